From an optimization exercise on the open Yosys and OpenROAD flow, aimed at small area, a short achievable clock period and few clock cycles per item; shortcuts taken in it are not production practice.
RTL that was checked went through simulation tests only; none was proved equivalent to the original.
Runs are listed by start time; runs that overlapped did not see each other's results, and the first one shown may already differ from the original design.
Not every run is shown, and edits may drop behaviour that the tests do not exercise.
Only the layout flow was run in runs 12, 20 and 21; the RTL was not checked for function there.

`design/flow/design.v`:
```
package aes_pkg;
    localparam int AES_NB_BYTE  = 8;
    localparam int AES_NB_STATE = 128;
    localparam logic [7:0] AES_POLY        = 8'h1b;
    localparam logic [7:0] INV_AFFINE_CONST = 8'h05;
    localparam logic [7:0] FWD_AFFINE_CONST = 8'h63;
    localparam logic [1:0] ST_IDLE = 2'd0;
    localparam logic [1:0] ST_BUSY = 2'd1;
    localparam logic [1:0] ST_DONE = 2'd2;
endpackage
import aes_pkg::*;
module inv_byte_substitution_algorithm
(
    input  logic [7:0] i_byte,
    output logic [7:0] o_byte
);
    function automatic [7:0] gf_mul;
        input [7:0] a;
        input [7:0] b;
        reg   [7:0] acc;
        reg   [7:0] aa;
        integer     i;
        begin
            acc = 8'h00;
            aa  = a;
            for (i = 0; i < 8; i = i + 1) begin
                if (b[i]) acc = acc ^ aa;
                aa = aa[7] ? ({aa[6:0], 1'b0} ^ AES_POLY) : {aa[6:0], 1'b0};
            end
            gf_mul = acc;
        end
    endfunction
    function automatic [7:0] gf_inv;
        input [7:0] a;
        reg   [7:0] sq;
        reg   [7:0] acc;
        integer     i;
        begin
            sq  = a;
            acc = 8'h01;
            for (i = 1; i < 8; i = i + 1) begin
                sq  = gf_mul(sq, sq);
                acc = gf_mul(acc, sq);
            end
            gf_inv = acc;
        end
    endfunction
    function automatic [7:0] inv_affine;
        input [7:0] x;
        inv_affine = {x[6:0], x[7]} ^ {x[4:0], x[7:5]} ^ {x[1:0], x[7:2]} ^ INV_AFFINE_CONST;
    endfunction
    logic [7:0] affine_s;
    always_comb begin
        affine_s = inv_affine(i_byte);
        o_byte   = gf_inv(affine_s);
    end
endmodule
import aes_pkg::*;
module inv_byte_substitution_state
#(
    parameter int NB_BYTE     = 8,
    parameter int NB_STATE    = 128,
    parameter int NB_PARALLEL = 4
) (
    input  logic                         i_clock,
    input  logic                         i_reset,
    input  logic [NB_STATE-1:0]          i_state,
    input  logic                         i_valid,
    output logic                         o_ready,
    output logic [NB_STATE-1:0]          o_state,
    output logic                         o_valid,
    input  logic                         i_ready
);
    localparam bit PAR_OK   = (NB_PARALLEL == 1) || (NB_PARALLEL == 2) || (NB_PARALLEL == 4) ||
                              (NB_PARALLEL == 8) || (NB_PARALLEL == 16);
    localparam bit BAD_CONF = (NB_BYTE != 8) || (NB_STATE != 128) || !PAR_OK;
    localparam int NB_BEATS = PAR_OK ? (16 / NB_PARALLEL) : 1;
    localparam int NB_CHUNK = AES_NB_BYTE * NB_PARALLEL;
    localparam logic [3:0] LAST_CNT = 4'(NB_BEATS - 1);
    if (BAD_CONF) begin : g_bad_conf
        $error("inv_byte_substitution_state: illegal NB_BYTE/NB_STATE/NB_PARALLEL");
    end
    logic [1:0]              state_q, state_d;
    logic [3:0]              cnt_q, cnt_d;
    logic [AES_NB_STATE-1:0] work_q, work_d;
    logic                    o_valid_q, o_valid_d;
    logic                    ready_s;
    logic [NB_CHUNK-1:0]     chunk_in_s;
    logic [NB_CHUNK-1:0]     chunk_out_s;
    always_comb begin
        chunk_in_s = work_q[int'(cnt_q) * NB_CHUNK +: NB_CHUNK];
    end
    for (genvar l = 0; l < NB_PARALLEL; l++) begin : g_lane
        inv_byte_substitution_algorithm u_alg (
            .i_byte (chunk_in_s[l * AES_NB_BYTE +: AES_NB_BYTE]),
            .o_byte (chunk_out_s[l * AES_NB_BYTE +: AES_NB_BYTE])
        );
    end
    always_comb begin
        state_d = state_q;
        cnt_d   = cnt_q;
        work_d  = work_q;
        ready_s = 1'b0;
        case (state_q)
            ST_IDLE: begin
                ready_s = 1'b1;
                if (i_valid) begin
                    work_d  = i_state;
                    cnt_d   = 4'd0;
                    state_d = ST_BUSY;
                end else begin
                    state_d = ST_IDLE;
                end
            end
            ST_BUSY: begin
                work_d[int'(cnt_q) * NB_CHUNK +: NB_CHUNK] = chunk_out_s;
                if (cnt_q == LAST_CNT) begin
                    cnt_d   = 4'd0;
                    state_d = ST_DONE;
                end else begin
                    cnt_d   = cnt_q + 4'd1;
                end
            end
            ST_DONE: begin
                if (i_ready) begin
                    ready_s = 1'b1;
                    if (i_valid) begin
                        work_d  = i_state;
                        cnt_d   = 4'd0;
                        state_d = ST_BUSY;
                    end else begin
                        state_d = ST_IDLE;
                    end
                end else begin
                    state_d = ST_DONE;
                end
            end
            default: begin
                cnt_d   = 4'd0;
                state_d = ST_IDLE;
            end
        endcase
        o_valid_d = (state_d == ST_DONE);
    end
    always_ff @(posedge i_clock) begin
        if (i_reset) begin
            state_q   <= ST_IDLE;
            cnt_q     <= 4'd0;
            work_q    <= {AES_NB_STATE{1'b0}};
            o_valid_q <= 1'b0;
        end else begin
            state_q   <= state_d;
            cnt_q     <= cnt_d;
            work_q    <= work_d;
            o_valid_q <= o_valid_d;
        end
    end
    assign o_ready = ready_s & ~i_reset;
    assign o_valid = o_valid_q;
    assign o_state = work_q;
endmodule
```
`design/flow/run.sh`:
```
#!/bin/bash
# synth_recipe.tcl (not shown) runs the flow's synth.tcl, then flattens the netlist and writes it again
# the make line also repeats each setting of config.mk as NAME=value (left out here)
make -C /OpenROAD-flow-scripts/flow DESIGN_CONFIG=/design/flow/config.mk WORK_HOME=/design/flow/orfs CLKGATE_MAP_FILE= SYNTH_SCRIPT=/design/flow/synth_recipe.tcl finish
```
`design/flow/config.mk`:
```
export PLATFORM = sky130hd
export DESIGN_NAME = inv_byte_substitution_state
export DESIGN_NICKNAME = inv_byte_substitution_state
export VERILOG_FILES = /design/flow/design.v
export SDC_FILE = /design/flow/constraint.sdc
export NUM_CORES = 4
export LEC_CHECK = 0
export CAP_MARGIN = 20
export CORE_MARGIN = 2
export CORE_UTILIZATION = 40
export SLEW_MARGIN = 20
```
`design/flow/constraint.sdc`:
```
create_clock -name core_clock -period 16.0 [get_ports {i_clock}]
set_input_delay 3.2000 -clock core_clock [delete_from_list [all_inputs] [get_ports {i_clock}]]
set_output_delay 3.2000 -clock core_clock [all_outputs]
set_load 0.01 [all_outputs]
```
==> impl_metrics.tcl, run 1 <==
set metrics [dict create \
    run_status "finished clean" \
    design.portCount 262 \
    grt_first_pass_wirelength_um 389000 \
    drc_errors 0 \
    syn-instance-count 9188 \
    area.growth.synth_to_final_pct 24.5 \
    met2RoutedLength_um 120000 \
    grt_max_degree 90 \
    clk_pin_slew_worst_paths_ps 80 \
    cell_total_after_placement 12012 \
    synth-warning-count 2 \
    cts_hold_buf 0 \
    synthesized_nets 9351 \
    hp-class "register to register" \
    met3RoutedLength_um 18000 \
    initialDrtViolationCount 6876 \
    port_buffers 261 \
    tritoncts "done" \
    clock-root-buffer "sky130_fd_sc_hd__clkbuf_16" \
    yosys_most_used_dff "sky130_fd_sc_hd__dfxtp_1" \
    cell_with_the_largest_stage_delay_on_the_worst_path "sky130_fd_sc_hd__xnor2_1" \
    finalSetupViolCount 0 \
    final_cells 12249 \
    number_of_hold_violations_in_the_final_report 0 \
    finalCoreUtilization_pct 50.0 \
    numCtsBuffers 17 \
    first_pass_iters 7 \
    drive_gt1_share_pct 21.8 \
    min_period_ps 15700 \
    synth_async_sr_flop_share_pct 0 \
    finalClockSkew_ps 17.8 \
    netlist.top_cell.by_area "sky130_fd_sc_hd__xnor2_1" \
    core-area_um2 166000 \
    dpl_cell_area_um2 77600 \
    detailroute.via_count 71687 \
    wirelength_um 256000 \
    vias_in_the_first_global_route 66439 \
    die_width_um 413 \
    cp.arrival_ps 16050 \
    route.top_layer_used "met5" \
    die-area_um2 170000 \
    grt_overflow_total 0 \
    dpl.hpwl_um 195000 \
    routed_wire_length_per_instance_um 20.9 \
    max-slew-margin-rel_pct 15.6 \
    number_of_synthesized_flops_with_an_enable_pin 0 \
    mappedNetlistArea_um2 66800 \
    cp.required_ps 16360 \
    postSynthAreaPerCell_um2 7.27 \
    timing.critical_path.from_type "register" \
    rows 150 \
    cts_num_sinks 135 \
    final_max_slew_viol_count 0 \
    end_kind "register" \
    grt_antenna_before_repair 19 \
    initial_utilization_pct 40.1 \
    rsz0062_at_grt "true" \
    clock.fmax_mhz 63.7 \
    final_antenna_net_count 0 \
    layout_worst_path_cycle_share_pct 98.1 \
    finalWeightedCongestion 0.989 \
    worst-slew-pin-transition_ps 1260 \
    fin_area_um2 83200 \
    final_cell_mix "sky130_fd_sc_hd__xnor2_1 (1496), sky130_fd_sc_hd__nor2_1 (1439), sky130_fd_sc_hd__buf_4 (1118)" \
    synth_seq_area_share_pct 4.04 \
    final_nets 10182 \
    mostFrequentLayoutCell "sky130_fd_sc_hd__xnor2_1" \
    critical-path-max-stage-delay_ps 580 \
    floorplan.die.height_um 413 \
    maxCapViolCount 0 \
    crit_path_max_fanout 8 \
    ctsHtreeMaxLevel 4 \
    routed_length_on_met1_um 109000 \
    post_synth_main_area_contributors "sky130_fd_sc_hd__xnor2_1 (22%), sky130_fd_sc_hd__nor2_1 (8.3%), sky130_fd_sc_hd__xnor3_1 (8.1%)" \
    clkLatencyLatePin_ps 480 \
    postSynthRegisterBits 135 \
    cts_buffer_depth 2 \
    post_synth_num_cell_types 149 \
    timing.hold.ws_ps 471 \
    groute.usage.overall_pct 28.3 \
    post-synth-top-area-fraction_pct 22.1 \
    critPathKind "register to register" \
    vias_per_cell 5.85 \
    cpMostUsedCell "sky130_fd_sc_hd__xnor2_1" \
]
[worst paths after layout]
path,to,slack [ps],depth (start not counted),start
min,work_q[60],470,2,work_q[60]
max reg2reg,work_q[71],300,73,cnt_q[0]
min reg2reg,work_q[60],470,2,work_q[60]
max,work_q[71],300,73,cnt_q[0]
[per-stage QoR]
stage / TNS (ps) / setup slack, ps
after floorplan: 0 / 0.908
after global placement: -3960 / -263
after detailed placement: -20220 / -400
after CTS: 0 / 7.81
after global routing: -16820 / -362
final: 0 / 302
[logic make-up (layout without fill, tap and decap cells)]
group           count (synthesis)  count (layout)  share of synthesized area [%]
compound gates               2090            2090                           21.0
xor+xnor                     2565            2567                           42.0
fa+ha+maj                      33              33                          0.610
buf+inv                       751            1593                           5.59
flops                         135             135                           4.04
mux                           272             272                           4.83
other cells                     0              13                              0
simple gates                 3342            3342                           22.0
[synthesized netlist by cell type, drive strengths merged (95+ instances only)]
master	number
nor3	266
a211oi	112
xnor3	250
nand2	856
mux2i	195
xnor2	1812
clkbuf	318
o22ai	105
a21oi	522
o21ai	501
nor2	1486
a31oi	98
nand3	248
xor2	466
buf	313
inv	95
dfxtp	135
[worst max-delay path, delay by kind of cell, from the launching register on]
kind                     cells  cell delay (ps)
AO/OA/AOI/OAI               20             4260
XOR/XNOR                    22             5140
adder cells (fa/ha/maj)      3              820
buffers and inverters       13             1530
flip-flops                   1              410
multiplexers                 4             1390
AND/OR/NAND/NOR             11             2010
[routing by layer]
| metal | global-route usage, % | up-vias |
|---|---|---|
| li1 | - | 33790 |
| met1 | 38.1 | 34567 |
| met2 | 46.7 | 2830 |
| met3 | 3.60 | 486 |
| met4 | 8.75 | 14 |
| met5 | 0 | - |
[flip-flops by register name (all words and copies together), names as in the netlist]
register and flops:
o_valid_q 1, cnt_q 4, work_q 128, state_q 2
[timing repair]
| action | in CTS | in global routing |
|---|---|---|
| resized for setup | 35 | 582 |
| gates cloned | 1 | 4 |
| pin swaps | 17 | 206 |
| setup buffers | 20 | 167 |
| setup endpoints to repair | 123 | 128 |
[layout make-up]
type / count / area (um^2)
diodes: 13 / 32.5
clock buffers: 17 / 425
clock inverters: 15 / 201
fillers: 16161 / 83200
inverters: 113 / 439
multi-input cells: 8304 / 64600
flip-flops and latches: 135 / 2710
well taps: 2204 / 2760
repair buffers: 1448 / 12000
Testbench counts, summed over its fixed seeds: cycles 8,008, items 1,600.
Power of run 1 is left out: the tool's default activity adds up to more than one toggle a clock period on the data nets, which glitch-free logic cannot reach.
==> inputs of run 2 (changes only) <==
==> design/flow/design.v (replaced) <==
package aes_pkg;
    localparam int AES_NB_BYTE  = 8;
    localparam int AES_NB_STATE = 128;
endpackage
module inv_byte_substitution_algorithm (input logic [7:0] i_byte, output logic [7:0] o_byte);
    logic t0, t1, t2, t3, t4, t5, t6, t7, t8, t9, t10, t11, t12, t13, t14, t15, t16, t17, t18, t19, t20, t21, t22, t23, t24, t25, t26, t27, t28, t29, t30, t31, t32, t33, t34, t35, t36, t37, t55, t56, t57, t58, t59, t60, t61, t62, t63, t64, t65, t66, t67, t68, t69, t70, t71, t72, t73, t74, t75, t76, t77, t82, t83, t84, t85, t86, t87, t88, t89, t90, t91, t92, t93, t94, t95, t96, t97, t98, t99, t100, t101, t102, t103, t104, t105, t106, t107, t108, t109, t110, t111, t112, t113, t114, t115, t116, t117, t118, t119, t120, t121, t122, t123, t124, t125, t126, t127, t128, t129, t130, t131, t132, t133, t134;
    logic [3:0] t78_v;
    isb_xor2 u0 (.a(i_byte[0]), .b(i_byte[2]), .y(t0));
    isb_xor2 u1 (.a(i_byte[1]), .b(i_byte[6]), .y(t1));
    isb_xor2 u2 (.a(i_byte[3]), .b(t0), .y(t2));
    isb_xor2 u3 (.a(i_byte[4]), .b(i_byte[5]), .y(t3));
    isb_xor2 u4 (.a(i_byte[7]), .b(t1), .y(t4));
    isb_xnor2 u5 (.a(i_byte[0]), .b(i_byte[3]), .y(t5));
    isb_xor2 u6 (.a(i_byte[7]), .b(t0), .y(t6));
    isb_xnor2 u7 (.a(i_byte[5]), .b(t1), .y(t7));
    isb_xnor2 u8 (.a(i_byte[1]), .b(i_byte[4]), .y(t8));
    isb_xor2 u9 (.a(i_byte[2]), .b(t4), .y(t9));
    isb_xnor2 u10 (.a(t2), .b(t4), .y(t10));
    isb_xor2 u11 (.a(i_byte[6]), .b(t3), .y(t11));
    isb_xor2 u12 (.a(t3), .b(t6), .y(t12));
    isb_xor2 u13 (.a(t0), .b(t3), .y(t13));
    isb_xnor2 u14 (.a(i_byte[7]), .b(t2), .y(t14));
    isb_xor2 u15 (.a(i_byte[7]), .b(t5), .y(t15));
    isb_xnor2 u16 (.a(i_byte[0]), .b(t11), .y(t16));
    isb_xnor2 u17 (.a(i_byte[3]), .b(t3), .y(t17));
    isb_xnor2 u18 (.a(i_byte[6]), .b(t5), .y(t18));
    isb_xnor2 u19 (.a(i_byte[1]), .b(t12), .y(t19));
    isb_xor2 u20 (.a(t4), .b(t13), .y(t20));
    isb_xnor2 u21 (.a(t2), .b(t7), .y(t21));
    isb_xnor2 u22 (.a(i_byte[5]), .b(t10), .y(t22));
    isb_xor2 u23 (.a(t8), .b(t14), .y(t23));
    isb_xnor2 u24 (.a(t2), .b(t11), .y(t24));
    isb_xnor2 u25 (.a(t2), .b(t8), .y(t25));
    isb_xnor2 u26 (.a(i_byte[5]), .b(t15), .y(t26));
    isb_xnor2 u27 (.a(i_byte[0]), .b(t7), .y(t27));
    isb_xor2 u28 (.a(i_byte[4]), .b(t9), .y(t28));
    isb_xor2 u29 (.a(i_byte[3]), .b(t4), .y(t29));
    isb_xnor2 u30 (.a(i_byte[4]), .b(t6), .y(t30));
    isb_xor2 u31 (.a(i_byte[4]), .b(t1), .y(t31));
    isb_xnor2 u32 (.a(t2), .b(t31), .y(t32));
    isb_xor2 u33 (.a(i_byte[2]), .b(t1), .y(t33));
    isb_xor2 u34 (.a(t3), .b(t33), .y(t34));
    isb_xor2 u35 (.a(t1), .b(t13), .y(t35));
    isb_xor2 u36 (.a(i_byte[1]), .b(i_byte[5]), .y(t36));
    isb_xor2 u37 (.a(t2), .b(t36), .y(t37));
    isb_nand2 u38 (.a(t9), .b(t21), .y(t55));
    isb_nand2 u39 (.a(t10), .b(t22), .y(t56));
    isb_nand2 u40 (.a(t5), .b(i_byte[7]), .y(t57));
    isb_nand2 u41 (.a(t16), .b(t8), .y(t58));
    isb_nand2 u42 (.a(t17), .b(t14), .y(t59));
    isb_nand2 u43 (.a(t18), .b(t23), .y(t60));
    isb_nand2 u44 (.a(t19), .b(t24), .y(t61));
    isb_nand2 u45 (.a(t20), .b(t7), .y(t62));
    isb_nand2b u46 (.a_n(i_byte[6]), .b(t25), .y(t63));
    isb_xor2 u47 (.a(t57), .b(t59), .y(t64));
    isb_xor2 u48 (.a(t59), .b(t62), .y(t65));
    isb_xor2 u49 (.a(t56), .b(t58), .y(t66));
    isb_xor2 u50 (.a(t34), .b(t64), .y(t67));
    isb_xor2 u51 (.a(t66), .b(t67), .y(t68));
    isb_xor2 u52 (.a(t55), .b(t60), .y(t69));
    isb_xor2 u53 (.a(t6), .b(t64), .y(t70));
    isb_xor2 u54 (.a(t69), .b(t70), .y(t71));
    isb_xor2 u55 (.a(t58), .b(t61), .y(t72));
    isb_xor2 u56 (.a(t35), .b(t65), .y(t73));
    isb_xor2 u57 (.a(t72), .b(t73), .y(t74));
    isb_xor2 u58 (.a(t60), .b(t63), .y(t75));
    isb_xor2 u59 (.a(t37), .b(t65), .y(t76));
    isb_xor2 u60 (.a(t75), .b(t76), .y(t77));
    isb_inv16_p11 u61 (.i({t77, t74, t71, t68}), .o(t78_v));
    isb_xor2 u62 (.a(t78_v[2]), .b(t78_v[3]), .y(t82));
    isb_xor2 u63 (.a(t78_v[0]), .b(t78_v[1]), .y(t83));
    isb_xor2 u64 (.a(t78_v[1]), .b(t78_v[3]), .y(t84));
    isb_xor2 u65 (.a(t78_v[0]), .b(t78_v[2]), .y(t85));
    isb_xor2 u66 (.a(t82), .b(t83), .y(t86));
    isb_nand2 u67 (.a(t9), .b(t78_v[3]), .y(t87));
    isb_nand2 u68 (.a(t10), .b(t78_v[2]), .y(t88));
    isb_nand2 u69 (.a(t5), .b(t82), .y(t89));
    isb_nand2 u70 (.a(t16), .b(t78_v[1]), .y(t90));
    isb_nand2 u71 (.a(t17), .b(t78_v[0]), .y(t91));
    isb_nand2 u72 (.a(t18), .b(t83), .y(t92));
    isb_nand2 u73 (.a(t19), .b(t84), .y(t93));
    isb_nand2 u74 (.a(t20), .b(t85), .y(t94));
    isb_nand2b u75 (.a_n(i_byte[6]), .b(t86), .y(t95));
    isb_nand2 u76 (.a(t26), .b(t78_v[3]), .y(t96));
    isb_nand2b u77 (.a_n(i_byte[5]), .b(t78_v[2]), .y(t97));
    isb_nand2 u78 (.a(t15), .b(t82), .y(t98));
    isb_nand2 u79 (.a(t27), .b(t78_v[1]), .y(t99));
    isb_nand2 u80 (.a(t12), .b(t78_v[0]), .y(t100));
    isb_nand2 u81 (.a(t28), .b(t83), .y(t101));
    isb_nand2 u82 (.a(t29), .b(t84), .y(t102));
    isb_nand2 u83 (.a(t30), .b(t85), .y(t103));
    isb_nand2 u84 (.a(t32), .b(t86), .y(t104));
    isb_xor2 u85 (.a(t96), .b(t98), .y(t105));
    isb_xor2 u86 (.a(t94), .b(t95), .y(t106));
    isb_xor2 u87 (.a(t102), .b(t106), .y(t107));
    isb_xor2 u88 (.a(t100), .b(t105), .y(t108));
    isb_xor2 u89 (.a(t91), .b(t92), .y(t109));
    isb_xor2 u90 (.a(t103), .b(t107), .y(t110));
    isb_xor2 u91 (.a(t87), .b(t88), .y(t111));
    isb_xor2 u92 (.a(t109), .b(t110), .y(t112));
    isb_xor2 u93 (.a(t99), .b(t104), .y(t113));
    isb_xor2 u94 (.a(t108), .b(t113), .y(t114));
    isb_xor2 u95 (.a(t87), .b(t89), .y(t115));
    isb_xor2 u96 (.a(t93), .b(t101), .y(t116));
    isb_xor2 u97 (.a(t108), .b(t111), .y(t117));
    isb_xor2 u98 (.a(t116), .b(t117), .y(t118));
    isb_xor2 u99 (.a(t97), .b(t98), .y(t119));
    isb_xor2 u100 (.a(t112), .b(t119), .y(t120));
    isb_xor2 u101 (.a(t90), .b(t92), .y(t121));
    isb_xor2 u102 (.a(t111), .b(t121), .y(t122));
    isb_xor2 u103 (.a(t102), .b(t114), .y(t123));
    isb_xor2 u104 (.a(t107), .b(t114), .y(t124));
    isb_xor2 u105 (.a(t115), .b(t124), .y(t125));
    isb_xor2 u106 (.a(t99), .b(t101), .y(t126));
    isb_xor2 u107 (.a(t105), .b(t110), .y(t127));
    isb_xor2 u108 (.a(t115), .b(t126), .y(t128));
    isb_xor2 u109 (.a(t127), .b(t128), .y(t129));
    isb_xor2 u110 (.a(t94), .b(t109), .y(t130));
    isb_xor2 u111 (.a(t118), .b(t130), .y(t131));
    isb_xor2 u112 (.a(t99), .b(t100), .y(t132));
    isb_xor2 u113 (.a(t112), .b(t132), .y(t133));
    isb_xor2 u114 (.a(t95), .b(t118), .y(t134));
    assign o_byte[0] = t120;
    assign o_byte[1] = t122;
    assign o_byte[2] = t123;
    assign o_byte[3] = t125;
    assign o_byte[4] = t129;
    assign o_byte[5] = t131;
    assign o_byte[6] = t133;
    assign o_byte[7] = t134;
endmodule
module isb_xor2 (input logic a, input logic b, output logic y);
    assign y = a ^ b;
endmodule
module isb_xnor2 (input logic a, input logic b, output logic y);
    assign y = ~(a ^ b);
endmodule
module isb_nand2 (input logic a, input logic b, output logic y);
    assign y = ~(a & b);
endmodule
module isb_nand2b (input logic a_n, input logic b, output logic y);
    assign y = ~(~a_n & b);
endmodule
module isb_inv16_p11 (input logic [3:0] i, output logic [3:0] o);
    always_comb begin
        case (i)
            4'd0: o = 4'd7;
            4'd1: o = 4'd8;
            4'd2: o = 4'd6;
            4'd3: o = 4'd10;
            4'd4: o = 4'd4;
            4'd5: o = 4'd13;
            4'd6: o = 4'd14;
            4'd7: o = 4'd5;
            4'd8: o = 4'd2;
            4'd9: o = 4'd3;
            4'd10: o = 4'd1;
            4'd11: o = 4'd0;
            4'd12: o = 4'd11;
            4'd13: o = 4'd9;
            4'd14: o = 4'd12;
            4'd15: o = 4'd15;
            default: o = 4'd0;
        endcase
    end
endmodule
import aes_pkg::*;
module inv_byte_substitution_state (
    input  logic           i_clock,
    input  logic           i_reset,
    input  logic [127:0]   i_state,
    input  logic           i_valid,
    output logic           o_ready,
    output logic [127:0]   o_state,
    output logic           o_valid,
    input  logic           i_ready
);
    logic [127:0] slot0_q, slot1_q;
    logic         v0_q, v1_q;
    logic         wp_q, rp_q;
    logic         ready_q;
    logic [127:0] out_q;
    logic         vout_q;
    logic [127:0] sb_in, sb_out;
    logic         accept, load_out, take;
    logic         v0_d, v1_d;
    assign sb_in = rp_q ? slot1_q : slot0_q;
    for (genvar k = 0; k < 16; k++) begin : g_lane
        inv_byte_substitution_algorithm u_alg (
            .i_byte (sb_in[8*k +: 8]),
            .o_byte (sb_out[8*k +: 8])
        );
    end
    assign accept   = i_valid & ready_q;
    assign load_out = ~vout_q | i_ready;
    assign take     = load_out & (rp_q ? v1_q : v0_q);
    always_comb begin
        v0_d = v0_q;
        v1_d = v1_q;
        if (take & ~rp_q) v0_d = 1'b0;
        if (take &  rp_q) v1_d = 1'b0;
        if (accept & ~wp_q) v0_d = 1'b1;
        if (accept &  wp_q) v1_d = 1'b1;
    end
    always_ff @(posedge i_clock) begin
        if (!v0_q) slot0_q <= i_state;
        if (!v1_q) slot1_q <= i_state;
        if (load_out) out_q <= sb_out;
    end
    always_ff @(posedge i_clock) begin
        if (i_reset) begin
            v0_q    <= 1'b0;
            v1_q    <= 1'b0;
            wp_q    <= 1'b0;
            rp_q    <= 1'b0;
            ready_q <= 1'b1;
            vout_q  <= 1'b0;
        end else begin
            v0_q    <= v0_d;
            v1_q    <= v1_d;
            if (accept) wp_q <= ~wp_q;
            if (take)   rp_q <= ~rp_q;
            ready_q <= ~(v0_d & v1_d);
            if (load_out) vout_q <= take;
        end
    end
    assign o_ready = ready_q;
    assign o_valid = vout_q;
    assign o_state = out_q;
endmodule
--- a/design/flow/config.mk
+++ b/design/flow/config.mk
@@ -9,3 +9,4 @@
 export CORE_MARGIN = 2
 export CORE_UTILIZATION = 40
 export SLEW_MARGIN = 20
+export SYNTH_HIERARCHICAL = 1
==> run 2 against run 1 <==
  * Still clean
  * First-iteration DRC count fell by 88%
  * Global-route usage decreased by 12 points
  * Critical path depth shrank 52
==> impl_metrics.tcl, run 2 <==
set metrics [dict create \
    worstReg2RegEnd "out_q[126]" \
    vias_in_the_first_global_route 19567 \
    ctsHtreeMaxLevel 2 \
    synth.most_common_cell "sky130_fd_sc_hd__xor2_1" \
    grt_first_pass_wirelength_um 103000 \
    grt_antenna_before_repair 12 \
    reg2regPathDepth 21 \
    final_antenna_net_count 0 \
    final_cell_mix "sky130_fd_sc_hd__xor2_1 (1121), sky130_fd_sc_hd__nand2_1 (385), sky130_fd_sc_hd__edfxtp_1 (384)" \
    post-cts-setup-buffers 0 \
    post-synth-top-area-fraction_pct 37.8 \
    end_kind "register" \
    postSynthRegisterBits 390 \
    netlist.top_cell.by_area "sky130_fd_sc_hd__edfxtp_1" \
    global_route.peak_usage_layer "met2" \
    finalSetupViolCount 0 \
    grt_util_met1_pct 20.8 \
    post_synth_num_cell_types 25 \
    cp.arrival_ps 7770 \
    cpMostUsedCell "sky130_fd_sc_hd__xor2_1" \
    routed_wire_length_per_instance_um 16.5 \
    worst-slew-pin-transition_ps 928 \
    initial_utilization_pct 40.3 \
    run_status "finished clean" \
    numCtsBuffers 47 \
    die_width_um 280 \
    vias_per_cell 4.68 \
    clkLatencyLatePin_ps 590 \
    floorplan.die.height_um 280 \
    min_period_ps 7450 \
    die-area_um2 78400 \
    area.growth.synth_to_final_pct 14.5 \
    detailroute.via_count 18443 \
    number_of_synthesized_flops_with_an_enable_pin 384 \
    cp-endpoint "out_q[126]" \
    synth_async_sr_flop_share_pct 0 \
    startpoint "rp_q" \
    maxCapViolCount 0 \
    port_buffers 261 \
    wirelength_um 65000 \
    rows 101 \
    clock.fmax_mhz 134 \
    r2r_setup_slack_ps 8550 \
    grt_max_degree 85 \
    drive_gt1_share_pct 8.38 \
    final_nets 3115 \
    mappedNetlistArea_um2 30500 \
    finalWeightedCongestion 0.861 \
    initialDrtViolationCount 819 \
    post_synth_main_area_contributors "sky130_fd_sc_hd__edfxtp_1 (38%), sky130_fd_sc_hd__xor2_1 (32%), sky130_fd_sc_hd__xnor2_1 (7.8%)" \
    number_of_hold_violations_in_the_final_report 0 \
    groute.layer.met2.usage_pct 28.2 \
    design.portCount 262 \
    rsz0062_at_grt "false" \
    post_synth_top_cells "sky130_fd_sc_hd__xor2_1 (1121), sky130_fd_sc_hd__nand2_1 (385), sky130_fd_sc_hd__edfxtp_1 (384)" \
    first_pass_iters 4 \
    cp.required_ps 16310 \
    use_met3_pct 3.04 \
    postSynthAreaPerCell_um2 11.1 \
    critical_path.reg2reg.startpoint "rp_q" \
    cts_num_sinks 390 \
    synth_seq_area_share_pct 38.2 \
    cell_with_the_largest_stage_delay_on_the_worst_path "sky130_fd_sc_hd__buf_4" \
    synth-warning-count 8 \
    hp-class "register to register" \
    crit_path_max_fanout 60 \
    cts_hold_buf 0 \
    largest_registers "out_q: 128 flops, slot0_q: 128 flops, slot1_q: 128 flops" \
    num-fill-cells 6891 \
    ctsResizeCount 0 \
    synthesized_nets 2943 \
    clk_pin_slew_worst_paths_ps 60 \
    layout_worst_path_cycle_share_pct 46.6 \
    final_tns_setup_ps 0 \
    groute.usage.overall_pct 16.3 \
    final_max_slew_viol_count 0 \
    yosys_most_used_dff "sky130_fd_sc_hd__edfxtp_1" \
    critPathKind "register to register" \
    crit_path_cell_trace "buf_4 -> mux2_2 -> xor2_1 -> xor2_1 -> xnor2_1 -> nand2_1 -> xor2_1 -> xor2_1 -> xor2_1 -> inv_1 -> ha_1 -> inv_1 -> mux4_2 -> xor2_1 -> xor2_1 -> nand2b_1 -> xor2_1 -> xor2_1 -> xor2_1 -> xor2_1 -> xor2_1" \
    mostFrequentLayoutCell "sky130_fd_sc_hd__xor2_1" \
    syn-instance-count 2747 \
    drc_errors 0 \
    dpl.hpwl_um 49800 \
    cts_buffer_depth 3 \
    critical-path-max-stage-delay_ps 820 \
    timing.critical_path.from_type "register" \
    tritoncts "done" \
    core-area_um2 75700 \
    clock-root-buffer "sky130_fd_sc_hd__clkbuf_16" \
    finalClockSkew_ps 26.3 \
    max-slew-margin-rel_pct 38.1 \
    grt_overflow_total 0 \
]
==> run 2: logic make-up (layout without fill, tap and decap cells) <==
kind of cell,after synthesis,count (layout),synth area share [%]
XOR/XNOR,1393,1393,40.0
AND/OR/NAND/NOR,455,455,6.04
flip-flops,390,390,38.2
buffers and inverters,227,438,4.62
multiplexers,161,161,7.13
adder cells (fa/ha/maj),64,64,2.63
AO/OA/AOI/OAI,57,57,1.33
other,0,3,0
==> run 2: final cells by class <==
class	count	area [um^2]	area share [%]
inverter	84	330	0.947
antenna	3	7.51	0.0215
clock inverter	29	345	0.990
sequential	390	11700	33.4
tap	978	1220	3.51
clock buffer	59	1260	3.61
multi-input combinational	2130	17400	49.9
timing repair buffer	266	2650	7.59
==> run 2: how the worst min path moves through the flow <==
| stage | startpoint | endpoint | slack, ps | cells after the start |
|---|---|---|---|---|
| 2_1_floorplan | wp_q | v0_q | 480 | 1 |
| 3_3_place_gp | wp_q | v0_q | 500 | 1 |
| 3_5_place_dp | wp_q | v0_q | 510 | 1 |
| 4_1_cts | wp_q | v0_q | 530 | 1 |
| 5_1_grt | wp_q | v0_q | 560 | 1 |
| 6_report | wp_q | v0_q | 520 | 1 |
==> run 2: worst max-delay path: cells and delay by family (launching register included) <==
family	cells	cell delay, ps
mux	2	1020
fa+ha+maj	1	340
buf+inv	3	1020
simple gates	2	270
xor+xnor	13	3790
flops	1	720
==> run 2: metal layers <==
layer | part of all wire, % | vias up
li1 | - | 9201
met1 | 45 | 8859
met2 | 49 | 270
met3 | 4.0 | 99
met4 | 2.5 | 14
met5 | 0.14 | -
==> run 2: modules after synthesis (local to each module, per instance) <==
module | times used | cells inside | flops+latches | area [um^2]
isb_nand2b | 48 | 1 | 0 | 6.26
inv_byte_substitution_state | 1 | 555 | 390 | 13400
isb_inv16_p11 | 16 | 15 | 0 | 139
isb_xor2 | 1120 | 1 | 0 | 8.76
inv_byte_substitution_algorithm | 16 | 8 | 0 | 60.1
isb_xnor2 | 272 | 1 | 0 | 8.76
isb_nand2 | 384 | 1 | 0 | 3.75
==> run 2: stage by stage <==
stage	hold WS [ps]	setup WS [ps]	std cells	util, %	instance area [um^2]
floorplan	484	9470	2747	-	30500
global placement	501	8620	3848	44.0	33300
detailed placement	515	8440	3848	44.0	33300
CTS	526	8440	3936	46.1	34900
global route	563	7940	3939	46.1	34900
finish	523	8550	3939	46.1	34900
Testbench counts for the RTL of run 2, summed over its fixed seeds: cycles 1,616, items 1,600.
Power of run 2 is left out for the same reason.
==> inputs of run 3 (changes only) <==
--- a/design/flow/design.v
+++ b/design/flow/design.v
@@ -175,56 +175,65 @@
     output logic           o_valid,
     input  logic           i_ready
 );
-    logic [127:0] slot0_q, slot1_q;
-    logic         v0_q, v1_q;
-    logic         wp_q, rp_q;
-    logic         ready_q;
-    logic [127:0] out_q;
-    logic         vout_q;
-    logic [127:0] sb_in, sb_out;
-    logic         accept, load_out, take;
-    logic         v0_d, v1_d;
-    assign sb_in = rp_q ? slot1_q : slot0_q;
+    logic vout_q, va_q, vs_q, ready_q;
+    logic lo, la, acc;
+    assign acc = i_valid & ready_q;
+    assign lo  = ~vout_q | i_ready;    
+    assign la  = ~va_q | lo;           
     for (genvar k = 0; k < 16; k++) begin : g_lane
-        inv_byte_substitution_algorithm u_alg (
-            .i_byte (sb_in[8*k +: 8]),
-            .o_byte (sb_out[8*k +: 8])
+        inv_byte_lane u_lane (
+            .i_clock (i_clock),
+            .i_byte  (i_state[8*k +: 8]),
+            .i_ready (i_ready),
+            .i_vout  (vout_q),
+            .i_va    (va_q),
+            .i_vs    (vs_q),
+            .o_byte  (o_state[8*k +: 8])
         );
-    end
-    assign accept   = i_valid & ready_q;
-    assign load_out = ~vout_q | i_ready;
-    assign take     = load_out & (rp_q ? v1_q : v0_q);
-    always_comb begin
-        v0_d = v0_q;
-        v1_d = v1_q;
-        if (take & ~rp_q) v0_d = 1'b0;
-        if (take &  rp_q) v1_d = 1'b0;
-        if (accept & ~wp_q) v0_d = 1'b1;
-        if (accept &  wp_q) v1_d = 1'b1;
-    end
-    always_ff @(posedge i_clock) begin
-        if (!v0_q) slot0_q <= i_state;
-        if (!v1_q) slot1_q <= i_state;
-        if (load_out) out_q <= sb_out;
     end
     always_ff @(posedge i_clock) begin
         if (i_reset) begin
-            v0_q    <= 1'b0;
-            v1_q    <= 1'b0;
-            wp_q    <= 1'b0;
-            rp_q    <= 1'b0;
+            vout_q  <= 1'b0;
+            va_q    <= 1'b0;
+            vs_q    <= 1'b0;
             ready_q <= 1'b1;
-            vout_q  <= 1'b0;
         end else begin
-            v0_q    <= v0_d;
-            v1_q    <= v1_d;
-            if (accept) wp_q <= ~wp_q;
-            if (take)   rp_q <= ~rp_q;
-            ready_q <= ~(v0_d & v1_d);
-            if (load_out) vout_q <= take;
+            if (lo) vout_q <= va_q;
+            if (la) begin
+                va_q    <= vs_q | acc;
+                vs_q    <= vs_q & acc;
+                ready_q <= ~(vs_q & acc);
+            end else begin
+                vs_q    <= vs_q | acc;
+                ready_q <= ~(vs_q | acc);
+            end
         end
     end
     assign o_ready = ready_q;
     assign o_valid = vout_q;
-    assign o_state = out_q;
-endmodule
+endmodule
+module inv_byte_lane (
+    input  logic       i_clock,
+    input  logic [7:0] i_byte,
+    input  logic       i_ready,
+    input  logic       i_vout,
+    input  logic       i_va,
+    input  logic       i_vs,
+    output logic [7:0] o_byte
+);
+    logic [7:0] a_q, s_q, out_q, sb;
+    logic       lo, la, ls;
+    assign lo = ~i_vout | i_ready;
+    assign la = ~i_va | lo;
+    assign ls = ~i_vs | la;
+    inv_byte_substitution_algorithm u_alg (
+        .i_byte (a_q),
+        .o_byte (sb)
+    );
+    always_ff @(posedge i_clock) begin
+        if (lo) out_q <= sb;
+        if (la) a_q   <= i_vs ? s_q : i_byte;
+        if (ls) s_q   <= i_byte;
+    end
+    assign o_byte = out_q;
+endmodule
==> run 3 against run 2 <==
  * Global-route usage down 0.38 points
  * Still clean on timing, DRC and antenna
  * Critical path depth decreased by 2
  * Maximum frequency increased by 26%
  * Die area grew 2.9%
  * Hold slack worse by 14 ps
  * Synthesized cell count rose by 1.3%
==> impl_metrics.tcl, run 3 <==
set metrics [dict create \
    grt_overflow_total 0 \
    post-synth-top-area-fraction_pct 36.8 \
    vias_in_the_first_global_route 19709 \
    wirelength_um 65900 \
    final_nets 3150 \
    synth.most_common_cell "sky130_fd_sc_hd__xor2_1" \
    tritoncts "done" \
    initialDrtViolationCount 841 \
    min_period_ps 5940 \
    clock.fmax_mhz 168 \
    vias_per_cell 4.65 \
    maxCapViolCount 0 \
    crit_path_max_fanout 7 \
    final_max_slew_viol_count 0 \
    core-area_um2 77600 \
    cpMostUsedCell "sky130_fd_sc_hd__xor2_1" \
    cts_num_sinks 388 \
    rows 102 \
    design.portCount 262 \
    cp.arrival_ps 6240 \
    ctsHtreeMaxLevel 2 \
    port_buffers 261 \
    cell_with_the_largest_stage_delay_on_the_worst_path "sky130_fd_sc_hd__xor2_1" \
    hold_start "ready_q" \
    synth_async_sr_flop_share_pct 0 \
    critPathKind "register to register" \
    syn-instance-count 2782 \
    synth_seq_area_share_pct 37.0 \
    floorplan.die.height_um 284 \
    numCtsBuffers 47 \
    run_status "finished clean" \
    first_pass_iters 5 \
    end_kind "register" \
    cts_buffer_depth 3 \
    groute.usage.overall_pct 16.0 \
    grt_max_degree 51 \
    initial_utilization_pct 40.4 \
    number_of_hold_violations_in_the_final_report 0 \
    yosys_most_used_dff "sky130_fd_sc_hd__edfxtp_1" \
    worstReg2RegEnd "g_lane[2].u_lane.out_q[6]" \
    area.growth.synth_to_final_pct 14.1 \
    crit_path_cell_trace "xor2_1 -> xor2_1 -> xnor2_1 -> nand2_1 -> xor2_1 -> xor2_1 -> xor2_1 -> inv_1 -> ha_1 -> inv_1 -> mux4_1 -> xor2_1 -> xor2_1 -> nand2b_1 -> xor2_1 -> xor2_1 -> xor2_1 -> xor2_1 -> xor2_1" \
    die-area_um2 80700 \
    ctsResizeCount 0 \
    timing.critical_path.from_type "register" \
    post_synth_main_area_contributors "sky130_fd_sc_hd__edfxtp_1 (37%), sky130_fd_sc_hd__xor2_1 (31%), sky130_fd_sc_hd__xnor2_1 (7.6%)" \
    final_cell_mix "sky130_fd_sc_hd__xor2_1 (1120), sky130_fd_sc_hd__nand2_1 (385), sky130_fd_sc_hd__edfxtp_1 (384)" \
    grt_first_pass_wirelength_um 105000 \
    die_width_um 284 \
    drive_gt1_share_pct 7.05 \
    r2r_setup_slack_ps 10060 \
    worst-slew-pin-transition_ps 968 \
    fin_area_um2 35800 \
    finalSetupViolCount 0 \
    clock-root-buffer "sky130_fd_sc_hd__clkbuf_16" \
    final_cells 4036 \
    max-slew-margin-rel_pct 35.5 \
    cts_hold_buf 0 \
    post_synth_num_cell_types 23 \
    number_of_synthesized_flops_with_an_enable_pin 384 \
    cell_total_after_placement 3945 \
    routed_wire_length_per_instance_um 16.3 \
    final_antenna_net_count 0 \
    drc_errors 0 \
    min_to "vs_q" \
    synth-warning-count 9 \
    critical-path-max-stage-delay_ps 700 \
    clkLatencyLatePin_ps 590 \
    timing.hold.ws_ps 509 \
    critical_path.reg2reg.startpoint "g_lane[2].u_lane.a_q[0]" \
    worstHoldPathCells 2 \
    mappedNetlistArea_um2 31400 \
    hp-class "register to register" \
    finalWeightedCongestion 0.903 \
    dpl_cell_area_um2 34200 \
    mostFrequentLayoutCell "sky130_fd_sc_hd__xor2_1" \
    grt_antenna_before_repair 13 \
    postSynthAreaPerCell_um2 11.3 \
    clk_pin_slew_worst_paths_ps 60 \
    final_tns_setup_ps 0 \
    post-cts-setup-buffers 0 \
    cp.required_ps 16310 \
    reg2regPathDepth 19 \
    dpl.hpwl_um 51100 \
    rsz0062_at_grt "false" \
    layout_worst_path_cycle_share_pct 37.1 \
    finalClockSkew_ps 28.3 \
    post_synth_top_cells "sky130_fd_sc_hd__xor2_1 (1120), sky130_fd_sc_hd__nand2_1 (385), sky130_fd_sc_hd__edfxtp_1 (384)" \
    netlist.top_cell.by_area "sky130_fd_sc_hd__edfxtp_1" \
    largest_registers "g_lane.u_lane.a_q: 128 flops, g_lane.u_lane.out_q: 128 flops, g_lane.u_lane.s_q: 128 flops" \
    synthesized_nets 2978 \
    detailroute.via_count 18777 \
    postSynthRegisterBits 388 \
]
## run 3: changes by cell type in the layout (fill, tap and decap cells not counted), sizes merged, moves of 2 or more
cell,before,now
buf,5,7
clkinv,11,14
dfxtp,6,4
inv,90,85
nand2b,48,64
nand3,2,0
nand3b,0,16
nand4b,0,16
nor2b,2,0
o21ai,18,16
## run 3: metrics by stage
step | worst slack [ps] | utilization [%]
final | 10060 | 46.1
after global routing | 9400 | 46.1
after CTS | 10030 | 46.1
after detailed placement | 10070 | 44.1
after global placement | 10170 | 44.1
after floorplan | 10700 | -
## run 3: area by class of cell
| cell class | instances | area [um^2] |
|---|---|---|
| Timing Repair Buffer | 267 | 2650 |
| Fill cell | 7212 | 41800 |
| Sequential cell | 388 | 11600 |
| Antenna cell | 3 | 7.51 |
| Inverter | 81 | 304 |
| Clock buffer | 59 | 1240 |
| Multi-Input combinational cell | 2169 | 18300 |
| Clock inverter | 29 | 342 |
| Tap cell | 1040 | 1300 |
## run 3: kinds of logic (layout without fill, tap and decap cells)
group	Yosys count	in the layout	share of synthesized area (%)
AO/OA/AOI/OAI	53	53	1.20
AND/OR/NAND/NOR	500	500	6.96
other	0	3	0
multiplexers	160	160	8.81
buffers and inverters	225	436	4.61
XOR/XNOR	1392	1392	38.9
adder cells (fa/ha/maj)	64	64	2.55
flip-flops	388	388	37.0
## run 3: worst max-delay path by stage
stage | start | end | slack (ps) | cells after the start
after floorplan | g_lane[0].u_lane.a_q[0] | g_lane[0].u_lane.out_q[0] | 10700 | 20
after global placement | g_lane[2].u_lane.a_q[0] | g_lane[2].u_lane.out_q[6] | 10170 | 19
after detailed placement | g_lane[2].u_lane.a_q[0] | g_lane[2].u_lane.out_q[0] | 10070 | 19
after CTS | g_lane[12].u_lane.a_q[0] | g_lane[12].u_lane.out_q[0] | 10030 | 19
after global routing | g_lane[2].u_lane.a_q[0] | g_lane[2].u_lane.out_q[0] | 9400 | 19
final | g_lane[2].u_lane.a_q[0] | g_lane[2].u_lane.out_q[6] | 10060 | 19
## run 3: modules after synthesis, one instance, submodules excluded, excerpt
module,cell area (um^2),cells,flops+latches,copies in the design
inv_byte_lane,875,36,24,16
isb_inv16_p11,146,15,0,16
inv_byte_substitution_state,143,14,4,1
isb_nand2b,6.26,1,0,48
inv_byte_substitution_algorithm,60.1,8,0,16
isb_xor2,8.76,1,0,1120
## run 3: worst max-delay path: cells and delay by family (launching register included)
kind,cells,cell delay (ps)
xor+xnor,13,3810
fa+ha+maj,1,350
buf+inv,2,200
flops,1,500
mux,1,560
simple gates,2,260
## run 3: per-layer routing
| metal | up-vias | wire (um) | track usage [%] |
|---|---|---|---|
| met5 | - | 120 | 0 |
| met4 | 20 | 1410 | 4.13 |
| met3 | 105 | 3590 | 3.55 |
| met2 | 351 | 31300 | 26.8 |
| met1 | 8926 | 29500 | 20.7 |
| li1 | 9375 | - | - |
Testbench counts for the RTL of run 3, summed over its fixed seeds: cycles 1,616, items 1,600.
Power of run 3 is left out for the same reason.
==> inputs of run 4 (changes only) <==
==> design/flow/design.v (replaced) <==
package aes_pkg;
    localparam int AES_NB_BYTE  = 8;
    localparam int AES_NB_STATE = 128;
endpackage
module inv_byte_substitution_algorithm (input logic [7:0] i_byte, output logic [7:0] o_byte);
    logic t0, t1, t2, t3, t4, t5, t6, t7, t8, t9, t10, t11, t12, t13, t14, t15, t16, t17, t18, t19, t20, t21, t22, t23, t24, t25, t26, t27, t28, t29, t30, t31, t32, t33, t34, t35, t36, t37, t38, t52, t53, t54, t55, t56, t57, t58, t59, t60, t61, t62, t63, t64, t65, t66, t67, t68, t69, t70, t71, t72, t73, t74, t84, t85, t86, t87, t88, t89, t90, t91, t92, t93, t94, t95, t96, t97, t98, t99, t100, t101, t102, t103, t104, t105, t106, t107, t108, t109, t110, t111, t112, t113, t114, t115, t116, t117, t118, t119, t120, t121, t122, t123, t124, t125, t126, t127, t128, t129, t130, t131, t132, t133, t134, t135, t136;
    logic [8:0] blk_o;
    logic [3:0] blk_i;
    logic b_00_, b_01_, b_02_, b_03_, b_04_, b_05_, b_06_, b_07_, b_08_, b_09_, b_10_, b_11_, b_12_, b_13_, b_14_, b_15_, b_16_, b_17_, b_18_, b_19_, b_20_, b_21_, b_22_, b_23_, b_24_, b_25_, b_26_, b_27_, b_28_, b_29_, b_30_, b_31_, b_32_, b_33_, b_34_, b_35_, b_36_, b_37_, b_38_;
    isb_xnor2 u0 (.a(i_byte[1]), .b(i_byte[2]), .y(t0));
    isb_xor2 u1 (.a(i_byte[6]), .b(i_byte[7]), .y(t1));
    isb_xor2 u2 (.a(i_byte[0]), .b(i_byte[5]), .y(t2));
    isb_xor2 u3 (.a(i_byte[4]), .b(t0), .y(t3));
    isb_xor2 u4 (.a(i_byte[3]), .b(i_byte[5]), .y(t4));
    isb_xnor2 u5 (.a(i_byte[0]), .b(i_byte[3]), .y(t5));
    isb_xnor2 u6 (.a(i_byte[0]), .b(i_byte[4]), .y(t6));
    isb_xor2 u7 (.a(t0), .b(t2), .y(t7));
    isb_xor2 u8 (.a(t0), .b(t5), .y(t8));
    isb_xor2 u9 (.a(i_byte[2]), .b(t1), .y(t9));
    isb_xor2 u10 (.a(i_byte[4]), .b(i_byte[6]), .y(t10));
    isb_xor2 u11 (.a(i_byte[0]), .b(i_byte[7]), .y(t11));
    isb_xnor2 u12 (.a(i_byte[4]), .b(t4), .y(t12));
    isb_xnor2 u13 (.a(t0), .b(t1), .y(t13));
    isb_xnor2 u14 (.a(t1), .b(t8), .y(t14));
    isb_xnor2 u15 (.a(t10), .b(t2), .y(t15));
    isb_xnor2 u16 (.a(i_byte[6]), .b(t5), .y(t16));
    isb_xor2 u17 (.a(i_byte[7]), .b(t2), .y(t17));
    isb_xor2 u18 (.a(t3), .b(t17), .y(t18));
    isb_xor2 u19 (.a(t1), .b(t2), .y(t19));
    isb_xnor2 u20 (.a(t3), .b(t19), .y(t20));
    isb_xnor2 u21 (.a(i_byte[0]), .b(t3), .y(t21));
    isb_xnor2 u22 (.a(i_byte[1]), .b(t2), .y(t22));
    isb_xor2 u23 (.a(i_byte[2]), .b(i_byte[4]), .y(t23));
    isb_xnor2 u24 (.a(i_byte[5]), .b(t23), .y(t24));
    isb_xnor2 u25 (.a(i_byte[1]), .b(t6), .y(t25));
    isb_xnor2 u26 (.a(t1), .b(t6), .y(t26));
    isb_xor2 u27 (.a(i_byte[3]), .b(t1), .y(t27));
    isb_xnor2 u28 (.a(t3), .b(t27), .y(t28));
    isb_xor2 u29 (.a(i_byte[1]), .b(t10), .y(t29));
    isb_xnor2 u30 (.a(i_byte[1]), .b(t12), .y(t30));
    isb_xor2 u31 (.a(i_byte[6]), .b(t4), .y(t31));
    isb_xor2 u32 (.a(i_byte[1]), .b(t11), .y(t32));
    isb_xor2 u33 (.a(i_byte[5]), .b(t9), .y(t33));
    isb_xnor2 u34 (.a(i_byte[6]), .b(t7), .y(t34));
    isb_xor2 u35 (.a(i_byte[0]), .b(t9), .y(t35));
    isb_xor2 u36 (.a(t4), .b(t3), .y(t36));
    isb_xor2 u37 (.a(i_byte[3]), .b(i_byte[6]), .y(t37));
    isb_xor2 u38 (.a(t37), .b(t3), .y(t38));
    isb_nand2 u39 (.a(t13), .b(t21), .y(t52));
    isb_nand2 u40 (.a(t14), .b(t6), .y(t53));
    isb_nand2 u41 (.a(t5), .b(t0), .y(t54));
    isb_nand2 u42 (.a(t15), .b(t22), .y(t55));
    isb_nand2b u43 (.a_n(i_byte[1]), .b(t12), .y(t56));
    isb_nand2 u44 (.a(t16), .b(t2), .y(t57));
    isb_nand2 u45 (.a(t18), .b(t24), .y(t58));
    isb_nand2 u46 (.a(t20), .b(t25), .y(t59));
    isb_nand2b u47 (.a_n(i_byte[6]), .b(t7), .y(t60));
    isb_xor2 u48 (.a(t56), .b(t57), .y(t61));
    isb_xor2 u49 (.a(t55), .b(t56), .y(t62));
    isb_xor2 u50 (.a(t11), .b(t54), .y(t63));
    isb_xor2 u51 (.a(t63), .b(t53), .y(t64));
    isb_xnor2 u52 (.a(t62), .b(t64), .y(t65));
    isb_xor2 u53 (.a(t54), .b(t35), .y(t66));
    isb_xor2 u54 (.a(t52), .b(t61), .y(t67));
    isb_xor2 u55 (.a(t66), .b(t67), .y(t68));
    isb_xor2 u56 (.a(t36), .b(t58), .y(t69));
    isb_xor2 u57 (.a(t59), .b(t62), .y(t70));
    isb_xnor2 u58 (.a(t69), .b(t70), .y(t71));
    isb_xor2 u59 (.a(t60), .b(t38), .y(t72));
    isb_xor2 u60 (.a(t59), .b(t61), .y(t73));
    isb_xnor2 u61 (.a(t72), .b(t73), .y(t74));
    assign blk_i = {t74, t71, t68, t65};
    isb_clkinv_1 u62 (.A(blk_i[1]), .Y(b_00_));
    isb_nand2_1 u63 (.A(blk_i[2]), .B(blk_i[0]), .Y(b_01_));
    isb_nand2_1 u64 (.A(b_01_), .B(blk_i[1]), .Y(b_02_));
    isb_nand2_1 u65 (.A(b_02_), .B(blk_i[0]), .Y(b_03_));
    isb_clkinv_1 u66 (.A(blk_i[3]), .Y(b_04_));
    isb_clkinv_1 u67 (.A(blk_i[2]), .Y(b_05_));
    isb_o21ai_0 u68 (.A1(blk_i[1]), .A2(b_05_), .B1(blk_i[0]), .Y(b_06_));
    isb_nand2_1 u69 (.A(b_06_), .B(b_04_), .Y(b_07_));
    isb_o21ai_0 u70 (.A1(b_00_), .A2(b_07_), .B1(b_03_), .Y(blk_o[7]));
    isb_clkinv_1 u71 (.A(blk_i[0]), .Y(b_08_));
    isb_nand2_1 u72 (.A(b_01_), .B(blk_i[3]), .Y(b_09_));
    isb_o21a_1 u73 (.A1(blk_i[1]), .A2(b_09_), .B1(b_07_), .X(blk_o[8]));
    isb_o21ai_0 u74 (.A1(b_08_), .A2(blk_o[8]), .B1(b_02_), .Y(blk_o[6]));
    isb_a21oi_1 u75 (.A1(b_05_), .A2(b_04_), .B1(b_08_), .Y(b_10_));
    isb_nor2_1 u76 (.A(b_05_), .B(b_00_), .Y(b_11_));
    isb_nor2_1 u77 (.A(blk_i[0]), .B(b_11_), .Y(b_12_));
    isb_o22ai_1 u78 (.A1(blk_i[1]), .A2(b_04_), .B1(b_10_), .B2(b_12_), .Y(blk_o[5]));
    isb_o22ai_1 u79 (.A1(b_05_), .A2(blk_i[1]), .B1(b_04_), .B2(b_12_), .Y(blk_o[1]));
    isb_xnor2_1 u80 (.A(b_09_), .B(b_11_), .Y(blk_o[2]));
    isb_nand2_1 u81 (.A(blk_o[2]), .B(blk_o[1]), .Y(b_13_));
    isb_o21ai_0 u82 (.A1(blk_i[2]), .A2(blk_i[3]), .B1(b_13_), .Y(b_14_));
    isb_xnor2_1 u83 (.A(blk_o[6]), .B(b_14_), .Y(blk_o[3]));
    isb_xor2_1 u84 (.A(blk_o[5]), .B(blk_o[3]), .X(blk_o[4]));
    isb_clkinv_1 u85 (.A(b_14_), .Y(blk_o[0]));
    isb_nand2 u86 (.a(t13), .b(blk_o[0]), .y(t84));
    isb_nand2 u87 (.a(t14), .b(blk_o[1]), .y(t85));
    isb_nand2 u88 (.a(t5), .b(blk_o[2]), .y(t86));
    isb_nand2 u89 (.a(t15), .b(blk_o[3]), .y(t87));
    isb_nand2 u90 (.a(t12), .b(blk_o[4]), .y(t88));
    isb_nand2 u91 (.a(t16), .b(blk_o[5]), .y(t89));
    isb_nand2 u92 (.a(t18), .b(blk_o[6]), .y(t90));
    isb_nand2 u93 (.a(t20), .b(blk_o[7]), .y(t91));
    isb_nand2b u94 (.a_n(i_byte[6]), .b(blk_o[8]), .y(t92));
    isb_nand2 u95 (.a(t26), .b(blk_o[0]), .y(t93));
    isb_nand2 u96 (.a(t28), .b(blk_o[1]), .y(t94));
    isb_nand2 u97 (.a(t8), .b(blk_o[2]), .y(t95));
    isb_nand2 u98 (.a(t29), .b(blk_o[3]), .y(t96));
    isb_nand2 u99 (.a(t30), .b(blk_o[4]), .y(t97));
    isb_nand2 u100 (.a(t31), .b(blk_o[5]), .y(t98));
    isb_nand2 u101 (.a(t32), .b(blk_o[6]), .y(t99));
    isb_nand2 u102 (.a(t33), .b(blk_o[7]), .y(t100));
    isb_nand2 u103 (.a(t34), .b(blk_o[8]), .y(t101));
    isb_xor2 u104 (.a(t84), .b(t95), .y(t102));
    isb_xor2 u105 (.a(t86), .b(t102), .y(t103));
    isb_xor2 u106 (.a(t92), .b(t103), .y(t104));
    isb_xor2 u107 (.a(t96), .b(t99), .y(t105));
    isb_xor2 u108 (.a(t93), .b(t97), .y(t106));
    isb_xor2 u109 (.a(t87), .b(t88), .y(t107));
    isb_xor2 u110 (.a(t105), .b(t106), .y(t108));
    isb_xor2 u111 (.a(t98), .b(t106), .y(t109));
    isb_xor2 u112 (.a(t105), .b(t107), .y(t110));
    isb_xor2 u113 (.a(t91), .b(t94), .y(t111));
    isb_xor2 u114 (.a(t99), .b(t100), .y(t112));
    isb_xor2 u115 (.a(t111), .b(t112), .y(t113));
    isb_xor2 u116 (.a(t113), .b(t104), .y(t114));
    isb_xor2 u117 (.a(t84), .b(t85), .y(t115));
    isb_xor2 u118 (.a(t87), .b(t89), .y(t116));
    isb_xor2 u119 (.a(t115), .b(t116), .y(t117));
    isb_xor2 u120 (.a(t91), .b(t101), .y(t118));
    isb_xor2 u121 (.a(t118), .b(t108), .y(t119));
    isb_xor2 u122 (.a(t104), .b(t119), .y(t120));
    isb_xor2 u123 (.a(t95), .b(t101), .y(t121));
    isb_xor2 u124 (.a(t121), .b(t108), .y(t122));
    isb_xor2 u125 (.a(t90), .b(t93), .y(t123));
    isb_xor2 u126 (.a(t98), .b(t100), .y(t124));
    isb_xor2 u127 (.a(t123), .b(t124), .y(t125));
    isb_xor2 u128 (.a(t110), .b(t125), .y(t126));
    isb_xor2 u129 (.a(t104), .b(t126), .y(t127));
    isb_xor2 u130 (.a(t91), .b(t109), .y(t128));
    isb_xor2 u131 (.a(t104), .b(t128), .y(t129));
    isb_xor2 u132 (.a(t85), .b(t86), .y(t130));
    isb_xor2 u133 (.a(t97), .b(t100), .y(t131));
    isb_xor2 u134 (.a(t130), .b(t131), .y(t132));
    isb_xor2 u135 (.a(t110), .b(t132), .y(t133));
    isb_xor2 u136 (.a(t88), .b(t89), .y(t134));
    isb_xor2 u137 (.a(t134), .b(t103), .y(t135));
    isb_xor2 u138 (.a(t109), .b(t135), .y(t136));
    assign o_byte[0] = t114;
    assign o_byte[1] = t117;
    assign o_byte[2] = t120;
    assign o_byte[3] = t122;
    assign o_byte[4] = t127;
    assign o_byte[5] = t129;
    assign o_byte[6] = t133;
    assign o_byte[7] = t136;
endmodule
module isb_xor2 (input logic a, input logic b, output logic y);
    assign y = a ^ b;
endmodule
module isb_xnor2 (input logic a, input logic b, output logic y);
    assign y = ~(a ^ b);
endmodule
module isb_nand2 (input logic a, input logic b, output logic y);
    assign y = ~(a & b);
endmodule
module isb_nand2b (input logic a_n, input logic b, output logic y);
    assign y = ~(~a_n & b);
endmodule
module isb_a21oi_1 (input logic A1, input logic A2, input logic B1, output logic Y);
    assign Y = (~A1&~B1) | (~A2&~B1);
endmodule
module isb_clkinv_1 (input logic A, output logic Y);
    assign Y = (~A);
endmodule
module isb_nand2_1 (input logic A, input logic B, output logic Y);
    assign Y = (~A) | (~B);
endmodule
module isb_nor2_1 (input logic A, input logic B, output logic Y);
    assign Y = (~A&~B);
endmodule
module isb_o21a_1 (input logic A1, input logic A2, input logic B1, output logic X);
    assign X = (A1&B1) | (A2&B1);
endmodule
module isb_o21ai_0 (input logic A1, input logic A2, input logic B1, output logic Y);
    assign Y = (~A1&~A2) | (~B1);
endmodule
module isb_o22ai_1 (input logic A1, input logic A2, input logic B1, input logic B2, output logic Y);
    assign Y = (~B1&~B2) | (~A1&~A2);
endmodule
module isb_xnor2_1 (input logic A, input logic B, output logic Y);
    assign Y = (~A&~B) | (A&B);
endmodule
module isb_xor2_1 (input logic A, input logic B, output logic X);
    assign X = (A&~B) | (~A&B);
endmodule
import aes_pkg::*;
module inv_byte_substitution_state (
    input  logic           i_clock,
    input  logic           i_reset,
    input  logic [127:0]   i_state,
    input  logic           i_valid,
    output logic           o_ready,
    output logic [127:0]   o_state,
    output logic           o_valid,
    input  logic           i_ready
);
    logic vout_q, va_q, vs_q, ready_q;
    logic lo, la, acc;
    assign acc = i_valid & ready_q;
    assign lo  = ~vout_q | i_ready;    
    assign la  = ~va_q | lo;           
    for (genvar k = 0; k < 16; k++) begin : g_lane
        inv_byte_lane u_lane (
            .i_clock (i_clock),
            .i_byte  (i_state[8*k +: 8]),
            .i_ready (i_ready),
            .i_vout  (vout_q),
            .i_va    (va_q),
            .i_vs    (vs_q),
            .o_byte  (o_state[8*k +: 8])
        );
    end
    always_ff @(posedge i_clock) begin
        if (i_reset) begin
            vout_q  <= 1'b0;
            va_q    <= 1'b0;
            vs_q    <= 1'b0;
            ready_q <= 1'b1;
        end else begin
            if (lo) vout_q <= va_q;
            if (la) begin
                va_q    <= vs_q | acc;
                vs_q    <= vs_q & acc;
                ready_q <= ~(vs_q & acc);
            end else begin
                vs_q    <= vs_q | acc;
                ready_q <= ~(vs_q | acc);
            end
        end
    end
    assign o_ready = ready_q;
    assign o_valid = vout_q;
endmodule
module inv_byte_lane (
    input  logic       i_clock,
    input  logic [7:0] i_byte,
    input  logic       i_ready,
    input  logic       i_vout,
    input  logic       i_va,
    input  logic       i_vs,
    output logic [7:0] o_byte
);
    logic [7:0] a_q, s_q, out_q, sb;
    logic       lo, la, ls;
    assign lo = ~i_vout | i_ready;
    assign la = ~i_va | lo;
    assign ls = ~i_vs | la;
    inv_byte_substitution_algorithm u_alg (
        .i_byte (a_q),
        .o_byte (sb)
    );
    always_ff @(posedge i_clock) begin
        if (lo) out_q <= sb;
        if (la) a_q   <= i_vs ? s_q : i_byte;
        if (ls) s_q   <= i_byte;
    end
    assign o_byte = out_q;
endmodule
==> run 4 against run 3 <==
  * Still clean on timing, DRC and antenna
  * Area after synthesis is 0.70% lower
  * Maximum frequency rose by 9.2%
  * Hold slack better by 21 ps
==> impl_metrics.tcl, run 4 <==
set metrics [dict create \
    vias_per_cell 4.62 \
    ctsResizeCount 0 \
    cts_hold_buf 0 \
    place_ws_ps 10730 \
    mappedNetlistArea_um2 31200 \
    first_pass_iters 6 \
    largest_registers "g_lane.u_lane.a_q: 128 flops, g_lane.u_lane.out_q: 128 flops, g_lane.u_lane.s_q: 128 flops" \
    synth-warning-count 8 \
    initialDrtViolationCount 993 \
    worst-path-buf-inv 1 \
    clkLatencyLatePin_ps 570 \
    clk_pin_slew_worst_paths_ps 60 \
    synthesized_nets 3074 \
    final_nets 3244 \
    post_synth_main_area_contributors "sky130_fd_sc_hd__edfxtp_1 (37%), sky130_fd_sc_hd__xor2_1 (31%), sky130_fd_sc_hd__xnor2_1 (9.9%)" \
    port_buffers 261 \
    grt_overflow_total 0 \
    setup_ws_ps 10560 \
    number_of_hold_violations_in_the_final_report 0 \
    floorplan.die.height_um 283 \
    rsz0062_at_grt "false" \
    final_max_slew_viol_count 0 \
    ctsHtreeMaxLevel 2 \
    worst-slew-pin-transition_ps 1010 \
    post_synth_top_cells "sky130_fd_sc_hd__xor2_1 (1104), sky130_fd_sc_hd__nand2_1 (481), sky130_fd_sc_hd__edfxtp_1 (384)" \
    cp.arrival_ps 2240 \
    post-synth-top-area-fraction_pct 37.0 \
    clock-root-buffer "sky130_fd_sc_hd__clkbuf_16" \
    cell_with_the_largest_stage_delay_on_the_worst_path "sky130_fd_sc_hd__dfxtp_4" \
    worstReg2RegEnd "g_lane[11].u_lane.out_q[2]" \
    cp.required_ps 12800 \
    critical_path.reg2reg.startpoint "g_lane[11].u_lane.a_q[1]" \
    finalWeightedCongestion 0.910 \
    cp_top_family "flip-flops" \
    post-cts-setup-buffers 0 \
    grt_antenna_before_repair 2 \
    reg2regPathDepth 19 \
    yosys_most_used_dff "sky130_fd_sc_hd__edfxtp_1" \
    core-area_um2 77300 \
    postSynthRegisterBits 388 \
    hp-class "register to register" \
    fin_area_um2 35600 \
    cts_num_sinks 388 \
    numCtsBuffers 47 \
    die_width_um 283 \
    cp-endpoint "o_valid" \
    synth_seq_area_share_pct 37.3 \
    rows 102 \
    grt_first_pass_wirelength_um 105000 \
    crit_path_max_fanout 51 \
    final_tns_setup_ps 0 \
    dpl.hpwl_um 50700 \
    groute.usage.overall_pct 15.9 \
    cts_buffer_depth 3 \
    routed_wire_length_per_instance_um 15.4 \
    area.growth.synth_to_final_pct 14.2 \
    finalCoreUtilization_pct 46.0 \
    netlist.top_cell.by_area "sky130_fd_sc_hd__edfxtp_1" \
    run_status "finished clean" \
    final_antenna_net_count 0 \
    drive_gt1_share_pct 7.18 \
    die-area_um2 80100 \
    dpl_cell_area_um2 34000 \
    postSynthAreaPerCell_um2 10.6 \
    design.portCount 262 \
    r2r_setup_slack_ps 10700 \
    finalSetupViolCount 0 \
    critPathKind "register to output pin" \
    timing.critical_path.from_type "register" \
    maxCapViolCount 0 \
    tritoncts "done" \
    post_synth_num_cell_types 22 \
    finalClockSkew_ps 16.1 \
    initial_utilization_pct 40.3 \
    layout_worst_path_cycle_share_pct 34.0 \
    drc_errors 0 \
    max-slew-margin-rel_pct 32.7 \
    grt_max_degree 55 \
    min_period_ps 5440 \
    mostFrequentLayoutCell "sky130_fd_sc_hd__xor2_1" \
    detailroute.via_count 19345 \
    final_cell_mix "sky130_fd_sc_hd__xor2_1 (1104), sky130_fd_sc_hd__nand2_1 (481), sky130_fd_sc_hd__edfxtp_1 (384)" \
    synth.most_common_cell "sky130_fd_sc_hd__xor2_1" \
    crit_path_cell_trace "clkdlybuf4s50_1" \
    synth_async_sr_flop_share_pct 0 \
    critical-path-max-stage-delay_ps 970 \
    end_kind "output pin" \
    startpoint "vout_q" \
    clock.fmax_mhz 184 \
    vias_in_the_first_global_route 20175 \
    number_of_synthesized_flops_with_an_enable_pin 384 \
    wirelength_um 64600 \
    worstSetupPathDepth 1 \
    syn-instance-count 2942 \
]
## run 4: cell types whose count changed after synthesis, sizes merged
| cell | delta |
|---|---|
| a21oi | +16 |
| a2bb2oi | -16 |
| ha | -64 |
| mux4 | -32 |
| nand2 | +96 |
| nor2 | +16 |
| o21a | +16 |
| o21ai | +48 |
| o22ai | +32 |
| o31ai | -16 |
| xnor2 | +80 |
| xor2 | -16 |
## run 4: per-stage QoR
step,hold slack (ps),cells
5_1_grt,545,4189
3_5_place_dp,521,4103
2_1_floorplan,523,2942
6_report,529,4189
3_3_place_gp,506,4103
4_1_cts,538,4187
## run 4: area by class of cell
class	count	area (um^2)
timing repair buffer	265	2640
antenna	2	5.00
fill	7222	41800
sequential	388	11600
multi-input combinational	2329	18100
clock buffer	63	1320
clock inverter	21	299
tap	1040	1300
inverter	81	304
## run 4: per-module statistics from Yosys (local to each module, per instance), a selection
| module | cells inside | times used | flip-flops and latches |
|---|---|---|---|
| isb_xnor2 | 1 | 320 | 0 |
| inv_byte_lane | 36 | 16 | 24 |
| isb_clkinv_1 | 1 | 80 | 0 |
| inv_byte_substitution_state | 14 | 1 | 4 |
| inv_byte_substitution_algorithm | 8 | 16 | 0 |
| isb_nand2 | 1 | 384 | 0 |
| isb_o21ai_0 | 1 | 64 | 0 |
| isb_nor2_1 | 1 | 32 | 0 |
| isb_xnor2_1 | 1 | 32 | 0 |
| isb_o22ai_1 | 1 | 32 | 0 |
## run 4: layer usage
metal | vias to the layer above | GRT usage (%) | part of all wire (%)
met5 | - | 0 | 0
met4 | 0 | 4.70 | 2.5
met3 | 92 | 2.95 | 4.6
met2 | 363 | 28.2 | 50
met1 | 9104 | 19.6 | 43
li1 | 9786 | - | -
## run 4: worst min-delay path by stage
stage / startpoint / slack, ps / end / cells past startpoint
after floorplan: ready_q / 520 / vs_q / 2
after global placement: ready_q / 510 / vs_q / 2
after detailed placement: ready_q / 520 / vs_q / 2
after CTS: ready_q / 540 / vs_q / 2
after global routing: g_lane[10].u_lane.s_q[5] / 540 / g_lane[10].u_lane.a_q[5] / 1
final: ready_q / 530 / vs_q / 2
## run 4: kinds of logic after synthesis
family                 synth area share, %
AO/OA/AOI/OAI                         2.63
XOR/XNOR                              40.9
buffers and inverters                 4.64
flip-flops                            37.3
multiplexers                          6.17
AND/OR/NAND/NOR                       8.36
Testbench counts for the RTL of run 4, summed over its fixed seeds: cycles 1,616, items 1,600.
Power of run 4 is left out for the same reason.
==> inputs of run 5 (changes only) <==
==> design/flow/flow/run.sh (new file) <==
#!/bin/bash
# The standard layout, with plain buf_2 cells as the port buffers instead of the delay
# buffer that buffer_ports picks by default. Everything else is the standard flow.
set -euo pipefail
bash standard.sh "BUFFER_PORTS_ARGS=-buffer_cell sky130_fd_sc_hd__buf_2" finish > standard_flow.log 2>&1
==> design/flow/standard.sh (new file) <==
#!/bin/bash
# synth_recipe.tcl (not shown) runs the flow's synth.tcl, then flattens the netlist and writes it again
# the make line also repeats each setting of config.mk as NAME=value (left out here)
make -C /OpenROAD-flow-scripts/flow DESIGN_CONFIG=/design/flow/config.mk WORK_HOME=/design/flow/orfs CLKGATE_MAP_FILE= SYNTH_SCRIPT=/design/flow/synth_recipe.tcl "${@:-finish}"
removed: design/flow/run.sh
==> run 5 against run 4 <==
  * Non-clock buffer count rose by 1
  * Setup slack improved by 270 ps
  * Via count fell by 3.3%
  * Register-to-register slack improved by 140 ps
  * Hold slack got worse by 7.9 ps
  * Count of clock-buffer cells in the layout fell by 4
  * Wire length fell by 5.3%
  * First-iteration DRC count fell by 15%
  * Cell area fell by 4.0%
  * Clock skew rose by 2.1 ps
  * Core utilization fell by 1.8 points
  * Sequential share of layout area rose by 1.4 points
  * Critical endpoint is now g_lane[4].u_lane.out_q[2]
==> impl_metrics.tcl, run 5 <==
set metrics [dict create \
    min_period_ps 5160 \
    detailroute.via_count 18716 \
    netlist.top_cell.by_area "sky130_fd_sc_hd__edfxtp_1" \
    layout_worst_path_cycle_share_pct 32.3 \
    hp-class "register to register" \
    initial_utilization_pct 40.3 \
    grt_max_degree 56 \
    tritoncts "done" \
    post-synth-top-area-fraction_pct 37.0 \
    routed_wire_length_per_instance_um 14.6 \
    final_max_slew_viol_count 0 \
    crit_path_max_fanout 7 \
    mappedNetlistArea_um2 31200 \
    worst-slew-pin-transition_ps 1010 \
    area.growth.synth_to_final_pct 9.64 \
    rows 102 \
    critPathKind "register to register" \
    crit_path_cell_trace "xnor2_1 -> xor2_1 -> xnor2_1 -> nand2_1 -> xor2_1 -> xor2_1 -> inv_1 -> nor2_1 -> nor2_1 -> o22ai_1 -> nand2_1 -> o21ai_1 -> xnor2_1 -> xor2_1 -> nand2_1 -> xor2_1 -> xor2_1 -> xor2_1 -> xor2_1" \
    post_synth_top_cells "sky130_fd_sc_hd__xor2_1 (1104), sky130_fd_sc_hd__nand2_1 (481), sky130_fd_sc_hd__edfxtp_1 (384)" \
    num-fill-cells 7418 \
    synth_async_sr_flop_share_pct 0 \
    cell_with_the_largest_stage_delay_on_the_worst_path "sky130_fd_sc_hd__xor2_1" \
    synth.mux.area_fraction_pct 6.17 \
    clkLatencyLatePin_ps 570 \
    post_synth_num_cell_types 22 \
    end_kind "register" \
    critical-path-max-stage-delay_ps 610 \
    cp.arrival_ps 5460 \
    postSynthAreaPerCell_um2 10.6 \
    synth.most_common_cell "sky130_fd_sc_hd__xor2_1" \
    grt_antenna_before_repair 4 \
    run_status "finished clean" \
    maxCapViolCount 0 \
    final_antenna_net_count 0 \
    clk_pin_slew_worst_paths_ps 60 \
    wirelength_um 61200 \
    cp.required_ps 16300 \
    final_tns_setup_ps 0 \
    ctsHtreeMaxLevel 2 \
    ctsResizeCount 0 \
    first_pass_iters 5 \
    grt_overflow_total 0 \
    grt_first_pass_wirelength_um 99200 \
    initialDrtViolationCount 843 \
    yosys_most_used_dff "sky130_fd_sc_hd__edfxtp_1" \
    max-slew-margin-rel_pct 32.4 \
    finalSetupViolCount 0 \
    mostFrequentLayoutCell "sky130_fd_sc_hd__xor2_1" \
    final_nets 3245 \
    cts_buffer_depth 3 \
    rsz0062_at_grt "false" \
    drc_errors 0 \
    numCtsBuffers 47 \
    finalClockSkew_ps 18.3 \
    synth_seq_area_share_pct 37.3 \
    final_cell_mix "sky130_fd_sc_hd__xor2_1 (1104), sky130_fd_sc_hd__nand2_1 (481), sky130_fd_sc_hd__edfxtp_1 (384)" \
    cpMostUsedCell "sky130_fd_sc_hd__xor2_1" \
    timing.critical_path.from_type "register" \
    clock.fmax_mhz 194 \
    number_of_hold_violations_in_the_final_report 0 \
    number_of_synthesized_flops_with_an_enable_pin 384 \
    vias_per_cell 4.46 \
    synth_simple_gate_area_share_pct 8.36 \
    groute.usage.overall_pct 15.1 \
    final_cells 4193 \
    post_synth_xor_area_fraction_pct 40.9 \
    core-area_um2 77300 \
    largest_registers "g_lane.u_lane.a_q: 128 flops, g_lane.u_lane.out_q: 128 flops, g_lane.u_lane.s_q: 128 flops" \
    finalWeightedCongestion 0.846 \
    clock-root-buffer "sky130_fd_sc_hd__clkbuf_16" \
    drive_gt1_share_pct 15.4 \
    cell_total_after_placement 4104 \
    vias_in_the_first_global_route 19084 \
    synthesized_nets 3074 \
    dpl.hpwl_um 48400 \
    floorplan.die.height_um 283 \
    post_synth_main_area_contributors "sky130_fd_sc_hd__edfxtp_1 (37%), sky130_fd_sc_hd__xor2_1 (31%), sky130_fd_sc_hd__xnor2_1 (9.9%)" \
    post_synth_fa_ha_maj_area_fraction_pct 0 \
    largest_family_of_logic_cells_by_synthesized_area "XOR/XNOR gates" \
    design.portCount 262 \
    compound_gate_fraction_of_synth_area_pct 2.63 \
    synth-warning-count 8 \
    die-area_um2 80100 \
    finalCoreUtilization_pct 44.2 \
    cts_num_sinks 388 \
    post-cts-setup-buffers 0 \
    place_ws_ps 10850 \
    cts_hold_buf 0 \
    setup_ws_ps 10840 \
    postSynthRegisterBits 388 \
    port_buffers 261 \
    die_width_um 283 \
    syn-instance-count 2942 \
]
==> run 5: cell counts after synthesis <==
Identical to the previous run, type by type.
==> run 5: critical path: cells and delay by family (launching register included) <==
kind,cells,cell delay (ps)
AOI/OAI and AO/OA,2,410
xor gates and xnor gates,11,3270
buffers and inverters,1,110
and+or+nand+nor,5,550
DFF,1,540
==> run 5: logic make-up (layout without fill, tap and decap cells) <==
logic type / Yosys count / after routing
muxes: 128 / 128
other: 0 / 3
DFF: 388 / 388
xor gates and xnor gates: 1456 / 1456
AOI/OAI and AO/OA: 133 / 133
and+or+nand+nor: 612 / 612
buffers and inverters: 225 / 433
==> run 5: modules after synthesis, one instance, submodules excluded, excerpt <==
module,cell area [um^2],copies in the design,flops+latches
inv_byte_substitution_state,143,1,4
inv_byte_substitution_algorithm,60.1,16,0
isb_xnor2_1,8.76,32,0
isb_xor2,8.76,1088,0
isb_o21ai_0,5.00,64,0
isb_nand2,3.75,384,0
==> run 5: layer usage <==
layer  wire (um)  up-vias  GRT usage [%]  share of wire [%]
met5          40        -              0              0.065
li1            -     9787              -                  -
met1       27700     8560           19.2                 45
met2       28900      277           25.7                 47
met4        1650        6           4.55                2.7
met3        2880       86           3.17                4.7
==> run 5: area by class of cell <==
cell class                 instances  area, um^2  share of cell area, %
multi-input combinational       2329       18100                   53.0
sequential                       388       11600                   34.0
timing repair buffer             266        1340                   3.93
tap                             1040        1300                   3.81
clock buffer                      59        1260                   3.70
inverter                          81         304                  0.890
clock inverter                    27         220                  0.645
antenna                            3        7.51                 0.0220
==> run 5: worst paths after layout <==
check             slack, ps                         to  cells past startpoint                    start
setup reg to reg      10840  g_lane[4].u_lane.out_q[2]                     19  g_lane[4].u_lane.a_q[1]
hold reg to reg         520                       vs_q                      2                  ready_q
setup / recovery      10840  g_lane[4].u_lane.out_q[2]                     19  g_lane[4].u_lane.a_q[1]
hold / removal          520                       vs_q                      2                  ready_q
==> run 5: through the flow <==
step / hold slack, ps / area [um^2]
after floorplan: 523 / 31200
after global placement: 509 / 32700
after detailed placement: 507 / 32700
after CTS: 520 / 34100
after global routing: 550 / 34200
final: 521 / 34200
Power of run 5 is left out for the same reason.
==> inputs of run 6 (changes only) <==
==> design/flow/flow/run.sh (replaced) <==
#!/bin/bash
# The standard layout, with plain buf_2 cells as the port buffers instead of the delay
# buffer that buffer_ports picks by default. Everything else is the standard flow.
set -euo pipefail
bash standard.sh "BUFFER_PORTS_ARGS=-buffer_cell sky130_fd_sc_hd__buf_2" SETUP_SLACK_MARGIN=11.0 finish > standard_flow.log 2>&1
==> run 6 against run 5 <==
  * Still clean on timing, DRC and antenna
  * Sequential cell count did not move
  * Count of clock-buffer cells in the layout did not move
  * Wire length rose by 1.8%
  * Critical path type unchanged
==> impl_metrics.tcl, run 6 <==
set metrics [dict create \
    run_status "finished clean" \
    timing.critical_path.from_type "register" \
    detailroute.via_count 18940 \
    grt_first_pass_wirelength_um 99400 \
    min_to "vs_q" \
    grt_overflow_total 0 \
    cpMostUsedCell "sky130_fd_sc_hd__xor2_1" \
    post_synth_main_area_contributors "sky130_fd_sc_hd__edfxtp_1 (37%), sky130_fd_sc_hd__xor2_1 (31%), sky130_fd_sc_hd__xnor2_1 (9.9%)" \
    number_of_synthesized_flops_with_an_enable_pin 384 \
    tritoncts "done" \
    startpoint "g_lane[14].u_lane.a_q[5]" \
    first_pass_iters 7 \
    core-area_um2 77300 \
    final_cell_mix "sky130_fd_sc_hd__xor2_1 (1024), sky130_fd_sc_hd__nand2_1 (481), sky130_fd_sc_hd__edfxtp_1 (384)" \
    syn-instance-count 2942 \
    critPathKind "register to register" \
    finalSetupViolCount 0 \
    final_max_slew_viol_count 0 \
    drc_errors 0 \
    vias_per_cell 4.47 \
    multi_input_area_um2 19400 \
    num-fill-cells 7248 \
    cp.arrival_ps 4970 \
    maxCapViolCount 0 \
    die-area_um2 80100 \
    critical_path.reg2reg.startpoint "g_lane[14].u_lane.a_q[5]" \
    groute.usage.overall_pct 15.1 \
    grt_max_degree 56 \
    cell_with_the_largest_stage_delay_on_the_worst_path "sky130_fd_sc_hd__edfxtp_1" \
    worstReg2RegEnd "g_lane[14].u_lane.out_q[2]" \
    final_antenna_net_count 0 \
    end_kind "register" \
    postSynthAreaPerCell_um2 10.6 \
    area.growth.synth_to_final_pct 15.0 \
    critical-path-max-stage-delay_ps 520 \
    largest_registers "g_lane.u_lane.a_q: 128 flops, g_lane.u_lane.out_q: 128 flops, g_lane.u_lane.s_q: 128 flops" \
    hp-class "register to register" \
    hold_start "ready_q" \
    mappedNetlistArea_um2 31200 \
    rsz0062_at_grt "false" \
    cp.required_ps 16290 \
    r2r_setup_slack_ps 11320 \
    worstHoldPathCells 2 \
    ctsHtreeMaxLevel 2 \
    design.portCount 262 \
    synthesized_nets 3074 \
    dpl.hpwl_um 48400 \
    reg2regPathDepth 19 \
    drive_gt1_share_pct 20.4 \
    clock.fmax_mhz 214 \
    post_synth_top_cells "sky130_fd_sc_hd__xor2_1 (1104), sky130_fd_sc_hd__nand2_1 (481), sky130_fd_sc_hd__edfxtp_1 (384)" \
    die_width_um 283 \
    routed_wire_length_per_instance_um 14.7 \
    initialDrtViolationCount 761 \
    netlist.top_cell.by_area "sky130_fd_sc_hd__edfxtp_1" \
    initial_utilization_pct 40.3 \
    register_area_um2 11600 \
    rows 102 \
    cts_num_sinks 388 \
    synth.most_common_cell "sky130_fd_sc_hd__xor2_1" \
    crit_path_cell_trace "xor2_2 -> xnor2_1 -> nand2b_1 -> xor2_1 -> xor2_1 -> xor2_2 -> inv_1 -> nor2_1 -> nor2_1 -> o22ai_1 -> nand2_1 -> o21ai_1 -> xnor2_1 -> xor2_1 -> nand2_1 -> xor2_1 -> xor2_1 -> xor2_1 -> xor2_1" \
    final_nets 3290 \
    synth_async_sr_flop_share_pct 0 \
    min_period_ps 4680 \
    clk_pin_slew_worst_paths_ps 60 \
    cts_hold_buf 0 \
    post_synth_num_cell_types 22 \
    cts_buffer_depth 3 \
    max-slew-margin-rel_pct 32.1 \
    clkLatencyLatePin_ps 570 \
    finalClockSkew_ps 17.2 \
    port_buffers 261 \
    number_of_hold_violations_in_the_final_report 0 \
    crit_path_max_fanout 6 \
    clock-root-buffer "sky130_fd_sc_hd__clkbuf_16" \
    floorplan.die.height_um 283 \
    post-synth-top-area-fraction_pct 37.0 \
    grt_antenna_before_repair 4 \
    final_tns_setup_ps 0 \
    mostFrequentLayoutCell "sky130_fd_sc_hd__xor2_1" \
    vias_in_the_first_global_route 19119 \
    yosys_most_used_dff "sky130_fd_sc_hd__edfxtp_1" \
    finalWeightedCongestion 0.846 \
    synth-warning-count 8 \
    layout_worst_path_cycle_share_pct 29.3 \
    postSynthRegisterBits 388 \
    wirelength_um 62300 \
    synth_seq_area_share_pct 37.3 \
    numCtsBuffers 47 \
    worst-slew-pin-transition_ps 1020 \
]
## run 6: cell counts after synthesis
No cell type changed its count.
## run 6: per-module statistics from Yosys (local to each module, per instance), a selection
module	flip-flops and latches	copies in the design
isb_xor2	0	1088
inv_byte_lane	24	16
isb_o21a_1	0	16
isb_o21ai_0	0	64
isb_nand2b	0	48
isb_nand2	0	384
## run 6: worst max-delay path: cells and delay by family (launching register included)
kind,cells,cell delay [ps]
compound gates,2,420
xor+xnor,11,2720
buf+inv,1,100
flops,1,520
simple gates,5,620
## run 6: worst max-delay path by stage
stage	slack, ps	cells after the start	to
detailed placement	10850	19	g_lane[11].u_lane.out_q[5]
CTS	11020	19	g_lane[4].u_lane.out_q[2]
finish	11320	19	g_lane[14].u_lane.out_q[2]
global route	10970	19	g_lane[9].u_lane.out_q[2]
global placement	10870	19	g_lane[10].u_lane.out_q[5]
floorplan	11450	20	g_lane[0].u_lane.out_q[2]
## run 6: cell type report
cell class                      instances  share of cell area (%)
Timing Repair Buffer                  311                    4.70
Tap cell                             1040                    3.63
Sequential cell                       388                    32.4
Multi-Input combinational cell       2329                    54.2
Clock inverter                         27                   0.615
Antenna cell                            3                  0.0210
Inverter                               81                   0.849
Clock buffer                           59                    3.53
## run 6: timing repair
item | in CTS | in global routing
endpoints found under the setup margin | 20 | 111
setup buffers | 0 | 45
pin swaps | 0 | 13
gates cloned | 0 | 0
resized for setup | 11 | 147
## run 6: kinds of logic after synthesis
logic type	count (synthesis)	synth area share, %
xor gates and xnor gates	1456	40.9
and+or+nand+nor	612	8.36
DFF	388	37.3
buffers and inverters	225	4.64
AOI/OAI and AO/OA	133	2.63
muxes	128	6.17
## run 6: routing by layer
| layer | part of all wire (%) | global-route usage (%) | vias to the layer above |
|---|---|---|---|
| li1 | - | - | 9820 |
| met5 | 0.064 | 0 | - |
| met2 | 49 | 25.8 | 268 |
| met1 | 44 | 19.2 | 8762 |
| met3 | 4.5 | 3.17 | 84 |
| met4 | 2.6 | 4.55 | 6 |
## run 6: per-stage QoR
step           setup slack (ps)  std cells  area [um^2]  util, %  hold slack (ps)
3_5_place_dp              10850       4104        32700     42.2              507
4_1_cts                   11020       4190        34200     44.3              520
3_3_place_gp              10870       4104        32700     42.2              509
6_report                  11320       4238        35800     46.3              520
5_1_grt                   10970       4236        35800     46.3              550
2_1_floorplan             11450       2942        31200        -              523
Power of run 6 is left out for the same reason.
==> inputs of run 7 (changes only) <==
==> design/flow/flow/run.sh (replaced) <==
#!/bin/bash
# The standard layout, with plain buf_2 cells as the port buffers instead of the delay
# buffer that buffer_ports picks by default. Everything else is the standard flow.
set -euo pipefail
bash standard.sh "BUFFER_PORTS_ARGS=-buffer_cell sky130_fd_sc_hd__buf_2" SETUP_SLACK_MARGIN=11.6 finish > standard_flow.log 2>&1
==> run 7 against run 6 <==
  * Still clean
  * Sequential share of layout area decreased by 4.2 points
  * Synthesized cell count unchanged
  * Hold slack got worse by 9.8 ps
  * Final cell count increased by 9.0%
  * Critical endpoint is now o_state[86]
==> impl_metrics.tcl, run 7 <==
set metrics [dict create \
    clkLatencyLatePin_ps 580 \
    cp.arrival_ps 1240 \
    syn-instance-count 2942 \
    num-fill-cells 6621 \
    drive_gt1_share_pct 37.4 \
    clk_pin_slew_worst_paths_ps 60 \
    grt_overflow_total 0 \
    ctsHtreeMaxLevel 2 \
    worst-path-buf-inv 1 \
    floorplan.die.height_um 283 \
    worstHoldPathCells 2 \
    end_kind "output pin" \
    clock.fmax_mhz 225 \
    drc_errors 0 \
    post-synth-top-area-fraction_pct 37.0 \
    dpl.hpwl_um 48800 \
    final_nets 3666 \
    tritoncts "done" \
    vias_in_the_first_global_route 20423 \
    crit_path_cell_trace "buf_2" \
    synth_seq_area_share_pct 37.3 \
    routed_wire_length_per_instance_um 15.4 \
    synthesized_nets 3074 \
    critPathKind "register to output pin" \
    final_cell_mix "sky130_fd_sc_hd__xor2_1 (882), sky130_fd_sc_hd__nand2_1 (475), sky130_fd_sc_hd__buf_4 (420)" \
    cts_buffer_depth 3 \
    rsz0062_at_grt "true" \
    run_status "finished clean" \
    port_buffers 261 \
    initialDrtViolationCount 1030 \
    number_of_hold_violations_in_the_final_report 0 \
    mappedNetlistArea_um2 31200 \
    grt_antenna_before_repair 13 \
    grt_max_degree 51 \
    worst-slew-pin-transition_ps 870 \
    largest_registers "g_lane.u_lane.a_q: 128 flops, g_lane.u_lane.out_q: 128 flops, g_lane.u_lane.s_q: 128 flops" \
    clock-root-buffer "sky130_fd_sc_hd__clkbuf_16" \
    mostFrequentLayoutCell "sky130_fd_sc_hd__xor2_1" \
    die-area_um2 80100 \
    final_max_slew_viol_count 0 \
    cell_with_the_largest_stage_delay_on_the_worst_path "sky130_fd_sc_hd__edfxtp_1" \
    area.growth.synth_to_final_pct 32.2 \
    synth-warning-count 8 \
    min_period_ps 4440 \
    post_synth_top_cells "sky130_fd_sc_hd__xor2_1 (1104), sky130_fd_sc_hd__nand2_1 (481), sky130_fd_sc_hd__edfxtp_1 (384)" \
    reg2regPathDepth 20 \
    crit_path_max_fanout 1 \
    cts_hold_buf 0 \
    maxCapViolCount 0 \
    number_of_synthesized_flops_with_an_enable_pin 384 \
    die_width_um 283 \
    netlist.top_cell.by_area "sky130_fd_sc_hd__edfxtp_1" \
    core-area_um2 77300 \
    groute.usage.overall_pct 16.3 \
    cp_top_family "flip-flops" \
    post_synth_num_cell_types 22 \
    initial_utilization_pct 40.3 \
    critical-path-max-stage-delay_ps 480 \
    post_synth_main_area_contributors "sky130_fd_sc_hd__edfxtp_1 (37%), sky130_fd_sc_hd__xor2_1 (31%), sky130_fd_sc_hd__xnor2_1 (9.9%)" \
    layout_worst_path_cycle_share_pct 27.8 \
    timing.critical_path.from_type "register" \
    postSynthRegisterBits 388 \
    final_antenna_net_count 0 \
    postSynthAreaPerCell_um2 10.6 \
    finalSetupViolCount 0 \
    cp.required_ps 12800 \
    worstSetupPathDepth 1 \
    rows 102 \
    wirelength_um 71300 \
    max-slew-margin-rel_pct 42.0 \
    hp-class "register to register" \
    vias_per_cell 4.51 \
    grt_first_pass_wirelength_um 106000 \
    synth.most_common_cell "sky130_fd_sc_hd__xor2_1" \
    detailroute.via_count 20812 \
    finalClockSkew_ps 14.8 \
    numCtsBuffers 48 \
    design.portCount 262 \
    final_tns_setup_ps 0 \
    first_pass_iters 5 \
    synth_async_sr_flop_share_pct 0 \
    yosys_most_used_dff "sky130_fd_sc_hd__edfxtp_1" \
    finalWeightedCongestion 0.855 \
    cts_num_sinks 388 \
]
-- run 7: cell counts after synthesis --
Identical to the previous run, type by type.
-- run 7: through the flow --
stage	cell area (um^2)	setup WS, ps	cells	hold WS (ps)	util (%)
after floorplan	31400	11660	2942	523	-
after global placement	32900	11140	4105	508	42.6
after detailed placement	32900	11140	4105	508	42.6
after CTS	37500	11510	4374	519	48.5
after global routing	41200	11460	4617	547	53.2
final	41200	11560	4619	511	53.3
-- run 7: final timing paths --
path	from	to	slack (ps)
worst max register to register	g_lane[5].u_lane.a_q[3]	g_lane[5].u_lane.out_q[2]	11740
worst min register to register	ready_q	vs_q	510
worst min-delay path	ready_q	vs_q	510
worst max-delay path	g_lane[10].u_lane.out_q[6]	o_state[86]	11560
-- run 7: worst register-to-register path, delay by kind of cell, from the launching register on --
kind / cells / cell delay, ps
AO/OA/AOI/OAI: 2 / 330
XOR/XNOR: 11 / 2220
buffers and inverters: 2 / 320
flip-flops: 1 / 500
AND/OR/NAND/NOR: 5 / 590
-- run 7: cell type report --
class                      count  area [um^2]  share of cell area, %
multi-input combinational   2329        21800                   53.0
sequential                   388        11600                   28.2
timing repair buffer         686         4550                   11.0
tap                         1040         1300                   3.16
clock buffer                  51         1240                   3.02
clock inverter                39          323                  0.784
inverter                      81          304                  0.738
antenna                        5         12.5                 0.0304
-- run 7: per-layer routing --
layer | vias up | wire length (um) | track usage [%]
met1 | 9858 | 30200 | 20.8
met2 | 373 | 36600 | 28.5
met4 | 8 | 1550 | 3.97
met5 | - | 57 | 0
met3 | 110 | 2840 | 2.78
li1 | 10463 | - | -
-- run 7: Yosys stat by module, one instance, submodules excluded, excerpt --
module / cells / flip-flops and latches / copies in the design / cell area (um^2)
isb_clkinv_1: 1 / 0 / 80 / 3.75
isb_xnor2_1: 1 / 0 / 32 / 8.76
isb_nand2: 1 / 0 / 384 / 3.75
inv_byte_substitution_state: 14 / 4 / 1 / 143
isb_nand2_1: 1 / 0 / 96 / 3.75
isb_a21oi_1: 1 / 0 / 16 / 8.76
isb_xor2_1: 1 / 0 / 16 / 8.76
isb_nand2b: 1 / 0 / 48 / 6.26
-- run 7: what timing repair did --
item                                    CTS  global route
setup buffers                           179           240
resized for setup                       187           291
hold endpoints to repair                  0             0
endpoints found under the setup margin  118           116
pin swaps                                76           196
-- run 7: kinds of logic (layout without fill, tap and decap cells) --
kind of cell / Yosys count / in the layout / share of synthesized area, %
AOI/OAI and AO/OA: 133 / 133 / 2.63
xor gates and xnor gates: 1456 / 1456 / 40.9
buffers and inverters: 225 / 857 / 4.64
DFF: 388 / 388 / 37.3
muxes: 128 / 128 / 6.17
other: 0 / 5 / 0
and+or+nand+nor: 612 / 612 / 8.36
Power of run 7 is left out for the same reason.
==> inputs of run 8 (changes only) <==
==> design/flow/design.v (replaced) <==
package aes_pkg;
    localparam int AES_NB_BYTE  = 8;
    localparam int AES_NB_STATE = 128;
endpackage
module inv_byte_substitution_algorithm (input logic [7:0] i_byte, output logic [7:0] o_byte);
    logic t0, t1, t2, t3, t4, t5, t6, t7, t8, t9, t10, t11, t12, t13, t14, t15, t16, t17, t18, t19, t20, t21, t22, t23, t24, t25, t26, t27, t28, t29, t38, t39, t40, t41, t42, t43, t44, t45, t46, t47, t48, t49, t50, t51, t52, t53, t54, t55, t56, t57, t58, t59, t60, t70, t71, t72, t73, t74, t75, t76, t77, t78, t79, t80, t81, t82, t83, t84, t85, t86, t87, t88, t89, t90, t91, t92, t93, t94, t95, t96, t97, t98, t99, t100, t101, t102, t103, t104, t105, t106, t107, t108, t109, t110, t111, t112, t113, t114, t115, t116, t117, t118, t119, t120, t121, t122, t123;
    logic [8:0] blk_o;
    logic [3:0] blk_i;
    logic b_00_, b_01_, b_02_, b_03_, b_04_, b_05_, b_06_, b_07_, b_08_, b_09_, b_10_, b_11_, b_12_, b_13_, b_14_, b_15_, b_16_, b_17_, b_18_, b_19_, b_20_, b_21_, b_22_, b_23_, b_24_, b_25_, b_26_, b_27_, b_28_, b_29_, b_30_, b_31_, b_32_;
    isb_xor2 u0 (.a(i_byte[0]), .b(i_byte[1]), .y(t0));
    isb_xor2 u1 (.a(i_byte[4]), .b(i_byte[6]), .y(t1));
    isb_xor2 u2 (.a(i_byte[2]), .b(i_byte[5]), .y(t2));
    isb_xnor2 u3 (.a(t0), .b(t2), .y(t3));
    isb_xor2 u4 (.a(i_byte[7]), .b(t1), .y(t4));
    isb_xor2 u5 (.a(i_byte[3]), .b(i_byte[6]), .y(t5));
    isb_xor2 u6 (.a(i_byte[2]), .b(i_byte[3]), .y(t6));
    isb_xor2 u7 (.a(i_byte[0]), .b(i_byte[5]), .y(t7));
    isb_xnor2 u8 (.a(i_byte[4]), .b(t0), .y(t8));
    isb_xnor2 u9 (.a(i_byte[2]), .b(t8), .y(t9));
    isb_xnor2 u10 (.a(i_byte[1]), .b(i_byte[2]), .y(t10));
    isb_xnor2 u11 (.a(i_byte[0]), .b(i_byte[4]), .y(t11));
    isb_xor2 u12 (.a(i_byte[5]), .b(t0), .y(t12));
    isb_xor2 u13 (.a(i_byte[4]), .b(t2), .y(t13));
    isb_xor2 u14 (.a(i_byte[0]), .b(t4), .y(t14));
    isb_xor2 u15 (.a(t0), .b(t6), .y(t15));
    isb_xor2 u16 (.a(i_byte[1]), .b(t6), .y(t16));
    isb_xor2 u17 (.a(t4), .b(t16), .y(t17));
    isb_xnor2 u18 (.a(i_byte[1]), .b(t1), .y(t18));
    isb_xnor2 u19 (.a(i_byte[5]), .b(t5), .y(t19));
    isb_xor2 u20 (.a(i_byte[1]), .b(i_byte[3]), .y(t20));
    isb_xor2 u21 (.a(i_byte[4]), .b(i_byte[5]), .y(t21));
    isb_xor2 u22 (.a(t20), .b(t21), .y(t22));
    isb_xnor2 u23 (.a(i_byte[7]), .b(t0), .y(t23));
    isb_xor2 u24 (.a(i_byte[6]), .b(t3), .y(t24));
    isb_xor2 u25 (.a(i_byte[6]), .b(i_byte[7]), .y(t25));
    isb_xor2 u26 (.a(t2), .b(t25), .y(t26));
    isb_xor2 u27 (.a(t3), .b(t4), .y(t27));
    isb_xor2 u28 (.a(t1), .b(t7), .y(t28));
    isb_xor2 u29 (.a(i_byte[0]), .b(t5), .y(t29));
    isb_nand2 u30 (.a(t9), .b(t14), .y(t38));
    isb_nand2 u31 (.a(t10), .b(t15), .y(t39));
    isb_nand2 u32 (.a(t11), .b(t17), .y(t40));
    isb_nand2 u33 (.a(t12), .b(t18), .y(t41));
    isb_nand2 u34 (.a(t7), .b(t19), .y(t42));
    isb_nand2 u35 (.a(i_byte[1]), .b(t22), .y(t43));
    isb_nand2 u36 (.a(t13), .b(t23), .y(t44));
    isb_nand2 u37 (.a(t3), .b(t24), .y(t45));
    isb_nand2 u38 (.a(t8), .b(t26), .y(t46));
    isb_xor2 u39 (.a(t41), .b(t42), .y(t47));
    isb_xor2 u40 (.a(t42), .b(t43), .y(t48));
    isb_xor2 u41 (.a(i_byte[6]), .b(t38), .y(t49));
    isb_xor2 u42 (.a(t40), .b(t47), .y(t50));
    isb_xor2 u43 (.a(t49), .b(t50), .y(t51));
    isb_xor2 u44 (.a(t39), .b(t27), .y(t52));
    isb_xor2 u45 (.a(t38), .b(t48), .y(t53));
    isb_xor2 u46 (.a(t52), .b(t53), .y(t54));
    isb_xor2 u47 (.a(t28), .b(t44), .y(t55));
    isb_xor2 u48 (.a(t45), .b(t47), .y(t56));
    isb_xnor2 u49 (.a(t55), .b(t56), .y(t57));
    isb_xor2 u50 (.a(t29), .b(t46), .y(t58));
    isb_xor2 u51 (.a(t45), .b(t48), .y(t59));
    isb_xnor2 u52 (.a(t58), .b(t59), .y(t60));
    assign blk_i = {t60, t57, t54, t51};
    isb_clkinv_1 u53 (.A(blk_i[1]), .Y(b_00_));
    isb_clkinv_1 u54 (.A(blk_i[2]), .Y(b_01_));
    isb_nand3_1 u55 (.A(b_00_), .B(b_01_), .C(blk_i[0]), .Y(b_02_));
    isb_clkinv_1 u56 (.A(blk_i[3]), .Y(b_03_));
    isb_o21ai_0 u57 (.A1(b_00_), .A2(b_03_), .B1(blk_i[0]), .Y(b_04_));
    isb_nand2_1 u58 (.A(b_04_), .B(blk_i[1]), .Y(b_05_));
    isb_nand2_1 u59 (.A(b_05_), .B(b_02_), .Y(blk_o[7]));
    isb_o21ai_0 u60 (.A1(b_00_), .A2(b_03_), .B1(blk_i[2]), .Y(b_06_));
    isb_o21ai_0 u61 (.A1(blk_i[3]), .A2(b_00_), .B1(b_01_), .Y(b_07_));
    isb_a22o_1 u62 (.A1(blk_i[0]), .A2(b_02_), .B1(b_06_), .B2(b_07_), .X(blk_o[6]));
    isb_o21ai_0 u63 (.A1(b_00_), .A2(blk_o[6]), .B1(b_04_), .Y(blk_o[8]));
    isb_clkinv_1 u64 (.A(blk_i[0]), .Y(b_08_));
    isb_o21ai_0 u65 (.A1(blk_i[2]), .A2(b_08_), .B1(blk_i[3]), .Y(b_09_));
    isb_o21ai_0 u66 (.A1(b_00_), .A2(b_01_), .B1(b_09_), .Y(blk_o[1]));
    isb_nand2_1 u67 (.A(blk_i[0]), .B(blk_i[3]), .Y(b_10_));
    isb_xor2_1 u68 (.A(b_10_), .B(b_06_), .X(blk_o[0]));
    isb_xor2_1 u69 (.A(blk_o[1]), .B(blk_o[0]), .X(blk_o[2]));
    isb_xor2_1 u70 (.A(blk_o[8]), .B(blk_o[2]), .X(blk_o[5]));
    isb_o21ai_0 u71 (.A1(b_08_), .A2(b_01_), .B1(b_07_), .Y(b_11_));
    isb_o21ai_0 u72 (.A1(blk_i[1]), .A2(b_10_), .B1(b_11_), .Y(blk_o[3]));
    isb_xor2_1 u73 (.A(blk_o[3]), .B(blk_o[5]), .X(blk_o[4]));
    isb_nand2 u74 (.a(t14), .b(blk_o[0]), .y(t70));
    isb_nand2 u75 (.a(t15), .b(blk_o[1]), .y(t71));
    isb_nand2 u76 (.a(t17), .b(blk_o[2]), .y(t72));
    isb_nand2 u77 (.a(t18), .b(blk_o[3]), .y(t73));
    isb_nand2 u78 (.a(t19), .b(blk_o[4]), .y(t74));
    isb_nand2 u79 (.a(t22), .b(blk_o[5]), .y(t75));
    isb_nand2 u80 (.a(t23), .b(blk_o[6]), .y(t76));
    isb_nand2 u81 (.a(t24), .b(blk_o[7]), .y(t77));
    isb_nand2 u82 (.a(t26), .b(blk_o[8]), .y(t78));
    isb_nand2 u83 (.a(t9), .b(blk_o[0]), .y(t79));
    isb_nand2 u84 (.a(t10), .b(blk_o[1]), .y(t80));
    isb_nand2 u85 (.a(t11), .b(blk_o[2]), .y(t81));
    isb_nand2 u86 (.a(t12), .b(blk_o[3]), .y(t82));
    isb_nand2 u87 (.a(t7), .b(blk_o[4]), .y(t83));
    isb_nand2 u88 (.a(i_byte[1]), .b(blk_o[5]), .y(t84));
    isb_nand2 u89 (.a(t13), .b(blk_o[6]), .y(t85));
    isb_nand2 u90 (.a(t3), .b(blk_o[7]), .y(t86));
    isb_nand2 u91 (.a(t8), .b(blk_o[8]), .y(t87));
    isb_xor2 u92 (.a(t79), .b(t80), .y(t88));
    isb_xor2 u93 (.a(t86), .b(t88), .y(t89));
    isb_xor2 u94 (.a(t75), .b(t89), .y(t90));
    isb_xor2 u95 (.a(t82), .b(t84), .y(t91));
    isb_xor2 u96 (.a(t73), .b(t76), .y(t92));
    isb_xor2 u97 (.a(t70), .b(t77), .y(t93));
    isb_xor2 u98 (.a(t72), .b(t81), .y(t94));
    isb_xor2 u99 (.a(t74), .b(t77), .y(t95));
    isb_xor2 u100 (.a(t78), .b(t87), .y(t96));
    isb_xor2 u101 (.a(t78), .b(t91), .y(t97));
    isb_xor2 u102 (.a(t72), .b(t76), .y(t98));
    isb_xor2 u103 (.a(t87), .b(t93), .y(t99));
    isb_xor2 u104 (.a(t98), .b(t89), .y(t100));
    isb_xor2 u105 (.a(t99), .b(t100), .y(t101));
    isb_xor2 u106 (.a(t70), .b(t73), .y(t102));
    isb_xor2 u107 (.a(t74), .b(t79), .y(t103));
    isb_xor2 u108 (.a(t82), .b(t83), .y(t104));
    isb_xor2 u109 (.a(t94), .b(t102), .y(t105));
    isb_xor2 u110 (.a(t103), .b(t104), .y(t106));
    isb_xor2 u111 (.a(t105), .b(t106), .y(t107));
    isb_xor2 u112 (.a(t92), .b(t96), .y(t108));
    isb_xor2 u113 (.a(t108), .b(t90), .y(t109));
    isb_xor2 u114 (.a(t71), .b(t75), .y(t110));
    isb_xor2 u115 (.a(t92), .b(t93), .y(t111));
    isb_xor2 u116 (.a(t110), .b(t111), .y(t112));
    isb_xor2 u117 (.a(t85), .b(t95), .y(t113));
    isb_xor2 u118 (.a(t97), .b(t113), .y(t114));
    isb_xor2 u119 (.a(t90), .b(t114), .y(t115));
    isb_xor2 u120 (.a(t95), .b(t96), .y(t116));
    isb_xor2 u121 (.a(t116), .b(t90), .y(t117));
    isb_xor2 u122 (.a(t71), .b(t76), .y(t118));
    isb_xor2 u123 (.a(t80), .b(t94), .y(t119));
    isb_xor2 u124 (.a(t118), .b(t97), .y(t120));
    isb_xor2 u125 (.a(t119), .b(t120), .y(t121));
    isb_xor2 u126 (.a(t83), .b(t84), .y(t122));
    isb_xor2 u127 (.a(t88), .b(t122), .y(t123));
    assign o_byte[0] = t101;
    assign o_byte[1] = t107;
    assign o_byte[2] = t109;
    assign o_byte[3] = t112;
    assign o_byte[4] = t115;
    assign o_byte[5] = t117;
    assign o_byte[6] = t121;
    assign o_byte[7] = t123;
endmodule
module isb_xor2 (input logic a, input logic b, output logic y);
    assign y = a ^ b;
endmodule
module isb_xnor2 (input logic a, input logic b, output logic y);
    assign y = ~(a ^ b);
endmodule
module isb_nand2 (input logic a, input logic b, output logic y);
    assign y = ~(a & b);
endmodule
module isb_a22o_1 (input logic A1, input logic A2, input logic B1, input logic B2, output logic X);
    assign X = (B1&B2) | (A1&A2);
endmodule
module isb_clkinv_1 (input logic A, output logic Y);
    assign Y = (~A);
endmodule
module isb_nand2_1 (input logic A, input logic B, output logic Y);
    assign Y = (~A) | (~B);
endmodule
module isb_nand3_1 (input logic A, input logic B, input logic C, output logic Y);
    assign Y = (~A) | (~B) | (~C);
endmodule
module isb_o21ai_0 (input logic A1, input logic A2, input logic B1, output logic Y);
    assign Y = (~A1&~A2) | (~B1);
endmodule
module isb_xor2_1 (input logic A, input logic B, output logic X);
    assign X = (A&~B) | (~A&B);
endmodule
import aes_pkg::*;
module inv_byte_substitution_state (
    input  logic           i_clock,
    input  logic           i_reset,
    input  logic [127:0]   i_state,
    input  logic           i_valid,
    output logic           o_ready,
    output logic [127:0]   o_state,
    output logic           o_valid,
    input  logic           i_ready
);
    logic vout_q, va_q, vs_q, ready_q;
    logic lo, la, acc;
    inv_byte_flag u_ovalid (
        .i_clock (i_clock),
        .i_reset (i_reset),
        .i_en    (lo),
        .i_d     (va_q),
        .o_q     (o_valid)
    );
    assign acc = i_valid & ready_q;
    assign lo  = ~vout_q | i_ready;    
    assign la  = ~va_q | lo;           
    for (genvar k = 0; k < 16; k++) begin : g_lane
        inv_byte_lane u_lane (
            .i_clock (i_clock),
            .i_byte  (i_state[8*k +: 8]),
            .i_ready (i_ready),
            .i_vout  (vout_q),
            .i_va    (va_q),
            .i_vs    (vs_q),
            .o_byte  (o_state[8*k +: 8])
        );
    end
    always_ff @(posedge i_clock) begin
        if (i_reset) begin
            vout_q  <= 1'b0;
            va_q    <= 1'b0;
            vs_q    <= 1'b0;
            ready_q <= 1'b1;
        end else begin
            if (lo) vout_q <= va_q;
            if (la) begin
                va_q    <= vs_q | acc;
                vs_q    <= vs_q & acc;
                ready_q <= ~(vs_q & acc);
            end else begin
                vs_q    <= vs_q | acc;
                ready_q <= ~(vs_q | acc);
            end
        end
    end
    assign o_ready = ready_q;
endmodule
module inv_byte_lane (
    input  logic       i_clock,
    input  logic [7:0] i_byte,
    input  logic       i_ready,
    input  logic       i_vout,
    input  logic       i_va,
    input  logic       i_vs,
    output logic [7:0] o_byte
);
    logic [7:0] a_q, s_q, out_q, sb, a_d;
    logic       lo, la, ls;
    assign lo = ~i_vout | i_ready;
    assign la = ~i_va | lo;
    assign ls = ~i_vs | la;
    for (genvar b = 0; b < 8; b++) begin : g_bit
        inv_byte_mux2i u_mux (
            .i_a0 (i_byte[b]),
            .i_a1 (s_q[b]),
            .i_s  (i_vs),
            .o_y  (a_d[b])
        );
    end
    inv_byte_substitution_algorithm u_alg (
        .i_byte (a_q),
        .o_byte (sb)
    );
    always_ff @(posedge i_clock) begin
        if (lo) out_q <= sb;
        if (la) a_q   <= a_d;
        if (ls) s_q   <= i_byte;
    end
    assign o_byte = out_q;
endmodule
module inv_byte_flag (
    input  logic i_clock,
    input  logic i_reset,
    input  logic i_en,
    input  logic i_d,
    output logic o_q
);
    always_ff @(posedge i_clock) begin
        if (i_reset)   o_q <= 1'b0;
        else if (i_en) o_q <= i_d;
    end
endmodule
module inv_byte_mux2i (
    input  logic i_a0,
    input  logic i_a1,
    input  logic i_s,
    output logic o_y
);
    assign o_y = ~(i_s ? i_a1 : i_a0);
endmodule
==> design/flow/flow/run.sh (replaced) <==
#!/bin/bash
# The standard layout, with plain buf_2 cells as the port buffers instead of the delay
# buffer that buffer_ports picks by default. Everything else is the standard flow.
set -euo pipefail
bash standard.sh "BUFFER_PORTS_ARGS=-buffer_cell sky130_fd_sc_hd__buf_2" SETUP_SLACK_MARGIN=11.0 finish > standard_flow.log 2>&1
==> run 8 against run 7 <==
  * Hold slack got worse by 9.1 ps
  * Die area fell by 6.9%
  * First-iteration DRC count fell by 20%
  * Global-route usage fell by 0.057 points
  * Area after synthesis fell by 7.0%
==> impl_metrics.tcl, run 8 <==
set metrics [dict create \
    final_max_slew_viol_count 0 \
    numCtsBuffers 47 \
    post_synth_main_area_contributors "sky130_fd_sc_hd__edfxtp_1 (40%), sky130_fd_sc_hd__xor2_1 (36%), sky130_fd_sc_hd__nand2_1 (6.2%)" \
    die-area_um2 74600 \
    worstHoldPathCells 2 \
    final_tns_setup_ps 0 \
    vias_in_the_first_global_route 19406 \
    synth.most_common_cell "sky130_fd_sc_hd__xor2_1" \
    worstSetupPathDepth 17 \
    crit_path_max_fanout 7 \
    grt_max_degree 55 \
    cpMostUsedCell "sky130_fd_sc_hd__xor2_1" \
    postSynthAreaPerCell_um2 10.5 \
    netlist.top_cell.by_area "sky130_fd_sc_hd__edfxtp_1" \
    synth-warning-count 9 \
    design.portCount 262 \
    cp.arrival_ps 4930 \
    number_of_synthesized_flops_with_an_enable_pin 384 \
    worst-slew-pin-transition_ps 895 \
    detailroute.via_count 18447 \
    post_synth_num_cell_types 18 \
    end_kind "register" \
    tritoncts "done" \
    final_cell_mix "sky130_fd_sc_hd__xor2_1 (1133), sky130_fd_sc_hd__nand2_1 (480), sky130_fd_sc_hd__edfxtp_1 (384)" \
    cp.required_ps 16290 \
    number_of_hold_violations_in_the_final_report 0 \
    groute.usage.overall_pct 16.2 \
    initial_utilization_pct 40.5 \
    reg2regPathDepth 17 \
    rsz0062_at_grt "false" \
    cts_buffer_depth 3 \
    drive_gt1_share_pct 14.4 \
    synth_seq_area_share_pct 40.1 \
    dpl_cell_area_um2 30600 \
    worst-path-buf-inv 1 \
    grt_util_met1_pct 20.2 \
    largest_registers "g_lane.u_lane.a_q: 128 flops, g_lane.u_lane.out_q: 128 flops, g_lane.u_lane.s_q: 128 flops" \
    yosys_most_used_dff "sky130_fd_sc_hd__edfxtp_1" \
    port_buffers 261 \
    finalWeightedCongestion 0.903 \
    fin_area_um2 33000 \
    syn-instance-count 2753 \
    synthesized_nets 2885 \
    min_period_ps 4640 \
    groute.layer.met2.usage_pct 28.3 \
    clk_pin_slew_worst_paths_ps 60 \
    r2r_setup_slack_ps 11360 \
    post-synth-top-area-fraction_pct 39.8 \
    hp-class "register to register" \
    clock-root-buffer "sky130_fd_sc_hd__clkbuf_16" \
    floorplan.die.height_um 273 \
    wirelength_um 62100 \
    run_status "finished clean" \
    use_met3_pct 3.02 \
    routed_wire_length_per_instance_um 15.7 \
    critPathKind "register to register" \
    grt_antenna_before_repair 12 \
    mostFrequentLayoutCell "sky130_fd_sc_hd__xor2_1" \
    clock.fmax_mhz 216 \
    mappedNetlistArea_um2 29000 \
    drc_errors 0 \
    grt_overflow_total 0 \
    clkLatencyLatePin_ps 580 \
    layout_worst_path_cycle_share_pct 29.0 \
    final_nets 3089 \
    finalSetupViolCount 0 \
    vias_per_cell 4.67 \
    ctsHtreeMaxLevel 2 \
    synth_async_sr_flop_share_pct 0 \
    final_antenna_net_count 0 \
    core-area_um2 71600 \
    postSynthRegisterBits 389 \
    crit_path_cell_trace "xor2_4 -> xnor2_1 -> xnor2_1 -> nand2_1 -> xor2_1 -> xor2_1 -> inv_1 -> o21ai_1 -> xor2_1 -> xor2_1 -> xor2_1 -> xor2_1 -> nand2_1 -> xor2_1 -> xor2_1 -> xor2_1 -> xor2_1" \
    max-slew-margin-rel_pct 40.4 \
    first_pass_iters 5 \
    grt_first_pass_wirelength_um 98100 \
    cell_with_the_largest_stage_delay_on_the_worst_path "sky130_fd_sc_hd__edfxtp_1" \
    rows 98 \
    area.growth.synth_to_final_pct 13.9 \
    post_synth_top_cells "sky130_fd_sc_hd__xor2_1 (1184), sky130_fd_sc_hd__nand2_1 (480), sky130_fd_sc_hd__edfxtp_1 (384)" \
    die_width_um 273 \
    timing.critical_path.from_type "register" \
    global_route.peak_usage_layer "met2" \
    cts_num_sinks 389 \
    finalClockSkew_ps 22.6 \
    critical-path-max-stage-delay_ps 580 \
    cp_top_family "XOR/XNOR gates" \
    initialDrtViolationCount 823 \
    maxCapViolCount 0 \
    dpl.hpwl_um 49200 \
]
## run 8: changes by cell type after synthesis, moves of 46 or more
| cell | delta |
|---|---|
| sky130_fd_sc_hd__o21ai_1 | +64 |
| sky130_fd_sc_hd__xnor2_1 | -192 |
| sky130_fd_sc_hd__mux2i_1 | +129 |
| sky130_fd_sc_hd__mux2_4 | -128 |
| sky130_fd_sc_hd__nand2b_1 | -46 |
| sky130_fd_sc_hd__xor2_1 | +80 |
## run 8: cells by family after synthesis
group	synth area share, %
and+or+nand+nor	7.84
buffers and inverters	4.16
AOI/OAI and AO/OA	2.81
DFF	40.1
xor gates and xnor gates	40.6
muxes	4.46
## run 8: final timing paths
| check | endpoint | startpoint |
|---|---|---|
| min | u_ovalid.o_q | u_ovalid.o_q |
| min reg2reg | u_ovalid.o_q | u_ovalid.o_q |
| max reg2reg | g_lane[5].u_lane.out_q[4] | g_lane[5].u_lane.a_q[1] |
| max | g_lane[5].u_lane.out_q[4] | g_lane[5].u_lane.a_q[1] |
## run 8: stage by stage
| stage | instances | util (%) | hold WS, ps | setup WS [ps] |
|---|---|---|---|---|
| 6_report | 3950 | 46.1 | 501 | 11360 |
| 5_1_grt | 3950 | 46.1 | 531 | 10980 |
| 4_1_cts | 3929 | 45.0 | 510 | 11100 |
| 3_5_place_dp | 3841 | 42.7 | 493 | 11150 |
| 3_3_place_gp | 3841 | 42.7 | 482 | 11260 |
| 2_1_floorplan | 2753 | - | 526 | 11660 |
## run 8: Yosys stat by module, one instance, submodules excluded, a selection
module | area [um^2] | flops+latches | copies in the design | cells
inv_byte_substitution_algorithm | 60.1 | 0 | 16 | 8
isb_clkinv_1 | 3.75 | 0 | 64 | 1
isb_xor2_1 | 8.76 | 0 | 64 | 1
isb_a22o_1 | 8.76 | 0 | 16 | 1
isb_o21ai_0 | 5.00 | 0 | 128 | 1
isb_nand3_1 | 5.00 | 0 | 16 | 1
## run 8: routing by layer
metal | wire length, um | part of all wire (%)
met2 | 30600 | 49
met5 | 107 | 0.17
met4 | 1680 | 2.7
met3 | 3050 | 4.9
met1 | 26600 | 43
## run 8: repair_timing
| item | CTS | global route |
|---|---|---|
| gates resized for setup | 0 | 82 |
| hold buffers | 0 | 0 |
| setup buffers | 0 | 17 |
| setup endpoints to repair | 0 | 47 |
## run 8: area by class of cell
cell class,instances,area (um^2)
Fill cell,6667,38600
Multi-Input combinational cell,2171,16800
Sequential cell,389,11600
Timing Repair Buffer,283,1470
Clock buffer,57,1280
Tap cell,950,1190
Clock inverter,31,354
Inverter,65,244
Antenna cell,4,10.0
## run 8: worst register-to-register path: cells and delay by family (launching register included)
kind	cells	cell delay, ps
XOR/XNOR	13	3160
AO/OA/AOI/OAI	1	210
flip-flops	1	580
AND/OR/NAND/NOR	2	260
buffers and inverters	1	160
Testbench counts for the RTL of run 8, summed over its fixed seeds: cycles 1,616, items 1,600.
Power of run 8 is left out for the same reason.
==> inputs of run 9 (changes only) <==
==> design/flow/flow/run.sh (replaced) <==
#!/bin/bash
# The standard layout, with plain buf_2 cells as the port buffers instead of the delay
# buffer that buffer_ports picks by default. Everything else is the standard flow.
set -euo pipefail
bash standard.sh "BUFFER_PORTS_ARGS=-buffer_cell sky130_fd_sc_hd__buf_2" finish > standard_flow.log 2>&1
==> run 9 against run 8 <==
  * Die area is the same
  * Core utilization fell by 1.3 points
  * Area after synthesis did not move
  * Wire length fell by 2.2%
  * Hold slack improved by 38 ps
  * Maximum frequency down 5.5%
  * Non-clock buffer count fell by 18
  * Highest routed layer unchanged
==> impl_metrics.tcl, run 9 <==
set metrics [dict create \
    largest_registers "g_lane.u_lane.a_q: 128 flops, g_lane.u_lane.out_q: 128 flops, g_lane.u_lane.s_q: 128 flops" \
    routed_wire_length_per_instance_um 15.5 \
    final_nets 3068 \
    critPathKind "register to register" \
    worst-slew-pin-transition_ps 880 \
    cell_with_the_largest_stage_delay_on_the_worst_path "sky130_fd_sc_hd__edfxtp_1" \
    layout_worst_path_cycle_share_pct 30.7 \
    fin_area_um2 32000 \
    final_tns_setup_ps 0 \
    min_period_ps 4910 \
    mostFrequentLayoutCell "sky130_fd_sc_hd__xor2_1" \
    area.growth.synth_to_final_pct 10.6 \
    final_cell_mix "sky130_fd_sc_hd__xor2_1 (1184), sky130_fd_sc_hd__nand2_1 (480), sky130_fd_sc_hd__edfxtp_1 (384)" \
    crit_path_cell_trace "xor2_1 -> xnor2_1 -> xor2_1 -> nand2_1 -> xor2_1 -> xnor2_1 -> inv_1 -> o21ai_1 -> xor2_1 -> xor2_1 -> xor2_1 -> xor2_1 -> nand2_1 -> xor2_1 -> xor2_1 -> xor2_1 -> xor2_1" \
    core-area_um2 71600 \
    mappedNetlistArea_um2 29000 \
    syn-instance-count 2753 \
    worst-path-buf-inv 1 \
    dpl.hpwl_um 48100 \
    synth_async_sr_flop_share_pct 0 \
    drc_errors 0 \
    die_width_um 273 \
    grt_first_pass_wirelength_um 97400 \
    num-fill-cells 6694 \
    cts_hold_buf 0 \
    synth-warning-count 9 \
    rsz0062_at_grt "false" \
    clk_pin_slew_worst_paths_ps 60 \
    number_of_hold_violations_in_the_final_report 0 \
    timing.critical_path.from_type "register" \
    postSynthRegisterBits 389 \
    cp.arrival_ps 5210 \
    vias_per_cell 4.72 \
    maxCapViolCount 0 \
    tritoncts "done" \
    finalSetupViolCount 0 \
    post_synth_num_cell_types 18 \
    post_synth_main_area_contributors "sky130_fd_sc_hd__edfxtp_1 (40%), sky130_fd_sc_hd__xor2_1 (36%), sky130_fd_sc_hd__nand2_1 (6.2%)" \
    die-area_um2 74600 \
    clkLatencyLatePin_ps 590 \
    detailroute.via_count 18515 \
    dpl_cell_area_um2 30600 \
    grt_max_degree 109 \
    rows 98 \
    post-cts-setup-buffers 0 \
    crit_path_max_fanout 7 \
    port_buffers 261 \
    hp-class "register to register" \
    critical-path-max-stage-delay_ps 550 \
    yosys_most_used_dff "sky130_fd_sc_hd__edfxtp_1" \
    finalClockSkew_ps 28.0 \
    netlist.top_cell.by_area "sky130_fd_sc_hd__edfxtp_1" \
    run_status "finished clean" \
    final_antenna_net_count 0 \
    final_max_slew_viol_count 0 \
    post_synth_top_cells "sky130_fd_sc_hd__xor2_1 (1184), sky130_fd_sc_hd__nand2_1 (480), sky130_fd_sc_hd__edfxtp_1 (384)" \
    finalWeightedCongestion 0.900 \
    wirelength_um 60700 \
    numCtsBuffers 44 \
    ctsHtreeMaxLevel 2 \
    max-slew-margin-rel_pct 41.4 \
    grt_antenna_before_repair 13 \
    first_pass_iters 5 \
    clock.fmax_mhz 204 \
    design.portCount 262 \
    timing.hold.ws_ps 539 \
    cts_num_sinks 389 \
    cts_buffer_depth 3 \
    ctsResizeCount 0 \
    post-synth-top-area-fraction_pct 39.8 \
    synthesized_nets 2885 \
    synth.most_common_cell "sky130_fd_sc_hd__xor2_1" \
    vias_in_the_first_global_route 19192 \
    initialDrtViolationCount 741 \
    initial_utilization_pct 40.5 \
    grt_overflow_total 0 \
    clock-root-buffer "sky130_fd_sc_hd__clkbuf_16" \
    floorplan.die.height_um 273 \
    groute.usage.overall_pct 16.0 \
    cp.required_ps 16300 \
    number_of_synthesized_flops_with_an_enable_pin 384 \
    cpMostUsedCell "sky130_fd_sc_hd__xor2_1" \
    end_kind "register" \
    place_ws_ps 11070 \
    synth_seq_area_share_pct 40.1 \
    setup_ws_ps 11090 \
    cp_top_family "XOR/XNOR gates" \
    drive_gt1_share_pct 11.4 \
    postSynthAreaPerCell_um2 10.5 \
]
## run 9: cell counts after synthesis
No cell type changed its count.
## run 9: routing by layer
metal	GRT usage, %	part of all wire, %
met1	19.6	43
met2	28.8	50
met3	2.61	4.4
met4	4.23	2.0
met5	0	0.084
## run 9: path summary, 6_finish.rpt
| kind | to | slack (ps) | startpoint | cells past startpoint |
|---|---|---|---|---|
| worst min register to register | g_lane[14].u_lane.a_q[2] | 540 | g_lane[14].u_lane.s_q[2] | 1 |
| worst min-delay path | g_lane[14].u_lane.a_q[2] | 540 | g_lane[14].u_lane.s_q[2] | 1 |
| worst max-delay path | g_lane[6].u_lane.out_q[4] | 11090 | g_lane[6].u_lane.a_q[1] | 17 |
| worst max register to register | g_lane[6].u_lane.out_q[4] | 11090 | g_lane[6].u_lane.a_q[1] | 17 |
## run 9: per-stage QoR
stage                     utilization [%]  cells
after floorplan                         -   2753
after global placement               42.7   3840
after detailed placement             42.7   3840
after CTS                            44.7   3920
after global routing                 44.7   3921
final                                44.7   3922
## run 9: logic make-up after synthesis
| logic type | after synthesis | share of synthesized area (%) |
|---|---|---|
| simple gates | 549 | 7.84 |
| xor+xnor | 1344 | 40.6 |
| compound gates | 149 | 2.81 |
| mux | 129 | 4.46 |
| flops | 389 | 40.1 |
| buf+inv | 193 | 4.16 |
## run 9: area by class of cell
class | count | area (um^2) | area share (%)
Timing Repair Buffer | 265 | 1350 | 4.21
Tap cell | 950 | 1190 | 3.71
Clock inverter | 29 | 344 | 1.07
Inverter | 65 | 244 | 0.761
Sequential cell | 389 | 11600 | 36.3
Antenna cell | 2 | 5.00 | 0.0156
Multi-Input combinational cell | 2171 | 16100 | 50.4
Clock buffer | 51 | 1130 | 3.52
## run 9: modules after synthesis, one instance, submodules excluded, a selection
module / copies in the design / area, um^2
isb_nand2: 432 / 3.75
isb_nand2_1: 48 / 3.75
inv_byte_mux2i: 128 / 10.0
inv_byte_flag: 1 / 33.8
inv_byte_lane: 16 / 743
isb_xnor2: 160 / 8.76
isb_nand3_1: 16 / 5.00
isb_o21ai_0: 128 / 5.00
## run 9: worst reg2reg max path, cell delays in order, from the launching register on
cell and delay (ps):
sky130_fd_sc_hd__edfxtp_1 550, sky130_fd_sc_hd__xor2_1 550, sky130_fd_sc_hd__xnor2_1 320, sky130_fd_sc_hd__xor2_1 280
sky130_fd_sc_hd__nand2_1 140, sky130_fd_sc_hd__xor2_1 180, sky130_fd_sc_hd__xnor2_1 340, sky130_fd_sc_hd__inv_1 100
sky130_fd_sc_hd__o21ai_1 230, sky130_fd_sc_hd__xor2_1 280, sky130_fd_sc_hd__xor2_1 300, sky130_fd_sc_hd__xor2_1 300
sky130_fd_sc_hd__xor2_1 210, sky130_fd_sc_hd__nand2_1 120, sky130_fd_sc_hd__xor2_1 260, sky130_fd_sc_hd__xor2_1 210
sky130_fd_sc_hd__xor2_1 200, sky130_fd_sc_hd__xor2_1 80
Power of run 9 is left out for the same reason.
==> inputs of run 10 (changes only) <==
--- a/design/flow/design.v
+++ b/design/flow/design.v
@@ -6,7 +6,7 @@
     logic t0, t1, t2, t3, t4, t5, t6, t7, t8, t9, t10, t11, t12, t13, t14, t15, t16, t17, t18, t19, t20, t21, t22, t23, t24, t25, t26, t27, t28, t29, t38, t39, t40, t41, t42, t43, t44, t45, t46, t47, t48, t49, t50, t51, t52, t53, t54, t55, t56, t57, t58, t59, t60, t70, t71, t72, t73, t74, t75, t76, t77, t78, t79, t80, t81, t82, t83, t84, t85, t86, t87, t88, t89, t90, t91, t92, t93, t94, t95, t96, t97, t98, t99, t100, t101, t102, t103, t104, t105, t106, t107, t108, t109, t110, t111, t112, t113, t114, t115, t116, t117, t118, t119, t120, t121, t122, t123;
     logic [8:0] blk_o;
     logic [3:0] blk_i;
-    logic b_00_, b_01_, b_02_, b_03_, b_04_, b_05_, b_06_, b_07_, b_08_, b_09_, b_10_, b_11_, b_12_, b_13_, b_14_, b_15_, b_16_, b_17_, b_18_, b_19_, b_20_, b_21_, b_22_, b_23_, b_24_, b_25_, b_26_, b_27_, b_28_, b_29_, b_30_, b_31_, b_32_;
+    logic b_00_, b_01_, b_02_, b_03_, b_04_, b_05_, b_06_, b_07_, b_08_, b_09_, b_10_, b_11_, b_12_, b_13_, b_14_, b_15_, b_16_, b_17_, b_18_, b_19_, b_20_, b_21_, b_22_, b_23_, b_24_, b_25_, b_26_, b_27_, b_28_, b_29_, b_30_, b_31_, b_32_, b_33_, b_34_, b_35_, b_36_, b_37_, b_38_, b_39_, b_40_, b_41_, b_42_, b_43_, b_44_, b_45_, b_46_, b_47_, b_48_, b_49_, b_50_, b_51_, b_52_, b_53_, b_54_, b_55_, b_56_, b_57_, b_58_;
     isb_xor2 u0 (.a(i_byte[0]), .b(i_byte[1]), .y(t0));
     isb_xor2 u1 (.a(i_byte[4]), .b(i_byte[6]), .y(t1));
     isb_xor2 u2 (.a(i_byte[2]), .b(i_byte[5]), .y(t2));
@@ -61,81 +61,94 @@
     isb_xor2 u51 (.a(t45), .b(t48), .y(t59));
     isb_xnor2 u52 (.a(t58), .b(t59), .y(t60));
     assign blk_i = {t60, t57, t54, t51};
-    isb_clkinv_1 u53 (.A(blk_i[1]), .Y(b_00_));
-    isb_clkinv_1 u54 (.A(blk_i[2]), .Y(b_01_));
-    isb_nand3_1 u55 (.A(b_00_), .B(b_01_), .C(blk_i[0]), .Y(b_02_));
-    isb_clkinv_1 u56 (.A(blk_i[3]), .Y(b_03_));
-    isb_o21ai_0 u57 (.A1(b_00_), .A2(b_03_), .B1(blk_i[0]), .Y(b_04_));
-    isb_nand2_1 u58 (.A(b_04_), .B(blk_i[1]), .Y(b_05_));
-    isb_nand2_1 u59 (.A(b_05_), .B(b_02_), .Y(blk_o[7]));
-    isb_o21ai_0 u60 (.A1(b_00_), .A2(b_03_), .B1(blk_i[2]), .Y(b_06_));
-    isb_o21ai_0 u61 (.A1(blk_i[3]), .A2(b_00_), .B1(b_01_), .Y(b_07_));
-    isb_a22o_1 u62 (.A1(blk_i[0]), .A2(b_02_), .B1(b_06_), .B2(b_07_), .X(blk_o[6]));
-    isb_o21ai_0 u63 (.A1(b_00_), .A2(blk_o[6]), .B1(b_04_), .Y(blk_o[8]));
-    isb_clkinv_1 u64 (.A(blk_i[0]), .Y(b_08_));
-    isb_o21ai_0 u65 (.A1(blk_i[2]), .A2(b_08_), .B1(blk_i[3]), .Y(b_09_));
-    isb_o21ai_0 u66 (.A1(b_00_), .A2(b_01_), .B1(b_09_), .Y(blk_o[1]));
-    isb_nand2_1 u67 (.A(blk_i[0]), .B(blk_i[3]), .Y(b_10_));
-    isb_xor2_1 u68 (.A(b_10_), .B(b_06_), .X(blk_o[0]));
-    isb_xor2_1 u69 (.A(blk_o[1]), .B(blk_o[0]), .X(blk_o[2]));
-    isb_xor2_1 u70 (.A(blk_o[8]), .B(blk_o[2]), .X(blk_o[5]));
-    isb_o21ai_0 u71 (.A1(b_08_), .A2(b_01_), .B1(b_07_), .Y(b_11_));
-    isb_o21ai_0 u72 (.A1(blk_i[1]), .A2(b_10_), .B1(b_11_), .Y(blk_o[3]));
-    isb_xor2_1 u73 (.A(blk_o[3]), .B(blk_o[5]), .X(blk_o[4]));
-    isb_nand2 u74 (.a(t14), .b(blk_o[0]), .y(t70));
-    isb_nand2 u75 (.a(t15), .b(blk_o[1]), .y(t71));
-    isb_nand2 u76 (.a(t17), .b(blk_o[2]), .y(t72));
-    isb_nand2 u77 (.a(t18), .b(blk_o[3]), .y(t73));
-    isb_nand2 u78 (.a(t19), .b(blk_o[4]), .y(t74));
-    isb_nand2 u79 (.a(t22), .b(blk_o[5]), .y(t75));
-    isb_nand2 u80 (.a(t23), .b(blk_o[6]), .y(t76));
-    isb_nand2 u81 (.a(t24), .b(blk_o[7]), .y(t77));
-    isb_nand2 u82 (.a(t26), .b(blk_o[8]), .y(t78));
-    isb_nand2 u83 (.a(t9), .b(blk_o[0]), .y(t79));
-    isb_nand2 u84 (.a(t10), .b(blk_o[1]), .y(t80));
-    isb_nand2 u85 (.a(t11), .b(blk_o[2]), .y(t81));
-    isb_nand2 u86 (.a(t12), .b(blk_o[3]), .y(t82));
-    isb_nand2 u87 (.a(t7), .b(blk_o[4]), .y(t83));
-    isb_nand2 u88 (.a(i_byte[1]), .b(blk_o[5]), .y(t84));
-    isb_nand2 u89 (.a(t13), .b(blk_o[6]), .y(t85));
-    isb_nand2 u90 (.a(t3), .b(blk_o[7]), .y(t86));
-    isb_nand2 u91 (.a(t8), .b(blk_o[8]), .y(t87));
-    isb_xor2 u92 (.a(t79), .b(t80), .y(t88));
-    isb_xor2 u93 (.a(t86), .b(t88), .y(t89));
-    isb_xor2 u94 (.a(t75), .b(t89), .y(t90));
-    isb_xor2 u95 (.a(t82), .b(t84), .y(t91));
-    isb_xor2 u96 (.a(t73), .b(t76), .y(t92));
-    isb_xor2 u97 (.a(t70), .b(t77), .y(t93));
-    isb_xor2 u98 (.a(t72), .b(t81), .y(t94));
-    isb_xor2 u99 (.a(t74), .b(t77), .y(t95));
-    isb_xor2 u100 (.a(t78), .b(t87), .y(t96));
-    isb_xor2 u101 (.a(t78), .b(t91), .y(t97));
-    isb_xor2 u102 (.a(t72), .b(t76), .y(t98));
-    isb_xor2 u103 (.a(t87), .b(t93), .y(t99));
-    isb_xor2 u104 (.a(t98), .b(t89), .y(t100));
-    isb_xor2 u105 (.a(t99), .b(t100), .y(t101));
-    isb_xor2 u106 (.a(t70), .b(t73), .y(t102));
-    isb_xor2 u107 (.a(t74), .b(t79), .y(t103));
-    isb_xor2 u108 (.a(t82), .b(t83), .y(t104));
-    isb_xor2 u109 (.a(t94), .b(t102), .y(t105));
-    isb_xor2 u110 (.a(t103), .b(t104), .y(t106));
-    isb_xor2 u111 (.a(t105), .b(t106), .y(t107));
-    isb_xor2 u112 (.a(t92), .b(t96), .y(t108));
-    isb_xor2 u113 (.a(t108), .b(t90), .y(t109));
-    isb_xor2 u114 (.a(t71), .b(t75), .y(t110));
-    isb_xor2 u115 (.a(t92), .b(t93), .y(t111));
-    isb_xor2 u116 (.a(t110), .b(t111), .y(t112));
-    isb_xor2 u117 (.a(t85), .b(t95), .y(t113));
-    isb_xor2 u118 (.a(t97), .b(t113), .y(t114));
-    isb_xor2 u119 (.a(t90), .b(t114), .y(t115));
-    isb_xor2 u120 (.a(t95), .b(t96), .y(t116));
-    isb_xor2 u121 (.a(t116), .b(t90), .y(t117));
-    isb_xor2 u122 (.a(t71), .b(t76), .y(t118));
-    isb_xor2 u123 (.a(t80), .b(t94), .y(t119));
-    isb_xor2 u124 (.a(t118), .b(t97), .y(t120));
-    isb_xor2 u125 (.a(t119), .b(t120), .y(t121));
-    isb_xor2 u126 (.a(t83), .b(t84), .y(t122));
-    isb_xor2 u127 (.a(t88), .b(t122), .y(t123));
+    isb_clkinv_1 u53 (.A(blk_i[3]), .Y(b_00_));
+    isb_clkinv_1 u54 (.A(blk_i[0]), .Y(b_01_));
+    isb_nor2_1 u55 (.A(blk_i[2]), .B(b_01_), .Y(b_02_));
+    isb_nor2_1 u56 (.A(blk_i[1]), .B(b_02_), .Y(b_03_));
+    isb_a31oi_1 u57 (.A1(blk_i[1]), .A2(blk_i[0]), .A3(b_00_), .B1(b_03_), .Y(blk_o[7]));
+    isb_clkinv_1 u58 (.A(blk_i[1]), .Y(b_04_));
+    isb_nor2_1 u59 (.A(b_04_), .B(b_00_), .Y(b_05_));
+    isb_o21ai_0 u60 (.A1(blk_i[0]), .A2(b_05_), .B1(blk_i[2]), .Y(b_06_));
+    isb_nor2_1 u61 (.A(blk_i[2]), .B(blk_i[3]), .Y(b_07_));
+    isb_nor2_1 u62 (.A(b_07_), .B(b_02_), .Y(b_08_));
+    isb_o21ai_0 u63 (.A1(b_04_), .A2(b_08_), .B1(b_06_), .Y(blk_o[6]));
+    isb_clkinv_1 u64 (.A(blk_i[2]), .Y(b_09_));
+    isb_nor2_1 u65 (.A(blk_i[0]), .B(b_04_), .Y(b_10_));
+    isb_nor2_1 u66 (.A(blk_i[1]), .B(b_01_), .Y(b_11_));
+    isb_o21ai_0 u67 (.A1(b_11_), .A2(b_10_), .B1(b_09_), .Y(b_12_));
+    isb_o21ai_0 u68 (.A1(b_09_), .A2(b_10_), .B1(b_12_), .Y(b_13_));
+    isb_nor2_1 u69 (.A(b_09_), .B(b_11_), .Y(b_14_));
+    isb_o21ai_0 u70 (.A1(b_02_), .A2(b_14_), .B1(b_00_), .Y(b_15_));
+    isb_o21ai_0 u71 (.A1(b_00_), .A2(b_13_), .B1(b_15_), .Y(blk_o[5]));
+    isb_clkinv_1 u72 (.A(b_02_), .Y(b_16_));
+    isb_nand3_1 u73 (.A(blk_i[1]), .B(blk_i[0]), .C(blk_i[2]), .Y(b_17_));
+    isb_a32oi_1 u74 (.A1(b_12_), .A2(b_00_), .A3(b_17_), .B1(b_16_), .B2(b_05_), .Y(blk_o[4]));
+    isb_nor2_1 u75 (.A(blk_i[1]), .B(blk_i[3]), .Y(b_18_));
+    isb_clkinv_1 u76 (.A(b_18_), .Y(b_19_));
+    isb_o21ai_0 u77 (.A1(b_07_), .A2(b_11_), .B1(b_19_), .Y(b_20_));
+    isb_o21ai_0 u78 (.A1(blk_i[0]), .A2(b_09_), .B1(b_20_), .Y(blk_o[3]));
+    isb_nor2_1 u79 (.A(b_11_), .B(b_10_), .Y(b_21_));
+    isb_nand2_1 u80 (.A(b_21_), .B(blk_i[2]), .Y(b_22_));
+    isb_nand2_1 u81 (.A(b_22_), .B(blk_i[3]), .Y(b_23_));
+    isb_o21ai_0 u82 (.A1(b_09_), .A2(b_19_), .B1(b_23_), .Y(blk_o[2]));
+    isb_and2_1 u83 (.A(b_08_), .B(b_19_), .X(blk_o[1]));
+    isb_a31oi_1 u84 (.A1(b_22_), .A2(blk_i[3]), .A3(b_16_), .B1(b_07_), .Y(blk_o[0]));
+    isb_o21ai_0 u85 (.A1(b_04_), .A2(b_09_), .B1(b_01_), .Y(b_24_));
+    isb_xor2_1 u86 (.A(b_05_), .B(b_24_), .X(blk_o[8]));
+    isb_nand2 u87 (.a(t14), .b(blk_o[0]), .y(t70));
+    isb_nand2 u88 (.a(t15), .b(blk_o[1]), .y(t71));
+    isb_nand2 u89 (.a(t17), .b(blk_o[2]), .y(t72));
+    isb_nand2 u90 (.a(t18), .b(blk_o[3]), .y(t73));
+    isb_nand2 u91 (.a(t19), .b(blk_o[4]), .y(t74));
+    isb_nand2 u92 (.a(t22), .b(blk_o[5]), .y(t75));
+    isb_nand2 u93 (.a(t23), .b(blk_o[6]), .y(t76));
+    isb_nand2 u94 (.a(t24), .b(blk_o[7]), .y(t77));
+    isb_nand2 u95 (.a(t26), .b(blk_o[8]), .y(t78));
+    isb_nand2 u96 (.a(t9), .b(blk_o[0]), .y(t79));
+    isb_nand2 u97 (.a(t10), .b(blk_o[1]), .y(t80));
+    isb_nand2 u98 (.a(t11), .b(blk_o[2]), .y(t81));
+    isb_nand2 u99 (.a(t12), .b(blk_o[3]), .y(t82));
+    isb_nand2 u100 (.a(t7), .b(blk_o[4]), .y(t83));
+    isb_nand2 u101 (.a(i_byte[1]), .b(blk_o[5]), .y(t84));
+    isb_nand2 u102 (.a(t13), .b(blk_o[6]), .y(t85));
+    isb_nand2 u103 (.a(t3), .b(blk_o[7]), .y(t86));
+    isb_nand2 u104 (.a(t8), .b(blk_o[8]), .y(t87));
+    isb_xor2 u105 (.a(t79), .b(t80), .y(t88));
+    isb_xor2 u106 (.a(t86), .b(t88), .y(t89));
+    isb_xor2 u107 (.a(t75), .b(t89), .y(t90));
+    isb_xor2 u108 (.a(t82), .b(t84), .y(t91));
+    isb_xor2 u109 (.a(t73), .b(t76), .y(t92));
+    isb_xor2 u110 (.a(t70), .b(t77), .y(t93));
+    isb_xor2 u111 (.a(t72), .b(t81), .y(t94));
+    isb_xor2 u112 (.a(t74), .b(t77), .y(t95));
+    isb_xor2 u113 (.a(t78), .b(t87), .y(t96));
+    isb_xor2 u114 (.a(t78), .b(t91), .y(t97));
+    isb_xor2 u115 (.a(t72), .b(t76), .y(t98));
+    isb_xor2 u116 (.a(t87), .b(t93), .y(t99));
+    isb_xor2 u117 (.a(t98), .b(t89), .y(t100));
+    isb_xor2 u118 (.a(t99), .b(t100), .y(t101));
+    isb_xor2 u119 (.a(t70), .b(t73), .y(t102));
+    isb_xor2 u120 (.a(t74), .b(t79), .y(t103));
+    isb_xor2 u121 (.a(t82), .b(t83), .y(t104));
+    isb_xor2 u122 (.a(t94), .b(t102), .y(t105));
+    isb_xor2 u123 (.a(t103), .b(t104), .y(t106));
+    isb_xor2 u124 (.a(t105), .b(t106), .y(t107));
+    isb_xor2 u125 (.a(t92), .b(t96), .y(t108));
+    isb_xor2 u126 (.a(t108), .b(t90), .y(t109));
+    isb_xor2 u127 (.a(t71), .b(t75), .y(t110));
+    isb_xor2 u128 (.a(t92), .b(t93), .y(t111));
+    isb_xor2 u129 (.a(t110), .b(t111), .y(t112));
+    isb_xor2 u130 (.a(t85), .b(t95), .y(t113));
+    isb_xor2 u131 (.a(t97), .b(t113), .y(t114));
+    isb_xor2 u132 (.a(t90), .b(t114), .y(t115));
+    isb_xor2 u133 (.a(t95), .b(t96), .y(t116));
+    isb_xor2 u134 (.a(t116), .b(t90), .y(t117));
+    isb_xor2 u135 (.a(t71), .b(t76), .y(t118));
+    isb_xor2 u136 (.a(t80), .b(t94), .y(t119));
+    isb_xor2 u137 (.a(t118), .b(t97), .y(t120));
+    isb_xor2 u138 (.a(t119), .b(t120), .y(t121));
+    isb_xor2 u139 (.a(t83), .b(t84), .y(t122));
+    isb_xor2 u140 (.a(t88), .b(t122), .y(t123));
     assign o_byte[0] = t101;
     assign o_byte[1] = t107;
     assign o_byte[2] = t109;
@@ -154,8 +167,14 @@
 module isb_nand2 (input logic a, input logic b, output logic y);
     assign y = ~(a & b);
 endmodule
-module isb_a22o_1 (input logic A1, input logic A2, input logic B1, input logic B2, output logic X);
-    assign X = (B1&B2) | (A1&A2);
+module isb_a31oi_1 (input logic A1, input logic A2, input logic A3, input logic B1, output logic Y);
+    assign Y = (~A1&~B1) | (~A2&~B1) | (~A3&~B1);
+endmodule
+module isb_a32oi_1 (input logic A1, input logic A2, input logic A3, input logic B1, input logic B2, output logic Y);
+    assign Y = (~A1&~B1) | (~A1&~B2) | (~A2&~B1) | (~A3&~B1) | (~A2&~B2) | (~A3&~B2);
+endmodule
+module isb_and2_1 (input logic A, input logic B, output logic X);
+    assign X = (A&B);
 endmodule
 module isb_clkinv_1 (input logic A, output logic Y);
     assign Y = (~A);
@@ -165,6 +184,9 @@
 endmodule
 module isb_nand3_1 (input logic A, input logic B, input logic C, output logic Y);
     assign Y = (~A) | (~B) | (~C);
+endmodule
+module isb_nor2_1 (input logic A, input logic B, output logic Y);
+    assign Y = (~A&~B);
 endmodule
 module isb_o21ai_0 (input logic A1, input logic A2, input logic B1, output logic Y);
     assign Y = (~A1&~A2) | (~B1);
==> run 10 against run 9 <==
  * Still clean on timing, DRC and antenna
  * Non-clock buffer count grew 1
  * Global-route usage shrank 0.27 points
  * Core utilization shrank 0.054 points
  * Setup slack gained 400 ps
  * Critical path type unchanged
  * Highest routed layer unchanged
==> impl_metrics.tcl, run 10 <==
set metrics [dict create \
    drc_errors 0 \
    ctsResizeCount 0 \
    cts_num_sinks 389 \
    die_width_um 276 \
    post-synth-top-area-fraction_pct 38.8 \
    numCtsBuffers 44 \
    max-slew-margin-rel_pct 38.2 \
    cell_with_the_largest_stage_delay_on_the_worst_path "sky130_fd_sc_hd__edfxtp_1" \
    rsz0062_at_grt "false" \
    run_status "finished clean" \
    cts_buffer_depth 3 \
    post_synth_num_cell_types 20 \
    wirelength_um 61200 \
    worst-slew-pin-transition_ps 927 \
    largest_registers "g_lane.u_lane.a_q: 128 flops, g_lane.u_lane.out_q: 128 flops, g_lane.u_lane.s_q: 128 flops" \
    vias_per_cell 4.62 \
    critical-path-max-stage-delay_ps 550 \
    synth_async_sr_flop_share_pct 0 \
    timing.critical_path.from_type "register" \
    detailroute.via_count 19128 \
    cp.arrival_ps 4810 \
    number_of_hold_violations_in_the_final_report 0 \
    critPathKind "register to register" \
    post_synth_main_area_contributors "sky130_fd_sc_hd__edfxtp_1 (39%), sky130_fd_sc_hd__xor2_1 (34%), sky130_fd_sc_hd__nand2_1 (5.9%)" \
    clock.fmax_mhz 222 \
    finalSetupViolCount 0 \
    synth-warning-count 9 \
    crit_path_max_fanout 7 \
    first_pass_iters 5 \
    netlist.top_cell.by_area "sky130_fd_sc_hd__edfxtp_1" \
    final_antenna_net_count 0 \
    synth.most_common_cell "sky130_fd_sc_hd__xor2_1" \
    critical_path.reg2reg.startpoint "g_lane[5].u_lane.a_q[1]" \
    area.growth.synth_to_final_pct 10.2 \
    initialDrtViolationCount 779 \
    groute.usage.overall_pct 15.7 \
    crit_path_cell_trace "xor2_1 -> xnor2_1 -> xnor2_1 -> nand2_1 -> xor2_1 -> xor2_1 -> inv_1 -> nor2_1 -> inv_1 -> a31oi_1 -> nand2_1 -> xor2_1 -> xor2_1 -> xor2_1 -> xor2_1" \
    core-area_um2 73200 \
    rows 99 \
    cpMostUsedCell "sky130_fd_sc_hd__xor2_1" \
    final_nets 3277 \
    vias_in_the_first_global_route 19046 \
    clkLatencyLatePin_ps 570 \
    dpl.hpwl_um 48600 \
    post_synth_top_cells "sky130_fd_sc_hd__xor2_1 (1136), sky130_fd_sc_hd__nand2_1 (464), sky130_fd_sc_hd__edfxtp_1 (384)" \
    postSynthAreaPerCell_um2 10.0 \
    die-area_um2 76400 \
    routed_wire_length_per_instance_um 14.8 \
    reg2regPathDepth 15 \
    port_buffers 261 \
    clock-root-buffer "sky130_fd_sc_hd__clkbuf_16" \
    postSynthRegisterBits 389 \
    cp.required_ps 16300 \
    post-cts-setup-buffers 0 \
    yosys_most_used_dff "sky130_fd_sc_hd__edfxtp_1" \
    number_of_synthesized_flops_with_an_enable_pin 384 \
    synthesized_nets 3093 \
    syn-instance-count 2961 \
    grt_max_degree 52 \
    min_period_ps 4510 \
    worstReg2RegEnd "g_lane[5].u_lane.out_q[5]" \
    end_kind "register" \
    final_tns_setup_ps 0 \
    mappedNetlistArea_um2 29700 \
    design.portCount 262 \
    maxCapViolCount 0 \
    grt_overflow_total 0 \
    finalWeightedCongestion 0.889 \
    cts_hold_buf 0 \
    min_to "u_ovalid.o_q" \
    ctsHtreeMaxLevel 2 \
    final_cell_mix "sky130_fd_sc_hd__xor2_1 (1136), sky130_fd_sc_hd__nand2_1 (464), sky130_fd_sc_hd__edfxtp_1 (384)" \
    mostFrequentLayoutCell "sky130_fd_sc_hd__xor2_1" \
    hp-class "register to register" \
    floorplan.die.height_um 276 \
    drive_gt1_share_pct 10.5 \
    synth_seq_area_share_pct 39.2 \
    clk_pin_slew_worst_paths_ps 60 \
    finalClockSkew_ps 21.1 \
    worstHoldPathCells 2 \
    tritoncts "done" \
    initial_utilization_pct 40.5 \
    r2r_setup_slack_ps 11490 \
    startpoint "g_lane[5].u_lane.a_q[1]" \
    hold_start "u_ovalid.o_q" \
    final_max_slew_viol_count 0 \
    layout_worst_path_cycle_share_pct 28.2 \
    grt_first_pass_wirelength_um 97800 \
    grt_antenna_before_repair 11 \
]
==> run 10: cell type report <==
class / count / area (um^2)
Clock buffer: 52 / 1150
Inverter: 97 / 364
Antenna cell: 2 / 5.00
Fill cell: 6960 / 40500
Sequential cell: 389 / 11600
Tap cell: 959 / 1200
Multi-Input combinational cell: 2347 / 16700
Timing Repair Buffer: 266 / 1340
Clock inverter: 27 / 285
==> run 10: critical path, delay by kind of cell (launching register included) <==
family / cells / cell delay, ps
xor gates and xnor gates: 9 / 2720
DFF: 1 / 550
and+or+nand+nor: 3 / 520
buffers and inverters: 2 / 230
AOI/OAI and AO/OA: 1 / 230
==> run 10: per-layer routing <==
layer  vias to the layer above  global-route usage, %  part of all wire [%]
li1                      10017                      -                     -
met1                      8630                   20.5                    46
met2                       370                   26.6                    47
met3                        99                   2.88                   4.4
met4                        12                   4.23                   2.4
met5                         -                      0                  0.14
==> run 10: Yosys stat by module (local to each module, per instance), a selection <==
module | area, um^2 | flip-flops and latches | times used
isb_nor2_1 | 3.75 | 0 | 160
inv_byte_substitution_algorithm | 60.1 | 0 | 16
isb_a32oi_1 | 8.76 | 0 | 16
isb_xor2 | 8.76 | 0 | 1120
isb_nand2_1 | 3.75 | 0 | 32
isb_nand2 | 3.75 | 0 | 432
isb_nand3_1 | 5.00 | 0 | 16
isb_o21ai_0 | 5.00 | 0 | 160
isb_clkinv_1 | 3.75 | 0 | 96
inv_byte_lane | 743 | 24 | 16
inv_byte_flag | 33.8 | 1 | 1
isb_xnor2 | 8.76 | 0 | 160
isb_a31oi_1 | 6.26 | 0 | 32
isb_xor2_1 | 8.76 | 0 | 16
==> run 10: worst max path at each step <==
| stage | endpoint | cells after the start |
|---|---|---|
| detailed placement | g_lane[3].u_lane.s_q[0] | 3 |
| CTS | g_lane[14].u_lane.out_q[5] | 15 |
| floorplan | g_lane[0].u_lane.s_q[0] | 1 |
| finish | g_lane[5].u_lane.out_q[5] | 15 |
| global placement | g_lane[3].u_lane.s_q[4] | 3 |
| global route | g_lane[1].u_lane.out_q[4] | 15 |
==> run 10: stage by stage <==
step	utilization, %	hold slack, ps	worst slack (ps)	area [um^2]	instances
5_1_grt	44.7	537	10990	32700	4139
4_1_cts	44.7	508	11480	32700	4137
2_1_floorplan	-	526	9870	29700	2961
3_5_place_dp	42.7	493	10970	31300	4058
6_report	44.7	497	11490	32700	4139
3_3_place_gp	42.7	509	10960	31300	4058
==> run 10: logic make-up after synthesis <==
logic type,count (synthesis),synth area share (%)
mux,129,4.35
xor+xnor,1296,38.2
buf+inv,225,4.46
simple gates,709,9.81
flops,389,39.2
compound gates,213,3.96
Testbench counts for the RTL of run 10, summed over its fixed seeds: cycles 1,616, items 1,600.
Power of run 10 is left out for the same reason.
==> inputs of run 11 (changes only) <==
==> design/flow/flow/run.sh (replaced) <==
#!/bin/bash
# The standard layout, with plain buf_2 cells as the port buffers instead of the delay
# buffer that buffer_ports picks by default. Everything else is the standard flow.
set -euo pipefail
bash standard.sh "BUFFER_PORTS_ARGS=-buffer_cell sky130_fd_sc_hd__buf_2" SETUP_SLACK_MARGIN=11.4 finish > standard_flow.log 2>&1
==> run 11 against run 10 <==
  * Count of clock-buffer cells in the layout rose by 1
  * Maximum frequency rose by 2.5%
  * Sequential share of layout area shrank 0.62 points
  * Wire length up 1.6%
  * Final cell count hardly changed
  * First-iteration DRC count up 22%
  * Area after synthesis unchanged
  * Register-to-register slack improved by 210 ps
==> impl_metrics.tcl, run 11 <==
set metrics [dict create \
    design.portCount 262 \
    post_synth_top_cells "sky130_fd_sc_hd__xor2_1 (1136), sky130_fd_sc_hd__nand2_1 (464), sky130_fd_sc_hd__edfxtp_1 (384)" \
    cp.arrival_ps 1190 \
    worst-slew-pin-transition_ps 983 \
    numCtsBuffers 45 \
    die_width_um 276 \
    number_of_synthesized_flops_with_an_enable_pin 384 \
    ctsHtreeMaxLevel 2 \
    area.growth.synth_to_final_pct 12.2 \
    cell_with_the_largest_stage_delay_on_the_worst_path "sky130_fd_sc_hd__edfxtp_1" \
    cp.required_ps 12800 \
    cts_buffer_depth 3 \
    detailroute.via_count 19264 \
    clock.fmax_mhz 228 \
    final_antenna_net_count 0 \
    cts_num_sinks 389 \
    hp-class "register to register" \
    num-fill-cells 6960 \
    synth-warning-count 9 \
    finalCoreUtilization_pct 45.5 \
    floorplan.die.height_um 276 \
    postSynthRegisterBits 389 \
    die-area_um2 76400 \
    dpl.hpwl_um 49000 \
    dpl_cell_area_um2 31300 \
    netlist.top_cell.by_area "sky130_fd_sc_hd__edfxtp_1" \
    grt_first_pass_wirelength_um 97900 \
    critical-path-max-stage-delay_ps 450 \
    port_buffers 261 \
    crit_path_cell_trace "buf_2" \
    groute.usage.overall_pct 15.7 \
    grt_antenna_before_repair 11 \
    post_synth_num_cell_types 20 \
    synth.most_common_cell "sky130_fd_sc_hd__xor2_1" \
    min_period_ps 4390 \
    mostFrequentLayoutCell "sky130_fd_sc_hd__xor2_1" \
    wirelength_um 62200 \
    synthesized_nets 3093 \
    mappedNetlistArea_um2 29700 \
    cts_hold_buf 0 \
    rsz0062_at_grt "false" \
    final_nets 3284 \
    postSynthAreaPerCell_um2 10.0 \
    vias_in_the_first_global_route 19214 \
    number_of_hold_violations_in_the_final_report 0 \
    first_pass_iters 8 \
    final_max_slew_viol_count 0 \
    grt_max_degree 58 \
    yosys_most_used_dff "sky130_fd_sc_hd__edfxtp_1" \
    core-area_um2 73200 \
    end_kind "output pin" \
    clk_pin_slew_worst_paths_ps 60 \
    vias_per_cell 4.65 \
    clkLatencyLatePin_ps 570 \
    initial_utilization_pct 40.5 \
    layout_worst_path_cycle_share_pct 27.5 \
    max-slew-margin-rel_pct 34.5 \
    worst-path-buf-inv 1 \
    fin_area_um2 33300 \
    cp_top_family "flip-flops" \
    finalClockSkew_ps 13.1 \
    grt_overflow_total 0 \
    synth_async_sr_flop_share_pct 0 \
    rows 99 \
    post-synth-top-area-fraction_pct 38.8 \
    synth_seq_area_share_pct 39.2 \
    timing.critical_path.from_type "register" \
    maxCapViolCount 0 \
    syn-instance-count 2961 \
    finalWeightedCongestion 0.870 \
    crit_path_max_fanout 1 \
    critPathKind "register to output pin" \
    finalSetupViolCount 0 \
    post_synth_main_area_contributors "sky130_fd_sc_hd__edfxtp_1 (39%), sky130_fd_sc_hd__xor2_1 (34%), sky130_fd_sc_hd__nand2_1 (5.9%)" \
    clock-root-buffer "sky130_fd_sc_hd__clkbuf_16" \
    drc_errors 0 \
    drive_gt1_share_pct 12.7 \
    final_tns_setup_ps 0 \
    initialDrtViolationCount 954 \
    final_cell_mix "sky130_fd_sc_hd__xor2_1 (1077), sky130_fd_sc_hd__nand2_1 (464), sky130_fd_sc_hd__edfxtp_1 (384)" \
    largest_registers "g_lane.u_lane.a_q: 128 flops, g_lane.u_lane.out_q: 128 flops, g_lane.u_lane.s_q: 128 flops" \
    run_status "finished clean" \
    routed_wire_length_per_instance_um 15.0 \
    tritoncts "done" \
]
==> run 11: repair_timing <==
item	in CTS	in global routing
gates resized for setup	0	69
setup buffers	0	6
hold endpoints to repair	0	0
setup endpoints to repair	0	72
==> run 11: final cells by class <==
cell class / instances / area, um^2 / share of cell area (%)
tap: 959 / 1200 / 3.60
multi-input combinational: 2347 / 17300 / 51.9
sequential: 389 / 11600 / 35.0
clock buffer: 53 / 1200 / 3.60
inverter: 97 / 364 / 1.09
antenna: 2 / 5.00 / 0.0150
clock inverter: 24 / 235 / 0.707
timing repair buffer: 272 / 1390 / 4.17
==> run 11: stage by stage <==
| step | hold slack [ps] | cells | worst slack (ps) |
|---|---|---|---|
| 2_1_floorplan | 526 | 2961 | 12010 |
| 4_1_cts | 539 | 4135 | 11500 |
| 3_5_place_dp | 535 | 4058 | 11260 |
| 6_report | 539 | 4143 | 11610 |
| 3_3_place_gp | 533 | 4058 | 11260 |
| 5_1_grt | 548 | 4143 | 11390 |
==> run 11: per-module statistics from Yosys, one instance, submodules excluded, excerpt <==
| module | copies in the design | area [um^2] | flops+latches |
|---|---|---|---|
| isb_nand3_1 | 16 | 5.00 | 0 |
| isb_clkinv_1 | 96 | 3.75 | 0 |
| isb_xor2 | 1120 | 8.76 | 0 |
| inv_byte_lane | 16 | 743 | 24 |
| inv_byte_substitution_state | 1 | 143 | 4 |
| inv_byte_substitution_algorithm | 16 | 60.1 | 0 |
| inv_byte_flag | 1 | 33.8 | 1 |
| isb_nand2 | 432 | 3.75 | 0 |
==> run 11: worst paths after layout <==
kind	endpoint	startpoint	slack [ps]	cells after the start
worst min register to register	g_lane[4].u_lane.a_q[3]	g_lane[4].u_lane.s_q[3]	540	1
worst max-delay path	o_state[85]	g_lane[10].u_lane.out_q[5]	11610	1
worst min-delay path	g_lane[4].u_lane.a_q[3]	g_lane[4].u_lane.s_q[3]	540	1
worst max register to register	g_lane[1].u_lane.out_q[2]	g_lane[1].u_lane.a_q[6]	11700	15
==> run 11: cells by family after synthesis <==
kind of cell | synth area share (%)
muxes | 4.35
DFF | 39.2
AOI/OAI and AO/OA | 3.96
buffers and inverters | 4.46
xor gates and xnor gates | 38.2
and+or+nand+nor | 9.81
==> run 11: per-layer routing <==
metal	share of wire [%]	vias to the layer above	global-route usage, %
met5	0.16	-	0
met4	2.4	16	4.50
met3	3.9	103	2.52
met2	49	379	27.7
met1	44	8780	19.8
li1	-	9986	-
Power of run 11 is left out for the same reason.
==> inputs of run 12 (changes only) <==
--- a/design/flow/design.v
+++ b/design/flow/design.v
@@ -207,6 +207,10 @@
 );
     logic vout_q, va_q, vs_q, ready_q;
     logic lo, la, acc;
+    logic fo, fa, fs;
+    assign fo = ~vout_q;
+    assign fa = ~(va_q & vout_q);
+    assign fs = ~(vs_q & va_q & vout_q);
     inv_byte_flag u_ovalid (
         .i_clock (i_clock),
         .i_reset (i_reset),
@@ -222,8 +226,9 @@
             .i_clock (i_clock),
             .i_byte  (i_state[8*k +: 8]),
             .i_ready (i_ready),
-            .i_vout  (vout_q),
-            .i_va    (va_q),
+            .i_fo    (fo),
+            .i_fa    (fa),
+            .i_fs    (fs),
             .i_vs    (vs_q),
             .o_byte  (o_state[8*k +: 8])
         );
@@ -252,22 +257,47 @@
     input  logic       i_clock,
     input  logic [7:0] i_byte,
     input  logic       i_ready,
-    input  logic       i_vout,
-    input  logic       i_va,
+    input  logic       i_fo,
+    input  logic       i_fa,
+    input  logic       i_fs,
     input  logic       i_vs,
     output logic [7:0] o_byte
 );
-    logic [7:0] a_q, s_q, out_q, sb, a_d;
-    logic       lo, la, ls;
-    assign lo = ~i_vout | i_ready;
-    assign la = ~i_va | lo;
-    assign ls = ~i_vs | la;
+    logic [7:0] a_q, s_q, out_q, sb, a_n, a_d, s_d, out_d;
+    logic       lo, la, ls, lo_n, la_n, ls_n;
+    assign lo_n = ~(i_ready | i_fo);
+    assign la_n = ~(i_ready | i_fa);
+    assign ls_n = ~(i_ready | i_fs);
+    assign lo   = ~lo_n;
+    assign la   = ~la_n;
+    assign ls   = ~ls_n;
     for (genvar b = 0; b < 8; b++) begin : g_bit
         inv_byte_mux2i u_mux (
             .i_a0 (i_byte[b]),
             .i_a1 (s_q[b]),
             .i_s  (i_vs),
-            .o_y  (a_d[b])
+            .o_y  (a_n[b])
+        );
+        inv_byte_hold u_hold_a (
+            .i_ld   (la),
+            .i_ld_n (la_n),
+            .i_d    (a_n[b]),
+            .i_q    (a_q[b]),
+            .o_d    (a_d[b])
+        );
+        inv_byte_hold u_hold_s (
+            .i_ld   (ls),
+            .i_ld_n (ls_n),
+            .i_d    (i_byte[b]),
+            .i_q    (s_q[b]),
+            .o_d    (s_d[b])
+        );
+        inv_byte_hold u_hold_o (
+            .i_ld   (lo),
+            .i_ld_n (lo_n),
+            .i_d    (sb[b]),
+            .i_q    (out_q[b]),
+            .o_d    (out_d[b])
         );
     end
     inv_byte_substitution_algorithm u_alg (
@@ -275,12 +305,21 @@
         .o_byte (sb)
     );
     always_ff @(posedge i_clock) begin
-        if (lo) out_q <= sb;
-        if (la) a_q   <= a_d;
-        if (ls) s_q   <= i_byte;
+        out_q <= out_d;
+        a_q   <= a_d;
+        s_q   <= s_d;
     end
     assign o_byte = out_q;
 endmodule
+module inv_byte_hold (
+    input  logic i_ld,
+    input  logic i_ld_n,
+    input  logic i_d,
+    input  logic i_q,
+    output logic o_d
+);
+    assign o_d = (i_ld & i_d) | (i_ld_n & i_q);
+endmodule
 module inv_byte_flag (
     input  logic i_clock,
     input  logic i_reset,
==> run 12 against run 11 <==
  * Global-route usage increased by 2.1 points
  * Via count is 17% higher
  * Wire length grew 13%
  * Non-clock buffer count is 7 lower
  * Sequential share of layout area decreased by 11 points
  * Register-to-register slack hardly changed
  * Critical path depth is 3 higher
  * Hold slack worse by 81 ps
  * Critical path type is now primary input to register
==> impl_metrics.tcl, run 12 <==
set metrics [dict create \
    syn-instance-count 3396 \
    netlist.top_cell.by_area "sky130_fd_sc_hd__xor2_1" \
    cts_hold_buf 0 \
    design.portCount 262 \
    wirelength_um 70500 \
    grt_first_pass_wirelength_um 111000 \
    synthesized_nets 3528 \
    mostFrequentLayoutCell "sky130_fd_sc_hd__xor2_1" \
    r2r_setup_slack_ps 11710 \
    critPathKind "primary input to register" \
    groute.usage.overall_pct 17.8 \
    final_nets 3713 \
    crit_path_max_fanout 54 \
    synth-warning-count 9 \
    run_status "finished clean" \
    post-synth-top-area-fraction_pct 33.9 \
    synth_seq_area_share_pct 26.5 \
    yosys_most_used_dff "sky130_fd_sc_hd__dfxtp_1" \
    first_pass_iters 5 \
    finalClockSkew_ps 12.4 \
    final_cells 4582 \
    postSynthRegisterBits 389 \
    number_of_synthesized_flops_with_an_enable_pin 0 \
    post_synth_main_area_contributors "sky130_fd_sc_hd__xor2_1 (34%), sky130_fd_sc_hd__dfxtp_1 (27%), sky130_fd_sc_hd__a22o_1 (11%)" \
    post_synth_top_cells "sky130_fd_sc_hd__xor2_1 (1136), sky130_fd_sc_hd__nand2_1 (466), sky130_fd_sc_hd__dfxtp_1 (389)" \
    drive_gt1_share_pct 12.3 \
    drc_errors 0 \
    synth_async_sr_flop_share_pct 0 \
    timing.critical_path.from_type "primary input" \
    maxCapViolCount 0 \
    finalWeightedCongestion 0.891 \
    area.growth.synth_to_final_pct 12.9 \
    mappedNetlistArea_um2 29300 \
    final_cell_mix "sky130_fd_sc_hd__xor2_1 (1069), sky130_fd_sc_hd__nand2_1 (465), sky130_fd_sc_hd__a22o_1 (384)" \
    end_kind "register" \
    min_period_ps 4490 \
    layout_worst_path_cycle_share_pct 28.1 \
    port_buffers 261 \
    ctsHtreeMaxLevel 2 \
    crit_path_cell_trace "buf_4 -> buf_4 -> nor2_1 -> a22o_1" \
    grt_antenna_before_repair 13 \
    cell_with_the_largest_stage_delay_on_the_worst_path "sky130_fd_sc_hd__buf_4" \
    clk_pin_slew_worst_paths_ps 60 \
    cts_num_sinks 389 \
    postSynthAreaPerCell_um2 8.64 \
    final_tns_setup_ps 0 \
    synth.most_common_cell "sky130_fd_sc_hd__xor2_1" \
    rsz0062_at_grt "false" \
    clock-root-buffer "sky130_fd_sc_hd__clkbuf_16" \
    initial_utilization_pct 40.3 \
    initialDrtViolationCount 1207 \
    cp.arrival_ps 4940 \
    largest_registers "g_lane.u_lane.a_q: 128 flops, g_lane.u_lane.out_q: 128 flops, g_lane.u_lane.s_q: 128 flops" \
    cell_total_after_placement 4492 \
    worst-slew-pin-transition_ps 1030 \
    grt_max_degree 55 \
    post_synth_num_cell_types 19 \
    max-slew-margin-rel_pct 30.9 \
    rows 99 \
    grt_overflow_total 0 \
    vias_per_cell 4.92 \
    floorplan.die.height_um 275 \
    cp.required_ps 16450 \
    detailroute.via_count 22551 \
    vias_in_the_first_global_route 21672 \
    core-area_um2 72800 \
    tritoncts "done" \
    timing.hold.ws_ps 459 \
    cpMostUsedCell "sky130_fd_sc_hd__buf_4" \
    routed_wire_length_per_instance_um 15.4 \
    final_antenna_net_count 0 \
    numCtsBuffers 46 \
    critical-path-max-stage-delay_ps 660 \
    final_max_slew_viol_count 0 \
    clock.fmax_mhz 223 \
    hp-class "register to register" \
    cts_buffer_depth 3 \
    die-area_um2 75500 \
    clkLatencyLatePin_ps 570 \
    finalSetupViolCount 0 \
    dpl.hpwl_um 54600 \
    number_of_hold_violations_in_the_final_report 0 \
    die_width_um 275 \
]
## run 12: cell types whose count changed in the layout (fill, tap and decap cells not counted), sizes merged, moves of 14 or more
cell	before	now
or2	0	49
nor2	161	210
edfxtp	384	0
nand2b	18	0
nand4b	16	0
nand3b	17	1
a22o	0	384
clkbuf	53	67
dfxtp	5	389
## run 12: per-layer routing
metal	vias up	wire length, um	GRT usage [%]	part of all wire [%]
li1	11655	-	-	-
met1	10433	33600	24.2	48
met2	392	32400	29.5	46
met3	63	3510	3.36	5.0
met4	8	929	3.49	1.3
met5	-	49	0	0.070
## run 12: critical path, delay by kind of cell
kind,cells,cell delay (ps)
and+or+nand+nor,1,290
buffers and inverters,2,1100
AOI/OAI and AO/OA,1,290
## run 12: modules after synthesis (local to each module, per instance), a selection
module | flip-flops and latches | cells | times used | cell area [um^2]
isb_nand3_1 | 0 | 1 | 16 | 5.00
isb_nand2 | 0 | 1 | 432 | 3.75
inv_byte_mux2i | 0 | 1 | 128 | 10.0
inv_byte_lane | 24 | 30 | 16 | 510
isb_nand2_1 | 0 | 1 | 32 | 3.75
isb_nor2_1 | 0 | 1 | 160 | 3.75
## run 12: logic make-up after synthesis
kind of cell	synth area share [%]
buf+inv	4.54
mux	4.40
xor+xnor	38.7
simple gates	10.4
fa+ha+maj	0.0384
flops	26.5
compound gates	15.4
## run 12: final timing paths
| check | cells after the start | start | end |
|---|---|---|---|
| setup / recovery | 4 | i_ready | g_lane[3].u_lane.out_q[5] |
| hold / removal | 1 | g_lane[1].u_lane.out_q[4] | g_lane[1].u_lane.out_q[4] |
| setup reg to reg | 16 | g_lane[13].u_lane.a_q[4] | g_lane[13].u_lane.out_q[5] |
| hold reg to reg | 1 | g_lane[1].u_lane.out_q[4] | g_lane[1].u_lane.out_q[4] |
## run 12: layout make-up
class,count,area (um^2)
antenna,7,17.5
timing repair buffer,265,1340
clock buffer,67,1400
fill,7176,39700
inverter,99,372
multi-input combinational,2780,20800
clock inverter,16,201
sequential,389,7830
tap,959,1200
## run 12: stage by stage
| step | util (%) | instance area, um^2 | setup slack, ps |
|---|---|---|---|
| 6_report | 45.5 | 33100 | 11510 |
| 5_1_grt | 45.5 | 33100 | 11360 |
| 4_1_cts | 44.7 | 32500 | 11410 |
| 3_5_place_dp | 42.5 | 30900 | 10900 |
| 3_3_place_gp | 42.5 | 30900 | 10950 |
| 2_1_floorplan | - | 29300 | 11540 |
## run 12: timing repair
item                                    CTS  global route
resized for setup                         0           101
setup buffers                             0             0
endpoints found under the setup margin    0            79
Power of run 12 is left out for the same reason.
==> inputs of run 13 (changes only) <==
--- a/design/flow/design.v
+++ b/design/flow/design.v
@@ -207,10 +207,9 @@
 );
     logic vout_q, va_q, vs_q, ready_q;
     logic lo, la, acc;
-    logic fo, fa, fs;
+    logic fo, fa;
     assign fo = ~vout_q;
     assign fa = ~(va_q & vout_q);
-    assign fs = ~(vs_q & va_q & vout_q);
     inv_byte_flag u_ovalid (
         .i_clock (i_clock),
         .i_reset (i_reset),
@@ -228,7 +227,6 @@
             .i_ready (i_ready),
             .i_fo    (fo),
             .i_fa    (fa),
-            .i_fs    (fs),
             .i_vs    (vs_q),
             .o_byte  (o_state[8*k +: 8])
         );
@@ -259,7 +257,6 @@
     input  logic       i_ready,
     input  logic       i_fo,
     input  logic       i_fa,
-    input  logic       i_fs,
     input  logic       i_vs,
     output logic [7:0] o_byte
 );
@@ -267,10 +264,10 @@
     logic       lo, la, ls, lo_n, la_n, ls_n;
     assign lo_n = ~(i_ready | i_fo);
     assign la_n = ~(i_ready | i_fa);
-    assign ls_n = ~(i_ready | i_fs);
     assign lo   = ~lo_n;
     assign la   = ~la_n;
-    assign ls   = ~ls_n;
+    assign ls   = ~i_vs;
+    assign ls_n = i_vs;
     for (genvar b = 0; b < 8; b++) begin : g_bit
         inv_byte_mux2i u_mux (
             .i_a0 (i_byte[b]),
==> run 13 against run 12 <==
  * Still clean
  * Wire length fell by 3.0%
  * Critical path depth fell by 3
  * First-iteration DRC count fell by 22%
  * Critical path type is now register to output pin
  * Highest routed layer unchanged
==> impl_metrics.tcl, run 13 <==
set metrics [dict create \
    setup_ws_ps 11650 \
    groute.usage.overall_pct 17.4 \
    grt_max_degree 132 \
    cp_top_family "flip-flops" \
    end_kind "output pin" \
    cp.required_ps 12800 \
    initial_utilization_pct 40.2 \
    timing.critical_path.from_type "register" \
    num-fill-cells 7126 \
    postSynthAreaPerCell_um2 8.65 \
    crit_path_cell_trace "buf_2" \
    final_antenna_net_count 0 \
    layout_worst_path_cycle_share_pct 27.2 \
    ctsHtreeMaxLevel 2 \
    final_cell_mix "sky130_fd_sc_hd__xor2_1 (1071), sky130_fd_sc_hd__nand2_1 (464), sky130_fd_sc_hd__a22o_1 (384)" \
    synth.most_common_cell "sky130_fd_sc_hd__xor2_1" \
    mostFrequentLayoutCell "sky130_fd_sc_hd__xor2_1" \
    dpl.hpwl_um 52500 \
    grt_first_pass_wirelength_um 108000 \
    worst-slew-pin-transition_ps 1120 \
    cell_total_after_placement 4474 \
    post-synth-top-area-fraction_pct 34.0 \
    post_synth_num_cell_types 20 \
    hp-class "register to register" \
    mappedNetlistArea_um2 29200 \
    finalClockSkew_ps 22.7 \
    syn-instance-count 3379 \
    die-area_um2 75300 \
    final_tns_setup_ps 0 \
    first_pass_iters 5 \
    wirelength_um 68300 \
    place_ws_ps 11290 \
    cts_buffer_depth 3 \
    area.growth.synth_to_final_pct 12.9 \
    maxCapViolCount 0 \
    detailroute.via_count 22231 \
    final_max_slew_viol_count 0 \
    netlist.top_cell.by_area "sky130_fd_sc_hd__xor2_1" \
    largest_registers "g_lane.u_lane.a_q: 128 flops, g_lane.u_lane.out_q: 128 flops, g_lane.u_lane.s_q: 128 flops" \
    grt_antenna_before_repair 11 \
    tritoncts "done" \
    clock-root-buffer "sky130_fd_sc_hd__clkbuf_16" \
    final_nets 3697 \
    synth_async_sr_flop_share_pct 0 \
    vias_in_the_first_global_route 20976 \
    worst-path-buf-inv 1 \
    cp.arrival_ps 1150 \
    clkLatencyLatePin_ps 580 \
    core-area_um2 72700 \
    number_of_hold_violations_in_the_final_report 0 \
    initialDrtViolationCount 941 \
    synth-warning-count 9 \
    final_cells 4564 \
    drc_errors 0 \
    rows 99 \
    clock.fmax_mhz 230 \
    vias_per_cell 4.87 \
    synth_seq_area_share_pct 26.6 \
    die_width_um 274 \
    clk_pin_slew_worst_paths_ps 50 \
    finalCoreUtilization_pct 45.4 \
    cts_num_sinks 389 \
    run_status "finished clean" \
    numCtsBuffers 47 \
    drive_gt1_share_pct 11.9 \
    cell_with_the_largest_stage_delay_on_the_worst_path "sky130_fd_sc_hd__dfxtp_1" \
    post_synth_main_area_contributors "sky130_fd_sc_hd__xor2_1 (34%), sky130_fd_sc_hd__dfxtp_1 (27%), sky130_fd_sc_hd__a22o_1 (12%)" \
    floorplan.die.height_um 274 \
    post_synth_top_cells "sky130_fd_sc_hd__xor2_1 (1136), sky130_fd_sc_hd__nand2_1 (465), sky130_fd_sc_hd__dfxtp_1 (389)" \
    number_of_synthesized_flops_with_an_enable_pin 0 \
    critical-path-max-stage-delay_ps 410 \
    yosys_most_used_dff "sky130_fd_sc_hd__dfxtp_1" \
    routed_wire_length_per_instance_um 15.0 \
    port_buffers 261 \
    postSynthRegisterBits 389 \
    finalWeightedCongestion 0.901 \
    crit_path_max_fanout 2 \
    rsz0062_at_grt "false" \
    design.portCount 262 \
    grt_overflow_total 0 \
    synthesized_nets 3511 \
    post-cts-setup-buffers 0 \
    max-slew-margin-rel_pct 25.1 \
    critPathKind "register to output pin" \
    finalSetupViolCount 0 \
    min_period_ps 4350 \
]
run 13: cell count changes in the layout (fill, tap and decap cells not counted), sizes merged, moves of 2 or more:
cell      change
inv          +15
nand2b        +2
diode         -4
a21oi         +2
clkinv        +3
nor2         -17
or2          -17
clkinvlp      -2
run 13: kinds of logic after synthesis:
logic type	after synthesis	share of synthesized area, %
simple gates	726	9.84
xor+xnor	1296	38.8
mux	129	4.42
buf+inv	242	4.75
flops	389	26.6
compound gates	597	15.5
run 13: layout make-up:
type	count	area [um^2]	area share (%)
sequential	389	7820	23.7
multi-input combinational	2748	20600	62.3
timing repair buffer	265	1360	4.13
inverter	114	428	1.30
tap	959	1200	3.64
clock buffer	68	1370	4.15
clock inverter	18	245	0.743
antenna	3	7.51	0.0228
run 13: per-layer routing:
metal,wire length [um],part of all wire (%),global-route usage (%)
met3,3540,5.2,3.48
met1,32900,48,23.8
met5,60,0.088,0
met2,30400,45,27.8
met4,1430,2.1,4.59
run 13: path summary, 6_finish.rpt:
check / start / end / slack (ps) / cells after the start
worst min register to register: g_lane[0].u_lane.out_q[5] / g_lane[0].u_lane.out_q[5] / 460 / 1
worst max register to register: g_lane[5].u_lane.a_q[1] / g_lane[5].u_lane.out_q[5] / 11700 / 16
worst min-delay path: g_lane[0].u_lane.out_q[5] / g_lane[0].u_lane.out_q[5] / 460 / 1
worst max-delay path: g_lane[15].u_lane.out_q[7] / o_state[127] / 11650 / 1
run 13: timing repair:
| action | in CTS | in global routing |
|---|---|---|
| pin swaps | 0 | 6 |
| endpoints found under the hold margin | 0 | 0 |
| hold buffers | 0 | 0 |
| endpoints found under the setup margin | 1 | 78 |
| resized for setup | 1 | 88 |
run 13: modules after synthesis, one instance, submodules excluded, excerpt:
module,flip-flops and latches,cells,cell area (um^2)
inv_byte_lane,24,29,504
inv_byte_substitution_algorithm,0,8,60.1
inv_byte_flag,1,3,33.8
inv_byte_hold,0,1,8.76
isb_and2_1,0,1,6.26
isb_nand3_1,0,1,5.00
isb_nand2_1,0,1,3.75
isb_nand2,0,1,3.75
run 13: metrics by stage:
stage	hold slack [ps]	cell area, um^2
4_1_cts	465	32400
3_5_place_dp	448	30800
2_1_floorplan	439	29200
5_1_grt	479	33000
3_3_place_gp	449	30800
6_report	464	33000
Testbench counts for the RTL of run 13, summed over its fixed seeds: cycles 1,616, items 1,600.
Power of run 13 is left out for the same reason.
==> inputs of run 14 (changes only) <==
--- a/design/flow/config.mk
+++ b/design/flow/config.mk
@@ -8,5 +8,6 @@
 export CAP_MARGIN = 20
 export CORE_MARGIN = 2
 export CORE_UTILIZATION = 40
+export CTS_BUF_LIST = sky130_fd_sc_hd__clkbuf_8
 export SLEW_MARGIN = 20
 export SYNTH_HIERARCHICAL = 1
==> run 14 against run 13 <==
  * Wire length up 0.80%
  * Sequential share of layout area up 0.13 points
  * Sequential cell count unchanged
  * Clock skew up 30 ps
  * Hold slack worse by 2.3 ps
  * Via count up 0.42%
  * Area after synthesis unchanged
  * Core utilization down 0.24 points
==> impl_metrics.tcl, run 14 <==
set metrics [dict create \
    grt_util_met1_pct 23.7 \
    post_synth_num_cell_types 20 \
    postSynthAreaPerCell_um2 8.65 \
    rows 99 \
    mappedNetlistArea_um2 29200 \
    synthesized_nets 3511 \
    worst-path-buf-inv 1 \
    crit_path_cell_trace "buf_2" \
    run_status "finished clean" \
    synth-warning-count 9 \
    use_met3_pct 3.91 \
    area.growth.synth_to_final_pct 12.3 \
    grt_max_degree 132 \
    mostFrequentLayoutCell "sky130_fd_sc_hd__xor2_1" \
    clk_pin_slew_worst_paths_ps 60 \
    final_cell_mix "sky130_fd_sc_hd__xor2_1 (1070), sky130_fd_sc_hd__nand2_1 (464), sky130_fd_sc_hd__a22o_1 (384)" \
    initialDrtViolationCount 982 \
    post_synth_top_cells "sky130_fd_sc_hd__xor2_1 (1136), sky130_fd_sc_hd__nand2_1 (465), sky130_fd_sc_hd__dfxtp_1 (389)" \
    multi_input_area_um2 20600 \
    grt_overflow_total 0 \
    yosys_most_used_dff "sky130_fd_sc_hd__dfxtp_1" \
    synth.most_common_cell "sky130_fd_sc_hd__xor2_1" \
    dpl.hpwl_um 52500 \
    cp_top_family "flip-flops" \
    timing.critical_path.from_type "register" \
    register_area_um2 7820 \
    number_of_synthesized_flops_with_an_enable_pin 0 \
    finalWeightedCongestion 0.901 \
    vias_per_cell 4.86 \
    floorplan.die.height_um 274 \
    tritoncts "done" \
    synth_async_sr_flop_share_pct 0 \
    groute.usage.overall_pct 17.6 \
    synth_seq_area_share_pct 26.6 \
    hp-class "register to register" \
    detailroute.via_count 22325 \
    syn-instance-count 3379 \
    largest_registers "g_lane.u_lane.a_q: 128 flops, g_lane.u_lane.out_q: 128 flops, g_lane.u_lane.s_q: 128 flops" \
    final_nets 3719 \
    grt_first_pass_wirelength_um 109000 \
    initial_utilization_pct 40.2 \
    groute.layer.met2.usage_pct 27.8 \
    drive_gt1_share_pct 12.7 \
    ctsHtreeMaxLevel 3 \
    port_buffers 261 \
    finalClockSkew_ps 53.0 \
    vias_in_the_first_global_route 21220 \
    post_synth_main_area_contributors "sky130_fd_sc_hd__xor2_1 (34%), sky130_fd_sc_hd__dfxtp_1 (27%), sky130_fd_sc_hd__a22o_1 (12%)" \
    finalSetupViolCount 0 \
    core-area_um2 72700 \
    cp.arrival_ps 1220 \
    die_width_um 274 \
    clkLatencyLatePin_ps 660 \
    cp.required_ps 12800 \
    routed_wire_length_per_instance_um 15.0 \
    cts_num_sinks 389 \
    rsz0062_at_grt "false" \
    final_antenna_net_count 0 \
    end_kind "output pin" \
    grt_antenna_before_repair 12 \
    max-slew-margin-rel_pct 21.6 \
    final_max_slew_viol_count 0 \
    min_period_ps 4420 \
    number_of_hold_violations_in_the_final_report 0 \
    clock.fmax_mhz 226 \
    cts_buffer_depth 3 \
    layout_worst_path_cycle_share_pct 27.6 \
    netlist.top_cell.by_area "sky130_fd_sc_hd__xor2_1" \
    worst-slew-pin-transition_ps 1170 \
    crit_path_max_fanout 2 \
    drc_errors 0 \
    r2r_setup_slack_ps 11710 \
    clock-root-buffer "sky130_fd_sc_hd__clkbuf_8" \
    maxCapViolCount 0 \
    cts_hold_buf 0 \
    cell_with_the_largest_stage_delay_on_the_worst_path "sky130_fd_sc_hd__dfxtp_1" \
    design.portCount 262 \
    numCtsBuffers 70 \
    critPathKind "register to output pin" \
    post-synth-top-area-fraction_pct 34.0 \
    final_tns_setup_ps 0 \
    postSynthRegisterBits 389 \
    wirelength_um 68900 \
    first_pass_iters 5 \
    critical-path-max-stage-delay_ps 410 \
    num-fill-cells 7144 \
    global_route.peak_usage_layer "met2" \
    die-area_um2 75300 \
]
[run 14: cell counts after synthesis]
Identical to the previous run, type by type.
[run 14: metal layers]
layer | share of wire (%) | wire [um]
met1 | 48 | 33100
met2 | 44 | 30500
met3 | 4.9 | 3390
met4 | 2.7 | 1830
met5 | 0.11 | 75
[run 14: per-stage QoR]
| step | utilization, % | area [um^2] | instances | setup WS [ps] | hold WS [ps] |
|---|---|---|---|---|---|
| after floorplan | - | 29200 | 3379 | 12060 | 439 |
| after global placement | 42.4 | 30800 | 4474 | 11300 | 449 |
| after detailed placement | 42.4 | 30800 | 4474 | 11290 | 448 |
| after CTS | 44.4 | 32300 | 4590 | 11420 | 466 |
| after global routing | 45.1 | 32800 | 4593 | 11340 | 480 |
| final | 45.1 | 32800 | 4595 | 11580 | 462 |
[run 14: final timing paths]
| check | from | endpoint | cells after the start |
|---|---|---|---|
| max | g_lane[15].u_lane.out_q[7] | o_state[127] | 1 |
| min | g_lane[6].u_lane.out_q[0] | g_lane[6].u_lane.out_q[0] | 1 |
| max reg2reg | g_lane[5].u_lane.a_q[1] | g_lane[5].u_lane.out_q[5] | 16 |
| min reg2reg | g_lane[6].u_lane.out_q[0] | g_lane[6].u_lane.out_q[0] | 1 |
[run 14: area by class of cell]
type                       instances  area share [%]
sequential                       389            23.8
multi-input combinational       2748            62.7
timing repair buffer             264            4.09
inverter                         114            1.30
clock inverter                    33           0.926
antenna                            5          0.0381
clock buffer                      83            3.48
tap                              959            3.66
[run 14: Yosys stat by module (local to each module, per instance), excerpt]
module,cells inside,flops+latches
isb_nand2,1,0
inv_byte_substitution_algorithm,8,0
inv_byte_hold,1,0
isb_o21ai_0,1,0
inv_byte_mux2i,1,0
isb_clkinv_1,1,0
inv_byte_flag,3,1
isb_xor2_1,1,0
isb_xor2,1,0
[run 14: what timing repair did]
item | 4_1_cts | 5_1_grt
endpoints found under the hold margin | 0 | 0
setup buffers | 0 | 0
resized for setup | 0 | 92
endpoints found under the setup margin | 0 | 77
[run 14: cell families (layout without fill, tap and decap cells)]
| group | after synthesis | after routing | share of synthesized area (%) |
|---|---|---|---|
| xor gates and xnor gates | 1296 | 1296 | 38.8 |
| other | 0 | 5 | 0 |
| DFF | 389 | 389 | 26.6 |
| and+or+nand+nor | 726 | 726 | 9.84 |
| muxes | 129 | 129 | 4.42 |
| AOI/OAI and AO/OA | 597 | 597 | 15.5 |
| buffers and inverters | 242 | 494 | 4.75 |
Power of run 14 is left out for the same reason.
==> inputs of run 15 (changes only) <==
--- a/design/flow/config.mk
+++ b/design/flow/config.mk
@@ -8,6 +8,6 @@
 export CAP_MARGIN = 20
 export CORE_MARGIN = 2
 export CORE_UTILIZATION = 40
-export CTS_BUF_LIST = sky130_fd_sc_hd__clkbuf_8
+export CTS_CLUSTER_SIZE = 24
 export SLEW_MARGIN = 20
 export SYNTH_HIERARCHICAL = 1
==> run 15 against run 14 <==
  * Hold slack better by 2.3 ps
  * Sequential cell count unchanged
  * Non-clock buffer count grew 1
  * Wire length down 0.80%
  * Count of clock-buffer cells in the layout fell by 15
==> impl_metrics.tcl, run 15 <==
set metrics [dict create \
    rsz0062_at_grt "false" \
    core-area_um2 72700 \
    cell_total_after_placement 4474 \
    syn-instance-count 3379 \
    finalWeightedCongestion 0.901 \
    final_tns_setup_ps 0 \
    yosys_most_used_dff "sky130_fd_sc_hd__dfxtp_1" \
    crit_path_cell_trace "buf_2" \
    clkLatencyLatePin_ps 580 \
    number_of_hold_violations_in_the_final_report 0 \
    finalClockSkew_ps 22.7 \
    routed_wire_length_per_instance_um 15.0 \
    cts_num_sinks 389 \
    cp.required_ps 12800 \
    grt_antenna_before_repair 11 \
    finalSetupViolCount 0 \
    initialDrtViolationCount 941 \
    layout_worst_path_cycle_share_pct 27.2 \
    mostFrequentLayoutCell "sky130_fd_sc_hd__xor2_1" \
    dpl.hpwl_um 52500 \
    ctsHtreeMaxLevel 2 \
    max-slew-margin-rel_pct 25.1 \
    end_kind "output pin" \
    min_period_ps 4350 \
    first_pass_iters 5 \
    synthesized_nets 3511 \
    clock-root-buffer "sky130_fd_sc_hd__clkbuf_16" \
    die-area_um2 75300 \
    cell_with_the_largest_stage_delay_on_the_worst_path "sky130_fd_sc_hd__dfxtp_1" \
    die_width_um 274 \
    vias_per_cell 4.87 \
    synth_async_sr_flop_share_pct 0 \
    worst-path-buf-inv 1 \
    synth_seq_area_share_pct 26.6 \
    rows 99 \
    number_of_synthesized_flops_with_an_enable_pin 0 \
    post_synth_main_area_contributors "sky130_fd_sc_hd__xor2_1 (34%), sky130_fd_sc_hd__dfxtp_1 (27%), sky130_fd_sc_hd__a22o_1 (12%)" \
    critical-path-max-stage-delay_ps 410 \
    hp-class "register to register" \
    detailroute.via_count 22231 \
    finalCoreUtilization_pct 45.4 \
    cts_buffer_depth 3 \
    tritoncts "done" \
    final_cells 4564 \
    worst-slew-pin-transition_ps 1120 \
    post-cts-setup-buffers 0 \
    postSynthRegisterBits 389 \
    groute.usage.overall_pct 17.4 \
    numCtsBuffers 47 \
    drive_gt1_share_pct 11.9 \
    maxCapViolCount 0 \
    grt_max_degree 132 \
    final_max_slew_viol_count 0 \
    largest_registers "g_lane.u_lane.a_q: 128 flops, g_lane.u_lane.out_q: 128 flops, g_lane.u_lane.s_q: 128 flops" \
    grt_overflow_total 0 \
    cp_top_family "flip-flops" \
    grt_first_pass_wirelength_um 108000 \
    postSynthAreaPerCell_um2 8.65 \
    synth-warning-count 9 \
    initial_utilization_pct 40.2 \
    post_synth_top_cells "sky130_fd_sc_hd__xor2_1 (1136), sky130_fd_sc_hd__nand2_1 (465), sky130_fd_sc_hd__dfxtp_1 (389)" \
    final_antenna_net_count 0 \
    num-fill-cells 7126 \
    synth.most_common_cell "sky130_fd_sc_hd__xor2_1" \
    final_cell_mix "sky130_fd_sc_hd__xor2_1 (1071), sky130_fd_sc_hd__nand2_1 (464), sky130_fd_sc_hd__a22o_1 (384)" \
    crit_path_max_fanout 2 \
    clock.fmax_mhz 230 \
    post_synth_num_cell_types 20 \
    netlist.top_cell.by_area "sky130_fd_sc_hd__xor2_1" \
    run_status "finished clean" \
    cp.arrival_ps 1150 \
    drc_errors 0 \
    vias_in_the_first_global_route 20976 \
    mappedNetlistArea_um2 29200 \
    final_nets 3697 \
    port_buffers 261 \
    timing.hold.ws_ps 464 \
    critPathKind "register to output pin" \
    design.portCount 262 \
    clk_pin_slew_worst_paths_ps 50 \
    timing.critical_path.from_type "register" \
    area.growth.synth_to_final_pct 12.9 \
    floorplan.die.height_um 274 \
    wirelength_um 68300 \
    post-synth-top-area-fraction_pct 34.0 \
]
## run 15: cell counts after synthesis
No cell type changed its count.
## run 15: metal layers
metal	track usage (%)	share of wire, %	vias up	wire [um]
li1	-	-	11586	-
met1	23.8	48	10167	32900
met2	27.8	45	384	30400
met3	3.48	5.2	84	3540
met4	4.59	2.1	10	1430
met5	0	0.088	-	60
## run 15: area by class of cell
cell class              count  area (um^2)  share of cell area [%]
multi-input cells        2748        20600                    62.3
flip-flops and latches    389         7820                    23.7
clock buffers              68         1370                    4.15
repair buffers            265         1360                    4.13
well taps                 959         1200                    3.64
inverters                 114          428                    1.30
clock inverters            18          245                   0.743
diodes                      3         7.51                  0.0228
## run 15: worst register-to-register path, delay by kind of cell, from the launching register on
kind / cells / cell delay (ps)
DFF: 1 / 580
xor gates and xnor gates: 9 / 2480
AOI/OAI and AO/OA: 2 / 450
buffers and inverters: 2 / 200
and+or+nand+nor: 3 / 470
## run 15: cells by family (layout without fill, tap and decap cells)
family / after synthesis / after routing / share of synthesized area (%)
flops: 389 / 389 / 26.6
simple gates: 726 / 726 / 9.84
xor+xnor: 1296 / 1296 / 38.8
compound gates: 597 / 597 / 15.5
mux: 129 / 129 / 4.42
other cells: 0 / 3 / 0
buf+inv: 242 / 465 / 4.75
## run 15: stage by stage
step / cell area, um^2 / setup slack, ps
floorplan: 29200 / 12060
global placement: 30800 / 11300
global route: 33000 / 11340
finish: 33000 / 11650
CTS: 32400 / 11420
detailed placement: 30800 / 11290
## run 15: modules after synthesis, one instance, submodules excluded, excerpt
module                           cell area, um^2  copies in the design  cells inside  flip-flops and latches
isb_a32oi_1                                 8.76                    16             1                       0
isb_xor2                                    8.76                  1120             1                       0
isb_a31oi_1                                 6.26                    32             1                       0
isb_clkinv_1                                3.75                    96             1                       0
isb_o21ai_0                                 5.00                   160             1                       0
isb_xnor2                                   8.76                   160             1                       0
isb_nand3_1                                 5.00                    16             1                       0
isb_and2_1                                  6.26                    16             1                       0
inv_byte_lane                                504                    16            29                      24
isb_nor2_1                                  3.75                   160             1                       0
inv_byte_substitution_algorithm             60.1                    16             8                       0
isb_nand2                                   3.75                   432             1                       0
## run 15: final timing paths
check	start	end	slack, ps	cells after the start
min reg2reg	g_lane[0].u_lane.out_q[5]	g_lane[0].u_lane.out_q[5]	460	1
max	g_lane[15].u_lane.out_q[7]	o_state[127]	11650	1
max reg2reg	g_lane[5].u_lane.a_q[1]	g_lane[5].u_lane.out_q[5]	11700	16
min	g_lane[0].u_lane.out_q[5]	g_lane[0].u_lane.out_q[5]	460	1
## run 15: what timing repair did
action / 4_1_cts / 5_1_grt
hold buffers: 0 / 0
pin swaps: 0 / 6
resized for setup: 1 / 88
setup endpoints to repair: 1 / 78
hold endpoints to repair: 0 / 0
Power of run 15 is left out for the same reason.
==> inputs of run 16 (changes only) <==
--- a/design/flow/config.mk
+++ b/design/flow/config.mk
@@ -8,6 +8,7 @@
 export CAP_MARGIN = 20
 export CORE_MARGIN = 2
 export CORE_UTILIZATION = 40
-export CTS_CLUSTER_SIZE = 24
+export CTS_BUF_LIST = sky130_fd_sc_hd__clkbuf_8
+export CTS_CLUSTER_SIZE = 16
 export SLEW_MARGIN = 20
 export SYNTH_HIERARCHICAL = 1
==> run 16 against run 15 <==
  * Wire length up 0.80%
  * Clock skew rose by 30 ps
  * Non-clock buffer count shrank 1
  * Sequential share of layout area grew 0.13 points
  * Final cell count rose by 0.68%
  * Via count increased by 0.42%
  * Synthesized cell count unchanged
  * Die area unchanged
  * Setup slack got worse by 63 ps
==> impl_metrics.tcl, run 16 <==
set metrics [dict create \
    run_status "finished clean" \
    post_synth_num_cell_types 20 \
    postSynthAreaPerCell_um2 8.65 \
    hp-class "register to register" \
    synth_seq_area_share_pct 26.6 \
    ctsHtreeMaxLevel 3 \
    rows 99 \
    cp.arrival_ps 1220 \
    final_antenna_net_count 0 \
    timing.critical_path.from_type "register" \
    drc_errors 0 \
    cell_with_the_largest_stage_delay_on_the_worst_path "sky130_fd_sc_hd__dfxtp_1" \
    mostFrequentLayoutCell "sky130_fd_sc_hd__xor2_1" \
    vias_in_the_first_global_route 21220 \
    num-fill-cells 7144 \
    post_synth_top_cells "sky130_fd_sc_hd__xor2_1 (1136), sky130_fd_sc_hd__nand2_1 (465), sky130_fd_sc_hd__dfxtp_1 (389)" \
    post_synth_main_area_contributors "sky130_fd_sc_hd__xor2_1 (34%), sky130_fd_sc_hd__dfxtp_1 (27%), sky130_fd_sc_hd__a22o_1 (12%)" \
    netlist.top_cell.by_area "sky130_fd_sc_hd__xor2_1" \
    groute.usage.overall_pct 17.6 \
    synth.most_common_cell "sky130_fd_sc_hd__xor2_1" \
    detailroute.via_count 22325 \
    post-synth-top-area-fraction_pct 34.0 \
    dpl.hpwl_um 52500 \
    wirelength_um 68900 \
    area.growth.synth_to_final_pct 12.3 \
    clock-root-buffer "sky130_fd_sc_hd__clkbuf_8" \
    min_period_ps 4420 \
    yosys_most_used_dff "sky130_fd_sc_hd__dfxtp_1" \
    cp_top_family "flip-flops" \
    die-area_um2 75300 \
    drive_gt1_share_pct 12.7 \
    grt_max_degree 132 \
    clock.fmax_mhz 226 \
    finalSetupViolCount 0 \
    finalWeightedCongestion 0.901 \
    crit_path_max_fanout 2 \
    cts_hold_buf 0 \
    port_buffers 261 \
    number_of_synthesized_flops_with_an_enable_pin 0 \
    design.portCount 262 \
    final_max_slew_viol_count 0 \
    die_width_um 274 \
    met2RoutedLength_um 30500 \
    worst-slew-pin-transition_ps 1170 \
    synthesized_nets 3511 \
    grt_antenna_before_repair 12 \
    maxCapViolCount 0 \
    max-slew-margin-rel_pct 21.6 \
    grt_first_pass_wirelength_um 109000 \
    mappedNetlistArea_um2 29200 \
    postSynthRegisterBits 389 \
    initial_utilization_pct 40.2 \
    crit_path_cell_trace "buf_2" \
    clkLatencyLatePin_ps 660 \
    tritoncts "done" \
    floorplan.die.height_um 274 \
    routed_wire_length_per_instance_um 15.0 \
    numCtsBuffers 70 \
    rsz0062_at_grt "false" \
    finalClockSkew_ps 53.0 \
    worst-path-buf-inv 1 \
    core-area_um2 72700 \
    synth-warning-count 9 \
    routed_length_on_met1_um 33100 \
    end_kind "output pin" \
    critPathKind "register to output pin" \
    final_cell_mix "sky130_fd_sc_hd__xor2_1 (1070), sky130_fd_sc_hd__nand2_1 (464), sky130_fd_sc_hd__a22o_1 (384)" \
    final_tns_setup_ps 0 \
    cts_buffer_depth 3 \
    cts_num_sinks 389 \
    clk_pin_slew_worst_paths_ps 60 \
    number_of_hold_violations_in_the_final_report 0 \
    r2r_setup_slack_ps 11710 \
    met3RoutedLength_um 3390 \
    first_pass_iters 5 \
    syn-instance-count 3379 \
    critical-path-max-stage-delay_ps 410 \
    synth_async_sr_flop_share_pct 0 \
    final_nets 3719 \
    vias_per_cell 4.86 \
    cp.required_ps 12800 \
    largest_registers "g_lane.u_lane.a_q: 128 flops, g_lane.u_lane.out_q: 128 flops, g_lane.u_lane.s_q: 128 flops" \
    timing.hold.ws_ps 462 \
    layout_worst_path_cycle_share_pct 27.6 \
    grt_overflow_total 0 \
    route.top_layer_used "met5" \
    initialDrtViolationCount 982 \
]
## run 16: cell count changes in the layout (fill, tap and decap cells not counted), moves of 2 or more
cell                        before  now
sky130_fd_sc_hd__clkbuf_1       12    0
sky130_fd_sc_hd__clkbuf_16      49    0
sky130_fd_sc_hd__clkbuf_8        7   83
sky130_fd_sc_hd__clkinv_2        5    7
sky130_fd_sc_hd__clkinv_4        3    1
sky130_fd_sc_hd__dfxtp_1       365  363
sky130_fd_sc_hd__dfxtp_2        23   25
sky130_fd_sc_hd__diode_2         3    5
sky130_fd_sc_hd__inv_1         113  127
## run 16: what timing repair did
| item | 4_1_cts | 5_1_grt |
|---|---|---|
| setup buffers | 0 | 0 |
| endpoints found under the setup margin | 0 | 77 |
| hold endpoints to repair | 0 | 0 |
| resized for setup | 0 | 92 |
## run 16: area by class of cell
type / instances / area (um^2) / area share (%)
Clock inverter: 33 / 304 / 0.926
Antenna cell: 5 / 12.5 / 0.0381
Tap cell: 959 / 1200 / 3.66
Clock buffer: 83 / 1140 / 3.48
Inverter: 114 / 428 / 1.30
Timing Repair Buffer: 264 / 1340 / 4.09
Sequential cell: 389 / 7820 / 23.8
Multi-Input combinational cell: 2748 / 20600 / 62.7
## run 16: cell families (layout without fill, tap and decap cells)
logic type	count (synthesis)	after routing	synth area share (%)
flip-flops	389	389	26.6
AO/OA/AOI/OAI	597	597	15.5
multiplexers	129	129	4.42
buffers and inverters	242	494	4.75
AND/OR/NAND/NOR	726	726	9.84
XOR/XNOR	1296	1296	38.8
other	0	5	0
## run 16: per-layer routing
layer,track usage [%],vias up
li1,-,11622
met1,23.7,10207
met2,27.8,379
met3,3.91,105
met4,5.65,12
met5,0,-
## run 16: worst paths after layout
kind | startpoint | cells past startpoint | endpoint
max | g_lane[15].u_lane.out_q[7] | 1 | o_state[127]
min | g_lane[6].u_lane.out_q[0] | 1 | g_lane[6].u_lane.out_q[0]
max reg2reg | g_lane[5].u_lane.a_q[1] | 16 | g_lane[5].u_lane.out_q[5]
min reg2reg | g_lane[6].u_lane.out_q[0] | 1 | g_lane[6].u_lane.out_q[0]
## run 16: stage by stage
step | util, % | worst slack [ps] | cell area [um^2] | cells
3_3_place_gp | 42.4 | 11300 | 30800 | 4474
3_5_place_dp | 42.4 | 11290 | 30800 | 4474
2_1_floorplan | - | 12060 | 29200 | 3379
4_1_cts | 44.4 | 11420 | 32300 | 4590
6_report | 45.1 | 11580 | 32800 | 4595
5_1_grt | 45.1 | 11340 | 32800 | 4593
## run 16: modules after synthesis (local to each module, per instance), a selection
module | copies in the design | flops+latches
inv_byte_flag | 1 | 1
inv_byte_mux2i | 128 | 0
isb_clkinv_1 | 96 | 0
isb_a32oi_1 | 16 | 0
isb_nand2 | 432 | 0
inv_byte_lane | 16 | 24
inv_byte_substitution_state | 1 | 4
inv_byte_hold | 384 | 0
isb_a31oi_1 | 32 | 0
inv_byte_substitution_algorithm | 16 | 0
isb_nand2_1 | 32 | 0
isb_o21ai_0 | 160 | 0
isb_xnor2 | 160 | 0
isb_xor2 | 1120 | 0
isb_nor2_1 | 160 | 0
Power of run 16 is left out for the same reason.
==> inputs of run 17 (changes only) <==
--- a/design/flow/config.mk
+++ b/design/flow/config.mk
@@ -9,6 +9,7 @@
 export CORE_MARGIN = 2
 export CORE_UTILIZATION = 40
 export CTS_BUF_LIST = sky130_fd_sc_hd__clkbuf_8
+export CTS_CLUSTER_DIAMETER = 60
 export CTS_CLUSTER_SIZE = 16
 export SLEW_MARGIN = 20
 export SYNTH_HIERARCHICAL = 1
==> run 17 against run 16 <==
  * Still clean on timing, DRC and antenna
  * Sequential share of layout area rose by 0.36 points
  * Hold slack improved by 6.0 ps
  * Setup slack got worse by 12 ps
  * Register-to-register slack improved by 20 ps
  * Synthesized cell count did not move
  * Core utilization fell by 0.64 points
  * Area after synthesis did not move
  * Die area did not move
  * Global-route usage fell by 0.33 points
  * Critical path type unchanged
  * Highest routed layer unchanged
==> impl_metrics.tcl, run 17 <==
set metrics [dict create \
    run_status "finished clean" \
    initial_utilization_pct 40.2 \
    postSynthAreaPerCell_um2 8.65 \
    grt_max_degree 132 \
    area.growth.synth_to_final_pct 10.7 \
    worst-slew-pin-transition_ps 1120 \
    crit_path_cell_trace "buf_2" \
    vias_per_cell 4.89 \
    final_cell_mix "sky130_fd_sc_hd__xor2_1 (1072), sky130_fd_sc_hd__nand2_1 (464), sky130_fd_sc_hd__a22o_1 (384)" \
    design.portCount 262 \
    wirelength_um 68000 \
    die_width_um 274 \
    mostFrequentLayoutCell "sky130_fd_sc_hd__xor2_1" \
    cp.arrival_ps 1230 \
    synth.mux.area_fraction_pct 4.42 \
    synth-warning-count 9 \
    cts_buffer_depth 3 \
    routed_wire_length_per_instance_um 14.9 \
    mappedNetlistArea_um2 29200 \
    worstSetupPathDepth 1 \
    reg2regPathDepth 16 \
    post_synth_top_cells "sky130_fd_sc_hd__xor2_1 (1136), sky130_fd_sc_hd__nand2_1 (465), sky130_fd_sc_hd__dfxtp_1 (389)" \
    min_to "g_lane[6].u_lane.out_q[0]" \
    syn-instance-count 3379 \
    post_synth_main_area_contributors "sky130_fd_sc_hd__xor2_1 (34%), sky130_fd_sc_hd__dfxtp_1 (27%), sky130_fd_sc_hd__a22o_1 (12%)" \
    clock-root-buffer "sky130_fd_sc_hd__clkbuf_8" \
    groute.usage.overall_pct 17.3 \
    floorplan.die.height_um 274 \
    dpl.hpwl_um 52500 \
    synth_simple_gate_area_share_pct 9.84 \
    number_of_hold_violations_in_the_final_report 0 \
    end_kind "output pin" \
    numCtsBuffers 41 \
    core-area_um2 72700 \
    final_cells 4551 \
    hp-class "register to register" \
    hold_start "g_lane[6].u_lane.out_q[0]" \
    use_met3_pct 3.21 \
    netlist.top_cell.by_area "sky130_fd_sc_hd__xor2_1" \
    final_tns_setup_ps 0 \
    critical-path-max-stage-delay_ps 360 \
    synthesized_nets 3511 \
    post_synth_num_cell_types 20 \
    layout_worst_path_cycle_share_pct 27.7 \
    synth_seq_area_share_pct 26.6 \
    synth_async_sr_flop_share_pct 0 \
    largest_family_of_logic_cells_by_synthesized_area "XOR/XNOR gates" \
    largest_registers "g_lane.u_lane.a_q: 128 flops, g_lane.u_lane.out_q: 128 flops, g_lane.u_lane.s_q: 128 flops" \
    final_nets 3690 \
    cts_num_sinks 389 \
    timing.critical_path.from_type "register" \
    postSynthRegisterBits 389 \
    number_of_synthesized_flops_with_an_enable_pin 0 \
    rows 99 \
    final_antenna_net_count 0 \
    tritoncts "done" \
    yosys_most_used_dff "sky130_fd_sc_hd__dfxtp_1" \
    initialDrtViolationCount 1036 \
    grt_overflow_total 0 \
    grt_antenna_before_repair 11 \
    min_period_ps 4430 \
    first_pass_iters 5 \
    post_synth_fa_ha_maj_area_fraction_pct 0 \
    drc_errors 0 \
    drive_gt1_share_pct 12.0 \
    detailroute.via_count 22251 \
    maxCapViolCount 0 \
    critPathKind "register to output pin" \
    synth.most_common_cell "sky130_fd_sc_hd__xor2_1" \
    worstReg2RegEnd "g_lane[6].u_lane.out_q[4]" \
    grt_util_met1_pct 23.8 \
    die-area_um2 75300 \
    post_synth_xor_area_fraction_pct 38.8 \
    clock.fmax_mhz 226 \
    crit_path_max_fanout 2 \
    final_max_slew_viol_count 0 \
    cell_with_the_largest_stage_delay_on_the_worst_path "sky130_fd_sc_hd__dfxtp_1" \
    rsz0062_at_grt "false" \
    max-slew-margin-rel_pct 25.1 \
    grt_first_pass_wirelength_um 107000 \
    critical_path.reg2reg.startpoint "g_lane[6].u_lane.a_q[1]" \
    r2r_setup_slack_ps 11730 \
    vias_in_the_first_global_route 20886 \
    cp_top_family "flip-flops" \
    port_buffers 261 \
    cell_total_after_placement 4474 \
    clk_pin_slew_worst_paths_ps 90 \
    ctsHtreeMaxLevel 2 \
    finalClockSkew_ps 66.4 \
    finalSetupViolCount 0 \
    finalWeightedCongestion 0.901 \
    cp.required_ps 12800 \
    global_route.peak_usage_layer "met2" \
    groute.layer.met2.usage_pct 27.7 \
    post-synth-top-area-fraction_pct 34.0 \
    compound_gate_fraction_of_synth_area_pct 15.5 \
    worstHoldPathCells 1 \
    clkLatencyLatePin_ps 660 \
    worst-path-buf-inv 1 \
]
[run 17: cell types whose count changed in the layout (fill, tap and decap cells not counted), sizes merged]
cell	before	now
diode	5	4
clkinvlp	2	3
clkbuf	83	44
clkinv	9	7
inv	131	128
[run 17: how the worst max path moves through the flow]
stage          slack (ps)                       from                    endpoint
6_report            11570  g_lane[8].u_lane.out_q[4]                 o_state[68]
5_1_grt             11350   g_lane[15].u_lane.a_q[1]  g_lane[15].u_lane.out_q[5]
4_1_cts             11420   g_lane[10].u_lane.a_q[1]  g_lane[10].u_lane.out_q[5]
3_5_place_dp        11290                    i_ready    g_lane[10].u_lane.a_q[1]
3_3_place_gp        11300                    i_ready   g_lane[9].u_lane.out_q[7]
2_1_floorplan       12060    g_lane[0].u_lane.a_q[1]   g_lane[0].u_lane.out_q[4]
[run 17: cells by family after synthesis]
family | Yosys count
xor gates and xnor gates | 1296
muxes | 129
AOI/OAI and AO/OA | 597
DFF | 389
and+or+nand+nor | 726
buffers and inverters | 242
[run 17: area by class of cell]
| cell class | instances | area [um^2] |
|---|---|---|
| inverters | 114 | 428 |
| fillers | 7182 | 40400 |
| diodes | 4 | 10.0 |
| multi-input cells | 2748 | 20500 |
| clock buffers | 44 | 606 |
| well taps | 959 | 1200 |
| flip-flops and latches | 389 | 7830 |
| repair buffers | 264 | 1340 |
| clock inverters | 29 | 389 |
[run 17: through the flow]
step | cell area, um^2 | utilization (%) | setup slack (ps) | hold slack (ps)
floorplan | 29200 | - | 12060 | 439
global placement | 30800 | 42.4 | 11300 | 449
detailed placement | 30800 | 42.4 | 11290 | 448
CTS | 31800 | 43.8 | 11420 | 473
global route | 32400 | 44.5 | 11350 | 488
finish | 32400 | 44.5 | 11570 | 468
[run 17: routing by layer]
layer	wire length, um	share of wire (%)
met1	32800	48
met3	3320	4.9
met2	30400	45
met4	1350	2.0
met5	60	0.088
[run 17: what timing repair did]
action | 4_1_cts | 5_1_grt
hold buffers | 0 | 0
setup buffers | 0 | 0
endpoints found under the setup margin | 0 | 78
gates resized for setup | 0 | 96
[run 17: modules after synthesis, one instance, submodules excluded, a selection]
module,cells,area [um^2],times used
isb_nand2_1,1,3.75,32
isb_and2_1,1,6.26,16
isb_nand2,1,3.75,432
inv_byte_mux2i,1,10.0,128
isb_xor2_1,1,8.76,16
inv_byte_substitution_state,16,150,1
isb_clkinv_1,1,3.75,96
inv_byte_hold,1,8.76,384
isb_o21ai_0,1,5.00,160
isb_xnor2,1,8.76,160
isb_nand3_1,1,5.00,16
isb_a32oi_1,1,8.76,16
Power of run 17 is left out for the same reason.
==> inputs of run 18 (changes only) <==
--- a/design/flow/config.mk
+++ b/design/flow/config.mk
@@ -8,8 +8,7 @@
 export CAP_MARGIN = 20
 export CORE_MARGIN = 2
 export CORE_UTILIZATION = 40
-export CTS_BUF_LIST = sky130_fd_sc_hd__clkbuf_8
-export CTS_CLUSTER_DIAMETER = 60
-export CTS_CLUSTER_SIZE = 16
+export CTS_CLUSTER_DIAMETER = 100
+export CTS_CLUSTER_SIZE = 30
 export SLEW_MARGIN = 20
 export SYNTH_HIERARCHICAL = 1
==> run 18 against run 17 <==
  * Still clean on timing, DRC and antenna
  * Setup slack better by 48 ps
  * Highest routed layer unchanged
  * Count of clock-buffer cells in the layout down 20
  * Cell area down 0.42%
==> impl_metrics.tcl, run 18 <==
set metrics [dict create \
    tritoncts "done" \
    finalSetupViolCount 0 \
    timing.critical_path.from_type "register" \
    rsz0062_at_grt "false" \
    final_cells 4517 \
    wirelength_um 67700 \
    design.portCount 262 \
    final_antenna_net_count 0 \
    mappedNetlistArea_um2 29200 \
    cts_buffer_depth 3 \
    synth_async_sr_flop_share_pct 0 \
    grt_first_pass_wirelength_um 107000 \
    core-area_um2 72700 \
    cts_hold_buf 0 \
    final_nets 3672 \
    cts_num_sinks 389 \
    max-slew-margin-rel_pct 25.2 \
    detailroute.via_count 22073 \
    postSynthAreaPerCell_um2 8.65 \
    number_of_synthesized_flops_with_an_enable_pin 0 \
    yosys_most_used_dff "sky130_fd_sc_hd__dfxtp_1" \
    synth_seq_area_share_pct 26.6 \
    layout_worst_path_cycle_share_pct 27.4 \
    synth.mux.area_fraction_pct 4.42 \
    crit_path_max_fanout 2 \
    cp.arrival_ps 1180 \
    final_cell_mix "sky130_fd_sc_hd__xor2_1 (1073), sky130_fd_sc_hd__nand2_1 (464), sky130_fd_sc_hd__a22o_1 (384)" \
    vias_per_cell 4.89 \
    numCtsBuffers 23 \
    groute.usage.overall_pct 17.1 \
    netlist.top_cell.by_area "sky130_fd_sc_hd__xor2_1" \
    compound_gate_fraction_of_synth_area_pct 15.5 \
    critPathKind "register to output pin" \
    critical-path-max-stage-delay_ps 420 \
    floorplan.die.height_um 274 \
    initial_utilization_pct 40.2 \
    cell_total_after_placement 4474 \
    final_max_slew_viol_count 0 \
    synth-warning-count 9 \
    cp_top_family "flip-flops" \
    min_period_ps 4380 \
    mostFrequentLayoutCell "sky130_fd_sc_hd__xor2_1" \
    worst-slew-pin-transition_ps 1120 \
    largest_registers "g_lane.u_lane.a_q: 128 flops, g_lane.u_lane.out_q: 128 flops, g_lane.u_lane.s_q: 128 flops" \
    post_synth_fa_ha_maj_area_fraction_pct 0 \
    dpl.hpwl_um 52500 \
    number_of_hold_violations_in_the_final_report 0 \
    clkLatencyLatePin_ps 600 \
    vias_in_the_first_global_route 20698 \
    clk_pin_slew_worst_paths_ps 90 \
    drive_gt1_share_pct 11.4 \
    end_kind "output pin" \
    post_synth_xor_area_fraction_pct 38.8 \
    finalWeightedCongestion 0.901 \
    die_width_um 274 \
    worst-path-buf-inv 1 \
    grt_overflow_total 0 \
    syn-instance-count 3379 \
    drc_errors 0 \
    run_status "finished clean" \
    maxCapViolCount 0 \
    synth.most_common_cell "sky130_fd_sc_hd__xor2_1" \
    synth_simple_gate_area_share_pct 9.84 \
    clock-root-buffer "sky130_fd_sc_hd__clkbuf_16" \
    rows 99 \
    largest_family_of_logic_cells_by_synthesized_area "XOR/XNOR gates" \
    grt_max_degree 132 \
    post-synth-top-area-fraction_pct 34.0 \
    postSynthRegisterBits 389 \
    hp-class "register to register" \
    ctsHtreeMaxLevel 1 \
    ctsResizeCount 0 \
    cp.required_ps 12800 \
    crit_path_cell_trace "buf_2" \
    first_pass_iters 5 \
    post_synth_top_cells "sky130_fd_sc_hd__xor2_1 (1136), sky130_fd_sc_hd__nand2_1 (465), sky130_fd_sc_hd__dfxtp_1 (389)" \
    area.growth.synth_to_final_pct 10.2 \
    synthesized_nets 3511 \
    final_tns_setup_ps 0 \
    cell_with_the_largest_stage_delay_on_the_worst_path "sky130_fd_sc_hd__dfxtp_1" \
    grt_antenna_before_repair 11 \
    post-cts-setup-buffers 0 \
    clock.fmax_mhz 228 \
    finalClockSkew_ps 27.5 \
    initialDrtViolationCount 939 \
    die-area_um2 75300 \
    post_synth_num_cell_types 20 \
    routed_wire_length_per_instance_um 15.0 \
    post_synth_main_area_contributors "sky130_fd_sc_hd__xor2_1 (34%), sky130_fd_sc_hd__dfxtp_1 (27%), sky130_fd_sc_hd__a22o_1 (12%)" \
    port_buffers 261 \
]
-- run 18: cell counts after synthesis --
Identical to the previous run, type by type.
-- run 18: final cells by class --
| type | count | area (um^2) |
|---|---|---|
| Fill cell | 7181 | 40500 |
| Clock buffer | 24 | 589 |
| Clock inverter | 16 | 277 |
| Inverter | 114 | 428 |
| Multi-Input combinational cell | 2748 | 20500 |
| Tap cell | 959 | 1200 |
| Timing Repair Buffer | 264 | 1340 |
| Sequential cell | 389 | 7830 |
| Antenna cell | 3 | 7.51 |
-- run 18: worst paths after layout --
| kind | start | endpoint | slack, ps | cells past startpoint |
|---|---|---|---|---|
| min reg2reg | g_lane[6].u_lane.out_q[0] | g_lane[6].u_lane.out_q[0] | 470 | 1 |
| min | g_lane[6].u_lane.out_q[0] | g_lane[6].u_lane.out_q[0] | 470 | 1 |
| max | g_lane[15].u_lane.out_q[7] | o_state[127] | 11620 | 1 |
| max reg2reg | g_lane[5].u_lane.a_q[1] | g_lane[5].u_lane.out_q[5] | 11720 | 16 |
-- run 18: kinds of logic after synthesis --
group,Yosys count
AO/OA/AOI/OAI,597
multiplexers,129
AND/OR/NAND/NOR,726
XOR/XNOR,1296
buffers and inverters,242
flip-flops,389
-- run 18: per-stage QoR --
stage          cell area, um^2  utilization (%)  setup slack (ps)  hold WS (ps)
3_5_place_dp             30800             42.4             11290           448
5_1_grt                  32200             44.3             11350           492
6_report                 32200             44.3             11620           470
2_1_floorplan            29200                -             12060           439
3_3_place_gp             30800             42.4             11300           449
4_1_cts                  31700             43.6             11420           474
-- run 18: modules after synthesis (local to each module, per instance), excerpt --
module	flops+latches	cells inside
inv_byte_flag	1	3
isb_clkinv_1	0	1
isb_a31oi_1	0	1
inv_byte_substitution_state	4	16
isb_a32oi_1	0	1
isb_o21ai_0	0	1
isb_nand2_1	0	1
isb_and2_1	0	1
-- run 18: routing by layer --
| layer | wire [um] | up-vias | part of all wire (%) | track usage (%) |
|---|---|---|---|---|
| met3 | 3160 | 58 | 4.7 | 3.04 |
| met1 | 33000 | 10119 | 49 | 23.9 |
| met5 | 74 | - | 0.11 | 0 |
| met2 | 30300 | 375 | 45 | 27.7 |
| li1 | - | 11509 | - | - |
| met4 | 1240 | 12 | 1.8 | 3.19 |
Power of run 18 is left out for the same reason.
==> inputs of run 19 (changes only) <==
--- a/design/flow/config.mk
+++ b/design/flow/config.mk
@@ -8,7 +8,7 @@
 export CAP_MARGIN = 20
 export CORE_MARGIN = 2
 export CORE_UTILIZATION = 40
-export CTS_CLUSTER_DIAMETER = 100
-export CTS_CLUSTER_SIZE = 30
+export CTS_CLUSTER_DIAMETER = 120
+export CTS_CLUSTER_SIZE = 24
 export SLEW_MARGIN = 20
 export SYNTH_HIERARCHICAL = 1
==> run 19 against run 18 <==
  * Still clean on timing, DRC and antenna
  * First-iteration DRC count increased by 11%
  * Die area unchanged
  * Sequential share of layout area increased by 0.12 points
  * Area after synthesis stayed put
  * Critical path type unchanged
  * Largest cell class unchanged
  * Highest routed layer unchanged
==> impl_metrics.tcl, run 19 <==
set metrics [dict create \
    run_status "finished clean" \
    hp-class "register to register" \
    final_tns_setup_ps 0 \
    vias_in_the_first_global_route 20638 \
    clk_pin_slew_worst_paths_ps 100 \
    finalWeightedCongestion 0.901 \
    first_pass_iters 5 \
    number_of_synthesized_flops_with_an_enable_pin 0 \
    crit_path_cell_trace "buf_2" \
    core-area_um2 72700 \
    cts_buffer_depth 3 \
    dpl.hpwl_um 52500 \
    postSynthAreaPerCell_um2 8.65 \
    floorplan.die.height_um 274 \
    critical-path-max-stage-delay_ps 430 \
    synth-warning-count 9 \
    rows 99 \
    finalSetupViolCount 0 \
    netlist.top_cell.by_area "sky130_fd_sc_hd__xor2_1" \
    grt_antenna_before_repair 11 \
    post_synth_num_cell_types 20 \
    wirelength_um 67700 \
    cp.arrival_ps 1190 \
    groute.usage.overall_pct 17.1 \
    clock.fmax_mhz 228 \
    worst-path-buf-inv 1 \
    end_kind "output pin" \
    yosys_most_used_dff "sky130_fd_sc_hd__dfxtp_1" \
    number_of_hold_violations_in_the_final_report 0 \
    post-synth-top-area-fraction_pct 34.0 \
    finalCoreUtilization_pct 44.1 \
    max-slew-margin-rel_pct 25.6 \
    synthesized_nets 3511 \
    die_width_um 274 \
    initialDrtViolationCount 1042 \
    numCtsBuffers 22 \
    port_buffers 261 \
    min_period_ps 4390 \
    largest_registers "g_lane.u_lane.a_q: 128 flops, g_lane.u_lane.out_q: 128 flops, g_lane.u_lane.s_q: 128 flops" \
    drc_errors 0 \
    mappedNetlistArea_um2 29200 \
    detailroute.via_count 22004 \
    final_max_slew_viol_count 0 \
    post_synth_main_area_contributors "sky130_fd_sc_hd__xor2_1 (34%), sky130_fd_sc_hd__dfxtp_1 (27%), sky130_fd_sc_hd__a22o_1 (12%)" \
    grt_first_pass_wirelength_um 107000 \
    ctsHtreeMaxLevel 1 \
    post_synth_top_cells "sky130_fd_sc_hd__xor2_1 (1136), sky130_fd_sc_hd__nand2_1 (465), sky130_fd_sc_hd__dfxtp_1 (389)" \
    synth_async_sr_flop_share_pct 0 \
    mostFrequentLayoutCell "sky130_fd_sc_hd__xor2_1" \
    cp_top_family "flip-flops" \
    tritoncts "done" \
    rsz0062_at_grt "false" \
    cts_hold_buf 0 \
    synth_seq_area_share_pct 26.6 \
    area.growth.synth_to_final_pct 9.66 \
    clkLatencyLatePin_ps 580 \
    maxCapViolCount 0 \
    final_nets 3671 \
    initial_utilization_pct 40.2 \
    worst-slew-pin-transition_ps 1110 \
    syn-instance-count 3379 \
    grt_max_degree 132 \
    crit_path_max_fanout 2 \
    cts_num_sinks 389 \
    clock-root-buffer "sky130_fd_sc_hd__clkbuf_16" \
    die-area_um2 75300 \
    final_cell_mix "sky130_fd_sc_hd__xor2_1 (1071), sky130_fd_sc_hd__nand2_1 (464), sky130_fd_sc_hd__a22o_1 (384)" \
    timing.hold.ws_ps 471 \
    postSynthRegisterBits 389 \
    drive_gt1_share_pct 11.1 \
    synth.most_common_cell "sky130_fd_sc_hd__xor2_1" \
    vias_per_cell 4.88 \
    layout_worst_path_cycle_share_pct 27.4 \
    finalClockSkew_ps 18.5 \
    cp.required_ps 12800 \
    timing.critical_path.from_type "register" \
    routed_wire_length_per_instance_um 15.0 \
    grt_overflow_total 0 \
    critPathKind "register to output pin" \
    final_antenna_net_count 0 \
    cell_with_the_largest_stage_delay_on_the_worst_path "sky130_fd_sc_hd__dfxtp_1" \
    design.portCount 262 \
]
[run 19: cell counts after synthesis]
No cell type changed its count.
[run 19: routing by layer]
metal | up-vias | global-route usage, % | wire length [um]
met3 | 55 | 3.08 | 3070
met5 | - | 0 | 74
met4 | 12 | 3.07 | 1230
met2 | 318 | 27.7 | 30400
li1 | 11505 | - | -
met1 | 10114 | 23.8 | 33000
[run 19: path summary, 6_finish.rpt]
path / cells after the start / endpoint / start / slack (ps)
min: 1 / g_lane[4].u_lane.out_q[6] / g_lane[4].u_lane.out_q[6] / 470
max reg2reg: 16 / g_lane[6].u_lane.out_q[4] / g_lane[6].u_lane.a_q[4] / 11660
max: 1 / o_state[127] / g_lane[15].u_lane.out_q[7] / 11610
min reg2reg: 1 / g_lane[4].u_lane.out_q[6] / g_lane[4].u_lane.out_q[6] / 470
[run 19: cell families (layout without fill, tap and decap cells)]
| kind of cell | Yosys count | in the layout | share of synthesized area, % |
|---|---|---|---|
| AOI/OAI and AO/OA | 597 | 597 | 15.5 |
| and+or+nand+nor | 726 | 726 | 9.84 |
| xor gates and xnor gates | 1296 | 1296 | 38.8 |
| other | 0 | 3 | 0 |
| DFF | 389 | 389 | 26.6 |
| buffers and inverters | 242 | 408 | 4.75 |
| muxes | 129 | 129 | 4.42 |
[run 19: final cells by class]
cell class / instances / area (um^2)
fillers: 7194 / 40700
multi-input cells: 2748 / 20600
flip-flops and latches: 389 / 7830
repair buffers: 264 / 1340
well taps: 959 / 1200
clock buffers: 24 / 579
inverters: 114 / 428
clock inverters: 6 / 103
diodes: 3 / 7.51
[run 19: what timing repair did]
item | 4_1_cts | 5_1_grt
resized for setup | 0 | 99
setup buffers | 0 | 0
endpoints found under the setup margin | 0 | 78
[run 19: Yosys stat by module (local to each module, per instance), excerpt]
| module | copies in the design | flip-flops and latches | cells |
|---|---|---|---|
| inv_byte_substitution_state | 1 | 4 | 16 |
| inv_byte_flag | 1 | 1 | 3 |
| inv_byte_mux2i | 128 | 0 | 1 |
| isb_xnor2 | 160 | 0 | 1 |
| isb_xor2_1 | 16 | 0 | 1 |
| isb_xor2 | 1120 | 0 | 1 |
| isb_a32oi_1 | 16 | 0 | 1 |
| isb_and2_1 | 16 | 0 | 1 |
| isb_o21ai_0 | 160 | 0 | 1 |
| isb_nand3_1 | 16 | 0 | 1 |
| isb_nor2_1 | 160 | 0 | 1 |
| isb_nand2_1 | 32 | 0 | 1 |
[run 19: per-stage QoR]
step                      setup WS (ps)  area [um^2]  cells
after global placement            11300        30800   4474
after global routing              11350        32100   4506
final                             11610        32100   4507
after CTS                         11420        31500   4504
after floorplan                   12060        29200   3379
after detailed placement          11290        30800   4474
Power of run 19 is left out for the same reason.
==> inputs of run 20 (changes only) <==
==> design/flow/design.v (replaced) <==
package aes_pkg;
    localparam int AES_NB_BYTE  = 8;
    localparam int AES_NB_STATE = 128;
endpackage
module inv_byte_substitution_algorithm (input logic [7:0] i_byte, output logic [7:0] o_byte);
    logic t0, t1, t2, t3, t4, t5, t6, t7, t8, t9, t10, t11, t12, t13, t14, t15, t16, t17, t18, t19, t20, t21, t22, t23, t24, t25, t26, t27, t28, t29, t38, t39, t40, t41, t42, t43, t44, t45, t46, t47, t48, t49, t50, t51, t52, t53, t54, t55, t56, t57, t58, t59, t60, t70, t71, t72, t73, t74, t75, t76, t77, t78, t79, t80, t81, t82, t83, t84, t85, t86, t87, t88, t89, t90, t91, t92, t93, t94, t95, t96, t97, t98, t99, t100, t101, t102, t103, t104, t105, t106, t107, t108, t109, t110, t111, t112, t113, t114, t115, t116, t117, t118, t119, t120, t121, t122;
    logic [8:0] blk_o;
    logic [3:0] blk_i;
    logic b_00_, b_01_, b_02_, b_03_, b_04_, b_05_, b_06_, b_07_, b_08_, b_09_, b_10_, b_11_, b_12_, b_13_, b_14_, b_15_, b_16_, b_17_, b_18_, b_19_, b_20_, b_21_, b_22_, b_23_, b_24_, b_25_, b_26_, b_27_, b_28_, b_29_, b_30_, b_31_, b_32_, b_33_, b_34_, b_35_, b_36_, b_37_, b_38_, b_39_, b_40_, b_41_, b_42_, b_43_, b_44_, b_45_, b_46_, b_47_, b_48_, b_49_, b_50_, b_51_, b_52_, b_53_, b_54_, b_55_, b_56_, b_57_, b_58_, b_59_, b_60_, b_61_, b_62_, b_63_, b_64_, b_65_, b_66_;
    isb_xor2 u0 (.a(i_byte[0]), .b(i_byte[1]), .y(t0));
    isb_xor2 u1 (.a(i_byte[2]), .b(i_byte[5]), .y(t1));
    isb_xnor2 u2 (.a(i_byte[4]), .b(t0), .y(t2));
    isb_xor2 u3 (.a(i_byte[6]), .b(i_byte[7]), .y(t3));
    isb_xor2 u4 (.a(i_byte[1]), .b(i_byte[4]), .y(t4));
    isb_xor2 u5 (.a(i_byte[3]), .b(i_byte[5]), .y(t5));
    isb_xnor2 u6 (.a(i_byte[0]), .b(i_byte[4]), .y(t6));
    isb_xor2 u7 (.a(t1), .b(t3), .y(t7));
    isb_xnor2 u8 (.a(t0), .b(t1), .y(t8));
    isb_xor2 u9 (.a(i_byte[2]), .b(i_byte[3]), .y(t9));
    isb_xnor2 u10 (.a(i_byte[2]), .b(t2), .y(t10));
    isb_xnor2 u11 (.a(i_byte[1]), .b(i_byte[2]), .y(t11));
    isb_xor2 u12 (.a(i_byte[5]), .b(t0), .y(t12));
    isb_xor2 u13 (.a(i_byte[0]), .b(i_byte[5]), .y(t13));
    isb_xor2 u14 (.a(i_byte[4]), .b(t1), .y(t14));
    isb_xnor2 u15 (.a(t3), .b(t6), .y(t15));
    isb_xor2 u16 (.a(t3), .b(t4), .y(t16));
    isb_xor2 u17 (.a(t9), .b(t16), .y(t17));
    isb_xor2 u18 (.a(t9), .b(t0), .y(t18));
    isb_xnor2 u19 (.a(i_byte[6]), .b(t4), .y(t19));
    isb_xor2 u20 (.a(t4), .b(t5), .y(t20));
    isb_xnor2 u21 (.a(i_byte[6]), .b(t5), .y(t21));
    isb_xnor2 u22 (.a(i_byte[7]), .b(t0), .y(t22));
    isb_xor2 u23 (.a(i_byte[6]), .b(t8), .y(t23));
    isb_xor2 u24 (.a(i_byte[7]), .b(t1), .y(t24));
    isb_xor2 u25 (.a(t2), .b(t24), .y(t25));
    isb_xor2 u26 (.a(t2), .b(t7), .y(t26));
    isb_xor2 u27 (.a(i_byte[4]), .b(t5), .y(t27));
    isb_xor2 u28 (.a(i_byte[0]), .b(i_byte[3]), .y(t28));
    isb_xor2 u29 (.a(i_byte[6]), .b(t28), .y(t29));
    isb_nand2 u30 (.a(t10), .b(t15), .y(t38));
    isb_nand2 u31 (.a(t6), .b(t17), .y(t39));
    isb_nand2 u32 (.a(t11), .b(t18), .y(t40));
    isb_nand2 u33 (.a(t12), .b(t19), .y(t41));
    isb_nand2 u34 (.a(i_byte[1]), .b(t20), .y(t42));
    isb_nand2 u35 (.a(t13), .b(t21), .y(t43));
    isb_nand2 u36 (.a(t14), .b(t22), .y(t44));
    isb_nand2 u37 (.a(t2), .b(t7), .y(t45));
    isb_nand2 u38 (.a(t8), .b(t23), .y(t46));
    isb_xor2 u39 (.a(t42), .b(t45), .y(t47));
    isb_xor2 u40 (.a(t40), .b(t42), .y(t48));
    isb_xor2 u41 (.a(t41), .b(t25), .y(t49));
    isb_xor2 u42 (.a(t39), .b(t48), .y(t50));
    isb_xor2 u43 (.a(t49), .b(t50), .y(t51));
    isb_xor2 u44 (.a(t43), .b(t26), .y(t52));
    isb_xor2 u45 (.a(t38), .b(t48), .y(t53));
    isb_xor2 u46 (.a(t52), .b(t53), .y(t54));
    isb_xor2 u47 (.a(t27), .b(t41), .y(t55));
    isb_xor2 u48 (.a(t44), .b(t47), .y(t56));
    isb_xor2 u49 (.a(t55), .b(t56), .y(t57));
    isb_xor2 u50 (.a(t29), .b(t43), .y(t58));
    isb_xor2 u51 (.a(t46), .b(t47), .y(t59));
    isb_xnor2 u52 (.a(t58), .b(t59), .y(t60));
    assign blk_i = {t60, t57, t54, t51};
    isb_clkinv_1 u53 (.A(blk_i[0]), .Y(b_00_));
    isb_clkinv_1 u54 (.A(blk_i[1]), .Y(b_01_));
    isb_nor2_1 u55 (.A(blk_i[2]), .B(b_01_), .Y(b_02_));
    isb_nor2_1 u56 (.A(blk_i[0]), .B(b_01_), .Y(b_03_));
    isb_clkinv_1 u57 (.A(b_03_), .Y(b_04_));
    isb_o22ai_1 u58 (.A1(b_00_), .A2(b_02_), .B1(blk_i[3]), .B2(b_04_), .Y(blk_o[7]));
    isb_clkinv_1 u59 (.A(blk_i[2]), .Y(b_05_));
    isb_nand2_1 u60 (.A(b_05_), .B(blk_i[0]), .Y(b_06_));
    isb_nand2_1 u61 (.A(b_00_), .B(b_01_), .Y(b_07_));
    isb_nand2_1 u62 (.A(blk_i[0]), .B(blk_i[1]), .Y(b_08_));
    isb_nand3_1 u63 (.A(b_07_), .B(blk_i[2]), .C(b_08_), .Y(b_09_));
    isb_nor2_1 u64 (.A(blk_i[3]), .B(b_02_), .Y(b_10_));
    isb_a32oi_1 u65 (.A1(b_04_), .A2(blk_i[3]), .A3(b_06_), .B1(b_09_), .B2(b_10_), .Y(blk_o[6]));
    isb_clkinv_1 u66 (.A(blk_i[3]), .Y(b_11_));
    isb_nand2_1 u67 (.A(b_05_), .B(b_00_), .Y(b_12_));
    isb_nor2_1 u68 (.A(blk_i[2]), .B(blk_i[3]), .Y(b_13_));
    isb_o21ai_0 u69 (.A1(b_13_), .A2(b_03_), .B1(b_12_), .Y(b_14_));
    isb_o21ai_0 u70 (.A1(blk_i[1]), .A2(b_11_), .B1(b_14_), .Y(blk_o[5]));
    isb_nor2_1 u71 (.A(b_00_), .B(b_02_), .Y(b_15_));
    isb_nor2_1 u72 (.A(blk_i[2]), .B(blk_i[1]), .Y(b_16_));
    isb_clkinv_1 u73 (.A(b_16_), .Y(b_17_));
    isb_o21ai_0 u74 (.A1(blk_i[0]), .A2(b_05_), .B1(b_01_), .Y(b_18_));
    isb_nand2_1 u75 (.A(b_18_), .B(b_06_), .Y(b_19_));
    isb_o21ai_0 u76 (.A1(b_00_), .A2(b_17_), .B1(b_19_), .Y(b_20_));
    isb_nand2_1 u77 (.A(b_20_), .B(b_11_), .Y(b_21_));
    isb_nand2_1 u78 (.A(b_12_), .B(blk_i[3]), .Y(b_22_));
    isb_o21ai_0 u79 (.A1(b_15_), .A2(b_22_), .B1(b_21_), .Y(blk_o[4]));
    isb_nand2_1 u80 (.A(b_19_), .B(blk_i[3]), .Y(b_23_));
    isb_nand3_1 u81 (.A(b_09_), .B(b_11_), .C(b_17_), .Y(b_24_));
    isb_nand2_1 u82 (.A(b_23_), .B(b_24_), .Y(blk_o[3]));
    isb_nand3_1 u83 (.A(b_11_), .B(blk_i[2]), .C(blk_i[1]), .Y(b_25_));
    isb_nand2_1 u84 (.A(b_09_), .B(blk_i[3]), .Y(b_26_));
    isb_nand2_1 u85 (.A(b_26_), .B(b_25_), .Y(blk_o[2]));
    isb_o21ai_0 u86 (.A1(b_05_), .A2(blk_i[1]), .B1(b_22_), .Y(blk_o[1]));
    isb_a31oi_1 u87 (.A1(b_09_), .A2(blk_i[3]), .A3(b_12_), .B1(b_13_), .Y(blk_o[0]));
    isb_nand3_1 u88 (.A(b_17_), .B(b_07_), .C(blk_i[3]), .Y(b_27_));
    isb_o21ai_0 u89 (.A1(blk_i[1]), .A2(b_05_), .B1(blk_i[0]), .Y(b_28_));
    isb_o21ai_0 u90 (.A1(blk_i[3]), .A2(b_28_), .B1(b_27_), .Y(blk_o[8]));
    isb_nand2 u91 (.a(t15), .b(blk_o[0]), .y(t70));
    isb_nand2 u92 (.a(t17), .b(blk_o[1]), .y(t71));
    isb_nand2 u93 (.a(t18), .b(blk_o[2]), .y(t72));
    isb_nand2 u94 (.a(t19), .b(blk_o[3]), .y(t73));
    isb_nand2 u95 (.a(t20), .b(blk_o[4]), .y(t74));
    isb_nand2 u96 (.a(t21), .b(blk_o[5]), .y(t75));
    isb_nand2 u97 (.a(t22), .b(blk_o[6]), .y(t76));
    isb_nand2 u98 (.a(t7), .b(blk_o[7]), .y(t77));
    isb_nand2 u99 (.a(t23), .b(blk_o[8]), .y(t78));
    isb_nand2 u100 (.a(t10), .b(blk_o[0]), .y(t79));
    isb_nand2 u101 (.a(t6), .b(blk_o[1]), .y(t80));
    isb_nand2 u102 (.a(t11), .b(blk_o[2]), .y(t81));
    isb_nand2 u103 (.a(t12), .b(blk_o[3]), .y(t82));
    isb_nand2 u104 (.a(i_byte[1]), .b(blk_o[4]), .y(t83));
    isb_nand2 u105 (.a(t13), .b(blk_o[5]), .y(t84));
    isb_nand2 u106 (.a(t14), .b(blk_o[6]), .y(t85));
    isb_nand2 u107 (.a(t2), .b(blk_o[7]), .y(t86));
    isb_nand2 u108 (.a(t8), .b(blk_o[8]), .y(t87));
    isb_xor2 u109 (.a(t79), .b(t81), .y(t88));
    isb_xor2 u110 (.a(t87), .b(t88), .y(t89));
    isb_xor2 u111 (.a(t77), .b(t89), .y(t90));
    isb_xor2 u112 (.a(t74), .b(t78), .y(t91));
    isb_xor2 u113 (.a(t76), .b(t86), .y(t92));
    isb_xor2 u114 (.a(t80), .b(t82), .y(t93));
    isb_xor2 u115 (.a(t70), .b(t73), .y(t94));
    isb_xor2 u116 (.a(t72), .b(t76), .y(t95));
    isb_xor2 u117 (.a(t75), .b(t91), .y(t96));
    isb_xor2 u118 (.a(t71), .b(t93), .y(t97));
    isb_xor2 u119 (.a(t70), .b(t71), .y(t98));
    isb_xor2 u120 (.a(t78), .b(t92), .y(t99));
    isb_xor2 u121 (.a(t98), .b(t89), .y(t100));
    isb_xor2 u122 (.a(t99), .b(t100), .y(t101));
    isb_xor2 u123 (.a(t75), .b(t79), .y(t102));
    isb_xor2 u124 (.a(t84), .b(t94), .y(t103));
    isb_xor2 u125 (.a(t102), .b(t97), .y(t104));
    isb_xor2 u126 (.a(t103), .b(t104), .y(t105));
    isb_xor2 u127 (.a(t73), .b(t74), .y(t106));
    isb_xor2 u128 (.a(t92), .b(t106), .y(t107));
    isb_xor2 u129 (.a(t107), .b(t90), .y(t108));
    isb_xor2 u130 (.a(t91), .b(t94), .y(t109));
    isb_xor2 u131 (.a(t95), .b(t109), .y(t110));
    isb_xor2 u132 (.a(t82), .b(t83), .y(t111));
    isb_xor2 u133 (.a(t85), .b(t111), .y(t112));
    isb_xor2 u134 (.a(t96), .b(t112), .y(t113));
    isb_xor2 u135 (.a(t90), .b(t113), .y(t114));
    isb_xor2 u136 (.a(t86), .b(t96), .y(t115));
    isb_xor2 u137 (.a(t90), .b(t115), .y(t116));
    isb_xor2 u138 (.a(t77), .b(t81), .y(t117));
    isb_xor2 u139 (.a(t83), .b(t95), .y(t118));
    isb_xor2 u140 (.a(t117), .b(t97), .y(t119));
    isb_xor2 u141 (.a(t118), .b(t119), .y(t120));
    isb_xor2 u142 (.a(t83), .b(t84), .y(t121));
    isb_xor2 u143 (.a(t88), .b(t121), .y(t122));
    assign o_byte[0] = t101;
    assign o_byte[1] = t105;
    assign o_byte[2] = t108;
    assign o_byte[3] = t110;
    assign o_byte[4] = t114;
    assign o_byte[5] = t116;
    assign o_byte[6] = t120;
    assign o_byte[7] = t122;
endmodule
module isb_xor2 (input logic a, input logic b, output logic y);
    assign y = a ^ b;
endmodule
module isb_xnor2 (input logic a, input logic b, output logic y);
    assign y = ~(a ^ b);
endmodule
module isb_nand2 (input logic a, input logic b, output logic y);
    assign y = ~(a & b);
endmodule
module isb_a31oi_1 (input logic A1, input logic A2, input logic A3, input logic B1, output logic Y);
    assign Y = (~A1&~B1) | (~A2&~B1) | (~A3&~B1);
endmodule
module isb_a32oi_1 (input logic A1, input logic A2, input logic A3, input logic B1, input logic B2, output logic Y);
    assign Y = (~A1&~B1) | (~A1&~B2) | (~A2&~B1) | (~A3&~B1) | (~A2&~B2) | (~A3&~B2);
endmodule
module isb_clkinv_1 (input logic A, output logic Y);
    assign Y = (~A);
endmodule
module isb_nand2_1 (input logic A, input logic B, output logic Y);
    assign Y = (~A) | (~B);
endmodule
module isb_nand3_1 (input logic A, input logic B, input logic C, output logic Y);
    assign Y = (~A) | (~B) | (~C);
endmodule
module isb_nor2_1 (input logic A, input logic B, output logic Y);
    assign Y = (~A&~B);
endmodule
module isb_o21ai_0 (input logic A1, input logic A2, input logic B1, output logic Y);
    assign Y = (~A1&~A2) | (~B1);
endmodule
module isb_o22ai_1 (input logic A1, input logic A2, input logic B1, input logic B2, output logic Y);
    assign Y = (~B1&~B2) | (~A1&~A2);
endmodule
import aes_pkg::*;
module inv_byte_substitution_state (
    input  logic           i_clock,
    input  logic           i_reset,
    input  logic [127:0]   i_state,
    input  logic           i_valid,
    output logic           o_ready,
    output logic [127:0]   o_state,
    output logic           o_valid,
    input  logic           i_ready
);
    logic vout_q, va_q, vs_q, ready_q;
    logic lo, la, acc;
    logic fo, fa;
    assign fo = ~vout_q;
    assign fa = ~(va_q & vout_q);
    inv_byte_flag u_ovalid (
        .i_clock (i_clock),
        .i_reset (i_reset),
        .i_en    (lo),
        .i_d     (va_q),
        .o_q     (o_valid)
    );
    assign acc = i_valid & ready_q;
    assign lo  = ~vout_q | i_ready;    
    assign la  = ~va_q | lo;           
    for (genvar k = 0; k < 16; k++) begin : g_lane
        inv_byte_lane u_lane (
            .i_clock (i_clock),
            .i_byte  (i_state[8*k +: 8]),
            .i_ready (i_ready),
            .i_fo    (fo),
            .i_fa    (fa),
            .i_vs    (vs_q),
            .o_byte  (o_state[8*k +: 8])
        );
    end
    always_ff @(posedge i_clock) begin
        if (i_reset) begin
            vout_q  <= 1'b0;
            va_q    <= 1'b0;
            vs_q    <= 1'b0;
            ready_q <= 1'b1;
        end else begin
            if (lo) vout_q <= va_q;
            if (la) begin
                va_q    <= vs_q | acc;
                vs_q    <= vs_q & acc;
                ready_q <= ~(vs_q & acc);
            end else begin
                vs_q    <= vs_q | acc;
                ready_q <= ~(vs_q | acc);
            end
        end
    end
    assign o_ready = ready_q;
endmodule
module inv_byte_lane (
    input  logic       i_clock,
    input  logic [7:0] i_byte,
    input  logic       i_ready,
    input  logic       i_fo,
    input  logic       i_fa,
    input  logic       i_vs,
    output logic [7:0] o_byte
);
    logic [7:0] a_q, s_q, out_q, sb, a_n, a_d, s_d, out_d;
    logic       lo, la, ls, lo_n, la_n, ls_n;
    assign lo_n = ~(i_ready | i_fo);
    assign la_n = ~(i_ready | i_fa);
    assign lo   = ~lo_n;
    assign la   = ~la_n;
    assign ls   = ~i_vs;
    assign ls_n = i_vs;
    for (genvar b = 0; b < 8; b++) begin : g_bit
        inv_byte_mux2i u_mux (
            .i_a0 (i_byte[b]),
            .i_a1 (s_q[b]),
            .i_s  (i_vs),
            .o_y  (a_n[b])
        );
        inv_byte_hold u_hold_a (
            .i_ld   (la),
            .i_ld_n (la_n),
            .i_d    (a_n[b]),
            .i_q    (a_q[b]),
            .o_d    (a_d[b])
        );
        inv_byte_hold u_hold_s (
            .i_ld   (ls),
            .i_ld_n (ls_n),
            .i_d    (i_byte[b]),
            .i_q    (s_q[b]),
            .o_d    (s_d[b])
        );
        inv_byte_hold u_hold_o (
            .i_ld   (lo),
            .i_ld_n (lo_n),
            .i_d    (sb[b]),
            .i_q    (out_q[b]),
            .o_d    (out_d[b])
        );
    end
    inv_byte_substitution_algorithm u_alg (
        .i_byte (a_q),
        .o_byte (sb)
    );
    always_ff @(posedge i_clock) begin
        out_q <= out_d;
        a_q   <= a_d;
        s_q   <= s_d;
    end
    assign o_byte = out_q;
endmodule
module inv_byte_hold (
    input  logic i_ld,
    input  logic i_ld_n,
    input  logic i_d,
    input  logic i_q,
    output logic o_d
);
    assign o_d = (i_ld & i_d) | (i_ld_n & i_q);
endmodule
module inv_byte_flag (
    input  logic i_clock,
    input  logic i_reset,
    input  logic i_en,
    input  logic i_d,
    output logic o_q
);
    always_ff @(posedge i_clock) begin
        if (i_reset)   o_q <= 1'b0;
        else if (i_en) o_q <= i_d;
    end
endmodule
module inv_byte_mux2i (
    input  logic i_a0,
    input  logic i_a1,
    input  logic i_s,
    output logic o_y
);
    assign o_y = ~(i_s ? i_a1 : i_a0);
endmodule
--- a/design/flow/config.mk
+++ b/design/flow/config.mk
@@ -8,7 +8,7 @@
 export CAP_MARGIN = 20
 export CORE_MARGIN = 2
 export CORE_UTILIZATION = 40
-export CTS_CLUSTER_DIAMETER = 120
-export CTS_CLUSTER_SIZE = 24
+export CTS_CLUSTER_DIAMETER = 80
+export CTS_CLUSTER_SIZE = 20
 export SLEW_MARGIN = 20
 export SYNTH_HIERARCHICAL = 1
==> run 20 against run 19 <==
  * Maximum frequency fell by 0.17%
  * Sequential cell count is the same
  * Setup slack lost 7.5 ps
  * Wire length increased by 0.86%
  * Synthesized cell count grew 1.4%
  * First-iteration DRC count is 2.9% higher
  * Count of clock-buffer cells in the layout grew 14
  * Critical endpoint is now o_state[85]
==> impl_metrics.tcl, run 20 <==
set metrics [dict create \
    hp-class "register to register" \
    worst-slew-pin-transition_ps 975 \
    register_area_um2 7810 \
    drive_gt1_share_pct 12.9 \
    max-slew-margin-rel_pct 34.9 \
    finalWeightedCongestion 0.894 \
    final_nets 3733 \
    post_synth_top_cells "sky130_fd_sc_hd__xor2_1 (1104), sky130_fd_sc_hd__nand2_1 (609), sky130_fd_sc_hd__dfxtp_1 (389)" \
    clkLatencyLatePin_ps 580 \
    worstReg2RegEnd "g_lane[0].u_lane.out_q[2]" \
    crit_path_cell_trace "buf_2" \
    postSynthRegisterBits 389 \
    core-area_um2 72700 \
    cts_num_sinks 389 \
    vias_in_the_first_global_route 21544 \
    post_synth_num_cell_types 20 \
    cp.required_ps 12800 \
    critical-path-max-stage-delay_ps 440 \
    rsz0062_at_grt "false" \
    postSynthAreaPerCell_um2 8.53 \
    min_period_ps 4390 \
    r2r_setup_slack_ps 11620 \
    tritoncts "done" \
    floorplan.die.height_um 274 \
    clk_pin_slew_worst_paths_ps 70 \
    final_antenna_net_count 0 \
    worstSetupPathDepth 1 \
    cp.arrival_ps 1190 \
    initial_utilization_pct 40.2 \
    timing.critical_path.from_type "register" \
    post_synth_main_area_contributors "sky130_fd_sc_hd__xor2_1 (33%), sky130_fd_sc_hd__dfxtp_1 (27%), sky130_fd_sc_hd__a22o_1 (12%)" \
    yosys_most_used_dff "sky130_fd_sc_hd__dfxtp_1" \
    cts_buffer_depth 3 \
    netlist.top_cell.by_area "sky130_fd_sc_hd__xor2_1" \
    wirelength_um 68300 \
    final_cell_mix "sky130_fd_sc_hd__xor2_1 (1008), sky130_fd_sc_hd__nand2_1 (608), sky130_fd_sc_hd__a22o_1 (384)" \
    grt_max_degree 103 \
    mappedNetlistArea_um2 29200 \
    synthesized_nets 3559 \
    drc_errors 0 \
    detailroute.via_count 22523 \
    post-synth-top-area-fraction_pct 33.1 \
    die-area_um2 75300 \
    grt_util_met1_pct 23.3 \
    grt_antenna_before_repair 12 \
    final_tns_setup_ps 0 \
    mostFrequentLayoutCell "sky130_fd_sc_hd__xor2_1" \
    first_pass_iters 6 \
    largest_registers "g_lane.u_lane.a_q: 128 flops, g_lane.u_lane.out_q: 128 flops, g_lane.u_lane.s_q: 128 flops" \
    use_met3_pct 3.38 \
    groute.layer.met2.usage_pct 29.0 \
    synth-warning-count 9 \
    area.growth.synth_to_final_pct 13.2 \
    design.portCount 262 \
    clock-root-buffer "sky130_fd_sc_hd__clkbuf_16" \
    dpl.hpwl_um 52700 \
    cp_top_family "flip-flops" \
    post-cts-setup-buffers 0 \
    crit_path_max_fanout 2 \
    multi_input_area_um2 21100 \
    grt_overflow_total 0 \
    critPathKind "register to output pin" \
    end_kind "output pin" \
    clock.fmax_mhz 228 \
    numCtsBuffers 35 \
    vias_per_cell 4.91 \
    number_of_synthesized_flops_with_an_enable_pin 0 \
    cp-endpoint "o_state[85]" \
    synth.most_common_cell "sky130_fd_sc_hd__xor2_1" \
    cts_hold_buf 0 \
    groute.usage.overall_pct 17.5 \
    startpoint "g_lane[10].u_lane.out_q[5]" \
    worst-path-buf-inv 1 \
    num-fill-cells 7175 \
    grt_first_pass_wirelength_um 109000 \
    syn-instance-count 3427 \
    cell_with_the_largest_stage_delay_on_the_worst_path "sky130_fd_sc_hd__dfxtp_1" \
    rows 99 \
    port_buffers 261 \
    synth_async_sr_flop_share_pct 0 \
    reg2regPathDepth 16 \
    run_status "finished clean" \
    critical_path.reg2reg.startpoint "g_lane[0].u_lane.a_q[4]" \
    initialDrtViolationCount 1072 \
    finalSetupViolCount 0 \
    number_of_hold_violations_in_the_final_report 0 \
    final_max_slew_viol_count 0 \
    global_route.peak_usage_layer "met2" \
    finalClockSkew_ps 32.0 \
    ctsHtreeMaxLevel 2 \
    layout_worst_path_cycle_share_pct 27.5 \
    die_width_um 274 \
    routed_wire_length_per_instance_um 14.9 \
    synth_seq_area_share_pct 26.6 \
    maxCapViolCount 0 \
]
==> run 20: cell count changes in the layout (fill, tap and decap cells not counted), moves of 23 or more <==
cell / delta
sky130_fd_sc_hd__nand2_1: +144
sky130_fd_sc_hd__xor2_2: +23
sky130_fd_sc_hd__xnor2_2: +30
sky130_fd_sc_hd__nand3_1: +48
sky130_fd_sc_hd__o21ai_1: -32
sky130_fd_sc_hd__nor2_1: -64
sky130_fd_sc_hd__xnor2_1: -30
sky130_fd_sc_hd__xor2_1: -63
==> run 20: per-module statistics from Yosys (local to each module, per instance), excerpt <==
module	cells	area [um^2]	copies in the design
isb_a32oi_1	1	8.76	16
inv_byte_hold	1	8.76	384
isb_xor2	1	8.76	1104
isb_a31oi_1	1	6.26	16
isb_nand3_1	1	5.00	64
isb_o21ai_0	1	5.00	128
isb_clkinv_1	1	3.75	96
==> run 20: metal layers <==
layer	share of wire, %	routed length (um)
met1	46	31400
met2	46	31600
met3	5.4	3680
met4	2.2	1520
met5	0.15	104
==> run 20: repair_timing <==
action / CTS / global route
pin swaps: 0 / 4
endpoints found under the setup margin: 1 / 83
gates resized for setup: 1 / 151
==> run 20: worst min-delay path by stage <==
stage / to / cells after the start / start
after floorplan: g_lane[0].u_lane.s_q[0] / 1 / g_lane[0].u_lane.s_q[0]
after global placement: g_lane[3].u_lane.out_q[4] / 1 / g_lane[3].u_lane.out_q[4]
after detailed placement: g_lane[11].u_lane.out_q[5] / 1 / g_lane[11].u_lane.out_q[5]
after CTS: g_lane[11].u_lane.out_q[4] / 1 / g_lane[11].u_lane.out_q[4]
after global routing: g_lane[7].u_lane.out_q[7] / 1 / g_lane[7].u_lane.out_q[7]
final: g_lane[15].u_lane.out_q[4] / 1 / g_lane[15].u_lane.out_q[4]
==> run 20: layout make-up <==
type / count / share of cell area (%)
multi-input combinational: 2796 / 63.8
clock buffer: 38 / 2.77
antenna: 2 / 0.0151
inverter: 114 / 1.29
sequential: 389 / 23.6
timing repair buffer: 265 / 4.08
clock inverter: 21 / 0.832
tap: 959 / 3.62
==> run 20: kinds of logic (layout without fill, tap and decap cells) <==
logic type	after synthesis	after routing	share of synthesized area, %
AOI/OAI and AO/OA	565	565	15.0
xor gates and xnor gates	1264	1264	37.9
buffers and inverters	242	438	4.75
DFF	389	389	26.6
muxes	129	129	4.42
other	0	2	0
and+or+nand+nor	838	838	11.3
==> run 20: metrics by stage <==
stage               std cells  cell area, um^2  hold WS [ps]  utilization, %  setup slack [ps]
floorplan                3427            29200           439               -             12100
global placement         4523            30800           446            42.4             11310
detailed placement       4523            30800           450            42.4             11290
CTS                      4582            32000           471            44.1             11420
global route             4582            33100           483            45.5             11320
finish                   4584            33100           463            45.5             11610
Power of run 20 is left out for the same reason.
==> inputs of run 21 (changes only) <==
==> design/flow/flow/run.sh (replaced) <==
#!/bin/bash
# The standard layout, with plain buf_2 cells as the port buffers instead of the delay
# buffer that buffer_ports picks by default. Everything else is the standard flow.
set -euo pipefail
bash standard.sh "BUFFER_PORTS_ARGS=-buffer_cell sky130_fd_sc_hd__buf_2" SETUP_SLACK_MARGIN=11.6 finish > standard_flow.log 2>&1
==> run 21 against run 20 <==
  * Critical path depth unchanged
  * Final cell count about the same
  * Clock skew increased by 1.6 ps
  * First-iteration DRC count increased by 6.0%
  * Hold slack about the same
  * Count of clock-buffer cells in the layout unchanged
  * Core utilization increased by 0.89 points
  * Sequential share of layout area decreased by 0.25 points
  * Wire length increased by 0.38%
  * Register-to-register slack improved by 190 ps
  * Setup slack improved by 9.6 ps
  * Critical path type unchanged
==> impl_metrics.tcl, run 21 <==
set metrics [dict create \
    max-slew-margin-rel_pct 36.0 \
    post_synth_top_cells "sky130_fd_sc_hd__xor2_1 (1104), sky130_fd_sc_hd__nand2_1 (609), sky130_fd_sc_hd__dfxtp_1 (389)" \
    grt_util_met1_pct 23.3 \
    end_kind "output pin" \
    cp.arrival_ps 1190 \
    r2r_setup_slack_ps 11810 \
    finalClockSkew_ps 33.6 \
    crit_path_cell_trace "buf_2" \
    grt_max_degree 103 \
    worst-slew-pin-transition_ps 959 \
    largest_registers "g_lane.u_lane.a_q: 128 flops, g_lane.u_lane.out_q: 128 flops, g_lane.u_lane.s_q: 128 flops" \
    first_pass_iters 6 \
    startpoint "g_lane[10].u_lane.out_q[1]" \
    core-area_um2 72700 \
    final_max_slew_viol_count 0 \
    cp.required_ps 12800 \
    numCtsBuffers 35 \
    postSynthAreaPerCell_um2 8.53 \
    post_synth_main_area_contributors "sky130_fd_sc_hd__xor2_1 (33%), sky130_fd_sc_hd__dfxtp_1 (27%), sky130_fd_sc_hd__a22o_1 (12%)" \
    finalWeightedCongestion 0.894 \
    hp-class "register to register" \
    number_of_synthesized_flops_with_an_enable_pin 0 \
    grt_antenna_before_repair 12 \
    post_synth_num_cell_types 20 \
    mostFrequentLayoutCell "sky130_fd_sc_hd__xor2_1" \
    dpl.hpwl_um 52700 \
    groute.layer.met2.usage_pct 29.1 \
    layout_worst_path_cycle_share_pct 27.4 \
    hold_start "g_lane[15].u_lane.out_q[4]" \
    ctsHtreeMaxLevel 2 \
    synth_seq_area_share_pct 26.6 \
    die_width_um 274 \
    final_antenna_net_count 0 \
    routed_wire_length_per_instance_um 15.0 \
    run_status "finished clean" \
    tritoncts "done" \
    worst-path-buf-inv 1 \
    groute.usage.overall_pct 17.5 \
    drc_errors 0 \
    mappedNetlistArea_um2 29200 \
    use_met3_pct 3.40 \
    netlist.top_cell.by_area "sky130_fd_sc_hd__xor2_1" \
    design.portCount 262 \
    rsz0062_at_grt "true" \
    grt_overflow_total 0 \
    port_buffers 261 \
    postSynthRegisterBits 389 \
    global_route.peak_usage_layer "met2" \
    critPathKind "register to output pin" \
    cts_hold_buf 0 \
    final_tns_setup_ps 0 \
    clock.fmax_mhz 228 \
    crit_path_max_fanout 2 \
    timing.critical_path.from_type "register" \
    wirelength_um 68600 \
    grt_first_pass_wirelength_um 110000 \
    die-area_um2 75300 \
    synthesized_nets 3559 \
    synth_async_sr_flop_share_pct 0 \
    final_cell_mix "sky130_fd_sc_hd__xor2_1 (944), sky130_fd_sc_hd__nand2_1 (608), sky130_fd_sc_hd__a22o_1 (384)" \
    synth.most_common_cell "sky130_fd_sc_hd__xor2_1" \
    rows 99 \
    finalCoreUtilization_pct 46.4 \
    critical_path.reg2reg.startpoint "g_lane[6].u_lane.a_q[3]" \
    final_nets 3735 \
    area.growth.synth_to_final_pct 15.4 \
    clock-root-buffer "sky130_fd_sc_hd__clkbuf_16" \
    drive_gt1_share_pct 16.3 \
    number_of_hold_violations_in_the_final_report 0 \
    floorplan.die.height_um 274 \
    yosys_most_used_dff "sky130_fd_sc_hd__dfxtp_1" \
    initial_utilization_pct 40.2 \
    syn-instance-count 3427 \
    cell_with_the_largest_stage_delay_on_the_worst_path "sky130_fd_sc_hd__dfxtp_1" \
    min_period_ps 4390 \
    cts_buffer_depth 3 \
    num-fill-cells 7088 \
    critical-path-max-stage-delay_ps 440 \
    synth-warning-count 9 \
    cp_top_family "flip-flops" \
    vias_in_the_first_global_route 21595 \
    maxCapViolCount 0 \
    clkLatencyLatePin_ps 580 \
    finalSetupViolCount 0 \
    clk_pin_slew_worst_paths_ps 70 \
    cts_num_sinks 389 \
    vias_per_cell 4.90 \
    post-synth-top-area-fraction_pct 33.1 \
    detailroute.via_count 22474 \
    initialDrtViolationCount 1136 \
]
-- run 21: cell counts after synthesis --
No cell type changed its count.
-- run 21: worst paths after layout --
check	cells past startpoint	end
worst max-delay path	1	o_state[81]
worst min-delay path	1	g_lane[15].u_lane.out_q[4]
worst max register to register	16	g_lane[6].u_lane.out_q[4]
worst min register to register	1	g_lane[15].u_lane.out_q[4]
-- run 21: kinds of logic after synthesis --
logic type,count (synthesis),share of synthesized area (%)
compound gates,565,15.0
mux,129,4.42
simple gates,838,11.3
xor+xnor,1264,37.9
flops,389,26.6
buf+inv,242,4.75
-- run 21: what timing repair did --
item,4_1_cts,5_1_grt
gates resized for setup,33,246
setup buffers,0,2
endpoints found under the setup margin,55,102
pin swaps,0,31
-- run 21: area by class of cell --
class,count,area [um^2],share of cell area (%)
inverters,114,428,1.27
multi-input cells,2796,21700,64.2
well taps,959,1200,3.56
repair buffers,267,1370,4.06
flip-flops and latches,389,7880,23.3
clock inverters,21,275,0.816
diodes,3,7.51,0.0222
clock buffers,38,918,2.72
-- run 21: routing by layer --
layer	vias up	share of wire, %
li1	11671	-
met2	391	47
met3	99	5.0
met1	10297	46
met5	-	0.15
met4	16	2.0
-- run 21: modules after synthesis (local to each module, per instance), a selection --
module	flip-flops and latches	times used	cells inside	area [um^2]
isb_nand3_1	0	64	1	5.00
inv_byte_substitution_algorithm	0	16	8	60.1
inv_byte_substitution_state	4	1	16	150
isb_xnor2	0	160	1	8.76
isb_a32oi_1	0	16	1	8.76
isb_nor2_1	0	96	1	3.75
inv_byte_mux2i	0	128	1	10.0
isb_xor2	0	1104	1	8.76
inv_byte_lane	24	16	29	504
inv_byte_flag	1	1	3	33.8
isb_o22ai_1	0	16	1	6.26
isb_nand2_1	0	176	1	3.75
isb_nand2	0	432	1	3.75
isb_o21ai_0	0	128	1	5.00
-- run 21: through the flow --
step	worst slack, ps	instances	hold slack, ps	cell area (um^2)
3_3_place_gp	11310	4523	446	30800
6_report	11610	4587	463	33700
5_1_grt	11540	4584	483	33700
3_5_place_dp	11290	4523	450	30800
4_1_cts	11600	4582	471	32200
2_1_floorplan	12100	3427	439	29200
Power of run 21 is left out for the same reason.
==> inputs of run 22 (changes only) <==
==> design/flow/design.v: back to that of run 13 <==
==> design/flow/flow/run.sh (replaced) <==
#!/bin/bash
# The standard layout, with plain buf_2 cells as the port buffers instead of the delay
# buffer that buffer_ports picks by default. Everything else is the standard flow.
set -euo pipefail
bash standard.sh "BUFFER_PORTS_ARGS=-buffer_cell sky130_fd_sc_hd__buf_2" SETUP_SLACK_MARGIN=11.4 finish > standard_flow.log 2>&1
==> run 22 against run 21 <==
  * Setup slack lost 14 ps
  * Die area is the same
  * Critical path depth unchanged
  * Synthesized cell count fell by 1.4%
  * Maximum frequency is 0.32% lower
  * Final cell count fell by 1.3%
  * Cell area decreased by 4.2%
  * Count of clock-buffer cells in the layout decreased by 7
  * Wire length down 1.2%
  * Register-to-register slack got worse by 70 ps
  * Critical path type unchanged
  * Largest cell class unchanged
  * Highest routed layer unchanged
==> impl_metrics.tcl, run 22 <==
set metrics [dict create \
    run_status "finished clean" \
    worstHoldPathCells 1 \
    post-cts-setup-buffers 0 \
    clock.fmax_mhz 227 \
    area.growth.synth_to_final_pct 10.6 \
    numCtsBuffers 30 \
    finalWeightedCongestion 0.901 \
    netlist.top_cell.by_area "sky130_fd_sc_hd__xor2_1" \
    synth-warning-count 9 \
    r2r_setup_slack_ps 11740 \
    final_cells 4527 \
    synth.most_common_cell "sky130_fd_sc_hd__xor2_1" \
    postSynthAreaPerCell_um2 8.65 \
    clock-root-buffer "sky130_fd_sc_hd__clkbuf_16" \
    clkLatencyLatePin_ps 630 \
    number_of_synthesized_flops_with_an_enable_pin 0 \
    syn-instance-count 3379 \
    cp_top_family "flip-flops" \
    maxCapViolCount 0 \
    mappedNetlistArea_um2 29200 \
    min_period_ps 4400 \
    final_nets 3680 \
    yosys_most_used_dff "sky130_fd_sc_hd__dfxtp_1" \
    clk_pin_slew_worst_paths_ps 80 \
    first_pass_iters 5 \
    largest_registers "g_lane.u_lane.a_q: 128 flops, g_lane.u_lane.out_q: 128 flops, g_lane.u_lane.s_q: 128 flops" \
    final_cell_mix "sky130_fd_sc_hd__xor2_1 (1072), sky130_fd_sc_hd__nand2_1 (464), sky130_fd_sc_hd__a22o_1 (384)" \
    critPathKind "register to output pin" \
    post_synth_main_area_contributors "sky130_fd_sc_hd__xor2_1 (34%), sky130_fd_sc_hd__dfxtp_1 (27%), sky130_fd_sc_hd__a22o_1 (12%)" \
    finalSetupViolCount 0 \
    initialDrtViolationCount 977 \
    drive_gt1_share_pct 11.5 \
    routed_wire_length_per_instance_um 15.0 \
    layout_worst_path_cycle_share_pct 27.5 \
    grt_antenna_before_repair 10 \
    number_of_hold_violations_in_the_final_report 0 \
    ctsHtreeMaxLevel 1 \
    mostFrequentLayoutCell "sky130_fd_sc_hd__xor2_1" \
    port_buffers 261 \
    critical-path-max-stage-delay_ps 370 \
    worst-slew-pin-transition_ps 1120 \
    core-area_um2 72700 \
    die-area_um2 75300 \
    synthesized_nets 3511 \
    grt_max_degree 132 \
    cell_total_after_placement 4474 \
    post_synth_num_cell_types 20 \
    groute.usage.overall_pct 17.1 \
    tritoncts "done" \
    vias_in_the_first_global_route 20710 \
    max-slew-margin-rel_pct 25.4 \
    final_antenna_net_count 0 \
    dpl.hpwl_um 52500 \
    die_width_um 274 \
    drc_errors 0 \
    finalClockSkew_ps 37.9 \
    post-synth-top-area-fraction_pct 34.0 \
    hp-class "register to register" \
    worst-path-buf-inv 1 \
    cp.required_ps 12800 \
    cp.arrival_ps 1200 \
    grt_first_pass_wirelength_um 107000 \
    final_max_slew_viol_count 0 \
    floorplan.die.height_um 274 \
    worstSetupPathDepth 1 \
    grt_overflow_total 0 \
    postSynthRegisterBits 389 \
    initial_utilization_pct 40.2 \
    cts_num_sinks 389 \
    ctsResizeCount 0 \
    vias_per_cell 4.87 \
    cell_with_the_largest_stage_delay_on_the_worst_path "sky130_fd_sc_hd__dfxtp_1" \
    rsz0062_at_grt "false" \
    crit_path_cell_trace "buf_2" \
    timing.critical_path.from_type "register" \
    synth_async_sr_flop_share_pct 0 \
    reg2regPathDepth 17 \
    final_tns_setup_ps 0 \
    detailroute.via_count 22059 \
    cts_buffer_depth 3 \
    design.portCount 262 \
    cts_hold_buf 0 \
    crit_path_max_fanout 2 \
    post_synth_top_cells "sky130_fd_sc_hd__xor2_1 (1136), sky130_fd_sc_hd__nand2_1 (465), sky130_fd_sc_hd__dfxtp_1 (389)" \
    synth_seq_area_share_pct 26.6 \
    rows 99 \
    end_kind "output pin" \
    wirelength_um 67800 \
]
[run 22: final cells by class]
cell class	count	area (um^2)
clock buffer	31	754
clock inverter	18	203
fill	7152	40400
inverter	114	428
tap	959	1200
multi-input combinational	2748	20500
antenna	3	7.51
sequential	389	7830
timing repair buffer	265	1360
[run 22: cell families after synthesis]
kind of cell / synth area share [%]
simple gates: 9.84
flops: 26.6
xor+xnor: 38.8
mux: 4.42
compound gates: 15.5
buf+inv: 4.75
[run 22: modules after synthesis (local to each module, per instance), a selection]
| module | cells inside | cell area [um^2] | copies in the design |
|---|---|---|---|
| isb_nor2_1 | 1 | 3.75 | 160 |
| isb_a32oi_1 | 1 | 8.76 | 16 |
| inv_byte_substitution_algorithm | 8 | 60.1 | 16 |
| isb_nand3_1 | 1 | 5.00 | 16 |
| inv_byte_lane | 29 | 504 | 16 |
| inv_byte_hold | 1 | 8.76 | 384 |
| isb_xnor2 | 1 | 8.76 | 160 |
| isb_nand2 | 1 | 3.75 | 432 |
| isb_and2_1 | 1 | 6.26 | 16 |
[run 22: final timing paths]
path,start,endpoint
setup / recovery,g_lane[12].u_lane.out_q[6],o_state[102]
hold / removal,g_lane[6].u_lane.out_q[0],g_lane[6].u_lane.out_q[0]
setup reg to reg,g_lane[6].u_lane.a_q[1],g_lane[6].u_lane.out_q[4]
hold reg to reg,g_lane[6].u_lane.out_q[0],g_lane[6].u_lane.out_q[0]
[run 22: layer usage]
| metal | track usage [%] | vias up | share of wire [%] |
|---|---|---|---|
| met5 | 0 | - | 0.089 |
| met1 | 23.8 | 10087 | 48 |
| li1 | - | 11524 | - |
| met3 | 3.08 | 68 | 4.8 |
| met4 | 3.59 | 10 | 2.1 |
| met2 | 27.5 | 370 | 45 |
[run 22: metrics by stage]
step	instance area (um^2)	utilization (%)	setup slack, ps	hold slack (ps)
global placement	30800	42.4	11300	449
CTS	31800	43.7	11420	469
floorplan	29200	-	12060	439
detailed placement	30800	42.4	11290	448
global route	32300	44.5	11340	483
finish	32300	44.5	11600	465
Testbench counts for the RTL of run 22, summed over its fixed seeds: cycles 1,616, items 1,600.
Power of run 22 is left out for the same reason.
==> inputs of run 23 (changes only) <==
--- a/design/flow/config.mk
+++ b/design/flow/config.mk
@@ -7,7 +7,7 @@
 export LEC_CHECK = 0
 export CAP_MARGIN = 20
 export CORE_MARGIN = 2
-export CORE_UTILIZATION = 40
+export CORE_UTILIZATION = 55
 export CTS_CLUSTER_DIAMETER = 80
 export CTS_CLUSTER_SIZE = 20
 export SLEW_MARGIN = 20
==> run 23 against run 22 <==
  * Still clean on timing, DRC and antenna
  * Global-route usage grew 6.7 points
  * Register-to-register slack worse by 160 ps
  * Clock skew is 20 ps lower
  * First-iteration DRC count is 25% higher
  * Critical path depth unchanged
  * Die area decreased by 27%
  * Hold slack better by 5.4 ps
  * Count of clock-buffer cells in the layout up 5
  * Wire length up 2.3%
  * Core utilization is 17 points higher
  * Via count grew 3.4%
  * Critical endpoint is now o_state[100]
==> impl_metrics.tcl, run 23 <==
set metrics [dict create \
    critical_path.reg2reg.startpoint "g_lane[2].u_lane.a_q[4]" \
    final_nets 3681 \
    vias_per_cell 5.35 \
    tritoncts "done" \
    cp.arrival_ps 1250 \
    finalClockSkew_ps 18.4 \
    numCtsBuffers 30 \
    synth.most_common_cell "sky130_fd_sc_hd__xor2_1" \
    design.portCount 262 \
    critPathKind "register to output pin" \
    critical-path-max-stage-delay_ps 470 \
    clk_pin_slew_worst_paths_ps 80 \
    startpoint "g_lane[12].u_lane.out_q[4]" \
    largest_registers "g_lane.u_lane.a_q: 128 flops, g_lane.u_lane.out_q: 128 flops, g_lane.u_lane.s_q: 128 flops" \
    finalWeightedCongestion 0.917 \
    clock-root-buffer "sky130_fd_sc_hd__clkbuf_16" \
    post-cts-setup-buffers 0 \
    crit_path_cell_trace "buf_2" \
    initialDrtViolationCount 1219 \
    synth_seq_area_share_pct 26.6 \
    final_tns_setup_ps 0 \
    maxCapViolCount 0 \
    rows 84 \
    initial_utilization_pct 55.6 \
    cts_hold_buf 0 \
    floorplan.die.height_um 235 \
    synthesized_nets 3511 \
    cp_top_family "flip-flops" \
    die_width_um 235 \
    mappedNetlistArea_um2 29200 \
    end_kind "output pin" \
    number_of_synthesized_flops_with_an_enable_pin 0 \
    grt_max_degree 77 \
    worst-path-buf-inv 1 \
    cp-endpoint "o_state[100]" \
    detailroute.via_count 22806 \
    cts_num_sinks 389 \
    post-synth-top-area-fraction_pct 34.0 \
    cell_with_the_largest_stage_delay_on_the_worst_path "sky130_fd_sc_hd__dfxtp_1" \
    grt_overflow_total 0 \
    crit_path_max_fanout 2 \
    dpl_cell_area_um2 30500 \
    grt_first_pass_wirelength_um 109000 \
    cp.required_ps 12800 \
    dpl.hpwl_um 54600 \
    fin_area_um2 32100 \
    postSynthRegisterBits 389 \
    mostFrequentLayoutCell "sky130_fd_sc_hd__xor2_1" \
    wirelength_um 69300 \
    reg2regPathDepth 16 \
    syn-instance-count 3379 \
    hp-class "register to register" \
    final_antenna_net_count 0 \
    first_pass_iters 8 \
    vias_in_the_first_global_route 22159 \
    cts_buffer_depth 3 \
    worstSetupPathDepth 1 \
    synth_async_sr_flop_share_pct 0 \
    final_cell_mix "sky130_fd_sc_hd__xor2_1 (1066), sky130_fd_sc_hd__nand2_1 (464), sky130_fd_sc_hd__a22o_1 (384)" \
    port_buffers 261 \
    drc_errors 0 \
    rsz0062_at_grt "false" \
    post_synth_top_cells "sky130_fd_sc_hd__xor2_1 (1136), sky130_fd_sc_hd__nand2_1 (465), sky130_fd_sc_hd__dfxtp_1 (389)" \
    grt_antenna_before_repair 5 \
    run_status "finished clean" \
    area.growth.synth_to_final_pct 9.68 \
    worstReg2RegEnd "g_lane[2].u_lane.out_q[2]" \
    ctsHtreeMaxLevel 1 \
    finalSetupViolCount 0 \
    final_max_slew_viol_count 0 \
    yosys_most_used_dff "sky130_fd_sc_hd__dfxtp_1" \
    timing.critical_path.from_type "register" \
    routed_wire_length_per_instance_um 16.3 \
    post_synth_num_cell_types 20 \
    layout_worst_path_cycle_share_pct 27.8 \
    clock.fmax_mhz 225 \
    drive_gt1_share_pct 11.8 \
    worst-slew-pin-transition_ps 1060 \
    r2r_setup_slack_ps 11580 \
    groute.usage.overall_pct 23.8 \
    min_period_ps 4450 \
    die-area_um2 55000 \
    clkLatencyLatePin_ps 600 \
    core-area_um2 52600 \
    post_synth_main_area_contributors "sky130_fd_sc_hd__xor2_1 (34%), sky130_fd_sc_hd__dfxtp_1 (27%), sky130_fd_sc_hd__a22o_1 (12%)" \
    postSynthAreaPerCell_um2 8.65 \
    synth-warning-count 9 \
    max-slew-margin-rel_pct 29.2 \
    number_of_hold_violations_in_the_final_report 0 \
    netlist.top_cell.by_area "sky130_fd_sc_hd__xor2_1" \
]
[run 23: cell count changes in the layout (fill, tap and decap cells not counted), sizes merged]
| cell | change |
|---|---|
| clkinv | -4 |
| diode | +1 |
| buf | +1 |
| clkinvlp | +1 |
| clkbuf | +5 |
| inv | -1 |
[run 23: metrics by stage]
stage | instances | worst slack (ps) | utilization (%) | hold slack (ps)
after floorplan | 3379 | 12060 | - | 439
after global placement | 4205 | 11320 | 58.0 | 450
after detailed placement | 4205 | 11250 | 58.0 | 447
after CTS | 4255 | 11420 | 59.9 | 472
after global routing | 4257 | 11370 | 61.0 | 480
final | 4259 | 11550 | 61.0 | 470
[run 23: layout make-up]
type	count	area [um^2]
clock inverters	14	175
flip-flops and latches	389	7840
clock buffers	36	815
diodes	4	10.0
inverters	114	428
fillers	4721	20500
well taps	688	861
multi-input cells	2748	20600
repair buffers	266	1340
[run 23: repair_timing]
| item | CTS | global route |
|---|---|---|
| endpoints found under the setup margin | 3 | 79 |
| resized for setup | 2 | 104 |
| pin swaps | 0 | 13 |
| gates cloned | 0 | 0 |
[run 23: kinds of logic after synthesis]
| logic type | after synthesis | share of synthesized area, % |
|---|---|---|
| multiplexers | 129 | 4.42 |
| AND/OR/NAND/NOR | 726 | 9.84 |
| XOR/XNOR | 1296 | 38.8 |
| flip-flops | 389 | 26.6 |
| AO/OA/AOI/OAI | 597 | 15.5 |
| buffers and inverters | 242 | 4.75 |
[run 23: routing by layer]
metal  share of wire (%)  global-route usage [%]  wire, um
met1                  45                    30.6     31300
met3                 3.8                    2.83      2670
met4                 1.5                    4.54      1070
met2                  49                    43.0     34300
met5               0.046                       0        32
[run 23: per-module statistics from Yosys, one instance, submodules excluded, a selection]
module	flip-flops and latches	cell area (um^2)	times used
isb_o21ai_0	0	5.00	160
inv_byte_lane	24	504	16
isb_xor2	0	8.76	1120
isb_a32oi_1	0	8.76	16
inv_byte_flag	1	33.8	1
inv_byte_substitution_algorithm	0	60.1	16
[run 23: how the worst min path moves through the flow]
stage / depth (start not counted) / endpoint / from / slack (ps)
after CTS: 1 / g_lane[1].u_lane.out_q[7] / g_lane[1].u_lane.out_q[7] / 470
after global placement: 1 / g_lane[13].u_lane.out_q[6] / g_lane[13].u_lane.out_q[6] / 450
final: 1 / g_lane[7].u_lane.out_q[7] / g_lane[7].u_lane.out_q[7] / 470
after global routing: 1 / g_lane[1].u_lane.out_q[7] / g_lane[1].u_lane.out_q[7] / 480
after floorplan: 1 / g_lane[0].u_lane.s_q[0] / g_lane[0].u_lane.s_q[0] / 440
after detailed placement: 1 / g_lane[13].u_lane.out_q[5] / g_lane[13].u_lane.out_q[5] / 450
Power of run 23 is left out for the same reason.
==> inputs of run 24 (changes only) <==
==> design/flow/flow/run.sh (replaced) <==
#!/bin/bash
# The standard layout, with plain buf_2 cells as the port buffers instead of the delay
# buffer that buffer_ports picks by default. Everything else is the standard flow.
set -euo pipefail
bash standard.sh "BUFFER_PORTS_ARGS=-buffer_cell sky130_fd_sc_hd__buf_2" SETUP_SLACK_MARGIN=11.3 finish > standard_flow.log 2>&1
--- a/design/flow/config.mk
+++ b/design/flow/config.mk
@@ -7,7 +7,7 @@
 export LEC_CHECK = 0
 export CAP_MARGIN = 20
 export CORE_MARGIN = 2
-export CORE_UTILIZATION = 55
+export CORE_UTILIZATION = 40
 export CTS_CLUSTER_DIAMETER = 80
 export CTS_CLUSTER_SIZE = 20
 export SLEW_MARGIN = 20
==> run 24 against run 23 <==
  * Hold slack worse by 5.7 ps
  * Wire length down 2.5%
  * Non-clock buffer count down 1
  * Final cell count up 6.3%
  * Die area up 37%
  * First-iteration DRC count down 18%
  * Still clean on timing, DRC and antenna
  * Synthesized cell count unchanged
  * Global-route usage down 6.7 points
  * Setup slack better by 46 ps
  * Sequential cell count unchanged
==> impl_metrics.tcl, run 24 <==
set metrics [dict create \
    drc_errors 0 \
    vias_in_the_first_global_route 20710 \
    synth_async_sr_flop_share_pct 0 \
    max-slew-margin-rel_pct 25.6 \
    worst-path-buf-inv 1 \
    final_tns_setup_ps 0 \
    post_synth_top_cells "sky130_fd_sc_hd__xor2_1 (1136), sky130_fd_sc_hd__nand2_1 (465), sky130_fd_sc_hd__dfxtp_1 (389)" \
    grt_overflow_total 0 \
    grt_util_met1_pct 23.8 \
    core-area_um2 72700 \
    netlist.top_cell.by_area "sky130_fd_sc_hd__xor2_1" \
    rows 99 \
    largest_registers "g_lane.u_lane.a_q: 128 flops, g_lane.u_lane.out_q: 128 flops, g_lane.u_lane.s_q: 128 flops" \
    clkLatencyLatePin_ps 630 \
    groute.layer.met2.usage_pct 27.5 \
    clock.fmax_mhz 227 \
    reg2regPathDepth 16 \
    vias_per_cell 4.88 \
    clock-root-buffer "sky130_fd_sc_hd__clkbuf_16" \
    critPathKind "register to output pin" \
    critical-path-max-stage-delay_ps 350 \
    numCtsBuffers 30 \
    number_of_hold_violations_in_the_final_report 0 \
    post_synth_num_cell_types 20 \
    worstHoldPathCells 1 \
    finalSetupViolCount 0 \
    hold_start "g_lane[6].u_lane.out_q[0]" \
    crit_path_cell_trace "buf_2" \
    grt_first_pass_wirelength_um 107000 \
    grt_max_degree 132 \
    syn-instance-count 3379 \
    cp.required_ps 12800 \
    num-fill-cells 7147 \
    synthesized_nets 3511 \
    final_antenna_net_count 0 \
    dpl.hpwl_um 52500 \
    timing.hold.ws_ps 465 \
    cp.arrival_ps 1200 \
    worstReg2RegEnd "g_lane[14].u_lane.out_q[4]" \
    groute.usage.overall_pct 17.1 \
    postSynthAreaPerCell_um2 8.65 \
    layout_worst_path_cycle_share_pct 27.5 \
    mappedNetlistArea_um2 29200 \
    finalWeightedCongestion 0.901 \
    number_of_synthesized_flops_with_an_enable_pin 0 \
    floorplan.die.height_um 274 \
    r2r_setup_slack_ps 11650 \
    ctsResizeCount 0 \
    detailroute.via_count 22095 \
    cell_with_the_largest_stage_delay_on_the_worst_path "sky130_fd_sc_hd__dfxtp_1" \
    use_met3_pct 3.08 \
    postSynthRegisterBits 389 \
    mostFrequentLayoutCell "sky130_fd_sc_hd__xor2_1" \
    ctsHtreeMaxLevel 1 \
    post_synth_main_area_contributors "sky130_fd_sc_hd__xor2_1 (34%), sky130_fd_sc_hd__dfxtp_1 (27%), sky130_fd_sc_hd__a22o_1 (12%)" \
    synth_seq_area_share_pct 26.6 \
    cts_num_sinks 389 \
    cts_hold_buf 0 \
    area.growth.synth_to_final_pct 10.1 \
    worst-slew-pin-transition_ps 1110 \
    final_nets 3680 \
    wirelength_um 67600 \
    cp_top_family "flip-flops" \
    initialDrtViolationCount 997 \
    design.portCount 262 \
    critical_path.reg2reg.startpoint "g_lane[14].u_lane.a_q[1]" \
    run_status "finished clean" \
    synth-warning-count 9 \
    final_cell_mix "sky130_fd_sc_hd__xor2_1 (1085), sky130_fd_sc_hd__nand2_1 (464), sky130_fd_sc_hd__a22o_1 (384)" \
    port_buffers 261 \
    yosys_most_used_dff "sky130_fd_sc_hd__dfxtp_1" \
    die_width_um 274 \
    dpl_cell_area_um2 30800 \
    post-cts-setup-buffers 0 \
    fin_area_um2 32200 \
    initial_utilization_pct 40.2 \
    hp-class "register to register" \
    final_max_slew_viol_count 0 \
    timing.critical_path.from_type "register" \
    grt_antenna_before_repair 10 \
    clk_pin_slew_worst_paths_ps 80 \
    first_pass_iters 5 \
    drive_gt1_share_pct 10.4 \
    routed_wire_length_per_instance_um 14.9 \
    min_period_ps 4400 \
    maxCapViolCount 0 \
    cts_buffer_depth 3 \
    synth.most_common_cell "sky130_fd_sc_hd__xor2_1" \
    min_to "g_lane[6].u_lane.out_q[0]" \
    finalClockSkew_ps 40.7 \
    tritoncts "done" \
    global_route.peak_usage_layer "met2" \
    rsz0062_at_grt "false" \
    crit_path_max_fanout 2 \
    die-area_um2 75300 \
    end_kind "output pin" \
    post-synth-top-area-fraction_pct 34.0 \
]
==> run 24: metal layers <==
metal	vias to the layer above	part of all wire, %
met4	10	2.0
li1	11531	-
met1	10128	49
met3	64	4.6
met2	362	45
met5	-	0.089
==> run 24: logic make-up (layout without fill, tap and decap cells) <==
| kind of cell | after synthesis | after routing | synth area share (%) |
|---|---|---|---|
| XOR/XNOR | 1296 | 1296 | 38.8 |
| AND/OR/NAND/NOR | 726 | 726 | 9.84 |
| AO/OA/AOI/OAI | 597 | 597 | 15.5 |
| flip-flops | 389 | 389 | 26.6 |
| buffers and inverters | 242 | 428 | 4.75 |
| multiplexers | 129 | 129 | 4.42 |
| other | 0 | 2 | 0 |
==> run 24: worst max-delay path by stage <==
| stage | end | depth (start not counted) | from | slack, ps |
|---|---|---|---|---|
| 6_report | o_state[68] | 1 | g_lane[8].u_lane.out_q[4] | 11600 |
| 5_1_grt | g_lane[13].u_lane.out_q[4] | 16 | g_lane[13].u_lane.a_q[6] | 11280 |
| 4_1_cts | g_lane[13].u_lane.out_q[4] | 16 | g_lane[13].u_lane.a_q[1] | 11420 |
| 3_5_place_dp | g_lane[10].u_lane.a_q[1] | 3 | i_ready | 11290 |
| 3_3_place_gp | g_lane[9].u_lane.out_q[7] | 3 | i_ready | 11300 |
| 2_1_floorplan | g_lane[0].u_lane.out_q[4] | 17 | g_lane[0].u_lane.a_q[1] | 12060 |
==> run 24: per-stage QoR <==
stage	cells	util (%)	setup slack, ps
finish	4526	44.3	11600
global route	4526	44.3	11280
CTS	4523	43.7	11420
detailed placement	4474	42.4	11290
global placement	4474	42.4	11300
floorplan	3379	-	12060
==> run 24: final cells by class <==
class	count	area (um^2)	area share [%]
multi-input cells	2748	20400	63.5
flip-flops and latches	389	7800	24.2
repair buffers	265	1360	4.24
well taps	959	1200	3.73
clock buffers	31	754	2.34
inverters	114	428	1.33
clock inverters	18	203	0.630
diodes	2	5.00	0.0155
==> run 24: Yosys stat by module, one instance, submodules excluded, a selection <==
module          cell area [um^2]  flip-flops and latches  cells inside
inv_byte_flag               33.8                       1             3
inv_byte_lane                504                      24            29
inv_byte_mux2i              10.0                       0             1
isb_a31oi_1                 6.26                       0             1
isb_clkinv_1                3.75                       0             1
isb_nand2                   3.75                       0             1
isb_o21ai_0                 5.00                       0             1
isb_xnor2                   8.76                       0             1
Power of run 24 is left out for the same reason.
==> inputs of run 25 (changes only) <==
==> design/flow/flow/run.sh (replaced) <==
#!/bin/bash
# The standard layout, with plain buf_2 cells as the port buffers instead of the delay
# buffer that buffer_ports picks by default. Everything else is the standard flow.
set -euo pipefail
bash standard.sh "BUFFER_PORTS_ARGS=-buffer_cell sky130_fd_sc_hd__buf_2" SETUP_SLACK_MARGIN=11.5 finish > standard_flow.log 2>&1
==> run 25 against run 24 <==
  * Still clean
  * Wire length grew 0.62%
  * Core utilization rose by 0.47 points
  * Sequential share of layout area is 0.066 points lower
  * Synthesized cell count did not move
  * Critical path depth unchanged
  * Final cell count is essentially flat
  * Critical path type unchanged
  * Largest cell class unchanged
  * Highest routed layer unchanged
==> impl_metrics.tcl, run 25 <==
set metrics [dict create \
    final_nets 3680 \
    design.portCount 262 \
    final_cell_mix "sky130_fd_sc_hd__xor2_1 (1061), sky130_fd_sc_hd__nand2_1 (464), sky130_fd_sc_hd__a22o_1 (384)" \
    area.growth.synth_to_final_pct 11.3 \
    maxCapViolCount 0 \
    numCtsBuffers 30 \
    cts_num_sinks 389 \
    mappedNetlistArea_um2 29200 \
    netlist.top_cell.by_area "sky130_fd_sc_hd__xor2_1" \
    post_synth_top_cells "sky130_fd_sc_hd__xor2_1 (1136), sky130_fd_sc_hd__nand2_1 (465), sky130_fd_sc_hd__dfxtp_1 (389)" \
    routed_wire_length_per_instance_um 15.0 \
    wirelength_um 68100 \
    finalSetupViolCount 0 \
    cp.required_ps 12800 \
    min_period_ps 4400 \
    cp_top_family "flip-flops" \
    grt_antenna_before_repair 10 \
    critPathKind "register to output pin" \
    final_antenna_net_count 0 \
    num-fill-cells 7140 \
    floorplan.die.height_um 274 \
    cp.arrival_ps 1200 \
    final_tns_setup_ps 0 \
    grt_max_degree 132 \
    crit_path_max_fanout 2 \
    multi_input_area_um2 20700 \
    port_buffers 261 \
    die_width_um 274 \
    cp-endpoint "o_state[68]" \
    number_of_synthesized_flops_with_an_enable_pin 0 \
    rsz0062_at_grt "true" \
    vias_per_cell 4.88 \
    drc_errors 0 \
    synth.most_common_cell "sky130_fd_sc_hd__xor2_1" \
    clkLatencyLatePin_ps 630 \
    grt_overflow_total 0 \
    post_synth_num_cell_types 20 \
    ctsHtreeMaxLevel 1 \
    first_pass_iters 5 \
    syn-instance-count 3379 \
    post-cts-setup-buffers 0 \
    clk_pin_slew_worst_paths_ps 80 \
    groute.usage.overall_pct 17.1 \
    synthesized_nets 3511 \
    final_max_slew_viol_count 0 \
    post_synth_main_area_contributors "sky130_fd_sc_hd__xor2_1 (34%), sky130_fd_sc_hd__dfxtp_1 (27%), sky130_fd_sc_hd__a22o_1 (12%)" \
    rows 99 \
    fin_area_um2 32500 \
    postSynthRegisterBits 389 \
    tritoncts "done" \
    worstSetupPathDepth 1 \
    r2r_setup_slack_ps 11810 \
    end_kind "output pin" \
    yosys_most_used_dff "sky130_fd_sc_hd__dfxtp_1" \
    synth-warning-count 9 \
    synth_async_sr_flop_share_pct 0 \
    register_area_um2 7860 \
    dpl_cell_area_um2 30800 \
    worst-path-buf-inv 1 \
    reg2regPathDepth 16 \
    detailroute.via_count 22108 \
    dpl.hpwl_um 52500 \
    vias_in_the_first_global_route 20740 \
    drive_gt1_share_pct 12.6 \
    synth_seq_area_share_pct 26.6 \
    critical_path.reg2reg.startpoint "g_lane[2].u_lane.a_q[0]" \
    number_of_hold_violations_in_the_final_report 0 \
    run_status "finished clean" \
    clock-root-buffer "sky130_fd_sc_hd__clkbuf_16" \
    clock.fmax_mhz 227 \
    largest_registers "g_lane.u_lane.a_q: 128 flops, g_lane.u_lane.out_q: 128 flops, g_lane.u_lane.s_q: 128 flops" \
    worstReg2RegEnd "g_lane[2].u_lane.out_q[4]" \
    cts_buffer_depth 3 \
    hp-class "register to register" \
    cell_with_the_largest_stage_delay_on_the_worst_path "sky130_fd_sc_hd__dfxtp_1" \
    finalClockSkew_ps 39.4 \
    post-synth-top-area-fraction_pct 34.0 \
    mostFrequentLayoutCell "sky130_fd_sc_hd__xor2_1" \
    postSynthAreaPerCell_um2 8.65 \
    grt_first_pass_wirelength_um 107000 \
    worst-slew-pin-transition_ps 1110 \
    critical-path-max-stage-delay_ps 350 \
    crit_path_cell_trace "buf_2" \
    timing.critical_path.from_type "register" \
    die-area_um2 75300 \
    layout_worst_path_cycle_share_pct 27.5 \
    core-area_um2 72700 \
    initialDrtViolationCount 1022 \
    finalWeightedCongestion 0.901 \
    max-slew-margin-rel_pct 25.8 \
    startpoint "g_lane[8].u_lane.out_q[4]" \
    initial_utilization_pct 40.2 \
]
-- run 25: logic make-up (layout without fill, tap and decap cells) --
kind of cell           after synthesis  after routing  share of synthesized area (%)
AO/OA/AOI/OAI                      597            597                           15.5
multiplexers                       129            129                           4.42
other                                0              3                              0
AND/OR/NAND/NOR                    726            726                           9.84
flip-flops                         389            389                           26.6
buffers and inverters              242            428                           4.75
XOR/XNOR                          1296           1296                           38.8
-- run 25: worst register-to-register path: stages (launching register included) --
cell and delay [ps]:
sky130_fd_sc_hd__dfxtp_1 520, sky130_fd_sc_hd__xor2_2 350, sky130_fd_sc_hd__xor2_1 220, sky130_fd_sc_hd__nand2_1 90
sky130_fd_sc_hd__xor2_1 280, sky130_fd_sc_hd__xor2_1 270, sky130_fd_sc_hd__xor2_2 300, sky130_fd_sc_hd__inv_1 110
sky130_fd_sc_hd__nor2_1 260, sky130_fd_sc_hd__inv_1 90, sky130_fd_sc_hd__a31oi_1 240, sky130_fd_sc_hd__nand2_1 130
sky130_fd_sc_hd__xor2_1 370, sky130_fd_sc_hd__xor2_2 280, sky130_fd_sc_hd__xor2_2 250, sky130_fd_sc_hd__xor2_1 130
sky130_fd_sc_hd__a22o_1 210
-- run 25: stage by stage --
stage | setup WS, ps | std cells | util [%] | hold WS [ps]
finish | 11600 | 4527 | 44.7 | 465
floorplan | 12060 | 3379 | - | 439
CTS | 11510 | 4523 | 43.8 | 469
global route | 11440 | 4526 | 44.7 | 483
detailed placement | 11290 | 4474 | 42.4 | 448
global placement | 11300 | 4474 | 42.4 | 449
-- run 25: worst min-delay path by stage --
stage	from	end	cells past startpoint
floorplan	g_lane[0].u_lane.s_q[0]	g_lane[0].u_lane.s_q[0]	1
global placement	g_lane[10].u_lane.out_q[0]	g_lane[10].u_lane.out_q[0]	1
detailed placement	g_lane[6].u_lane.out_q[7]	g_lane[6].u_lane.out_q[7]	1
CTS	g_lane[6].u_lane.out_q[0]	g_lane[6].u_lane.out_q[0]	1
global route	g_lane[10].u_lane.s_q[2]	g_lane[10].u_lane.s_q[2]	1
finish	g_lane[6].u_lane.out_q[0]	g_lane[6].u_lane.out_q[0]	1
-- run 25: cell type report --
cell class	instances	area share (%)
multi-input combinational	2748	63.7
sequential	389	24.2
clock inverter	18	0.623
inverter	114	1.32
antenna	3	0.0231
tap	959	3.69
timing repair buffer	265	4.19
clock buffer	31	2.32
-- run 25: routing by layer --
| layer | wire length [um] | track usage (%) |
|---|---|---|
| met3 | 3310 | 3.08 |
| met5 | 60 | 0 |
| met4 | 1440 | 3.56 |
| met1 | 32800 | 23.8 |
| met2 | 30400 | 27.6 |
-- run 25: timing repair --
| item | 4_1_cts | 5_1_grt |
|---|---|---|
| pin swaps | 0 | 9 |
| hold buffers | 0 | 0 |
| endpoints found under the setup margin | 23 | 83 |
| hold endpoints to repair | 0 | 0 |
| gates resized for setup | 8 | 131 |
-- run 25: per-module statistics from Yosys (local to each module, per instance), excerpt --
module / times used / flip-flops and latches / cells / cell area [um^2]
isb_nand2_1: 32 / 0 / 1 / 3.75
isb_clkinv_1: 96 / 0 / 1 / 3.75
inv_byte_substitution_algorithm: 16 / 0 / 8 / 60.1
inv_byte_lane: 16 / 24 / 29 / 504
isb_a32oi_1: 16 / 0 / 1 / 8.76
isb_o21ai_0: 160 / 0 / 1 / 5.00
isb_xor2: 1120 / 0 / 1 / 8.76
isb_nand2: 432 / 0 / 1 / 3.75
inv_byte_substitution_state: 1 / 4 / 16 / 150
inv_byte_hold: 384 / 0 / 1 / 8.76
Power of run 25 is left out for the same reason.
==> inputs of run 26 (changes only) <==
==> design/flow/flow/run.sh (replaced) <==
#!/bin/bash
# The standard layout, with plain buf_2 cells as the port buffers instead of the delay
# buffer that buffer_ports picks by default. Everything else is the standard flow.
set -euo pipefail
bash standard.sh "BUFFER_PORTS_ARGS=-buffer_cell sky130_fd_sc_hd__buf_2" finish > standard_flow.log 2>&1
==> run 26 against run 25 <==
  * Still clean
  * First-iteration DRC count is 6.4% lower
  * Register-to-register slack worse by 420 ps
  * Count of clock-buffer cells in the layout is 7 higher
  * Core utilization is 0.77 points lower
  * Hold slack gained 3.0 ps
  * Cell area decreased by 1.7%
  * Area after synthesis stayed put
  * Critical path depth rose by 15
  * Synthesized cell count did not move
  * Maximum frequency down 4.5%
  * Sequential share of layout area rose by 0.21 points
  * Largest cell class unchanged
  * Highest routed layer unchanged
==> impl_metrics.tcl, run 26 <==
set metrics [dict create \
    cpMostUsedCell "sky130_fd_sc_hd__xor2_1" \
    cts_num_sinks 389 \
    post_synth_top_cells "sky130_fd_sc_hd__xor2_1 (1136), sky130_fd_sc_hd__nand2_1 (465), sky130_fd_sc_hd__dfxtp_1 (389)" \
    finalClockSkew_ps 21.8 \
    synth_async_sr_flop_share_pct 0 \
    grt_overflow_total 0 \
    grt_max_degree 68 \
    vias_in_the_first_global_route 21154 \
    finalSetupViolCount 0 \
    rows 99 \
    ctsHtreeMaxLevel 2 \
    postSynthAreaPerCell_um2 8.65 \
    grt_antenna_before_repair 12 \
    run_status "finished clean" \
    clock-root-buffer "sky130_fd_sc_hd__clkbuf_16" \
    finalWeightedCongestion 0.880 \
    vias_per_cell 4.91 \
    first_pass_iters 5 \
    crit_path_max_fanout 8 \
    detailroute.via_count 22252 \
    final_antenna_net_count 0 \
    synth.most_common_cell "sky130_fd_sc_hd__xor2_1" \
    cp.arrival_ps 5050 \
    port_buffers 261 \
    initialDrtViolationCount 957 \
    drc_errors 0 \
    cell_with_the_largest_stage_delay_on_the_worst_path "sky130_fd_sc_hd__dfxtp_1" \
    cp_top_family "XOR/XNOR gates" \
    netlist.top_cell.by_area "sky130_fd_sc_hd__xor2_1" \
    grt_first_pass_wirelength_um 109000 \
    rsz0062_at_grt "false" \
    area.growth.synth_to_final_pct 9.39 \
    min_period_ps 4610 \
    cts_hold_buf 0 \
    post-cts-setup-buffers 0 \
    wirelength_um 68200 \
    largest_registers "g_lane.u_lane.a_q: 128 flops, g_lane.u_lane.out_q: 128 flops, g_lane.u_lane.s_q: 128 flops" \
    worst-path-buf-inv 2 \
    number_of_hold_violations_in_the_final_report 0 \
    syn-instance-count 3379 \
    design.portCount 262 \
    dpl_cell_area_um2 30800 \
    clock.fmax_mhz 217 \
    timing.hold.ws_ps 468 \
    cp.required_ps 16450 \
    max-slew-margin-rel_pct 31.6 \
    critPathKind "register to register" \
    yosys_most_used_dff "sky130_fd_sc_hd__dfxtp_1" \
    final_tns_setup_ps 0 \
    core-area_um2 72700 \
    groute.usage.overall_pct 17.4 \
    final_nets 3684 \
    mappedNetlistArea_um2 29200 \
    die-area_um2 75300 \
    synth_seq_area_share_pct 26.6 \
    num-fill-cells 7260 \
    setup_ws_ps 11390 \
    fin_area_um2 32000 \
    ctsResizeCount 0 \
    clk_pin_slew_worst_paths_ps 80 \
    worst-slew-pin-transition_ps 1030 \
    dpl.hpwl_um 52900 \
    final_max_slew_viol_count 0 \
    final_cell_mix "sky130_fd_sc_hd__xor2_1 (1136), sky130_fd_sc_hd__nand2_1 (464), sky130_fd_sc_hd__dfxtp_1 (388)" \
    routed_wire_length_per_instance_um 15.0 \
    tritoncts "done" \
    number_of_synthesized_flops_with_an_enable_pin 0 \
    mostFrequentLayoutCell "sky130_fd_sc_hd__xor2_1" \
    post-synth-top-area-fraction_pct 34.0 \
    drive_gt1_share_pct 9.01 \
    crit_path_cell_trace "xor2_1 -> xnor2_1 -> xnor2_1 -> nand2_1 -> xor2_1 -> xor2_1 -> inv_1 -> nor2_1 -> inv_1 -> a31oi_1 -> nand2_1 -> xor2_1 -> xor2_1 -> xor2_1 -> xor2_1 -> a22o_1" \
    initial_utilization_pct 40.2 \
    timing.critical_path.from_type "register" \
    critical-path-max-stage-delay_ps 570 \
    synthesized_nets 3511 \
    post_synth_num_cell_types 20 \
    numCtsBuffers 34 \
    clkLatencyLatePin_ps 560 \
    layout_worst_path_cycle_share_pct 28.8 \
    hp-class "register to register" \
    place_ws_ps 11250 \
    die_width_um 274 \
    cts_buffer_depth 3 \
    synth-warning-count 9 \
    end_kind "register" \
    maxCapViolCount 0 \
    floorplan.die.height_um 274 \
    postSynthRegisterBits 389 \
    post_synth_main_area_contributors "sky130_fd_sc_hd__xor2_1 (34%), sky130_fd_sc_hd__dfxtp_1 (27%), sky130_fd_sc_hd__a22o_1 (12%)" \
]
==> run 26: cell counts after synthesis <==
No cell type changed its count.
==> run 26: cells by family (layout without fill, tap and decap cells) <==
logic type,Yosys count,in the layout,share of synthesized area (%)
AOI/OAI and AO/OA,597,597,15.5
xor gates and xnor gates,1296,1296,38.8
buffers and inverters,242,435,4.75
DFF,389,389,26.6
muxes,129,129,4.42
other,0,3,0
and+or+nand+nor,726,726,9.84
==> run 26: routing by layer <==
metal	vias up	track usage [%]	wire (um)
li1	11609	-	-
met1	10178	23.3	32300
met2	358	28.6	30900
met3	91	3.68	3460
met4	16	4.22	1450
met5	-	0	97
==> run 26: worst paths after layout <==
kind,from,endpoint,slack [ps],depth (start not counted)
max,g_lane[0].u_lane.a_q[1],g_lane[0].u_lane.out_q[2],11390,16
min,g_lane[10].u_lane.out_q[5],g_lane[10].u_lane.out_q[5],470,1
min reg2reg,g_lane[10].u_lane.out_q[5],g_lane[10].u_lane.out_q[5],470,1
max reg2reg,g_lane[0].u_lane.a_q[1],g_lane[0].u_lane.out_q[2],11390,16
==> run 26: Yosys stat by module (local to each module, per instance), a selection <==
module | times used | cell area, um^2
inv_byte_substitution_state | 1 | 150
isb_xor2 | 1120 | 8.76
inv_byte_lane | 16 | 504
isb_a32oi_1 | 16 | 8.76
isb_a31oi_1 | 32 | 6.26
isb_nand2 | 432 | 3.75
==> run 26: worst reg2reg max path, delay by kind of cell, from the launching register on <==
kind	cells	cell delay, ps
flops	1	570
buf+inv	2	230
compound gates	2	470
simple gates	3	540
xor+xnor	9	2670
==> run 26: layout make-up <==
class,instances,area [um^2],share of cell area (%)
multi-input combinational,2748,20100,62.7
sequential,389,7790,24.4
timing repair buffer,265,1340,4.19
tap,959,1200,3.75
clock buffer,38,908,2.84
inverter,114,428,1.34
clock inverter,18,239,0.747
antenna,3,7.51,0.0235
==> run 26: through the flow <==
stage / util [%] / std cells
after floorplan: - / 3379
after global placement: 42.4 / 4475
after detailed placement: 42.4 / 4475
after CTS: 44.0 / 4531
after global routing: 44.0 / 4533
final: 44.0 / 4534
Power of run 26 is left out for the same reason.
==> inputs of run 27 (changes only) <==
==> design/flow/flow/run.sh (replaced) <==
#!/bin/bash
set -euo pipefail
bash standard.sh "BUFFER_PORTS_ARGS=-buffer_cell sky130_fd_sc_hd__buf_2" SETUP_SLACK_MARGIN=11.4 finish > standard_flow.log 2>&1
==> run 27 against run 26 <==
  * Die area is the same
  * Register-to-register slack better by 350 ps
  * Critical path depth down 15
  * Sequential cell count stayed put
  * Hold slack worse by 3.0 ps
  * Synthesized cell count unchanged
  * Final cell count down 0.15%
  * Setup slack gained 210 ps
  * Non-clock buffer count unchanged
  * Global-route usage fell by 0.35 points
  * Maximum frequency up 4.7%
  * Via count decreased by 0.87%
  * Largest cell class unchanged
==> impl_metrics.tcl, run 27 <==
set metrics [dict create \
    clk_pin_slew_worst_paths_ps 80 \
    final_antenna_net_count 0 \
    mappedNetlistArea_um2 29200 \
    final_cell_mix "sky130_fd_sc_hd__xor2_1 (1072), sky130_fd_sc_hd__nand2_1 (464), sky130_fd_sc_hd__a22o_1 (384)" \
    fin_area_um2 32300 \
    netlist.top_cell.by_area "sky130_fd_sc_hd__xor2_1" \
    post-synth-top-area-fraction_pct 34.0 \
    post_synth_top_cells "sky130_fd_sc_hd__xor2_1 (1136), sky130_fd_sc_hd__nand2_1 (465), sky130_fd_sc_hd__dfxtp_1 (389)" \
    critical_path.reg2reg.startpoint "g_lane[6].u_lane.a_q[1]" \
    core-area_um2 72700 \
    vias_per_cell 4.87 \
    critical-path-max-stage-delay_ps 370 \
    vias_in_the_first_global_route 20710 \
    numCtsBuffers 30 \
    finalWeightedCongestion 0.901 \
    ctsHtreeMaxLevel 1 \
    finalClockSkew_ps 37.9 \
    cp.required_ps 12800 \
    worst-slew-pin-transition_ps 1120 \
    cts_buffer_depth 3 \
    routed_wire_length_per_instance_um 15.0 \
    clkLatencyLatePin_ps 630 \
    r2r_setup_slack_ps 11740 \
    ctsResizeCount 0 \
    min_period_ps 4400 \
    run_status "finished clean" \
    tritoncts "done" \
    global_route.peak_usage_layer "met2" \
    startpoint "g_lane[12].u_lane.out_q[6]" \
    final_nets 3680 \
    grt_util_met1_pct 23.8 \
    reg2regPathDepth 17 \
    critPathKind "register to output pin" \
    initialDrtViolationCount 977 \
    floorplan.die.height_um 274 \
    finalCoreUtilization_pct 44.5 \
    groute.layer.met2.usage_pct 27.5 \
    die-area_um2 75300 \
    grt_antenna_before_repair 10 \
    synth.most_common_cell "sky130_fd_sc_hd__xor2_1" \
    place_ws_ps 11290 \
    worst-path-buf-inv 1 \
    post_synth_main_area_contributors "sky130_fd_sc_hd__xor2_1 (34%), sky130_fd_sc_hd__dfxtp_1 (27%), sky130_fd_sc_hd__a22o_1 (12%)" \
    drive_gt1_share_pct 11.5 \
    largest_registers "g_lane.u_lane.a_q: 128 flops, g_lane.u_lane.out_q: 128 flops, g_lane.u_lane.s_q: 128 flops" \
    rows 99 \
    cp_top_family "flip-flops" \
    worstReg2RegEnd "g_lane[6].u_lane.out_q[4]" \
    postSynthRegisterBits 389 \
    post_synth_num_cell_types 20 \
    cp.arrival_ps 1200 \
    yosys_most_used_dff "sky130_fd_sc_hd__dfxtp_1" \
    synth-warning-count 9 \
    crit_path_cell_trace "buf_2" \
    synth_async_sr_flop_share_pct 0 \
    area.growth.synth_to_final_pct 10.6 \
    first_pass_iters 5 \
    worstSetupPathDepth 1 \
    final_tns_setup_ps 0 \
    grt_overflow_total 0 \
    worstHoldPathCells 1 \
    port_buffers 261 \
    cp-endpoint "o_state[102]" \
    rsz0062_at_grt "false" \
    finalSetupViolCount 0 \
    number_of_synthesized_flops_with_an_enable_pin 0 \
    max-slew-margin-rel_pct 25.4 \
    maxCapViolCount 0 \
    groute.usage.overall_pct 17.1 \
    end_kind "output pin" \
    clock-root-buffer "sky130_fd_sc_hd__clkbuf_16" \
    clock.fmax_mhz 227 \
    drc_errors 0 \
    crit_path_max_fanout 2 \
    post-cts-setup-buffers 0 \
    grt_max_degree 132 \
    timing.critical_path.from_type "register" \
    postSynthAreaPerCell_um2 8.65 \
    final_max_slew_viol_count 0 \
    detailroute.via_count 22059 \
    wirelength_um 67800 \
    cts_hold_buf 0 \
    synth_seq_area_share_pct 26.6 \
    use_met3_pct 3.08 \
    design.portCount 262 \
    dpl.hpwl_um 52500 \
    layout_worst_path_cycle_share_pct 27.5 \
    dpl_cell_area_um2 30800 \
    hp-class "register to register" \
    cts_num_sinks 389 \
    grt_first_pass_wirelength_um 107000 \
    number_of_hold_violations_in_the_final_report 0 \
    mostFrequentLayoutCell "sky130_fd_sc_hd__xor2_1" \
    cell_with_the_largest_stage_delay_on_the_worst_path "sky130_fd_sc_hd__dfxtp_1" \
    setup_ws_ps 11600 \
    die_width_um 274 \
    synthesized_nets 3511 \
    syn-instance-count 3379 \
    initial_utilization_pct 40.2 \
]
run 27: cell counts after synthesis:
Identical to the previous run, type by type.
run 27: per-stage QoR:
step                instances  hold slack (ps)
detailed placement       4474              448
CTS                      4523              469
global placement         4474              449
global route             4526              483
floorplan                3379              439
finish                   4527              465
run 27: worst min-delay path by stage:
| stage | startpoint | endpoint | slack, ps |
|---|---|---|---|
| 6_report | g_lane[6].u_lane.out_q[0] | g_lane[6].u_lane.out_q[0] | 460 |
| 3_3_place_gp | g_lane[10].u_lane.out_q[0] | g_lane[10].u_lane.out_q[0] | 450 |
| 5_1_grt | g_lane[10].u_lane.s_q[2] | g_lane[10].u_lane.s_q[2] | 480 |
| 3_5_place_dp | g_lane[6].u_lane.out_q[7] | g_lane[6].u_lane.out_q[7] | 450 |
| 4_1_cts | g_lane[6].u_lane.out_q[0] | g_lane[6].u_lane.out_q[0] | 470 |
| 2_1_floorplan | g_lane[0].u_lane.s_q[0] | g_lane[0].u_lane.s_q[0] | 440 |
run 27: worst register-to-register path: cells and delay by family, from the launching register on:
family / cells / cell delay (ps)
flip-flops: 1 / 620
AND/OR/NAND/NOR: 5 / 630
AO/OA/AOI/OAI: 2 / 320
XOR/XNOR: 9 / 2430
buffers and inverters: 1 / 170
run 27: cells by family (layout without fill, tap and decap cells):
group / after synthesis / after routing / synth area share, %
compound gates: 597 / 597 / 15.5
xor+xnor: 1296 / 1296 / 38.8
buf+inv: 242 / 428 / 4.75
flops: 389 / 389 / 26.6
mux: 129 / 129 / 4.42
other cells: 0 / 3 / 0
simple gates: 726 / 726 / 9.84
run 27: area by class of cell:
class	count	area, um^2
well taps	959	1200
clock buffers	31	754
repair buffers	265	1360
flip-flops and latches	389	7830
fillers	7152	40400
multi-input cells	2748	20500
inverters	114	428
diodes	3	7.51
clock inverters	18	203
run 27: modules after synthesis (local to each module, per instance), excerpt:
module | area (um^2) | copies in the design
inv_byte_lane | 504 | 16
isb_nor2_1 | 3.75 | 160
isb_xnor2 | 8.76 | 160
inv_byte_hold | 8.76 | 384
inv_byte_substitution_state | 150 | 1
isb_a32oi_1 | 8.76 | 16
isb_o21ai_0 | 5.00 | 160
isb_xor2 | 8.76 | 1120
run 27: metal layers:
layer,wire [um],up-vias
met4,1440,10
met2,30200,370
met1,32800,10087
met3,3240,68
met5,60,-
li1,-,11524
Power of run 27 is left out for the same reason.
==> inputs of run 28 (changes only) <==
--- a/design/flow/config.mk
+++ b/design/flow/config.mk
@@ -8,6 +8,7 @@
 export CAP_MARGIN = 20
 export CORE_MARGIN = 2
 export CORE_UTILIZATION = 40
+export CTS_BUF_LIST = sky130_fd_sc_hd__clkbuf_8
 export CTS_CLUSTER_DIAMETER = 80
 export CTS_CLUSTER_SIZE = 20
 export SLEW_MARGIN = 20
==> run 28 against run 27 <==
  * Sequential cell count stayed put
  * Count of clock-buffer cells in the layout shrank 1
  * Largest cell class unchanged
  * Final cell count about the same
  * Critical path depth stayed put
  * Hold slack gained 6.4 ps
  * Wire length down 0.17%
  * Sequential share of layout area grew 0.27 points
  * Still clean
  * Global-route usage about the same
  * Die area unchanged
==> impl_metrics.tcl, run 28 <==
set metrics [dict create \
    mappedNetlistArea_um2 29200 \
    finalWeightedCongestion 0.901 \
    finalClockSkew_ps 37.2 \
    crit_path_max_fanout 2 \
    maxCapViolCount 0 \
    grt_antenna_before_repair 12 \
    largest_family_of_logic_cells_by_synthesized_area "XOR/XNOR gates" \
    final_max_slew_viol_count 0 \
    die_width_um 274 \
    setup_ws_ps 11510 \
    grt_overflow_total 0 \
    critical-path-max-stage-delay_ps 370 \
    max-slew-margin-rel_pct 25.1 \
    ctsHtreeMaxLevel 1 \
    critical_path.reg2reg.startpoint "g_lane[14].u_lane.a_q[0]" \
    routed_wire_length_per_instance_um 14.9 \
    post_synth_num_cell_types 20 \
    floorplan.die.height_um 274 \
    ctsResizeCount 0 \
    synth.most_common_cell "sky130_fd_sc_hd__xor2_1" \
    dpl.hpwl_um 52500 \
    grt_max_degree 132 \
    vias_in_the_first_global_route 20665 \
    timing.hold.ws_ps 471 \
    worst-path-buf-inv 1 \
    post-synth-top-area-fraction_pct 34.0 \
    timing.critical_path.from_type "register" \
    core-area_um2 72700 \
    cp_top_family "flip-flops" \
    register_area_um2 7830 \
    startpoint "g_lane[8].u_lane.out_q[4]" \
    detailroute.via_count 22012 \
    postSynthRegisterBits 389 \
    postSynthAreaPerCell_um2 8.65 \
    compound_gate_fraction_of_synth_area_pct 15.5 \
    initial_utilization_pct 40.2 \
    critPathKind "register to output pin" \
    hp-class "register to register" \
    synth.mux.area_fraction_pct 4.42 \
    drive_gt1_share_pct 11.6 \
    design.portCount 262 \
    post_synth_xor_area_fraction_pct 38.8 \
    post_synth_top_cells "sky130_fd_sc_hd__xor2_1 (1136), sky130_fd_sc_hd__nand2_1 (465), sky130_fd_sc_hd__dfxtp_1 (389)" \
    largest_registers "g_lane.u_lane.a_q: 128 flops, g_lane.u_lane.out_q: 128 flops, g_lane.u_lane.s_q: 128 flops" \
    groute.usage.overall_pct 17.1 \
    yosys_most_used_dff "sky130_fd_sc_hd__dfxtp_1" \
    clock-root-buffer "sky130_fd_sc_hd__clkbuf_8" \
    number_of_hold_violations_in_the_final_report 0 \
    drc_errors 0 \
    finalSetupViolCount 0 \
    tritoncts "done" \
    final_tns_setup_ps 0 \
    cts_num_sinks 389 \
    netlist.top_cell.by_area "sky130_fd_sc_hd__xor2_1" \
    post_synth_fa_ha_maj_area_fraction_pct 0 \
    min_to "g_lane[6].u_lane.out_q[0]" \
    layout_worst_path_cycle_share_pct 28.1 \
    cp.arrival_ps 1290 \
    first_pass_iters 5 \
    port_buffers 261 \
    synthesized_nets 3511 \
    r2r_setup_slack_ps 11740 \
    place_ws_ps 11290 \
    final_cell_mix "sky130_fd_sc_hd__xor2_1 (1072), sky130_fd_sc_hd__nand2_1 (464), sky130_fd_sc_hd__a22o_1 (384)" \
    synth_async_sr_flop_share_pct 0 \
    run_status "finished clean" \
    wirelength_um 67700 \
    post-cts-setup-buffers 0 \
    rows 99 \
    clkLatencyLatePin_ps 690 \
    synth_seq_area_share_pct 26.6 \
    end_kind "output pin" \
    rsz0062_at_grt "true" \
    crit_path_cell_trace "buf_2" \
    num-fill-cells 7199 \
    min_period_ps 4490 \
    hold_start "g_lane[6].u_lane.out_q[0]" \
    multi_input_area_um2 20500 \
    cts_hold_buf 0 \
    initialDrtViolationCount 959 \
    numCtsBuffers 30 \
    cell_with_the_largest_stage_delay_on_the_worst_path "sky130_fd_sc_hd__dfxtp_1" \
    worst-slew-pin-transition_ps 1120 \
    synth_simple_gate_area_share_pct 9.84 \
    grt_first_pass_wirelength_um 107000 \
    clk_pin_slew_worst_paths_ps 120 \
    worstReg2RegEnd "g_lane[14].u_lane.out_q[4]" \
    vias_per_cell 4.86 \
    synth-warning-count 9 \
    worstHoldPathCells 1 \
    post_synth_main_area_contributors "sky130_fd_sc_hd__xor2_1 (34%), sky130_fd_sc_hd__dfxtp_1 (27%), sky130_fd_sc_hd__a22o_1 (12%)" \
    number_of_synthesized_flops_with_an_enable_pin 0 \
    cts_buffer_depth 3 \
    die-area_um2 75300 \
    syn-instance-count 3379 \
    reg2regPathDepth 16 \
    area.growth.synth_to_final_pct 9.48 \
    final_antenna_net_count 0 \
    cp.required_ps 12800 \
    clock.fmax_mhz 223 \
    mostFrequentLayoutCell "sky130_fd_sc_hd__xor2_1" \
    final_nets 3680 \
]
-- run 28: worst max path at each step --
| stage | to | slack (ps) | cells after the start |
|---|---|---|---|
| 2_1_floorplan | g_lane[0].u_lane.out_q[4] | 12060 | 17 |
| 3_3_place_gp | g_lane[9].u_lane.out_q[7] | 11300 | 3 |
| 3_5_place_dp | g_lane[10].u_lane.a_q[1] | 11290 | 3 |
| 4_1_cts | g_lane[13].u_lane.out_q[4] | 11410 | 16 |
| 5_1_grt | g_lane[15].u_lane.out_q[4] | 11370 | 16 |
| 6_report | o_state[68] | 11510 | 1 |
-- run 28: area by class of cell --
type	count	share of cell area, %
timing repair buffer	265	4.26
clock buffer	30	1.29
multi-input combinational	2748	64.2
clock inverter	19	0.622
inverter	114	1.34
tap	959	3.75
sequential	389	24.5
antenna	6	0.0469
-- run 28: layer usage --
metal | track usage [%] | vias up | share of wire (%)
li1 | - | 11528 | -
met1 | 23.8 | 10064 | 49
met2 | 27.5 | 338 | 44
met3 | 3.13 | 70 | 4.6
met4 | 3.52 | 12 | 2.1
met5 | 0 | - | 0.11
-- run 28: kinds of logic after synthesis --
family / after synthesis
XOR/XNOR: 1296
AND/OR/NAND/NOR: 726
AO/OA/AOI/OAI: 597
flip-flops: 389
buffers and inverters: 242
multiplexers: 129
-- run 28: per-module statistics from Yosys, one instance, submodules excluded, excerpt --
| module | copies in the design | area [um^2] | flops+latches |
|---|---|---|---|
| inv_byte_lane | 16 | 504 | 24 |
| inv_byte_substitution_state | 1 | 150 | 4 |
| inv_byte_mux2i | 128 | 10.0 | 0 |
| isb_a32oi_1 | 16 | 8.76 | 0 |
| isb_and2_1 | 16 | 6.26 | 0 |
| isb_nand3_1 | 16 | 5.00 | 0 |
| isb_nor2_1 | 160 | 3.75 | 0 |
| isb_clkinv_1 | 96 | 3.75 | 0 |
-- run 28: through the flow --
| step | std cells | utilization (%) | cell area (um^2) |
|---|---|---|---|
| finish | 4530 | 44.0 | 32000 |
| global route | 4527 | 44.0 | 32000 |
| CTS | 4523 | 43.2 | 31400 |
| detailed placement | 4474 | 42.4 | 30800 |
| global placement | 4474 | 42.4 | 30800 |
| floorplan | 3379 | - | 29200 |
Power of run 28 is left out for the same reason.
==> inputs of run 29 (changes only) <==
==> design/flow/flow/run.sh (replaced) <==
#!/bin/bash
# The standard layout (standard.sh) with one change: the port buffers are plain buf_2
# cells instead of the delay buffer that buffer_ports picks by default (every input and
# output port still gets its own buffer). The whole make output goes to standard_flow.log
# in the work folder.
set -euo pipefail
bash standard.sh "BUFFER_PORTS_ARGS=-buffer_cell sky130_fd_sc_hd__buf_2" finish > standard_flow.log 2>&1
--- a/design/flow/config.mk
+++ b/design/flow/config.mk
@@ -8,7 +8,6 @@
 export CAP_MARGIN = 20
 export CORE_MARGIN = 2
 export CORE_UTILIZATION = 40
-export CTS_BUF_LIST = sky130_fd_sc_hd__clkbuf_8
 export CTS_CLUSTER_DIAMETER = 80
 export CTS_CLUSTER_SIZE = 20
 export SLEW_MARGIN = 20
==> run 29 against run 28 <==
  * Global-route usage is 0.36 points higher
  * Largest cell class unchanged
  * Critical endpoint is now g_lane[0].u_lane.out_q[2]
  * Still clean
  * Synthesized cell count unchanged
  * Setup slack got worse by 120 ps
  * Clock skew fell by 15 ps
==> impl_metrics.tcl, run 29 <==
set metrics [dict create \
    finalWeightedCongestion 0.880 \
    rsz0062_at_grt "false" \
    final_tns_setup_ps 0 \
    post-cts-setup-buffers 0 \
    cts_num_sinks 389 \
    r2r_setup_slack_ps 11390 \
    synth-warning-count 9 \
    final_max_slew_viol_count 0 \
    vias_per_cell 4.91 \
    ctsResizeCount 0 \
    post_synth_xor_area_fraction_pct 38.8 \
    synth.mux.area_fraction_pct 4.42 \
    num-fill-cells 7260 \
    number_of_synthesized_flops_with_an_enable_pin 0 \
    cp-endpoint "g_lane[0].u_lane.out_q[2]" \
    worstHoldPathCells 1 \
    grt_first_pass_wirelength_um 109000 \
    critPathKind "register to register" \
    synth_simple_gate_area_share_pct 9.84 \
    synthesized_nets 3511 \
    compound_gate_fraction_of_synth_area_pct 15.5 \
    post_synth_top_cells "sky130_fd_sc_hd__xor2_1 (1136), sky130_fd_sc_hd__nand2_1 (465), sky130_fd_sc_hd__dfxtp_1 (389)" \
    initialDrtViolationCount 957 \
    finalClockSkew_ps 21.8 \
    timing.critical_path.from_type "register" \
    floorplan.die.height_um 274 \
    crit_path_max_fanout 8 \
    synth.most_common_cell "sky130_fd_sc_hd__xor2_1" \
    mostFrequentLayoutCell "sky130_fd_sc_hd__xor2_1" \
    postSynthRegisterBits 389 \
    worstReg2RegEnd "g_lane[0].u_lane.out_q[2]" \
    grt_max_degree 68 \
    area.growth.synth_to_final_pct 9.39 \
    yosys_most_used_dff "sky130_fd_sc_hd__dfxtp_1" \
    post-synth-top-area-fraction_pct 34.0 \
    final_cell_mix "sky130_fd_sc_hd__xor2_1 (1136), sky130_fd_sc_hd__nand2_1 (464), sky130_fd_sc_hd__dfxtp_1 (388)" \
    end_kind "register" \
    die_width_um 274 \
    drive_gt1_share_pct 9.01 \
    post_synth_num_cell_types 20 \
    min_period_ps 4610 \
    maxCapViolCount 0 \
    numCtsBuffers 34 \
    mappedNetlistArea_um2 29200 \
    post_synth_main_area_contributors "sky130_fd_sc_hd__xor2_1 (34%), sky130_fd_sc_hd__dfxtp_1 (27%), sky130_fd_sc_hd__a22o_1 (12%)" \
    cts_hold_buf 0 \
    syn-instance-count 3379 \
    tritoncts "done" \
    drc_errors 0 \
    cts_buffer_depth 3 \
    ctsHtreeMaxLevel 2 \
    synth_async_sr_flop_share_pct 0 \
    rows 99 \
    core-area_um2 72700 \
    port_buffers 261 \
    cp.required_ps 16450 \
    design.portCount 262 \
    detailroute.via_count 22252 \
    postSynthAreaPerCell_um2 8.65 \
    clock-root-buffer "sky130_fd_sc_hd__clkbuf_16" \
    reg2regPathDepth 16 \
    final_antenna_net_count 0 \
    clock.fmax_mhz 217 \
    largest_registers "g_lane.u_lane.a_q: 128 flops, g_lane.u_lane.out_q: 128 flops, g_lane.u_lane.s_q: 128 flops" \
    vias_in_the_first_global_route 21154 \
    synth_seq_area_share_pct 26.6 \
    post_synth_fa_ha_maj_area_fraction_pct 0 \
    largest_family_of_logic_cells_by_synthesized_area "XOR/XNOR gates" \
    routed_wire_length_per_instance_um 15.0 \
    wirelength_um 68200 \
    initial_utilization_pct 40.2 \
    cp.arrival_ps 5050 \
    clkLatencyLatePin_ps 560 \
    final_nets 3684 \
    dpl.hpwl_um 52900 \
    critical_path.reg2reg.startpoint "g_lane[0].u_lane.a_q[1]" \
    first_pass_iters 5 \
    finalSetupViolCount 0 \
    clk_pin_slew_worst_paths_ps 80 \
    run_status "finished clean" \
    hp-class "register to register" \
    number_of_hold_violations_in_the_final_report 0 \
    die-area_um2 75300 \
    layout_worst_path_cycle_share_pct 28.8 \
    max-slew-margin-rel_pct 31.6 \
    groute.usage.overall_pct 17.4 \
    startpoint "g_lane[0].u_lane.a_q[1]" \
    grt_overflow_total 0 \
    grt_antenna_before_repair 12 \
    netlist.top_cell.by_area "sky130_fd_sc_hd__xor2_1" \
    worst-slew-pin-transition_ps 1030 \
]
run 29: cell counts after synthesis:
No cell type changed its count.
run 29: kinds of logic (layout without fill, tap and decap cells):
logic type	count (synthesis)	after routing
mux	129	129
buf+inv	242	435
xor+xnor	1296	1296
other cells	0	3
compound gates	597	597
flops	389	389
simple gates	726	726
run 29: worst min-delay path by stage:
stage / startpoint / end
floorplan: g_lane[0].u_lane.s_q[0] / g_lane[0].u_lane.s_q[0]
global placement: g_lane[13].u_lane.out_q[0] / g_lane[13].u_lane.out_q[0]
detailed placement: g_lane[3].u_lane.out_q[6] / g_lane[3].u_lane.out_q[6]
CTS: g_lane[6].u_lane.out_q[6] / g_lane[6].u_lane.out_q[6]
global route: g_lane[1].u_lane.out_q[1] / g_lane[1].u_lane.out_q[1]
finish: g_lane[10].u_lane.out_q[5] / g_lane[10].u_lane.out_q[5]
run 29: layout make-up:
class / instances / area, um^2 / share of cell area (%)
multi-input cells: 2748 / 20100 / 62.7
flip-flops and latches: 389 / 7790 / 24.4
repair buffers: 265 / 1340 / 4.19
well taps: 959 / 1200 / 3.75
clock buffers: 38 / 908 / 2.84
inverters: 114 / 428 / 1.34
clock inverters: 18 / 239 / 0.747
diodes: 3 / 7.51 / 0.0235
run 29: worst max-delay path, cell delays in order, from the launching register on:
cell	delay (ps)
sky130_fd_sc_hd__dfxtp_1	570
sky130_fd_sc_hd__xor2_1	550
sky130_fd_sc_hd__xnor2_1	250
sky130_fd_sc_hd__xnor2_1	260
sky130_fd_sc_hd__nand2_1	130
sky130_fd_sc_hd__xor2_1	200
sky130_fd_sc_hd__xor2_1	400
sky130_fd_sc_hd__inv_1	130
sky130_fd_sc_hd__nor2_1	260
sky130_fd_sc_hd__inv_1	100
sky130_fd_sc_hd__a31oi_1	260
sky130_fd_sc_hd__nand2_1	150
sky130_fd_sc_hd__xor2_1	250
sky130_fd_sc_hd__xor2_1	280
sky130_fd_sc_hd__xor2_1	350
sky130_fd_sc_hd__xor2_1	130
sky130_fd_sc_hd__a22o_1	210
run 29: routing by layer:
| layer | wire length, um | track usage [%] |
|---|---|---|
| met4 | 1450 | 4.22 |
| met2 | 30900 | 28.6 |
| met5 | 97 | 0 |
| met3 | 3460 | 3.68 |
| met1 | 32300 | 23.3 |
run 29: modules after synthesis (local to each module, per instance), excerpt:
module                           cells  flops+latches  times used
isb_nand2                            1              0         432
inv_byte_lane                       29             24          16
isb_a31oi_1                          1              0          32
isb_nand3_1                          1              0          16
isb_clkinv_1                         1              0          96
inv_byte_mux2i                       1              0         128
isb_xor2_1                           1              0          16
isb_xnor2                            1              0         160
inv_byte_substitution_algorithm      8              0          16
isb_nand2_1                          1              0          32
inv_byte_substitution_state         16              4           1
inv_byte_hold                        1              0         384
inv_byte_flag                        3              1           1
run 29: through the flow:
stage	setup WS [ps]	util [%]	cell area, um^2	hold slack [ps]	std cells
global placement	11290	42.4	30800	450	4475
floorplan	7550	-	29200	439	3379
CTS	11430	44.0	32000	471	4531
detailed placement	11250	42.4	30800	450	4475
global route	10970	44.0	32000	480	4533
finish	11390	44.0	32000	468	4534
Power of run 29 is left out for the same reason.
==> inputs of run 30 (changes only) <==
==> design/flow/flow/run.sh (replaced) <==
#!/bin/bash
set -euo pipefail
bash standard.sh "BUFFER_PORTS_ARGS=-buffer_cell sky130_fd_sc_hd__buf_2" SETUP_SLACK_MARGIN=11.4 finish > standard_flow.log 2>&1
--- a/design/flow/config.mk
+++ b/design/flow/config.mk
@@ -10,5 +10,6 @@
 export CORE_UTILIZATION = 40
 export CTS_CLUSTER_DIAMETER = 80
 export CTS_CLUSTER_SIZE = 20
+export PLACE_DENSITY = 0.75
 export SLEW_MARGIN = 20
 export SYNTH_HIERARCHICAL = 1
==> run 30 against run 29 <==
  * Still clean
  * Count of clock-buffer cells in the layout shrank 5
  * Core utilization up 0.63 points
  * Die area is the same
  * Critical path depth is 15 lower
  * Hold slack worse by 2.2 ps
  * Sequential cell count did not move
  * Wire length barely moved
  * First-iteration DRC count increased by 24%
  * Setup slack better by 170 ps
  * Critical path type is now register to output pin
  * Largest cell class unchanged
  * Highest routed layer unchanged
==> impl_metrics.tcl, run 30 <==
set metrics [dict create \
    syn-instance-count 3379 \
    clock.fmax_mhz 225 \
    postSynthAreaPerCell_um2 8.65 \
    rsz0062_at_grt "false" \
    synth_seq_area_share_pct 26.6 \
    initial_utilization_pct 40.2 \
    grt_first_pass_wirelength_um 107000 \
    worst-slew-pin-transition_ps 1090 \
    yosys_most_used_dff "sky130_fd_sc_hd__dfxtp_1" \
    drive_gt1_share_pct 11.6 \
    post-synth-top-area-fraction_pct 34.0 \
    number_of_synthesized_flops_with_an_enable_pin 0 \
    port_buffers 261 \
    cell_with_the_largest_stage_delay_on_the_worst_path "sky130_fd_sc_hd__dfxtp_1" \
    cts_buffer_depth 3 \
    finalClockSkew_ps 16.1 \
    mappedNetlistArea_um2 29200 \
    largest_registers "g_lane.u_lane.a_q: 128 flops, g_lane.u_lane.out_q: 128 flops, g_lane.u_lane.s_q: 128 flops" \
    post-cts-setup-buffers 0 \
    layout_worst_path_cycle_share_pct 27.8 \
    final_nets 3681 \
    netlist.top_cell.by_area "sky130_fd_sc_hd__xor2_1" \
    routed_wire_length_per_instance_um 15.0 \
    floorplan.die.height_um 274 \
    min_to "g_lane[2].u_lane.out_q[2]" \
    final_tns_setup_ps 0 \
    grt_overflow_total 0 \
    postSynthRegisterBits 389 \
    mostFrequentLayoutCell "sky130_fd_sc_hd__xor2_1" \
    hp-class "register to register" \
    final_max_slew_viol_count 0 \
    finalWeightedCongestion 0.923 \
    detailroute.via_count 22583 \
    core-area_um2 72700 \
    finalCoreUtilization_pct 44.6 \
    cp.arrival_ps 1240 \
    max-slew-margin-rel_pct 27.1 \
    die-area_um2 75300 \
    crit_path_max_fanout 2 \
    synth-warning-count 9 \
    critPathKind "register to output pin" \
    end_kind "output pin" \
    clock-root-buffer "sky130_fd_sc_hd__clkbuf_16" \
    number_of_hold_violations_in_the_final_report 0 \
    ctsHtreeMaxLevel 1 \
    cp.required_ps 12800 \
    final_antenna_net_count 0 \
    r2r_setup_slack_ps 11680 \
    clk_pin_slew_worst_paths_ps 80 \
    design.portCount 262 \
    cts_num_sinks 389 \
    worstReg2RegEnd "g_lane[13].u_lane.out_q[4]" \
    dpl.hpwl_um 52800 \
    worst-path-buf-inv 1 \
    min_period_ps 4440 \
    first_pass_iters 5 \
    grt_max_degree 65 \
    hold_start "g_lane[2].u_lane.out_q[2]" \
    clkLatencyLatePin_ps 600 \
    tritoncts "done" \
    area.growth.synth_to_final_pct 10.9 \
    post_synth_top_cells "sky130_fd_sc_hd__xor2_1 (1136), sky130_fd_sc_hd__nand2_1 (465), sky130_fd_sc_hd__dfxtp_1 (389)" \
    rows 99 \
    reg2regPathDepth 16 \
    wirelength_um 68100 \
    worstHoldPathCells 1 \
    groute.usage.overall_pct 17.1 \
    synth_async_sr_flop_share_pct 0 \
    vias_per_cell 4.99 \
    timing.critical_path.from_type "register" \
    maxCapViolCount 0 \
    synth.most_common_cell "sky130_fd_sc_hd__xor2_1" \
    post_synth_num_cell_types 20 \
    final_cell_mix "sky130_fd_sc_hd__xor2_1 (1066), sky130_fd_sc_hd__nand2_1 (464), sky130_fd_sc_hd__a22o_1 (384)" \
    cp_top_family "flip-flops" \
    finalSetupViolCount 0 \
    critical_path.reg2reg.startpoint "g_lane[13].u_lane.a_q[6]" \
    initialDrtViolationCount 1186 \
    vias_in_the_first_global_route 21470 \
    numCtsBuffers 30 \
    die_width_um 274 \
    drc_errors 0 \
    critical-path-max-stage-delay_ps 450 \
    timing.hold.ws_ps 466 \
    grt_antenna_before_repair 11 \
    run_status "finished clean" \
    post_synth_main_area_contributors "sky130_fd_sc_hd__xor2_1 (34%), sky130_fd_sc_hd__dfxtp_1 (27%), sky130_fd_sc_hd__a22o_1 (12%)" \
    crit_path_cell_trace "buf_2" \
    synthesized_nets 3511 \
]
## run 30: cell counts after synthesis
Identical to the previous run, type by type.
## run 30: worst max path at each step
stage	from	to	slack (ps)	depth (start not counted)
final	g_lane[11].u_lane.out_q[1]	o_state[89]	11560	1
after global routing	g_lane[13].u_lane.a_q[6]	g_lane[13].u_lane.out_q[4]	11330	16
after CTS	g_lane[15].u_lane.a_q[6]	g_lane[15].u_lane.out_q[4]	11430	16
after detailed placement	i_ready	g_lane[12].u_lane.out_q[2]	11150	4
after global placement	i_ready	g_lane[1].u_lane.a_q[1]	11220	4
after floorplan	g_lane[0].u_lane.a_q[1]	g_lane[0].u_lane.out_q[4]	12060	17
## run 30: Yosys stat by module, one instance, submodules excluded, a selection
module / times used / cell area [um^2]
inv_byte_hold: 384 / 8.76
isb_and2_1: 16 / 6.26
inv_byte_lane: 16 / 504
isb_a32oi_1: 16 / 8.76
inv_byte_substitution_state: 1 / 150
isb_nand3_1: 16 / 5.00
## run 30: cell type report
cell class / instances / area, um^2
multi-input cells: 2748 / 20600
diodes: 4 / 10.0
well taps: 959 / 1200
flip-flops and latches: 389 / 7820
repair buffers: 266 / 1350
inverters: 114 / 428
fillers: 7005 / 40300
clock buffers: 33 / 793
clock inverters: 15 / 209
## run 30: metrics by stage
| step | worst slack (ps) | std cells | instance area, um^2 |
|---|---|---|---|
| after floorplan | 12060 | 3379 | 29200 |
| after global placement | 11220 | 4476 | 30800 |
| after detailed placement | 11150 | 4476 | 30800 |
| after CTS | 11430 | 4524 | 31800 |
| after global routing | 11330 | 4527 | 32400 |
| final | 11560 | 4528 | 32400 |
## run 30: per-layer routing
layer	track usage (%)	share of wire (%)	up-vias
met3	3.42	5.6	101
met1	22.2	45	10479
met2	28.7	47	466
li1	-	-	11525
met5	0	0.11	-
met4	4.38	2.3	12
## run 30: logic make-up (layout without fill, tap and decap cells)
family	after synthesis	after routing	share of synthesized area (%)
XOR/XNOR	1296	1296	38.8
AND/OR/NAND/NOR	726	726	9.84
AO/OA/AOI/OAI	597	597	15.5
flip-flops	389	389	26.6
buffers and inverters	242	428	4.75
multiplexers	129	129	4.42
other	0	4	0
## run 30: what timing repair did
| item | CTS | global route |
|---|---|---|
| gates resized for setup | 2 | 98 |
| setup endpoints to repair | 6 | 76 |
| pin swaps | 0 | 4 |
| hold buffers | 0 | 0 |
Power of run 30 is left out for the same reason.

[what the ideal ports hide]
The flow's constraints put no driver on any port. The routed layouts listed below were extracted and timed again, unchanged, in two steps. Step 1 (the two cells are an assumption about what drives the block):
set clk [get_ports {i_clock}]
set_driving_cell -lib_cell sky130_fd_sc_hd__clkbuf_16 $clk
set_driving_cell -lib_cell sky130_fd_sc_hd__buf_2 [delete_from_list [all_inputs] $clk]
Step 2 times the ports against the registers' clock, not the clock port: input delays grow and output delays shrink by t, the midpoint of the rising clock arrivals with the driver on. Slacks: ideal / step 1 / step 2; pairs: ideal / step 1.
| run | shift t [ns] | slack for setup (ns) | worst setup path after step 2 | worst slew at a driven data input, ns |
|---|---|---|---|---|
| run 1 | 0.539 | 0.302 / 0.302 / 0.302 | register to register | 0.14 |
| run 2 | 0.635 | 8.549 / 8.549 / 8.549 | register to register | 0.11 |
| run 3 | 0.637 | 10.064 / 10.064 / 10.064 | register to register | 0.11 |
| run 4 | 0.628 | 10.563 / 10.500 / 10.704 | register to register | 0.11 |
| run 5 | 0.627 | 10.836 / 10.836 / 10.836 | register to register | 0.08 |
| run 6 | 0.627 | 11.317 / 11.313 / 11.195 | input to register | 0.09 |
| run 7 | 0.640 | 11.559 / 11.496 / 11.243 | input to register | 0.13 |
| run 8 | 0.635 | 11.361 / 11.361 / 11.240 | input to register | 0.10 |
| run 9 | 0.631 | 11.093 / 11.093 / 11.093 | register to register | 0.15 |
| run 10 | 0.621 | 11.494 / 11.494 / 10.958 | input to register | 0.10 |
| run 11 | 0.627 | 11.606 / 11.545 / 11.244 | input to register | 0.09 |
| run 12 | 0.627 | 11.511 / 11.542 / 10.916 | input to register | 0.15 |
| run 13 | 0.628 | 11.648 / 11.586 / 11.256 | input to register | 0.12 |
| run 14 | 0.701 | 11.585 / 11.523 / 11.218 | input to register | 0.13 |
| run 15 | 0.628 | 11.648 / 11.586 / 11.256 | input to register | 0.12 |
| run 16 | 0.701 | 11.585 / 11.523 / 11.218 | input to register | 0.13 |
| run 17 | 0.693 | 11.572 / 11.509 / 11.240 | input to register | 0.12 |
| run 18 | 0.655 | 11.621 / 11.559 / 11.247 | input to register | 0.12 |
| run 19 | 0.633 | 11.613 / 11.551 / 11.245 | input to register | 0.12 |
| run 20 | 0.625 | 11.605 / 11.545 / 11.270 | input to register | 0.12 |
| run 21 | 0.625 | 11.615 / 11.554 / 11.286 | input to register | 0.13 |
| run 22 | 0.674 | 11.601 / 11.538 / 11.235 | input to register | 0.12 |
| run 23 | 0.653 | 11.552 / 11.486 / 11.260 | input to register | 0.09 |
| run 24 | 0.674 | 11.598 / 11.536 / 11.246 | input to register | 0.12 |
| run 25 | 0.674 | 11.598 / 11.536 / 11.236 | input to register | 0.12 |
| run 26 | 0.613 | 11.393 / 11.393 / 11.241 | input to register | 0.12 |
| run 27 | 0.674 | 11.601 / 11.538 / 11.235 | input to register | 0.12 |
| run 28 | 0.740 | 11.512 / 11.449 / 11.265 | input to register | 0.12 |
| run 29 | 0.613 | 11.393 / 11.393 / 11.241 | input to register | 0.12 |
| run 30 | 0.653 | 11.560 / 11.500 / 11.154 | input to register | 0.15 |
After both steps every run listed still meets setup and hold. The setup slack of run 12, which loses most, moves by +0.031 ns with the drivers and by -0.595 ns with both steps.
